Background: an optimization exercise with open tools, aiming at small area, a short achievable clock period and few clock cycles per item. Do not read the settings as production practice. Where RTL was checked, it was by simulation tests only, not by an equivalence proof against the original. The runs stand in the order in which they began. Some may have run side by side, so a run need not build on the results above it, and the first need not be the original design. Not every run is shown, and edits may drop behaviour that the tests do not exercise. The RTL of runs 2 to 5, 7 to 13, 16, 19 and 20 was laid out without a check of its function. No activity file was given, so power comes from the tool's default toggle rates.

==> flow/design.v <==
package lfs_pkg;
  localparam int IMG_COLS   = 80;
  localparam int CENTRE_Q4  = 16 * (IMG_COLS / 2 - 1);
  localparam int RIGHT_Q4   = 16 * (IMG_COLS - 1);
  localparam int WIDE_LIM   = IMG_COLS - 2;
  localparam int EDGE_LO    = 2;
  localparam int EDGE_HI    = IMG_COLS - 3;
  localparam int BELOW_LIM  = 60;
  localparam int MARK_HI    = IMG_COLS - 2;
  localparam int PIX_W      = 7;
  localparam int CQ_W       = 11;
  localparam int TURN_W     = 6;
  localparam int DUTY_W     = 12;
  localparam int SPEED_W    = 10;
  localparam int COEFF_W    = 11;
  localparam int ROW_W      = 6;
  localparam int COL_W      = 7;
  localparam int GAIN_W     = 16;
  localparam int CFG_IDX_W  = 2;
  localparam int CFG_DATA_W = 16;
  localparam int C_W        = $clog2(2 ** CQ_W + RIGHT_Q4);
  localparam int ERR_W      = C_W + 1;
  localparam int DIF_W      = C_W + 2;
  localparam int DCT_W      = CQ_W + 1;
  localparam int OPD_W      = 24;
  localparam int PROD_W     = 2 * OPD_W;
  localparam int ACC_W      = 36;
  localparam int X_W        = 22;
  localparam int QM_W       = 20;
  localparam int Q_W        = QM_W + 1;
  localparam int SV_W       = ERR_W + 5;
  localparam int MARKC_W    = C_W - 4;
  localparam int DUTY_MID   = 1500;
  localparam int ACC_BASE   = 5 * DUTY_MID * 4096;
  localparam int ACC_SH     = 12;
  localparam int RECIP5     = 838861;
  localparam int DIV5_SH    = 22;
  localparam int RECIP45    = 186414;
  localparam int DIV45_SH   = 23;
  localparam int COEFF_OFS  = 72;
  localparam int SPEED_BASE = 6400;
  localparam int SPEED_TURN = 208;
  localparam int SPEED_ERR  = 7;
  localparam int SPEED_MIN  = 150;
  localparam int SPEED_MAX  = 800;
  localparam int NO_TURN    = 59;
  localparam int ROW_NEAR   = 27;
  localparam int ROW_EXIT   = 22;
  localparam int ROW_ENTRY  = 43;
  localparam logic [CFG_IDX_W-1:0] CFG_PROP_GAIN  = 2'd0;
  localparam logic [CFG_IDX_W-1:0] CFG_DERIV_GAIN = 2'd1;
  localparam logic [CFG_IDX_W-1:0] CFG_DUTY_MIN   = 2'd2;
  localparam logic [CFG_IDX_W-1:0] CFG_DUTY_MAX   = 2'd3;
  localparam int DUTY_MIN_RST = 1140;
  localparam int DUTY_MAX_RST = 1860;
  typedef struct packed {
    logic [PIX_W-1:0]  width_near;
    logic [PIX_W-1:0]  width_below;
    logic [PIX_W-1:0]  left_edge_near;
    logic [PIX_W-1:0]  right_edge_near;
    logic [CQ_W-1:0]   centre_exit;
    logic [CQ_W-1:0]   centre_near;
    logic [CQ_W-1:0]   centre_entry;
    logic [CQ_W-1:0]   centre_turn;
    logic [TURN_W-1:0] turn_row;
  } in_item_t;
  typedef struct packed {
    logic [DUTY_W-1:0]  servo_duty;
    logic [SPEED_W-1:0] speed_target;
    logic [COEFF_W-1:0] diff_coeff;
    logic [ROW_W-1:0]   marker_row;
    logic [COL_W-1:0]   marker_col;
    logic               marker_valid;
  } out_item_t;
  typedef struct packed {
    logic signed [GAIN_W-1:0] prop_gain;
    logic signed [GAIN_W-1:0] deriv_gain;
    logic [DUTY_W-1:0]        duty_min;
    logic [DUTY_W-1:0]        duty_max;
  } cfg_regs_t;
  typedef struct packed {
    logic signed [OPD_W-1:0] a;
    logic signed [OPD_W-1:0] b;
  } mul_req_t;
endpackage
module lfs_cfg (
  input  logic                             clk,
  input  logic                             rst_n,
  input  logic                             cfg_we,
  input  logic [lfs_pkg::CFG_IDX_W-1:0]    cfg_idx,
  input  logic [lfs_pkg::CFG_DATA_W-1:0]   cfg_data,
  output lfs_pkg::cfg_regs_t               regs
);
  lfs_pkg::cfg_regs_t regs_r;
  always_ff @(posedge clk) begin
    if (!rst_n) begin
      regs_r.prop_gain  <= '0;
      regs_r.deriv_gain <= '0;
      regs_r.duty_min   <= lfs_pkg::DUTY_W'(lfs_pkg::DUTY_MIN_RST);
      regs_r.duty_max   <= lfs_pkg::DUTY_W'(lfs_pkg::DUTY_MAX_RST);
    end else if (cfg_we) begin
      case (cfg_idx)
        lfs_pkg::CFG_PROP_GAIN:  regs_r.prop_gain  <= cfg_data[lfs_pkg::GAIN_W-1:0];
        lfs_pkg::CFG_DERIV_GAIN: regs_r.deriv_gain <= cfg_data[lfs_pkg::GAIN_W-1:0];
        lfs_pkg::CFG_DUTY_MIN:   regs_r.duty_min   <= cfg_data[lfs_pkg::DUTY_W-1:0];
        lfs_pkg::CFG_DUTY_MAX:   regs_r.duty_max   <= cfg_data[lfs_pkg::DUTY_W-1:0];
        default: ;
      endcase
    end
  end
  assign regs = regs_r;
endmodule
module lfs_mul (
  input  logic                                clk,
  input  lfs_pkg::mul_req_t                   req,
  output logic signed [lfs_pkg::PROD_W-1:0]   prod
);
  logic signed [lfs_pkg::PROD_W-1:0] prod_r;
  always_ff @(posedge clk) begin
    prod_r <= req.a * req.b;
  end
  assign prod = prod_r;
endmodule
module lfs_ctrl (
  input  logic                                clk,
  input  logic                                rst_n,
  input  logic                                in_valid,
  output logic                                in_ready,
  input  lfs_pkg::in_item_t                   in_data,
  output logic                                out_valid,
  input  logic                                out_ready,
  output lfs_pkg::out_item_t                  out_data,
  input  lfs_pkg::cfg_regs_t                  cfg,
  output lfs_pkg::mul_req_t                   mul_req,
  input  logic signed [lfs_pkg::PROD_W-1:0]   prod
);
  localparam logic [3:0] ST_IDLE = 4'd0;
  localparam logic [3:0] ST_MP   = 4'd1;
  localparam logic [3:0] ST_MD   = 4'd2;
  localparam logic [3:0] ST_MT   = 4'd3;
  localparam logic [3:0] ST_SUM  = 4'd4;
  localparam logic [3:0] ST_ABS  = 4'd5;
  localparam logic [3:0] ST_DIV  = 4'd6;
  localparam logic [3:0] ST_CLMP = 4'd7;
  localparam logic [3:0] ST_COEF = 4'd8;
  localparam logic [3:0] ST_DONE = 4'd9;
  localparam int C_W    = lfs_pkg::C_W;
  localparam int ERR_W  = lfs_pkg::ERR_W;
  localparam int DIF_W  = lfs_pkg::DIF_W;
  localparam int DCT_W  = lfs_pkg::DCT_W;
  localparam int OPD_W  = lfs_pkg::OPD_W;
  localparam int ACC_W  = lfs_pkg::ACC_W;
  localparam int X_W    = lfs_pkg::X_W;
  localparam int QM_W   = lfs_pkg::QM_W;
  localparam int Q_W    = lfs_pkg::Q_W;
  localparam int SV_W   = lfs_pkg::SV_W;
  localparam int MC_W   = lfs_pkg::MARKC_W;
  localparam int DUTY_W = lfs_pkg::DUTY_W;
  logic [3:0] state_r, state_nxt;
  logic                     in_xfer;
  logic                     out_wr;
  logic                     out_valid_r;
  lfs_pkg::out_item_t       out_r;
  logic signed [ERR_W-1:0]  prev_err_r;
  logic signed [ERR_W-1:0]  err_r;
  logic signed [OPD_W-1:0]  err5_r;
  logic signed [OPD_W-1:0]  dif5_r;
  logic signed [OPD_W-1:0]  tf_r;
  logic signed [DCT_W-1:0]  dct_r;
  logic [lfs_pkg::TURN_W-1:0] turn_r;
  logic [lfs_pkg::ROW_W-1:0]  row_r;
  logic [MC_W-1:0]          col_r;
  logic                     mval_r;
  logic signed [ACC_W-1:0]  acc_r;
  logic [X_W-1:0]           x_r;
  logic                     neg_r;
  logic [lfs_pkg::SPEED_W-1:0] spd_r;
  logic [DUTY_W-1:0]        duty_r;
  logic [C_W-1:0]           c_sel;
  logic [C_W-1:0]           c_sum;
  logic [lfs_pkg::ROW_W-1:0] row_sel;
  logic signed [ERR_W-1:0]  err_cap;
  logic signed [DIF_W-1:0]  dif_cap;
  logic signed [OPD_W-1:0]  err_ext;
  logic signed [OPD_W-1:0]  dif_ext;
  logic [OPD_W-1:0]         turn_ext;
  logic [MC_W-1:0]          col_cap;
  logic [ACC_W-1:0]         acc_abs;
  logic [ERR_W-1:0]         aerr;
  logic signed [SV_W-1:0]   spd_raw;
  logic [SV_W-7:0]          spd_div;
  logic [lfs_pkg::SPEED_W-1:0] spd_calc;
  logic [QM_W-1:0]          q_mag;
  logic signed [Q_W-1:0]    q_s;
  logic signed [Q_W-1:0]    q_lo;
  logic signed [Q_W-1:0]    q_hi;
  logic signed [Q_W-1:0]    q_t;
  logic [DUTY_W-1:0]        duty_calc;
  logic [DUTY_W-1:0]        mag;
  logic [OPD_W-1:0]         coef_y;
  assign in_xfer   = in_valid && in_ready;
  assign in_ready  = (state_r == ST_IDLE);
  assign out_wr    = (state_r == ST_DONE) && (!out_valid_r || out_ready);
  assign out_valid = out_valid_r;
  assign out_data  = out_r;
  always_comb begin
    c_sum   = C_W'(in_data.centre_near) + C_W'(lfs_pkg::RIGHT_Q4);
    c_sel   = C_W'(in_data.centre_near);
    row_sel = lfs_pkg::ROW_W'(lfs_pkg::ROW_NEAR);
    if (int'(in_data.width_near) >= lfs_pkg::WIDE_LIM) begin
      c_sel   = C_W'(in_data.centre_entry);
      row_sel = lfs_pkg::ROW_W'(lfs_pkg::ROW_ENTRY);
    end else if (int'(in_data.width_below) >= lfs_pkg::BELOW_LIM) begin
      c_sel   = C_W'(in_data.centre_exit);
      row_sel = lfs_pkg::ROW_W'(lfs_pkg::ROW_EXIT);
    end else if (int'(in_data.left_edge_near) < lfs_pkg::EDGE_LO) begin
      c_sel   = C_W'(in_data.centre_near) >> 1;
    end else if (int'(in_data.right_edge_near) > lfs_pkg::EDGE_HI) begin
      c_sel   = c_sum >> 1;
    end
  end
  always_comb begin
    err_cap  = $signed({1'b0, c_sel}) - $signed(ERR_W'(lfs_pkg::CENTRE_Q4));
    dif_cap  = DIF_W'(err_cap) - DIF_W'(prev_err_r);
    err_ext  = OPD_W'(err_cap);
    dif_ext  = OPD_W'(dif_cap);
    turn_ext = OPD_W'(in_data.turn_row);
    col_cap  = c_sel[C_W-1:4];
  end
  always_comb begin
    aerr     = err_r[ERR_W-1] ? ERR_W'(-err_r) : ERR_W'(err_r);
    spd_raw  = $signed(SV_W'(lfs_pkg::SPEED_BASE))
             - $signed(SV_W'(turn_r) * SV_W'(lfs_pkg::SPEED_TURN))
             - $signed(SV_W'(aerr) * SV_W'(lfs_pkg::SPEED_ERR));
    spd_div  = spd_raw[SV_W-2:5];
    if (spd_raw[SV_W-1] || int'(spd_div) < lfs_pkg::SPEED_MIN) begin
      spd_calc = lfs_pkg::SPEED_W'(lfs_pkg::SPEED_MIN);
    end else if (int'(spd_div) > lfs_pkg::SPEED_MAX) begin
      spd_calc = lfs_pkg::SPEED_W'(lfs_pkg::SPEED_MAX);
    end else begin
      spd_calc = lfs_pkg::SPEED_W'(spd_div);
    end
  end
  always_comb begin
    acc_abs   = acc_r[ACC_W-1] ? ACC_W'(-acc_r) : ACC_W'(acc_r);
    q_mag     = prod[lfs_pkg::DIV5_SH +: QM_W];
    q_s       = neg_r ? -$signed(Q_W'(q_mag)) : $signed(Q_W'(q_mag));
    q_lo      = $signed(Q_W'(cfg.duty_min));
    q_hi      = $signed(Q_W'(cfg.duty_max));
    q_t       = (q_s < q_lo) ? q_lo : q_s;
    q_t       = (q_t > q_hi) ? q_hi : q_t;
    duty_calc = q_t[DUTY_W-1:0];
    mag       = (int'(duty_r) >= lfs_pkg::DUTY_MID) ?
                duty_r - DUTY_W'(lfs_pkg::DUTY_MID) :
                DUTY_W'(lfs_pkg::DUTY_MID) - duty_r;
    coef_y    = (OPD_W'(mag) + OPD_W'(lfs_pkg::COEFF_OFS)) << 5;
  end
  always_comb begin
    mul_req.a = '0;
    mul_req.b = '0;
    case (state_r)
      ST_MP: begin
        mul_req.a = OPD_W'(cfg.prop_gain);
        mul_req.b = err5_r;
      end
      ST_MD: begin
        mul_req.a = OPD_W'(cfg.deriv_gain);
        mul_req.b = dif5_r;
      end
      ST_MT: begin
        mul_req.a = tf_r;
        mul_req.b = OPD_W'(dct_r);
      end
      ST_DIV: begin
        mul_req.a = $signed(OPD_W'(x_r));
        mul_req.b = $signed(OPD_W'(lfs_pkg::RECIP5));
      end
      ST_COEF, ST_DONE: begin
        mul_req.a = $signed(coef_y);
        mul_req.b = $signed(OPD_W'(lfs_pkg::RECIP45));
      end
      default: ;
    endcase
  end
  always_comb begin
    state_nxt = state_r;
    case (state_r)
      ST_IDLE: if (in_xfer) state_nxt = ST_MP;
      ST_MP:   state_nxt = ST_MD;
      ST_MD:   state_nxt = ST_MT;
      ST_MT:   state_nxt = ST_SUM;
      ST_SUM:  state_nxt = ST_ABS;
      ST_ABS:  state_nxt = ST_DIV;
      ST_DIV:  state_nxt = ST_CLMP;
      ST_CLMP: state_nxt = ST_COEF;
      ST_COEF: state_nxt = ST_DONE;
      ST_DONE: if (out_wr) state_nxt = ST_IDLE;
      default: state_nxt = ST_IDLE;
    endcase
  end
  always_ff @(posedge clk) begin
    if (!rst_n) begin
      state_r     <= ST_IDLE;
      prev_err_r  <= '0;
      out_valid_r <= 1'b0;
    end else begin
      state_r <= state_nxt;
      if (in_xfer) begin
        prev_err_r <= err_cap;
      end
      if (out_wr) begin
        out_valid_r <= 1'b1;
      end else if (out_ready) begin
        out_valid_r <= 1'b0;
      end
    end
  end
  always_ff @(posedge clk) begin
    if (in_xfer) begin
      err_r  <= err_cap;
      err5_r <= (err_ext <<< 2) + err_ext;
      dif5_r <= (dif_ext <<< 2) + dif_ext;
      if (int'(in_data.turn_row) != lfs_pkg::NO_TURN) begin
        tf_r <= $signed((turn_ext << 7) + (turn_ext << 6));
      end else begin
        tf_r <= '0;
      end
      dct_r  <= $signed({1'b0, in_data.centre_turn})
              - $signed(DCT_W'(lfs_pkg::CENTRE_Q4));
      turn_r <= in_data.turn_row;
      row_r  <= row_sel;
      col_r  <= col_cap;
      mval_r <= (int'(col_cap) > 1) && (int'(col_cap) < lfs_pkg::MARK_HI);
    end
    case (state_r)
      ST_MD:  acc_r <= $signed(ACC_W'(lfs_pkg::ACC_BASE)) + ACC_W'(prod);
      ST_MT:  acc_r <= acc_r + ACC_W'(prod);
      ST_SUM: acc_r <= acc_r + ACC_W'(prod);
      ST_ABS: begin
        x_r   <= acc_abs[lfs_pkg::ACC_SH +: X_W];
        neg_r <= acc_r[ACC_W-1];
        spd_r <= spd_calc;
      end
      ST_CLMP: duty_r <= duty_calc;
      default: ;
    endcase
    if (out_wr) begin
      out_r.servo_duty   <= duty_r;
      out_r.speed_target <= spd_r;
      out_r.diff_coeff   <= prod[lfs_pkg::DIV45_SH +: lfs_pkg::COEFF_W];
      out_r.marker_row   <= row_r;
      out_r.marker_col   <= col_r[lfs_pkg::COL_W-1:0];
      out_r.marker_valid <= mval_r;
    end
  end
endmodule
module line_follow_steer_pd_core (
  input  logic                              clk,
  input  logic                              rst_n,
  input  logic                              in_valid,
  output logic                              in_ready,
  input  logic [lfs_pkg::PIX_W-1:0]         in_width_near,
  input  logic [lfs_pkg::PIX_W-1:0]         in_width_below,
  input  logic [lfs_pkg::PIX_W-1:0]         in_left_edge_near,
  input  logic [lfs_pkg::PIX_W-1:0]         in_right_edge_near,
  input  logic [lfs_pkg::CQ_W-1:0]          in_centre_exit,
  input  logic [lfs_pkg::CQ_W-1:0]          in_centre_near,
  input  logic [lfs_pkg::CQ_W-1:0]          in_centre_entry,
  input  logic [lfs_pkg::CQ_W-1:0]          in_centre_turn,
  input  logic [lfs_pkg::TURN_W-1:0]        in_turn_row,
  output logic                              out_valid,
  input  logic                              out_ready,
  output logic [lfs_pkg::DUTY_W-1:0]        out_servo_duty,
  output logic [lfs_pkg::SPEED_W-1:0]       out_speed_target,
  output logic [lfs_pkg::COEFF_W-1:0]       out_diff_coeff,
  output logic [lfs_pkg::ROW_W-1:0]         out_marker_row,
  output logic [lfs_pkg::COL_W-1:0]         out_marker_col,
  output logic                              out_marker_valid,
  input  logic                              cfg_we,
  input  logic [lfs_pkg::CFG_IDX_W-1:0]     cfg_idx,
  input  logic [lfs_pkg::CFG_DATA_W-1:0]    cfg_data
);
  lfs_pkg::cfg_regs_t                  cfg_regs;
  lfs_pkg::mul_req_t                   mul_req;
  logic signed [lfs_pkg::PROD_W-1:0]   mul_prod;
  lfs_pkg::in_item_t                   in_data;
  lfs_pkg::out_item_t                  out_data;
  assign in_data.width_near      = in_width_near;
  assign in_data.width_below     = in_width_below;
  assign in_data.left_edge_near  = in_left_edge_near;
  assign in_data.right_edge_near = in_right_edge_near;
  assign in_data.centre_exit     = in_centre_exit;
  assign in_data.centre_near     = in_centre_near;
  assign in_data.centre_entry    = in_centre_entry;
  assign in_data.centre_turn     = in_centre_turn;
  assign in_data.turn_row        = in_turn_row;
  assign out_servo_duty   = out_data.servo_duty;
  assign out_speed_target = out_data.speed_target;
  assign out_diff_coeff   = out_data.diff_coeff;
  assign out_marker_row   = out_data.marker_row;
  assign out_marker_col   = out_data.marker_col;
  assign out_marker_valid = out_data.marker_valid;
  lfs_cfg u_cfg (
    .clk      (clk),
    .rst_n    (rst_n),
    .cfg_we   (cfg_we),
    .cfg_idx  (cfg_idx),
    .cfg_data (cfg_data),
    .regs     (cfg_regs)
  );
  lfs_mul u_mul (
    .clk  (clk),
    .req  (mul_req),
    .prod (mul_prod)
  );
  lfs_ctrl u_ctrl (
    .clk       (clk),
    .rst_n     (rst_n),
    .in_valid  (in_valid),
    .in_ready  (in_ready),
    .in_data   (in_data),
    .out_valid (out_valid),
    .out_ready (out_ready),
    .out_data  (out_data),
    .cfg       (cfg_regs),
    .mul_req   (mul_req),
    .prod      (mul_prod)
  );
endmodule
==> flow/run.sh <==
#!/bin/bash
# synth_recipe.tcl (not shown) runs the flow's synth.tcl, then flattens the netlist and writes it again
# the make line also repeats each setting of config.mk as NAME=value (left out here)
make -C /OpenROAD-flow-scripts/flow DESIGN_CONFIG=/design/flow/config.mk WORK_HOME=/design/flow/orfs CLKGATE_MAP_FILE= SYNTH_SCRIPT=/design/flow/synth_recipe.tcl finish
==> flow/config.mk <==
export PLATFORM = sky130hd
export DESIGN_NAME = line_follow_steer_pd_core
export DESIGN_NICKNAME = line_follow_steer_pd_core
export VERILOG_FILES = /design/flow/design.v
export SDC_FILE = /design/flow/constraint.sdc
export NUM_CORES = 4
export LEC_CHECK = 0
export CAP_MARGIN = 20
export CORE_MARGIN = 2
export CORE_UTILIZATION = 40
export SLEW_MARGIN = 20
==> flow/constraint.sdc <==
create_clock -name core_clock -period 11.0 [get_ports {clk}]
set_input_delay 2.2000 -clock core_clock [delete_from_list [all_inputs] [get_ports {clk}]]
set_output_delay 2.2000 -clock core_clock [all_outputs]
set_load 0.01 [all_outputs]
==> results of run 1 <==
[critical path, delay by kind of cell (launching register included)]
| kind | cells | cell delay [ns] |
|---|---|---|
| adder cells (fa/ha/maj) | 10 | 4.38 |
| flip-flops | 1 | 0.51 |
| AO/OA/AOI/OAI | 11 | 2.95 |
| buffers and inverters | 7 | 0.63 |
| multiplexers | 1 | 0.44 |
| AND/OR/NAND/NOR | 7 | 1.25 |
[repair_timing]
| item | CTS | global route |
|---|---|---|
| setup endpoints to repair | 0 | 3 |
| hold buffers | 0 | 0 |
| gates resized for setup | 0 | 6 |
[through the flow]
stage	instances	worst slack [ns]	area [um2]	power (W)	util, %
6_report	5615	0.731	43000	0.00740	45.2
5_1_grt	5614	0.0857	43000	0.00804	45.2
4_1_cts	5614	0.508	43000	0.00744	45.2
3_5_place_dp	5540	0.566	41600	0.00603	43.7
3_3_place_gp	5540	0.605	41600	0.00600	43.7
2_1_floorplan	4191	1.57	38400	0.00501	-
[registers in the layout (all words and copies together) (netlist names), 13 cells and up]
| name | flops |
|---|---|
| u_ctrl.err5_r | 16 |
| u_ctrl.x_r | 22 |
| u_mul.prod_r | 42 |
| u_ctrl.dif5_r | 17 |
| u_ctrl.acc_r | 36 |
| u_ctrl.out_r | 45 |
| u_ctrl.prev_err_r | 13 |
| u_cfg.regs_r | 56 |
[Yosys cell counts (all sizes together) (17+ instances only)]
master  count  area share [%]
inv       825             8.1
nand2     559             5.5
fa        553              29
nor2      304             3.0
ha        300             9.8
a21oi     241             3.2
edfxtp    207              16
xnor2     151             3.4
clkbuf    128             1.2
o21ai     120             1.6
dfxtp     116             6.0
xor2       68             1.5
a21o       47            0.92
nand3      39            0.51
o211ai     31            0.61
nor3       29            0.39
o21bai     29            0.57
nor2b      28            0.46
nand2b     27            0.45
a211oi     26            0.51
a22oi      24            0.47
and2       24            0.39
and3       24            0.39
o21a       20            0.39
o31ai      20            0.43
a31oi      18            0.29
mux2       18            0.53
or3        17            0.28
[placed cells by master (no fill, tap or decap), types with 19 or more instances in the layout]
cell type                           n
sky130_fd_sc_hd__nand2_1          559
sky130_fd_sc_hd__clkbuf_16         42
sky130_fd_sc_hd__dfxtp_1          116
sky130_fd_sc_hd__nand2b_1          26
sky130_fd_sc_hd__a21o_1            47
sky130_fd_sc_hd__inv_1            824
sky130_fd_sc_hd__buf_4             77
sky130_fd_sc_hd__o211ai_1          31
sky130_fd_sc_hd__o21a_1            19
sky130_fd_sc_hd__nor2_1           299
sky130_fd_sc_hd__nand3_1           39
sky130_fd_sc_hd__xor2_1            68
sky130_fd_sc_hd__fa_1             553
sky130_fd_sc_hd__and3_1            24
sky130_fd_sc_hd__nor3_1            28
sky130_fd_sc_hd__a22oi_1           24
sky130_fd_sc_hd__ha_1             300
sky130_fd_sc_hd__o21ai_0          117
sky130_fd_sc_hd__and2_1            24
sky130_fd_sc_hd__nor2b_1           28
sky130_fd_sc_hd__edfxtp_1         207
sky130_fd_sc_hd__xnor2_1          151
sky130_fd_sc_hd__a21oi_1          237
sky130_fd_sc_hd__a211oi_1          25
sky130_fd_sc_hd__o21bai_1          29
sky130_fd_sc_hd__clkdlybuf4s50_1  143
[final cells by class]
class / instances / area [um2]
clock inverters: 22 / 262
well taps: 1265 / 1580
multi-input cells: 2902 / 26400
repair buffers: 222 / 2050
fillers: 9172 / 52100
flip-flops and latches: 323 / 8540
clock buffers: 52 / 1100
inverters: 828 / 3110
diodes: 1 / 2.50
[cells by family after synthesis]
family                   Yosys count  share of synthesized area (%)
buffers and inverters            966                           9.49
multiplexers                      24                          0.683
adder cells (fa/ha/maj)          853                           38.6
other                              1                        0.00975
AO/OA/AOI/OAI                    678                           11.3
flip-flops                       323                           22.2
XOR/XNOR                         219                           4.99
AND/OR/NAND/NOR                 1127                           12.8
[worst paths after layout]
check / start / endpoint / slack [ns] / cells past startpoint
setup / recovery: u_ctrl.duty_r[2] / u_mul.prod_r[41] / 0.73 / 36
hold / removal: u_ctrl.row_r[3] / u_ctrl.out_r[11] / 0.41 / 0
setup reg to reg: u_ctrl.duty_r[2] / u_mul.prod_r[41] / 0.73 / 36
hold reg to reg: u_ctrl.row_r[3] / u_ctrl.out_r[11] / 0.41 / 0
[power by group through the flow]
stage               registers (W)  clock network [W]  logic (W)
CTS                       0.00171            0.00140    0.00433
finish                    0.00172            0.00136    0.00432
global placement          0.00174                  0    0.00426
detailed placement        0.00174                  0    0.00429
global route              0.00173            0.00145    0.00486
floorplan                 0.00165                  0    0.00336
[routing by layer]
metal / track usage [%] / wire length [um] / vias up
li1: - / - / 13701
met1: 28.9 / 44500 / 14409
met2: 37.8 / 51200 / 778
met3: 2.65 / 5880 / 172
met4: 8.37 / 4530 / 0
met5: 0 / 0 / -
==> flow_results.org, run 1 <==
** Run status
- The run finished with no timing, DRC or antenna violations.

** Global routing
- The first global-routing pass estimated 168000 um of wire.
- Grt total ovfl :: 0
- Total routing usage reported by global routing :: 22.2%
- Largest net degree at the start of global routing :: 74
- Via count of the first global-routing pass :: 29833
- Initial antenna violation count :: 1

** CTS
- Number of H-tree levels :: 2
- Clock tree buffer depth :: 3
- CTS saw 323 sinks.
- Counting the buffers created by CTS gives 40.
- Clock-pin slew was measured on the worst setup and hold paths at 0.06 ns.
- Worst-skew pair later-pin latency :: 0.59 ns
- CTS root buf :: sky130_fd_sc_hd__clkbuf_16
- Clock tree from TritonCTS :: done
- Buffers added to address setup during post-CTS repair amount to 0.

** Logic synthesis
- Number of synthesized flops with an enable pin :: 207
- Synthesis produced a netlist whose cell count is 4191.
- Of the synthesized area, sequential elements account for 22.2%.
- The cell area that synthesis handed to floorplanning was 38400 um2.
- Register bit count reported by yosys :: 323
- For this run, the leading register cell type out of synthesis is sky130_fd_sc_hd__edfxtp_1.
- Post-synthesis async set-or-reset flop share :: 0%
- The synthesized netlist contains 82 unique library cells.
- After synthesis, the mean cell area works out to 9.17 um2.
- The Yosys step of the flow raised 3 warnings.

** Die
- The floorplan has 113 rows.
- Number of top-level pins :: 150
- Area of the core :: 95200 um2
- Initial Util :: 40.4%
- Die extent in x :: 314 um
- In this run the vertical extent of the chip is 314 um.
- The die covers 98600 um2.

** Drt
- Drt wl/cell :: 18.9 um
- Drt initial violations :: 1956
- Post-DR vias/cell :: 5.18
- After detailed routing, the total wire length is 106000 um.
- Count of antenna-violating nets left after detailed routing :: 0
- Final routed DRC violation total :: 0
- For this block, the via count after detailed routing is 29060.
- Drt first pass iters :: 5

** Timing
- Post-Route Hold Slack :: 0.413 ns
- Measured slew at the worst slew-check pin :: 1.12 ns
- Final number of setup-violating endpoints :: 0
- In the final timing run, aggregate negative setup slack is 0 ns.
- Share of the cycle needed by the critical path after routing :: 93.4%
- Final period demand of the worst path :: 10.27 ns
- Worst setup skew after layout :: 0.0491 ns
- Setup repair after global routing left no endpoint under its margin.
- Final count of hold timing violations :: 0
- Static timing analysis puts the maximum clock frequency at 97.4 MHz.
- In this run the tightest slew margin relative to its limit is 24.8%.
- The number of slew-limit violations in the final report came to 0.

** Critical path
- Most used cell along the critical path :: sky130_fd_sc_hd__fa_1
- STA classifies the critical path endpoint as a register.
- Critical path arrival :: 10.75 ns
- Crit-path max cell delay :: 0.56 ns
- The slowest stage of the critical path is the sky130_fd_sc_hd__fa_1 cell.
- Setup Crit Path Kind :: reg -> reg
- The worst setup path is launched from a register.
- In this run the worst path has a maximum fanout of 7.
- Critical path data required time :: 11.48 ns

** Placement
- The congestion estimate from routability-driven global placement came to 0.914.
- In this run the tool buffered the top-level ports with 143 buffer cells.
- Placed wire-length estimate after detailed placement :: 87700 um

** Pwr
- Internal power :: 0.00414 W
- Power density cells :: 172 nW/um2
- Fraction of power consumed by sequential logic :: 23.2%
- For this design the total switching power over the nets is 0.00325 W.
- Leakage dissipation :: 19.8 nW
- Clk pwr share :: 18.4%
- VDD sags by at most 0.325 mV.
- Net switching is 44.0% of the power.
- The share of total power dissipated in combinational logic is 58.4%.

** Worst hold path
- The tightest min-delay check is of the reg -> reg type.

** Final layout
- The net count of the finished layout is 5271.
- Synth-to-layout area growth :: 11.9%
- Share of post-route cells with drive strength above 1 :: 4.90%

** Flow run
- Max capacitance violation total :: 0
Testbench counts, summed over its fixed seeds: cycles 32,008, items 3,200.
==> run 2: changes to the inputs <==
==> flow/design.v (replaced) <==
package lfs_pkg;
  localparam int PIX_W      = 7;
  localparam int CQ_W       = 11;
  localparam int TURN_W     = 6;
  localparam int DUTY_W     = 12;
  localparam int SPEED_W    = 10;
  localparam int COEFF_W    = 11;
  localparam int ROW_W      = 6;
  localparam int COL_W      = 7;
  localparam int GAIN_W     = 16;
  localparam int CFG_IDX_W  = 2;
  localparam int CFG_DATA_W = 16;
  localparam int GAIN5_W    = GAIN_W + 3;
  localparam int DUTY_MIN_RST = 1140;
  localparam int DUTY_MAX_RST = 1860;
endpackage
module lfs_cfg (
  input  logic                                 clk,
  input  logic                                 rst_n,
  input  logic                                 cfg_we,
  input  logic [lfs_pkg::CFG_IDX_W-1:0]        cfg_idx,
  input  logic [lfs_pkg::CFG_DATA_W-1:0]       cfg_data,
  output logic signed [lfs_pkg::GAIN5_W-1:0]   kp5,
  output logic signed [lfs_pkg::GAIN5_W-1:0]   kd5,
  output logic [lfs_pkg::DUTY_W-1:0]           duty_min,
  output logic [lfs_pkg::DUTY_W-1:0]           duty_max
);
  logic signed [lfs_pkg::GAIN5_W-1:0] g5;
  assign g5 = ($signed(cfg_data) <<< 2) + $signed(cfg_data);
  always_ff @(posedge clk) begin
    if (!rst_n) begin
      kp5      <= '0;
      kd5      <= '0;
      duty_min <= lfs_pkg::DUTY_W'(lfs_pkg::DUTY_MIN_RST);
      duty_max <= lfs_pkg::DUTY_W'(lfs_pkg::DUTY_MAX_RST);
    end else if (cfg_we) begin
      case (cfg_idx)
        2'd0: kp5      <= g5;
        2'd1: kd5      <= g5;
        2'd2: duty_min <= cfg_data[lfs_pkg::DUTY_W-1:0];
        default: duty_max <= cfg_data[lfs_pkg::DUTY_W-1:0];
      endcase
    end
  end
endmodule
module lfs_mul (
  input  logic signed [18:0] kp5,
  input  logic signed [18:0] kd5,
  input  logic signed [12:0] err,
  input  logic signed [13:0] dif,
  input  logic        [7:0]  tr3,
  input  logic signed [11:0] dct,
  output logic signed [31:0] acc
);
  assign acc = kp5 * err + kd5 * dif + (($signed({1'b0, tr3}) * dct) <<< 6)
             + 32'sd30720000;
endmodule
module lfs_ctrl (
  input  logic                clk,
  input  logic                rst_n,
  input  logic                in_valid,
  output logic                in_ready,
  input  logic [6:0]          in_width_near,
  input  logic [6:0]          in_width_below,
  input  logic [6:0]          in_left_edge_near,
  input  logic [6:0]          in_right_edge_near,
  input  logic [10:0]         in_centre_exit,
  input  logic [10:0]         in_centre_near,
  input  logic [10:0]         in_centre_entry,
  input  logic [10:0]         in_centre_turn,
  input  logic [5:0]          in_turn_row,
  output logic                out_valid,
  input  logic                out_ready,
  output logic [11:0]         out_servo_duty,
  output logic [9:0]          out_speed_target,
  output logic [10:0]         out_diff_coeff,
  output logic [5:0]          out_marker_row,
  output logic [6:0]          out_marker_col,
  output logic                out_marker_valid,
  input  logic signed [18:0]  kp5,
  input  logic signed [18:0]  kd5,
  input  logic [11:0]         duty_min,
  input  logic [11:0]         duty_max
);
  logic adv;
  logic kv_r;
  logic v1_r, v2_r, v3_r, v4_r, ov_r;
  assign adv       = !(ov_r && !out_ready);
  assign in_ready  = !kv_r;
  assign out_valid = ov_r;
  typedef struct packed {
    logic [11:0] c;
    logic        e;      
    logic        x;      
    logic [5:0]  tr;
    logic [10:0] ct;
  } fr_t;
  fr_t f_in, k_r, s1_r;
  logic [11:0] c_sum;
  always_comb begin
    c_sum    = {1'b0, in_centre_near} + 12'd1264;
    f_in.e   = (in_width_near >= 7'd78);
    f_in.x   = !f_in.e && (in_width_below >= 7'd60);
    f_in.tr  = in_turn_row;
    f_in.ct  = in_centre_turn;
    if (f_in.e)                        f_in.c = {1'b0, in_centre_entry};
    else if (f_in.x)                   f_in.c = {1'b0, in_centre_exit};
    else if (in_left_edge_near < 7'd2) f_in.c = {2'b0, in_centre_near[10:1]};
    else if (in_right_edge_near > 7'd77) f_in.c = {1'b0, c_sum[11:1]};
    else                               f_in.c = {1'b0, in_centre_near};
  end
  always_ff @(posedge clk) begin
    if (!kv_r) k_r <= f_in;
    if (adv) s1_r <= kv_r ? k_r : f_in;
  end
  logic signed [12:0] err1, prev_err_r;
  logic signed [13:0] dif1;
  logic signed [11:0] dct1;
  logic [7:0]         tr3_1;
  logic [12:0]        aerr1;
  logic signed [15:0] spd_raw1;
  logic [6:0]         spd1;
  logic [7:0]         col1;
  logic               mval1;
  always_comb begin
    err1     = $signed({1'b0, s1_r.c}) - 13'sd624;
    dif1     = 14'(err1) - 14'(prev_err_r);
    dct1     = $signed({1'b0, s1_r.ct}) - 12'sd624;
    tr3_1    = (s1_r.tr == 6'd59) ? 8'd0 : 8'({s1_r.tr, 1'b0}) + 8'(s1_r.tr);
    aerr1    = err1[12] ? 13'(-err1) : 13'(err1);
    spd_raw1 = 16'sd6400 - $signed(16'(s1_r.tr) * 16'd208) - $signed(16'(aerr1) * 16'd7);
    spd1     = (spd_raw1 >= 16'sd4800) ? spd_raw1[11:5] : 7'd22;
    col1     = s1_r.c[11:4];
    mval1    = (col1 > 8'd1) && (col1 < 8'd78);
  end
  typedef struct packed {
    logic [6:0] spd;     
    logic [6:0] col;
    logic       mval;
    logic       e;
    logic       x;
  } side_t;
  side_t side1, s2_side, s3_side, s4_side;
  assign side1 = {spd1, col1[6:0], mval1, s1_r.e, s1_r.x};
  logic signed [12:0] s2_err;
  logic signed [13:0] s2_dif;
  logic signed [11:0] s2_dct;
  logic [7:0]         s2_tr3;
  always_ff @(posedge clk) begin
    if (adv) begin
      s2_err  <= err1;
      s2_dif  <= dif1;
      s2_dct  <= dct1;
      s2_tr3  <= tr3_1;
      s2_side <= side1;
    end
  end
  logic signed [31:0] acc2;
  lfs_mul u_mul (
    .kp5 (kp5),
    .kd5 (kd5),
    .err (s2_err),
    .dif (s2_dif),
    .tr3 (s2_tr3),
    .dct (s2_dct),
    .acc (acc2)
  );
  logic        s3_neg, s3_sat;
  logic [14:0] s3_x;
  always_ff @(posedge clk) begin
    if (adv) begin
      s3_neg  <= acc2[31];
      s3_sat  <= (acc2[30:12] >= 19'd20480);
      s3_x    <= acc2[26:12];
      s3_side <= s2_side;
    end
  end
  logic [31:0] qp3;
  logic [11:0] q3, t3, duty3;
  always_comb begin
    qp3   = 32'(s3_x) * 32'd52429;
    q3    = s3_neg ? 12'd0 : s3_sat ? 12'd4095 : qp3[29:18];
    t3    = (q3 < duty_min) ? duty_min : q3;
    duty3 = (t3 > duty_max) ? duty_max : t3;
  end
  logic [11:0] s4_duty;
  always_ff @(posedge clk) begin
    if (adv) begin
      s4_duty <= duty3;
      s4_side <= s3_side;
    end
  end
  logic signed [12:0] d4;
  logic [11:0]        m4;
  logic [28:0]        cp4;
  logic [10:0]        coef4;
  always_comb begin
    d4    = $signed({1'b0, s4_duty}) - 13'sd1500;
    m4    = d4[12] ? 12'(~d4) + 12'd73 : 12'(d4) + 12'd72;
    cp4   = 29'(m4) * 29'd93207;
    coef4 = cp4[27:17];
  end
  always_ff @(posedge clk) begin
    if (adv) begin
      out_servo_duty   <= s4_duty;
      out_speed_target <= {3'b001, s4_side.spd};
      out_diff_coeff   <= coef4;
      out_marker_row   <= {s4_side.e, !s4_side.e, !s4_side.x,
                           s4_side.x, 1'b1, !s4_side.x};
      out_marker_col   <= s4_side.col;
      out_marker_valid <= s4_side.mval;
    end
  end
  always_ff @(posedge clk) begin
    if (!rst_n) begin
      kv_r       <= 1'b0;
      v1_r       <= 1'b0;
      v2_r       <= 1'b0;
      v3_r       <= 1'b0;
      v4_r       <= 1'b0;
      ov_r       <= 1'b0;
      prev_err_r <= '0;
    end else begin
      kv_r <= (kv_r || in_valid) && !adv;
      if (adv) begin
        v1_r <= kv_r || in_valid;
        v2_r <= v1_r;
        v3_r <= v2_r;
        v4_r <= v3_r;
        ov_r <= v4_r;
        if (v1_r) prev_err_r <= err1;
      end
    end
  end
endmodule
module line_follow_steer_pd_core (
  input  logic                              clk,
  input  logic                              rst_n,
  input  logic                              in_valid,
  output logic                              in_ready,
  input  logic [lfs_pkg::PIX_W-1:0]         in_width_near,
  input  logic [lfs_pkg::PIX_W-1:0]         in_width_below,
  input  logic [lfs_pkg::PIX_W-1:0]         in_left_edge_near,
  input  logic [lfs_pkg::PIX_W-1:0]         in_right_edge_near,
  input  logic [lfs_pkg::CQ_W-1:0]          in_centre_exit,
  input  logic [lfs_pkg::CQ_W-1:0]          in_centre_near,
  input  logic [lfs_pkg::CQ_W-1:0]          in_centre_entry,
  input  logic [lfs_pkg::CQ_W-1:0]          in_centre_turn,
  input  logic [lfs_pkg::TURN_W-1:0]        in_turn_row,
  output logic                              out_valid,
  input  logic                              out_ready,
  output logic [lfs_pkg::DUTY_W-1:0]        out_servo_duty,
  output logic [lfs_pkg::SPEED_W-1:0]       out_speed_target,
  output logic [lfs_pkg::COEFF_W-1:0]       out_diff_coeff,
  output logic [lfs_pkg::ROW_W-1:0]         out_marker_row,
  output logic [lfs_pkg::COL_W-1:0]         out_marker_col,
  output logic                              out_marker_valid,
  input  logic                              cfg_we,
  input  logic [lfs_pkg::CFG_IDX_W-1:0]     cfg_idx,
  input  logic [lfs_pkg::CFG_DATA_W-1:0]    cfg_data
);
  logic signed [lfs_pkg::GAIN5_W-1:0] kp5, kd5;
  logic [lfs_pkg::DUTY_W-1:0]         duty_min, duty_max;
  lfs_cfg u_cfg (
    .clk      (clk),
    .rst_n    (rst_n),
    .cfg_we   (cfg_we),
    .cfg_idx  (cfg_idx),
    .cfg_data (cfg_data),
    .kp5      (kp5),
    .kd5      (kd5),
    .duty_min (duty_min),
    .duty_max (duty_max)
  );
  lfs_ctrl u_ctrl (
    .clk                (clk),
    .rst_n              (rst_n),
    .in_valid           (in_valid),
    .in_ready           (in_ready),
    .in_width_near      (in_width_near),
    .in_width_below     (in_width_below),
    .in_left_edge_near  (in_left_edge_near),
    .in_right_edge_near (in_right_edge_near),
    .in_centre_exit     (in_centre_exit),
    .in_centre_near     (in_centre_near),
    .in_centre_entry    (in_centre_entry),
    .in_centre_turn     (in_centre_turn),
    .in_turn_row        (in_turn_row),
    .out_valid          (out_valid),
    .out_ready          (out_ready),
    .out_servo_duty     (out_servo_duty),
    .out_speed_target   (out_speed_target),
    .out_diff_coeff     (out_diff_coeff),
    .out_marker_row     (out_marker_row),
    .out_marker_col     (out_marker_col),
    .out_marker_valid   (out_marker_valid),
    .kp5                (kp5),
    .kd5                (kd5),
    .duty_min           (duty_min),
    .duty_max           (duty_max)
  );
endmodule
==> run 2 against run 1 <==
Net effect:
- synthesized area grew 15%
- critical path type unchanged
- via count grew 0.90%
- global-route usage shrank 4.0 points
- critical endpoint is now u_ctrl.s4_duty[5]
- sequential share of layout area shrank 2.7 points
- register-to-register slack gained 0.03 ns
- clock-buffer cell count shrank 6
==> flow_results.org, run 2 <==
** Run status
- The run finished with no timing, DRC or antenna violations.

** Drt
- Drt initial violations :: 1261 (-36%)
- Count of antenna-violating nets left after detailed routing :: 0 (unchanged)
- Total wire length :: 97700 um (-7.9%)
- Final routed DRC violation total :: 0 (unchanged)
- The wire length per cell was 16.1 um (-15%).
- The number of optimization iterations in the first detailed-route pass is 5 (unchanged).
- Post-DR vias/cell :: 4.83 (-6.6%)
- Count of vias placed by the detailed router :: 29321 (+0.90%)

** Final layout
- Area occupied by registers :: 8250 um2 (-3.4%)
- Final cell count without fillers :: 6067 (+8.0%)
- Synth-to-layout area growth :: 9.23%
- The combined area of the multi-input logic cells was 31400 um2 (+19%).
- The net count of the finished layout is 5917 (+12%).
- The total of fill cells in the finished design is 10463 (+14%).
- Commonest non-fill, non-tap cells in the layout :: 1041 x sky130_fd_sc_hd__inv_1, 785 x sky130_fd_sc_hd__fa_1, 615 x sky130_fd_sc_hd__nand2_1
- Leading registers by flop count :: u_ctrl.k_r: 31 flops, u_ctrl.s1_r: 31 flops
- Leading cell type in the layout, fill and taps excluded :: sky130_fd_sc_hd__inv_1
- Share of post-route cells with drive strength above 1 :: 3.03% (-1.9 points)

** Placement
- The number of buffers inserted by port buffering came to 140 (-2.1%).
- Cell Count Post-Placement :: 5995 (+8.2%)
- Final estimated routing congestion in global placement :: 0.872 (-4.6%)
- Placed wire-length estimate after detailed placement :: 83200 um (-5.2%)

** Timing
- Post-Route Hold Slack :: 0.411 ns (-0.00274 ns)
- Setup repair after global routing left no endpoint under its margin.
- The fraction of the cycle the final worst path needs was 93.1% (-0.30 points).
- Max Freq :: 97.7 MHz (+0.32%)
- The number of slew-limit violations in the final report was 0 (unchanged).
- Worst setup skew after layout :: 0.0218 ns (-0.0273 ns)
- The actual slew at the worst max-slew pin came to 1.05 ns (-0.0649 ns).
- Final period demand of the worst path :: 10.24 ns (-0.0326 ns)
- The hold violation count in the final report was 0 (unchanged).
- The worst slew slack as a fraction of its limit was 29.8% (+5.0 points).
- The sum of negative setup slack came to 0 ns (unchanged).
- Final number of setup-violating endpoints :: 0 (unchanged)

** Critical path
- The worst endpoint data arrival time is 10.57 ns (-0.18 ns).
- Startpoint of the most critical register-to-register path :: u_ctrl.s3_x[9]
- Grouping stages by cell kind, the critical path spends the most delay in adder cells.
- Critical path's slowest cell :: sky130_fd_sc_hd__fa_1
- STA classifies the critical path endpoint as a register.
- The endpoint identified for the worst register-to-register timing path is u_ctrl.s4_duty[5].
- Most used cell along the critical path :: sky130_fd_sc_hd__fa_1
- Crit-path max cell delay :: 0.58 ns (+0.02 ns)
- Setup Crit Path Kind :: reg -> reg
- The worst path required time came to 11.33 ns (-0.15 ns).
- Largest fanout of any net on the critical path :: 18 (+11)
- The minimum setup slack among reg-to-reg paths was 0.76 ns (+0.03 ns).
- Worst Setup SP :: u_ctrl.s3_x[9]
- The length in cells of the worst reg-to-reg path was 34 (-5.6%).
- STA classifies the critical path startpoint as a register.
- Critical path buffer and inverter count :: 3 (-4)

** Die
- Die Span Y :: 336 um (+7.0%)
- Die extent in x :: 336 um (+7.0%)
- The initial core utilization was 40.4% (about the same).
- Area of the core :: 109000 um2 (+15%)
- Number of top-level pins :: 150 (unchanged)
- Area of the die :: 113000 um2 (+14%)
- The number of placement rows was 121 (+7.1%).

** Logic synthesis
- Top cell types by occurrence after synthesis :: 1042 x sky130_fd_sc_hd__inv_1, 785 x sky130_fd_sc_hd__fa_1, 615 x sky130_fd_sc_hd__nand2_1
- Distinct cells, synth :: 75 (-8.5%)
- Synth area leader :: sky130_fd_sc_hd__fa_1
- Area share of the largest cell type after synthesis :: 35.6% (+6.9 points)
- Number of instances in the synthesized netlist :: 4507 (+7.5%)
- Top_reg_cell synth :: sky130_fd_sc_hd__edfxtp_1
- The synthesis-stage register bit count came to 312 (-3.4%).
- Fraction of the yosys area taken by sequential cells :: 18.7% (-3.5 points)
- Netlist area before placement :: 44100 um2 (+15%)
- Number of synthesized flops with an enable pin :: 200 (-3.4%)
- Yosys instantiated no cell more often than sky130_fd_sc_hd__inv_1.
- Top cells by area in the synthesized netlist :: sky130_fd_sc_hd__fa_1 36%, sky130_fd_sc_hd__edfxtp_1 14%, sky130_fd_sc_hd__ha_1 13%, sky130_fd_sc_hd__inv_1 8.9%, sky130_fd_sc_hd__nand2_1 5.2%
- Synth warnings :: 2 (-1)
- The share of synthesized registers carrying an async set or reset is 0% (unchanged).
- Avg Inst Size Synth :: 9.78 um2 (+6.6%)

** Worst hold path
- The cell count of the worst hold path is 0 (unchanged).
- Hold worst-path end :: u_ctrl.s4_side[0]
- The worst hold path belongs to the class reg -> reg.
- The startpoint identified for the worst hold timing path is u_ctrl.s3_side[0].

** CTS
- Number of H-tree levels :: 2 (unchanged)
- Worst-skew pair later-pin latency :: 0.59 ns (about the same)
- Post-CTS Hold Fix Bufs :: 0 (unchanged)
- Setup bufs post-CTS :: 0 (unchanged)
- TritonCTS Buffers :: 38 (-5.0%)
- TritonCTS built the clock tree.
- The clock tree buffer depth is 3 (unchanged).
- CTS root buf :: sky130_fd_sc_hd__clkbuf_16
- Count of instances resized after the clock tree is built :: 0 (unchanged)
- Clock Sink Count :: 312 (-3.4%)
- CTS clock-pin slew for the worst setup and hold paths :: 0.06 ns (about the same)

** Global routing
- Total routing usage reported by global routing :: 18.2% (-4.0 points)
- The number of global-route vias before repair came to 31861 (+6.8%).
- Initial antenna violation count :: 7 (+6)
- Largest net degree at the start of global routing :: 99 (+34%)
- First-pass GRT wire length :: 164000 um (-2.4%)
- Grt total ovfl :: 0 (unchanged)

** Flow run
- The number of max-capacitance violations reported came to 0 (unchanged).
-- run 2: cell types whose count changed in the layout (fill, tap and decap cells not counted), sizes merged, moves of 46 or more --
| cell | before | now |
|---|---|---|
| a21oi | 241 | 148 |
| inv | 830 | 1046 |
| xnor2 | 151 | 92 |
| fa | 553 | 785 |
| o21ai | 120 | 74 |
| buf | 79 | 13 |
| nand2 | 559 | 615 |
| and2 | 24 | 181 |
| ha | 300 | 472 |
| nor2 | 304 | 111 |
-- run 2: cells by family (layout without fill, tap and decap cells) --
| group | Yosys count | after routing | share of synthesized area [%] |
|---|---|---|---|
| and+or+nand+nor | 1135 | 1135 | 11.8 |
| xor gates and xnor gates | 144 | 144 | 2.86 |
| other | 2 | 8 | 0.0170 |
| AOI/OAI and AO/OA | 428 | 428 | 6.31 |
| muxes | 39 | 39 | 1.00 |
| adders and majority gates | 1257 | 1257 | 49.0 |
| DFF | 312 | 312 | 18.7 |
| buffers and inverters | 1190 | 1268 | 10.2 |
-- run 2: worst register-to-register path: cells and delay by family (launching register included) --
kind / cells / cell delay [ns]
mux: 2 / 0.78
flops: 1 / 0.50
compound gates: 8 / 1.85
buf+inv: 3 / 0.37
fa+ha+maj: 9 / 3.95
simple gates: 12 / 2.57
-- run 2: routing by layer --
metal / part of all wire [%] / GRT usage (%)
met3: 4.5 / 2.76
met2: 48 / 30.8
met1: 46 / 24.3
met4: 2.3 / 4.75
met5: 0 / 0
-- run 2: cell type report --
type	instances	area share, %
Multi-Input combinational cell	3009	65.1
Tap cell	1476	3.84
Sequential cell	312	17.1
Clock buffer	46	2.13
Timing Repair Buffer	153	3.11
Antenna cell	2	0.0104
Inverter	1045	8.16
Clock inverter	24	0.501
-- run 2: worst max path at each step --
| stage | endpoint | cells past startpoint | slack, ns |
|---|---|---|---|
| 2_1_floorplan | u_ctrl.s4_duty[7] | 37 | 1.56 |
| 3_3_place_gp | u_ctrl.s3_neg | 34 | 0.96 |
| 3_5_place_dp | u_ctrl.s4_duty[5] | 33 | 0.86 |
| 4_1_cts | u_ctrl.s3_neg | 34 | 0.78 |
| 5_1_grt | u_ctrl.s4_duty[5] | 34 | 0.005 |
| 6_report | u_ctrl.s4_duty[5] | 34 | 0.76 |
-- run 2: stage by stage --
stage | area (um2) | setup WS, ns | util, %
final | 48200 | 0.764 | 44.1
after global routing | 48200 | 0.00506 | 44.1
after CTS | 48100 | 0.783 | 44.1
after detailed placement | 46900 | 0.856 | 42.9
after global placement | 46900 | 0.962 | 42.9
after floorplan | 44100 | 1.56 | -
Power of run 2 is not shown: default switching activity piles up to over one toggle a cycle in this logic, so the estimate is an artifact.
==> run 3: too many edits to list; what changed since run 2 <==
flow/design.v: 302 -> 1354 lines; modules unchanged: 1
  lfs_cfg: edited, 29 -> 29 lines
  lfs_fa: new, 10 lines
  lfs_mac: new, 780 lines, shown in part
  lfs_div5: new, 112 lines, not shown
  lfs_coef: new, 116 lines, not shown
  lfs_spd: new, 52 lines
  lfs_ctrl: edited, 178 -> 172 lines, not shown
  removed: lfs_mul
==> module lfs_cfg, changes in run 3 <==
@@ -19,9 +19,9 @@
       duty_max <= lfs_pkg::DUTY_W'(lfs_pkg::DUTY_MAX_RST);
     end else if (cfg_we) begin
       case (cfg_idx)
-        2'd0: kp5      <= g5;
-        2'd1: kd5      <= g5;
-        2'd2: duty_min <= cfg_data[lfs_pkg::DUTY_W-1:0];
+        2'd0:    kp5      <= g5;
+        2'd1:    kd5      <= g5;
+        2'd2:    duty_min <= cfg_data[lfs_pkg::DUTY_W-1:0];
         default: duty_max <= cfg_data[lfs_pkg::DUTY_W-1:0];
       endcase
     end
==> module lfs_fa as of run 3 <==
module lfs_fa (
  input  logic a,
  input  logic b,
  input  logic c,
  output logic s,
  output logic co
);
  assign s  = a ^ b ^ c;
  assign co = (a & b) | (a & c) | (b & c);
endmodule
==> module lfs_mac as of run 3, first 42 of 780 lines <==
module lfs_mac (
  input  logic signed [18:0] kp5,
  input  logic signed [18:0] kd5,
  input  logic signed [11:0] err,
  input  logic signed [11:0] dif,
  input  logic        [5:0]  trz,
  input  logic signed [13:0] dct3,
  output logic        [19:0] hi_a,
  output logic        [19:0] hi_b,
  output logic               cin
);
  logic bp_p10, bp_n10, bp_p20, bp_n20, bp_ng0;
  assign bp_p10 = ~err[1] & (err[0] ^ 1'b0);
  assign bp_n10 = err[1] & (err[0] ^ 1'b0);
  assign bp_p20 = ~err[1] & err[0] & 1'b0;
  assign bp_n20 = err[1] & ~err[0] & ~1'b0;
  assign bp_ng0 = err[1] & ~(err[0] & 1'b0);
  logic bp_p11, bp_n11, bp_p21, bp_n21, bp_ng1;
  assign bp_p11 = ~err[3] & (err[2] ^ err[1]);
  assign bp_n11 = err[3] & (err[2] ^ err[1]);
  assign bp_p21 = ~err[3] & err[2] & err[1];
  assign bp_n21 = err[3] & ~err[2] & ~err[1];
  assign bp_ng1 = err[3] & ~(err[2] & err[1]);
  logic bp_p12, bp_n12, bp_p22, bp_n22, bp_ng2;
  assign bp_p12 = ~err[5] & (err[4] ^ err[3]);
  assign bp_n12 = err[5] & (err[4] ^ err[3]);
  assign bp_p22 = ~err[5] & err[4] & err[3];
  assign bp_n22 = err[5] & ~err[4] & ~err[3];
  assign bp_ng2 = err[5] & ~(err[4] & err[3]);
  logic bp_p13, bp_n13, bp_p23, bp_n23, bp_ng3;
  assign bp_p13 = ~err[7] & (err[6] ^ err[5]);
  assign bp_n13 = err[7] & (err[6] ^ err[5]);
  assign bp_p23 = ~err[7] & err[6] & err[5];
  assign bp_n23 = err[7] & ~err[6] & ~err[5];
  assign bp_ng3 = err[7] & ~(err[6] & err[5]);
  logic bp_p14, bp_n14, bp_p24, bp_n24, bp_ng4;
  assign bp_p14 = ~err[9] & (err[8] ^ err[7]);
  assign bp_n14 = err[9] & (err[8] ^ err[7]);
  assign bp_p24 = ~err[9] & err[8] & err[7];
  assign bp_n24 = err[9] & ~err[8] & ~err[7];
  assign bp_ng4 = err[9] & ~(err[8] & err[7]);
  logic bp_p15, bp_n15, bp_p25, bp_n25, bp_ng5;
==> module lfs_spd as of run 3 <==
module lfs_spd (
  input  logic [5:0]  tr,
  input  logic [11:0] aerr,
  output logic [6:0]  spd
);
  logic p0, p1, p2, p3, p4, p5, p6, p7, p8, p9, p10, p11, p12, p13, p14, p15;
  logic p16, p17, p18, p19, p20, p21, p22, p23, p24, p25, p26, p27, p28, p29, p30, p31;
  logic p32, p33, p34, p35, p36, p37, p38, p39, p40, p41, p42, p43, p44, p45, p46, p47;
  logic p48, p49, p50, p51, p52, p53, p54, p55, p56, p57, p58, p59, p60, p61;
  assign p0 = ~(~aerr[0] ^ aerr[3]);
  assign p1 = ~aerr[0] | aerr[3];
  assign p2 = ~(~tr[0] ^ ~aerr[1]);
  assign p3 = ~tr[0] | ~aerr[1];
  lfs_fa u_p4 (.a(aerr[4]), .b(p1), .c(p2), .s(p4), .co(p5));
  lfs_fa u_p6 (.a(~tr[1]), .b(~aerr[2]), .c(aerr[5]), .s(p6), .co(p7));
  lfs_fa u_p8 (.a(p3), .b(p6), .c(p5), .s(p8), .co(p9));
  assign p10 = ~(~tr[0] ^ ~tr[2]);
  assign p11 = ~tr[0] | ~tr[2];
  lfs_fa u_p12 (.a(~aerr[3]), .b(aerr[6]), .c(p10), .s(p12), .co(p13));
  lfs_fa u_p14 (.a(p7), .b(p12), .c(p9), .s(p14), .co(p15));
  assign p16 = ~(~tr[0] ^ ~tr[1]);
  assign p17 = ~tr[0] | ~tr[1];
  lfs_fa u_p18 (.a(~tr[3]), .b(~aerr[4]), .c(aerr[7]), .s(p18), .co(p19));
  lfs_fa u_p20 (.a(p11), .b(p16), .c(p18), .s(p20), .co(p21));
  lfs_fa u_p22 (.a(p13), .b(p20), .c(p15), .s(p22), .co(p23));
  assign p24 = ~(~tr[1] ^ ~tr[2]);
  assign p25 = ~tr[1] | ~tr[2];
  lfs_fa u_p26 (.a(~tr[4]), .b(~aerr[5]), .c(aerr[8]), .s(p26), .co(p27));
  lfs_fa u_p28 (.a(p17), .b(p24), .c(p19), .s(p28), .co(p29));
  lfs_fa u_p30 (.a(p26), .b(p21), .c(p28), .s(p30), .co(p31));
  lfs_fa u_p32 (.a(~tr[2]), .b(~tr[3]), .c(~tr[5]), .s(p32), .co(p33));
  lfs_fa u_p34 (.a(~aerr[6]), .b(aerr[9]), .c(p25), .s(p34), .co(p35));
  lfs_fa u_p36 (.a(p27), .b(p32), .c(p34), .s(p36), .co(p37));
  lfs_fa u_p38 (.a(p29), .b(p36), .c(p31), .s(p38), .co(p39));
  assign p40 = ~(~tr[3] ^ ~tr[4]);
  assign p41 = ~tr[3] | ~tr[4];
  lfs_fa u_p42 (.a(~aerr[7]), .b(aerr[10]), .c(p40), .s(p42), .co(p43));
  lfs_fa u_p44 (.a(p33), .b(p35), .c(p42), .s(p44), .co(p45));
  lfs_fa u_p46 (.a(p37), .b(p44), .c(p39), .s(p46), .co(p47));
  lfs_fa u_p48 (.a(~tr[4]), .b(~tr[5]), .c(~aerr[8]), .s(p48), .co(p49));
  lfs_fa u_p50 (.a(aerr[11]), .b(p41), .c(p48), .s(p50), .co(p51));
  lfs_fa u_p52 (.a(p43), .b(p50), .c(p45), .s(p52), .co(p53));
  lfs_fa u_p54 (.a(~tr[5]), .b(~aerr[9]), .c(p49), .s(p54), .co(p55));
  lfs_fa u_p56 (.a(p51), .b(p54), .c(p53), .s(p56), .co(p57));
  assign p58 = ~(~aerr[10] ^ p55);
  assign p59 = ~aerr[10] | p55;
  assign p60 = ~(~aerr[11] ^ p59);
  assign p61 = ~aerr[11] | p59;
  logic [15:0] raw;
  assign raw = {p61, p60, p57, p56, p47, p46, p38, p23, p22, p14, p8, p4, p0, aerr[2], aerr[1], aerr[0]} + {1'b0, 1'b0, p58, 1'b0, p52, 1'b0, 1'b0, p30, 1'b0, 1'b0, 1'b0, 1'b0, 1'b0, 1'b0, 1'b0, 1'b0};
  assign spd = (!raw[15] && raw[14:0] >= 15'd4800) ? raw[11:5] : 7'd22;
endmodule
--- a/flow/config.mk
+++ b/flow/config.mk
@@ -9,3 +9,4 @@
 export CORE_MARGIN = 2
 export CORE_UTILIZATION = 40
 export SLEW_MARGIN = 20
+export SYNTH_HIERARCHICAL = 1
==> run 3 against run 2 <==
Net effect:
- still clean
- clock-buffer cell count down 11
- wire length fell by 3.0%
- first-iteration DRC count grew 68%
- clock skew fell by 0.00084 ns
- hold slack barely moved
- fmax is 25% higher
- global-route usage up 3.8 points
- synthesized area fell by 23%
- core utilization fell by 0.22 points
- critical endpoint is now u_ctrl.s4_duty[7]
==> flow_results.org, run 3 <==
** Run status
- The run finished with no timing, DRC or antenna violations.

** Logic synthesis
- Area share of the largest cell type after synthesis :: 29.2% (-6.4 points)
- The number of instances in the synthesized netlist was 3298 (-27%).
- The sequential area share after synthesis came to 20.7% (+2.0 points).
- For this run, the leading register cell type out of synthesis is sky130_fd_sc_hd__edfxtp_1.
- By area, the combinational part of the netlist is dominated by adder cells.
- The adder-cell area share of the yosys netlist was 36.4% (-13 points).
- The number of library cell types mapped by synthesis is 103 (+37%).
- The synthesized design spends more area on one cell type than any other, namely sky130_fd_sc_hd__fa_1.
- Register bit count reported by yosys :: 261 (-16%)
- Netlist area before placement :: 34100 um2 (-23%)
- Post-synthesis async set-or-reset flop share :: 0% (unchanged)
- Share of cell area taken by muxes after synthesis :: 0.415% (-0.59 points)
- The number of enable flip-flop cells after synthesis is 184 (-8.0%).
- Library cell with the highest instance count after synthesis :: sky130_fd_sc_hd__fa_1
- The post-synthesis area per instance came to 10.3 um2 (+5.7%).
- Ranked by instance count, the synthesized netlist is headed by 498 x sky130_fd_sc_hd__fa_1, 277 x sky130_fd_sc_hd__a21oi_1, 249 x sky130_fd_sc_hd__nand2_1.
- Synth warnings :: 8 (+6)
- Basic-gate share of the synthesized area counting and, or, nand and nor cells :: 10.2% (-1.7 points)
- The post-synthesis compound-gate area fraction was 22.4% (+16 points).
- The post-synthesis xor/xnor area fraction came to 3.44% (+0.58 points).
- Top cells by area in the synthesized netlist :: sky130_fd_sc_hd__fa_1 29%, sky130_fd_sc_hd__edfxtp_1 16%, sky130_fd_sc_hd__ha_1 7.1%, sky130_fd_sc_hd__dfxtp_1 4.5%, sky130_fd_sc_hd__a21oi_1 4.1%

** Timing
- Worst setup skew after layout :: 0.0209 ns (-0.000836 ns)
- Final count of hold timing violations :: 0 (unchanged)
- Measured slew at the worst slew-check pin :: 1.10 ns (+0.0482 ns)
- The worst slew slack as a fraction of its limit was 26.6% (-3.2 points).
- Setup repair after global routing left no endpoint under its margin.
- The highest clock rate came to 122 MHz (+25%).
- The fraction of the cycle the final worst path needs is 74.4% (-19 points).
- The setup slack of the critical path after layout was 2.82 ns (+2.05 ns).
- Final number of setup-violating endpoints :: 0 (unchanged)
- The final period demand of the worst path was 8.18 ns (-2.05 ns).
- The number of slew-limit violations in the final report came to 0 (unchanged).
- The sum of negative setup slack was 0 ns (unchanged).

** Worst hold path
- HP Class :: reg -> reg
- Hold worst-path end :: u_ctrl.s3_col[6]
- Worst hold path depth :: 0 (unchanged)
- The startpoint identified for the worst hold timing path is u_ctrl.s2_col[6].

** Drt
- The violation count after the first detailed-route iteration was 2124 (+68%).
- The wire length per cell was 21.3 um (+32%).
- The number of vias after detailed routing came to 25997 (-11%).
- Total wire length :: 94800 um (-3.0%)
- Final routed DRC violation total :: 0 (unchanged)
- Post-DR vias/cell :: 5.84 (+21%)
- The number of optimization iterations in the first detailed-route pass is 6 (+1).
- The final antenna-violating net count was 0 (unchanged).

** Critical path
- The length in cells of the worst reg-to-reg path is 23 (-32%).
- The minimum setup slack among reg-to-reg paths was 2.82 ns (+2.05 ns).
- Setup Crit Path Kind :: reg -> reg
- Critical Path Source Type :: register
- In this run the critical register-to-register path is launched from u_ctrl.s3_a[0].
- The worst path required time was 11.32 ns (about the same).
- Critical path arrival :: 8.50 ns (-2.07 ns)
- Critical path capture point type :: register
- RR Endpoint :: u_ctrl.s4_duty[7]
- The maximum fanout along the worst path is 9 (-9).

** CTS
- The clock slew at the register clock pins of the worst setup and hold paths is 0.06 ns (about the same).
- The quantity of hold-fixing buffers added after cts came to 0 (unchanged).
- The number of buffers created by CTS came to 31 (-18%).
- The clock net sink count came to 261 (-16%).
- Count of instances resized after the clock tree is built :: 0 (unchanged)
- The clock insertion delay at the later pin of the skew report is 0.61 ns (+0.02 ns).
- CTS root buf :: sky130_fd_sc_hd__clkbuf_16
- The clock tree buffer depth came to 3 (unchanged).
- Number of H-tree levels :: 1 (-1)
- Clock tree from TritonCTS :: done
- Setup bufs post-CTS :: 0 (unchanged)

** Final layout
- The combined area of the multi-input logic cells is 25000 um2 (-20%).
- The utilization after layout is 43.9% (-0.22 points).
- Leading registers by flop count :: u_ctrl.s3_a: 20 flops, u_ctrl.s3_b: 20 flops
- The total of fill cells in the finished design came to 8171 (-22%).
- Area occupied by registers :: 7070 um2 (-14%)
- Leading cell type in the layout, fill and taps excluded :: sky130_fd_sc_hd__fa_1
- Synth-to-layout area growth :: 9.27% (about the same)
- Final #Nets :: 4075 (-31%)
- Commonest non-fill, non-tap cells in the layout :: 498 x sky130_fd_sc_hd__fa_1, 277 x sky130_fd_sc_hd__a21oi_1, 249 x sky130_fd_sc_hd__nand2_1
- The total inserted antenna cells was 0 (-2).
- Share of post-route cells with drive strength above 1 :: 8.80% (+5.8 points)

** Global routing
- Initial antenna violation count :: 0 (-7)
- The wire length of the first global-routing pass is 151000 um (-8.4%).
- Grt total ovfl :: 0 (unchanged)
- The largest net degree at the start of global routing was 93 (-6.1%).
- The aggregate global-route resource usage is 21.9% (+3.8 points).
- The number of global-route vias before repair is 25734 (-19%).

** Die
- The core region area came to 84900 um2 (-22%).
- Area of the die :: 87600 um2 (-22%)
- Die extent in x :: 296 um (-12%)
- The die boundary height is 296 um (-12%).
- Number of top-level pins :: 150 (unchanged)
- The initial core utilization is 40.2% (-0.22 points).
- Number of core rows :: 107 (-12%)

** Placement
- The setup slack after placement was 2.75 ns (+1.90 ns).
- Placed wire-length estimate after detailed placement :: 72900 um (-12%)
- Final estimated routing congestion in global placement :: 0.878 (+0.66%)
- Number of input and output port buffers inserted :: 140 (unchanged)

** Flow run
- The number of max-capacitance violations reported is 0 (unchanged).
run 3: changes by cell type after synthesis, sizes merged, moves of 33 or more:
cell    before  now
inv       1042  183
nand2      615  249
fa         785  498
ha         472  193
a22oi        2  171
a221oi       0  163
buf         20  156
a21oi      148  279
and2       181   99
o21ai       74  125
dfxtp      112   77
mux2        36    1
a21boi       7   40
run 3: per-stage QoR:
stage / instances / hold WS, ns / cell area, um2
after global placement: 4391 / 0.400 / 36200
after floorplan: 3309 / 0.400 / 34100
after global routing: 4452 / 0.422 / 37300
final: 4452 / 0.411 / 37300
after detailed placement: 4393 / 0.405 / 36200
after CTS: 4451 / 0.413 / 37200
run 3: layer usage:
metal	part of all wire [%]	up-vias	global-route usage, %	wire [um]
met4	2.0	2	4.18	1920
met2	45	1035	34.8	43100
met3	9.4	129	5.12	8910
li1	-	11858	-	-
met5	0.12	-	0.998	117
met1	43	12973	30.7	40800
run 3: how the worst max path moves through the flow:
stage,start,end,slack (ns),cells after the start
2_1_floorplan,out_ready,in_ready,2.87,2
3_3_place_gp,u_ctrl.s3_a[0],u_ctrl.s4_duty[7],2.85,23
3_5_place_dp,u_ctrl.s3_a[0],u_ctrl.s4_duty[7],2.75,23
4_1_cts,u_ctrl.s3_a[0],u_ctrl.s4_duty[7],2.73,23
5_1_grt,u_ctrl.s3_a[0],u_ctrl.s4_duty[7],2.43,23
6_report,u_ctrl.s3_a[0],u_ctrl.s4_duty[7],2.82,23
run 3: critical path, stage by stage (launching register included):
cell and delay [ns]:
sky130_fd_sc_hd__edfxtp_1 0.39, sky130_fd_sc_hd__fa_1 0.49, sky130_fd_sc_hd__fa_1 0.50, sky130_fd_sc_hd__a211oi_2 0.29, sky130_fd_sc_hd__o311ai_2 0.16, sky130_fd_sc_hd__a21oi_2 0.22, sky130_fd_sc_hd__xor2_2 0.35, sky130_fd_sc_hd__inv_1 0.40
sky130_fd_sc_hd__fa_1 0.53, sky130_fd_sc_hd__fa_1 0.43, sky130_fd_sc_hd__fa_1 0.42, sky130_fd_sc_hd__fa_1 0.44, sky130_fd_sc_hd__fa_1 0.40, sky130_fd_sc_hd__fa_1 0.39, sky130_fd_sc_hd__fa_1 0.39, sky130_fd_sc_hd__ha_1 0.28
sky130_fd_sc_hd__and4_1 0.24, sky130_fd_sc_hd__and3_1 0.21, sky130_fd_sc_hd__o211ai_2 0.19, sky130_fd_sc_hd__a211oi_2 0.36, sky130_fd_sc_hd__o211ai_1 0.14, sky130_fd_sc_hd__xnor2_1 0.16, sky130_fd_sc_hd__nor3_1 0.42, sky130_fd_sc_hd__a311oi_2 0.09
run 3: modules after synthesis (local to each module, per instance), a selection:
module | area, um2 | cells | flops+latches
lfs_spd | 482 | 71 | 0
lfs_cfg | 3160 | 391 | 62
lfs_div5 | 556 | 71 | 0
lfs_fa | 20.0 | 1 | 0
lfs_ctrl | 11300 | 984 | 199
lfs_coef | 931 | 118 | 0
lfs_mac | 7790 | 1172 | 0
run 3: cell type report:
cell class,instances,share of cell area (%)
clock buffer,35,2.12
clock inverter,23,0.641
timing repair buffer,228,5.56
inverter,183,1.86
sequential,261,19.0
multi-input combinational,2578,67.0
tap,1144,3.84
run 3: kinds of logic after synthesis:
family,count (synthesis)
AOI/OAI and AO/OA,1028
adders and majority gates,693
and+or+nand+nor,695
xor gates and xnor gates,133
buffers and inverters,470
muxes,14
other,4
DFF,261
Power of run 3 is left out for the same reason.
--- run 4: outline of the changes from run 3 ---
flow/design.v: 1354 -> 1421 lines; modules unchanged: 3
  lfs_mac: edited, 780 -> 799 lines, shown in part
  lfs_div5: edited, 112 -> 126 lines, not shown
  lfs_coef: edited, 116 -> 126 lines, not shown
  lfs_spd: edited, 52 -> 53 lines
  lfs_ctrl: edited, 172 -> 195 lines, not shown
==> module lfs_mac as of run 4, first 42 of 799 lines <==
module lfs_mac (
  input  logic signed [18:0] kp5,
  input  logic signed [18:0] kd5,
  input  logic signed [11:0] err,
  input  logic signed [11:0] dif,
  input  logic        [5:0]  trz,
  input  logic signed [13:0] dct3,
  output logic        [19:0] hi_a,
  output logic        [19:0] hi_b,
  output logic               cin
);
  logic bp_p10, bp_n10, bp_p20, bp_n20, bp_ng0;
  assign bp_p10 = ~err[1] & (err[0] ^ 1'b0);
  assign bp_n10 = err[1] & (err[0] ^ 1'b0);
  assign bp_p20 = ~err[1] & err[0] & 1'b0;
  assign bp_n20 = err[1] & ~err[0] & ~1'b0;
  assign bp_ng0 = err[1] & ~(err[0] & 1'b0);
  logic bp_p11, bp_n11, bp_p21, bp_n21, bp_ng1;
  assign bp_p11 = ~err[3] & (err[2] ^ err[1]);
  assign bp_n11 = err[3] & (err[2] ^ err[1]);
  assign bp_p21 = ~err[3] & err[2] & err[1];
  assign bp_n21 = err[3] & ~err[2] & ~err[1];
  assign bp_ng1 = err[3] & ~(err[2] & err[1]);
  logic bp_p12, bp_n12, bp_p22, bp_n22, bp_ng2;
  assign bp_p12 = ~err[5] & (err[4] ^ err[3]);
  assign bp_n12 = err[5] & (err[4] ^ err[3]);
  assign bp_p22 = ~err[5] & err[4] & err[3];
  assign bp_n22 = err[5] & ~err[4] & ~err[3];
  assign bp_ng2 = err[5] & ~(err[4] & err[3]);
  logic bp_p13, bp_n13, bp_p23, bp_n23, bp_ng3;
  assign bp_p13 = ~err[7] & (err[6] ^ err[5]);
  assign bp_n13 = err[7] & (err[6] ^ err[5]);
  assign bp_p23 = ~err[7] & err[6] & err[5];
  assign bp_n23 = err[7] & ~err[6] & ~err[5];
  assign bp_ng3 = err[7] & ~(err[6] & err[5]);
  logic bp_p14, bp_n14, bp_p24, bp_n24, bp_ng4;
  assign bp_p14 = ~err[9] & (err[8] ^ err[7]);
  assign bp_n14 = err[9] & (err[8] ^ err[7]);
  assign bp_p24 = ~err[9] & err[8] & err[7];
  assign bp_n24 = err[9] & ~err[8] & ~err[7];
  assign bp_ng4 = err[9] & ~(err[8] & err[7]);
  logic bp_p15, bp_n15, bp_p25, bp_n25, bp_ng5;
==> module lfs_spd as of run 4 <==
module lfs_spd (
  input  logic [5:0]  tr,
  input  logic [11:0] aerr,
  output logic [6:0]  spd
);
  logic p0, p1, p2, p3, p4, p5, p6, p7, p8, p9, p10, p11, p12, p13, p14, p15;
  logic p16, p17, p18, p19, p20, p21, p22, p23, p24, p25, p26, p27, p28, p29, p30, p31;
  logic p32, p33, p34, p35, p36, p37, p38, p39, p40, p41, p42, p43, p44, p45, p46, p47;
  logic p48, p49, p50, p51, p52, p53, p54, p55, p56, p57;
  assign p0 = ~~tr[0];
  assign p1 = ~(~tr[0] ^ ~tr[1]);
  assign p2 = ~tr[0] | ~tr[1];
  assign p3 = ~tr[3] ^ ~aerr[4];
  assign p4 = ~tr[3] & ~aerr[4];
  assign p5 = ~(~tr[1] ^ ~tr[2]);
  assign p6 = ~tr[1] | ~tr[2];
  lfs_fa u_p7 (.a(~tr[4]), .b(~aerr[5]), .c(aerr[8]), .s(p7), .co(p8));
  lfs_fa u_p9 (.a(~tr[2]), .b(~tr[3]), .c(~tr[5]), .s(p9), .co(p10));
  assign p11 = ~aerr[6] ^ aerr[9];
  assign p12 = ~aerr[6] & aerr[9];
  assign p13 = ~(~tr[3] ^ ~tr[4]);
  assign p14 = ~tr[3] | ~tr[4];
  assign p15 = ~aerr[7] ^ aerr[10];
  assign p16 = ~aerr[7] & aerr[10];
  lfs_fa u_p17 (.a(~tr[4]), .b(~tr[5]), .c(~aerr[8]), .s(p17), .co(p18));
  assign p19 = ~~tr[0];
  assign p20 = ~tr[1] ^ ~aerr[2];
  assign p21 = ~tr[1] & ~aerr[2];
  lfs_fa u_p22 (.a(~tr[2]), .b(~aerr[3]), .c(aerr[6]), .s(p22), .co(p23));
  lfs_fa u_p24 (.a(~tr[0]), .b(aerr[7]), .c(p1), .s(p24), .co(p25));
  lfs_fa u_p26 (.a(p2), .b(p4), .c(p5), .s(p26), .co(p27));
  lfs_fa u_p28 (.a(p6), .b(p11), .c(p8), .s(p28), .co(p29));
  lfs_fa u_p30 (.a(p12), .b(p13), .c(p15), .s(p30), .co(p31));
  lfs_fa u_p32 (.a(aerr[11]), .b(p14), .c(p16), .s(p32), .co(p33));
  assign p34 = ~tr[5] ^ ~aerr[9];
  assign p35 = ~tr[5] & ~aerr[9];
  assign p36 = ~~aerr[0];
  lfs_fa u_p37 (.a(~aerr[1]), .b(aerr[4]), .c(p19), .s(p37), .co(p38));
  lfs_fa u_p39 (.a(~tr[0]), .b(aerr[5]), .c(p20), .s(p39), .co(p40));
  lfs_fa u_p41 (.a(p0), .b(p21), .c(p22), .s(p41), .co(p42));
  lfs_fa u_p43 (.a(p3), .b(p23), .c(p24), .s(p43), .co(p44));
  lfs_fa u_p45 (.a(p7), .b(p25), .c(p26), .s(p45), .co(p46));
  lfs_fa u_p47 (.a(p9), .b(p27), .c(p28), .s(p47), .co(p48));
  lfs_fa u_p49 (.a(p10), .b(p30), .c(p29), .s(p49), .co(p50));
  lfs_fa u_p51 (.a(p17), .b(p32), .c(p31), .s(p51), .co(p52));
  lfs_fa u_p53 (.a(p34), .b(p18), .c(p33), .s(p53), .co(p54));
  assign p55 = ~(~aerr[10] ^ p35);
  assign p56 = ~aerr[10] | p35;
  assign p57 = ~~aerr[11];
  logic [15:0] raw;
  assign raw = {~aerr[11], p56, p54, p52, p50, p48, p46, p44, p42, p40, p38, ~aerr[0], p36, aerr[2], aerr[1], aerr[0]} + {1'b0, p57, p55, p53, p51, p49, p47, p45, p43, p41, p39, p37, aerr[3], 1'b0, 1'b0, 1'b0};
  assign spd = (!raw[15] && raw[14:0] >= 15'd4800) ? raw[11:5] : 7'd22;
endmodule
==> run 4 against run 3 <==
Net effect:
- still clean on timing, DRC and antenna
- flip-flop and latch count rose by 97
- sequential share of layout area grew 4.3 points
- critical path depth fell by 6
==> flow_results.org, run 4 <==
** Logic synthesis
- Fraction of the yosys area taken by sequential cells :: 25.2% (+4.5 points)
- The number of library cell types mapped by synthesis was 109 (+5.8%).
- After synthesis, the most frequently instantiated cells are 449 x sky130_fd_sc_hd__fa_1, 408 x sky130_fd_sc_hd__a21oi_1, 317 x sky130_fd_sc_hd__nand2_1.
- The number of instances in the synthesized netlist was 3899 (+18%).
- The number of enable flip-flop cells after synthesis is 248 (+35%).
- Register bit count reported by yosys :: 358 (+37%)
- After synthesis, the cell types taking the most area are sky130_fd_sc_hd__fa_1 23%, sky130_fd_sc_hd__edfxtp_1 19%, sky130_fd_sc_hd__ha_1 9.0%, sky130_fd_sc_hd__dfxtp_1 5.7%, sky130_fd_sc_hd__a21oi_1 5.3%.
- Netlist area before placement :: 38300 um2 (+12%)
- The area share of the largest cell type after synthesis was 23.5% (-5.8 points).
- Post-synthesis async set-or-reset flop share :: 0% (unchanged)
- The number of warnings printed during yosys synthesis was 8 (unchanged).
- Top_reg_cell synth :: sky130_fd_sc_hd__edfxtp_1
- Library cell with the highest instance count after synthesis :: sky130_fd_sc_hd__fa_1
- Synth area leader :: sky130_fd_sc_hd__fa_1
- Avg Inst Size Synth :: 9.83 um2 (-4.9%)

** Final layout
- The total inserted antenna cells came to 0 (unchanged).
- Leading cell type in the layout, fill and taps excluded :: sky130_fd_sc_hd__fa_1
- The total of fill cells in the finished design came to 9102 (+11%).
- Area occupied by registers :: 9650 um2 (+37%)
- In the final layout, the registers with the most flip-flops are u_ctrl.k_r: 30 flops, u_ctrl.s1_r: 30 flops.
- Share of post-route cells with drive strength above 1 :: 5.41% (-3.4 points)
- Final #Nets :: 4650 (+14%)
- Synth-to-layout area growth :: 8.44%
- Area occupied by multi-input gates :: 26200 um2 (+4.9%)
- Final Core Density :: 43.7% (-0.15 points)
- The top cell types in the final layout, fill and taps aside, are 449 x sky130_fd_sc_hd__fa_1, 408 x sky130_fd_sc_hd__a21oi_1, 317 x sky130_fd_sc_hd__nand2_1.

** Global routing
- Initial antenna violation count :: 0 (unchanged)
- Total routing usage reported by global routing :: 21.7% (-0.23 points)
- Via count of the first global-routing pass :: 28440 (+11%)
- Grt total ovfl :: 0 (unchanged)
- The wire length of the first global-routing pass came to 168000 um (+11%).
- Largest net degree at the start of global routing :: 115 (+24%)

** CTS
- CTS root buf :: sky130_fd_sc_hd__clkbuf_16
- Clock tree from TritonCTS :: done
- Worst-skew pair later-pin latency :: 0.62 ns (about the same)
- Clock Sink Count :: 358 (+37%)
- The clock slew at the register clock pins of the worst setup and hold paths is 0.07 ns (about the same).
- The maximum level of the CTS H-tree was 2 (+1).
- The clock tree buffer depth came to 3 (unchanged).
- Post-CTS Hold Fix Bufs :: 0 (unchanged)
- Setup bufs post-CTS :: 0 (unchanged)
- TritonCTS Buffers :: 44 (+42%)
- The post-cts repair resize count was 0 (unchanged).

** Timing
- The setup slack of the critical path after layout was 4.03 ns (+1.21 ns).
- Final number of setup-violating endpoints :: 0 (unchanged)
- The worst clock skew came to 0.0202 ns (-0.000712 ns).
- The worst slew slack as a fraction of its limit was 27.0% (+0.47 points).
- Setup repair after global routing left no endpoint under its margin.
- Measured slew at the worst slew-check pin :: 1.08 ns (-0.0212 ns)
- The hold violation count in the final report came to 0 (unchanged).
- The highest clock rate was 143 MHz (+17%).
- The number of slew-limit violations in the final report was 0 (unchanged).
- Share of the cycle needed by the critical path after routing :: 63.4% (-11 points)
- The sum of negative setup slack was 0 ns (unchanged).
- The final period demand of the worst path came to 6.97 ns (-1.21 ns).

** Die
- The core region area came to 95000 um2 (+12%).
- Number of top-level pins :: 150 (unchanged)
- Initial Util :: 40.3% (+0.17 points)
- The die extent in x was 314 um (+5.9%).
- Die Span Y :: 314 um (+5.9%)
- Number of core rows :: 113 (+5.6%)
- The total die area is 98300 um2 (+12%).

** Run status
- Outcome :: timing/DRC/antenna clean

** Critical path
- By startpoint and endpoint, the worst setup path is classified as reg -> reg.
- Critical path data required time :: 11.32 ns (about the same)
- STA classifies the critical path startpoint as a register.
- Largest fanout of any net on the critical path :: 18 (+9)
- Critical path capture point type :: register
- The worst endpoint data arrival time came to 7.29 ns (-1.21 ns).

** Drt
- The highest metal layer carrying signal wires in the routed design is met4.
- The violation count after the first detailed-route iteration came to 2562 (+21%).
- The number of optimization iterations in the first detailed-route pass came to 9 (+3).
- The wire length per cell is 20.8 um (-2.2%).
- Total wire length :: 107000 um (+13%)
- Final routed DRC violation total :: 0 (unchanged)
- The mean number of vias per cell was 5.79 (-0.85%).
- The number of vias after detailed routing was 29673 (+14%).
- Detailed-routed wire length on met2 :: 49100 um (+14%)
- Met3 layer wire length in the routed design :: 9290 um (+4.3%)
- The routed length on met1 came to 45700 um (+12%).
- The final antenna-violating net count came to 0 (unchanged).

** Placement
- Final estimated routing congestion in global placement :: 0.921 (+4.9%)
- The half-perimeter wire length after placement is 81700 um (+12%).
- The number of buffers inserted by port buffering was 140 (unchanged).
- Worst setup slack after placement :: 4.11 ns (+1.35 ns)

** Flow run
- The number of max-capacitance violations reported came to 0 (unchanged).

** Worst hold path
- The tightest min-delay check is of the reg -> reg type.
run 4: changes by cell type after synthesis, sizes merged, moves of 49 or more:
cell    change
nor2      +145
a21oi     +139
a22oi     -122
ha         +82
o21ai      +74
nand2      +68
edfxtp     +64
fa         -49
run 4: layer usage:
layer / up-vias / GRT usage [%]
met5: - / 0
li1: 13757 / -
met2: 1224 / 35.0
met1: 14543 / 29.8
met4: 0 / 5.88
met3: 149 / 4.39
run 4: kinds of logic (layout without fill, tap and decap cells):
| group | Yosys count | count (layout) | synth area share [%] |
|---|---|---|---|
| AO/OA/AOI/OAI | 1165 | 1165 | 20.1 |
| XOR/XNOR | 134 | 134 | 3.06 |
| adder cells (fa/ha/maj) | 724 | 724 | 32.4 |
| buffers and inverters | 536 | 495 | 6.54 |
| flip-flops | 358 | 358 | 25.2 |
| multiplexers | 34 | 34 | 0.989 |
| other | 4 | 6 | 0.0392 |
| AND/OR/NAND/NOR | 944 | 944 | 11.7 |
run 4: final timing paths:
check,start,end,slack (ns),depth (start not counted)
hold reg to reg,u_ctrl.s4_side[16],u_ctrl.s5_side[16],0.41,0
hold / removal,u_ctrl.s4_side[16],u_ctrl.s5_side[16],0.41,0
setup / recovery,u_ctrl.s5_duty[2],u_ctrl.out_diff_coeff[7],4.03,17
setup reg to reg,u_ctrl.s5_duty[2],u_ctrl.out_diff_coeff[7],4.03,17
run 4: through the flow:
stage,std cells,hold slack (ns),area [um2]
2_1_floorplan,3901,0.400,38300
3_3_place_gp,5044,0.401,40100
3_5_place_dp,5044,0.405,40100
4_1_cts,5125,0.406,41500
5_1_grt,5125,0.424,41600
6_report,5125,0.406,41600
run 4: per-module statistics from Yosys, one instance, submodules excluded, a selection:
module / flip-flops and latches / cells
lfs_ctrl: 296 / 1194
lfs_mac: 0 / 1357
lfs_cfg: 62 / 391
lfs_coef: 0 / 246
lfs_div5: 0 / 140
lfs_spd: 0 / 129
lfs_fa: 0 / 1
run 4: cell type report:
cell class                 count  area share, %
inverter                     212           1.93
multi-input combinational   3007           63.0
clock inverter                22          0.593
timing repair buffer         202           4.48
tap                         1265           3.81
clock buffer                  59           2.96
sequential                   358           23.2
run 4: critical path: stages, from the launching register on:
cell                        delay, ns
sky130_fd_sc_hd__edfxtp_1        0.52
sky130_fd_sc_hd__ha_1            0.23
sky130_fd_sc_hd__a21oi_1         0.08
sky130_fd_sc_hd__nor3b_1         0.34
sky130_fd_sc_hd__o21ai_1         0.14
sky130_fd_sc_hd__nand2_1         0.68
sky130_fd_sc_hd__inv_2           0.44
sky130_fd_sc_hd__ha_1            0.47
sky130_fd_sc_hd__inv_1           0.35
sky130_fd_sc_hd__fa_1            0.52
sky130_fd_sc_hd__fa_1            0.51
sky130_fd_sc_hd__fa_1            0.42
sky130_fd_sc_hd__ha_1            0.42
sky130_fd_sc_hd__a21o_1          0.24
sky130_fd_sc_hd__a31o_2          0.25
sky130_fd_sc_hd__a2111oi_0       0.81
sky130_fd_sc_hd__a21o_1          0.20
sky130_fd_sc_hd__a211oi_1        0.05
Power of run 4 is left out for the same reason.
==> run 5: too many edits to list; what changed since run 4 <==
flow/design.v: 1421 -> 1409 lines; modules unchanged: 4
  lfs_mac: edited, 799 -> 614 lines, shown in part
  lfs_p3: new, 160 lines, not shown
  lfs_div5: edited, 126 -> 131 lines, not shown
  lfs_coef: edited, 126 -> 95 lines, not shown
  lfs_ctrl: edited, 195 -> 234 lines
==> module lfs_mac, changes in run 5, first 46 of 847 lines <==
@@ -1,86 +1,87 @@
 module lfs_mac (
   input  logic signed [18:0] kp5,
   input  logic signed [18:0] kd5,
-  input  logic signed [11:0] err,
-  input  logic signed [11:0] dif,
-  input  logic        [5:0]  trz,
-  input  logic signed [13:0] dct3,
-  output logic        [19:0] hi_a,
-  output logic        [19:0] hi_b,
-  output logic               cin
+  input  logic        [5:0]  e_h,
+  input  logic        [5:0]  e_o,
+  input  logic        [5:0]  e_t,
+  input  logic        [5:0]  d_h,
+  input  logic        [5:0]  d_o,
+  input  logic        [5:0]  d_t,
+  output logic        [31:0] m_a,
+  output logic        [31:0] m_b
 );
   logic bp_p10, bp_n10, bp_p20, bp_n20, bp_ng0;
-  assign bp_p10 = ~err[1] & (err[0] ^ 1'b0);
-  assign bp_n10 = err[1] & (err[0] ^ 1'b0);
-  assign bp_p20 = ~err[1] & err[0] & 1'b0;
-  assign bp_n20 = err[1] & ~err[0] & ~1'b0;
-  assign bp_ng0 = err[1] & ~(err[0] & 1'b0);
+  assign bp_p10 = ~e_h[0] & e_o[0];
+  assign bp_n10 = e_h[0] & e_o[0];
+  assign bp_p20 = ~e_h[0] & e_t[0];
+  assign bp_n20 = e_h[0] & e_t[0];
+  assign bp_ng0 = e_h[0] & (e_o[0] | e_t[0]);
   logic bp_p11, bp_n11, bp_p21, bp_n21, bp_ng1;
-  assign bp_p11 = ~err[3] & (err[2] ^ err[1]);
-  assign bp_n11 = err[3] & (err[2] ^ err[1]);
-  assign bp_p21 = ~err[3] & err[2] & err[1];
-  assign bp_n21 = err[3] & ~err[2] & ~err[1];
-  assign bp_ng1 = err[3] & ~(err[2] & err[1]);
+  assign bp_p11 = ~e_h[1] & e_o[1];
+  assign bp_n11 = e_h[1] & e_o[1];
+  assign bp_p21 = ~e_h[1] & e_t[1];
+  assign bp_n21 = e_h[1] & e_t[1];
+  assign bp_ng1 = e_h[1] & (e_o[1] | e_t[1]);
   logic bp_p12, bp_n12, bp_p22, bp_n22, bp_ng2;
-  assign bp_p12 = ~err[5] & (err[4] ^ err[3]);
-  assign bp_n12 = err[5] & (err[4] ^ err[3]);
-  assign bp_p22 = ~err[5] & err[4] & err[3];
==> module lfs_ctrl, changes in run 5 <==
@@ -58,20 +58,42 @@
   logic [10:0]        pc_r;         
   logic signed [11:0] err1, dif1;
   logic signed [13:0] dct3_1;
+  logic [11:0]        aerr1;
+  logic [5:0]         eh1, eo1, et1, dh1, do1, dt1;
+  function automatic logic [17:0] booth12(input logic [11:0] y);
+    logic [12:0] yp;
+    logic [5:0]  h, o, t;
+    yp = {y, 1'b0};
+    for (int i = 0; i < 6; i++) begin
+      h[i] = yp[2*i+2];
+      o[i] = yp[2*i+1] ^ yp[2*i];
+      t[i] = (yp[2*i+2] & !yp[2*i+1] & !yp[2*i]) | (!yp[2*i+2] & yp[2*i+1] & yp[2*i]);
+    end
+    booth12 = {h, o, t};
+  endfunction
   always_comb begin
     err1   = $signed({1'b0, s1_r.c}) - 12'sd624;
     dif1   = $signed({1'b0, s1_r.c}) - $signed({1'b0, pc_r});
     dct3_1 = $signed({1'b0, s1_r.ct, 1'b0}) + $signed({1'b0, s1_r.ct}) - 14'sd1872;
-  end
-  logic signed [11:0] s2_err, s2_dif;
+    aerr1  = err1[11] ? 12'(-err1) : 12'(err1);
+    {eh1, eo1, et1} = booth12(err1);
+    {dh1, do1, dt1} = booth12(dif1);
+  end
+  logic [5:0]         s2_eh, s2_eo, s2_et, s2_dh, s2_do, s2_dt;
+  logic [11:0]        s2_aerr;
   logic signed [13:0] s2_dct3;
   logic [5:0]         s2_tr;
   logic               s2_z, s2_e, s2_x, s2_mval;
   logic [6:0]         s2_col;
   always_ff @(posedge clk) begin
     if (adv) begin
-      s2_err  <= err1;
-      s2_dif  <= dif1;
+      s2_eh   <= eh1;
+      s2_eo   <= eo1;
+      s2_et   <= et1;
+      s2_dh   <= dh1;
+      s2_do   <= do1;
+      s2_dt   <= dt1;
+      s2_aerr <= aerr1;
       s2_dct3 <= dct3_1;
       s2_tr   <= s1_r.tr;
       s2_z    <= (s1_r.tr == 6'd59);
@@ -82,26 +104,32 @@
     end
   end
   logic [5:0]  trz2;
-  logic [11:0] aerr2;
-  logic [19:0] hi_a2, hi_b2;
-  logic        cin2;
+  logic [31:0] m_a2, m_b2;
+  logic [19:0] p3_2;
+  logic [9:0]  lo2;
   logic [6:0]  spd2;
-  assign trz2  = s2_z ? 6'd0 : s2_tr;
-  assign aerr2 = s2_err[11] ? 12'(-s2_err) : 12'(s2_err);
+  assign trz2 = s2_z ? 6'd0 : s2_tr;
   lfs_mac u_mac (
-    .kp5  (kp5),
-    .kd5  (kd5),
-    .err  (s2_err),
-    .dif  (s2_dif),
+    .kp5 (kp5),
+    .kd5 (kd5),
+    .e_h (s2_eh),
+    .e_o (s2_eo),
+    .e_t (s2_et),
+    .d_h (s2_dh),
+    .d_o (s2_do),
+    .d_t (s2_dt),
+    .m_a (m_a2),
+    .m_b (m_b2)
+  );
+  lfs_p3 u_p3 (
     .trz  (trz2),
     .dct3 (s2_dct3),
-    .hi_a (hi_a2),
-    .hi_b (hi_b2),
-    .cin  (cin2)
-  );
+    .p3   (p3_2)
+  );
+  assign lo2 = {2'b00, m_a2[7:0]} + {2'b00, m_b2[7:0]} + {2'b00, p3_2[1:0], 6'b0};
   lfs_spd u_spd (
     .tr   (s2_tr),
-    .aerr (aerr2),
+    .aerr (s2_aerr),
     .spd  (spd2)
   );
   typedef struct packed {
@@ -111,52 +139,63 @@
     logic       e;
     logic       x;
   } side_t;
-  logic [19:0] s3_a, s3_b;
-  logic        s3_cin;
+  logic [23:0] s3_a, s3_b;
+  logic [17:0] s3_p;
+  logic [1:0]  s3_c;
   side_t       s3_side, s4_side, s5_side;
   always_ff @(posedge clk) begin
     if (adv) begin
-      s3_a    <= hi_a2;
-      s3_b    <= hi_b2;
-      s3_cin  <= cin2;
+      s3_a    <= m_a2[31:8];
+      s3_b    <= m_b2[31:8];
+      s3_p    <= p3_2[19:2];
+      s3_c    <= lo2[9:8];
       s3_side <= {spd2, s2_col, s2_mval, s2_e, s2_x};
     end
   end
-  logic [20:0] xs3;
+  logic [23:0] hs3;
+  logic [19:0] xs3;
   logic [14:0] lo5, hi5p;
-  logic        low3, high3;
-  assign xs3   = {s3_a, 1'b1} + {s3_b, s3_cin};
+  logic        low3, high3, sq3;
+  assign hs3   = s3_a + s3_b + {{6{s3_p[17]}}, s3_p} + 24'(s3_c);
+  assign xs3   = hs3[23:4];
   assign lo5   = {duty_min, 2'b00} + 15'(duty_min);
   assign hi5p  = {duty_max, 2'b00} + 15'(duty_max) + 15'd4;
-  assign low3  = xs3[20] || (xs3[19:1] < 19'(lo5));
-  assign high3 = (xs3[19:1] > 19'(hi5p));
+  assign low3  = xs3[19] || (xs3[18:0] < 19'(lo5));
+  assign high3 = (xs3[18:0] > 19'(hi5p));
+  assign sq3   = (xs3[18:0] < 19'd7500);       
   logic [14:0] s4_x;
-  logic        s4_low, s4_high;
-  always_ff @(posedge clk) begin
-    if (adv) begin
-      s4_x    <= xs3[15:1];
+  logic        s4_low, s4_high, s4_sq;
+  always_ff @(posedge clk) begin
+    if (adv) begin
+      s4_x    <= xs3[14:0];
       s4_low  <= low3;
       s4_high <= high3;
+      s4_sq   <= sq3;
       s4_side <= s3_side;
     end
   end
   logic [11:0] q4, mlh4, duty4;
+  logic        s4;
   lfs_div5 u_div5 (
     .x (s4_x),
     .q (q4)
   );
   assign mlh4  = (duty_min > duty_max) ? duty_max : duty_min;
   assign duty4 = s4_low ? mlh4 : s4_high ? duty_max : q4;
+  assign s4    = s4_low ? (mlh4 < 12'd1500) : s4_high ? (duty_max < 12'd1500) : s4_sq;
   logic [11:0] s5_duty;
+  logic        s5_s;
   always_ff @(posedge clk) begin
     if (adv) begin
       s5_duty <= duty4;
+      s5_s    <= s4;
       s5_side <= s4_side;
     end
   end
   logic [10:0] coeff5;
   lfs_coef u_coef (
-    .duty  (s5_duty),
+    .u     (s5_duty ^ {12{s5_s}}),
+    .s     (s5_s),
     .coeff (coeff5)
   );
   always_ff @(posedge clk) begin
==> run 5 against run 4 <==
Net effect:
- critical path depth up 2
- non-clock buffer count decreased by 38
- clock skew up 0.035 ns
- synthesized cell count decreased by 7.3%
- final cell count is 5.0% lower
- cell area is 2.3% higher
==> flow_results.org, run 5 <==
** Logic synthesis
- The mapped cell area is 39200 um2 (+2.2%).
- The post-synthesis compound-gate area fraction is 16.8% (-3.2 points).
- By instance count, the leading cell after synthesis is sky130_fd_sc_hd__fa_1.
- The biggest area contributor in the post-synthesis netlist is sky130_fd_sc_hd__edfxtp_1.
- Top cells by area in the synthesized netlist :: sky130_fd_sc_hd__edfxtp_1 23%, sky130_fd_sc_hd__fa_1 21%, sky130_fd_sc_hd__ha_1 10%, sky130_fd_sc_hd__dfxtp_1 5.6%, sky130_fd_sc_hd__xor2_1 4.8%
- Number of synthesized flops with an enable pin :: 300 (+21%)
- Arithmetic-cell share of the synthesized area counting full adders, half adders and majority gates :: 31.1% (-1.3 points)
- Share of cell area taken by muxes after synthesis :: 0.866% (-0.12 points)
- The share of synthesized registers carrying an async set or reset came to 0% (unchanged).
- Avg Inst Size Synth :: 10.8 um2 (+10%)
- The synthesis-stage register bit count came to 410 (+15%).
- Distinct cells, synth :: 116 (+6.4%)
- Top_reg_cell synth :: sky130_fd_sc_hd__edfxtp_1
- Fraction of the yosys area taken by sequential cells :: 28.6% (+3.4 points)
- The area share of the largest cell type after synthesis came to 23.0% (-0.45 points).
- Xor and xnor fraction of the mapped netlist area :: 6.53% (+3.5 points)
- After synthesis, the largest family of logic cells by area is adder cells.
- Number of instances in the synthesized netlist :: 3615 (-7.3%)
- Top cell types by occurrence after synthesis :: 405 x sky130_fd_sc_hd__fa_1, 325 x sky130_fd_sc_hd__ha_1, 300 x sky130_fd_sc_hd__edfxtp_1
- Synth warnings :: 8 (unchanged)
- The synthesized-area fraction occupied by and/or/nand/nor cells came to 9.82% (-1.9 points).

** Timing
- The sum of negative setup slack came to 0 ns (unchanged).
- Share of the cycle needed by the critical path after routing :: 48.7% (-15 points)
- The hold violation count in the final report came to 0 (unchanged).
- The number of slew-limit violations in the final report came to 0 (unchanged).
- Setup repair after global routing left no endpoint under its margin.
- The actual slew at the worst max-slew pin is 1.10 ns (+0.0222 ns).
- Worst slew margin relative to its limit :: 26.5% (-0.53 points)
- Worst setup skew after layout :: 0.0553 ns (+0.0350 ns)
- Final period demand of the worst path :: 5.36 ns (-1.62 ns)
- The total of endpoints with negative setup slack in the final report came to 0 (unchanged).
- The highest clock rate was 187 MHz (+30%).

** Critical path
- The worst path required time was 11.33 ns (about the same).
- Setup Crit Path Kind :: reg -> reg
- Worst Setup SP :: u_ctrl.s3_a[1]
- The maximum fanout along the worst path was 8 (-10).
- The worst endpoint data arrival time was 5.69 ns (-1.60 ns).
- Critical Path Source Type :: register
- Critical path capture point type :: register
- In this run the critical register-to-register path is launched from u_ctrl.s3_a[1].

** Die
- The core region area came to 96900 um2 (+1.9%).
- The total die area is 100000 um2 (+2.2%).
- The number of placement rows is 114 (+0.88%).
- Die extent in x :: 317 um (+1.1%)
- The initial core utilization came to 40.4% (+0.098 points).
- Number of top-level pins :: 150 (unchanged)
- The die boundary height came to 317 um (+1.1%).

** CTS
- The number of buffers created by CTS came to 47 (+6.8%).
- CTS clock-pin slew for the worst setup and hold paths :: 0.07 ns (about the same)
- The post-cts repair resize count is 0 (unchanged).
- The root buffer cell chosen for the clock tree is sky130_fd_sc_hd__clkbuf_16.
- Clock tree from TritonCTS :: done
- Post-CTS Hold Fix Bufs :: 0 (unchanged)
- The clock tree buffer depth came to 3 (unchanged).
- Clock Sink Count :: 410 (+15%)
- The clock insertion delay at the later pin of the skew report was 0.63 ns (about the same).
- Number of H-tree levels :: 2 (unchanged)
- The buffer count from post-CTS setup fixing came to 0 (unchanged).

** Drt
- Drt first pass iters :: 8 (-1)
- Count of antenna-violating nets left after detailed routing :: 0 (unchanged)
- Total wire length :: 94000 um (-12%)
- Post-DR vias/cell :: 5.47 (-5.6%)
- The residual DRC count came to 0 (unchanged).
- Drt initial violations :: 1880 (-27%)
- The number of vias after detailed routing was 26624 (-10%).
- Drt wl/cell :: 19.3 um (-7.3%)

** Final layout
- The net count of the finished layout was 4387 (-5.7%).
- The total inserted antenna cells came to 0 (unchanged).
- The largest registers in the layout are u_ctrl.k_r: 30 flops, u_ctrl.s1_r: 30 flops.
- The share of cells above drive strength 1 was 6.65% (+1.2 points).
- Leaving out fill and tap cells, the most frequent cell in the layout is sky130_fd_sc_hd__fa_1.
- Leaving out fill and tap cells, the most frequent cells in the layout are 405 x sky130_fd_sc_hd__fa_1, 325 x sky130_fd_sc_hd__ha_1, 300 x sky130_fd_sc_hd__edfxtp_1.
- Synth-to-layout area growth :: 8.54% (about the same)

** Global routing
- Via count of the first global-routing pass :: 26957 (-5.2%)
- Total routing usage reported by global routing :: 18.9% (-2.8 points)
- The initial antenna violation count came to 1 (+1).
- Grt total ovfl :: 0 (unchanged)
- Largest net degree at the start of global routing :: 94 (-18%)
- The wire length of the first global-routing pass came to 150000 um (-11%).

** Placement
- The global placement routability congestion was 0.895 (-2.9%).
- The half-perimeter wire length after placement was 73400 um (-10%).
- The number of buffers inserted by port buffering came to 140 (unchanged).

** Run status
- The flow ran to the end and the layout has no timing, DRC or antenna violations.

** Worst hold path
- Beginning of the worst hold path :: u_ctrl.s4_side[0]
- HP Class :: reg -> reg

** Flow run
- Max capacitance violation total :: 0 (unchanged)
==> run 5: layout make-up <==
| class | count | area, um2 |
|---|---|---|
| timing repair buffer | 164 | 1610 |
| multi-input combinational | 2679 | 25500 |
| clock inverter | 31 | 330 |
| tap | 1276 | 1600 |
| sequential | 410 | 11200 |
| clock buffer | 57 | 1240 |
| fill | 9088 | 54300 |
| inverter | 254 | 961 |
==> run 5: critical path, cell delays in order, from the launching register on <==
cell	delay (ns)
sky130_fd_sc_hd__edfxtp_1	0.33
sky130_fd_sc_hd__inv_1	0.06
sky130_fd_sc_hd__fa_1	0.52
sky130_fd_sc_hd__inv_1	0.05
sky130_fd_sc_hd__fa_1	0.39
sky130_fd_sc_hd__ha_1	0.28
sky130_fd_sc_hd__and4b_1	0.21
sky130_fd_sc_hd__o221a_1	0.53
sky130_fd_sc_hd__a2111oi_4	0.19
sky130_fd_sc_hd__o21ai_1	0.36
sky130_fd_sc_hd__a21oi_1	0.16
sky130_fd_sc_hd__xnor2_1	0.59
sky130_fd_sc_hd__ha_1	0.37
sky130_fd_sc_hd__a21o_1	0.16
sky130_fd_sc_hd__a21o_1	0.16
sky130_fd_sc_hd__a21oi_1	0.15
sky130_fd_sc_hd__nor2_1	0.06
sky130_fd_sc_hd__a211oi_1	0.21
sky130_fd_sc_hd__o31ai_1	0.11
sky130_fd_sc_hd__a21o_1	0.16
==> run 5: logic make-up (layout without fill, tap and decap cells) <==
family	count (synthesis)	after routing
XOR/XNOR	291	291
flip-flops	410	410
other	4	6
AO/OA/AOI/OAI	856	856
buffers and inverters	528	506
AND/OR/NAND/NOR	764	764
adder cells (fa/ha/maj)	731	731
multiplexers	31	31
==> run 5: metal layers <==
| layer | vias up | part of all wire (%) | GRT usage, % |
|---|---|---|---|
| met2 | 541 | 49 | 32.8 |
| met1 | 13188 | 44 | 24.4 |
| met3 | 148 | 3.5 | 2.18 |
| met5 | - | 0 | 0 |
| met4 | 0 | 3.4 | 6.53 |
| li1 | 12747 | - | - |
==> run 5: worst paths after layout <==
path | to | slack [ns] | cells after the start
worst max-delay path | u_ctrl.s4_high | 5.64 | 19
worst min-delay path | u_ctrl.s5_side[0] | 0.41 | 0
worst max register to register | u_ctrl.s4_high | 5.64 | 19
worst min register to register | u_ctrl.s5_side[0] | 0.41 | 0
==> run 5: modules after synthesis (local to each module, per instance), excerpt <==
| module | flip-flops and latches | cells inside | cell area, um2 |
|---|---|---|---|
| lfs_fa | 0 | 1 | 20.0 |
| lfs_cfg | 62 | 354 | 2910 |
| lfs_spd | 0 | 129 | 927 |
| lfs_p3 | 0 | 222 | 1530 |
| lfs_mac | 0 | 837 | 6250 |
| lfs_coef | 0 | 176 | 1300 |
| lfs_ctrl | 348 | 1394 | 17700 |
| lfs_div5 | 0 | 131 | 1050 |
==> run 5: through the flow <==
stage	hold WS, ns	utilization [%]	cell area [um2]	worst slack [ns]	instances
final	0.414	43.9	42500	5.64	4871
after global placement	0.401	42.2	40800	5.48	4777
after global routing	0.420	43.9	42500	5.26	4871
after detailed placement	0.405	42.2	40800	5.47	4777
after floorplan	0.400	-	39200	0.114	3617
after CTS	0.410	43.8	42400	5.59	4865
Power of run 5 is left out for the same reason.
==> run 6: changes to the inputs <==
--- a/flow/design.v
+++ b/flow/design.v
@@ -27,20 +27,16 @@
 );
   logic signed [lfs_pkg::GAIN5_W-1:0] g5;
   assign g5 = ($signed(cfg_data) <<< 2) + $signed(cfg_data);
+  logic we_p, we_d, we_l, we_h;
+  assign we_p = !rst_n || (cfg_we && cfg_idx == 2'd0);
+  assign we_d = !rst_n || (cfg_we && cfg_idx == 2'd1);
+  assign we_l = !rst_n || (cfg_we && cfg_idx == 2'd2);
+  assign we_h = !rst_n || (cfg_we && cfg_idx == 2'd3);
   always_ff @(posedge clk) begin
-    if (!rst_n) begin
-      kp5      <= '0;
-      kd5      <= '0;
-      duty_min <= lfs_pkg::DUTY_W'(lfs_pkg::DUTY_MIN_RST);
-      duty_max <= lfs_pkg::DUTY_W'(lfs_pkg::DUTY_MAX_RST);
-    end else if (cfg_we) begin
-      case (cfg_idx)
-        2'd0:    kp5      <= g5;
-        2'd1:    kd5      <= g5;
-        2'd2:    duty_min <= cfg_data[lfs_pkg::DUTY_W-1:0];
-        default: duty_max <= cfg_data[lfs_pkg::DUTY_W-1:0];
-      endcase
-    end
+    if (we_p) kp5      <= rst_n ? g5 : '0;
+    if (we_d) kd5      <= rst_n ? g5 : '0;
+    if (we_l) duty_min <= rst_n ? cfg_data[lfs_pkg::DUTY_W-1:0] : lfs_pkg::DUTY_W'(lfs_pkg::DUTY_MIN_RST);
+    if (we_h) duty_max <= rst_n ? cfg_data[lfs_pkg::DUTY_W-1:0] : lfs_pkg::DUTY_W'(lfs_pkg::DUTY_MAX_RST);
   end
 endmodule
 module lfs_fa (
@@ -1134,9 +1130,9 @@
   input  logic [11:0]         duty_max
 );
   logic adv;
-  logic kv_r, v1_r, v2_r, v3_r, v4_r, v5_r, ov_r;
+  logic v1_r, v2_r, v3_r, v4_r, v5_r, ov_r;
   assign adv       = !(ov_r && !out_ready);
-  assign in_ready  = !kv_r;
+  assign in_ready  = adv;
   assign out_valid = ov_r;
   typedef struct packed {
     logic [10:0] c;
@@ -1145,7 +1141,7 @@
     logic [5:0]  tr;
     logic [10:0] ct;
   } fr_t;
-  fr_t         f_in, k_r, s1_r;
+  fr_t         f_in, s1_r;
   logic [11:0] c_sum;
   always_comb begin
     c_sum   = {1'b0, in_centre_near} + 12'd1264;
@@ -1160,8 +1156,7 @@
     else                                  f_in.c = in_centre_near;
   end
   always_ff @(posedge clk) begin
-    if (!kv_r) k_r <= f_in;
-    if (adv) s1_r <= kv_r ? k_r : f_in;
+    if (adv) s1_r <= f_in;
   end
   logic [10:0]        pc_r;         
   logic signed [11:0] err1, dif1;
@@ -1318,7 +1313,6 @@
   end
   always_ff @(posedge clk) begin
     if (!rst_n) begin
-      kv_r <= 1'b0;
       v1_r <= 1'b0;
       v2_r <= 1'b0;
       v3_r <= 1'b0;
@@ -1327,9 +1321,8 @@
       ov_r <= 1'b0;
       pc_r <= 11'd624;
     end else begin
-      kv_r <= (kv_r || in_valid) && !adv;
       if (adv) begin
-        v1_r <= kv_r || in_valid;
+        v1_r <= in_valid;
         v2_r <= v1_r;
         v3_r <= v2_r;
         v4_r <= v3_r;
==> run 6 against run 5 <==
Net effect:
- highest routed layer unchanged
- non-clock buffer count increased by 11
- wire length down 3.0%
- critical endpoint is now in_ready
- clock skew fell by 0.027 ns
- still clean
==> flow_results.org, run 6 <==
** Drt
- The mean number of vias per cell came to 5.50 (+0.65%).
- The wire length per cell came to 19.3 um (about the same).
- Count of vias placed by the detailed router :: 25977 (-2.4%)
- Count of antenna-violating nets left after detailed routing :: 0 (unchanged)
- Met3 layer wire length in the routed design :: 4390 um (+35%)
- The residual DRC count came to 0 (unchanged).
- The number of optimization iterations in the first detailed-route pass is 5 (-3).
- The highest metal layer carrying signal wires in the routed design is met4.
- Drt initial violations :: 1808 (-3.8%)
- Sum of routed wire segments on met1 :: 41200 um (+0.38%)
- Total wire length :: 91200 um (-3.0%)
- Detailed-routed wire length on met2 :: 43400 um (-6.6%)

** Timing
- The fraction of the cycle the final worst path needs was 57.6% (+8.9 points).
- Final period demand of the worst path :: 6.34 ns (+0.979 ns)
- The sum of negative setup slack is 0 ns (unchanged).
- Post-Route Hold Slack :: 0.408 ns (-0.00586 ns)
- Measured slew at the worst slew-check pin :: 1.14 ns (+0.0388 ns)
- Max Freq :: 158 MHz (-15%)
- The worst clock skew came to 0.0286 ns (-0.0267 ns).
- Final count of hold timing violations :: 0 (unchanged)
- Min setup slack post-route :: 4.66 ns (-0.979 ns)
- Worst slew margin relative to its limit :: 23.9% (-2.6 points)
- Final slew viol count :: 0 (unchanged)
- Final number of setup-violating endpoints :: 0 (unchanged)
- Setup repair after global routing left no endpoint under its margin.

** Logic synthesis
- The number of warnings printed during yosys synthesis is 8 (unchanged).
- sky130_fd_sc_hd__fa_1 is the most common cell in the netlist.
- The post-synthesis area per instance is 11.1 um2 (+2.8%).
- The number of enable flip-flop cells after synthesis came to 362 (+21%).
- The number of instances in the synthesized netlist was 3452 (-4.5%).
- The mapped cell area came to 38400 um2 (-1.8%).
- Fraction of the yosys area taken by sequential cells :: 29.2% (+0.54 points)
- The number of library cell types mapped by synthesis was 111 (-4.3%).
- The area share of the largest cell type after synthesis came to 28.3% (+5.3 points).
- By count the netlist is led by 405 x sky130_fd_sc_hd__fa_1, 362 x sky130_fd_sc_hd__edfxtp_1, 325 x sky130_fd_sc_hd__ha_1.
- Post-synthesis async set-or-reset flop share :: 0% (unchanged)
- Synth area leader :: sky130_fd_sc_hd__edfxtp_1
- Register bit count reported by yosys :: 379 (-7.6%)
- Among all flip-flop cells after synthesis, the most frequent one is sky130_fd_sc_hd__edfxtp_1.
- Top cells by area in the synthesized netlist :: sky130_fd_sc_hd__edfxtp_1 28%, sky130_fd_sc_hd__fa_1 21%, sky130_fd_sc_hd__ha_1 11%, sky130_fd_sc_hd__xor2_1 4.9%, sky130_fd_sc_hd__a22o_1 3.4%

** Critical path
- The length in cells of the worst reg-to-reg path is 14 (-5).
- RR Endpoint :: u_ctrl.s5_duty[11]
- The worst setup path is launched from a primary input.
- By startpoint and endpoint, the worst setup path is classified as in -> out.
- Largest fanout of any net on the critical path :: 93 (+85)
- Critical path data required time :: 8.80 ns (-2.53 ns)
- Startpoint of the most critical register-to-register path :: u_ctrl.s4_x[7]
- The minimum setup slack among reg-to-reg paths is 5.71 ns (+0.07 ns).
- Critical path capture point type :: output port
- Worst Setup SP :: out_ready
- The worst endpoint data arrival time came to 4.14 ns (-1.55 ns).

** Global routing
- The largest net degree at the start of global routing is 94 (unchanged).
- First-pass GRT wire length :: 146000 um (-2.3%)
- The overall overflow remaining after global route was 0 (unchanged).
- The number of global-route vias before repair came to 26464 (-1.8%).
- Total routing usage reported by global routing :: 18.7% (-0.24 points)
- The initial antenna violation count was 0 (-1).

** Placement
- Number of input and output port buffers inserted :: 140 (unchanged)
- Worst setup slack after placement :: 4.59 ns (-0.886 ns)
- The half-perimeter wire length after placement was 71900 um (-2.0%).
- Final estimated routing congestion in global placement :: 0.878 (-1.9%)

** CTS
- Clock Sink Count :: 379 (-7.6%)
- Clock tree buffer depth :: 3 (unchanged)
- The clock insertion delay at the later pin of the skew report came to 0.64 ns (about the same).
- The clock slew at the register clock pins of the worst setup and hold paths was 0.07 ns (about the same).
- TritonCTS Buffers :: 46 (-2.1%)
- Setup bufs post-CTS :: 0 (unchanged)
- CTS root buf :: sky130_fd_sc_hd__clkbuf_16
- The quantity of hold-fixing buffers added after cts was 0 (unchanged).
- TritonCTS built the clock tree.
- Count of instances resized after the clock tree is built :: 0 (unchanged)
- Number of H-tree levels :: 2 (unchanged)

** Die
- The number of placement rows was 113 (-0.88%).
- The number of I/O pins was 150 (unchanged).
- The initial core utilization came to 40.4% (about the same).
- The total die area is 98600 um2 (-1.8%).
- Die Span Y :: 314 um (-0.92%)
- Area of the core :: 95200 um2 (-1.8%)
- The die extent in x came to 314 um (-0.92%).

** Final layout
- The area growth from synthesis to layout is 9.33%.
- Leading registers by flop count :: u_ctrl.s1_r: 30 flops, u_ctrl.s3_a: 24 flops, u_ctrl.s3_b: 24 flops
- The area of all sequential standard cells is 11200 um2 (about the same).
- Largest register FFs :: 30
- Filler instances :: 8885 (-2.2%)
- More flip-flops sit in one register than any other, and that register is u_ctrl.s1_r.
- The net count of the finished layout is 4251 (-3.1%).
- The total inserted antenna cells came to 0 (unchanged).
- Commonest non-fill, non-tap cells in the layout :: 405 x sky130_fd_sc_hd__fa_1, 362 x sky130_fd_sc_hd__edfxtp_1, 325 x sky130_fd_sc_hd__ha_1
- Leaving out fill and tap cells, the most frequent cell in the layout is sky130_fd_sc_hd__fa_1.
- The combined area of the multi-input logic cells was 24900 um2 (-2.6%).
- Share of post-route cells with drive strength above 1 :: 6.68% (+0.034 points)

** Worst hold path
- Beginning of the worst hold path :: u_ctrl.s5_side[3]
- HP Class :: reg -> reg
- Hold worst-path end :: u_ctrl.out_marker_col[0]
- Worst hold path depth :: 0 (unchanged)

** Run status
- The run finished with no timing, DRC or antenna violations.

** Flow run
- The number of max-capacitance violations reported is 0 (unchanged).
==> run 6: changes by cell type in the layout (fill, tap and decap cells not counted), moves of 20 or more <==
cell,delta
sky130_fd_sc_hd__nand2_1,-90
sky130_fd_sc_hd__a21oi_1,+34
sky130_fd_sc_hd__nand3_1,-29
sky130_fd_sc_hd__a21boi_0,-35
sky130_fd_sc_hd__edfxtp_1,+62
sky130_fd_sc_hd__dfxtp_1,-92
sky130_fd_sc_hd__and2_1,+20
==> run 6: metal layers <==
metal / up-vias / track usage [%]
li1: 12335 / -
met1: 12907 / 25.4
met2: 609 / 31.3
met3: 126 / 2.72
met4: 0 / 4.81
met5: - / 0
==> run 6: worst max-delay path: stages <==
cell	delay, ns
sky130_fd_sc_hd__clkdlybuf4s50_1	0.39
sky130_fd_sc_hd__nor2b_1	0.57
sky130_fd_sc_hd__inv_8	0.37
sky130_fd_sc_hd__clkdlybuf4s50_1	0.60
==> run 6: final cells by class <==
class                      instances  share of cell area [%]
tap                             1265                    3.77
clock inverter                    35                    1.22
sequential                       379                    26.7
timing repair buffer             175                    4.01
inverter                         258                    2.32
clock buffer                      50                    2.78
multi-input combinational       2560                    59.2
==> run 6: cells by family after synthesis <==
logic type | after synthesis | synth area share, %
AOI/OAI and AO/OA | 856 | 17.0
adders and majority gates | 730 | 31.7
and+or+nand+nor | 668 | 9.04
buffers and inverters | 515 | 6.15
DFF | 379 | 29.2
xor gates and xnor gates | 284 | 6.47
muxes | 16 | 0.436
other | 4 | 0.0391
==> run 6: worst max-delay path by stage <==
stage                    end  depth (start not counted)  slack (ns)
finish              in_ready                          4        4.66
CTS                 in_ready                          4        4.58
floorplan           in_ready                          3        0.50
global placement    in_ready                          4        4.61
global route        in_ready                          4        4.54
detailed placement  in_ready                          4        4.59
==> run 6: Yosys stat by module (local to each module, per instance), excerpt <==
module,cells,flops+latches,copies in the design
lfs_ctrl,1333,317,1
lfs_mac,837,0,1
lfs_cfg,193,62,1
lfs_p3,222,0,1
lfs_div5,197,0,1
lfs_coef,169,0,1
lfs_spd,129,0,1
lfs_fa,1,0,372
==> run 6: per-stage QoR <==
step,instances,instance area [um2],util [%]
after global placement,4635,40300,42.3
after detailed placement,4635,40300,42.3
after CTS,4720,42000,44.1
after global routing,4722,42000,44.2
final,4722,42000,44.2
after floorplan,3454,38400,-
Testbench counts for the RTL of run 6, summed over its fixed seeds: cycles 3,248, items 3,200.
Power of run 6 is left out for the same reason.
==> run 7: changes to the inputs <==
==> flow/design.v: back to that of run 5 <==
--- a/flow/config.mk
+++ b/flow/config.mk
@@ -5,8 +5,8 @@
 export SDC_FILE = /design/flow/constraint.sdc
 export NUM_CORES = 4
 export LEC_CHECK = 0
-export CAP_MARGIN = 20
+export CAP_MARGIN = 50
 export CORE_MARGIN = 2
 export CORE_UTILIZATION = 40
-export SLEW_MARGIN = 20
+export SLEW_MARGIN = 70
 export SYNTH_HIERARCHICAL = 1
==> run 7 against run 6 <==
Net effect:
- still clean
- cell area is 4.0% higher
- setup slack better by 1.2 ns
- final cell count is 5.3% higher
- clock skew is 0.029 ns higher
- die area is 1.9% higher
- via count is 3.7% higher
- wire length is 3.4% higher
- sequential share of layout area is 0.88 points lower
- first-iteration DRC count is 0.94% higher
- flip-flop and latch count is 31 higher
- synthesized cell count is 4.7% higher
- fmax is 24% higher
- largest cell class unchanged
==> flow_results.org, run 7 <==
** Critical path
- Among cell families on the critical path, the largest total delay comes from compound AO/OA/AOI/OAI gates.
- Most used cell along the critical path :: sky130_fd_sc_hd__a21o_1
- The total buffers and inverters traversed by the critical path was 3 (unchanged).
- The critical path is of the reg -> reg type.
- STA classifies the critical path startpoint as a register.
- The worst path required time came to 11.34 ns (+2.54 ns).
- The maximum single-stage delay on the critical path came to 0.52 ns (-0.08 ns).
- The slowest stage of the critical path belongs to the cell sky130_fd_sc_hd__fa_1.
- Critical path capture point type :: register
- Critical path arrival :: 5.45 ns (+1.31 ns)
- The maximum fanout along the worst path came to 8 (-91%).
- Cells traversed along the worst timing path :: inv_1 -> fa_1 -> inv_1 -> fa_1 -> ha_1 -> or3_1 -> o221a_2 -> a2111oi_4 -> o21ai_2 -> a21oi_1 -> xnor2_2 -> buf_2 -> ha_1 -> a21o_1 -> a21o_1 -> a21oi_1 -> nor2_1 -> a211oi_1 -> o31ai_1 -> a21o_1

** Final layout
- Final cell count without fillers :: 4972 (+5.3%)
- Final #Nets :: 4487 (+5.6%)
- Leading registers by flop count :: u_ctrl.k_r: 30 flops, u_ctrl.s1_r: 30 flops
- Synth-to-layout area growth :: 11.6%
- Final Core Density :: 45.1% (+0.95 points)
- The share of cells above drive strength 1 was 11.9% (+5.2 points).
- The total inserted antenna cells is 0 (unchanged).
- Leaving out fill and tap cells, the most frequent cell in the layout is sky130_fd_sc_hd__fa_1.
- Commonest non-fill, non-tap cells in the layout :: 405 x sky130_fd_sc_hd__fa_1, 325 x sky130_fd_sc_hd__ha_1, 300 x sky130_fd_sc_hd__edfxtp_1

** Placement
- Placed wire-length estimate after detailed placement :: 75000 um (+4.3%)
- Number of input and output port buffers inserted :: 140 (unchanged)
- The post-placement cell count was 4877 (+5.2%).
- The global placement routability congestion came to 0.895 (+1.9%).

** Logic synthesis
- Basic-gate share of the synthesized area counting and, or, nand and nor cells :: 9.82% (+0.78 points)
- Area share of the largest cell type after synthesis :: 23.0% (-5.3 points)
- Xor and xnor fraction of the mapped netlist area :: 6.53% (+0.056 points)
- Number of instances in the synthesized netlist :: 3615 (+4.7%)
- The commonest cells after synthesis are 405 x sky130_fd_sc_hd__fa_1, 325 x sky130_fd_sc_hd__ha_1, 300 x sky130_fd_sc_hd__edfxtp_1.
- The number of library cell types mapped by synthesis came to 116 (+4.5%).
- The most used flip-flop cell after synthesis is sky130_fd_sc_hd__edfxtp_1.
- The post-synthesis area per instance came to 10.8 um2 (-2.7%).
- The number of warnings printed during yosys synthesis is 8 (unchanged).
- The post-synthesis compound-gate area fraction came to 16.8% (-0.18 points).
- The sequential area share after synthesis came to 28.6% (-0.54 points).
- The synthesis-stage register bit count is 410 (+8.2%).
- After synthesis, the largest family of logic cells by area is adder cells.
- Arithmetic-cell share of the synthesized area counting full adders, half adders and majority gates :: 31.1% (-0.56 points)
- The synthesized design spends more area on one cell type than any other, namely sky130_fd_sc_hd__edfxtp_1.
- Share of cell area taken by muxes after synthesis :: 0.866% (+0.43 points)
- After synthesis, the cell types taking the most area are sky130_fd_sc_hd__edfxtp_1 23%, sky130_fd_sc_hd__fa_1 21%, sky130_fd_sc_hd__ha_1 10%, sky130_fd_sc_hd__dfxtp_1 5.6%, sky130_fd_sc_hd__xor2_1 4.8%.
- The share of synthesized registers carrying an async set or reset was 0% (unchanged).
- Number of synthesized flops with an enable pin :: 300 (-17%)
- Library cell with the highest instance count after synthesis :: sky130_fd_sc_hd__fa_1
- The mapped cell area is 39200 um2 (+1.9%).

** Drt
- The number of vias after detailed routing came to 26927 (+3.7%).
- Drt initial violations :: 1825 (+0.94%)
- Drt first pass iters :: 7 (+2)
- The wire length per cell is 19.0 um (-1.8%).
- The residual DRC count came to 0 (unchanged).
- The wire length reported by the detailed router was 94300 um (+3.4%).
- Post-DR vias/cell :: 5.42 (-1.6%)
- The final antenna-violating net count came to 0 (unchanged).

** CTS
- Worst-skew pair later-pin latency :: 0.64 ns (about the same)
- CTS clock-pin slew for the worst setup and hold paths :: 0.06 ns (about the same)
- The quantity of hold-fixing buffers added after cts is 0 (unchanged).
- Clock tree from TritonCTS :: done
- Count of instances resized after the clock tree is built :: 0 (unchanged)
- The tree is rooted in a sky130_fd_sc_hd__clkbuf_16.
- The clock tree buffer depth is 3 (unchanged).
- The maximum level of the CTS H-tree came to 2 (unchanged).
- TritonCTS Buffers :: 48 (+4.3%)
- Clock Sink Count :: 410 (+8.2%)
- Setup bufs post-CTS :: 0 (unchanged)

** Global routing
- The largest net degree at the start of global routing came to 94 (unchanged).
- The aggregate global-route resource usage came to 19.0% (+0.36 points).
- The wire length of the first global-routing pass came to 151000 um (+3.5%).
- Grt total ovfl :: 0 (unchanged)
- Via count of the first global-routing pass :: 27231 (+2.9%)
- Initial antenna violation count :: 0 (unchanged)

** Die
- Number of top-level pins :: 150 (unchanged)
- Die Span Y :: 317 um (+0.93%)
- Area of the core :: 96900 um2 (+1.8%)
- The number of placement rows is 114 (+0.88%).
- Die extent in x :: 317 um (+0.93%)
- Area of the die :: 100000 um2 (+1.9%)
- Initial Util :: 40.4% (about the same)

** Timing
- The highest clock rate was 196 MHz (+24%).
- Worst setup skew after layout :: 0.0578 ns (+0.0293 ns)
- Final number of setup-violating endpoints :: 0 (unchanged)
- Final count of hold timing violations :: 0 (unchanged)
- Final slew viol count :: 0 (unchanged)
- The fraction of the cycle the final worst path needs came to 46.5% (-11 points).
- Setup repair after global routing left no endpoint under its margin.
- Summed negative setup slack over all endpoints :: 0 ns (unchanged)
- The final period demand of the worst path was 5.11 ns (-1.22 ns).

** Flow run
- Max capacitance violation total :: 0 (unchanged)

** Run status
- Outcome :: timing/DRC/antenna clean

** Worst hold path
- HP Class :: reg -> reg
run 7: per-layer routing:
metal  GRT usage (%)  part of all wire, %  up-vias
li1                -                    -    12952
met1            24.5                   44    13247
met2            32.6                   49      563
met3            2.24                  3.5      165
met4            7.58                  4.2        0
met5               0                    0        -
run 7: cell families (layout without fill, tap and decap cells):
logic type	Yosys count	count (layout)
DFF	410	410
xor gates and xnor gates	291	291
muxes	31	31
adders and majority gates	731	731
and+or+nand+nor	764	764
buffers and inverters	528	607
other	4	6
AOI/OAI and AO/OA	856	856
run 7: final cells by class:
type | instances | area, um2
Tap cell | 1276 | 1600
Inverter | 254 | 980
Clock buffer | 52 | 1220
Multi-Input combinational cell | 2679 | 26000
Fill cell | 9027 | 53200
Sequential cell | 410 | 11300
Clock inverter | 38 | 405
Timing Repair Buffer | 263 | 2230
run 7: path summary, 6_finish.rpt:
kind / from / endpoint / slack (ns) / depth (start not counted)
hold / removal: u_ctrl.s5_side[3] / u_ctrl.out_marker_col[0] / 0.41 / 0
hold reg to reg: u_ctrl.s5_side[3] / u_ctrl.out_marker_col[0] / 0.41 / 0
setup reg to reg: u_ctrl.s3_a[1] / u_ctrl.s4_high / 5.89 / 20
setup / recovery: u_ctrl.s3_a[1] / u_ctrl.s4_high / 5.89 / 20
run 7: per-module statistics from Yosys, one instance, submodules excluded, a selection:
module | cell area (um2) | cells inside | copies in the design
lfs_mac | 6250 | 837 | 1
lfs_cfg | 2910 | 354 | 1
lfs_fa | 20.0 | 1 | 372
lfs_div5 | 1050 | 131 | 1
lfs_spd | 927 | 129 | 1
lfs_p3 | 1530 | 222 | 1
lfs_coef | 1300 | 176 | 1
lfs_ctrl | 17700 | 1394 | 1
run 7: worst reg2reg max path: cells and delay by family, from the launching register on:
family	cells	cell delay, ns
AOI/OAI and AO/OA	10	2.24
adders and majority gates	4	1.40
and+or+nand+nor	2	0.43
DFF	1	0.33
buffers and inverters	3	0.32
xor gates and xnor gates	1	0.13
run 7: per-stage QoR:
step	area (um2)	setup WS, ns	hold WS (ns)
floorplan	39200	0.114	0.400
global placement	40800	5.48	0.401
detailed placement	41900	5.87	0.405
CTS	43500	5.80	0.407
global route	43700	5.57	0.417
finish	43700	5.89	0.408
Power of run 7 is left out for the same reason.
--- run 8: outline of the changes from run 7 ---
flow/design.v: 1409 -> 1536 lines; modules unchanged: 4
  lfs_cfg: edited, 29 -> 41 lines
  lfs_mac: edited, 614 -> 678 lines, shown in part
  lfs_p3: edited, 160 -> 201 lines, not shown
  lfs_ctrl: edited, 234 -> 237 lines, not shown
  line_follow_steer_pd_core: edited, 67 -> 74 lines
==> module lfs_cfg as of run 8 <==
module lfs_cfg (
  input  logic                                 clk,
  input  logic                                 rst_n,
  input  logic                                 cfg_we,
  input  logic [lfs_pkg::CFG_IDX_W-1:0]        cfg_idx,
  input  logic [lfs_pkg::CFG_DATA_W-1:0]       cfg_data,
  output logic signed [lfs_pkg::GAIN5_W-1:0]   kp5,
  output logic signed [lfs_pkg::GAIN5_W-1:0]   kd5,
  output logic [lfs_pkg::DUTY_W-1:0]           duty_min,
  output logic [lfs_pkg::DUTY_W-1:0]           duty_max,
  output logic [lfs_pkg::DUTY_W-1:0]           duty_mlh,     
  output logic                                 mlh_below,    
  output logic                                 max_below     
);
  logic                                we_r;
  logic [lfs_pkg::CFG_IDX_W-1:0]       idx_r;
  logic [lfs_pkg::CFG_DATA_W-1:0]      data_r;
  always_ff @(posedge clk) begin
    we_r   <= cfg_we && rst_n;
    idx_r  <= cfg_idx;
    data_r <= cfg_data;
  end
  logic signed [lfs_pkg::GAIN5_W-1:0] g5;
  assign g5 = ($signed(data_r) <<< 2) + $signed(data_r);
  logic we_p, we_d, we_l, we_h;
  assign we_p = !rst_n || (we_r && idx_r == 2'd0);
  assign we_d = !rst_n || (we_r && idx_r == 2'd1);
  assign we_l = !rst_n || (we_r && idx_r == 2'd2);
  assign we_h = !rst_n || (we_r && idx_r == 2'd3);
  always_ff @(posedge clk) begin
    if (we_p) kp5      <= rst_n ? g5 : '0;
    if (we_d) kd5      <= rst_n ? g5 : '0;
    if (we_l) duty_min <= rst_n ? data_r[lfs_pkg::DUTY_W-1:0] : lfs_pkg::DUTY_W'(lfs_pkg::DUTY_MIN_RST);
    if (we_h) duty_max <= rst_n ? data_r[lfs_pkg::DUTY_W-1:0] : lfs_pkg::DUTY_W'(lfs_pkg::DUTY_MAX_RST);
  end
  always_ff @(posedge clk) begin
    duty_mlh  <= (duty_min > duty_max) ? duty_max : duty_min;
    mlh_below <= (duty_min < 12'd1500) || (duty_max < 12'd1500);
    max_below <= (duty_max < 12'd1500);
  end
endmodule
==> module lfs_mac, changes in run 8, first 26 of 577 lines <==
@@ -7,6 +7,8 @@
   input  logic        [5:0]  d_h,
   input  logic        [5:0]  d_o,
   input  logic        [5:0]  d_t,
+  input  logic        [25:0] p3_a,
+  input  logic        [25:0] p3_b,
   output logic        [31:0] m_a,
   output logic        [31:0] m_b
 );
@@ -124,7 +126,13 @@
   logic m624, m625, m626, m627, m628, m629, m630, m631, m632, m633, m634, m635, m636, m637, m638, m639;
   logic m640, m641, m642, m643, m644, m645, m646, m647, m648, m649, m650, m651, m652, m653, m654, m655;
   logic m656, m657, m658, m659, m660, m661, m662, m663, m664, m665, m666, m667, m668, m669, m670, m671;
-  logic m672, m673, m674, m675;
+  logic m672, m673, m674, m675, m676, m677, m678, m679, m680, m681, m682, m683, m684, m685, m686, m687;
+  logic m688, m689, m690, m691, m692, m693, m694, m695, m696, m697, m698, m699, m700, m701, m702, m703;
+  logic m704, m705, m706, m707, m708, m709, m710, m711, m712, m713, m714, m715, m716, m717, m718, m719;
+  logic m720, m721, m722, m723, m724, m725, m726, m727, m728, m729, m730, m731, m732, m733, m734, m735;
+  logic m736, m737, m738, m739, m740, m741, m742, m743, m744, m745, m746, m747, m748, m749, m750, m751;
+  logic m752, m753, m754, m755, m756, m757, m758, m759, m760, m761, m762, m763, m764, m765, m766, m767;
+  logic m768, m769, m770, m771, m772, m773, m774, m775, m776, m777, m778;
   assign m0 = (kp5[0] & bp_p10) | (~kp5[0] & bp_n10) | (1'b0 & bp_p20) | bp_n20;
   assign m1 = (kp5[1] & bp_p10) | (~kp5[1] & bp_n10) | (kp5[0] & bp_p20) | (~kp5[0] & bp_n20);
   assign m2 = (kp5[2] & bp_p10) | (~kp5[2] & bp_n10) | (kp5[1] & bp_p20) | (~kp5[1] & bp_n20);
@@ -365,250 +373,306 @@
   assign m237 = (kd5[17] & bd_p15) | (~kd5[17] & bd_n15) | (kd5[16] & bd_p25) | (~kd5[16] & bd_n25);
==> module line_follow_steer_pd_core, changes in run 8 <==
@@ -25,7 +25,8 @@
   input  logic [lfs_pkg::CFG_DATA_W-1:0]    cfg_data
 );
   logic signed [lfs_pkg::GAIN5_W-1:0] kp5, kd5;
-  logic [lfs_pkg::DUTY_W-1:0]         duty_min, duty_max;
+  logic [lfs_pkg::DUTY_W-1:0]         duty_min, duty_max, duty_mlh;
+  logic                               mlh_below, max_below;
   lfs_cfg u_cfg (
     .clk      (clk),
     .rst_n    (rst_n),
@@ -35,7 +36,10 @@
     .kp5      (kp5),
     .kd5      (kd5),
     .duty_min (duty_min),
-    .duty_max (duty_max)
+    .duty_max  (duty_max),
+    .duty_mlh  (duty_mlh),
+    .mlh_below (mlh_below),
+    .max_below (max_below)
   );
   lfs_ctrl u_ctrl (
     .clk                (clk),
@@ -62,6 +66,9 @@
     .kp5                (kp5),
     .kd5                (kd5),
     .duty_min           (duty_min),
-    .duty_max           (duty_max)
+    .duty_max           (duty_max),
+    .duty_mlh           (duty_mlh),
+    .mlh_below          (mlh_below),
+    .max_below          (max_below)
   );
 endmodule
--- a/flow/config.mk
+++ b/flow/config.mk
@@ -5,8 +5,8 @@
 export SDC_FILE = /design/flow/constraint.sdc
 export NUM_CORES = 4
 export LEC_CHECK = 0
-export CAP_MARGIN = 50
+export CAP_MARGIN = 20
 export CORE_MARGIN = 2
 export CORE_UTILIZATION = 40
-export SLEW_MARGIN = 70
+export SLEW_MARGIN = 20
 export SYNTH_HIERARCHICAL = 1
==> run 8 against run 7 <==
Net effect:
- die area grew 5.0%
- cell area up 1.8%
- global-route usage shrank 1.6 points
- wire length shrank 2.3%
- synthesized area increased by 5.1%
- clock skew fell by 0.019 ns
- clock-buffer cell count up 6
- critical path depth is 4 lower
- synthesized cell count fell by 0.69%
- flip-flop and latch count increased by 57
- register-to-register slack got worse by 0.43 ns
- critical endpoint is now u_ctrl.s5_u[8]
==> flow_results.org, run 8 <==
** Timing
- Max Freq :: 180 MHz (-7.8%)
- Final number of setup-violating endpoints :: 0 (unchanged)
- The number of slew-limit violations in the final report came to 0 (unchanged).
- Worst slew margin relative to its limit :: 25.3%
- The worst clock skew came to 0.0393 ns (-0.0185 ns).
- Measured slew at the worst slew-check pin :: 1.12 ns
- The final period demand of the worst path came to 5.54 ns (+0.430 ns).
- The sum of negative setup slack came to 0 ns (unchanged).
- Share of the cycle needed by the critical path after routing :: 50.4% (+3.9 points)
- Final count of hold timing violations :: 0 (unchanged)
- Setup repair after global routing missed its margin :: false

** Critical path
- In this design, the critical path's most frequently occurring cell is sky130_fd_sc_hd__fa_1.
- Among all stages on the critical path, the largest delay is contributed by sky130_fd_sc_hd__edfxtp_1.
- Critical Path Source Type :: register
- Critical path buffer and inverter count :: 1 (-2)
- Setup slack, reg-to-reg :: 5.46 ns (-0.43 ns)
- Crit path max-delay family :: adder cells
- Cells traversed along the worst timing path :: inv_1 -> fa_1 -> fa_1 -> fa_1 -> fa_1 -> ha_1 -> nand4_1 -> a2111oi_0 -> o31ai_2 -> a21boi_4 -> o21ai_1 -> a221oi_2 -> xnor2_1 -> nor2_1 -> a211oi_1 -> a21oi_1
- The maximum fanout along the worst path came to 6 (-2).
- Crit-path max cell delay :: 0.61 ns (+0.09 ns)
- The worst endpoint data arrival time was 5.88 ns (+0.43 ns).
- The worst setup path is captured at a register.
- The worst path required time came to 11.34 ns (about the same).
- By startpoint and endpoint, the worst setup path is classified as reg -> reg.

** Logic synthesis
- The share of synthesized registers carrying an async set or reset is 0% (unchanged).
- Top_reg_cell synth :: sky130_fd_sc_hd__edfxtp_1
- The number of instances in the synthesized netlist is 3590 (-0.69%).
- The proportion of synthesized area in mux cells came to 0.860% (-0.0055 points).
- Basic-gate share of the synthesized area counting and, or, nand and nor cells :: 8.71% (-1.1 points)
- Synth warnings :: 8 (unchanged)
- Library cell with the highest instance count after synthesis :: sky130_fd_sc_hd__fa_1
- Area share of the largest cell type after synthesis :: 27.9% (+4.9 points)
- The number of enable flip-flop cells after synthesis is 383 (+28%).
- After synthesis, the largest family of logic cells by area is adder cells.
- Register bit count reported by yosys :: 467 (+14%)
- Compound-gate portion of the synthesized area :: 14.1% (-2.7 points)
- Fraction of the yosys area taken by sequential cells :: 32.0% (+3.4 points)
- By count the netlist is led by 444 x sky130_fd_sc_hd__fa_1, 383 x sky130_fd_sc_hd__edfxtp_1, 292 x sky130_fd_sc_hd__ha_1.
- The number of library cell types mapped by synthesis came to 111 (-4.3%).
- Avg Inst Size Synth :: 11.5 um2 (+5.8%)
- By area the synthesized netlist is led by sky130_fd_sc_hd__edfxtp_1 28%, sky130_fd_sc_hd__fa_1 22%, sky130_fd_sc_hd__ha_1 8.9%, sky130_fd_sc_hd__xor2_1 5.0%, sky130_fd_sc_hd__dfxtp_1 4.1%.
- Summed over all instances, the cell type with the most area after synthesis is sky130_fd_sc_hd__edfxtp_1.
- Xor and xnor fraction of the mapped netlist area :: 6.81% (+0.28 points)
- Netlist area before placement :: 41200 um2 (+5.1%)
- Arithmetic-cell share of the synthesized area counting full adders, half adders and majority gates :: 30.5% (-0.62 points)

** Drt
- Count of vias placed by the detailed router :: 26029 (-3.3%)
- The number of optimization iterations in the first detailed-route pass came to 5 (-2).
- Count of antenna-violating nets left after detailed routing :: 0 (unchanged)
- The wire length per cell was 18.7 um (-1.2%).
- The violation count after the first detailed-route iteration came to 1738 (-4.8%).
- Final routed DRC violation total :: 0 (unchanged)
- The wire length reported by the detailed router came to 92200 um (-2.3%).
- The mean number of vias per cell came to 5.29 (-2.3%).

** Die
- The number of I/O pins is 150 (unchanged).
- The total die area was 105000 um2 (+5.0%).
- The number of placement rows came to 117 (+2.6%).
- The die boundary height was 325 um (+2.5%).
- The core region area was 102000 um2 (+5.2%).
- The initial core utilization came to 40.4% (-0.043 points).
- The die extent in x was 325 um (+2.5%).

** CTS
- Worst-skew pair later-pin latency :: 0.62 ns (-0.02 ns)
- The clock net sink count was 467 (+14%).
- The number of buffers created by CTS was 50 (+4.2%).
- Post-CTS Hold Fix Bufs :: 0 (unchanged)
- The clock slew at the register clock pins of the worst setup and hold paths came to 0.06 ns (about the same).
- Setup bufs post-CTS :: 0 (unchanged)
- Clock tree from TritonCTS :: done
- The maximum level of the CTS H-tree came to 2 (unchanged).
- The tree is rooted in a sky130_fd_sc_hd__clkbuf_16.
- Count of instances resized after the clock tree is built :: 0 (unchanged)
- The clock tree buffer depth came to 3 (unchanged).

** Global routing
- The aggregate global-route resource usage is 17.5% (-1.6 points).
- Global-route track usage on met1 :: 23.2% (-1.3 points)
- Largest net degree at the start of global routing :: 210 (+120%)
- The number of global-route vias before repair was 26801 (-1.6%).
- Initial antenna violation count :: 2 (+2)
- Met3 Usage GRT :: 2.75% (+0.52 points)
- In this run the most used layer during global routing was met2.
- Grt total ovfl :: 0 (unchanged)
- First-pass GRT wire length :: 148000 um (-2.3%)
- The global-route track usage on met2 is 29.8% (-2.8 points).

** Placement
- The number of buffers inserted by port buffering came to 140 (unchanged).
- The global placement routability congestion was 0.861 (-3.7%).
- The half-perimeter wire length after placement came to 72900 um (-2.8%).

** Final layout
- The share of cells above drive strength 1 came to 5.66% (-6.2 points).
- From synthesis to final layout, the design area changed by 8.11%.
- Leading registers by flop count :: u_ctrl.k_r: 33 flops, u_ctrl.s1_r: 33 flops
- Final #Nets :: 4346 (-3.1%)
- The library cell used most frequently in the layout, excluding fill and tap cells, is sky130_fd_sc_hd__fa_1.
- Final antenna diode count :: 0 (unchanged)
- The top cell types in the final layout, fill and taps aside, are 444 x sky130_fd_sc_hd__fa_1, 383 x sky130_fd_sc_hd__edfxtp_1, 292 x sky130_fd_sc_hd__ha_1.

** Flow run
- Max capacitance violation total :: 0 (unchanged)

** Run status
- The run finished with no timing, DRC or antenna violations.

** Worst hold path
- HP Class :: reg -> reg
run 8: cell types whose count changed after synthesis, moves of 35 or more:
cell and delta:
sky130_fd_sc_hd__o221a_2 -52, sky130_fd_sc_hd__buf_4 +44, sky130_fd_sc_hd__edfxtp_1 +83, sky130_fd_sc_hd__nand2b_1 +86
sky130_fd_sc_hd__nand2_1 -90, sky130_fd_sc_hd__fa_1 +39, sky130_fd_sc_hd__a21oi_1 +35
run 8: path summary, 6_finish.rpt:
path                                                 end  cells after the start         startpoint
worst max-delay path                      u_ctrl.s5_u[8]                     16     u_ctrl.s4_x[9]
worst min-delay path            u_ctrl.out_marker_col[3]                      0  u_ctrl.s5_side[6]
worst max register to register            u_ctrl.s5_u[8]                     16     u_ctrl.s4_x[9]
worst min register to register  u_ctrl.out_marker_col[3]                      0  u_ctrl.s5_side[6]
run 8: routing by layer:
metal	vias to the layer above	wire, um
met5	-	0
met4	0	1960
met3	142	4640
met2	577	44400
met1	12925	41100
li1	12385	-
run 8: worst reg2reg max path, stage by stage (launching register included):
cell and delay [ns]:
sky130_fd_sc_hd__edfxtp_1 0.61, sky130_fd_sc_hd__inv_1 0.19, sky130_fd_sc_hd__fa_1 0.50, sky130_fd_sc_hd__fa_1 0.40, sky130_fd_sc_hd__fa_1 0.51, sky130_fd_sc_hd__fa_1 0.43, sky130_fd_sc_hd__ha_1 0.37, sky130_fd_sc_hd__nand4_1 0.20
sky130_fd_sc_hd__a2111oi_0 0.58, sky130_fd_sc_hd__o31ai_2 0.22, sky130_fd_sc_hd__a21boi_4 0.24, sky130_fd_sc_hd__o21ai_1 0.11, sky130_fd_sc_hd__a221oi_2 0.30, sky130_fd_sc_hd__xnor2_1 0.15, sky130_fd_sc_hd__nor2_1 0.08, sky130_fd_sc_hd__a211oi_1 0.35
sky130_fd_sc_hd__a21oi_1 0.07
run 8: final cells by class:
class,count,area (um2)
fill,9605,57400
multi-input combinational,2579,25200
sequential,467,13200
tap,1368,1710
timing repair buffer,169,1640
clock buffer,58,1300
inverter,242,921
clock inverter,36,532
run 8: through the flow:
stage | worst slack (ns) | utilization [%] | hold WS, ns | cell area, um2 | instances
final | 5.46 | 43.7 | 0.416 | 44500 | 4919
after global placement | 5.29 | 41.8 | 0.403 | 42600 | 4821
after global routing | 5.06 | 43.7 | 0.422 | 44500 | 4919
after floorplan | 3.67 | - | 0.400 | 41200 | 3604
after detailed placement | 5.25 | 41.8 | 0.405 | 42600 | 4821
after CTS | 5.41 | 43.6 | 0.417 | 44400 | 4915
run 8: logic make-up after synthesis:
group / after synthesis
compound gates: 806
xor+xnor: 317
fa+ha+maj: 737
buf+inv: 558
flops: 467
mux: 29
other cells: 4
simple gates: 672
run 8: per-module statistics from Yosys (local to each module, per instance), a selection:
module / cells / copies in the design
lfs_cfg: 306 / 1
lfs_mac: 865 / 1
lfs_p3: 172 / 1
lfs_ctrl: 1297 / 1
lfs_fa: 1 / 438
lfs_spd: 129 / 1
lfs_coef: 192 / 1
lfs_div5: 191 / 1
Power of run 8 is left out for the same reason.
==> run 9: changes to the inputs <==
--- a/flow/design.v
+++ b/flow/design.v
@@ -74,8 +74,7 @@
   input  logic        [5:0]  d_h,
   input  logic        [5:0]  d_o,
   input  logic        [5:0]  d_t,
-  input  logic        [25:0] p3_a,
-  input  logic        [25:0] p3_b,
+  input  logic signed [19:0] p3,
   output logic        [31:0] m_a,
   output logic        [31:0] m_b
 );
@@ -195,11 +194,7 @@
   logic m656, m657, m658, m659, m660, m661, m662, m663, m664, m665, m666, m667, m668, m669, m670, m671;
   logic m672, m673, m674, m675, m676, m677, m678, m679, m680, m681, m682, m683, m684, m685, m686, m687;
   logic m688, m689, m690, m691, m692, m693, m694, m695, m696, m697, m698, m699, m700, m701, m702, m703;
-  logic m704, m705, m706, m707, m708, m709, m710, m711, m712, m713, m714, m715, m716, m717, m718, m719;
-  logic m720, m721, m722, m723, m724, m725, m726, m727, m728, m729, m730, m731, m732, m733, m734, m735;
-  logic m736, m737, m738, m739, m740, m741, m742, m743, m744, m745, m746, m747, m748, m749, m750, m751;
-  logic m752, m753, m754, m755, m756, m757, m758, m759, m760, m761, m762, m763, m764, m765, m766, m767;
-  logic m768, m769, m770, m771, m772, m773, m774, m775, m776, m777, m778;
+  logic m704, m705, m706, m707, m708, m709, m710, m711, m712, m713, m714, m715, m716, m717, m718;
   assign m0 = (kp5[0] & bp_p10) | (~kp5[0] & bp_n10) | (1'b0 & bp_p20) | bp_n20;
   assign m1 = (kp5[1] & bp_p10) | (~kp5[1] & bp_n10) | (kp5[0] & bp_p20) | (~kp5[0] & bp_n20);
   assign m2 = (kp5[2] & bp_p10) | (~kp5[2] & bp_n10) | (kp5[1] & bp_p20) | (~kp5[1] & bp_n20);
@@ -440,314 +435,281 @@
   assign m237 = (kd5[17] & bd_p15) | (~kd5[17] & bd_n15) | (kd5[16] & bd_p25) | (~kd5[16] & bd_n25);
   assign m238 = (kd5[18] & bd_p15) | (~kd5[18] & bd_n15) | (kd5[17] & bd_p25) | (~kd5[17] & bd_n25);
   assign m239 = (kd5[18] & bd_p15) | (~kd5[18] & bd_n15) | (kd5[18] & bd_p25) | (~kd5[18] & bd_n25);
-  assign m240 = p3_a[2] ^ p3_b[2];
-  assign m241 = p3_a[2] & p3_b[2];
-  lfs_fa u_m242 (.a(p3_a[4]), .b(p3_b[4]), .c(bp_ng5), .s(m242), .co(m243));
-  assign m244 = bd_ng5 ^ m10;
-  assign m245 = bd_ng5 & m10;
-  lfs_fa u_m246 (.a(p3_a[5]), .b(p3_b[5]), .c(m11), .s(m246), .co(m247));
-  assign m248 = m29 ^ m47;
-  assign m249 = m29 & m47;
-  lfs_fa u_m250 (.a(p3_a[6]), .b(p3_b[6]), .c(m12), .s(m250), .co(m251));
-  assign m252 = m30 ^ m48;
-  assign m253 = m30 & m48;
-  lfs_fa u_m254 (.a(p3_a[7]), .b(p3_b[7]), .c(m13), .s(m254), .co(m255));
-  assign m256 = m31 ^ m49;
-  assign m257 = m31 & m49;
-  assign m258 = ~(p3_a[8] ^ p3_b[8]);
-  assign m259 = p3_a[8] | p3_b[8];
-  lfs_fa u_m260 (.a(m14), .b(m32), .c(m50), .s(m260), .co(m261));
-  assign m262 = ~(p3_a[9] ^ p3_b[9]);
-  assign m263 = p3_a[9] | p3_b[9];
-  lfs_fa u_m264 (.a(m15), .b(m33), .c(m51), .s(m264), .co(m265));
-  lfs_fa u_m266 (.a(p3_a[10]), .b(p3_b[10]), .c(m16), .s(m266), .co(m267));
-  assign m268 = m34 ^ m52;
-  assign m269 = m34 & m52;
-  lfs_fa u_m270 (.a(p3_a[11]), .b(p3_b[11]), .c(m17), .s(m270), .co(m271));
-  assign m272 = m35 ^ m53;
-  assign m273 = m35 & m53;
-  assign m274 = ~(p3_a[12] ^ p3_b[12]);
-  assign m275 = p3_a[12] | p3_b[12];
-  lfs_fa u_m276 (.a(m18), .b(m36), .c(m54), .s(m276), .co(m277));
-  lfs_fa u_m278 (.a(p3_a[13]), .b(p3_b[13]), .c(~(m19)), .s(m278), .co(m279));
-  assign m280 = m37 ^ m55;
-  assign m281 = m37 & m55;
-  assign m282 = p3_a[14] ^ p3_b[14];
-  assign m283 = p3_a[14] & p3_b[14];
-  lfs_fa u_m284 (.a(p3_a[0]), .b(p3_b[0]), .c(bp_ng3), .s(m284), .co(m285));
-  assign m286 = bd_ng3 ^ m6;
-  assign m287 = bd_ng3 & m6;
-  lfs_fa u_m288 (.a(p3_a[1]), .b(p3_b[1]), .c(m7), .s(m288), .co(m289));
-  assign m290 = m25 ^ m43;
-  assign m291 = m25 & m43;
-  lfs_fa u_m292 (.a(bp_ng4), .b(bd_ng4), .c(m8), .s(m292), .co(m293));
-  lfs_fa u_m294 (.a(m26), .b(m44), .c(m62), .s(m294), .co(m295));
-  lfs_fa u_m296 (.a(m80), .b(m128), .c(m146), .s(m296), .co(m297));
-  lfs_fa u_m298 (.a(p3_a[3]), .b(p3_b[3]), .c(m241), .s(m298), .co(m299));
-  lfs_fa u_m300 (.a(m9), .b(m27), .c(m45), .s(m300), .co(m301));
-  lfs_fa u_m302 (.a(m63), .b(m81), .c(m129), .s(m302), .co(m303));
-  assign m304 = m147 ^ m165;
-  assign m305 = m147 & m165;
-  lfs_fa u_m306 (.a(m28), .b(m46), .c(m64), .s(m306), .co(m307));
-  lfs_fa u_m308 (.a(m82), .b(m100), .c(m130), .s(m308), .co(m309));
-  lfs_fa u_m310 (.a(m148), .b(m166), .c(m184), .s(m310), .co(m311));
-  lfs_fa u_m312 (.a(m202), .b(m220), .c(m244), .s(m312), .co(m313));
-  lfs_fa u_m314 (.a(m65), .b(m83), .c(m101), .s(m314), .co(m315));
-  lfs_fa u_m316 (.a(m131), .b(m149), .c(m167), .s(m316), .co(m317));
-  lfs_fa u_m318 (.a(m185), .b(m203), .c(m221), .s(m318), .co(m319));
-  lfs_fa u_m320 (.a(m245), .b(m248), .c(m243), .s(m320), .co(m321));
-  lfs_fa u_m322 (.a(m66), .b(m84), .c(m102), .s(m322), .co(m323));
-  lfs_fa u_m324 (.a(m132), .b(m150), .c(m168), .s(m324), .co(m325));
-  lfs_fa u_m326 (.a(m186), .b(m204), .c(m222), .s(m326), .co(m327));
-  lfs_fa u_m328 (.a(m249), .b(m252), .c(m247), .s(m328), .co(m329));
-  lfs_fa u_m330 (.a(m67), .b(m85), .c(m103), .s(m330), .co(m331));
-  lfs_fa u_m332 (.a(m133), .b(m151), .c(m169), .s(m332), .co(m333));
-  lfs_fa u_m334 (.a(m187), .b(m205), .c(m223), .s(m334), .co(m335));
-  lfs_fa u_m336 (.a(m253), .b(m256), .c(m251), .s(m336), .co(m337));
-  lfs_fa u_m338 (.a(m68), .b(m86), .c(m104), .s(m338), .co(m339));
-  lfs_fa u_m340 (.a(m134), .b(m152), .c(m170), .s(m340), .co(m341));
-  lfs_fa u_m342 (.a(m188), .b(m206), .c(m224), .s(m342), .co(m343));
-  lfs_fa u_m344 (.a(m258), .b(m257), .c(m255), .s(m344), .co(m345));
-  lfs_fa u_m346 (.a(m259), .b(m69), .c(m87), .s(m346), .co(m347));
-  lfs_fa u_m348 (.a(m105), .b(m135), .c(m153), .s(m348), .co(m349));
-  lfs_fa u_m350 (.a(m171), .b(m189), .c(m207), .s(m350), .co(m351));
-  lfs_fa u_m352 (.a(m225), .b(m262), .c(m261), .s(m352), .co(m353));
-  lfs_fa u_m354 (.a(m263), .b(m70), .c(m88), .s(m354), .co(m355));
-  lfs_fa u_m356 (.a(m106), .b(m136), .c(m154), .s(m356), .co(m357));
-  lfs_fa u_m358 (.a(m172), .b(m190), .c(m208), .s(m358), .co(m359));
-  lfs_fa u_m360 (.a(m226), .b(m268), .c(m265), .s(m360), .co(m361));
-  lfs_fa u_m362 (.a(m71), .b(m89), .c(m107), .s(m362), .co(m363));
-  lfs_fa u_m364 (.a(m137), .b(m155), .c(m173), .s(m364), .co(m365));
-  lfs_fa u_m366 (.a(m191), .b(m209), .c(m227), .s(m366), .co(m367));
-  lfs_fa u_m368 (.a(m269), .b(m272), .c(m267), .s(m368), .co(m369));
-  lfs_fa u_m370 (.a(m72), .b(m90), .c(m108), .s(m370), .co(m371));
-  lfs_fa u_m372 (.a(m138), .b(m156), .c(m174), .s(m372), .co(m373));
-  lfs_fa u_m374 (.a(m192), .b(m210), .c(m228), .s(m374), .co(m375));
-  lfs_fa u_m376 (.a(m274), .b(m273), .c(m271), .s(m376), .co(m377));
-  lfs_fa u_m378 (.a(m275), .b(m73), .c(m91), .s(m378), .co(m379));
-  lfs_fa u_m380 (.a(m109), .b(~(m139)), .c(m157), .s(m380), .co(m381));
-  lfs_fa u_m382 (.a(m175), .b(m193), .c(m211), .s(m382), .co(m383));
-  lfs_fa u_m384 (.a(m229), .b(m280), .c(m277), .s(m384), .co(m385));
-  lfs_fa u_m386 (.a(m38), .b(m56), .c(m74), .s(m386), .co(m387));
-  lfs_fa u_m388 (.a(m92), .b(m110), .c(m158), .s(m388), .co(m389));
-  lfs_fa u_m390 (.a(m176), .b(m194), .c(m212), .s(m390), .co(m391));
-  lfs_fa u_m392 (.a(m230), .b(m282), .c(m281), .s(m392), .co(m393));
-  lfs_fa u_m394 (.a(p3_a[15]), .b(p3_b[15]), .c(m283), .s(m394), .co(m395));
-  lfs_fa u_m396 (.a(~(m39)), .b(m57), .c(m75), .s(m396), .co(m397));
-  lfs_fa u_m398 (.a(m93), .b(m111), .c(~(m159)), .s(m398), .co(m399));
-  lfs_fa u_m400 (.a(m177), .b(m195), .c(m213), .s(m400), .co(m401));
-  lfs_fa u_m402 (.a(p3_a[16]), .b(p3_b[16]), .c(m58), .s(m402), .co(m403));
-  lfs_fa u_m404 (.a(m76), .b(m94), .c(m112), .s(m404), .co(m405));
-  assign m406 = m178 ^ m196;
-  assign m407 = m178 & m196;
-  assign m408 = ~(p3_a[17] ^ p3_b[17]);
-  assign m409 = p3_a[17] | p3_b[17];
-  lfs_fa u_m410 (.a(~(m59)), .b(m77), .c(m95), .s(m410), .co(m411));
-  assign m412 = m113 ^ ~(m179);
-  assign m413 = m113 & ~(m179);
-  lfs_fa u_m414 (.a(p3_a[18]), .b(p3_b[18]), .c(m78), .s(m414), .co(m415));
-  lfs_fa u_m416 (.a(bp_ng2), .b(bd_ng2), .c(m4), .s(m416), .co(m417));
-  assign m418 = m5 ^ m23;
-  assign m419 = m5 & m23;
-  lfs_fa u_m420 (.a(m24), .b(m42), .c(m60), .s(m420), .co(m421));
-  lfs_fa u_m422 (.a(m126), .b(m144), .c(m162), .s(m422), .co(m423));
-  lfs_fa u_m424 (.a(m61), .b(m127), .c(m145), .s(m424), .co(m425));
-  lfs_fa u_m426 (.a(m163), .b(m181), .c(m287), .s(m426), .co(m427));
-  assign m428 = m290 ^ m285;
-  assign m429 = m290 & m285;
-  lfs_fa u_m430 (.a(m164), .b(m182), .c(m200), .s(m430), .co(m431));
-  lfs_fa u_m432 (.a(m240), .b(m291), .c(m289), .s(m432), .co(m433));
-  lfs_fa u_m434 (.a(m292), .b(m294), .c(m296), .s(m434), .co(m435));
-  lfs_fa u_m436 (.a(m183), .b(m201), .c(m304), .s(m436), .co(m437));
-  lfs_fa u_m438 (.a(m298), .b(m293), .c(m295), .s(m438), .co(m439));
-  lfs_fa u_m440 (.a(m297), .b(m300), .c(m302), .s(m440), .co(m441));
-  lfs_fa u_m442 (.a(m305), .b(m242), .c(m299), .s(m442), .co(m443));
-  lfs_fa u_m444 (.a(m301), .b(m303), .c(m306), .s(m444), .co(m445));
-  lfs_fa u_m446 (.a(m308), .b(m310), .c(m312), .s(m446), .co(m447));
-  lfs_fa u_m448 (.a(m307), .b(m309), .c(m311), .s(m448), .co(m449));
-  lfs_fa u_m450 (.a(m314), .b(m316), .c(m318), .s(m450), .co(m451));
-  lfs_fa u_m452 (.a(m246), .b(m313), .c(m320), .s(m452), .co(m453));
-  lfs_fa u_m454 (.a(m315), .b(m317), .c(m319), .s(m454), .co(m455));
-  lfs_fa u_m456 (.a(m322), .b(m324), .c(m326), .s(m456), .co(m457));
-  lfs_fa u_m458 (.a(m250), .b(m321), .c(m328), .s(m458), .co(m459));
-  lfs_fa u_m460 (.a(m323), .b(m325), .c(m327), .s(m460), .co(m461));
-  lfs_fa u_m462 (.a(m330), .b(m332), .c(m334), .s(m462), .co(m463));
-  lfs_fa u_m464 (.a(m254), .b(m329), .c(m336), .s(m464), .co(m465));
-  lfs_fa u_m466 (.a(m331), .b(m333), .c(m335), .s(m466), .co(m467));
-  lfs_fa u_m468 (.a(m338), .b(m340), .c(m342), .s(m468), .co(m469));
-  lfs_fa u_m470 (.a(m260), .b(m337), .c(m344), .s(m470), .co(m471));
-  lfs_fa u_m472 (.a(m339), .b(m341), .c(m343), .s(m472), .co(m473));
-  lfs_fa u_m474 (.a(m346), .b(m348), .c(m350), .s(m474), .co(m475));
-  lfs_fa u_m476 (.a(m264), .b(m345), .c(m352), .s(m476), .co(m477));
-  lfs_fa u_m478 (.a(m347), .b(m349), .c(m351), .s(m478), .co(m479));
-  lfs_fa u_m480 (.a(m354), .b(m356), .c(m358), .s(m480), .co(m481));
-  lfs_fa u_m482 (.a(m266), .b(m353), .c(m360), .s(m482), .co(m483));
-  lfs_fa u_m484 (.a(m355), .b(m357), .c(m359), .s(m484), .co(m485));
-  lfs_fa u_m486 (.a(m362), .b(m364), .c(m366), .s(m486), .co(m487));
-  lfs_fa u_m488 (.a(m270), .b(m361), .c(m368), .s(m488), .co(m489));
-  lfs_fa u_m490 (.a(m363), .b(m365), .c(m367), .s(m490), .co(m491));
-  lfs_fa u_m492 (.a(m370), .b(m372), .c(m374), .s(m492), .co(m493));
-  lfs_fa u_m494 (.a(m276), .b(m369), .c(m376), .s(m494), .co(m495));
-  lfs_fa u_m496 (.a(m371), .b(m373), .c(m375), .s(m496), .co(m497));
-  lfs_fa u_m498 (.a(m378), .b(m380), .c(m382), .s(m498), .co(m499));
-  lfs_fa u_m500 (.a(m278), .b(m377), .c(m384), .s(m500), .co(m501));
-  lfs_fa u_m502 (.a(m379), .b(m381), .c(m383), .s(m502), .co(m503));
-  lfs_fa u_m504 (.a(m386), .b(m388), .c(m390), .s(m504), .co(m505));
-  lfs_fa u_m506 (.a(m279), .b(m392), .c(m385), .s(m506), .co(m507));
-  lfs_fa u_m508 (.a(m231), .b(m394), .c(m387), .s(m508), .co(m509));
-  lfs_fa u_m510 (.a(m389), .b(m391), .c(m396), .s(m510), .co(m511));
-  lfs_fa u_m512 (.a(m398), .b(m400), .c(m393), .s(m512), .co(m513));
-  lfs_fa u_m514 (.a(m214), .b(m232), .c(m406), .s(m514), .co(m515));
-  lfs_fa u_m516 (.a(m395), .b(m397), .c(m399), .s(m516), .co(m517));
-  lfs_fa u_m518 (.a(m401), .b(m402), .c(m404), .s(m518), .co(m519));
-  lfs_fa u_m520 (.a(m197), .b(m215), .c(m233), .s(m520), .co(m521));
-  lfs_fa u_m522 (.a(m408), .b(m407), .c(m412), .s(m522), .co(m523));
-  lfs_fa u_m524 (.a(m403), .b(m405), .c(m410), .s(m524), .co(m525));
-  lfs_fa u_m526 (.a(m409), .b(m96), .c(m114), .s(m526), .co(m527));
-  lfs_fa u_m528 (.a(m198), .b(m216), .c(m234), .s(m528), .co(m529));
-  lfs_fa u_m530 (.a(m413), .b(m411), .c(m414), .s(m530), .co(m531));
-  lfs_fa u_m532 (.a(p3_a[19]), .b(p3_b[19]), .c(~(m79)), .s(m532), .co(m533));
-  lfs_fa u_m534 (.a(m97), .b(m115), .c(~(m199)), .s(m534), .co(m535));
-  lfs_fa u_m536 (.a(m217), .b(m235), .c(m415), .s(m536), .co(m537));
-  assign m538 = ~(p3_a[20] ^ p3_b[20]);
-  assign m539 = p3_a[20] | p3_b[20];
-  lfs_fa u_m540 (.a(m98), .b(m116), .c(m218), .s(m540), .co(m541));
-  assign m542 = ~(p3_a[21] ^ p3_b[21]);
-  assign m543 = p3_a[21] | p3_b[21];
-  assign m544 = ~(m99) ^ m117;
-  assign m545 = ~(m99) & m117;
-  lfs_fa u_m546 (.a(bp_ng1), .b(bd_ng1), .c(m2), .s(m546), .co(m547));
-  assign m548 = m3 ^ m21;
-  assign m549 = m3 & m21;
-  lfs_fa u_m550 (.a(m22), .b(m40), .c(m124), .s(m550), .co(m551));
-  assign m552 = m142 ^ m160;
-  assign m553 = m142 & m160;
-  lfs_fa u_m554 (.a(m41), .b(m125), .c(m143), .s(m554), .co(m555));
-  lfs_fa u_m556 (.a(m161), .b(m418), .c(m417), .s(m556), .co(m557));
-  lfs_fa u_m558 (.a(m180), .b(m419), .c(m286), .s(m558), .co(m559));
-  lfs_fa u_m560 (.a(m284), .b(m420), .c(m422), .s(m560), .co(m561));
-  lfs_fa u_m562 (.a(m421), .b(m423), .c(m424), .s(m562), .co(m563));
-  lfs_fa u_m564 (.a(m288), .b(m428), .c(m426), .s(m564), .co(m565));
-  lfs_fa u_m566 (.a(m425), .b(m430), .c(m429), .s(m566), .co(m567));
-  lfs_fa u_m568 (.a(m427), .b(m432), .c(m434), .s(m568), .co(m569));
-  lfs_fa u_m570 (.a(m431), .b(m436), .c(m433), .s(m570), .co(m571));
-  lfs_fa u_m572 (.a(m435), .b(m438), .c(m440), .s(m572), .co(m573));
-  lfs_fa u_m574 (.a(m437), .b(m442), .c(m439), .s(m574), .co(m575));
-  lfs_fa u_m576 (.a(m441), .b(m444), .c(m446), .s(m576), .co(m577));
-  lfs_fa u_m578 (.a(m443), .b(m445), .c(m448), .s(m578), .co(m579));
-  lfs_fa u_m580 (.a(m450), .b(m447), .c(m452), .s(m580), .co(m581));
-  lfs_fa u_m582 (.a(m449), .b(m451), .c(m454), .s(m582), .co(m583));
-  lfs_fa u_m584 (.a(m456), .b(m453), .c(m458), .s(m584), .co(m585));
-  lfs_fa u_m586 (.a(m455), .b(m457), .c(m460), .s(m586), .co(m587));
-  lfs_fa u_m588 (.a(m462), .b(m459), .c(m464), .s(m588), .co(m589));
-  lfs_fa u_m590 (.a(m461), .b(m463), .c(m466), .s(m590), .co(m591));
-  lfs_fa u_m592 (.a(m468), .b(m465), .c(m470), .s(m592), .co(m593));
-  lfs_fa u_m594 (.a(m467), .b(m469), .c(m472), .s(m594), .co(m595));
-  lfs_fa u_m596 (.a(m474), .b(m471), .c(m476), .s(m596), .co(m597));
-  lfs_fa u_m598 (.a(m473), .b(m475), .c(m478), .s(m598), .co(m599));
-  lfs_fa u_m600 (.a(m480), .b(m477), .c(m482), .s(m600), .co(m601));
-  lfs_fa u_m602 (.a(m479), .b(m481), .c(m484), .s(m602), .co(m603));
-  lfs_fa u_m604 (.a(m486), .b(m483), .c(m488), .s(m604), .co(m605));
-  lfs_fa u_m606 (.a(m485), .b(m487), .c(m490), .s(m606), .co(m607));
-  lfs_fa u_m608 (.a(m492), .b(m489), .c(m494), .s(m608), .co(m609));
-  lfs_fa u_m610 (.a(m491), .b(m493), .c(m496), .s(m610), .co(m611));
-  lfs_fa u_m612 (.a(m498), .b(m495), .c(m500), .s(m612), .co(m613));
-  lfs_fa u_m614 (.a(m497), .b(m499), .c(m502), .s(m614), .co(m615));
-  lfs_fa u_m616 (.a(m504), .b(m501), .c(m506), .s(m616), .co(m617));
-  lfs_fa u_m618 (.a(m503), .b(m505), .c(m508), .s(m618), .co(m619));
-  lfs_fa u_m620 (.a(m510), .b(m512), .c(m507), .s(m620), .co(m621));
-  lfs_fa u_m622 (.a(m514), .b(m509), .c(m511), .s(m622), .co(m623));
-  lfs_fa u_m624 (.a(m516), .b(m518), .c(m513), .s(m624), .co(m625));
-  lfs_fa u_m626 (.a(m520), .b(m515), .c(m522), .s(m626), .co(m627));
-  lfs_fa u_m628 (.a(m517), .b(m519), .c(m524), .s(m628), .co(m629));
-  lfs_fa u_m630 (.a(m521), .b(m526), .c(m528), .s(m630), .co(m631));
-  lfs_fa u_m632 (.a(m523), .b(m525), .c(m530), .s(m632), .co(m633));
-  lfs_fa u_m634 (.a(m527), .b(m529), .c(m532), .s(m634), .co(m635));
-  lfs_fa u_m636 (.a(m534), .b(m531), .c(m536), .s(m636), .co(m637));
-  lfs_fa u_m638 (.a(m236), .b(m538), .c(m533), .s(m638), .co(m639));
-  lfs_fa u_m640 (.a(m535), .b(m540), .c(m537), .s(m640), .co(m641));
-  lfs_fa u_m642 (.a(m539), .b(~(m219)), .c(m237), .s(m642), .co(m643));
-  lfs_fa u_m644 (.a(m542), .b(m544), .c(m541), .s(m644), .co(m645));
-  lfs_fa u_m646 (.a(p3_a[22]), .b(p3_b[22]), .c(m543), .s(m646), .co(m647));
-  lfs_fa u_m648 (.a(m118), .b(m238), .c(m545), .s(m648), .co(m649));
-  assign m650 = ~(p3_a[23] ^ p3_b[23]);
-  assign m651 = p3_a[23] | p3_b[23];
-  assign m652 = ~(m119) ^ ~(m239);
-  assign m653 = ~(m119) & ~(m239);
-  assign m654 = bp_ng0 ^ bd_ng0;
-  assign m655 = bp_ng0 & bd_ng0;
-  assign m656 = m20 ^ m122;
-  assign m657 = m20 & m122;
-  lfs_fa u_m658 (.a(m123), .b(m141), .c(m548), .s(m658), .co(m659));
-  lfs_fa u_m660 (.a(m549), .b(m552), .c(m550), .s(m660), .co(m661));
-  lfs_fa u_m662 (.a(m553), .b(m551), .c(m554), .s(m662), .co(m663));
-  lfs_fa u_m664 (.a(m555), .b(m558), .c(m557), .s(m664), .co(m665));
-  lfs_fa u_m666 (.a(m559), .b(m561), .c(m562), .s(m666), .co(m667));
-  lfs_fa u_m668 (.a(m563), .b(m566), .c(m565), .s(m668), .co(m669));
-  lfs_fa u_m670 (.a(m567), .b(m569), .c(m570), .s(m670), .co(m671));
-  lfs_fa u_m672 (.a(m571), .b(m573), .c(m574), .s(m672), .co(m673));
-  lfs_fa u_m674 (.a(m575), .b(m578), .c(m577), .s(m674), .co(m675));
-  lfs_fa u_m676 (.a(m579), .b(m582), .c(m581), .s(m676), .co(m677));
-  lfs_fa u_m678 (.a(m583), .b(m586), .c(m585), .s(m678), .co(m679));
-  lfs_fa u_m680 (.a(m587), .b(m590), .c(m589), .s(m680), .co(m681));
-  lfs_fa u_m682 (.a(m591), .b(m594), .c(m593), .s(m682), .co(m683));
-  lfs_fa u_m684 (.a(m595), .b(m598), .c(m597), .s(m684), .co(m685));
-  lfs_fa u_m686 (.a(m599), .b(m602), .c(m601), .s(m686), .co(m687));
-  lfs_fa u_m688 (.a(m603), .b(m606), .c(m605), .s(m688), .co(m689));
-  lfs_fa u_m690 (.a(m607), .b(m610), .c(m609), .s(m690), .co(m691));
-  lfs_fa u_m692 (.a(m611), .b(m614), .c(m613), .s(m692), .co(m693));
-  lfs_fa u_m694 (.a(m615), .b(m618), .c(m617), .s(m694), .co(m695));
-  lfs_fa u_m696 (.a(m619), .b(m622), .c(m624), .s(m696), .co(m697));
-  lfs_fa u_m698 (.a(m626), .b(m623), .c(m628), .s(m698), .co(m699));
-  lfs_fa u_m700 (.a(m630), .b(m627), .c(m629), .s(m700), .co(m701));
-  lfs_fa u_m702 (.a(m631), .b(m634), .c(m633), .s(m702), .co(m703));
-  lfs_fa u_m704 (.a(m635), .b(m638), .c(m637), .s(m704), .co(m705));
-  lfs_fa u_m706 (.a(m642), .b(m639), .c(m644), .s(m706), .co(m707));
-  lfs_fa u_m708 (.a(m646), .b(m643), .c(m648), .s(m708), .co(m709));
-  lfs_fa u_m710 (.a(m650), .b(m652), .c(m647), .s(m710), .co(m711));
-  lfs_fa u_m712 (.a(p3_a[24]), .b(p3_b[24]), .c(m651), .s(m712), .co(m713));
-  assign m714 = ~p3_a[25];
-  assign m715 = m0 ^ m120;
-  assign m716 = m0 & m120;
-  lfs_fa u_m717 (.a(m1), .b(m121), .c(m655), .s(m717), .co(m718));
-  lfs_fa u_m719 (.a(m140), .b(m656), .c(m546), .s(m719), .co(m720));
-  lfs_fa u_m721 (.a(m657), .b(m547), .c(m658), .s(m721), .co(m722));
-  lfs_fa u_m723 (.a(m416), .b(m659), .c(m660), .s(m723), .co(m724));
-  lfs_fa u_m725 (.a(m661), .b(m662), .c(m556), .s(m725), .co(m726));
-  lfs_fa u_m727 (.a(m663), .b(m560), .c(m664), .s(m727), .co(m728));
-  lfs_fa u_m729 (.a(m564), .b(m665), .c(m666), .s(m729), .co(m730));
-  lfs_fa u_m731 (.a(m667), .b(m568), .c(m668), .s(m731), .co(m732));
-  lfs_fa u_m733 (.a(m572), .b(m669), .c(m670), .s(m733), .co(m734));
-  lfs_fa u_m735 (.a(m576), .b(m671), .c(m672), .s(m735), .co(m736));
-  lfs_fa u_m737 (.a(m580), .b(m673), .c(m674), .s(m737), .co(m738));
-  lfs_fa u_m739 (.a(m584), .b(m675), .c(m676), .s(m739), .co(m740));
-  lfs_fa u_m741 (.a(m588), .b(m677), .c(m678), .s(m741), .co(m742));
-  lfs_fa u_m743 (.a(m592), .b(m679), .c(m680), .s(m743), .co(m744));
-  lfs_fa u_m745 (.a(m596), .b(m681), .c(m682), .s(m745), .co(m746));
-  lfs_fa u_m747 (.a(m600), .b(m683), .c(m684), .s(m747), .co(m748));
-  lfs_fa u_m749 (.a(m604), .b(m685), .c(m686), .s(m749), .co(m750));
-  lfs_fa u_m751 (.a(m608), .b(m687), .c(m688), .s(m751), .co(m752));
-  lfs_fa u_m753 (.a(m612), .b(m689), .c(m690), .s(m753), .co(m754));
-  lfs_fa u_m755 (.a(m616), .b(m691), .c(m692), .s(m755), .co(m756));
-  lfs_fa u_m757 (.a(m620), .b(m693), .c(m694), .s(m757), .co(m758));
-  lfs_fa u_m759 (.a(m621), .b(m696), .c(m695), .s(m759), .co(m760));
-  lfs_fa u_m761 (.a(m625), .b(m698), .c(m697), .s(m761), .co(m762));
-  lfs_fa u_m763 (.a(m632), .b(m699), .c(m700), .s(m763), .co(m764));
-  lfs_fa u_m765 (.a(m636), .b(m701), .c(m702), .s(m765), .co(m766));
-  lfs_fa u_m767 (.a(m640), .b(m703), .c(m704), .s(m767), .co(m768));
-  lfs_fa u_m769 (.a(m706), .b(m641), .c(m705), .s(m769), .co(m770));
-  lfs_fa u_m771 (.a(m645), .b(m708), .c(m707), .s(m771), .co(m772));
-  lfs_fa u_m773 (.a(m649), .b(m710), .c(m709), .s(m773), .co(m774));
-  lfs_fa u_m775 (.a(m653), .b(m712), .c(m711), .s(m775), .co(m776));
-  lfs_fa u_m777 (.a(p3_b[25]), .b(m714), .c(m713), .s(m777), .co(m778));
-  assign m_a = {m776, m774, m772, m770, m768, m766, m764, m762, m760, m758, m756, m754, m752, m750, m748, m746, m744, m742, m740, m738, m736, m734, m732, m730, m728, m726, m724, m722, m720, m718, m716, m715};
-  assign m_b = {m777, m775, m773, m771, m769, m767, m765, m763, m761, m759, m757, m755, m753, m751, m749, m747, m745, m743, m741, m739, m737, m735, m733, m731, m729, m727, m725, m723, m721, m719, m717, m654};
+  lfs_fa u_m240 (.a(p3[4]), .b(bp_ng5), .c(bd_ng5), .s(m240), .co(m241));
+  assign m242 = p3[5] ^ m11;
+  assign m243 = p3[5] & m11;
+  assign m244 = p3[6] ^ m12;
+  assign m245 = p3[6] & m12;
+  assign m246 = p3[7] ^ m13;
+  assign m247 = p3[7] & m13;
+  assign m248 = ~(p3[8] ^ m14);
+  assign m249 = p3[8] | m14;
+  assign m250 = ~(p3[9] ^ m15);
+  assign m251 = p3[9] | m15;
+  assign m252 = p3[10] ^ m16;
+  assign m253 = p3[10] & m16;
+  assign m254 = p3[11] ^ m17;
+  assign m255 = p3[11] & m17;
+  assign m256 = ~(p3[12] ^ m18);
+  assign m257 = p3[12] | m18;
+  assign m258 = p3[13] ^ ~(m19);
+  assign m259 = p3[13] & ~(m19);
+  lfs_fa u_m260 (.a(p3[0]), .b(bp_ng3), .c(bd_ng3), .s(m260), .co(m261));
+  assign m262 = p3[1] ^ m7;
+  assign m263 = p3[1] & m7;
+  lfs_fa u_m264 (.a(p3[2]), .b(bp_ng4), .c(bd_ng4), .s(m264), .co(m265));
+  lfs_fa u_m266 (.a(m8), .b(m26), .c(m44), .s(m266), .co(m267));
+  assign m268 = m62 ^ m80;
+  assign m269 = m62 & m80;
+  lfs_fa u_m270 (.a(p3[3]), .b(m9), .c(m27), .s(m270), .co(m271));
+  lfs_fa u_m272 (.a(m45), .b(m63), .c(m81), .s(m272), .co(m273));
+  assign m274 = m129 ^ m147;
+  assign m275 = m129 & m147;
+  lfs_fa u_m276 (.a(m10), .b(m28), .c(m46), .s(m276), .co(m277));
+  lfs_fa u_m278 (.a(m64), .b(m82), .c(m100), .s(m278), .co(m279));
+  lfs_fa u_m280 (.a(m130), .b(m148), .c(m166), .s(m280), .co(m281));
+  assign m282 = m184 ^ m202;
+  assign m283 = m184 & m202;
+  lfs_fa u_m284 (.a(m29), .b(m47), .c(m65), .s(m284), .co(m285));
+  lfs_fa u_m286 (.a(m83), .b(m101), .c(m131), .s(m286), .co(m287));
+  lfs_fa u_m288 (.a(m149), .b(m167), .c(m185), .s(m288), .co(m289));
+  lfs_fa u_m290 (.a(m203), .b(m221), .c(m242), .s(m290), .co(m291));
+  lfs_fa u_m292 (.a(m30), .b(m48), .c(m66), .s(m292), .co(m293));
+  lfs_fa u_m294 (.a(m84), .b(m102), .c(m132), .s(m294), .co(m295));
+  lfs_fa u_m296 (.a(m150), .b(m168), .c(m186), .s(m296), .co(m297));
+  lfs_fa u_m298 (.a(m204), .b(m222), .c(m243), .s(m298), .co(m299));
+  lfs_fa u_m300 (.a(m31), .b(m49), .c(m67), .s(m300), .co(m301));
+  lfs_fa u_m302 (.a(m85), .b(m103), .c(m133), .s(m302), .co(m303));
+  lfs_fa u_m304 (.a(m151), .b(m169), .c(m187), .s(m304), .co(m305));
+  lfs_fa u_m306 (.a(m205), .b(m223), .c(m245), .s(m306), .co(m307));
+  lfs_fa u_m308 (.a(m32), .b(m50), .c(m68), .s(m308), .co(m309));
+  lfs_fa u_m310 (.a(m86), .b(m104), .c(m134), .s(m310), .co(m311));
+  lfs_fa u_m312 (.a(m152), .b(m170), .c(m188), .s(m312), .co(m313));
+  lfs_fa u_m314 (.a(m206), .b(m224), .c(m247), .s(m314), .co(m315));
+  lfs_fa u_m316 (.a(m33), .b(m51), .c(m69), .s(m316), .co(m317));
+  lfs_fa u_m318 (.a(m87), .b(m105), .c(m135), .s(m318), .co(m319));
+  lfs_fa u_m320 (.a(m153), .b(m171), .c(m189), .s(m320), .co(m321));
+  lfs_fa u_m322 (.a(m207), .b(m225), .c(m249), .s(m322), .co(m323));
+  lfs_fa u_m324 (.a(m34), .b(m52), .c(m70), .s(m324), .co(m325));
+  lfs_fa u_m326 (.a(m88), .b(m106), .c(m136), .s(m326), .co(m327));
+  lfs_fa u_m328 (.a(m154), .b(m172), .c(m190), .s(m328), .co(m329));
+  lfs_fa u_m330 (.a(m208), .b(m226), .c(m251), .s(m330), .co(m331));
+  lfs_fa u_m332 (.a(m35), .b(m53), .c(m71), .s(m332), .co(m333));
+  lfs_fa u_m334 (.a(m89), .b(m107), .c(m137), .s(m334), .co(m335));
+  lfs_fa u_m336 (.a(m155), .b(m173), .c(m191), .s(m336), .co(m337));
+  lfs_fa u_m338 (.a(m209), .b(m227), .c(m253), .s(m338), .co(m339));
+  lfs_fa u_m340 (.a(m36), .b(m54), .c(m72), .s(m340), .co(m341));
+  lfs_fa u_m342 (.a(m90), .b(m108), .c(m138), .s(m342), .co(m343));
+  lfs_fa u_m344 (.a(m156), .b(m174), .c(m192), .s(m344), .co(m345));
+  lfs_fa u_m346 (.a(m210), .b(m228), .c(m255), .s(m346), .co(m347));
+  lfs_fa u_m348 (.a(m37), .b(m55), .c(m73), .s(m348), .co(m349));
+  lfs_fa u_m350 (.a(m91), .b(m109), .c(~(m139)), .s(m350), .co(m351));
+  lfs_fa u_m352 (.a(m157), .b(m175), .c(m193), .s(m352), .co(m353));
+  lfs_fa u_m354 (.a(m211), .b(m229), .c(m257), .s(m354), .co(m355));
+  lfs_fa u_m356 (.a(p3[14]), .b(m38), .c(m56), .s(m356), .co(m357));
+  lfs_fa u_m358 (.a(m74), .b(m92), .c(m110), .s(m358), .co(m359));
+  lfs_fa u_m360 (.a(m158), .b(m176), .c(m194), .s(m360), .co(m361));
+  assign m362 = m212 ^ m230;
+  assign m363 = m212 & m230;
+  lfs_fa u_m364 (.a(p3[15]), .b(~(m39)), .c(m57), .s(m364), .co(m365));
+  lfs_fa u_m366 (.a(m75), .b(m93), .c(m111), .s(m366), .co(m367));
+  lfs_fa u_m368 (.a(~(m159)), .b(m177), .c(m195), .s(m368), .co(m369));
+  lfs_fa u_m370 (.a(p3[16]), .b(m58), .c(m76), .s(m370), .co(m371));
+  assign m372 = m94 ^ m112;
+  assign m373 = m94 & m112;
+  assign m374 = ~(p3[17] ^ ~(m59));
+  assign m375 = p3[17] | ~(m59);
+  assign m376 = m77 ^ m95;
+  assign m377 = m77 & m95;
+  lfs_fa u_m378 (.a(bp_ng2), .b(bd_ng2), .c(m4), .s(m378), .co(m379));
+  assign m380 = m5 ^ m23;
+  assign m381 = m5 & m23;
+  lfs_fa u_m382 (.a(m6), .b(m24), .c(m42), .s(m382), .co(m383));
+  lfs_fa u_m384 (.a(m60), .b(m126), .c(m144), .s(m384), .co(m385));
+  lfs_fa u_m386 (.a(m25), .b(m43), .c(m61), .s(m386), .co(m387));
+  lfs_fa u_m388 (.a(m127), .b(m145), .c(m163), .s(m388), .co(m389));
+  assign m390 = m181 ^ m262;
+  assign m391 = m181 & m262;
+  lfs_fa u_m392 (.a(m128), .b(m146), .c(m164), .s(m392), .co(m393));
+  lfs_fa u_m394 (.a(m182), .b(m200), .c(m263), .s(m394), .co(m395));
+  lfs_fa u_m396 (.a(m268), .b(m264), .c(m266), .s(m396), .co(m397));
+  lfs_fa u_m398 (.a(m165), .b(m183), .c(m201), .s(m398), .co(m399));
+  lfs_fa u_m400 (.a(m269), .b(m274), .c(m265), .s(m400), .co(m401));
+  lfs_fa u_m402 (.a(m267), .b(m270), .c(m272), .s(m402), .co(m403));
+  lfs_fa u_m404 (.a(m220), .b(m275), .c(m282), .s(m404), .co(m405));
+  lfs_fa u_m406 (.a(m240), .b(m271), .c(m273), .s(m406), .co(m407));
+  lfs_fa u_m408 (.a(m276), .b(m278), .c(m280), .s(m408), .co(m409));
+  lfs_fa u_m410 (.a(m283), .b(m241), .c(m277), .s(m410), .co(m411));
+  lfs_fa u_m412 (.a(m279), .b(m281), .c(m284), .s(m412), .co(m413));
+  lfs_fa u_m414 (.a(m286), .b(m288), .c(m290), .s(m414), .co(m415));
+  lfs_fa u_m416 (.a(m244), .b(m285), .c(m287), .s(m416), .co(m417));
+  lfs_fa u_m418 (.a(m289), .b(m292), .c(m294), .s(m418), .co(m419));
+  lfs_fa u_m420 (.a(m296), .b(m298), .c(m291), .s(m420), .co(m421));
+  lfs_fa u_m422 (.a(m246), .b(m293), .c(m295), .s(m422), .co(m423));
+  lfs_fa u_m424 (.a(m297), .b(m300), .c(m302), .s(m424), .co(m425));
+  lfs_fa u_m426 (.a(m304), .b(m299), .c(m306), .s(m426), .co(m427));
+  lfs_fa u_m428 (.a(m248), .b(m301), .c(m303), .s(m428), .co(m429));
+  lfs_fa u_m430 (.a(m305), .b(m308), .c(m310), .s(m430), .co(m431));
+  lfs_fa u_m432 (.a(m312), .b(m307), .c(m314), .s(m432), .co(m433));
+  lfs_fa u_m434 (.a(m250), .b(m309), .c(m311), .s(m434), .co(m435));
+  lfs_fa u_m436 (.a(m313), .b(m316), .c(m318), .s(m436), .co(m437));
+  lfs_fa u_m438 (.a(m320), .b(m315), .c(m322), .s(m438), .co(m439));
+  lfs_fa u_m440 (.a(m252), .b(m317), .c(m319), .s(m440), .co(m441));
+  lfs_fa u_m442 (.a(m321), .b(m324), .c(m326), .s(m442), .co(m443));
+  lfs_fa u_m444 (.a(m328), .b(m323), .c(m330), .s(m444), .co(m445));
+  lfs_fa u_m446 (.a(m254), .b(m325), .c(m327), .s(m446), .co(m447));
+  lfs_fa u_m448 (.a(m329), .b(m332), .c(m334), .s(m448), .co(m449));
+  lfs_fa u_m450 (.a(m336), .b(m331), .c(m338), .s(m450), .co(m451));
+  lfs_fa u_m452 (.a(m256), .b(m333), .c(m335), .s(m452), .co(m453));
+  lfs_fa u_m454 (.a(m337), .b(m340), .c(m342), .s(m454), .co(m455));
+  lfs_fa u_m456 (.a(m344), .b(m339), .c(m346), .s(m456), .co(m457));
+  lfs_fa u_m458 (.a(m258), .b(m341), .c(m343), .s(m458), .co(m459));
+  lfs_fa u_m460 (.a(m345), .b(m348), .c(m350), .s(m460), .co(m461));
+  lfs_fa u_m462 (.a(m352), .b(m347), .c(m354), .s(m462), .co(m463));
+  lfs_fa u_m464 (.a(m259), .b(m362), .c(m349), .s(m464), .co(m465));
+  lfs_fa u_m466 (.a(m351), .b(m353), .c(m356), .s(m466), .co(m467));
+  lfs_fa u_m468 (.a(m358), .b(m360), .c(m355), .s(m468), .co(m469));
+  lfs_fa u_m470 (.a(m213), .b(m231), .c(m363), .s(m470), .co(m471));
+  lfs_fa u_m472 (.a(m357), .b(m359), .c(m361), .s(m472), .co(m473));
+  lfs_fa u_m474 (.a(m364), .b(m366), .c(m368), .s(m474), .co(m475));
+  lfs_fa u_m476 (.a(m178), .b(m196), .c(m214), .s(m476), .co(m477));
+  lfs_fa u_m478 (.a(m232), .b(m372), .c(m365), .s(m478), .co(m479));
+  lfs_fa u_m480 (.a(m367), .b(m369), .c(m370), .s(m480), .co(m481));
+  lfs_fa u_m482 (.a(m113), .b(~(m179)), .c(m197), .s(m482), .co(m483));
+  lfs_fa u_m484 (.a(m215), .b(m233), .c(m373), .s(m484), .co(m485));
+  lfs_fa u_m486 (.a(m374), .b(m376), .c(m371), .s(m486), .co(m487));
+  lfs_fa u_m488 (.a(p3[18]), .b(m78), .c(m96), .s(m488), .co(m489));
+  lfs_fa u_m490 (.a(m114), .b(m198), .c(m216), .s(m490), .co(m491));
+  lfs_fa u_m492 (.a(m234), .b(m375), .c(m377), .s(m492), .co(m493));
+  assign m494 = ~(~(p3[19]) ^ ~(m79));
+  assign m495 = ~(p3[19]) | ~(m79);
+  lfs_fa u_m496 (.a(m97), .b(m115), .c(~(m199)), .s(m496), .co(m497));
+  assign m498 = m217 ^ m235;
+  assign m499 = m217 & m235;
+  assign m500 = m98 ^ m116;
+  assign m501 = m98 & m116;
+  lfs_fa u_m502 (.a(bp_ng1), .b(bd_ng1), .c(m2), .s(m502), .co(m503));
+  assign m504 = m3 ^ m21;
+  assign m505 = m3 & m21;
+  lfs_fa u_m506 (.a(m22), .b(m40), .c(m124), .s(m506), .co(m507));
+  assign m508 = m142 ^ m160;
+  assign m509 = m142 & m160;
+  lfs_fa u_m510 (.a(m41), .b(m125), .c(m143), .s(m510), .co(m511));
+  lfs_fa u_m512 (.a(m161), .b(m380), .c(m379), .s(m512), .co(m513));
+  lfs_fa u_m514 (.a(m162), .b(m180), .c(m381), .s(m514), .co(m515));
+  lfs_fa u_m516 (.a(m260), .b(m382), .c(m384), .s(m516), .co(m517));
+  lfs_fa u_m518 (.a(m261), .b(m383), .c(m385), .s(m518), .co(m519));
+  lfs_fa u_m520 (.a(m386), .b(m388), .c(m390), .s(m520), .co(m521));
+  lfs_fa u_m522 (.a(m387), .b(m389), .c(m391), .s(m522), .co(m523));
+  lfs_fa u_m524 (.a(m392), .b(m394), .c(m396), .s(m524), .co(m525));
+  lfs_fa u_m526 (.a(m393), .b(m398), .c(m395), .s(m526), .co(m527));
+  lfs_fa u_m528 (.a(m400), .b(m397), .c(m402), .s(m528), .co(m529));
+  lfs_fa u_m530 (.a(m399), .b(m404), .c(m401), .s(m530), .co(m531));
+  lfs_fa u_m532 (.a(m403), .b(m406), .c(m408), .s(m532), .co(m533));
+  lfs_fa u_m534 (.a(m405), .b(m407), .c(m409), .s(m534), .co(m535));
+  lfs_fa u_m536 (.a(m410), .b(m412), .c(m414), .s(m536), .co(m537));
+  lfs_fa u_m538 (.a(m411), .b(m413), .c(m416), .s(m538), .co(m539));
+  lfs_fa u_m540 (.a(m418), .b(m415), .c(m420), .s(m540), .co(m541));
+  lfs_fa u_m542 (.a(m417), .b(m419), .c(m422), .s(m542), .co(m543));
+  lfs_fa u_m544 (.a(m424), .b(m426), .c(m421), .s(m544), .co(m545));
+  lfs_fa u_m546 (.a(m423), .b(m425), .c(m428), .s(m546), .co(m547));
+  lfs_fa u_m548 (.a(m430), .b(m427), .c(m432), .s(m548), .co(m549));
+  lfs_fa u_m550 (.a(m429), .b(m431), .c(m434), .s(m550), .co(m551));
+  lfs_fa u_m552 (.a(m436), .b(m433), .c(m438), .s(m552), .co(m553));
+  lfs_fa u_m554 (.a(m435), .b(m437), .c(m440), .s(m554), .co(m555));
+  lfs_fa u_m556 (.a(m442), .b(m439), .c(m444), .s(m556), .co(m557));
+  lfs_fa u_m558 (.a(m441), .b(m443), .c(m446), .s(m558), .co(m559));
+  lfs_fa u_m560 (.a(m448), .b(m445), .c(m450), .s(m560), .co(m561));
+  lfs_fa u_m562 (.a(m447), .b(m449), .c(m452), .s(m562), .co(m563));
+  lfs_fa u_m564 (.a(m454), .b(m451), .c(m456), .s(m564), .co(m565));
+  lfs_fa u_m566 (.a(m453), .b(m455), .c(m458), .s(m566), .co(m567));
+  lfs_fa u_m568 (.a(m460), .b(m457), .c(m462), .s(m568), .co(m569));
+  lfs_fa u_m570 (.a(m459), .b(m461), .c(m464), .s(m570), .co(m571));
+  lfs_fa u_m572 (.a(m466), .b(m463), .c(m468), .s(m572), .co(m573));
+  lfs_fa u_m574 (.a(m470), .b(m465), .c(m467), .s(m574), .co(m575));
+  lfs_fa u_m576 (.a(m472), .b(m474), .c(m469), .s(m576), .co(m577));
+  lfs_fa u_m578 (.a(m476), .b(m471), .c(m473), .s(m578), .co(m579));
+  lfs_fa u_m580 (.a(m475), .b(m478), .c(m480), .s(m580), .co(m581));
+  lfs_fa u_m582 (.a(m477), .b(m482), .c(m484), .s(m582), .co(m583));
+  lfs_fa u_m584 (.a(m479), .b(m481), .c(m486), .s(m584), .co(m585));
+  lfs_fa u_m586 (.a(m483), .b(m488), .c(m490), .s(m586), .co(m587));
+  lfs_fa u_m588 (.a(m485), .b(m492), .c(m487), .s(m588), .co(m589));
+  lfs_fa u_m590 (.a(m494), .b(m498), .c(m489), .s(m590), .co(m591));
+  lfs_fa u_m592 (.a(m491), .b(m496), .c(m493), .s(m592), .co(m593));
+  lfs_fa u_m594 (.a(m218), .b(m236), .c(m495), .s(m594), .co(m595));
+  lfs_fa u_m596 (.a(m499), .b(m500), .c(m497), .s(m596), .co(m597));
+  assign m598 = ~(~(m99) ^ m117);
+  assign m599 = ~(m99) | m117;
+  lfs_fa u_m600 (.a(~(m219)), .b(m237), .c(m501), .s(m600), .co(m601));
+  assign m602 = bp_ng0 ^ bd_ng0;
+  assign m603 = bp_ng0 & bd_ng0;
+  assign m604 = m20 ^ m122;
+  assign m605 = m20 & m122;
+  lfs_fa u_m606 (.a(m123), .b(m141), .c(m504), .s(m606), .co(m607));
+  lfs_fa u_m608 (.a(m505), .b(m508), .c(m506), .s(m608), .co(m609));
+  lfs_fa u_m610 (.a(m509), .b(m507), .c(m510), .s(m610), .co(m611));
+  lfs_fa u_m612 (.a(m511), .b(m514), .c(m513), .s(m612), .co(m613));
+  lfs_fa u_m614 (.a(m515), .b(m517), .c(m518), .s(m614), .co(m615));
+  lfs_fa u_m616 (.a(m519), .b(m522), .c(m521), .s(m616), .co(m617));
+  lfs_fa u_m618 (.a(m523), .b(m526), .c(m525), .s(m618), .co(m619));
+  lfs_fa u_m620 (.a(m527), .b(m530), .c(m529), .s(m620), .co(m621));
+  lfs_fa u_m622 (.a(m531), .b(m533), .c(m534), .s(m622), .co(m623));
+  lfs_fa u_m624 (.a(m535), .b(m538), .c(m537), .s(m624), .co(m625));
+  lfs_fa u_m626 (.a(m539), .b(m542), .c(m541), .s(m626), .co(m627));
+  lfs_fa u_m628 (.a(m543), .b(m546), .c(m548), .s(m628), .co(m629));
+  lfs_fa u_m630 (.a(m547), .b(m550), .c(m549), .s(m630), .co(m631));
+  lfs_fa u_m632 (.a(m551), .b(m554), .c(m553), .s(m632), .co(m633));
+  lfs_fa u_m634 (.a(m555), .b(m558), .c(m557), .s(m634), .co(m635));
+  lfs_fa u_m636 (.a(m559), .b(m562), .c(m561), .s(m636), .co(m637));
+  lfs_fa u_m638 (.a(m563), .b(m566), .c(m565), .s(m638), .co(m639));
+  lfs_fa u_m640 (.a(m567), .b(m570), .c(m569), .s(m640), .co(m641));
+  lfs_fa u_m642 (.a(m571), .b(m574), .c(m573), .s(m642), .co(m643));
+  lfs_fa u_m644 (.a(m575), .b(m578), .c(m580), .s(m644), .co(m645));
+  lfs_fa u_m646 (.a(m582), .b(m579), .c(m581), .s(m646), .co(m647));
+  lfs_fa u_m648 (.a(m586), .b(m583), .c(m585), .s(m648), .co(m649));
+  lfs_fa u_m650 (.a(m587), .b(m590), .c(m592), .s(m650), .co(m651));
+  lfs_fa u_m652 (.a(m594), .b(m591), .c(m596), .s(m652), .co(m653));
+  lfs_fa u_m654 (.a(m598), .b(m595), .c(m600), .s(m654), .co(m655));
+  lfs_fa u_m656 (.a(m118), .b(m238), .c(m599), .s(m656), .co(m657));
+  assign m658 = ~~(m119);
+  assign m659 = m0 ^ m120;
+  assign m660 = m0 & m120;
+  lfs_fa u_m661 (.a(m1), .b(m121), .c(m603), .s(m661), .co(m662));
+  lfs_fa u_m663 (.a(m140), .b(m604), .c(m502), .s(m663), .co(m664));
+  lfs_fa u_m665 (.a(m605), .b(m503), .c(m606), .s(m665), .co(m666));
+  lfs_fa u_m667 (.a(m378), .b(m607), .c(m608), .s(m667), .co(m668));
+  lfs_fa u_m669 (.a(m609), .b(m610), .c(m512), .s(m669), .co(m670));
+  lfs_fa u_m671 (.a(m611), .b(m516), .c(m612), .s(m671), .co(m672));
+  lfs_fa u_m673 (.a(m520), .b(m613), .c(m614), .s(m673), .co(m674));
+  lfs_fa u_m675 (.a(m615), .b(m524), .c(m616), .s(m675), .co(m676));
+  lfs_fa u_m677 (.a(m528), .b(m617), .c(m618), .s(m677), .co(m678));
+  lfs_fa u_m679 (.a(m532), .b(m619), .c(m620), .s(m679), .co(m680));
+  lfs_fa u_m681 (.a(m536), .b(m621), .c(m622), .s(m681), .co(m682));
+  lfs_fa u_m683 (.a(m540), .b(m623), .c(m624), .s(m683), .co(m684));
+  lfs_fa u_m685 (.a(m544), .b(m625), .c(m626), .s(m685), .co(m686));
+  lfs_fa u_m687 (.a(m545), .b(m628), .c(m627), .s(m687), .co(m688));
+  lfs_fa u_m689 (.a(m552), .b(m629), .c(m630), .s(m689), .co(m690));
+  lfs_fa u_m691 (.a(m556), .b(m631), .c(m632), .s(m691), .co(m692));
+  lfs_fa u_m693 (.a(m560), .b(m633), .c(m634), .s(m693), .co(m694));
+  lfs_fa u_m695 (.a(m564), .b(m635), .c(m636), .s(m695), .co(m696));
+  lfs_fa u_m697 (.a(m568), .b(m637), .c(m638), .s(m697), .co(m698));
+  lfs_fa u_m699 (.a(m572), .b(m639), .c(m640), .s(m699), .co(m700));
+  lfs_fa u_m701 (.a(m576), .b(m641), .c(m642), .s(m701), .co(m702));
+  lfs_fa u_m703 (.a(m577), .b(m644), .c(m643), .s(m703), .co(m704));
+  lfs_fa u_m705 (.a(m584), .b(m645), .c(m646), .s(m705), .co(m706));
+  lfs_fa u_m707 (.a(m588), .b(m647), .c(m648), .s(m707), .co(m708));
+  lfs_fa u_m709 (.a(m589), .b(m650), .c(m649), .s(m709), .co(m710));
+  lfs_fa u_m711 (.a(m593), .b(m652), .c(m651), .s(m711), .co(m712));
+  lfs_fa u_m713 (.a(m597), .b(m654), .c(m653), .s(m713), .co(m714));
+  lfs_fa u_m715 (.a(m656), .b(m601), .c(m655), .s(m715), .co(m716));
+  lfs_fa u_m717 (.a(~(m239)), .b(m658), .c(m657), .s(m717), .co(m718));
+  assign m_a = {1'b1, m718, m716, m714, m712, m710, m708, m706, m704, m702, m700, m698, m696, m694, m692, m690, m688, m686, m684, m682, m680, m678, m676, m674, m672, m670, m668, m666, m664, m662, m660, m659};
+  assign m_b = {1'b0, ~(m119), m717, m715, m713, m711, m709, m707, m705, m703, m701, m699, m697, m695, m693, m691, m689, m687, m685, m683, m681, m679, m677, m675, m673, m671, m669, m667, m665, m663, m661, m602};
 endmodule
 module lfs_p3 (
   input  logic [5:0]  trz,
   input  logic [12:0] ct3,
-  output logic [25:0] p3_a,
-  output logic [25:0] p3_b
+  output logic [19:0] p3
 );
   logic t0, t1, t2, t3, t4, t5, t6, t7, t8, t9, t10, t11, t12, t13, t14, t15;
   logic t16, t17, t18, t19, t20, t21, t22, t23, t24, t25, t26, t27, t28, t29, t30, t31;
@@ -941,8 +903,7 @@
   lfs_fa u_t238 (.a(t175), .b(t206), .c(t205), .s(t238), .co(t239));
   lfs_fa u_t240 (.a(t179), .b(t208), .c(t207), .s(t240), .co(t241));
   assign t242 = ~t209;
-  assign p3_a = {1'b1, 1'b1, 1'b1, 1'b1, 1'b1, 1'b1, t209, t241, t239, t237, t235, t233, t231, t229, t227, t225, t223, t221, t219, t217, t215, t213, t211, t210, t1, t0};
-  assign p3_b = {1'b0, 1'b0, 1'b0, 1'b0, 1'b0, 1'b0, 1'b1, t242, t240, t238, t236, t234, t232, t230, t228, t226, t224, t222, t220, t218, t216, t214, t212, t26, t13, 1'b0};
+  assign p3 = {t209, t241, t239, t237, t235, t233, t231, t229, t227, t225, t223, t221, t219, t217, t215, t213, t211, t210, t1, t0} + {1'b1, t242, t240, t238, t236, t234, t232, t230, t228, t226, t224, t222, t220, t218, t216, t214, t212, t26, t13, 1'b0};
 endmodule
 module lfs_div5 (
   input  logic [14:0] x,
@@ -1287,7 +1248,7 @@
   end
   logic [10:0]        pc_r;         
   logic signed [11:0] err1, dif1;
-  logic [25:0]        p3a_1, p3b_1;
+  logic [19:0]        p3_1;
   logic [11:0]        aerr1;
   logic [5:0]         eh1, eo1, et1, dh1, do1, dt1;
   function automatic logic [17:0] booth12(input logic [11:0] y);
@@ -1312,11 +1273,10 @@
   lfs_p3 u_p3 (
     .trz  (s1_r.z ? 6'd0 : s1_r.tr),
     .ct3  (s1_r.ct3),
-    .p3_a (p3a_1),
-    .p3_b (p3b_1)
+    .p3   (p3_1)
   );
   logic [11:0]        s2_aerr;
-  logic [25:0]        s2_p3a, s2_p3b;
+  logic [19:0]        s2_p3;
   logic [5:0]         s2_tr;
   logic               s2_e, s2_x, s2_mval;
   logic [6:0]         s2_col;
@@ -1329,8 +1289,7 @@
       s2_do   <= do1;
       s2_dt   <= dt1;
       s2_aerr <= aerr1;
-      s2_p3a  <= p3a_1;
-      s2_p3b  <= p3b_1;
+      s2_p3   <= p3_1;
       s2_tr   <= s1_r.tr;
       s2_e    <= s1_r.e;
       s2_x    <= s1_r.x;
@@ -1350,8 +1309,7 @@
     .d_h (s2_dh),
     .d_o (s2_do),
     .d_t (s2_dt),
-    .p3_a (s2_p3a),
-    .p3_b (s2_p3b),
+    .p3  (s2_p3),
     .m_a (m_a2),
     .m_b (m_b2)
   );
--- a/flow/config.mk
+++ b/flow/config.mk
@@ -5,8 +5,8 @@
 export SDC_FILE = /design/flow/constraint.sdc
 export NUM_CORES = 4
 export LEC_CHECK = 0
-export CAP_MARGIN = 20
+export CAP_MARGIN = 50
 export CORE_MARGIN = 2
 export CORE_UTILIZATION = 40
-export SLEW_MARGIN = 20
+export SLEW_MARGIN = 70
 export SYNTH_HIERARCHICAL = 1
==> run 9 against run 8 <==
Net effect:
- first-iteration DRC count is 2.9% lower
- synthesized cell count is 2.3% lower
- core utilization increased by 1.6 points
- via count increased by 2.9%
- sequential share of layout area fell by 2.1 points
- synthesized area down 3.9%
- flip-flop and latch count shrank 32
- wire length is 2.8% higher
- setup slack better by 0.46 ns
- critical path type unchanged
- largest cell class unchanged
==> flow_results.org, run 9 <==
** Run status
- The run finished with no timing, DRC or antenna violations.

** Global routing
- The aggregate global-route resource usage was 18.8% (+1.3 points).
- Via count of the first global-routing pass :: 27566 (+2.9%)
- The initial antenna violation count is 0 (-2).
- First-pass GRT wire length :: 153000 um (+3.4%)
- The overall overflow remaining after global route came to 0 (unchanged).
- Largest net degree at the start of global routing :: 63 (-70%)

** Drt
- The wire length per cell came to 19.1 um (+2.0%).
- The mean number of vias per cell was 5.40 (+2.1%).
- The met2 wire length was 45300 um (+2.0%).
- Signal routing reaches up to met4.
- Final routed DRC violation total :: 0 (unchanged)
- Count of antenna-violating nets left after detailed routing :: 0 (unchanged)
- Count of vias placed by the detailed router :: 26772 (+2.9%)
- Met3 layer wire length in the routed design :: 4750 um (+2.5%)
- Sum of routed wire segments on met1 :: 42700 um (+3.9%)
- Drt first pass iters :: 6 (+1)
- The wire length reported by the detailed router is 94800 um (+2.8%).
- The violation count after the first detailed-route iteration was 1688 (-2.9%).

** Logic synthesis
- The synthesis-stage register bit count came to 435 (-6.9%).
- The number of instances in the synthesized netlist is 3509 (-2.3%).
- The number of warnings printed during yosys synthesis was 8 (unchanged).
- For this run, the leading register cell type out of synthesis is sky130_fd_sc_hd__edfxtp_1.
- The mapped cell area was 39500 um2 (-3.9%).
- The post-synthesis area per instance is 11.3 um2 (-1.7%).
- The sequential area share after synthesis is 30.9% (-1.1 points).
- Distinct cells, synth :: 109 (-1.8%)
- In the post-synthesis netlist, the biggest area contributors are sky130_fd_sc_hd__edfxtp_1 27%, sky130_fd_sc_hd__fa_1 21%, sky130_fd_sc_hd__ha_1 9.7%, sky130_fd_sc_hd__xor2_1 5.4%, sky130_fd_sc_hd__dfxtp_1 4.3%.
- sky130_fd_sc_hd__edfxtp_1 takes more of the synthesized area than any other cell.
- The share of synthesized registers carrying an async set or reset came to 0% (unchanged).
- Sorting the synthesized cells by how often they occur yields 417 x sky130_fd_sc_hd__fa_1, 351 x sky130_fd_sc_hd__edfxtp_1, 307 x sky130_fd_sc_hd__ha_1.
- Area share of the largest cell type after synthesis :: 26.7% (-1.3 points)
- The number of enable flip-flop cells after synthesis is 351 (-8.4%).
- Library cell with the highest instance count after synthesis :: sky130_fd_sc_hd__fa_1

** Final layout
- Final Core Density :: 45.3% (+1.6 points)
- The final cell area excluding filler cells was 44400 um2 (-0.16%).
- Leading registers by flop count :: u_ctrl.k_r: 33 flops, u_ctrl.s1_r: 33 flops
- Commonest non-fill, non-tap cells in the layout :: 417 x sky130_fd_sc_hd__fa_1, 351 x sky130_fd_sc_hd__edfxtp_1, 307 x sky130_fd_sc_hd__ha_1
- Final #Nets :: 4452 (+2.4%)
- The share of cells above drive strength 1 came to 10.6% (+5.0 points).
- The area growth from synthesis to layout is 12.4%.
- Leading cell type in the layout, fill and taps excluded :: sky130_fd_sc_hd__fa_1
- The total inserted antenna cells is 0 (unchanged).

** Critical path
- Setup slack, reg-to-reg :: 5.92 ns (+0.46 ns)
- STA classifies the critical path endpoint as a register.
- Critical Path Source Type :: register
- Critical path arrival :: 5.47 ns (-0.41 ns)
- The maximum fanout along the worst path came to 4 (-2).
- In this run the critical register-to-register path is launched from u_ctrl.s4_x[9].
- The endpoint identified for the worst register-to-register timing path is u_ctrl.s5_u[8].
- The critical path is of the reg -> reg type.
- The length in cells of the worst reg-to-reg path came to 19 (+3).
- The worst path required time is 11.39 ns (+0.05 ns).

** CTS
- The number of buffers created by CTS was 51 (+2.0%).
- TritonCTS built the clock tree.
- Count of instances resized after the clock tree is built :: 0 (unchanged)
- The tree is rooted in a sky130_fd_sc_hd__clkbuf_16.
- The buffer count from post-CTS setup fixing is 0 (unchanged).
- The clock insertion delay at the later pin of the skew report came to 0.65 ns (+0.03 ns).
- Clock Sink Count :: 435 (-6.9%)
- Post-CTS Hold Fix Bufs :: 0 (unchanged)
- Clock tree buffer depth :: 3 (unchanged)
- The clock slew at the register clock pins of the worst setup and hold paths is 0.07 ns (about the same).
- The maximum level of the CTS H-tree was 2 (unchanged).

** Timing
- Share of the cycle needed by the critical path after routing :: 46.2% (-4.2 points)
- The hold violation count in the final report came to 0 (unchanged).
- Min setup slack post-route :: 5.92 ns (+0.461 ns)
- The number of slew-limit violations in the final report came to 0 (unchanged).
- Final period demand of the worst path :: 5.08 ns (-0.461 ns)
- Max Freq :: 197 MHz (+9.1%)
- Final number of setup-violating endpoints :: 0 (unchanged)
- The worst clock skew was 0.0481 ns (+0.00877 ns).
- Summed negative setup slack over all endpoints :: 0 ns (unchanged)
- Setup repair after global routing left no endpoint under its margin.

** Die
- Number of top-level pins :: 150 (unchanged)
- Die Span Y :: 318 um (-2.0%)
- Die extent in x :: 318 um (-2.0%)
- Area of the core :: 98100 um2 (-3.7%)
- Area of the die :: 101000 um2 (-3.9%)
- The initial core utilization was 40.3% (-0.10 points).
- Number of core rows :: 115 (-1.7%)

** Placement
- The setup slack after placement was 5.68 ns (+0.430 ns).
- The global placement routability congestion came to 0.862 (+0.14%).
- Number of input and output port buffers inserted :: 140 (unchanged)
- The half-perimeter wire length after placement came to 76200 um (+4.6%).
- Placed Area :: 42500 um2 (-0.16%)

** Worst hold path
- The worst hold path belongs to the class reg -> reg.
- The startpoint identified for the worst hold timing path is u_ctrl.s4_side[9].
- Hold worst-path end :: u_ctrl.s5_side[9]
- The cell count of the worst hold path is 0 (unchanged).

** Flow run
- The number of max-capacitance violations reported came to 0 (unchanged).
run 9: cell types whose count changed after synthesis, sizes merged, moves of 12 or more:
cell	before	now
buf	224	144
ha	292	307
edfxtp	383	351
clkbuf	92	104
fa	444	417
nand2b	136	105
xnor2	82	95
a31oi	67	54
nor2	102	126
o221a	1	17
run 9: worst max-delay path by stage:
stage / startpoint / end / slack [ns] / cells past startpoint
detailed placement: in_centre_turn[1] / u_ctrl.s1_r[11] / 5.68 / 13
global route: u_ctrl.s4_x[9] / u_ctrl.s5_u[8] / 5.62 / 19
CTS: u_ctrl.s4_x[9] / u_ctrl.s5_u[8] / 5.86 / 18
global placement: u_ctrl.s1_r[13] / u_ctrl.s2_p3[18] / 5.61 / 13
finish: u_ctrl.s4_x[9] / u_ctrl.s5_u[8] / 5.92 / 19
floorplan: out_ready / u_ctrl.pc_r[4] / 0.38 / 8
run 9: per-stage QoR:
stage	std cells	hold WS, ns
after global placement	4718	0.403
final	4956	0.403
after global routing	4956	0.405
after CTS	4949	0.396
after detailed placement	4854	0.405
after floorplan	3511	0.400
run 9: worst max-delay path, cell delays in order (launching register included):
cell,delay (ns)
sky130_fd_sc_hd__edfxtp_1,0.45
sky130_fd_sc_hd__buf_4,0.20
sky130_fd_sc_hd__inv_1,0.14
sky130_fd_sc_hd__fa_1,0.46
sky130_fd_sc_hd__fa_1,0.40
sky130_fd_sc_hd__fa_1,0.51
sky130_fd_sc_hd__fa_1,0.42
sky130_fd_sc_hd__ha_1,0.29
sky130_fd_sc_hd__nand3_1,0.08
sky130_fd_sc_hd__nor2_1,0.06
sky130_fd_sc_hd__a31oi_1,0.23
sky130_fd_sc_hd__nand4b_2,0.22
sky130_fd_sc_hd__a31oi_4,0.31
sky130_fd_sc_hd__o21bai_2,0.12
sky130_fd_sc_hd__a21oi_1,0.18
sky130_fd_sc_hd__xnor2_1,0.15
sky130_fd_sc_hd__xnor2_1,0.14
sky130_fd_sc_hd__nor2_1,0.07
sky130_fd_sc_hd__a211oi_1,0.30
sky130_fd_sc_hd__a21oi_1,0.07
run 9: cell type report:
type | count | area (um2)
clock inverters | 39 | 460
flip-flops and latches | 435 | 12200
repair buffers | 311 | 2550
inverters | 236 | 902
well taps | 1287 | 1610
multi-input cells | 2592 | 25300
clock buffers | 56 | 1320
fillers | 9067 | 53700
run 9: per-layer routing:
| metal | up-vias | GRT usage [%] |
|---|---|---|
| li1 | 12649 | - |
| met1 | 13343 | 25.7 |
| met2 | 668 | 31.4 |
| met3 | 112 | 2.64 |
| met4 | 0 | 4.74 |
| met5 | - | 0 |
run 9: per-module statistics from Yosys, one instance, submodules excluded, excerpt:
module | times used | flops+latches
lfs_p3 | 1 | 0
lfs_coef | 1 | 0
lfs_spd | 1 | 0
lfs_mac | 1 | 0
lfs_cfg | 1 | 95
lfs_fa | 410 | 0
lfs_div5 | 1 | 0
lfs_ctrl | 1 | 340
run 9: logic make-up after synthesis:
kind of cell	count (synthesis)	synth area share [%]
adder cells (fa/ha/maj)	724	30.8
multiplexers	29	0.896
AND/OR/NAND/NOR	677	8.92
XOR/XNOR	338	7.51
buffers and inverters	484	5.71
other	4	0.0380
flip-flops	435	30.9
AO/OA/AOI/OAI	818	15.2
Power of run 9 is left out for the same reason.
==> run 10: changes to the inputs <==
--- a/flow/design.v
+++ b/flow/design.v
@@ -907,7 +907,12 @@
 endmodule
 module lfs_div5 (
   input  logic [14:0] x,
-  output logic [11:0] q
+  input  logic        sq,
+  input  logic        low,
+  input  logic        high,
+  input  logic [11:0] u_low,
+  input  logic [11:0] u_high,
+  output logic [11:0] u
 );
   logic d0, d1, d2, d3, d4, d5, d6, d7, d8, d9, d10, d11, d12, d13, d14, d15;
   logic d16, d17, d18, d19, d20, d21, d22, d23, d24, d25, d26, d27, d28, d29, d30, d31;
@@ -1034,7 +1039,7 @@
   assign d177 = ~x[14] & x[13];
   logic [28:0] p;
   assign p = {d175, d173, d171, d169, d167, d165, d163, d161, d159, d157, d155, d153, d151, d149, d147, d145, d143, d141, d139, d137, d135, d133, d131, d130, ~x[4], ~x[3], ~x[2], ~x[1], 1'b1} + {d176, d174, d172, d170, d168, d166, d164, d162, d160, d158, d156, d154, d152, d150, d148, d146, d144, d142, d140, d138, d136, d134, d132, d86, x[1], x[0], 1'b0, 1'b0, ~x[0]};
-  assign q = p[28:17];
+  assign u = (low || high) ? (low ? u_low : u_high) : (p[28:17] ^ {12{sq}});
 endmodule
 module lfs_coef (
   input  logic [11:0] u,
@@ -1223,7 +1228,7 @@
     logic [10:0] c;
     logic        e;      
     logic        x;      
-    logic [5:0]  tr;
+    logic [5:0]  trz;    
     logic        z;      
     logic [12:0] ct3;    
   } fr_t;
@@ -1233,7 +1238,7 @@
     c_sum   = {1'b0, in_centre_near} + 12'd1264;
     f_in.e  = (in_width_near >= 7'd78);
     f_in.x  = !f_in.e && (in_width_below >= 7'd60);
-    f_in.tr = in_turn_row;
+    f_in.trz  = (in_turn_row == 6'd59) ? 6'd0 : in_turn_row;
     f_in.z    = (in_turn_row == 6'd59);
     f_in.ct3  = {1'b0, in_centre_turn, 1'b0} + {2'b0, in_centre_turn};
     if (f_in.e)                           f_in.c = in_centre_entry;
@@ -1271,7 +1276,7 @@
   end
   logic [5:0]         s2_eh, s2_eo, s2_et, s2_dh, s2_do, s2_dt;
   lfs_p3 u_p3 (
-    .trz  (s1_r.z ? 6'd0 : s1_r.tr),
+    .trz  (s1_r.trz),
     .ct3  (s1_r.ct3),
     .p3   (p3_1)
   );
@@ -1290,7 +1295,7 @@
       s2_dt   <= dt1;
       s2_aerr <= aerr1;
       s2_p3   <= p3_1;
-      s2_tr   <= s1_r.tr;
+      s2_tr   <= s1_r.z ? 6'd59 : s1_r.trz;
       s2_e    <= s1_r.e;
       s2_x    <= s1_r.x;
       s2_col  <= s1_r.c[10:4];
@@ -1359,16 +1364,18 @@
       s4_side <= s3_side;
     end
   end
-  logic [11:0] q4;
-  lfs_div5 u_div5 (
-    .x (s4_x),
-    .q (q4)
-  );
   logic        s4;
   logic [11:0] u4;
   assign s4 = s4_low ? mlh_below : s4_high ? max_below : s4_sq;
-  assign u4 = s4_low ? (duty_mlh ^ {12{mlh_below}}) : s4_high ? (duty_max ^ {12{max_below}})
-                     : (q4 ^ {12{s4_sq}});
+  lfs_div5 u_div5 (
+    .x      (s4_x),
+    .sq     (s4_sq),
+    .low    (s4_low),
+    .high   (s4_high),
+    .u_low  (duty_mlh ^ {12{mlh_below}}),
+    .u_high (duty_max ^ {12{max_below}}),
+    .u      (u4)
+  );
   logic [11:0] s5_u;
   logic        s5_s;
   always_ff @(posedge clk) begin
==> run 10 against run 9 <==
Net effect:
- cell area grew 0.54%
- clock skew is essentially flat
- critical path type unchanged
- fmax grew 8.5%
- wire length shrank 1.8%
- core utilization is essentially flat
- first-iteration DRC count shrank 22%
- largest cell class unchanged
- via count grew 1.2%
- register-to-register slack gained 0.40 ns
- sequential share of layout area shrank 0.15 points
==> flow_results.org, run 10 <==
** Drt
- The violation count after the first detailed-route iteration is 1311 (-22%).
- Count of antenna-violating nets left after detailed routing :: 0 (unchanged)
- Drt wl/cell :: 18.6 um (-2.7%)
- Count of vias placed by the detailed router :: 27100 (+1.2%)
- Drt first pass iters :: 7 (+1)
- The residual DRC count was 0 (unchanged).
- Total wire length :: 93100 um (-1.8%)
- The mean number of vias per cell was 5.42 (+0.29%).

** Critical path
- Critical path capture point type :: register
- Worst Setup SP :: u_ctrl.s1_r[14]
- Largest fanout of any net on the critical path :: 9 (+5)
- The worst endpoint data arrival time is 5.06 ns (-0.41 ns).
- In this run the critical register-to-register path is launched from u_ctrl.s1_r[14].
- Critical Path Source Type :: register
- The worst path required time was 11.37 ns (-0.02 ns).
- The critical path is of the reg -> reg type.

** CTS
- CTS clock-pin slew for the worst setup and hold paths :: 0.06 ns (about the same)
- The quantity of hold-fixing buffers added after cts is 0 (unchanged).
- TritonCTS built the clock tree.
- In this run the clock root is driven by a sky130_fd_sc_hd__clkbuf_16.
- The buffer count from post-CTS setup fixing came to 0 (unchanged).
- TritonCTS Buffers :: 50 (-2.0%)
- The maximum level of the CTS H-tree was 2 (unchanged).
- Clock Sink Count :: 435 (unchanged)
- The clock tree buffer depth is 3 (unchanged).
- Count of instances resized after the clock tree is built :: 0 (unchanged)
- Worst-skew pair later-pin latency :: 0.63 ns (-0.02 ns)

** Logic synthesis
- The number of library cell types mapped by synthesis was 114 (+4.6%).
- The post-synthesis area per instance came to 11.2 um2 (-1.0%).
- In the post-synthesis netlist, the biggest area contributors are sky130_fd_sc_hd__edfxtp_1 26%, sky130_fd_sc_hd__fa_1 21%, sky130_fd_sc_hd__ha_1 9.6%, sky130_fd_sc_hd__xor2_1 5.5%, sky130_fd_sc_hd__dfxtp_1 4.2%.
- The sequential area share after synthesis came to 30.6% (-0.33 points).
- Netlist area before placement :: 40000 um2 (+1.1%)
- Register bit count reported by yosys :: 435 (unchanged)
- Synth area leader :: sky130_fd_sc_hd__edfxtp_1
- The number of enable flip-flop cells after synthesis is 351 (unchanged).
- The area share of the largest cell type after synthesis is 26.4% (-0.28 points).
- Post-synthesis async set-or-reset flop share :: 0% (unchanged)
- Top cell types by occurrence after synthesis :: 417 x sky130_fd_sc_hd__fa_1, 351 x sky130_fd_sc_hd__edfxtp_1, 307 x sky130_fd_sc_hd__ha_1
- The number of warnings printed during yosys synthesis came to 8 (unchanged).
- Top_reg_cell synth :: sky130_fd_sc_hd__edfxtp_1
- The number of instances in the synthesized netlist came to 3583 (+2.1%).
- Library cell with the highest instance count after synthesis :: sky130_fd_sc_hd__fa_1

** Timing
- Worst setup skew after layout :: 0.0482 ns (+0.0000986 ns)
- The final period demand of the worst path was 4.69 ns (-0.396 ns).
- The sum of negative setup slack is 0 ns (unchanged).
- Final count of hold timing violations :: 0 (unchanged)
- Setup repair after global routing missed its margin :: false
- Final number of setup-violating endpoints :: 0 (unchanged)
- The fraction of the cycle the final worst path needs came to 42.6% (-3.6 points).
- Max Freq :: 213 MHz (+8.5%)
- Final slew viol count :: 0 (unchanged)

** Final layout
- Leading cell type in the layout, fill and taps excluded :: sky130_fd_sc_hd__fa_1
- Filler instances :: 9116 (+0.54%)
- Leading registers by flop count :: u_ctrl.k_r: 33 flops, u_ctrl.s1_r: 33 flops
- Commonest non-fill, non-tap cells in the layout :: 417 x sky130_fd_sc_hd__fa_1, 351 x sky130_fd_sc_hd__edfxtp_1, 307 x sky130_fd_sc_hd__ha_1
- The net count of the finished layout came to 4499 (+1.1%).
- The number of standard cells in the final layout excluding fillers is 5002 (+0.93%).
- The share of cells above drive strength 1 was 10.6% (-0.078 points).
- The total inserted antenna cells is 0 (unchanged).
- Fin area :: 44700 um2 (+0.54%)
- Synth-to-layout area growth :: 11.8%

** Placement
- Placed wire-length estimate after detailed placement :: 75700 um (-0.75%)
- Final estimated routing congestion in global placement :: 0.881 (+2.2%)
- The post-placement cell count was 4897 (+0.89%).
- The number of buffers inserted by port buffering is 140 (unchanged).
- The area after detailed placement is 42800 um2 (+0.58%).

** Die
- Number of top-level pins :: 150 (unchanged)
- The die extent in x was 320 um (+0.53%).
- The total die area was 102000 um2 (+1.1%).
- The core region area is 98700 um2 (+0.59%).
- Number of core rows :: 115 (unchanged)
- The initial core utilization was 40.5% (+0.20 points).
- Die Span Y :: 320 um (+0.53%)

** Global routing
- The wire length of the first global-routing pass was 150000 um (-1.6%).
- Via count of the first global-routing pass :: 28223 (+2.4%)
- Total routing usage reported by global routing :: 18.2% (-0.62 points)
- The overall overflow remaining after global route is 0 (unchanged).
- The largest net degree at the start of global routing came to 69 (+9.5%).
- The initial antenna violation count was 0 (unchanged).

** Worst hold path
- In this run the worst hold path is classified as reg -> reg.
- Beginning of the worst hold path :: u_ctrl.s2_mval

** Run status
- The run finished with no timing, DRC or antenna violations.

** Flow run
- The number of max-capacitance violations reported came to 0 (unchanged).
-- run 10: changes by cell type after synthesis, sizes merged, moves of 9 or more --
cell	change
buf	+9
o21ai	+19
xnor2	-21
xor2	+10
nand4	+10
nand2	+19
nor2	-13
-- run 10: final cells by class --
class / count / area [um2] / share of cell area, %
Tap cell: 1287 / 1610 / 3.61
Clock buffer: 61 / 1380 / 3.08
Multi-Input combinational cell: 2660 / 25800 / 57.8
Timing Repair Buffer: 289 / 2390 / 5.34
Clock inverter: 32 / 354 / 0.793
Sequential cell: 435 / 12200 / 27.4
Inverter: 238 / 910 / 2.04
-- run 10: cells by family after synthesis --
logic type               after synthesis  share of synthesized area [%]
AO/OA/AOI/OAI                        862                           15.7
other                                  4                         0.0376
multiplexers                          25                          0.773
AND/OR/NAND/NOR                      716                           9.39
adder cells (fa/ha/maj)              724                           30.5
XOR/XNOR                             327                           7.19
flip-flops                           435                           30.6
buffers and inverters                490                           5.78
-- run 10: per-stage QoR --
| stage | utilization [%] | worst slack (ns) | hold slack [ns] |
|---|---|---|---|
| final | 45.2 | 6.31 | 0.416 |
| after global routing | 45.2 | 6.05 | 0.423 |
| after CTS | 45.1 | 6.27 | 0.415 |
| after detailed placement | 43.3 | 5.78 | 0.405 |
| after global placement | 42.3 | 5.72 | 0.402 |
| after floorplan | - | 0.382 | 0.400 |
-- run 10: worst paths after layout --
kind	end	slack, ns	depth (start not counted)
worst max-delay path	u_ctrl.s2_p3[17]	6.31	14
worst min register to register	u_ctrl.s3_side[2]	0.42	0
worst min-delay path	u_ctrl.s3_side[2]	0.42	0
worst max register to register	u_ctrl.s2_p3[17]	6.31	14
-- run 10: metal layers --
| layer | up-vias | part of all wire [%] | global-route usage, % |
|---|---|---|---|
| met4 | 0 | 3.5 | 6.42 |
| li1 | 12930 | - | - |
| met1 | 13468 | 44 | 23.7 |
| met5 | - | 0 | 0 |
| met2 | 553 | 48 | 31.3 |
| met3 | 149 | 3.9 | 2.15 |
-- run 10: Yosys stat by module, one instance, submodules excluded, a selection --
module	times used	cells	area, um2
lfs_fa	410	1	20.0
lfs_cfg	1	306	4050
lfs_mac	1	826	6170
lfs_spd	1	129	927
lfs_div5	1	249	1780
lfs_ctrl	1	1205	15600
lfs_p3	1	244	1680
lfs_coef	1	214	1510
-- run 10: critical path, cell delays in order (launching register included) --
cell                       delay (ns)
sky130_fd_sc_hd__edfxtp_1        0.42
sky130_fd_sc_hd__buf_4           0.19
sky130_fd_sc_hd__buf_2           0.18
sky130_fd_sc_hd__and2_1          0.17
sky130_fd_sc_hd__fa_1            0.46
sky130_fd_sc_hd__fa_1            0.47
sky130_fd_sc_hd__fa_1            0.51
sky130_fd_sc_hd__fa_1            0.41
sky130_fd_sc_hd__ha_1            0.45
sky130_fd_sc_hd__a21o_1          0.20
sky130_fd_sc_hd__o21bai_1        0.15
sky130_fd_sc_hd__o31ai_2         0.13
sky130_fd_sc_hd__o211ai_1        0.36
sky130_fd_sc_hd__a31oi_1         0.17
sky130_fd_sc_hd__xnor2_1         0.15
Power of run 10 is left out for the same reason.
## Run 11: large edit since run 10, in outline
flow/design.v: 1501 -> 1473 lines; modules unchanged: 6
  lfs_mac: edited, 641 -> 657 lines, shown in part
  lfs_p3: edited, 199 -> 155 lines, not shown
  lfs_ctrl: edited, 236 -> 236 lines
==> module lfs_mac, changes in run 11, first 29 of 579 lines <==
@@ -7,7 +7,7 @@
   input  logic        [5:0]  d_h,
   input  logic        [5:0]  d_o,
   input  logic        [5:0]  d_t,
-  input  logic signed [19:0] p3,
+  input  logic signed [17:0] p3,
   output logic        [31:0] m_a,
   output logic        [31:0] m_b
 );
@@ -127,7 +127,9 @@
   logic m656, m657, m658, m659, m660, m661, m662, m663, m664, m665, m666, m667, m668, m669, m670, m671;
   logic m672, m673, m674, m675, m676, m677, m678, m679, m680, m681, m682, m683, m684, m685, m686, m687;
   logic m688, m689, m690, m691, m692, m693, m694, m695, m696, m697, m698, m699, m700, m701, m702, m703;
-  logic m704, m705, m706, m707, m708, m709, m710, m711, m712, m713, m714, m715, m716, m717, m718;
+  logic m704, m705, m706, m707, m708, m709, m710, m711, m712, m713, m714, m715, m716, m717, m718, m719;
+  logic m720, m721, m722, m723, m724, m725, m726, m727, m728, m729, m730, m731, m732, m733, m734, m735;
+  logic m736, m737, m738, m739, m740, m741, m742, m743, m744, m745, m746, m747, m748, m749;
   assign m0 = (kp5[0] & bp_p10) | (~kp5[0] & bp_n10) | (1'b0 & bp_p20) | bp_n20;
   assign m1 = (kp5[1] & bp_p10) | (~kp5[1] & bp_n10) | (kp5[0] & bp_p20) | (~kp5[0] & bp_n20);
   assign m2 = (kp5[2] & bp_p10) | (~kp5[2] & bp_n10) | (kp5[1] & bp_p20) | (~kp5[1] & bp_n20);
@@ -368,274 +370,288 @@
   assign m237 = (kd5[17] & bd_p15) | (~kd5[17] & bd_n15) | (kd5[16] & bd_p25) | (~kd5[16] & bd_n25);
   assign m238 = (kd5[18] & bd_p15) | (~kd5[18] & bd_n15) | (kd5[17] & bd_p25) | (~kd5[17] & bd_n25);
   assign m239 = (kd5[18] & bd_p15) | (~kd5[18] & bd_n15) | (kd5[18] & bd_p25) | (~kd5[18] & bd_n25);
-  lfs_fa u_m240 (.a(p3[4]), .b(bp_ng5), .c(bd_ng5), .s(m240), .co(m241));
-  assign m242 = p3[5] ^ m11;
-  assign m243 = p3[5] & m11;
-  assign m244 = p3[6] ^ m12;
-  assign m245 = p3[6] & m12;
==> module lfs_ctrl, changes in run 11 <==
@@ -39,7 +39,7 @@
     logic        x;      
     logic [5:0]  trz;    
     logic        z;      
-    logic [12:0] ct3;    
+    logic [10:0] ct;
   } fr_t;
   fr_t         f_in, k_r, s1_r;
   logic [11:0] c_sum;
@@ -49,7 +49,7 @@
     f_in.x  = !f_in.e && (in_width_below >= 7'd60);
     f_in.trz  = (in_turn_row == 6'd59) ? 6'd0 : in_turn_row;
     f_in.z    = (in_turn_row == 6'd59);
-    f_in.ct3  = {1'b0, in_centre_turn, 1'b0} + {2'b0, in_centre_turn};
+    f_in.ct   = in_centre_turn;
     if (f_in.e)                           f_in.c = in_centre_entry;
     else if (f_in.x)                      f_in.c = in_centre_exit;
     else if (in_left_edge_near < 7'd2)    f_in.c = {1'b0, in_centre_near[10:1]};
@@ -62,7 +62,7 @@
   end
   logic [10:0]        pc_r;         
   logic signed [11:0] err1, dif1;
-  logic [19:0]        p3_1;
+  logic [17:0]        p3_1;
   logic [11:0]        aerr1;
   logic [5:0]         eh1, eo1, et1, dh1, do1, dt1;
   function automatic logic [17:0] booth12(input logic [11:0] y);
@@ -86,11 +86,11 @@
   logic [5:0]         s2_eh, s2_eo, s2_et, s2_dh, s2_do, s2_dt;
   lfs_p3 u_p3 (
     .trz  (s1_r.trz),
-    .ct3  (s1_r.ct3),
+    .ct   (s1_r.ct),
     .p3   (p3_1)
   );
   logic [11:0]        s2_aerr;
-  logic [19:0]        s2_p3;
+  logic [17:0]        s2_p3;
   logic [5:0]         s2_tr;
   logic               s2_e, s2_x, s2_mval;
   logic [6:0]         s2_col;
==> run 11 against run 10 <==
Net effect:
- critical endpoint is now u_ctrl.s5_u[5]
- sequential share of layout area down 0.051 points
- still clean
- highest routed layer unchanged
- synthesized cell count increased by 0.17%
- largest cell class unchanged
- fmax fell by 8.3%
- core utilization is 0.45 points lower
- hold slack better by 0.0014 ns
==> flow_results.org, run 11 <==
** Run status
- Outcome :: timing/DRC/antenna clean

** Flow run
- The number of max-capacitance violations reported was 0 (unchanged).

** Logic synthesis
- Distinct cells, synth :: 107 (-6.1%)
- Post-synthesis async set-or-reset flop share :: 0% (unchanged)
- Top cells by area in the synthesized netlist :: sky130_fd_sc_hd__edfxtp_1 26%, sky130_fd_sc_hd__fa_1 21%, sky130_fd_sc_hd__ha_1 8.9%, sky130_fd_sc_hd__xor2_1 5.0%, sky130_fd_sc_hd__dfxtp_1 4.1%
- Register bit count reported by yosys :: 429 (-1.4%)
- Number of synthesized flops with an enable pin :: 347 (-1.1%)
- The sequential area share after synthesis came to 30.3% (-0.28 points).
- The largest total area in the synthesized netlist belongs to sky130_fd_sc_hd__edfxtp_1.
- The mapped cell area is 39800 um2 (-0.40%).
- The area share of the largest cell type after synthesis is 26.2% (-0.20 points).
- By instance count, the leading cell after synthesis is sky130_fd_sc_hd__fa_1.
- Top cell types by occurrence after synthesis :: 419 x sky130_fd_sc_hd__fa_1, 347 x sky130_fd_sc_hd__edfxtp_1, 284 x sky130_fd_sc_hd__ha_1
- Among all flip-flop cells after synthesis, the most frequent one is sky130_fd_sc_hd__edfxtp_1.
- The post-synthesis area per instance came to 11.1 um2 (-0.56%).
- Synth warnings :: 8 (unchanged)
- Number of instances in the synthesized netlist :: 3589 (+0.17%)

** Die
- The initial core utilization was 40.4% (-0.10 points).
- Die extent in x :: 319 um (-0.20%)
- The die boundary height is 319 um (-0.20%).
- The number of placement rows is 115 (unchanged).
- Area of the die :: 102000 um2 (-0.39%)
- Number of top-level pins :: 150 (unchanged)
- Area of the core :: 98600 um2 (-0.15%)

** Final layout
- The utilization after layout came to 44.8% (-0.45 points).
- Commonest non-fill, non-tap cells in the layout :: 419 x sky130_fd_sc_hd__fa_1, 347 x sky130_fd_sc_hd__edfxtp_1, 284 x sky130_fd_sc_hd__ha_1
- The net count of the finished layout came to 4458 (-0.91%).
- Share of post-route cells with drive strength above 1 :: 9.97% (-0.58 points)
- The final cell area excluding filler cells came to 44200 um2 (-1.1%).
- Filler instances :: 9127 (+0.12%)
- Leading registers by flop count :: u_ctrl.k_r: 31 flops, u_ctrl.s1_r: 31 flops
- Synth-to-layout area growth :: 10.9%
- The library cell used most frequently in the layout, excluding fill and tap cells, is sky130_fd_sc_hd__fa_1.
- Final antenna diode count :: 0 (unchanged)

** Timing
- The sum of negative setup slack was 0 ns (unchanged).
- Setup repair after global routing left no endpoint under its margin.
- The worst clock skew is 0.0299 ns (-0.0183 ns).
- Final count of hold timing violations :: 0 (unchanged)
- Share of the cycle needed by the critical path after routing :: 46.5% (+3.8 points)
- The total of endpoints with negative setup slack in the final report came to 0 (unchanged).
- Final slew viol count :: 0 (unchanged)
- The highest clock rate came to 196 MHz (-8.3%).
- Final period demand of the worst path :: 5.11 ns (+0.423 ns)

** Critical path
- Setup slack, reg-to-reg :: 5.89 ns (-0.42 ns)
- Startpoint of the most critical register-to-register path :: u_ctrl.s4_x[9]
- The total buffers and inverters traversed by the critical path came to 2 (unchanged).
- On the critical path, the stage with the largest delay is an instance of sky130_fd_sc_hd__or4_1.
- Traced cell by cell, the critical path runs through buf_2 -> inv_1 -> fa_1 -> fa_1 -> fa_1 -> fa_1 -> ha_1 -> nand4_2 -> or4_1 -> or3_1 -> nand3_2 -> a21boi_0 -> xnor2_1 -> o21ai_0.
- The maximum single-stage delay on the critical path is 0.53 ns (+0.02 ns).
- Critical path data required time :: 11.34 ns (-0.03 ns)
- Critical path capture point type :: register
- Critical path arrival :: 5.45 ns (+0.39 ns)
- Most used cell along the critical path :: sky130_fd_sc_hd__fa_1
- Worst Setup SP :: u_ctrl.s4_x[9]
- Critical Path Source Type :: register
- Crit path max-delay family :: adder cells
- Setup Crit Path Kind :: reg -> reg
- Largest fanout of any net on the critical path :: 7 (-2)

** Placement
- Placed Area :: 42400 um2 (-0.95%)
- The global placement routability congestion came to 0.908 (+3.0%).
- The number of buffers inserted by port buffering was 140 (unchanged).
- Placed wire-length estimate after detailed placement :: 75900 um (+0.37%)

** CTS
- The quantity of hold-fixing buffers added after cts came to 0 (unchanged).
- Clock tree from TritonCTS :: done
- The clock slew at the register clock pins of the worst setup and hold paths was 0.06 ns (about the same).
- Clock tree synthesis selected as its root buffer the cell sky130_fd_sc_hd__clkbuf_16.
- The maximum level of the CTS H-tree came to 2 (unchanged).
- Worst-skew pair later-pin latency :: 0.62 ns (about the same)
- TritonCTS Buffers :: 47 (-6.0%)
- Clock Sink Count :: 429 (-1.4%)
- Count of instances resized after the clock tree is built :: 0 (unchanged)
- The buffer count from post-CTS setup fixing is 0 (unchanged).
- Clock tree buffer depth :: 3 (unchanged)

** Drt
- Post-DR vias/cell :: 5.49 (+1.3%)
- The residual DRC count came to 0 (unchanged).
- The wire length per cell came to 18.9 um (+1.8%).
- Count of antenna-violating nets left after detailed routing :: 0 (unchanged)
- The violation count after the first detailed-route iteration was 1933 (+47%).
- The number of optimization iterations in the first detailed-route pass came to 5 (-2).
- The wire length reported by the detailed router was 94300 um (+1.4%).
- The number of vias after detailed routing came to 27317 (+0.80%).

** Global routing
- The aggregate global-route resource usage came to 18.3% (+0.12 points).
- The largest net degree at the start of global routing came to 62 (-10%).
- First-pass GRT wire length :: 151000 um (+0.30%)
- The overall overflow remaining after global route was 0 (unchanged).
- Initial antenna violation count :: 0 (unchanged)
- The number of global-route vias before repair was 27737 (-1.7%).

** Worst hold path
- In this run the most critical hold path is launched from u_ctrl.s4_side[5].
- The worst hold path belongs to the class reg -> reg.
[run 11: cell types whose count changed after synthesis, sizes merged, moves of 14 or more]
cell,before,now
ha,307,284
buf,153,182
a221oi,55,79
inv,237,219
xor2,253,226
nand2b,106,169
a31oi,56,88
nand3,44,58
o221a,17,1
a22o,168,150
[run 11: stage by stage]
stage | instances | worst slack (ns) | hold slack [ns]
detailed placement | 4879 | 5.93 | 0.405
floorplan | 3591 | 0.480 | 0.400
global route | 4978 | 5.77 | 0.422
finish | 4978 | 5.89 | 0.418
global placement | 4771 | 5.83 | 0.402
CTS | 4965 | 5.91 | 0.419
[run 11: cells by family after synthesis]
logic type | synth area share [%]
multiplexers | 1.08
buffers and inverters | 6.03
AND/OR/NAND/NOR | 10.2
other | 0.0377
adder cells (fa/ha/maj) | 30.0
flip-flops | 30.3
XOR/XNOR | 6.55
AO/OA/AOI/OAI | 15.8
[run 11: worst register-to-register path: cells and delay by family (launching register included)]
| family | cells | cell delay, ns |
|---|---|---|
| compound gates | 2 | 0.27 |
| xor+xnor | 1 | 0.29 |
| buf+inv | 2 | 0.38 |
| fa+ha+maj | 5 | 2.23 |
| simple gates | 4 | 1.21 |
| flops | 1 | 0.47 |
[run 11: modules after synthesis, one instance, submodules excluded, excerpt]
| module | flops+latches | cells inside |
|---|---|---|
| lfs_div5 | 0 | 254 |
| lfs_cfg | 95 | 306 |
| lfs_coef | 0 | 192 |
| lfs_fa | 0 | 1 |
| lfs_p3 | 0 | 190 |
| lfs_mac | 0 | 901 |
| lfs_ctrl | 334 | 1204 |
| lfs_spd | 0 | 129 |
[run 11: worst paths after layout]
path / endpoint / cells past startpoint
max: u_ctrl.s5_u[5] / 14
min: u_ctrl.s5_side[5] / 0
max reg2reg: u_ctrl.s5_u[5] / 14
min reg2reg: u_ctrl.s5_side[5] / 0
[run 11: per-layer routing]
layer | wire length [um] | global-route usage [%]
met1 | 42600 | 24.7
met2 | 45500 | 31.3
met3 | 4030 | 2.08
met4 | 2270 | 4.90
met5 | 0 | 0
[run 11: layout make-up]
cell class,instances,area (um2),area share (%)
timing repair buffer,288,2420,5.49
inverter,220,845,1.91
tap,1287,1610,3.65
multi-input combinational,2668,25700,58.1
clock inverter,36,367,0.830
clock buffer,50,1190,2.69
sequential,429,12100,27.3
Power of run 11 is left out for the same reason.
==> run 12: changes to the inputs <==
--- a/flow/design.v
+++ b/flow/design.v
@@ -879,6 +879,7 @@
 endmodule
 module lfs_div5 (
   input  logic [14:0] x,
+  input  logic [16:0] y,
   input  logic        sq,
   input  logic        low,
   input  logic        high,
@@ -890,128 +891,62 @@
   logic d16, d17, d18, d19, d20, d21, d22, d23, d24, d25, d26, d27, d28, d29, d30, d31;
   logic d32, d33, d34, d35, d36, d37, d38, d39, d40, d41, d42, d43, d44, d45, d46, d47;
   logic d48, d49, d50, d51, d52, d53, d54, d55, d56, d57, d58, d59, d60, d61, d62, d63;
-  logic d64, d65, d66, d67, d68, d69, d70, d71, d72, d73, d74, d75, d76, d77, d78, d79;
-  logic d80, d81, d82, d83, d84, d85, d86, d87, d88, d89, d90, d91, d92, d93, d94, d95;
-  logic d96, d97, d98, d99, d100, d101, d102, d103, d104, d105, d106, d107, d108, d109, d110, d111;
-  logic d112, d113, d114, d115, d116, d117, d118, d119, d120, d121, d122, d123, d124, d125, d126, d127;
-  logic d128, d129, d130, d131, d132, d133, d134, d135, d136, d137, d138, d139, d140, d141, d142, d143;
-  logic d144, d145, d146, d147, d148, d149, d150, d151, d152, d153, d154, d155, d156, d157, d158, d159;
-  logic d160, d161, d162, d163, d164, d165, d166, d167, d168, d169, d170, d171, d172, d173, d174, d175;
-  logic d176, d177;
-  assign d0 = ~(~x[13] ^ x[10]);
-  assign d1 = ~x[13] | x[10];
-  lfs_fa u_d2 (.a(~x[14]), .b(x[11]), .c(~x[9]), .s(d2), .co(d3));
-  assign d4 = ~(x[12] ^ ~x[10]);
-  assign d5 = x[12] | ~x[10];
-  assign d6 = x[8] ^ ~x[6];
-  assign d7 = x[8] & ~x[6];
-  assign d8 = ~(x[13] ^ ~x[11]);
-  assign d9 = x[13] | ~x[11];
-  lfs_fa u_d10 (.a(x[9]), .b(~x[7]), .c(x[5]), .s(d10), .co(d11));
-  assign d12 = ~(x[14] ^ ~x[12]);
-  assign d13 = x[14] | ~x[12];
-  lfs_fa u_d14 (.a(x[10]), .b(~x[8]), .c(x[6]), .s(d14), .co(d15));
-  assign d16 = ~(~x[13] ^ x[11]);
-  assign d17 = ~x[13] | x[11];
-  assign d18 = ~x[9] ^ x[7];
-  assign d19 = ~x[9] & x[7];
-  assign d20 = ~(~x[14] ^ x[12]);
-  assign d21 = ~x[14] | x[12];
-  assign d22 = ~x[10] ^ x[8];
-  assign d23 = ~x[10] & x[8];
-  assign d24 = x[13] ^ ~x[11];
-  assign d25 = x[13] & ~x[11];
-  assign d26 = ~x[14];
-  assign d27 = ~(~x[9] ^ x[6]);
-  assign d28 = ~x[9] | x[6];
-  lfs_fa u_d29 (.a(~x[10]), .b(x[7]), .c(~x[5]), .s(d29), .co(d30));
-  lfs_fa u_d31 (.a(~x[11]), .b(x[8]), .c(~x[6]), .s(d31), .co(d32));
-  assign d33 = x[4] ^ ~x[2];
-  assign d34 = x[4] & ~x[2];
-  lfs_fa u_d35 (.a(~x[12]), .b(x[9]), .c(~x[7]), .s(d35), .co(d36));
-  lfs_fa u_d37 (.a(x[5]), .b(~x[3]), .c(x[1]), .s(d37), .co(d38));
-  lfs_fa u_d39 (.a(~x[8]), .b(x[6]), .c(~x[4]), .s(d39), .co(d40));
-  lfs_fa u_d41 (.a(x[2]), .b(~x[0]), .c(d0), .s(d41), .co(d42));
-  lfs_fa u_d43 (.a(x[7]), .b(~x[5]), .c(x[3]), .s(d43), .co(d44));
-  lfs_fa u_d45 (.a(~x[1]), .b(d1), .c(d2), .s(d45), .co(d46));
-  lfs_fa u_d47 (.a(x[4]), .b(~x[2]), .c(x[0]), .s(d47), .co(d48));
-  lfs_fa u_d49 (.a(d4), .b(d6), .c(d3), .s(d49), .co(d50));
-  lfs_fa u_d51 (.a(~x[3]), .b(x[1]), .c(d5), .s(d51), .co(d52));
-  lfs_fa u_d53 (.a(d7), .b(d8), .c(d10), .s(d53), .co(d54));
-  lfs_fa u_d55 (.a(~x[4]), .b(x[2]), .c(d9), .s(d55), .co(d56));
-  lfs_fa u_d57 (.a(d12), .b(d11), .c(d14), .s(d57), .co(d58));
-  lfs_fa u_d59 (.a(~x[5]), .b(x[3]), .c(d13), .s(d59), .co(d60));
-  lfs_fa u_d61 (.a(d16), .b(d18), .c(d15), .s(d61), .co(d62));
-  lfs_fa u_d63 (.a(~x[6]), .b(x[4]), .c(d17), .s(d63), .co(d64));
-  lfs_fa u_d65 (.a(d19), .b(d20), .c(d22), .s(d65), .co(d66));
-  lfs_fa u_d67 (.a(x[9]), .b(~x[7]), .c(x[5]), .s(d67), .co(d68));
-  lfs_fa u_d69 (.a(d21), .b(d23), .c(d24), .s(d69), .co(d70));
-  lfs_fa u_d71 (.a(~x[12]), .b(x[10]), .c(~x[8]), .s(d71), .co(d72));
-  lfs_fa u_d73 (.a(x[6]), .b(d26), .c(d25), .s(d73), .co(d74));
-  assign d75 = ~(x[14] ^ ~x[13]);
-  assign d76 = x[14] | ~x[13];
-  lfs_fa u_d77 (.a(x[11]), .b(~x[9]), .c(x[7]), .s(d77), .co(d78));
-  assign d79 = ~(~x[14] ^ x[12]);
-  assign d80 = ~x[14] | x[12];
-  assign d81 = ~x[10] ^ x[8];
-  assign d82 = ~x[10] & x[8];
-  assign d83 = x[13] ^ ~x[11];
-  assign d84 = x[13] & ~x[11];
-  assign d85 = ~x[14];
-  assign d86 = ~~x[5];
-  assign d87 = ~x[6] ^ x[3];
-  assign d88 = ~x[6] & x[3];
-  lfs_fa u_d89 (.a(~x[7]), .b(x[4]), .c(~x[2]), .s(d89), .co(d90));
-  lfs_fa u_d91 (.a(~x[8]), .b(x[5]), .c(~x[3]), .s(d91), .co(d92));
-  lfs_fa u_d93 (.a(~x[4]), .b(x[2]), .c(~x[0]), .s(d93), .co(d94));
-  lfs_fa u_d95 (.a(x[3]), .b(~x[1]), .c(d28), .s(d95), .co(d96));
-  lfs_fa u_d97 (.a(x[0]), .b(d33), .c(d30), .s(d97), .co(d98));
-  lfs_fa u_d99 (.a(d34), .b(d32), .c(d35), .s(d99), .co(d100));
-  lfs_fa u_d101 (.a(d36), .b(d38), .c(d39), .s(d101), .co(d102));
-  lfs_fa u_d103 (.a(d40), .b(d43), .c(d42), .s(d103), .co(d104));
-  lfs_fa u_d105 (.a(d44), .b(d47), .c(d46), .s(d105), .co(d106));
-  lfs_fa u_d107 (.a(d48), .b(d51), .c(d50), .s(d107), .co(d108));
-  lfs_fa u_d109 (.a(d52), .b(d55), .c(d54), .s(d109), .co(d110));
-  lfs_fa u_d111 (.a(d56), .b(d59), .c(d58), .s(d111), .co(d112));
-  lfs_fa u_d113 (.a(d60), .b(d63), .c(d65), .s(d113), .co(d114));
-  lfs_fa u_d115 (.a(d67), .b(d64), .c(d66), .s(d115), .co(d116));
-  lfs_fa u_d117 (.a(d68), .b(d71), .c(d73), .s(d117), .co(d118));
-  lfs_fa u_d119 (.a(d75), .b(d72), .c(d77), .s(d119), .co(d120));
-  lfs_fa u_d121 (.a(d76), .b(d79), .c(d81), .s(d121), .co(d122));
-  lfs_fa u_d123 (.a(x[9]), .b(d80), .c(d82), .s(d123), .co(d124));
-  lfs_fa u_d125 (.a(~x[12]), .b(x[10]), .c(d85), .s(d125), .co(d126));
-  assign d127 = ~(x[14] ^ ~x[13]);
-  assign d128 = x[14] | ~x[13];
-  assign d129 = ~~x[14];
-  assign d130 = x[2] ^ ~x[0];
-  assign d131 = x[2] & ~x[0];
-  lfs_fa u_d132 (.a(~x[5]), .b(~x[1]), .c(d87), .s(d132), .co(d133));
-  lfs_fa u_d134 (.a(x[0]), .b(d88), .c(d89), .s(d134), .co(d135));
-  lfs_fa u_d136 (.a(x[1]), .b(d90), .c(d91), .s(d136), .co(d137));
-  lfs_fa u_d138 (.a(d27), .b(d92), .c(d93), .s(d138), .co(d139));
-  lfs_fa u_d140 (.a(d94), .b(d29), .c(d95), .s(d140), .co(d141));
-  lfs_fa u_d142 (.a(d31), .b(d96), .c(d97), .s(d142), .co(d143));
-  lfs_fa u_d144 (.a(d37), .b(d98), .c(d99), .s(d144), .co(d145));
-  lfs_fa u_d146 (.a(d41), .b(d100), .c(d101), .s(d146), .co(d147));
-  lfs_fa u_d148 (.a(d102), .b(d45), .c(d103), .s(d148), .co(d149));
-  lfs_fa u_d150 (.a(d49), .b(d104), .c(d105), .s(d150), .co(d151));
-  lfs_fa u_d152 (.a(d53), .b(d106), .c(d107), .s(d152), .co(d153));
-  lfs_fa u_d154 (.a(d57), .b(d108), .c(d109), .s(d154), .co(d155));
-  lfs_fa u_d156 (.a(d61), .b(d110), .c(d111), .s(d156), .co(d157));
-  lfs_fa u_d158 (.a(d62), .b(d113), .c(d112), .s(d158), .co(d159));
-  lfs_fa u_d160 (.a(d69), .b(d114), .c(d115), .s(d160), .co(d161));
-  lfs_fa u_d162 (.a(d70), .b(d117), .c(d116), .s(d162), .co(d163));
-  lfs_fa u_d164 (.a(d74), .b(d119), .c(d118), .s(d164), .co(d165));
-  lfs_fa u_d166 (.a(d78), .b(d121), .c(d120), .s(d166), .co(d167));
-  lfs_fa u_d168 (.a(d83), .b(d123), .c(d122), .s(d168), .co(d169));
-  lfs_fa u_d170 (.a(d84), .b(d125), .c(d124), .s(d170), .co(d171));
-  lfs_fa u_d172 (.a(x[11]), .b(d127), .c(d126), .s(d172), .co(d173));
-  lfs_fa u_d174 (.a(x[12]), .b(d129), .c(d128), .s(d174), .co(d175));
-  assign d176 = ~x[14] ^ x[13];
-  assign d177 = ~x[14] & x[13];
-  logic [28:0] p;
-  assign p = {d175, d173, d171, d169, d167, d165, d163, d161, d159, d157, d155, d153, d151, d149, d147, d145, d143, d141, d139, d137, d135, d133, d131, d130, ~x[4], ~x[3], ~x[2], ~x[1], 1'b1} + {d176, d174, d172, d170, d168, d166, d164, d162, d160, d158, d156, d154, d152, d150, d148, d146, d144, d142, d140, d138, d136, d134, d132, d86, x[1], x[0], 1'b0, 1'b0, ~x[0]};
-  assign u = (low || high) ? (low ? u_low : u_high) : (p[28:17] ^ {12{sq}});
+  logic d64, d65, d66, d67, d68, d69, d70, d71, d72, d73, d74, d75, d76, d77;
+  assign d0 = y[12] ^ y[8];
+  assign d1 = y[12] & y[8];
+  assign d2 = y[13] ^ y[9];
+  assign d3 = y[13] & y[9];
+  assign d4 = y[14] ^ y[10];
+  assign d5 = y[14] & y[10];
+  assign d6 = y[15] ^ y[11];
+  assign d7 = y[15] & y[11];
+  assign d8 = y[16] ^ y[12];
+  assign d9 = y[16] & y[12];
+  assign d10 = y[8] ^ y[4];
+  assign d11 = y[8] & y[4];
+  lfs_fa u_d12 (.a(y[9]), .b(y[5]), .c(y[1]), .s(d12), .co(d13));
+  lfs_fa u_d14 (.a(y[10]), .b(y[6]), .c(y[2]), .s(d14), .co(d15));
+  lfs_fa u_d16 (.a(y[11]), .b(y[7]), .c(y[3]), .s(d16), .co(d17));
+  lfs_fa u_d18 (.a(y[4]), .b(y[0]), .c(x[14]), .s(d18), .co(d19));
+  lfs_fa u_d20 (.a(y[5]), .b(y[1]), .c(d1), .s(d20), .co(d21));
+  lfs_fa u_d22 (.a(y[6]), .b(y[2]), .c(d3), .s(d22), .co(d23));
+  lfs_fa u_d24 (.a(y[7]), .b(y[3]), .c(d5), .s(d24), .co(d25));
+  lfs_fa u_d26 (.a(y[8]), .b(y[4]), .c(d7), .s(d26), .co(d27));
+  lfs_fa u_d28 (.a(y[13]), .b(y[9]), .c(y[5]), .s(d28), .co(d29));
+  assign d30 = y[14] ^ y[10];
+  assign d31 = y[14] & y[10];
+  assign d32 = y[15] ^ y[11];
+  assign d33 = y[15] & y[11];
+  assign d34 = y[16] ^ y[12];
+  assign d35 = y[16] & y[12];
+  assign d36 = y[4] ^ y[0];
+  assign d37 = y[4] & y[0];
+  lfs_fa u_d38 (.a(y[5]), .b(y[1]), .c(x[7]), .s(d38), .co(d39));
+  lfs_fa u_d40 (.a(y[6]), .b(y[2]), .c(x[8]), .s(d40), .co(d41));
+  lfs_fa u_d42 (.a(y[7]), .b(y[3]), .c(x[9]), .s(d42), .co(d43));
+  lfs_fa u_d44 (.a(y[0]), .b(x[10]), .c(d10), .s(d44), .co(d45));
+  lfs_fa u_d46 (.a(x[11]), .b(d11), .c(d12), .s(d46), .co(d47));
+  lfs_fa u_d48 (.a(x[12]), .b(d13), .c(d14), .s(d48), .co(d49));
+  lfs_fa u_d50 (.a(x[13]), .b(d15), .c(d16), .s(d50), .co(d51));
+  lfs_fa u_d52 (.a(d0), .b(d17), .c(d18), .s(d52), .co(d53));
+  lfs_fa u_d54 (.a(d2), .b(d19), .c(d20), .s(d54), .co(d55));
+  lfs_fa u_d56 (.a(d4), .b(d21), .c(d22), .s(d56), .co(d57));
+  lfs_fa u_d58 (.a(d6), .b(d23), .c(d24), .s(d58), .co(d59));
+  lfs_fa u_d60 (.a(d8), .b(d25), .c(d26), .s(d60), .co(d61));
+  lfs_fa u_d62 (.a(d9), .b(d28), .c(d27), .s(d62), .co(d63));
+  lfs_fa u_d64 (.a(y[6]), .b(d30), .c(d29), .s(d64), .co(d65));
+  lfs_fa u_d66 (.a(y[7]), .b(d31), .c(d32), .s(d66), .co(d67));
+  lfs_fa u_d68 (.a(y[8]), .b(d33), .c(d34), .s(d68), .co(d69));
+  lfs_fa u_d70 (.a(y[13]), .b(y[9]), .c(d35), .s(d70), .co(d71));
+  assign d72 = y[14] ^ y[10];
+  assign d73 = y[14] & y[10];
+  assign d74 = y[15] ^ y[11];
+  assign d75 = y[15] & y[11];
+  assign d76 = y[16] ^ y[12];
+  assign d77 = y[16] & y[12];
+  logic [29:0] p;
+  assign p = {y[15], y[14], d77, d75, d73, d71, d69, d67, d65, d63, d61, d59, d57, d55, d53, d51, d49, d47, d45, d43, d41, d39, d37, d36, y[3], y[2], y[1], y[0], x[1], x[0]} + {1'b0, 1'b0, y[13], d76, d74, d72, d70, d68, d66, d64, d62, d60, d58, d56, d54, d52, d50, d48, d46, d44, d42, d40, d38, x[6], x[5], x[4], x[3], x[2], 1'b0, 1'b0};
+  assign u = (low || high) ? (low ? u_low : u_high) : (p[29:18] ^ {12{sq}});
 endmodule
 module lfs_coef (
   input  logic [11:0] u,
@@ -1326,10 +1261,12 @@
   assign high3 = (xs3[18:0] > 19'(hi5p));
   assign sq3   = (xs3[18:0] < 19'd7500);       
   logic [14:0] s4_x;
+  logic [16:0] s4_y;
   logic        s4_low, s4_high, s4_sq;
   always_ff @(posedge clk) begin
     if (adv) begin
       s4_x    <= xs3[14:0];
+      s4_y    <= {1'b0, xs3[14:0], 1'b0} + {2'b00, xs3[14:0]};    
       s4_low  <= low3;
       s4_high <= high3;
       s4_sq   <= sq3;
@@ -1341,6 +1278,7 @@
   assign s4 = s4_low ? mlh_below : s4_high ? max_below : s4_sq;
   lfs_div5 u_div5 (
     .x      (s4_x),
+    .y      (s4_y),
     .sq     (s4_sq),
     .low    (s4_low),
     .high   (s4_high),
==> run 12 against run 11 <==
Net effect:
- still clean
- cell area hardly changed
- clock-buffer cell count is 15 higher
- flip-flop and latch count is 15 higher
- critical path type unchanged
- highest routed layer unchanged
==> flow_results.org, run 12 <==
** Die
- Die Span Y :: 318 um (-0.39%)
- Area of the core :: 98100 um2 (-0.44%)
- Die extent in x :: 318 um (-0.39%)
- The total die area came to 101000 um2 (-0.78%).
- The initial core utilization is 40.2% (-0.14 points).
- The number of placement rows came to 115 (unchanged).
- Number of top-level pins :: 150 (unchanged)

** CTS
- The maximum level of the CTS H-tree came to 2 (unchanged).
- The clock insertion delay at the later pin of the skew report came to 0.65 ns (+0.03 ns).
- TritonCTS Buffers :: 50 (+6.4%)
- Clock Sink Count :: 444 (+3.5%)
- The clock slew at the register clock pins of the worst setup and hold paths came to 0.06 ns (about the same).
- Clock tree buffer depth :: 3 (unchanged)
- TritonCTS built the clock tree.
- The tree is rooted in a sky130_fd_sc_hd__clkbuf_16.
- The buffer count from post-CTS setup fixing came to 0 (unchanged).
- The post-cts repair resize count came to 0 (unchanged).
- Post-CTS Hold Fix Bufs :: 0 (unchanged)

** Placement
- Final estimated routing congestion in global placement :: 0.870 (-4.2%)
- The half-perimeter wire length after placement came to 73800 um (-2.8%).
- Number of input and output port buffers inserted :: 140 (unchanged)

** Critical path
- Critical path arrival :: 5.04 ns (-0.41 ns)
- Largest fanout of any net on the critical path :: 8 (+1)
- The minimum setup slack among reg-to-reg paths came to 6.34 ns (+0.45 ns).
- The worst path required time came to 11.38 ns (+0.04 ns).
- In this run the critical register-to-register path is launched from u_ctrl.s1_r[15].
- RR Endpoint :: u_ctrl.s2_p3[16]
- The length in cells of the worst reg-to-reg path was 12 (-2).
- The critical path is of the reg -> reg type.
- The worst setup path is launched from a register.
- Critical path capture point type :: register

** Flow run
- The number of max-capacitance violations reported is 0 (unchanged).

** Logic synthesis
- The number of warnings printed during yosys synthesis came to 8 (unchanged).
- The mapped cell area was 39500 um2 (-0.79%).
- Number of instances in the synthesized netlist :: 3528 (-1.7%)
- The post-synthesis area per instance was 11.2 um2 (+0.93%).

** Drt
- The wire length per cell was 18.6 um (-1.9%).
- Drt initial violations :: 1876 (-2.9%)
- The number of vias after detailed routing was 26708 (-2.2%).
- The mean number of vias per cell is 5.41 (-1.4%).
- Count of antenna-violating nets left after detailed routing :: 0 (unchanged)
- Drt first pass iters :: 7 (+2)
- Total wire length :: 91800 um (-2.7%)
- Final routed DRC violation total :: 0 (unchanged)

** Final layout
- In the layout the commonest cells are 379 x sky130_fd_sc_hd__fa_1, 362 x sky130_fd_sc_hd__edfxtp_1, 299 x sky130_fd_sc_hd__ha_1.
- Share of post-route cells with drive strength above 1 :: 10.3% (+0.33 points)
- Final antenna diode count :: 0 (unchanged)
- Synth-to-layout area growth :: 11.8%
- Leading cell type in the layout, fill and taps excluded :: sky130_fd_sc_hd__fa_1
- The largest registers in the layout are u_ctrl.k_r: 31 flops, u_ctrl.s1_r: 31 flops.
- Final #Nets :: 4389 (-1.5%)

** Timing
- Final count of hold timing violations :: 0 (unchanged)
- Max Freq :: 214 MHz (+9.6%)
- The total of endpoints with negative setup slack in the final report was 0 (unchanged).
- Setup repair after global routing left no endpoint under its margin.
- The worst hold slack after final layout was 0.418 ns (-0.000252 ns).
- The final period demand of the worst path was 4.66 ns (-0.446 ns).
- The fraction of the cycle the final worst path needs is 42.4% (-4.1 points).
- The number of slew-limit violations in the final report came to 0 (unchanged).
- Worst setup skew after layout :: 0.0588 ns (+0.0289 ns)
- The sum of negative setup slack was 0 ns (unchanged).

** Global routing
- Total routing usage reported by global routing :: 18.0% (-0.29 points)
- Initial antenna violation count :: 1 (+1)
- The overall overflow remaining after global route was 0 (unchanged).
- Largest net degree at the start of global routing :: 62 (unchanged)
- Met3 Usage GRT :: 2.42% (+0.34 points)
- Global-route track usage on met1 :: 24.0% (-0.70 points)
- The number of global-route vias before repair came to 27400 (-1.2%).
- The layer flagged by global routing as most heavily used is met2.
- Met2 usage in global routing :: 30.7% (-0.60 points)
- The wire length of the first global-routing pass is 148000 um (-2.0%).

** Run status
- The run finished with no timing, DRC or antenna violations.

** Worst hold path
- The cell count of the worst hold path is 0 (unchanged).
- Hold worst-path end :: u_ctrl.s3_side[3]
- The worst hold path begins at u_ctrl.s2_col[0].
- The worst hold path belongs to the class reg -> reg.
==> run 12: through the flow <==
| stage | instance area, um2 | worst slack, ns | utilization, % | std cells |
|---|---|---|---|---|
| 3_5_place_dp | 42200 | 6.22 | 43.0 | 4837 |
| 4_1_cts | 44000 | 6.32 | 44.8 | 4929 |
| 2_1_floorplan | 39500 | 0.114 | - | 3530 |
| 3_3_place_gp | 41200 | 5.60 | 42.0 | 4719 |
| 5_1_grt | 44100 | 6.15 | 45.0 | 4937 |
| 6_report | 44100 | 6.34 | 45.0 | 4937 |
==> run 12: how the worst max path moves through the flow <==
stage,start,to
floorplan,out_ready,u_ctrl.pc_r[4]
global placement,out_ready,u_ctrl.s4_y[1]
detailed placement,out_ready,u_ctrl.s4_x[0]
CTS,u_ctrl.s1_r[15],u_ctrl.s2_p3[16]
global route,u_ctrl.s1_r[16],u_ctrl.s2_p3[16]
finish,u_ctrl.s1_r[15],u_ctrl.s2_p3[16]
==> run 12: metal layers <==
| layer | wire length (um) | up-vias |
|---|---|---|
| li1 | - | 12737 |
| met1 | 41000 | 13188 |
| met2 | 44100 | 654 |
| met3 | 4320 | 129 |
| met4 | 2420 | 0 |
| met5 | 0 | - |
==> run 12: critical path, stage by stage, from the launching register on <==
cell and delay (ns):
sky130_fd_sc_hd__edfxtp_1 0.51, sky130_fd_sc_hd__buf_4 0.22, sky130_fd_sc_hd__inv_1 0.13, sky130_fd_sc_hd__fa_1 0.47, sky130_fd_sc_hd__fa_1 0.45, sky130_fd_sc_hd__fa_1 0.47
sky130_fd_sc_hd__fa_1 0.42, sky130_fd_sc_hd__ha_1 0.40, sky130_fd_sc_hd__a21o_1 0.21, sky130_fd_sc_hd__a21o_1 0.16, sky130_fd_sc_hd__a21oi_1 0.23, sky130_fd_sc_hd__mux2_2 0.36
sky130_fd_sc_hd__or3b_1 0.38
==> run 12: layout make-up <==
| class | count | area, um2 |
|---|---|---|
| Clock inverter | 27 | 387 |
| Tap cell | 1287 | 1610 |
| Clock buffer | 65 | 1400 |
| Timing Repair Buffer | 296 | 2460 |
| Inverter | 192 | 737 |
| Multi-Input combinational cell | 2626 | 25000 |
| Fill cell | 9257 | 54000 |
| Sequential cell | 444 | 12500 |
Power of run 12 is left out for the same reason.
==> run 13: changes to the inputs <==
--- a/flow/design.v
+++ b/flow/design.v
@@ -74,7 +74,8 @@
   input  logic        [5:0]  d_h,
   input  logic        [5:0]  d_o,
   input  logic        [5:0]  d_t,
-  input  logic signed [17:0] p3,
+  input  logic        [17:0] p3_a,
+  input  logic        [17:0] p3_b,
   output logic        [31:0] m_a,
   output logic        [31:0] m_b
 );
@@ -196,7 +197,12 @@
   logic m688, m689, m690, m691, m692, m693, m694, m695, m696, m697, m698, m699, m700, m701, m702, m703;
   logic m704, m705, m706, m707, m708, m709, m710, m711, m712, m713, m714, m715, m716, m717, m718, m719;
   logic m720, m721, m722, m723, m724, m725, m726, m727, m728, m729, m730, m731, m732, m733, m734, m735;
-  logic m736, m737, m738, m739, m740, m741, m742, m743, m744, m745, m746, m747, m748, m749;
+  logic m736, m737, m738, m739, m740, m741, m742, m743, m744, m745, m746, m747, m748, m749, m750, m751;
+  logic m752, m753, m754, m755, m756, m757, m758, m759, m760, m761, m762, m763, m764, m765, m766, m767;
+  logic m768, m769, m770, m771, m772, m773, m774, m775, m776, m777, m778, m779, m780, m781, m782, m783;
+  logic m784, m785, m786, m787, m788, m789, m790, m791, m792, m793, m794, m795, m796, m797, m798, m799;
+  logic m800, m801, m802, m803, m804, m805, m806, m807, m808, m809, m810, m811, m812, m813, m814, m815;
+  logic m816, m817, m818, m819, m820, m821, m822;
   assign m0 = (kp5[0] & bp_p10) | (~kp5[0] & bp_n10) | (1'b0 & bp_p20) | bp_n20;
   assign m1 = (kp5[1] & bp_p10) | (~kp5[1] & bp_n10) | (kp5[0] & bp_p20) | (~kp5[0] & bp_n20);
   assign m2 = (kp5[2] & bp_p10) | (~kp5[2] & bp_n10) | (kp5[1] & bp_p20) | (~kp5[1] & bp_n20);
@@ -437,295 +443,334 @@
   assign m237 = (kd5[17] & bd_p15) | (~kd5[17] & bd_n15) | (kd5[16] & bd_p25) | (~kd5[16] & bd_n25);
   assign m238 = (kd5[18] & bd_p15) | (~kd5[18] & bd_n15) | (kd5[17] & bd_p25) | (~kd5[17] & bd_n25);
   assign m239 = (kd5[18] & bd_p15) | (~kd5[18] & bd_n15) | (kd5[18] & bd_p25) | (~kd5[18] & bd_n25);
-  assign m240 = p3[2] ^ p3[1];
-  assign m241 = p3[2] & p3[1];
-  lfs_fa u_m242 (.a(p3[4]), .b(p3[3]), .c(bp_ng5), .s(m242), .co(m243));
-  assign m244 = bd_ng5 ^ m10;
-  assign m245 = bd_ng5 & m10;
-  lfs_fa u_m246 (.a(p3[5]), .b(p3[4]), .c(m11), .s(m246), .co(m247));
-  assign m248 = m29 ^ m47;
-  assign m249 = m29 & m47;
-  lfs_fa u_m250 (.a(p3[6]), .b(p3[5]), .c(m12), .s(m250), .co(m251));
-  assign m252 = m30 ^ m48;
-  assign m253 = m30 & m48;
-  lfs_fa u_m254 (.a(p3[7]), .b(p3[6]), .c(m13), .s(m254), .co(m255));
-  assign m256 = m31 ^ m49;
-  assign m257 = m31 & m49;
-  assign m258 = ~(p3[8] ^ p3[7]);
-  assign m259 = p3[8] | p3[7];
-  lfs_fa u_m260 (.a(m14), .b(m32), .c(m50), .s(m260), .co(m261));
-  assign m262 = ~(p3[9] ^ p3[8]);
-  assign m263 = p3[9] | p3[8];
-  lfs_fa u_m264 (.a(m15), .b(m33), .c(m51), .s(m264), .co(m265));
-  lfs_fa u_m266 (.a(p3[10]), .b(p3[9]), .c(m16), .s(m266), .co(m267));
-  assign m268 = m34 ^ m52;
-  assign m269 = m34 & m52;
-  lfs_fa u_m270 (.a(p3[11]), .b(p3[10]), .c(m17), .s(m270), .co(m271));
-  assign m272 = m35 ^ m53;
-  assign m273 = m35 & m53;
-  assign m274 = ~(p3[12] ^ p3[11]);
-  assign m275 = p3[12] | p3[11];
-  lfs_fa u_m276 (.a(m18), .b(m36), .c(m54), .s(m276), .co(m277));
-  lfs_fa u_m278 (.a(p3[13]), .b(p3[12]), .c(~(m19)), .s(m278), .co(m279));
-  assign m280 = m37 ^ m55;
-  assign m281 = m37 & m55;
-  assign m282 = p3[14] ^ p3[13];
-  assign m283 = p3[14] & p3[13];
-  lfs_fa u_m284 (.a(p3[0]), .b(bp_ng3), .c(bd_ng3), .s(m284), .co(m285));
-  lfs_fa u_m286 (.a(p3[1]), .b(p3[0]), .c(m7), .s(m286), .co(m287));
-  lfs_fa u_m288 (.a(bp_ng4), .b(bd_ng4), .c(m8), .s(m288), .co(m289));
-  lfs_fa u_m290 (.a(m26), .b(m44), .c(m62), .s(m290), .co(m291));
-  assign m292 = m80 ^ m128;
-  assign m293 = m80 & m128;
-  lfs_fa u_m294 (.a(p3[3]), .b(p3[2]), .c(m241), .s(m294), .co(m295));
-  lfs_fa u_m296 (.a(m9), .b(m27), .c(m45), .s(m296), .co(m297));
-  lfs_fa u_m298 (.a(m63), .b(m81), .c(m129), .s(m298), .co(m299));
-  assign m300 = m147 ^ m165;
-  assign m301 = m147 & m165;
-  lfs_fa u_m302 (.a(m28), .b(m46), .c(m64), .s(m302), .co(m303));
-  lfs_fa u_m304 (.a(m82), .b(m100), .c(m130), .s(m304), .co(m305));
-  lfs_fa u_m306 (.a(m148), .b(m166), .c(m184), .s(m306), .co(m307));
-  lfs_fa u_m308 (.a(m202), .b(m220), .c(m244), .s(m308), .co(m309));
-  lfs_fa u_m310 (.a(m65), .b(m83), .c(m101), .s(m310), .co(m311));
-  lfs_fa u_m312 (.a(m131), .b(m149), .c(m167), .s(m312), .co(m313));
-  lfs_fa u_m314 (.a(m185), .b(m203), .c(m221), .s(m314), .co(m315));
-  lfs_fa u_m316 (.a(m245), .b(m248), .c(m243), .s(m316), .co(m317));
-  lfs_fa u_m318 (.a(m66), .b(m84), .c(m102), .s(m318), .co(m319));
-  lfs_fa u_m320 (.a(m132), .b(m150), .c(m168), .s(m320), .co(m321));
-  lfs_fa u_m322 (.a(m186), .b(m204), .c(m222), .s(m322), .co(m323));
-  lfs_fa u_m324 (.a(m249), .b(m252), .c(m247), .s(m324), .co(m325));
-  lfs_fa u_m326 (.a(m67), .b(m85), .c(m103), .s(m326), .co(m327));
-  lfs_fa u_m328 (.a(m133), .b(m151), .c(m169), .s(m328), .co(m329));
-  lfs_fa u_m330 (.a(m187), .b(m205), .c(m223), .s(m330), .co(m331));
-  lfs_fa u_m332 (.a(m253), .b(m256), .c(m251), .s(m332), .co(m333));
-  lfs_fa u_m334 (.a(m68), .b(m86), .c(m104), .s(m334), .co(m335));
-  lfs_fa u_m336 (.a(m134), .b(m152), .c(m170), .s(m336), .co(m337));
-  lfs_fa u_m338 (.a(m188), .b(m206), .c(m224), .s(m338), .co(m339));
-  lfs_fa u_m340 (.a(m258), .b(m257), .c(m255), .s(m340), .co(m341));
-  lfs_fa u_m342 (.a(m259), .b(m69), .c(m87), .s(m342), .co(m343));
-  lfs_fa u_m344 (.a(m105), .b(m135), .c(m153), .s(m344), .co(m345));
-  lfs_fa u_m346 (.a(m171), .b(m189), .c(m207), .s(m346), .co(m347));
-  lfs_fa u_m348 (.a(m225), .b(m262), .c(m261), .s(m348), .co(m349));
-  lfs_fa u_m350 (.a(m263), .b(m70), .c(m88), .s(m350), .co(m351));
-  lfs_fa u_m352 (.a(m106), .b(m136), .c(m154), .s(m352), .co(m353));
-  lfs_fa u_m354 (.a(m172), .b(m190), .c(m208), .s(m354), .co(m355));
-  lfs_fa u_m356 (.a(m226), .b(m268), .c(m265), .s(m356), .co(m357));
-  lfs_fa u_m358 (.a(m71), .b(m89), .c(m107), .s(m358), .co(m359));
-  lfs_fa u_m360 (.a(m137), .b(m155), .c(m173), .s(m360), .co(m361));
-  lfs_fa u_m362 (.a(m191), .b(m209), .c(m227), .s(m362), .co(m363));
-  lfs_fa u_m364 (.a(m269), .b(m272), .c(m267), .s(m364), .co(m365));
-  lfs_fa u_m366 (.a(m72), .b(m90), .c(m108), .s(m366), .co(m367));
-  lfs_fa u_m368 (.a(m138), .b(m156), .c(m174), .s(m368), .co(m369));
-  lfs_fa u_m370 (.a(m192), .b(m210), .c(m228), .s(m370), .co(m371));
-  lfs_fa u_m372 (.a(m274), .b(m273), .c(m271), .s(m372), .co(m373));
-  lfs_fa u_m374 (.a(m275), .b(m73), .c(m91), .s(m374), .co(m375));
-  lfs_fa u_m376 (.a(m109), .b(~(m139)), .c(m157), .s(m376), .co(m377));
-  lfs_fa u_m378 (.a(m175), .b(m193), .c(m211), .s(m378), .co(m379));
-  lfs_fa u_m380 (.a(m229), .b(m280), .c(m277), .s(m380), .co(m381));
-  lfs_fa u_m382 (.a(m38), .b(m56), .c(m74), .s(m382), .co(m383));
-  lfs_fa u_m384 (.a(m92), .b(m110), .c(m158), .s(m384), .co(m385));
-  lfs_fa u_m386 (.a(m176), .b(m194), .c(m212), .s(m386), .co(m387));
-  lfs_fa u_m388 (.a(m230), .b(m282), .c(m281), .s(m388), .co(m389));
-  lfs_fa u_m390 (.a(p3[15]), .b(p3[14]), .c(m283), .s(m390), .co(m391));
-  lfs_fa u_m392 (.a(~(m39)), .b(m57), .c(m75), .s(m392), .co(m393));
-  lfs_fa u_m394 (.a(m93), .b(m111), .c(~(m159)), .s(m394), .co(m395));
-  lfs_fa u_m396 (.a(m177), .b(m195), .c(m213), .s(m396), .co(m397));
-  lfs_fa u_m398 (.a(p3[16]), .b(p3[15]), .c(m58), .s(m398), .co(m399));
-  lfs_fa u_m400 (.a(m76), .b(m94), .c(m112), .s(m400), .co(m401));
-  assign m402 = m178 ^ m196;
-  assign m403 = m178 & m196;
-  lfs_fa u_m404 (.a(~(p3[17])), .b(p3[16]), .c(~(m59)), .s(m404), .co(m405));
-  lfs_fa u_m406 (.a(m77), .b(m95), .c(m113), .s(m406), .co(m407));
-  assign m408 = ~~(p3[17]);
-  lfs_fa u_m409 (.a(bp_ng2), .b(bd_ng2), .c(m4), .s(m409), .co(m410));
-  assign m411 = m5 ^ m23;
-  assign m412 = m5 & m23;
-  lfs_fa u_m413 (.a(m6), .b(m24), .c(m42), .s(m413), .co(m414));
-  lfs_fa u_m415 (.a(m60), .b(m126), .c(m144), .s(m415), .co(m416));
-  lfs_fa u_m417 (.a(m25), .b(m43), .c(m61), .s(m417), .co(m418));
-  lfs_fa u_m419 (.a(m127), .b(m145), .c(m163), .s(m419), .co(m420));
-  assign m421 = m181 ^ m285;
-  assign m422 = m181 & m285;
-  lfs_fa u_m423 (.a(m146), .b(m164), .c(m182), .s(m423), .co(m424));
-  lfs_fa u_m425 (.a(m200), .b(m240), .c(m292), .s(m425), .co(m426));
-  lfs_fa u_m427 (.a(m287), .b(m288), .c(m290), .s(m427), .co(m428));
-  lfs_fa u_m429 (.a(m183), .b(m201), .c(m293), .s(m429), .co(m430));
-  lfs_fa u_m431 (.a(m300), .b(m294), .c(m289), .s(m431), .co(m432));
-  lfs_fa u_m433 (.a(m291), .b(m296), .c(m298), .s(m433), .co(m434));
-  lfs_fa u_m435 (.a(m301), .b(m242), .c(m295), .s(m435), .co(m436));
-  lfs_fa u_m437 (.a(m297), .b(m299), .c(m302), .s(m437), .co(m438));
-  lfs_fa u_m439 (.a(m304), .b(m306), .c(m308), .s(m439), .co(m440));
-  lfs_fa u_m441 (.a(m303), .b(m305), .c(m307), .s(m441), .co(m442));
-  lfs_fa u_m443 (.a(m310), .b(m312), .c(m314), .s(m443), .co(m444));
-  lfs_fa u_m445 (.a(m246), .b(m309), .c(m316), .s(m445), .co(m446));
-  lfs_fa u_m447 (.a(m311), .b(m313), .c(m315), .s(m447), .co(m448));
-  lfs_fa u_m449 (.a(m318), .b(m320), .c(m322), .s(m449), .co(m450));
-  lfs_fa u_m451 (.a(m250), .b(m317), .c(m324), .s(m451), .co(m452));
-  lfs_fa u_m453 (.a(m319), .b(m321), .c(m323), .s(m453), .co(m454));
-  lfs_fa u_m455 (.a(m326), .b(m328), .c(m330), .s(m455), .co(m456));
-  lfs_fa u_m457 (.a(m254), .b(m325), .c(m332), .s(m457), .co(m458));
-  lfs_fa u_m459 (.a(m327), .b(m329), .c(m331), .s(m459), .co(m460));
-  lfs_fa u_m461 (.a(m334), .b(m336), .c(m338), .s(m461), .co(m462));
-  lfs_fa u_m463 (.a(m260), .b(m333), .c(m340), .s(m463), .co(m464));
-  lfs_fa u_m465 (.a(m335), .b(m337), .c(m339), .s(m465), .co(m466));
-  lfs_fa u_m467 (.a(m342), .b(m344), .c(m346), .s(m467), .co(m468));
-  lfs_fa u_m469 (.a(m264), .b(m341), .c(m348), .s(m469), .co(m470));
-  lfs_fa u_m471 (.a(m343), .b(m345), .c(m347), .s(m471), .co(m472));
-  lfs_fa u_m473 (.a(m350), .b(m352), .c(m354), .s(m473), .co(m474));
-  lfs_fa u_m475 (.a(m266), .b(m349), .c(m356), .s(m475), .co(m476));
-  lfs_fa u_m477 (.a(m351), .b(m353), .c(m355), .s(m477), .co(m478));
-  lfs_fa u_m479 (.a(m358), .b(m360), .c(m362), .s(m479), .co(m480));
-  lfs_fa u_m481 (.a(m270), .b(m357), .c(m364), .s(m481), .co(m482));
-  lfs_fa u_m483 (.a(m359), .b(m361), .c(m363), .s(m483), .co(m484));
-  lfs_fa u_m485 (.a(m366), .b(m368), .c(m370), .s(m485), .co(m486));
-  lfs_fa u_m487 (.a(m276), .b(m365), .c(m372), .s(m487), .co(m488));
-  lfs_fa u_m489 (.a(m367), .b(m369), .c(m371), .s(m489), .co(m490));
-  lfs_fa u_m491 (.a(m374), .b(m376), .c(m378), .s(m491), .co(m492));
-  lfs_fa u_m493 (.a(m278), .b(m373), .c(m380), .s(m493), .co(m494));
-  lfs_fa u_m495 (.a(m375), .b(m377), .c(m379), .s(m495), .co(m496));
-  lfs_fa u_m497 (.a(m382), .b(m384), .c(m386), .s(m497), .co(m498));
-  lfs_fa u_m499 (.a(m279), .b(m388), .c(m381), .s(m499), .co(m500));
-  lfs_fa u_m501 (.a(m231), .b(m390), .c(m383), .s(m501), .co(m502));
-  lfs_fa u_m503 (.a(m385), .b(m387), .c(m392), .s(m503), .co(m504));
-  lfs_fa u_m505 (.a(m394), .b(m396), .c(m389), .s(m505), .co(m506));
-  lfs_fa u_m507 (.a(m214), .b(m232), .c(m402), .s(m507), .co(m508));
-  lfs_fa u_m509 (.a(m391), .b(m393), .c(m395), .s(m509), .co(m510));
-  lfs_fa u_m511 (.a(m397), .b(m398), .c(m400), .s(m511), .co(m512));
-  lfs_fa u_m513 (.a(~(m179)), .b(m197), .c(m215), .s(m513), .co(m514));
-  lfs_fa u_m515 (.a(m233), .b(m403), .c(m399), .s(m515), .co(m516));
-  lfs_fa u_m517 (.a(m401), .b(m404), .c(m406), .s(m517), .co(m518));
-  lfs_fa u_m519 (.a(m408), .b(m78), .c(m96), .s(m519), .co(m520));
-  lfs_fa u_m521 (.a(m114), .b(m198), .c(m216), .s(m521), .co(m522));
-  lfs_fa u_m523 (.a(m234), .b(m405), .c(m407), .s(m523), .co(m524));
-  assign m525 = ~(~(p3[17]) ^ ~(m79));
-  assign m526 = ~(p3[17]) | ~(m79);
-  lfs_fa u_m527 (.a(m97), .b(m115), .c(~(m199)), .s(m527), .co(m528));
-  assign m529 = m217 ^ m235;
-  assign m530 = m217 & m235;
-  assign m531 = m98 ^ m116;
-  assign m532 = m98 & m116;
-  lfs_fa u_m533 (.a(bp_ng1), .b(bd_ng1), .c(m2), .s(m533), .co(m534));
-  assign m535 = m3 ^ m21;
-  assign m536 = m3 & m21;
-  lfs_fa u_m537 (.a(m22), .b(m40), .c(m124), .s(m537), .co(m538));
-  assign m539 = m142 ^ m160;
-  assign m540 = m142 & m160;
-  lfs_fa u_m541 (.a(m41), .b(m125), .c(m143), .s(m541), .co(m542));
-  lfs_fa u_m543 (.a(m161), .b(m411), .c(m410), .s(m543), .co(m544));
-  lfs_fa u_m545 (.a(m162), .b(m180), .c(m412), .s(m545), .co(m546));
-  lfs_fa u_m547 (.a(m284), .b(m413), .c(m415), .s(m547), .co(m548));
-  lfs_fa u_m549 (.a(m414), .b(m416), .c(m417), .s(m549), .co(m550));
-  lfs_fa u_m551 (.a(m419), .b(m286), .c(m421), .s(m551), .co(m552));
-  lfs_fa u_m553 (.a(m418), .b(m420), .c(m423), .s(m553), .co(m554));
-  lfs_fa u_m555 (.a(m422), .b(m425), .c(m427), .s(m555), .co(m556));
-  lfs_fa u_m557 (.a(m424), .b(m429), .c(m426), .s(m557), .co(m558));
-  lfs_fa u_m559 (.a(m428), .b(m431), .c(m433), .s(m559), .co(m560));
-  lfs_fa u_m561 (.a(m430), .b(m435), .c(m432), .s(m561), .co(m562));
-  lfs_fa u_m563 (.a(m434), .b(m437), .c(m439), .s(m563), .co(m564));
-  lfs_fa u_m565 (.a(m436), .b(m438), .c(m441), .s(m565), .co(m566));
-  lfs_fa u_m567 (.a(m443), .b(m440), .c(m445), .s(m567), .co(m568));
-  lfs_fa u_m569 (.a(m442), .b(m444), .c(m447), .s(m569), .co(m570));
-  lfs_fa u_m571 (.a(m449), .b(m446), .c(m451), .s(m571), .co(m572));
-  lfs_fa u_m573 (.a(m448), .b(m450), .c(m453), .s(m573), .co(m574));
-  lfs_fa u_m575 (.a(m455), .b(m452), .c(m457), .s(m575), .co(m576));
-  lfs_fa u_m577 (.a(m454), .b(m456), .c(m459), .s(m577), .co(m578));
-  lfs_fa u_m579 (.a(m461), .b(m458), .c(m463), .s(m579), .co(m580));
-  lfs_fa u_m581 (.a(m460), .b(m462), .c(m465), .s(m581), .co(m582));
-  lfs_fa u_m583 (.a(m467), .b(m464), .c(m469), .s(m583), .co(m584));
-  lfs_fa u_m585 (.a(m466), .b(m468), .c(m471), .s(m585), .co(m586));
-  lfs_fa u_m587 (.a(m473), .b(m470), .c(m475), .s(m587), .co(m588));
-  lfs_fa u_m589 (.a(m472), .b(m474), .c(m477), .s(m589), .co(m590));
-  lfs_fa u_m591 (.a(m479), .b(m476), .c(m481), .s(m591), .co(m592));
-  lfs_fa u_m593 (.a(m478), .b(m480), .c(m483), .s(m593), .co(m594));
-  lfs_fa u_m595 (.a(m485), .b(m482), .c(m487), .s(m595), .co(m596));
-  lfs_fa u_m597 (.a(m484), .b(m486), .c(m489), .s(m597), .co(m598));
-  lfs_fa u_m599 (.a(m491), .b(m488), .c(m493), .s(m599), .co(m600));
-  lfs_fa u_m601 (.a(m490), .b(m492), .c(m495), .s(m601), .co(m602));
-  lfs_fa u_m603 (.a(m497), .b(m494), .c(m499), .s(m603), .co(m604));
-  lfs_fa u_m605 (.a(m496), .b(m498), .c(m501), .s(m605), .co(m606));
-  lfs_fa u_m607 (.a(m503), .b(m505), .c(m500), .s(m607), .co(m608));
-  lfs_fa u_m609 (.a(m507), .b(m502), .c(m504), .s(m609), .co(m610));
-  lfs_fa u_m611 (.a(m509), .b(m511), .c(m506), .s(m611), .co(m612));
-  lfs_fa u_m613 (.a(m513), .b(m508), .c(m510), .s(m613), .co(m614));
-  lfs_fa u_m615 (.a(m512), .b(m515), .c(m517), .s(m615), .co(m616));
-  lfs_fa u_m617 (.a(m514), .b(m519), .c(m521), .s(m617), .co(m618));
-  lfs_fa u_m619 (.a(m516), .b(m518), .c(m523), .s(m619), .co(m620));
-  lfs_fa u_m621 (.a(m525), .b(m529), .c(m520), .s(m621), .co(m622));
-  lfs_fa u_m623 (.a(m522), .b(m527), .c(m524), .s(m623), .co(m624));
-  lfs_fa u_m625 (.a(m218), .b(m236), .c(m526), .s(m625), .co(m626));
-  lfs_fa u_m627 (.a(m530), .b(m531), .c(m528), .s(m627), .co(m628));
-  assign m629 = ~(~(m99) ^ m117);
-  assign m630 = ~(m99) | m117;
-  lfs_fa u_m631 (.a(~(m219)), .b(m237), .c(m532), .s(m631), .co(m632));
-  assign m633 = bp_ng0 ^ bd_ng0;
-  assign m634 = bp_ng0 & bd_ng0;
-  assign m635 = m20 ^ m122;
-  assign m636 = m20 & m122;
-  lfs_fa u_m637 (.a(m123), .b(m141), .c(m535), .s(m637), .co(m638));
-  lfs_fa u_m639 (.a(m536), .b(m539), .c(m537), .s(m639), .co(m640));
-  lfs_fa u_m641 (.a(m540), .b(m538), .c(m541), .s(m641), .co(m642));
-  lfs_fa u_m643 (.a(m542), .b(m545), .c(m544), .s(m643), .co(m644));
-  lfs_fa u_m645 (.a(m546), .b(m548), .c(m549), .s(m645), .co(m646));
-  lfs_fa u_m647 (.a(m550), .b(m553), .c(m552), .s(m647), .co(m648));
-  lfs_fa u_m649 (.a(m554), .b(m557), .c(m556), .s(m649), .co(m650));
-  lfs_fa u_m651 (.a(m558), .b(m560), .c(m561), .s(m651), .co(m652));
-  lfs_fa u_m653 (.a(m562), .b(m565), .c(m564), .s(m653), .co(m654));
-  lfs_fa u_m655 (.a(m566), .b(m569), .c(m568), .s(m655), .co(m656));
-  lfs_fa u_m657 (.a(m570), .b(m573), .c(m572), .s(m657), .co(m658));
-  lfs_fa u_m659 (.a(m574), .b(m577), .c(m576), .s(m659), .co(m660));
-  lfs_fa u_m661 (.a(m578), .b(m581), .c(m580), .s(m661), .co(m662));
-  lfs_fa u_m663 (.a(m582), .b(m585), .c(m584), .s(m663), .co(m664));
-  lfs_fa u_m665 (.a(m586), .b(m589), .c(m588), .s(m665), .co(m666));
-  lfs_fa u_m667 (.a(m590), .b(m593), .c(m592), .s(m667), .co(m668));
-  lfs_fa u_m669 (.a(m594), .b(m597), .c(m596), .s(m669), .co(m670));
-  lfs_fa u_m671 (.a(m598), .b(m601), .c(m600), .s(m671), .co(m672));
-  lfs_fa u_m673 (.a(m602), .b(m605), .c(m604), .s(m673), .co(m674));
-  lfs_fa u_m675 (.a(m606), .b(m609), .c(m611), .s(m675), .co(m676));
-  lfs_fa u_m677 (.a(m610), .b(m613), .c(m615), .s(m677), .co(m678));
-  lfs_fa u_m679 (.a(m617), .b(m614), .c(m616), .s(m679), .co(m680));
-  lfs_fa u_m681 (.a(m618), .b(m621), .c(m620), .s(m681), .co(m682));
-  lfs_fa u_m683 (.a(m625), .b(m622), .c(m627), .s(m683), .co(m684));
-  lfs_fa u_m685 (.a(m629), .b(m626), .c(m631), .s(m685), .co(m686));
-  lfs_fa u_m687 (.a(m118), .b(m238), .c(m630), .s(m687), .co(m688));
-  assign m689 = ~~(m119);
-  assign m690 = m0 ^ m120;
-  assign m691 = m0 & m120;
-  lfs_fa u_m692 (.a(m1), .b(m121), .c(m634), .s(m692), .co(m693));
-  lfs_fa u_m694 (.a(m140), .b(m635), .c(m533), .s(m694), .co(m695));
-  lfs_fa u_m696 (.a(m636), .b(m534), .c(m637), .s(m696), .co(m697));
-  lfs_fa u_m698 (.a(m409), .b(m638), .c(m639), .s(m698), .co(m699));
-  lfs_fa u_m700 (.a(m640), .b(m641), .c(m543), .s(m700), .co(m701));
-  lfs_fa u_m702 (.a(m642), .b(m547), .c(m643), .s(m702), .co(m703));
-  lfs_fa u_m704 (.a(m551), .b(m644), .c(m645), .s(m704), .co(m705));
-  lfs_fa u_m706 (.a(m646), .b(m555), .c(m647), .s(m706), .co(m707));
-  lfs_fa u_m708 (.a(m559), .b(m648), .c(m649), .s(m708), .co(m709));
-  lfs_fa u_m710 (.a(m563), .b(m650), .c(m651), .s(m710), .co(m711));
-  lfs_fa u_m712 (.a(m567), .b(m652), .c(m653), .s(m712), .co(m713));
-  lfs_fa u_m714 (.a(m571), .b(m654), .c(m655), .s(m714), .co(m715));
-  lfs_fa u_m716 (.a(m575), .b(m656), .c(m657), .s(m716), .co(m717));
-  lfs_fa u_m718 (.a(m579), .b(m658), .c(m659), .s(m718), .co(m719));
-  lfs_fa u_m720 (.a(m583), .b(m660), .c(m661), .s(m720), .co(m721));
-  lfs_fa u_m722 (.a(m587), .b(m662), .c(m663), .s(m722), .co(m723));
-  lfs_fa u_m724 (.a(m591), .b(m664), .c(m665), .s(m724), .co(m725));
-  lfs_fa u_m726 (.a(m595), .b(m666), .c(m667), .s(m726), .co(m727));
-  lfs_fa u_m728 (.a(m599), .b(m668), .c(m669), .s(m728), .co(m729));
-  lfs_fa u_m730 (.a(m603), .b(m670), .c(m671), .s(m730), .co(m731));
-  lfs_fa u_m732 (.a(m607), .b(m672), .c(m673), .s(m732), .co(m733));
-  lfs_fa u_m734 (.a(m608), .b(m675), .c(m674), .s(m734), .co(m735));
-  lfs_fa u_m736 (.a(m612), .b(m677), .c(m676), .s(m736), .co(m737));
-  lfs_fa u_m738 (.a(m619), .b(m678), .c(m679), .s(m738), .co(m739));
-  lfs_fa u_m740 (.a(m623), .b(m680), .c(m681), .s(m740), .co(m741));
-  lfs_fa u_m742 (.a(m683), .b(m624), .c(m682), .s(m742), .co(m743));
-  lfs_fa u_m744 (.a(m628), .b(m685), .c(m684), .s(m744), .co(m745));
-  lfs_fa u_m746 (.a(m687), .b(m632), .c(m686), .s(m746), .co(m747));
-  lfs_fa u_m748 (.a(~(m239)), .b(m689), .c(m688), .s(m748), .co(m749));
-  assign m_a = {1'b1, m749, m747, m745, m743, m741, m739, m737, m735, m733, m731, m729, m727, m725, m723, m721, m719, m717, m715, m713, m711, m709, m707, m705, m703, m701, m699, m697, m695, m693, m691, m690};
-  assign m_b = {1'b0, ~(m119), m748, m746, m744, m742, m740, m738, m736, m734, m732, m730, m728, m726, m724, m722, m720, m718, m716, m714, m712, m710, m708, m706, m704, m702, m700, m698, m696, m694, m692, m633};
+  lfs_fa u_m240 (.a(p3_a[2]), .b(p3_a[1]), .c(p3_b[2]), .s(m240), .co(m241));
+  assign m242 = p3_b[1] ^ bp_ng4;
+  assign m243 = p3_b[1] & bp_ng4;
+  lfs_fa u_m244 (.a(p3_a[3]), .b(p3_a[2]), .c(p3_b[3]), .s(m244), .co(m245));
+  assign m246 = p3_b[2] ^ m9;
+  assign m247 = p3_b[2] & m9;
+  assign m248 = ~(p3_a[4] ^ p3_a[3]);
+  assign m249 = p3_a[4] | p3_a[3];
+  lfs_fa u_m250 (.a(p3_b[4]), .b(p3_b[3]), .c(bp_ng5), .s(m250), .co(m251));
+  lfs_fa u_m252 (.a(bd_ng5), .b(m10), .c(m28), .s(m252), .co(m253));
+  lfs_fa u_m254 (.a(m46), .b(m64), .c(m82), .s(m254), .co(m255));
+  lfs_fa u_m256 (.a(p3_a[5]), .b(p3_a[4]), .c(p3_b[5]), .s(m256), .co(m257));
+  lfs_fa u_m258 (.a(p3_b[4]), .b(m11), .c(m29), .s(m258), .co(m259));
+  lfs_fa u_m260 (.a(m47), .b(m65), .c(m83), .s(m260), .co(m261));
+  assign m262 = m101 ^ m131;
+  assign m263 = m101 & m131;
+  assign m264 = ~(p3_a[6] ^ p3_a[5]);
+  assign m265 = p3_a[6] | p3_a[5];
+  lfs_fa u_m266 (.a(p3_b[6]), .b(p3_b[5]), .c(m12), .s(m266), .co(m267));
+  lfs_fa u_m268 (.a(m30), .b(m48), .c(m66), .s(m268), .co(m269));
+  lfs_fa u_m270 (.a(m84), .b(m102), .c(m132), .s(m270), .co(m271));
+  lfs_fa u_m272 (.a(p3_a[7]), .b(p3_a[6]), .c(p3_b[7]), .s(m272), .co(m273));
+  lfs_fa u_m274 (.a(p3_b[6]), .b(m13), .c(m31), .s(m274), .co(m275));
+  lfs_fa u_m276 (.a(m49), .b(m67), .c(m85), .s(m276), .co(m277));
+  assign m278 = m103 ^ m133;
+  assign m279 = m103 & m133;
+  lfs_fa u_m280 (.a(p3_a[8]), .b(p3_a[7]), .c(p3_b[8]), .s(m280), .co(m281));
+  lfs_fa u_m282 (.a(p3_b[7]), .b(m14), .c(m32), .s(m282), .co(m283));
+  lfs_fa u_m284 (.a(m50), .b(m68), .c(m86), .s(m284), .co(m285));
+  assign m286 = m104 ^ m134;
+  assign m287 = m104 & m134;
+  assign m288 = ~(p3_a[9] ^ p3_a[8]);
+  assign m289 = p3_a[9] | p3_a[8];
+  lfs_fa u_m290 (.a(p3_b[9]), .b(p3_b[8]), .c(m15), .s(m290), .co(m291));
+  lfs_fa u_m292 (.a(m33), .b(m51), .c(m69), .s(m292), .co(m293));
+  lfs_fa u_m294 (.a(m87), .b(m105), .c(m135), .s(m294), .co(m295));
+  assign m296 = ~(p3_a[10] ^ p3_a[9]);
+  assign m297 = p3_a[10] | p3_a[9];
+  lfs_fa u_m298 (.a(p3_b[10]), .b(p3_b[9]), .c(m16), .s(m298), .co(m299));
+  lfs_fa u_m300 (.a(m34), .b(m52), .c(m70), .s(m300), .co(m301));
+  lfs_fa u_m302 (.a(m88), .b(m106), .c(m136), .s(m302), .co(m303));
+  lfs_fa u_m304 (.a(p3_a[11]), .b(p3_a[10]), .c(p3_b[11]), .s(m304), .co(m305));
+  lfs_fa u_m306 (.a(p3_b[10]), .b(m17), .c(m35), .s(m306), .co(m307));
+  lfs_fa u_m308 (.a(m53), .b(m71), .c(m89), .s(m308), .co(m309));
+  assign m310 = m107 ^ m137;
+  assign m311 = m107 & m137;
+  lfs_fa u_m312 (.a(p3_a[12]), .b(p3_a[11]), .c(p3_b[12]), .s(m312), .co(m313));
+  lfs_fa u_m314 (.a(p3_b[11]), .b(m18), .c(m36), .s(m314), .co(m315));
+  lfs_fa u_m316 (.a(m54), .b(m72), .c(m90), .s(m316), .co(m317));
+  assign m318 = m108 ^ m138;
+  assign m319 = m108 & m138;
+  lfs_fa u_m320 (.a(p3_a[13]), .b(p3_a[12]), .c(p3_b[13]), .s(m320), .co(m321));
+  lfs_fa u_m322 (.a(p3_b[12]), .b(~(m19)), .c(m37), .s(m322), .co(m323));
+  lfs_fa u_m324 (.a(m55), .b(m73), .c(m91), .s(m324), .co(m325));
+  assign m326 = m109 ^ ~(m139);
+  assign m327 = m109 & ~(m139);
+  assign m328 = ~(p3_a[14] ^ p3_a[13]);
+  assign m329 = p3_a[14] | p3_a[13];
+  lfs_fa u_m330 (.a(p3_b[14]), .b(p3_b[13]), .c(m38), .s(m330), .co(m331));
+  lfs_fa u_m332 (.a(m56), .b(m74), .c(m92), .s(m332), .co(m333));
+  lfs_fa u_m334 (.a(p3_a[15]), .b(p3_a[14]), .c(p3_b[15]), .s(m334), .co(m335));
+  lfs_fa u_m336 (.a(p3_b[14]), .b(~(m39)), .c(m57), .s(m336), .co(m337));
+  assign m338 = p3_a[16] ^ p3_a[15];
+  assign m339 = p3_a[16] & p3_a[15];
+  lfs_fa u_m340 (.a(p3_a[0]), .b(p3_b[0]), .c(bp_ng3), .s(m340), .co(m341));
+  assign m342 = bd_ng3 ^ m6;
+  assign m343 = bd_ng3 & m6;
+  lfs_fa u_m344 (.a(p3_a[1]), .b(p3_a[0]), .c(p3_b[1]), .s(m344), .co(m345));
+  lfs_fa u_m346 (.a(p3_b[0]), .b(m7), .c(m25), .s(m346), .co(m347));
+  assign m348 = m43 ^ m61;
+  assign m349 = m43 & m61;
+  lfs_fa u_m350 (.a(bd_ng4), .b(m8), .c(m26), .s(m350), .co(m351));
+  lfs_fa u_m352 (.a(m44), .b(m62), .c(m80), .s(m352), .co(m353));
+  lfs_fa u_m354 (.a(m128), .b(m146), .c(m164), .s(m354), .co(m355));
+  assign m356 = m182 ^ m200;
+  assign m357 = m182 & m200;
+  lfs_fa u_m358 (.a(m27), .b(m45), .c(m63), .s(m358), .co(m359));
+  lfs_fa u_m360 (.a(m81), .b(m129), .c(m147), .s(m360), .co(m361));
+  lfs_fa u_m362 (.a(m165), .b(m183), .c(m201), .s(m362), .co(m363));
+  lfs_fa u_m364 (.a(m243), .b(m241), .c(m244), .s(m364), .co(m365));
+  lfs_fa u_m366 (.a(m100), .b(m130), .c(m148), .s(m366), .co(m367));
+  lfs_fa u_m368 (.a(m166), .b(m184), .c(m202), .s(m368), .co(m369));
+  lfs_fa u_m370 (.a(m220), .b(m248), .c(m247), .s(m370), .co(m371));
+  lfs_fa u_m372 (.a(m245), .b(m250), .c(m252), .s(m372), .co(m373));
+  lfs_fa u_m374 (.a(m249), .b(m149), .c(m167), .s(m374), .co(m375));
+  lfs_fa u_m376 (.a(m185), .b(m203), .c(m221), .s(m376), .co(m377));
+  lfs_fa u_m378 (.a(m256), .b(m262), .c(m251), .s(m378), .co(m379));
+  lfs_fa u_m380 (.a(m253), .b(m255), .c(m258), .s(m380), .co(m381));
+  lfs_fa u_m382 (.a(m150), .b(m168), .c(m186), .s(m382), .co(m383));
+  lfs_fa u_m384 (.a(m204), .b(m222), .c(m264), .s(m384), .co(m385));
+  lfs_fa u_m386 (.a(m263), .b(m257), .c(m259), .s(m386), .co(m387));
+  lfs_fa u_m388 (.a(m261), .b(m266), .c(m268), .s(m388), .co(m389));
+  lfs_fa u_m390 (.a(m265), .b(m151), .c(m169), .s(m390), .co(m391));
+  lfs_fa u_m392 (.a(m187), .b(m205), .c(m223), .s(m392), .co(m393));
+  lfs_fa u_m394 (.a(m272), .b(m278), .c(m267), .s(m394), .co(m395));
+  lfs_fa u_m396 (.a(m269), .b(m271), .c(m274), .s(m396), .co(m397));
+  lfs_fa u_m398 (.a(m152), .b(m170), .c(m188), .s(m398), .co(m399));
+  lfs_fa u_m400 (.a(m206), .b(m224), .c(m279), .s(m400), .co(m401));
+  lfs_fa u_m402 (.a(m273), .b(m280), .c(m286), .s(m402), .co(m403));
+  lfs_fa u_m404 (.a(m275), .b(m277), .c(m282), .s(m404), .co(m405));
+  lfs_fa u_m406 (.a(m153), .b(m171), .c(m189), .s(m406), .co(m407));
+  lfs_fa u_m408 (.a(m207), .b(m225), .c(m288), .s(m408), .co(m409));
+  lfs_fa u_m410 (.a(m287), .b(m281), .c(m283), .s(m410), .co(m411));
+  lfs_fa u_m412 (.a(m285), .b(m290), .c(m292), .s(m412), .co(m413));
+  lfs_fa u_m414 (.a(m289), .b(m154), .c(m172), .s(m414), .co(m415));
+  lfs_fa u_m416 (.a(m190), .b(m208), .c(m226), .s(m416), .co(m417));
+  lfs_fa u_m418 (.a(m296), .b(m291), .c(m293), .s(m418), .co(m419));
+  lfs_fa u_m420 (.a(m295), .b(m298), .c(m300), .s(m420), .co(m421));
+  lfs_fa u_m422 (.a(m297), .b(m155), .c(m173), .s(m422), .co(m423));
+  lfs_fa u_m424 (.a(m191), .b(m209), .c(m227), .s(m424), .co(m425));
+  lfs_fa u_m426 (.a(m304), .b(m310), .c(m299), .s(m426), .co(m427));
+  lfs_fa u_m428 (.a(m301), .b(m303), .c(m306), .s(m428), .co(m429));
+  lfs_fa u_m430 (.a(m156), .b(m174), .c(m192), .s(m430), .co(m431));
+  lfs_fa u_m432 (.a(m210), .b(m228), .c(m311), .s(m432), .co(m433));
+  lfs_fa u_m434 (.a(m305), .b(m312), .c(m318), .s(m434), .co(m435));
+  lfs_fa u_m436 (.a(m307), .b(m309), .c(m314), .s(m436), .co(m437));
+  lfs_fa u_m438 (.a(m157), .b(m175), .c(m193), .s(m438), .co(m439));
+  lfs_fa u_m440 (.a(m211), .b(m229), .c(m319), .s(m440), .co(m441));
+  lfs_fa u_m442 (.a(m313), .b(m320), .c(m326), .s(m442), .co(m443));
+  lfs_fa u_m444 (.a(m315), .b(m317), .c(m322), .s(m444), .co(m445));
+  lfs_fa u_m446 (.a(m110), .b(m158), .c(m176), .s(m446), .co(m447));
+  lfs_fa u_m448 (.a(m194), .b(m212), .c(m230), .s(m448), .co(m449));
+  lfs_fa u_m450 (.a(m328), .b(m327), .c(m321), .s(m450), .co(m451));
+  lfs_fa u_m452 (.a(m323), .b(m325), .c(m330), .s(m452), .co(m453));
+  lfs_fa u_m454 (.a(m329), .b(m75), .c(m93), .s(m454), .co(m455));
+  lfs_fa u_m456 (.a(m111), .b(~(m159)), .c(m177), .s(m456), .co(m457));
+  lfs_fa u_m458 (.a(m195), .b(m213), .c(m231), .s(m458), .co(m459));
+  lfs_fa u_m460 (.a(m334), .b(m331), .c(m333), .s(m460), .co(m461));
+  lfs_fa u_m462 (.a(p3_b[16]), .b(p3_b[15]), .c(m58), .s(m462), .co(m463));
+  lfs_fa u_m464 (.a(m76), .b(m94), .c(m112), .s(m464), .co(m465));
+  lfs_fa u_m466 (.a(m178), .b(m196), .c(m214), .s(m466), .co(m467));
+  lfs_fa u_m468 (.a(m232), .b(m338), .c(m335), .s(m468), .co(m469));
+  lfs_fa u_m470 (.a(p3_a[17]), .b(p3_a[16]), .c(p3_b[17]), .s(m470), .co(m471));
+  lfs_fa u_m472 (.a(p3_b[16]), .b(m339), .c(~(m59)), .s(m472), .co(m473));
+  lfs_fa u_m474 (.a(m77), .b(m95), .c(m113), .s(m474), .co(m475));
+  lfs_fa u_m476 (.a(~(m179)), .b(m197), .c(m215), .s(m476), .co(m477));
+  lfs_fa u_m478 (.a(p3_a[17]), .b(p3_b[17]), .c(m78), .s(m478), .co(m479));
+  assign m480 = m96 ^ m114;
+  assign m481 = m96 & m114;
+  lfs_fa u_m482 (.a(bp_ng2), .b(bd_ng2), .c(m4), .s(m482), .co(m483));
+  assign m484 = m5 ^ m23;
+  assign m485 = m5 & m23;
+  lfs_fa u_m486 (.a(m24), .b(m42), .c(m60), .s(m486), .co(m487));
+  lfs_fa u_m488 (.a(m126), .b(m144), .c(m162), .s(m488), .co(m489));
+  lfs_fa u_m490 (.a(m127), .b(m145), .c(m163), .s(m490), .co(m491));
+  lfs_fa u_m492 (.a(m181), .b(m343), .c(m344), .s(m492), .co(m493));
+  assign m494 = m348 ^ m341;
+  assign m495 = m348 & m341;
+  lfs_fa u_m496 (.a(m242), .b(m349), .c(m345), .s(m496), .co(m497));
+  lfs_fa u_m498 (.a(m240), .b(m356), .c(m347), .s(m498), .co(m499));
+  lfs_fa u_m500 (.a(m350), .b(m352), .c(m354), .s(m500), .co(m501));
+  lfs_fa u_m502 (.a(m357), .b(m246), .c(m351), .s(m502), .co(m503));
+  lfs_fa u_m504 (.a(m353), .b(m355), .c(m358), .s(m504), .co(m505));
+  lfs_fa u_m506 (.a(m360), .b(m362), .c(m364), .s(m506), .co(m507));
+  lfs_fa u_m508 (.a(m359), .b(m361), .c(m363), .s(m508), .co(m509));
+  lfs_fa u_m510 (.a(m366), .b(m368), .c(m254), .s(m510), .co(m511));
+  lfs_fa u_m512 (.a(m370), .b(m365), .c(m372), .s(m512), .co(m513));
+  lfs_fa u_m514 (.a(m367), .b(m369), .c(m374), .s(m514), .co(m515));
+  lfs_fa u_m516 (.a(m376), .b(m260), .c(m371), .s(m516), .co(m517));
+  lfs_fa u_m518 (.a(m378), .b(m373), .c(m380), .s(m518), .co(m519));
+  lfs_fa u_m520 (.a(m375), .b(m377), .c(m382), .s(m520), .co(m521));
+  lfs_fa u_m522 (.a(m270), .b(m384), .c(m379), .s(m522), .co(m523));
+  lfs_fa u_m524 (.a(m381), .b(m386), .c(m388), .s(m524), .co(m525));
+  lfs_fa u_m526 (.a(m383), .b(m390), .c(m392), .s(m526), .co(m527));
+  lfs_fa u_m528 (.a(m276), .b(m385), .c(m387), .s(m528), .co(m529));
+  lfs_fa u_m530 (.a(m389), .b(m394), .c(m396), .s(m530), .co(m531));
+  lfs_fa u_m532 (.a(m391), .b(m393), .c(m398), .s(m532), .co(m533));
+  lfs_fa u_m534 (.a(m284), .b(m400), .c(m402), .s(m534), .co(m535));
+  lfs_fa u_m536 (.a(m395), .b(m397), .c(m404), .s(m536), .co(m537));
+  lfs_fa u_m538 (.a(m399), .b(m406), .c(m294), .s(m538), .co(m539));
+  lfs_fa u_m540 (.a(m408), .b(m401), .c(m403), .s(m540), .co(m541));
+  lfs_fa u_m542 (.a(m405), .b(m410), .c(m412), .s(m542), .co(m543));
+  lfs_fa u_m544 (.a(m407), .b(m414), .c(m416), .s(m544), .co(m545));
+  lfs_fa u_m546 (.a(m302), .b(m409), .c(m411), .s(m546), .co(m547));
+  lfs_fa u_m548 (.a(m413), .b(m418), .c(m420), .s(m548), .co(m549));
+  lfs_fa u_m550 (.a(m415), .b(m417), .c(m422), .s(m550), .co(m551));
+  lfs_fa u_m552 (.a(m424), .b(m308), .c(m419), .s(m552), .co(m553));
+  lfs_fa u_m554 (.a(m421), .b(m426), .c(m428), .s(m554), .co(m555));
+  lfs_fa u_m556 (.a(m423), .b(m425), .c(m430), .s(m556), .co(m557));
+  lfs_fa u_m558 (.a(m316), .b(m432), .c(m434), .s(m558), .co(m559));
+  lfs_fa u_m560 (.a(m427), .b(m429), .c(m436), .s(m560), .co(m561));
+  lfs_fa u_m562 (.a(m431), .b(m438), .c(m324), .s(m562), .co(m563));
+  lfs_fa u_m564 (.a(m433), .b(m440), .c(m435), .s(m564), .co(m565));
+  lfs_fa u_m566 (.a(m442), .b(m437), .c(m444), .s(m566), .co(m567));
+  lfs_fa u_m568 (.a(m439), .b(m446), .c(m448), .s(m568), .co(m569));
+  lfs_fa u_m570 (.a(m332), .b(m441), .c(m450), .s(m570), .co(m571));
+  lfs_fa u_m572 (.a(m443), .b(m445), .c(m452), .s(m572), .co(m573));
+  lfs_fa u_m574 (.a(m447), .b(m449), .c(m454), .s(m574), .co(m575));
+  lfs_fa u_m576 (.a(m456), .b(m458), .c(m336), .s(m576), .co(m577));
+  lfs_fa u_m578 (.a(m451), .b(m453), .c(m460), .s(m578), .co(m579));
+  lfs_fa u_m580 (.a(m455), .b(m457), .c(m459), .s(m580), .co(m581));
+  lfs_fa u_m582 (.a(m462), .b(m464), .c(m466), .s(m582), .co(m583));
+  lfs_fa u_m584 (.a(m337), .b(m468), .c(m461), .s(m584), .co(m585));
+  lfs_fa u_m586 (.a(m233), .b(m470), .c(m463), .s(m586), .co(m587));
+  lfs_fa u_m588 (.a(m465), .b(m467), .c(m472), .s(m588), .co(m589));
+  lfs_fa u_m590 (.a(m474), .b(m476), .c(m469), .s(m590), .co(m591));
+  lfs_fa u_m592 (.a(m198), .b(m216), .c(m234), .s(m592), .co(m593));
+  lfs_fa u_m594 (.a(m471), .b(m480), .c(m473), .s(m594), .co(m595));
+  lfs_fa u_m596 (.a(m475), .b(m477), .c(m478), .s(m596), .co(m597));
+  lfs_fa u_m598 (.a(~(m79)), .b(m97), .c(m115), .s(m598), .co(m599));
+  lfs_fa u_m600 (.a(~(m199)), .b(m217), .c(m235), .s(m600), .co(m601));
+  assign m602 = m481 ^ m479;
+  assign m603 = m481 & m479;
+  assign m604 = ~(m98 ^ m116);
+  assign m605 = m98 | m116;
+  lfs_fa u_m606 (.a(bp_ng1), .b(bd_ng1), .c(m2), .s(m606), .co(m607));
+  assign m608 = m3 ^ m21;
+  assign m609 = m3 & m21;
+  lfs_fa u_m610 (.a(m22), .b(m40), .c(m124), .s(m610), .co(m611));
+  assign m612 = m142 ^ m160;
+  assign m613 = m142 & m160;
+  lfs_fa u_m614 (.a(m41), .b(m125), .c(m143), .s(m614), .co(m615));
+  lfs_fa u_m616 (.a(m161), .b(m484), .c(m483), .s(m616), .co(m617));
+  lfs_fa u_m618 (.a(m180), .b(m485), .c(m342), .s(m618), .co(m619));
+  lfs_fa u_m620 (.a(m340), .b(m486), .c(m488), .s(m620), .co(m621));
+  lfs_fa u_m622 (.a(m487), .b(m489), .c(m490), .s(m622), .co(m623));
+  lfs_fa u_m624 (.a(m346), .b(m494), .c(m492), .s(m624), .co(m625));
+  lfs_fa u_m626 (.a(m491), .b(m495), .c(m493), .s(m626), .co(m627));
+  lfs_fa u_m628 (.a(m496), .b(m498), .c(m500), .s(m628), .co(m629));
+  lfs_fa u_m630 (.a(m497), .b(m499), .c(m501), .s(m630), .co(m631));
+  lfs_fa u_m632 (.a(m502), .b(m504), .c(m506), .s(m632), .co(m633));
+  lfs_fa u_m634 (.a(m503), .b(m505), .c(m508), .s(m634), .co(m635));
+  lfs_fa u_m636 (.a(m510), .b(m507), .c(m512), .s(m636), .co(m637));
+  lfs_fa u_m638 (.a(m509), .b(m511), .c(m514), .s(m638), .co(m639));
+  lfs_fa u_m640 (.a(m516), .b(m513), .c(m518), .s(m640), .co(m641));
+  lfs_fa u_m642 (.a(m515), .b(m520), .c(m517), .s(m642), .co(m643));
+  lfs_fa u_m644 (.a(m522), .b(m519), .c(m524), .s(m644), .co(m645));
+  lfs_fa u_m646 (.a(m521), .b(m526), .c(m523), .s(m646), .co(m647));
+  lfs_fa u_m648 (.a(m525), .b(m528), .c(m530), .s(m648), .co(m649));
+  lfs_fa u_m650 (.a(m527), .b(m532), .c(m534), .s(m650), .co(m651));
+  lfs_fa u_m652 (.a(m529), .b(m531), .c(m536), .s(m652), .co(m653));
+  lfs_fa u_m654 (.a(m533), .b(m538), .c(m535), .s(m654), .co(m655));
+  lfs_fa u_m656 (.a(m540), .b(m537), .c(m542), .s(m656), .co(m657));
+  lfs_fa u_m658 (.a(m539), .b(m544), .c(m541), .s(m658), .co(m659));
+  lfs_fa u_m660 (.a(m543), .b(m546), .c(m548), .s(m660), .co(m661));
+  lfs_fa u_m662 (.a(m545), .b(m550), .c(m547), .s(m662), .co(m663));
+  lfs_fa u_m664 (.a(m549), .b(m552), .c(m554), .s(m664), .co(m665));
+  lfs_fa u_m666 (.a(m551), .b(m556), .c(m558), .s(m666), .co(m667));
+  lfs_fa u_m668 (.a(m553), .b(m555), .c(m560), .s(m668), .co(m669));
+  lfs_fa u_m670 (.a(m557), .b(m562), .c(m559), .s(m670), .co(m671));
+  lfs_fa u_m672 (.a(m564), .b(m561), .c(m566), .s(m672), .co(m673));
+  lfs_fa u_m674 (.a(m563), .b(m568), .c(m570), .s(m674), .co(m675));
+  lfs_fa u_m676 (.a(m565), .b(m567), .c(m572), .s(m676), .co(m677));
+  lfs_fa u_m678 (.a(m569), .b(m574), .c(m576), .s(m678), .co(m679));
+  lfs_fa u_m680 (.a(m571), .b(m573), .c(m578), .s(m680), .co(m681));
+  lfs_fa u_m682 (.a(m575), .b(m577), .c(m580), .s(m682), .co(m683));
+  lfs_fa u_m684 (.a(m582), .b(m579), .c(m584), .s(m684), .co(m685));
+  lfs_fa u_m686 (.a(m581), .b(m583), .c(m586), .s(m686), .co(m687));
+  lfs_fa u_m688 (.a(m588), .b(m590), .c(m585), .s(m688), .co(m689));
+  lfs_fa u_m690 (.a(m592), .b(m587), .c(m589), .s(m690), .co(m691));
+  lfs_fa u_m692 (.a(m594), .b(m596), .c(m591), .s(m692), .co(m693));
+  lfs_fa u_m694 (.a(m593), .b(m598), .c(m600), .s(m694), .co(m695));
+  lfs_fa u_m696 (.a(m602), .b(m595), .c(m597), .s(m696), .co(m697));
+  lfs_fa u_m698 (.a(m218), .b(m236), .c(m604), .s(m698), .co(m699));
+  lfs_fa u_m700 (.a(m599), .b(m601), .c(m603), .s(m700), .co(m701));
+  assign m702 = ~(~(m99) ^ m117);
+  assign m703 = ~(m99) | m117;
+  lfs_fa u_m704 (.a(~(m219)), .b(m237), .c(m605), .s(m704), .co(m705));
+  assign m706 = bp_ng0 ^ bd_ng0;
+  assign m707 = bp_ng0 & bd_ng0;
+  assign m708 = m20 ^ m122;
+  assign m709 = m20 & m122;
+  lfs_fa u_m710 (.a(m123), .b(m141), .c(m608), .s(m710), .co(m711));
+  lfs_fa u_m712 (.a(m609), .b(m612), .c(m610), .s(m712), .co(m713));
+  lfs_fa u_m714 (.a(m613), .b(m611), .c(m614), .s(m714), .co(m715));
+  lfs_fa u_m716 (.a(m615), .b(m618), .c(m617), .s(m716), .co(m717));
+  lfs_fa u_m718 (.a(m619), .b(m621), .c(m622), .s(m718), .co(m719));
+  lfs_fa u_m720 (.a(m623), .b(m625), .c(m626), .s(m720), .co(m721));
+  lfs_fa u_m722 (.a(m627), .b(m629), .c(m630), .s(m722), .co(m723));
+  lfs_fa u_m724 (.a(m631), .b(m634), .c(m633), .s(m724), .co(m725));
+  lfs_fa u_m726 (.a(m635), .b(m638), .c(m637), .s(m726), .co(m727));
+  lfs_fa u_m728 (.a(m639), .b(m642), .c(m641), .s(m728), .co(m729));
+  lfs_fa u_m730 (.a(m643), .b(m646), .c(m645), .s(m730), .co(m731));
+  lfs_fa u_m732 (.a(m650), .b(m647), .c(m649), .s(m732), .co(m733));
+  lfs_fa u_m734 (.a(m651), .b(m654), .c(m653), .s(m734), .co(m735));
+  lfs_fa u_m736 (.a(m655), .b(m658), .c(m657), .s(m736), .co(m737));
+  lfs_fa u_m738 (.a(m659), .b(m661), .c(m662), .s(m738), .co(m739));
+  lfs_fa u_m740 (.a(m666), .b(m663), .c(m665), .s(m740), .co(m741));
+  lfs_fa u_m742 (.a(m667), .b(m670), .c(m669), .s(m742), .co(m743));
+  lfs_fa u_m744 (.a(m674), .b(m671), .c(m673), .s(m744), .co(m745));
+  lfs_fa u_m746 (.a(m678), .b(m675), .c(m677), .s(m746), .co(m747));
+  lfs_fa u_m748 (.a(m679), .b(m682), .c(m681), .s(m748), .co(m749));
+  lfs_fa u_m750 (.a(m683), .b(m686), .c(m685), .s(m750), .co(m751));
+  lfs_fa u_m752 (.a(m687), .b(m690), .c(m692), .s(m752), .co(m753));
+  lfs_fa u_m754 (.a(m694), .b(m691), .c(m696), .s(m754), .co(m755));
+  lfs_fa u_m756 (.a(m698), .b(m695), .c(m700), .s(m756), .co(m757));
+  lfs_fa u_m758 (.a(m702), .b(m704), .c(m699), .s(m758), .co(m759));
+  lfs_fa u_m760 (.a(m118), .b(m238), .c(m703), .s(m760), .co(m761));
+  assign m762 = ~~(m119);
+  assign m763 = m0 ^ m120;
+  assign m764 = m0 & m120;
+  lfs_fa u_m765 (.a(m1), .b(m121), .c(m707), .s(m765), .co(m766));
+  lfs_fa u_m767 (.a(m140), .b(m708), .c(m606), .s(m767), .co(m768));
+  lfs_fa u_m769 (.a(m709), .b(m607), .c(m710), .s(m769), .co(m770));
+  lfs_fa u_m771 (.a(m482), .b(m711), .c(m712), .s(m771), .co(m772));
+  lfs_fa u_m773 (.a(m713), .b(m714), .c(m616), .s(m773), .co(m774));
+  lfs_fa u_m775 (.a(m715), .b(m620), .c(m716), .s(m775), .co(m776));
+  lfs_fa u_m777 (.a(m624), .b(m717), .c(m718), .s(m777), .co(m778));
+  lfs_fa u_m779 (.a(m719), .b(m628), .c(m720), .s(m779), .co(m780));
+  lfs_fa u_m781 (.a(m721), .b(m632), .c(m722), .s(m781), .co(m782));
+  lfs_fa u_m783 (.a(m723), .b(m636), .c(m724), .s(m783), .co(m784));
+  lfs_fa u_m785 (.a(m640), .b(m725), .c(m726), .s(m785), .co(m786));
+  lfs_fa u_m787 (.a(m644), .b(m727), .c(m728), .s(m787), .co(m788));
+  lfs_fa u_m789 (.a(m648), .b(m729), .c(m730), .s(m789), .co(m790));
+  lfs_fa u_m791 (.a(m652), .b(m731), .c(m732), .s(m791), .co(m792));
+  lfs_fa u_m793 (.a(m656), .b(m733), .c(m734), .s(m793), .co(m794));
+  lfs_fa u_m795 (.a(m660), .b(m735), .c(m736), .s(m795), .co(m796));
+  lfs_fa u_m797 (.a(m664), .b(m737), .c(m738), .s(m797), .co(m798));
+  lfs_fa u_m799 (.a(m668), .b(m739), .c(m740), .s(m799), .co(m800));
+  lfs_fa u_m801 (.a(m672), .b(m741), .c(m742), .s(m801), .co(m802));
+  lfs_fa u_m803 (.a(m676), .b(m743), .c(m744), .s(m803), .co(m804));
+  lfs_fa u_m805 (.a(m680), .b(m745), .c(m746), .s(m805), .co(m806));
+  lfs_fa u_m807 (.a(m684), .b(m747), .c(m748), .s(m807), .co(m808));
+  lfs_fa u_m809 (.a(m688), .b(m749), .c(m750), .s(m809), .co(m810));
+  lfs_fa u_m811 (.a(m689), .b(m752), .c(m751), .s(m811), .co(m812));
+  lfs_fa u_m813 (.a(m693), .b(m754), .c(m753), .s(m813), .co(m814));
+  lfs_fa u_m815 (.a(m697), .b(m756), .c(m755), .s(m815), .co(m816));
+  lfs_fa u_m817 (.a(m701), .b(m758), .c(m757), .s(m817), .co(m818));
+  lfs_fa u_m819 (.a(m760), .b(m705), .c(m759), .s(m819), .co(m820));
+  lfs_fa u_m821 (.a(~(m239)), .b(m762), .c(m761), .s(m821), .co(m822));
+  assign m_a = {1'b1, m822, m820, m818, m816, m814, m812, m810, m808, m806, m804, m802, m800, m798, m796, m794, m792, m790, m788, m786, m784, m782, m780, m778, m776, m774, m772, m770, m768, m766, m764, m763};
+  assign m_b = {1'b0, ~(m119), m821, m819, m817, m815, m813, m811, m809, m807, m805, m803, m801, m799, m797, m795, m793, m791, m789, m787, m785, m783, m781, m779, m777, m775, m773, m771, m769, m767, m765, m706};
 endmodule
 module lfs_p3 (
   input  logic [5:0]  trz,
   input  logic [10:0] ct,
-  output logic [17:0] p3
+  output logic [17:0] p3_a,
+  output logic [17:0] p3_b
 );
   logic t0, t1, t2, t3, t4, t5, t6, t7, t8, t9, t10, t11, t12, t13, t14, t15;
   logic t16, t17, t18, t19, t20, t21, t22, t23, t24, t25, t26, t27, t28, t29, t30, t31;
@@ -738,7 +783,8 @@
   logic t128, t129, t130, t131, t132, t133, t134, t135, t136, t137, t138, t139, t140, t141, t142, t143;
   logic t144, t145, t146, t147, t148, t149, t150, t151, t152, t153, t154, t155, t156, t157, t158, t159;
   logic t160, t161, t162, t163, t164, t165, t166, t167, t168, t169, t170, t171, t172, t173, t174, t175;
-  logic t176, t177, t178, t179, t180, t181, t182, t183, t184, t185, t186, t187, t188;
+  logic t176, t177, t178, t179, t180, t181, t182, t183, t184, t185, t186, t187, t188, t189, t190, t191;
+  logic t192, t193, t194, t195, t196, t197, t198, t199;
   assign t0 = trz[0] & ct[0];
   assign t1 = trz[0] & ct[1];
   assign t2 = trz[0] & ct[2];
@@ -805,77 +851,84 @@
   assign t63 = trz[5] & ct[8];
   assign t64 = trz[5] & ct[9];
   assign t65 = trz[5] & ct[10];
-  assign t66 = ~trz[5];
-  assign t67 = trz[1] ^ t5;
-  assign t68 = trz[1] & t5;
-  lfs_fa u_t69 (.a(trz[2]), .b(t6), .c(t16), .s(t69), .co(t70));
-  assign t71 = ~(trz[3] ^ ~trz[0]);
-  assign t72 = trz[3] | ~trz[0];
-  lfs_fa u_t73 (.a(t7), .b(t17), .c(t27), .s(t73), .co(t74));
-  lfs_fa u_t75 (.a(trz[4]), .b(~trz[1]), .c(t8), .s(t75), .co(t76));
-  lfs_fa u_t77 (.a(t18), .b(t28), .c(t38), .s(t77), .co(t78));
-  lfs_fa u_t79 (.a(~trz[2]), .b(~trz[0]), .c(t66), .s(t79), .co(t80));
-  lfs_fa u_t81 (.a(t9), .b(t19), .c(t29), .s(t81), .co(t82));
-  assign t83 = t39 ^ t49;
-  assign t84 = t39 & t49;
-  lfs_fa u_t85 (.a(trz[5]), .b(~trz[3]), .c(~trz[1]), .s(t85), .co(t86));
-  lfs_fa u_t87 (.a(t10), .b(t20), .c(t30), .s(t87), .co(t88));
-  lfs_fa u_t89 (.a(t40), .b(t50), .c(t60), .s(t89), .co(t90));
-  lfs_fa u_t91 (.a(~trz[4]), .b(~trz[2]), .c(t21), .s(t91), .co(t92));
-  lfs_fa u_t93 (.a(t31), .b(t41), .c(t51), .s(t93), .co(t94));
-  lfs_fa u_t95 (.a(~trz[5]), .b(~trz[3]), .c(t32), .s(t95), .co(t96));
-  lfs_fa u_t97 (.a(trz[0]), .b(t4), .c(t14), .s(t97), .co(t98));
-  lfs_fa u_t99 (.a(t15), .b(t25), .c(t35), .s(t99), .co(t100));
-  assign t101 = t45 ^ t55;
-  assign t102 = t45 & t55;
-  lfs_fa u_t103 (.a(t26), .b(t36), .c(t46), .s(t103), .co(t104));
-  lfs_fa u_t105 (.a(t56), .b(t68), .c(t69), .s(t105), .co(t106));
-  lfs_fa u_t107 (.a(t37), .b(t47), .c(t57), .s(t107), .co(t108));
-  lfs_fa u_t109 (.a(t71), .b(t70), .c(t73), .s(t109), .co(t110));
-  lfs_fa u_t111 (.a(t72), .b(t48), .c(t58), .s(t111), .co(t112));
-  lfs_fa u_t113 (.a(t74), .b(t75), .c(t77), .s(t113), .co(t114));
-  lfs_fa u_t115 (.a(t59), .b(t83), .c(t79), .s(t115), .co(t116));
-  lfs_fa u_t117 (.a(t76), .b(t78), .c(t81), .s(t117), .co(t118));
-  lfs_fa u_t119 (.a(t84), .b(t85), .c(t80), .s(t119), .co(t120));
-  lfs_fa u_t121 (.a(t82), .b(t87), .c(t89), .s(t121), .co(t122));
-  lfs_fa u_t123 (.a(t61), .b(t86), .c(t88), .s(t123), .co(t124));
-  lfs_fa u_t125 (.a(t90), .b(t91), .c(t93), .s(t125), .co(t126));
-  lfs_fa u_t127 (.a(t42), .b(t52), .c(t62), .s(t127), .co(t128));
-  lfs_fa u_t129 (.a(t92), .b(t94), .c(t95), .s(t129), .co(t130));
-  assign t131 = ~(~trz[4] ^ t43);
-  assign t132 = ~trz[4] | t43;
-  lfs_fa u_t133 (.a(t53), .b(t63), .c(t96), .s(t133), .co(t134));
-  assign t135 = ~(~trz[5] ^ t54);
-  assign t136 = ~trz[5] | t54;
-  assign t137 = t3 ^ t13;
-  assign t138 = t3 & t13;
-  lfs_fa u_t139 (.a(t24), .b(t34), .c(t44), .s(t139), .co(t140));
-  lfs_fa u_t141 (.a(t101), .b(t67), .c(t98), .s(t141), .co(t142));
-  lfs_fa u_t143 (.a(t102), .b(t100), .c(t103), .s(t143), .co(t144));
-  lfs_fa u_t145 (.a(t104), .b(t107), .c(t106), .s(t145), .co(t146));
-  lfs_fa u_t147 (.a(t108), .b(t111), .c(t110), .s(t147), .co(t148));
-  lfs_fa u_t149 (.a(t112), .b(t115), .c(t114), .s(t149), .co(t150));
-  lfs_fa u_t151 (.a(t116), .b(t119), .c(t118), .s(t151), .co(t152));
-  lfs_fa u_t153 (.a(t120), .b(t122), .c(t123), .s(t153), .co(t154));
-  lfs_fa u_t155 (.a(t127), .b(t124), .c(t126), .s(t155), .co(t156));
-  lfs_fa u_t157 (.a(t131), .b(t128), .c(t130), .s(t157), .co(t158));
-  lfs_fa u_t159 (.a(t64), .b(t132), .c(t135), .s(t159), .co(t160));
-  assign t161 = t2 ^ t12;
-  assign t162 = t2 & t12;
-  lfs_fa u_t163 (.a(t23), .b(t33), .c(t137), .s(t163), .co(t164));
-  lfs_fa u_t165 (.a(t138), .b(t139), .c(t97), .s(t165), .co(t166));
-  lfs_fa u_t167 (.a(t140), .b(t99), .c(t141), .s(t167), .co(t168));
-  lfs_fa u_t169 (.a(t142), .b(t143), .c(t105), .s(t169), .co(t170));
-  lfs_fa u_t171 (.a(t144), .b(t109), .c(t145), .s(t171), .co(t172));
-  lfs_fa u_t173 (.a(t113), .b(t146), .c(t147), .s(t173), .co(t174));
-  lfs_fa u_t175 (.a(t117), .b(t148), .c(t149), .s(t175), .co(t176));
-  lfs_fa u_t177 (.a(t121), .b(t150), .c(t151), .s(t177), .co(t178));
-  lfs_fa u_t179 (.a(t125), .b(t152), .c(t153), .s(t179), .co(t180));
-  lfs_fa u_t181 (.a(t129), .b(t154), .c(t155), .s(t181), .co(t182));
-  lfs_fa u_t183 (.a(t133), .b(t156), .c(t157), .s(t183), .co(t184));
-  lfs_fa u_t185 (.a(t159), .b(t134), .c(t158), .s(t185), .co(t186));
-  lfs_fa u_t187 (.a(t65), .b(t136), .c(t160), .s(t187), .co(t188));
-  assign p3 = {1'b1, t188, t186, t184, t182, t180, t178, t176, t174, t172, t170, t168, t166, t164, t162, t161, t1, t0} + {1'b0, 1'b1, t187, t185, t183, t181, t179, t177, t175, t173, t171, t169, t167, t165, t163, t22, t11, 1'b0};
+  assign t66 = ~trz[5] ^ ~trz[4];
+  assign t67 = ~trz[5] & ~trz[4];
+  assign t68 = ~trz[5] ^ ~trz[4];
+  assign t69 = ~trz[5] & ~trz[4];
+  lfs_fa u_t70 (.a(~trz[1]), .b(~trz[0]), .c(t5), .s(t70), .co(t71));
+  lfs_fa u_t72 (.a(~trz[2]), .b(~trz[1]), .c(~trz[0]), .s(t72), .co(t73));
+  lfs_fa u_t74 (.a(t6), .b(t16), .c(t26), .s(t74), .co(t75));
+  lfs_fa u_t76 (.a(~trz[3]), .b(~trz[2]), .c(~trz[1]), .s(t76), .co(t77));
+  lfs_fa u_t78 (.a(t7), .b(t17), .c(t27), .s(t78), .co(t79));
+  assign t80 = t37 ^ t47;
+  assign t81 = t37 & t47;
+  lfs_fa u_t82 (.a(~trz[4]), .b(~trz[3]), .c(~trz[2]), .s(t82), .co(t83));
+  lfs_fa u_t84 (.a(t8), .b(t18), .c(t28), .s(t84), .co(t85));
+  lfs_fa u_t86 (.a(t38), .b(t48), .c(t58), .s(t86), .co(t87));
+  lfs_fa u_t88 (.a(~trz[3]), .b(~trz[0]), .c(t9), .s(t88), .co(t89));
+  lfs_fa u_t90 (.a(t19), .b(t29), .c(t39), .s(t90), .co(t91));
+  lfs_fa u_t92 (.a(t49), .b(t59), .c(t66), .s(t92), .co(t93));
+  lfs_fa u_t94 (.a(~trz[1]), .b(t67), .c(t10), .s(t94), .co(t95));
+  lfs_fa u_t96 (.a(t20), .b(t30), .c(t40), .s(t96), .co(t97));
+  lfs_fa u_t98 (.a(t50), .b(t60), .c(t68), .s(t98), .co(t99));
+  lfs_fa u_t100 (.a(~trz[5]), .b(~trz[2]), .c(t69), .s(t100), .co(t101));
+  lfs_fa u_t102 (.a(t21), .b(t31), .c(t41), .s(t102), .co(t103));
+  assign t104 = t51 ^ t61;
+  assign t105 = t51 & t61;
+  lfs_fa u_t106 (.a(~trz[3]), .b(t32), .c(t42), .s(t106), .co(t107));
+  lfs_fa u_t108 (.a(~trz[0]), .b(t4), .c(t14), .s(t108), .co(t109));
+  lfs_fa u_t110 (.a(t15), .b(t25), .c(t35), .s(t110), .co(t111));
+  assign t112 = t45 ^ t55;
+  assign t113 = t45 & t55;
+  lfs_fa u_t114 (.a(t36), .b(t46), .c(t56), .s(t114), .co(t115));
+  lfs_fa u_t116 (.a(t72), .b(t71), .c(t74), .s(t116), .co(t117));
+  lfs_fa u_t118 (.a(t57), .b(t73), .c(t76), .s(t118), .co(t119));
+  lfs_fa u_t120 (.a(t80), .b(t75), .c(t78), .s(t120), .co(t121));
+  lfs_fa u_t122 (.a(t81), .b(t77), .c(t82), .s(t122), .co(t123));
+  lfs_fa u_t124 (.a(t79), .b(t84), .c(t86), .s(t124), .co(t125));
+  lfs_fa u_t126 (.a(t83), .b(t85), .c(t87), .s(t126), .co(t127));
+  lfs_fa u_t128 (.a(t88), .b(t90), .c(t92), .s(t128), .co(t129));
+  lfs_fa u_t130 (.a(t89), .b(t91), .c(t94), .s(t130), .co(t131));
+  lfs_fa u_t132 (.a(t96), .b(t93), .c(t98), .s(t132), .co(t133));
+  lfs_fa u_t134 (.a(t104), .b(t100), .c(t95), .s(t134), .co(t135));
+  lfs_fa u_t136 (.a(t97), .b(t102), .c(t99), .s(t136), .co(t137));
+  lfs_fa u_t138 (.a(t52), .b(t62), .c(t105), .s(t138), .co(t139));
+  lfs_fa u_t140 (.a(t101), .b(t103), .c(t106), .s(t140), .co(t141));
+  lfs_fa u_t142 (.a(~trz[4]), .b(t43), .c(t53), .s(t142), .co(t143));
+  assign t144 = t63 ^ t107;
+  assign t145 = t63 & t107;
+  assign t146 = ~trz[5] ^ t54;
+  assign t147 = ~trz[5] & t54;
+  assign t148 = t3 ^ t13;
+  assign t149 = t3 & t13;
+  lfs_fa u_t150 (.a(t24), .b(t34), .c(t44), .s(t150), .co(t151));
+  lfs_fa u_t152 (.a(t112), .b(t109), .c(t110), .s(t152), .co(t153));
+  lfs_fa u_t154 (.a(t113), .b(t111), .c(t114), .s(t154), .co(t155));
+  lfs_fa u_t156 (.a(t115), .b(t118), .c(t117), .s(t156), .co(t157));
+  lfs_fa u_t158 (.a(t119), .b(t122), .c(t121), .s(t158), .co(t159));
+  lfs_fa u_t160 (.a(t123), .b(t125), .c(t126), .s(t160), .co(t161));
+  lfs_fa u_t162 (.a(t127), .b(t130), .c(t129), .s(t162), .co(t163));
+  lfs_fa u_t164 (.a(t131), .b(t134), .c(t133), .s(t164), .co(t165));
+  lfs_fa u_t166 (.a(t138), .b(t135), .c(t140), .s(t166), .co(t167));
+  lfs_fa u_t168 (.a(t142), .b(t139), .c(t144), .s(t168), .co(t169));
+  lfs_fa u_t170 (.a(t64), .b(t146), .c(t143), .s(t170), .co(t171));
+  assign t172 = t2 ^ t12;
+  assign t173 = t2 & t12;
+  lfs_fa u_t174 (.a(t23), .b(t33), .c(t148), .s(t174), .co(t175));
+  lfs_fa u_t176 (.a(t149), .b(t150), .c(t108), .s(t176), .co(t177));
+  lfs_fa u_t178 (.a(t151), .b(t70), .c(t152), .s(t178), .co(t179));
+  lfs_fa u_t180 (.a(t153), .b(t154), .c(t116), .s(t180), .co(t181));
+  lfs_fa u_t182 (.a(t155), .b(t120), .c(t156), .s(t182), .co(t183));
+  lfs_fa u_t184 (.a(t124), .b(t157), .c(t158), .s(t184), .co(t185));
+  lfs_fa u_t186 (.a(t128), .b(t159), .c(t160), .s(t186), .co(t187));
+  lfs_fa u_t188 (.a(t132), .b(t161), .c(t162), .s(t188), .co(t189));
+  lfs_fa u_t190 (.a(t136), .b(t163), .c(t164), .s(t190), .co(t191));
+  lfs_fa u_t192 (.a(t137), .b(t166), .c(t165), .s(t192), .co(t193));
+  lfs_fa u_t194 (.a(t141), .b(t168), .c(t167), .s(t194), .co(t195));
+  lfs_fa u_t196 (.a(t145), .b(t170), .c(t169), .s(t196), .co(t197));
+  lfs_fa u_t198 (.a(t65), .b(t147), .c(t171), .s(t198), .co(t199));
+  assign p3_a = {1'b0, t199, t197, t195, t193, t191, t189, t187, t185, t183, t181, t179, t177, t175, t173, t172, t1, t0};
+  assign p3_b = {1'b0, 1'b0, t198, t196, t194, t192, t190, t188, t186, t184, t182, t180, t178, t176, t174, t22, t11, 1'b0};
 endmodule
 module lfs_div5 (
   input  logic [14:0] x,
@@ -1160,7 +1213,7 @@
   end
   logic [10:0]        pc_r;         
   logic signed [11:0] err1, dif1;
-  logic [17:0]        p3_1;
+  logic [17:0]        p3a_1, p3b_1;
   logic [11:0]        aerr1;
   logic [5:0]         eh1, eo1, et1, dh1, do1, dt1;
   function automatic logic [17:0] booth12(input logic [11:0] y);
@@ -1185,10 +1238,11 @@
   lfs_p3 u_p3 (
     .trz  (s1_r.trz),
     .ct   (s1_r.ct),
-    .p3   (p3_1)
+    .p3_a (p3a_1),
+    .p3_b (p3b_1)
   );
   logic [11:0]        s2_aerr;
-  logic [17:0]        s2_p3;
+  logic [17:0]        s2_p3a, s2_p3b;
   logic [5:0]         s2_tr;
   logic               s2_e, s2_x, s2_mval;
   logic [6:0]         s2_col;
@@ -1201,7 +1255,8 @@
       s2_do   <= do1;
       s2_dt   <= dt1;
       s2_aerr <= aerr1;
-      s2_p3   <= p3_1;
+      s2_p3a  <= p3a_1;
+      s2_p3b  <= p3b_1;
       s2_tr   <= s1_r.z ? 6'd59 : s1_r.trz;
       s2_e    <= s1_r.e;
       s2_x    <= s1_r.x;
@@ -1221,7 +1276,8 @@
     .d_h (s2_dh),
     .d_o (s2_do),
     .d_t (s2_dt),
-    .p3  (s2_p3),
+    .p3_a (s2_p3a),
+    .p3_b (s2_p3b),
     .m_a (m_a2),
     .m_b (m_b2)
   );
==> run 13 against run 12 <==
Net effect:
- final cell count fell by 0.20%
- first-iteration DRC count fell by 15%
- core utilization hardly changed
- synthesized area rose by 2.2%
- setup slack improved by 0.012 ns
- via count decreased by 1.4%
- critical path depth shrank 2
- wire length grew 1.6%
- critical endpoint is now u_ctrl.s3_b[9]
==> flow_results.org, run 13 <==
** CTS
- Worst-skew pair later-pin latency :: 0.63 ns (-0.02 ns)
- The maximum level of the CTS H-tree is 2 (unchanged).
- CTS placed an instance of sky130_fd_sc_hd__clkbuf_16 at the clock tree root.
- Post-CTS Hold Fix Bufs :: 0 (unchanged)
- The buffer count from post-CTS setup fixing came to 0 (unchanged).
- Clock tree from TritonCTS :: done
- The clock slew at the register clock pins of the worst setup and hold paths came to 0.06 ns (about the same).
- Count of instances resized after the clock tree is built :: 0 (unchanged)
- The number of buffers created by CTS came to 51 (+2.0%).
- The clock tree buffer depth was 3 (unchanged).
- Clock Sink Count :: 462 (+4.1%)

** Timing
- The worst clock skew came to 0.0340 ns (-0.0247 ns).
- Setup repair after global routing left no endpoint under its margin.
- Final number of setup-violating endpoints :: 0 (unchanged)
- Summed negative setup slack over all endpoints :: 0 ns (unchanged)
- Max Freq :: 215 MHz (+0.26%)
- The number of slew-limit violations in the final report is 0 (unchanged).
- The setup slack of the critical path after layout was 6.35 ns (+0.0123 ns).
- The hold violation count in the final report was 0 (unchanged).
- Final period demand of the worst path :: 4.65 ns (-0.0123 ns)
- The fraction of the cycle the final worst path needs is 42.3% (-0.11 points).

** Critical path
- Setup Crit Path Kind :: reg -> reg
- The minimum setup slack among reg-to-reg paths came to 6.35 ns (about the same).
- In this run the critical register-to-register path is launched from u_ctrl.s2_eh[2].
- Critical Path Source Type :: register
- The worst endpoint data arrival time is 5.00 ns (-0.04 ns).
- The endpoint identified for the worst register-to-register timing path is u_ctrl.s3_b[9].
- Largest fanout of any net on the critical path :: 6 (-2)
- The worst setup path is captured at a register.
- Path depth of the worst reg2reg path :: 10 (-2)
- Critical path data required time :: 11.35 ns (-0.03 ns)

** Final layout
- The utilization after layout was 45.0% (about the same).
- The area of all sequential standard cells was 13100 um2 (+4.3%).
- The net count of the finished layout came to 4391 (+0.046%).
- Commonest non-fill, non-tap cells in the layout :: 418 x sky130_fd_sc_hd__fa_1, 380 x sky130_fd_sc_hd__edfxtp_1, 286 x sky130_fd_sc_hd__ha_1
- Compared with the post-synthesis result, the final layout area differs by 11.4%.
- Final antenna diode count :: 0 (unchanged)
- Final cell count without fillers :: 4927 (-0.20%)
- The total of fill cells in the finished design was 9075 (-2.0%).
- The share of cells above drive strength 1 was 10.9% (+0.56 points).
- Area occupied by multi-input gates :: 25200 um2 (+0.53%)
- The largest registers in the layout are u_ctrl.k_r: 31 flops, u_ctrl.s1_r: 31 flops.
- Leading cell type in the layout, fill and taps excluded :: sky130_fd_sc_hd__fa_1

** Placement
- Placed wire-length estimate after detailed placement :: 75500 um (+2.3%)
- The setup slack after placement was 6.29 ns (+0.0738 ns).
- Number of input and output port buffers inserted :: 140 (unchanged)
- The global placement routability congestion is 0.859 (-1.3%).
- Cell Count Post-Placement :: 4818 (-0.39%)

** Die
- Number of top-level pins :: 150 (unchanged)
- Die extent in x :: 322 um (+1.1%)
- Area of the die :: 103000 um2 (+2.2%)
- The initial core utilization was 40.4% (+0.12 points).
- Area of the core :: 100000 um2 (+1.9%)
- The die boundary height was 322 um (+1.1%).
- Number of core rows :: 116 (+0.87%)

** Global routing
- The aggregate global-route resource usage came to 18.3% (+0.27 points).
- Grt total ovfl :: 0 (unchanged)
- The wire length of the first global-routing pass came to 151000 um (+2.2%).
- The largest net degree at the start of global routing was 87 (+40%).
- The number of global-route vias before repair came to 27465 (+0.24%).
- The initial antenna violation count came to 0 (-1).

** Worst hold path
- The cell count of the worst hold path came to 0 (unchanged).
- The min-delay analysis places its worst path in the category reg -> reg.
- Beginning of the worst hold path :: u_ctrl.s4_side[3]
- Hold worst-path end :: u_ctrl.s5_side[3]

** Logic synthesis
- The mapped cell area was 40400 um2 (+2.2%).
- The number of instances in the synthesized netlist was 3501 (-0.77%).
- Synth warnings :: 8 (unchanged)
- The post-synthesis area per instance came to 11.5 um2 (+3.0%).

** Run status
- Outcome :: timing/DRC/antenna clean

** Flow run
- Max capacitance violation total :: 0 (unchanged)

** Drt
- Count of vias placed by the detailed router :: 26324 (-1.4%)
- Drt initial violations :: 1599 (-15%)
- Count of antenna-violating nets left after detailed routing :: 0 (unchanged)
- The wire length per cell is 18.9 um (+1.8%).
- Total wire length :: 93200 um (+1.6%)
- Final routed DRC violation total :: 0 (unchanged)
- Drt first pass iters :: 5 (-2)
- The mean number of vias per cell came to 5.34 (-1.2%).
run 13: final cells by class:
cell class	count	area share, %
multi-input combinational	2566	56.0
sequential	462	29.0
timing repair buffer	307	5.63
tap	1298	3.61
clock buffer	64	2.97
inverter	198	1.71
clock inverter	32	1.08
run 13: through the flow:
step                      cell area (um2)  hold WS [ns]
final                               45000         0.417
after global routing                45000         0.423
after global placement              41800         0.401
after CTS                           44800         0.418
after detailed placement            42900         0.405
after floorplan                     40400         0.400
run 13: worst max-delay path: stages, from the launching register on:
cell	delay [ns]
sky130_fd_sc_hd__edfxtp_1	0.55
sky130_fd_sc_hd__buf_2	0.27
sky130_fd_sc_hd__buf_2	0.23
sky130_fd_sc_hd__xor2_1	0.13
sky130_fd_sc_hd__a22o_1	0.27
sky130_fd_sc_hd__fa_1	0.45
sky130_fd_sc_hd__fa_1	0.48
sky130_fd_sc_hd__fa_1	0.49
sky130_fd_sc_hd__fa_1	0.51
sky130_fd_sc_hd__fa_1	0.57
sky130_fd_sc_hd__fa_1	0.41
run 13: layer usage:
metal / up-vias / part of all wire [%] / global-route usage [%]
met2: 538 / 48 / 30.9
met3: 97 / 3.9 / 2.23
met1: 13106 / 46 / 25.2
met5: - / 0 / 0
met4: 0 / 1.6 / 3.80
li1: 12583 / - / -
run 13: worst max path at each step:
stage,startpoint,to
detailed placement,in_centre_near[4],u_ctrl.s1_r[29]
CTS,u_ctrl.s2_eh[2],u_ctrl.s3_b[9]
floorplan,out_ready,u_ctrl.pc_r[4]
finish,u_ctrl.s2_eh[2],u_ctrl.s3_b[9]
global placement,out_ready,u_ctrl.s4_y[1]
global route,u_ctrl.s2_eh[2],u_ctrl.s3_b[9]
Power of run 13 is left out for the same reason.
==> run 14: changes to the inputs <==
--- a/flow/design.v
+++ b/flow/design.v
@@ -931,7 +931,6 @@
   assign p3_b = {1'b0, 1'b0, t198, t196, t194, t192, t190, t188, t186, t184, t182, t180, t178, t176, t174, t22, t11, 1'b0};
 endmodule
 module lfs_div5 (
-  input  logic [14:0] x,
   input  logic [16:0] y,
   input  logic        sq,
   input  logic        low,
@@ -943,63 +942,53 @@
   logic d0, d1, d2, d3, d4, d5, d6, d7, d8, d9, d10, d11, d12, d13, d14, d15;
   logic d16, d17, d18, d19, d20, d21, d22, d23, d24, d25, d26, d27, d28, d29, d30, d31;
   logic d32, d33, d34, d35, d36, d37, d38, d39, d40, d41, d42, d43, d44, d45, d46, d47;
-  logic d48, d49, d50, d51, d52, d53, d54, d55, d56, d57, d58, d59, d60, d61, d62, d63;
-  logic d64, d65, d66, d67, d68, d69, d70, d71, d72, d73, d74, d75, d76, d77;
-  assign d0 = y[12] ^ y[8];
-  assign d1 = y[12] & y[8];
-  assign d2 = y[13] ^ y[9];
-  assign d3 = y[13] & y[9];
-  assign d4 = y[14] ^ y[10];
-  assign d5 = y[14] & y[10];
-  assign d6 = y[15] ^ y[11];
-  assign d7 = y[15] & y[11];
-  assign d8 = y[16] ^ y[12];
-  assign d9 = y[16] & y[12];
-  assign d10 = y[8] ^ y[4];
-  assign d11 = y[8] & y[4];
-  lfs_fa u_d12 (.a(y[9]), .b(y[5]), .c(y[1]), .s(d12), .co(d13));
-  lfs_fa u_d14 (.a(y[10]), .b(y[6]), .c(y[2]), .s(d14), .co(d15));
-  lfs_fa u_d16 (.a(y[11]), .b(y[7]), .c(y[3]), .s(d16), .co(d17));
-  lfs_fa u_d18 (.a(y[4]), .b(y[0]), .c(x[14]), .s(d18), .co(d19));
-  lfs_fa u_d20 (.a(y[5]), .b(y[1]), .c(d1), .s(d20), .co(d21));
-  lfs_fa u_d22 (.a(y[6]), .b(y[2]), .c(d3), .s(d22), .co(d23));
-  lfs_fa u_d24 (.a(y[7]), .b(y[3]), .c(d5), .s(d24), .co(d25));
-  lfs_fa u_d26 (.a(y[8]), .b(y[4]), .c(d7), .s(d26), .co(d27));
-  lfs_fa u_d28 (.a(y[13]), .b(y[9]), .c(y[5]), .s(d28), .co(d29));
-  assign d30 = y[14] ^ y[10];
-  assign d31 = y[14] & y[10];
-  assign d32 = y[15] ^ y[11];
-  assign d33 = y[15] & y[11];
-  assign d34 = y[16] ^ y[12];
-  assign d35 = y[16] & y[12];
-  assign d36 = y[4] ^ y[0];
-  assign d37 = y[4] & y[0];
-  lfs_fa u_d38 (.a(y[5]), .b(y[1]), .c(x[7]), .s(d38), .co(d39));
-  lfs_fa u_d40 (.a(y[6]), .b(y[2]), .c(x[8]), .s(d40), .co(d41));
-  lfs_fa u_d42 (.a(y[7]), .b(y[3]), .c(x[9]), .s(d42), .co(d43));
-  lfs_fa u_d44 (.a(y[0]), .b(x[10]), .c(d10), .s(d44), .co(d45));
-  lfs_fa u_d46 (.a(x[11]), .b(d11), .c(d12), .s(d46), .co(d47));
-  lfs_fa u_d48 (.a(x[12]), .b(d13), .c(d14), .s(d48), .co(d49));
-  lfs_fa u_d50 (.a(x[13]), .b(d15), .c(d16), .s(d50), .co(d51));
-  lfs_fa u_d52 (.a(d0), .b(d17), .c(d18), .s(d52), .co(d53));
-  lfs_fa u_d54 (.a(d2), .b(d19), .c(d20), .s(d54), .co(d55));
-  lfs_fa u_d56 (.a(d4), .b(d21), .c(d22), .s(d56), .co(d57));
-  lfs_fa u_d58 (.a(d6), .b(d23), .c(d24), .s(d58), .co(d59));
-  lfs_fa u_d60 (.a(d8), .b(d25), .c(d26), .s(d60), .co(d61));
-  lfs_fa u_d62 (.a(d9), .b(d28), .c(d27), .s(d62), .co(d63));
-  lfs_fa u_d64 (.a(y[6]), .b(d30), .c(d29), .s(d64), .co(d65));
-  lfs_fa u_d66 (.a(y[7]), .b(d31), .c(d32), .s(d66), .co(d67));
-  lfs_fa u_d68 (.a(y[8]), .b(d33), .c(d34), .s(d68), .co(d69));
-  lfs_fa u_d70 (.a(y[13]), .b(y[9]), .c(d35), .s(d70), .co(d71));
-  assign d72 = y[14] ^ y[10];
-  assign d73 = y[14] & y[10];
-  assign d74 = y[15] ^ y[11];
-  assign d75 = y[15] & y[11];
-  assign d76 = y[16] ^ y[12];
-  assign d77 = y[16] & y[12];
-  logic [29:0] p;
-  assign p = {y[15], y[14], d77, d75, d73, d71, d69, d67, d65, d63, d61, d59, d57, d55, d53, d51, d49, d47, d45, d43, d41, d39, d37, d36, y[3], y[2], y[1], y[0], x[1], x[0]} + {1'b0, 1'b0, y[13], d76, d74, d72, d70, d68, d66, d64, d62, d60, d58, d56, d54, d52, d50, d48, d46, d44, d42, d40, d38, x[6], x[5], x[4], x[3], x[2], 1'b0, 1'b0};
-  assign u = (low || high) ? (low ? u_low : u_high) : (p[29:18] ^ {12{sq}});
+  logic d48, d49, d50, d51, d52, d53, d54, d55, d56, d57, d58, d59, d60;
+  assign d0 = ~y[12];
+  assign d1 = y[13] ^ y[9];
+  assign d2 = y[13] & y[9];
+  assign d3 = y[14] ^ y[10];
+  assign d4 = y[14] & y[10];
+  assign d5 = y[15] ^ y[11];
+  assign d6 = y[15] & y[11];
+  assign d7 = y[16] ^ y[12];
+  assign d8 = y[16] & y[12];
+  assign d9 = y[8] ^ y[4];
+  assign d10 = y[8] & y[4];
+  lfs_fa u_d11 (.a(y[12]), .b(y[5]), .c(y[1]), .s(d11), .co(d12));
+  lfs_fa u_d13 (.a(y[6]), .b(y[2]), .c(d2), .s(d13), .co(d14));
+  lfs_fa u_d15 (.a(y[7]), .b(y[3]), .c(d4), .s(d15), .co(d16));
+  lfs_fa u_d17 (.a(y[8]), .b(y[4]), .c(d6), .s(d17), .co(d18));
+  lfs_fa u_d19 (.a(y[13]), .b(y[9]), .c(y[5]), .s(d19), .co(d20));
+  assign d21 = y[14] ^ y[10];
+  assign d22 = y[14] & y[10];
+  assign d23 = y[15] ^ y[11];
+  assign d24 = y[15] & y[11];
+  assign d25 = y[16] ^ y[12];
+  assign d26 = y[16] & y[12];
+  assign d27 = y[8] ^ y[4];
+  assign d28 = y[8] & y[4];
+  lfs_fa u_d29 (.a(y[9]), .b(y[5]), .c(y[1]), .s(d29), .co(d30));
+  lfs_fa u_d31 (.a(y[10]), .b(y[6]), .c(y[2]), .s(d31), .co(d32));
+  lfs_fa u_d33 (.a(y[11]), .b(y[7]), .c(y[3]), .s(d33), .co(d34));
+  lfs_fa u_d35 (.a(y[0]), .b(d0), .c(d9), .s(d35), .co(d36));
+  lfs_fa u_d37 (.a(d10), .b(d1), .c(d11), .s(d37), .co(d38));
+  lfs_fa u_d39 (.a(d3), .b(d12), .c(d13), .s(d39), .co(d40));
+  lfs_fa u_d41 (.a(d5), .b(d14), .c(d15), .s(d41), .co(d42));
+  lfs_fa u_d43 (.a(d7), .b(d16), .c(d17), .s(d43), .co(d44));
+  lfs_fa u_d45 (.a(d8), .b(d19), .c(d18), .s(d45), .co(d46));
+  lfs_fa u_d47 (.a(y[6]), .b(d21), .c(d20), .s(d47), .co(d48));
+  lfs_fa u_d49 (.a(y[7]), .b(d22), .c(d23), .s(d49), .co(d50));
+  lfs_fa u_d51 (.a(y[8]), .b(d24), .c(d25), .s(d51), .co(d52));
+  lfs_fa u_d53 (.a(y[13]), .b(y[9]), .c(d26), .s(d53), .co(d54));
+  assign d55 = y[14] ^ y[10];
+  assign d56 = y[14] & y[10];
+  assign d57 = y[15] ^ y[11];
+  assign d58 = y[15] & y[11];
+  assign d59 = y[16] ^ y[12];
+  assign d60 = y[16] & y[12];
+  logic [28:0] p;
+  assign p = {y[16], y[15], y[14], d60, d58, d56, d54, d52, d50, d48, d46, d44, d42, d40, d38, d36, d34, d32, d30, d28, d27, y[7], y[6], y[5], y[4], y[3], y[2], y[1], y[0]} + {1'b0, 1'b0, 1'b0, y[13], d59, d57, d55, d53, d51, d49, d47, d45, d43, d41, d39, d37, d35, d33, d31, d29, y[0], y[3], y[2], y[1], y[0], 1'b0, 1'b0, 1'b0, 1'b0};
+  assign u = (low || high) ? (low ? u_low : u_high) : (p[27:16] ^ {12{sq}});
 endmodule
 module lfs_coef (
   input  logic [11:0] u,
@@ -1244,7 +1233,7 @@
   logic [11:0]        s2_aerr;
   logic [17:0]        s2_p3a, s2_p3b;
   logic [5:0]         s2_tr;
-  logic               s2_e, s2_x, s2_mval;
+  logic               s2_e, s2_x;
   logic [6:0]         s2_col;
   always_ff @(posedge clk) begin
     if (adv) begin
@@ -1261,7 +1250,6 @@
       s2_e    <= s1_r.e;
       s2_x    <= s1_r.x;
       s2_col  <= s1_r.c[10:4];
-      s2_mval <= (s1_r.c[10:4] > 7'd1) && (s1_r.c[10:4] < 7'd78);
     end
   end
   logic [31:0] m_a2, m_b2;
@@ -1290,7 +1278,6 @@
   typedef struct packed {
     logic [6:0] spd;     
     logic [6:0] col;
-    logic       mval;
     logic       e;
     logic       x;
   } side_t;
@@ -1302,7 +1289,7 @@
       s3_a    <= m_a2[31:8];
       s3_b    <= m_b2[31:8];
       s3_c    <= lo2[8];
-      s3_side <= {spd2, s2_col, s2_mval, s2_e, s2_x};
+      s3_side <= {spd2, s2_col, s2_e, s2_x};
     end
   end
   logic [23:0] hs3;
@@ -1316,12 +1303,10 @@
   assign low3  = xs3[19] || (xs3[18:0] < 19'(lo5));
   assign high3 = (xs3[18:0] > 19'(hi5p));
   assign sq3   = (xs3[18:0] < 19'd7500);       
-  logic [14:0] s4_x;
   logic [16:0] s4_y;
   logic        s4_low, s4_high, s4_sq;
   always_ff @(posedge clk) begin
     if (adv) begin
-      s4_x    <= xs3[14:0];
       s4_y    <= {1'b0, xs3[14:0], 1'b0} + {2'b00, xs3[14:0]};    
       s4_low  <= low3;
       s4_high <= high3;
@@ -1333,7 +1318,6 @@
   logic [11:0] u4;
   assign s4 = s4_low ? mlh_below : s4_high ? max_below : s4_sq;
   lfs_div5 u_div5 (
-    .x      (s4_x),
     .y      (s4_y),
     .sq     (s4_sq),
     .low    (s4_low),
@@ -1364,7 +1348,7 @@
       out_diff_coeff   <= coeff5;
       out_marker_row   <= {s5_side.e, !s5_side.e, !s5_side.x, s5_side.x, 1'b1, !s5_side.x};
       out_marker_col   <= s5_side.col;
-      out_marker_valid <= s5_side.mval;
+      out_marker_valid <= (s5_side.col > 7'd1) && (s5_side.col < 7'd78);
     end
   end
   always_ff @(posedge clk) begin
==> run 14 against run 13 <==
Net effect:
- still clean
- final cell count is 3.1% lower
- critical path depth is 7 higher
- die area is 3.5% lower
- global-route usage is 0.20 points lower
- clock-buffer cell count is 3 higher
- non-clock buffer count is 11 lower
- clock skew is 0.015 ns higher
- hold slack worse by 0.0015 ns
- setup slack better by 0.054 ns
- first-iteration DRC count is 14% higher
==> flow_results.org, run 14 <==
** Critical path
- Crit-path max cell delay :: 0.48 ns (-0.09 ns)
- Critical Path Source Type :: register
- Critical path data required time :: 11.32 ns (-0.03 ns)
- In this run the worst setup path begins at u_ctrl.s3_a[1].
- The worst setup path is captured at a register.
- The setup path with the least slack is of type reg -> reg.
- Largest fanout of any net on the critical path :: 5 (-1)
- Critical path buffer and inverter count :: 0 (-2)
- The kind of cell with the highest combined delay along the critical path is compound AO/OA/AOI/OAI gates.
- Cells traversed along the worst timing path :: ha_1 -> a211oi_4 -> o21ai_2 -> a311oi_4 -> nor2b_1 -> o21a_1 -> nor2_1 -> xnor2_2 -> ha_1 -> or3_1 -> o21ai_0 -> a21oi_1 -> nand4_1 -> nand4b_1 -> a41o_1 -> a21oi_1 -> xnor2_1
- In this run the critical register-to-register path is launched from u_ctrl.s3_a[1].
- The length in cells of the worst reg-to-reg path is 17 (+7).
- The worst endpoint data arrival time is 4.92 ns (-0.08 ns).
- Critical path's slowest cell :: sky130_fd_sc_hd__edfxtp_1
- Path length in cells of the critical path :: 17 (+7)

** Logic synthesis
- Number of instances in the synthesized netlist :: 3381 (-3.4%)
- Area share of the largest cell type after synthesis :: 28.0%
- The post-synthesis area per instance was 11.5 um2 (-0.15%).
- Fraction of the yosys area taken by sequential cells :: 32.2%
- Library cell with the highest instance count after synthesis :: sky130_fd_sc_hd__fa_1
- The mapped cell area is 38900 um2 (-3.6%).
- Top cells by area in the synthesized netlist :: sky130_fd_sc_hd__edfxtp_1 28%, sky130_fd_sc_hd__fa_1 21%, sky130_fd_sc_hd__ha_1 9.0%, sky130_fd_sc_hd__xor2_1 5.6%, sky130_fd_sc_hd__dfxtp_1 4.2%
- Top_reg_cell synth :: sky130_fd_sc_hd__edfxtp_1
- Yosys mapped a number of flops with a built-in enable equal to 363.
- In this run, synthesis produced a sequential element count of 445.
- Of all cell types, the one taking the most synthesized area is sky130_fd_sc_hd__edfxtp_1.
- The number of different library cells used by synthesis comes to 100.
- Post-synthesis async set-or-reset flop share :: 0%
- Top cell types by occurrence after synthesis :: 410 x sky130_fd_sc_hd__fa_1, 363 x sky130_fd_sc_hd__edfxtp_1, 279 x sky130_fd_sc_hd__ha_1
- The number of warnings printed during yosys synthesis came to 8 (unchanged).

** Flow run
- The number of max-capacitance violations reported is 0 (unchanged).

** Final layout
- The share of cells above drive strength 1 is 10.8% (-0.057 points).
- Filler instances :: 8898 (-2.0%)
- Leading cell type in the layout, fill and taps excluded :: sky130_fd_sc_hd__fa_1
- The net count of the finished layout came to 4248 (-3.3%).
- Commonest non-fill, non-tap cells in the layout :: 410 x sky130_fd_sc_hd__fa_1, 363 x sky130_fd_sc_hd__edfxtp_1, 279 x sky130_fd_sc_hd__ha_1
- Synth-to-layout area growth :: 11.2%
- Final antenna diode count :: 0 (unchanged)
- The largest registers in the layout are u_ctrl.k_r: 31 flops, u_ctrl.s1_r: 31 flops.

** CTS
- The clock slew at the register clock pins of the worst setup and hold paths came to 0.06 ns (about the same).
- TritonCTS Buffers :: 50 (-2.0%)
- Post-CTS Hold Fix Bufs :: 0 (unchanged)
- The cell sitting at the root of the clock tree is a sky130_fd_sc_hd__clkbuf_16.
- Clock tree buffer depth :: 3 (unchanged)
- The buffer count from post-CTS setup fixing was 0 (unchanged).
- Number of H-tree levels :: 2 (unchanged)
- The clock net sink count came to 445 (-3.7%).
- The clock insertion delay at the later pin of the skew report was 0.63 ns (about the same).
- The post-cts repair resize count was 0 (unchanged).
- TritonCTS built the clock tree.

** Global routing
- The overall overflow remaining after global route is 0 (unchanged).
- Total routing usage reported by global routing :: 18.1% (-0.20 points)
- The largest net degree at the start of global routing came to 94 (+8.0%).
- Via count of the first global-routing pass :: 26451 (-3.7%)
- The wire length of the first global-routing pass is 143000 um (-5.2%).
- Initial antenna violation count :: 0 (unchanged)

** Die
- Die extent in x :: 316 um (-1.8%)
- The die boundary height came to 316 um (-1.8%).
- Number of core rows :: 114 (-1.7%)
- Number of top-level pins :: 150 (unchanged)
- The core region area was 96600 um2 (-3.4%).
- Area of the die :: 99800 um2 (-3.5%)
- Initial Util :: 40.3% (-0.058 points)

** Drt
- Post-DR vias/cell :: 5.35 (about the same)
- The wire length reported by the detailed router came to 89900 um (-3.6%).
- Final routed DRC violation total :: 0 (unchanged)
- The final antenna-violating net count was 0 (unchanged).
- Count of vias placed by the detailed router :: 25531 (-3.0%)
- Drt first pass iters :: 5 (unchanged)
- Drt wl/cell :: 18.8 um (-0.57%)
- Drt initial violations :: 1830 (+14%)

** Worst hold path
- In this run the most critical hold path is launched from u_ctrl.s4_side[2].
- The cell count of the worst hold path came to 0 (unchanged).
- In this run the worst hold path is classified as reg -> reg.

** Timing
- Setup repair after global routing missed its margin :: false
- Worst setup skew after layout :: 0.0487 ns (+0.0147 ns)
- The number of slew-limit violations in the final report is 0 (unchanged).
- Summed negative setup slack over all endpoints :: 0 ns (unchanged)
- The hold violation count in the final report came to 0 (unchanged).
- Share of the cycle needed by the critical path after routing :: 41.8% (-0.49 points)
- The total of endpoints with negative setup slack in the final report is 0 (unchanged).
- The highest clock rate came to 218 MHz (+1.2%).
- Final period demand of the worst path :: 4.60 ns (-0.0543 ns)

** Placement
- Final estimated routing congestion in global placement :: 0.876 (+2.0%)
- The half-perimeter wire length after placement was 72400 um (-4.1%).
- Number of input and output port buffers inserted :: 140 (unchanged)

** Run status
- Outcome :: timing/DRC/antenna clean
[run 14: layer usage]
layer	routed length, um	GRT usage, %	vias to the layer above
met4	1680	3.96	0
met2	43600	31.2	631
li1	-	-	12049
met5	0	0	-
met1	40300	24.5	12729
met3	4270	2.06	122
[run 14: logic make-up (layout without fill, tap and decap cells)]
| family | Yosys count | in the layout | share of synthesized area [%] |
|---|---|---|---|
| other | 5 | 10 | 0.0482 |
| XOR/XNOR | 321 | 321 | 7.26 |
| adder cells (fa/ha/maj) | 691 | 691 | 30.1 |
| buffers and inverters | 473 | 587 | 6.34 |
| multiplexers | 34 | 34 | 1.05 |
| flip-flops | 445 | 445 | 32.2 |
| AND/OR/NAND/NOR | 638 | 638 | 8.66 |
| AO/OA/AOI/OAI | 774 | 774 | 14.3 |
[run 14: worst paths after layout]
path	slack (ns)	end
setup reg to reg	6.40	u_ctrl.s4_y[15]
setup / recovery	6.40	u_ctrl.s4_y[15]
hold / removal	0.42	u_ctrl.s5_side[2]
hold reg to reg	0.42	u_ctrl.s5_side[2]
[run 14: worst reg2reg max path, delay by kind of cell (launching register included)]
family	cells	cell delay (ns)
AO/OA/AOI/OAI	8	1.81
XOR/XNOR	2	0.32
adder cells (fa/ha/maj)	2	0.69
flip-flops	1	0.48
AND/OR/NAND/NOR	5	1.00
[run 14: area by class of cell]
type	count	area (um2)	area share [%]
Sequential cell	445	12500	29.0
Timing Repair Buffer	296	2460	5.68
Clock inverter	27	255	0.590
Clock buffer	67	1390	3.20
Tap cell	1276	1600	3.69
Inverter	197	756	1.75
Multi-Input combinational cell	2468	24300	56.1
[run 14: per-stage QoR]
stage | utilization [%] | setup WS [ns] | area (um2) | cells | hold WS, ns
floorplan | - | 0.0901 | 38900 | 3386 | 0.400
global placement | 41.8 | 5.50 | 40400 | 4550 | 0.401
detailed placement | 42.8 | 6.38 | 41400 | 4667 | 0.405
CTS | 44.5 | 6.43 | 43000 | 4761 | 0.417
global route | 44.8 | 6.15 | 43300 | 4776 | 0.424
finish | 44.8 | 6.40 | 43300 | 4776 | 0.416
[run 14: Yosys stat by module, one instance, submodules excluded, excerpt]
module	cells inside	flops+latches	cell area, um2
lfs_spd	129	0	927
lfs_cfg	306	95	4050
lfs_div5	177	0	1310
lfs_fa	1	0	20.0
lfs_p3	123	0	890
lfs_mac	842	0	6360
lfs_ctrl	1208	350	16000
lfs_coef	192	0	1320
Testbench counts for the RTL of run 14, summed over its fixed seeds: cycles 3,248, items 3,200.
Power of run 14 is left out for the same reason.
==> run 15: changes to the inputs <==
--- a/flow/config.mk
+++ b/flow/config.mk
@@ -8,5 +8,6 @@
 export CAP_MARGIN = 50
 export CORE_MARGIN = 2
 export CORE_UTILIZATION = 40
+export CTS_BUF_LIST = sky130_fd_sc_hd__clkbuf_4 sky130_fd_sc_hd__clkbuf_8
 export SLEW_MARGIN = 70
 export SYNTH_HIERARCHICAL = 1
==> run 15 against run 14 <==
Net effect:
- synthesized area stayed put
- final cell count is 1.1% higher
- clock skew shrank 0.0017 ns
- fmax increased by 0.95%
- clock-buffer cell count rose by 37
- core utilization grew 0.079 points
- first-iteration DRC count is 15% lower
- via count rose by 0.79%
- die area unchanged
- non-clock buffer count decreased by 1
- highest routed layer unchanged
==> flow_results.org, run 15 <==
** Global routing
- The wire length of the first global-routing pass is 143000 um (+0.20%).
- Via count of the first global-routing pass :: 26719 (+1.0%)
- The met3 track demand over resource came to 2.85% (+0.79 points).
- The global routing met1 resource utilization came to 24.2% (-0.29 points).
- The overall overflow remaining after global route was 0 (unchanged).
- Met2 usage in global routing :: 31.0% (-0.16 points)
- Global routing's busiest layer :: met2
- The largest net degree at the start of global routing was 94 (unchanged).
- Total routing usage reported by global routing :: 18.3% (+0.18 points)
- The initial antenna violation count is 3 (+3).

** Logic synthesis
- Top_reg_cell synth :: sky130_fd_sc_hd__edfxtp_1
- The number of warnings printed during yosys synthesis is 8 (unchanged).
- Post-synthesis async set-or-reset flop share :: 0% (unchanged)
- Register bit count reported by yosys :: 445 (unchanged)
- Top cell types by occurrence after synthesis :: 410 x sky130_fd_sc_hd__fa_1, 363 x sky130_fd_sc_hd__edfxtp_1, 279 x sky130_fd_sc_hd__ha_1
- The number of enable flip-flop cells after synthesis was 363 (unchanged).
- Area share of the largest cell type after synthesis :: 28.0% (unchanged)
- The number of instances in the synthesized netlist came to 3381 (unchanged).
- Sorting the synthesized cells by area gives the leading types as sky130_fd_sc_hd__edfxtp_1 28%, sky130_fd_sc_hd__fa_1 21%, sky130_fd_sc_hd__ha_1 9.0%, sky130_fd_sc_hd__xor2_1 5.6%, sky130_fd_sc_hd__dfxtp_1 4.2%.
- Fraction of the yosys area taken by sequential cells :: 32.2% (unchanged)
- sky130_fd_sc_hd__edfxtp_1 takes more of the synthesized area than any other cell.
- Netlist area before placement :: 38900 um2 (unchanged)
- sky130_fd_sc_hd__fa_1 is the most common cell in the netlist.
- The post-synthesis area per instance is 11.5 um2 (unchanged).
- The number of library cell types mapped by synthesis was 100 (unchanged).

** Drt
- The wire length per cell is 18.8 um (-0.31%).
- Drt first pass iters :: 5 (unchanged)
- The number of vias after detailed routing is 25732 (+0.79%).
- Post-DR vias/cell :: 5.33 (-0.32%)
- Drt initial violations :: 1561 (-15%)
- The wire length reported by the detailed router is 90600 um (+0.80%).
- Final routed DRC violation total :: 0 (unchanged)
- Count of antenna-violating nets left after detailed routing :: 0 (unchanged)

** Timing
- Setup repair after global routing left no endpoint under its margin.
- The worst hold slack after final layout came to 0.398 ns (-0.0173 ns).
- Summed negative setup slack over all endpoints :: 0 ns (unchanged)
- Final slew viol count :: 0 (unchanged)
- Worst setup skew after layout :: 0.0470 ns (-0.00167 ns)
- Max Freq :: 220 MHz (+0.95%)
- Final number of setup-violating endpoints :: 0 (unchanged)
- Share of the cycle needed by the critical path after routing :: 41.4% (-0.39 points)
- The hold violation count in the final report is 0 (unchanged).
- The final period demand of the worst path is 4.55 ns (-0.0433 ns).

** Critical path
- Critical path capture point type :: register
- Critical Path Source Type :: register
- Setup Crit Path Kind :: reg -> reg
- Setup slack, reg-to-reg :: 6.45 ns (+0.04 ns)
- Largest fanout of any net on the critical path :: 5 (unchanged)
- Critical path data required time :: 11.48 ns (+0.16 ns)
- Critical path arrival :: 5.04 ns (+0.12 ns)

** Die
- The number of I/O pins is 150 (unchanged).
- The total die area came to 99800 um2 (unchanged).
- The initial core utilization was 40.3% (unchanged).
- Die Span Y :: 316 um (unchanged)
- The die extent in x was 316 um (unchanged).
- The number of placement rows is 114 (unchanged).
- The core region area was 96600 um2 (unchanged).

** Placement
- Number of input and output port buffers inserted :: 140 (unchanged)
- The global placement routability congestion was 0.876 (unchanged).
- Placed wire-length estimate after detailed placement :: 72400 um (unchanged)

** CTS
- The quantity of hold-fixing buffers added after cts is 0 (unchanged).
- The clock insertion delay at the later pin of the skew report is 0.73 ns (+0.10 ns).
- Setup bufs post-CTS :: 0 (unchanged)
- The tree is rooted in a sky130_fd_sc_hd__clkbuf_8.
- Clock tree from TritonCTS :: done
- The maximum level of the CTS H-tree is 3 (+1).
- Clock tree buffer depth :: 3 (unchanged)
- The clock slew at the register clock pins of the worst setup and hold paths was 0.07 ns (about the same).
- The clock net sink count is 445 (unchanged).
- The post-cts repair resize count came to 0 (unchanged).
- The number of buffers created by CTS is 79 (+58%).

** Final layout
- The largest registers in the layout are u_ctrl.k_r: 31 flops, u_ctrl.s1_r: 31 flops.
- Leaving out fill and tap cells, the most frequent cell in the layout is sky130_fd_sc_hd__fa_1.
- In the layout the commonest cells are 410 x sky130_fd_sc_hd__fa_1, 363 x sky130_fd_sc_hd__edfxtp_1, 279 x sky130_fd_sc_hd__ha_1.
- The net count of the finished layout is 4276 (+0.66%).
- The total of fill cells in the finished design is 8924 (+0.29%).
- Synth-to-layout area growth :: 11.4%
- The share of cells above drive strength 1 came to 12.2% (+1.4 points).

** Worst hold path
- The tightest min-delay check is of the reg -> reg type.

** Flow run
- The number of max-capacitance violations reported was 0 (unchanged).

** Run status
- Outcome :: timing/DRC/antenna clean
-- run 15: cell families after synthesis --
logic type / Yosys count / synth area share (%)
other cells: 5 / 0.0482
xor+xnor: 321 / 7.26
simple gates: 638 / 8.66
mux: 34 / 1.05
buf+inv: 473 / 6.34
fa+ha+maj: 691 / 30.1
compound gates: 774 / 14.3
flops: 445 / 32.2
-- run 15: worst paths after layout --
path	start	end	depth (start not counted)
setup / recovery	u_ctrl.s3_a[1]	u_ctrl.s4_y[15]	17
hold / removal	u_ctrl.s2_col[5]	u_ctrl.s3_side[7]	0
setup reg to reg	u_ctrl.s3_a[1]	u_ctrl.s4_y[15]	17
hold reg to reg	u_ctrl.s2_col[5]	u_ctrl.s3_side[7]	0
-- run 15: stage by stage --
step | area, um2 | utilization [%] | setup slack, ns | cells
after floorplan | 38900 | - | 0.0901 | 3386
after global placement | 40400 | 41.8 | 5.50 | 4550
after detailed placement | 41400 | 42.8 | 6.38 | 4667
after CTS | 43100 | 44.6 | 6.49 | 4812
after global routing | 43300 | 44.9 | 6.24 | 4828
final | 43300 | 44.9 | 6.45 | 4829
-- run 15: modules after synthesis, one instance, submodules excluded, excerpt --
module | area (um2) | flip-flops and latches
lfs_cfg | 4050 | 95
lfs_coef | 1320 | 0
lfs_ctrl | 16000 | 350
lfs_div5 | 1310 | 0
lfs_fa | 20.0 | 0
lfs_mac | 6360 | 0
lfs_p3 | 890 | 0
lfs_spd | 927 | 0
-- run 15: worst max-delay path, stage by stage, from the launching register on --
cell and delay [ns]:
sky130_fd_sc_hd__edfxtp_1 0.47, sky130_fd_sc_hd__ha_1 0.35, sky130_fd_sc_hd__a211oi_4 0.37, sky130_fd_sc_hd__o21ai_2 0.20, sky130_fd_sc_hd__a311oi_4 0.40, sky130_fd_sc_hd__nor2b_1 0.12
sky130_fd_sc_hd__o21a_1 0.21, sky130_fd_sc_hd__nor2_1 0.23, sky130_fd_sc_hd__xnor2_2 0.24, sky130_fd_sc_hd__ha_1 0.36, sky130_fd_sc_hd__or3_1 0.38, sky130_fd_sc_hd__o21ai_0 0.08
sky130_fd_sc_hd__a21oi_1 0.11, sky130_fd_sc_hd__nand4_1 0.12, sky130_fd_sc_hd__nand4b_1 0.13, sky130_fd_sc_hd__a41o_1 0.27, sky130_fd_sc_hd__a21oi_1 0.17, sky130_fd_sc_hd__xnor2_1 0.08
-- run 15: layout make-up --
class	instances	area, um2	share of cell area [%]
Clock inverter	41	405	0.935
Antenna cell	3	7.51	0.0173
Sequential cell	445	12500	28.9
Clock buffer	104	1330	3.06
Timing Repair Buffer	295	2440	5.63
Tap cell	1276	1600	3.68
Inverter	197	756	1.74
Multi-Input combinational cell	2468	24300	56.0
-- run 15: layer usage --
| layer | up-vias | part of all wire [%] |
|---|---|---|
| li1 | 12123 | - |
| met1 | 12797 | 44 |
| met2 | 663 | 48 |
| met3 | 149 | 5.5 |
| met4 | 0 | 2.2 |
| met5 | - | 0 |
Power of run 15 is left out for the same reason.
## Run 16: large edit since run 15, in outline
flow/design.v: 1451 -> 1375 lines; modules unchanged: 4
  lfs_cfg: edited, 41 -> 25 lines
  lfs_mac: edited, 701 -> 657 lines, shown in part
  lfs_p3: edited, 164 -> 155 lines, not shown
  lfs_ctrl: edited, 237 -> 237 lines
  line_follow_steer_pd_core: edited, 74 -> 67 lines
==> module lfs_cfg as of run 16 <==
module lfs_cfg (
  input  logic                                 clk,
  input  logic                                 rst_n,
  input  logic                                 cfg_we,
  input  logic [lfs_pkg::CFG_IDX_W-1:0]        cfg_idx,
  input  logic [lfs_pkg::CFG_DATA_W-1:0]       cfg_data,
  output logic signed [lfs_pkg::GAIN5_W-1:0]   kp5,
  output logic signed [lfs_pkg::GAIN5_W-1:0]   kd5,
  output logic [lfs_pkg::DUTY_W-1:0]           duty_min,
  output logic [lfs_pkg::DUTY_W-1:0]           duty_max
);
  logic signed [lfs_pkg::GAIN5_W-1:0] g5;
  assign g5 = ($signed(cfg_data) <<< 2) + $signed(cfg_data);
  logic we_p, we_d, we_l, we_h;
  assign we_p = !rst_n || (cfg_we && cfg_idx == 2'd0);
  assign we_d = !rst_n || (cfg_we && cfg_idx == 2'd1);
  assign we_l = !rst_n || (cfg_we && cfg_idx == 2'd2);
  assign we_h = !rst_n || (cfg_we && cfg_idx == 2'd3);
  always_ff @(posedge clk) begin
    if (we_p) kp5      <= rst_n ? g5 : '0;
    if (we_d) kd5      <= rst_n ? g5 : '0;
    if (we_l) duty_min <= rst_n ? cfg_data[lfs_pkg::DUTY_W-1:0] : lfs_pkg::DUTY_W'(lfs_pkg::DUTY_MIN_RST);
    if (we_h) duty_max <= rst_n ? cfg_data[lfs_pkg::DUTY_W-1:0] : lfs_pkg::DUTY_W'(lfs_pkg::DUTY_MAX_RST);
  end
endmodule
==> module lfs_mac as of run 16, first 48 of 657 lines <==
module lfs_mac (
  input  logic signed [18:0] kp5,
  input  logic signed [18:0] kd5,
  input  logic        [5:0]  e_h,
  input  logic        [5:0]  e_o,
  input  logic        [5:0]  e_t,
  input  logic        [5:0]  d_h,
  input  logic        [5:0]  d_o,
  input  logic        [5:0]  d_t,
  input  logic signed [17:0] p3,
  output logic        [31:0] m_a,
  output logic        [31:0] m_b
);
  logic bp_p10, bp_n10, bp_p20, bp_n20, bp_ng0;
  assign bp_p10 = ~e_h[0] & e_o[0];
  assign bp_n10 = e_h[0] & e_o[0];
  assign bp_p20 = ~e_h[0] & e_t[0];
  assign bp_n20 = e_h[0] & e_t[0];
  assign bp_ng0 = e_h[0] & (e_o[0] | e_t[0]);
  logic bp_p11, bp_n11, bp_p21, bp_n21, bp_ng1;
  assign bp_p11 = ~e_h[1] & e_o[1];
  assign bp_n11 = e_h[1] & e_o[1];
  assign bp_p21 = ~e_h[1] & e_t[1];
  assign bp_n21 = e_h[1] & e_t[1];
  assign bp_ng1 = e_h[1] & (e_o[1] | e_t[1]);
  logic bp_p12, bp_n12, bp_p22, bp_n22, bp_ng2;
  assign bp_p12 = ~e_h[2] & e_o[2];
  assign bp_n12 = e_h[2] & e_o[2];
  assign bp_p22 = ~e_h[2] & e_t[2];
  assign bp_n22 = e_h[2] & e_t[2];
  assign bp_ng2 = e_h[2] & (e_o[2] | e_t[2]);
  logic bp_p13, bp_n13, bp_p23, bp_n23, bp_ng3;
  assign bp_p13 = ~e_h[3] & e_o[3];
  assign bp_n13 = e_h[3] & e_o[3];
  assign bp_p23 = ~e_h[3] & e_t[3];
  assign bp_n23 = e_h[3] & e_t[3];
  assign bp_ng3 = e_h[3] & (e_o[3] | e_t[3]);
  logic bp_p14, bp_n14, bp_p24, bp_n24, bp_ng4;
  assign bp_p14 = ~e_h[4] & e_o[4];
  assign bp_n14 = e_h[4] & e_o[4];
  assign bp_p24 = ~e_h[4] & e_t[4];
  assign bp_n24 = e_h[4] & e_t[4];
  assign bp_ng4 = e_h[4] & (e_o[4] | e_t[4]);
  logic bp_p15, bp_n15, bp_p25, bp_n25, bp_ng5;
  assign bp_p15 = ~e_h[5] & e_o[5];
  assign bp_n15 = e_h[5] & e_o[5];
  assign bp_p25 = ~e_h[5] & e_t[5];
  assign bp_n25 = e_h[5] & e_t[5];
==> module lfs_ctrl, changes in run 16 <==
@@ -23,10 +23,7 @@
   input  logic signed [18:0]  kp5,
   input  logic signed [18:0]  kd5,
   input  logic [11:0]         duty_min,
-  input  logic [11:0]         duty_max,
-  input  logic [11:0]         duty_mlh,
-  input  logic                mlh_below,
-  input  logic                max_below
+  input  logic [11:0]         duty_max
 );
   logic adv;
   logic kv_r, v1_r, v2_r, v3_r, v4_r, v5_r, ov_r;
@@ -62,7 +59,7 @@
   end
   logic [10:0]        pc_r;         
   logic signed [11:0] err1, dif1;
-  logic [17:0]        p3a_1, p3b_1;
+  logic [17:0]        p3_1;
   logic [11:0]        aerr1;
   logic [5:0]         eh1, eo1, et1, dh1, do1, dt1;
   function automatic logic [17:0] booth12(input logic [11:0] y);
@@ -87,11 +84,10 @@
   lfs_p3 u_p3 (
     .trz  (s1_r.trz),
     .ct   (s1_r.ct),
-    .p3_a (p3a_1),
-    .p3_b (p3b_1)
+    .p3   (p3_1)
   );
   logic [11:0]        s2_aerr;
-  logic [17:0]        s2_p3a, s2_p3b;
+  logic [17:0]        s2_p3;
   logic [5:0]         s2_tr;
   logic               s2_e, s2_x;
   logic [6:0]         s2_col;
@@ -104,8 +100,7 @@
       s2_do   <= do1;
       s2_dt   <= dt1;
       s2_aerr <= aerr1;
-      s2_p3a  <= p3a_1;
-      s2_p3b  <= p3b_1;
+      s2_p3   <= p3_1;
       s2_tr   <= s1_r.z ? 6'd59 : s1_r.trz;
       s2_e    <= s1_r.e;
       s2_x    <= s1_r.x;
@@ -124,8 +119,7 @@
     .d_h (s2_dh),
     .d_o (s2_do),
     .d_t (s2_dt),
-    .p3_a (s2_p3a),
-    .p3_b (s2_p3b),
+    .p3  (s2_p3),
     .m_a (m_a2),
     .m_b (m_b2)
   );
@@ -176,6 +170,12 @@
   end
   logic        s4;
   logic [11:0] u4;
+  logic [11:0] duty_mlh;     
+  logic        mlh_below;    
+  logic        max_below;    
+  assign duty_mlh  = (duty_min > duty_max) ? duty_max : duty_min;
+  assign mlh_below = (duty_min < 12'd1500) || (duty_max < 12'd1500);
+  assign max_below = (duty_max < 12'd1500);
   assign s4 = s4_low ? mlh_below : s4_high ? max_below : s4_sq;
   lfs_div5 u_div5 (
     .y      (s4_y),
==> module line_follow_steer_pd_core, changes in run 16 <==
@@ -25,8 +25,7 @@
   input  logic [lfs_pkg::CFG_DATA_W-1:0]    cfg_data
 );
   logic signed [lfs_pkg::GAIN5_W-1:0] kp5, kd5;
-  logic [lfs_pkg::DUTY_W-1:0]         duty_min, duty_max, duty_mlh;
-  logic                               mlh_below, max_below;
+  logic [lfs_pkg::DUTY_W-1:0]         duty_min, duty_max;
   lfs_cfg u_cfg (
     .clk      (clk),
     .rst_n    (rst_n),
@@ -36,10 +35,7 @@
     .kp5      (kp5),
     .kd5      (kd5),
     .duty_min (duty_min),
-    .duty_max  (duty_max),
-    .duty_mlh  (duty_mlh),
-    .mlh_below (mlh_below),
-    .max_below (max_below)
+    .duty_max (duty_max)
   );
   lfs_ctrl u_ctrl (
     .clk                (clk),
@@ -66,9 +62,6 @@
     .kp5                (kp5),
     .kd5                (kd5),
     .duty_min           (duty_min),
-    .duty_max           (duty_max),
-    .duty_mlh           (duty_mlh),
-    .mlh_below          (mlh_below),
-    .max_below          (max_below)
+    .duty_max           (duty_max)
   );
 endmodule
==> run 16 against run 15 <==
Net effect:
- final cell count up 1.0%
- non-clock buffer count down 3
- setup slack worse by 0.17 ns
- via count up 2.1%
- core utilization about the same
- wire length up 0.18%
- fmax down 3.7%
- synthesized area down 2.3%
- hold slack better by 0.014 ns
- sequential share of layout area down 2.2 points
- first-iteration DRC count up 7.7%
- synthesized cell count up 2.3%
- critical path type unchanged
- critical endpoint is now u_ctrl.s4_high
==> flow_results.org, run 16 <==
** Die
- Number of top-level pins :: 150 (unchanged)
- Number of core rows :: 113 (-0.88%)
- Die extent in x :: 312 um (-1.1%)
- Area of the die :: 97600 um2 (-2.2%)
- Area of the core :: 94600 um2 (-2.0%)
- Initial Util :: 40.2% (-0.084 points)
- The die boundary height was 312 um (-1.1%).

** Placement
- The post-placement cell count came to 4741 (+1.6%).
- The half-perimeter wire length after placement was 72600 um (+0.30%).
- Placed Area :: 40700 um2 (-1.6%)
- The number of buffers inserted by port buffering was 140 (unchanged).
- The global placement routability congestion came to 0.875 (-0.13%).

** Timing
- The number of slew-limit violations in the final report is 0 (unchanged).
- Final number of setup-violating endpoints :: 0 (unchanged)
- Setup repair after global routing left no endpoint under its margin.
- Worst setup skew after layout :: 0.0425 ns (-0.00453 ns)
- Summed negative setup slack over all endpoints :: 0 ns (unchanged)
- The highest clock rate was 212 MHz (-3.7%).
- Final period demand of the worst path :: 4.73 ns (+0.174 ns)
- Final count of hold timing violations :: 0 (unchanged)
- Share of the cycle needed by the critical path after routing :: 43.0% (+1.6 points)

** CTS
- The buffer count from post-CTS setup fixing was 0 (unchanged).
- Worst-skew pair later-pin latency :: 0.68 ns (-0.05 ns)
- CTS root buf :: sky130_fd_sc_hd__clkbuf_8
- TritonCTS Buffers :: 69 (-13%)
- CTS clock-pin slew for the worst setup and hold paths :: 0.08 ns (about the same)
- Clock tree from TritonCTS :: done
- Number of H-tree levels :: 3 (unchanged)
- The clock net sink count was 394 (-11%).
- Post-CTS Hold Fix Bufs :: 0 (unchanged)
- The post-cts repair resize count is 0 (unchanged).
- The clock tree buffer depth is 3 (unchanged).

** Drt
- Count of antenna-violating nets left after detailed routing :: 0 (unchanged)
- Total wire length :: 90700 um (+0.18%)
- The number of vias after detailed routing came to 26265 (+2.1%).
- The mean number of vias per cell came to 5.38 (+1.0%).
- Final routed DRC violation total :: 0 (unchanged)
- Drt wl/cell :: 18.6 um (-0.84%)
- The violation count after the first detailed-route iteration is 1681 (+7.7%).
- Drt first pass iters :: 5 (unchanged)

** Critical path
- The worst path required time is 11.44 ns (-0.04 ns).
- STA classifies the critical path endpoint as a register.
- Critical path arrival :: 5.17 ns (+0.13 ns)
- Largest fanout of any net on the critical path :: 5 (unchanged)
- Startpoint of the most critical register-to-register path :: u_ctrl.s3_a[0]
- Setup Crit Path Kind :: reg -> reg
- The critical path starts at u_ctrl.s3_a[0].
- Path depth of the worst reg2reg path :: 17 (unchanged)
- The worst setup path is launched from a register.

** Global routing
- The met3 track demand over resource was 3.46% (+0.62 points).
- The number of global-route vias before repair is 26560 (-0.60%).
- Global-route track usage on met1 :: 24.9% (+0.64 points)
- Initial antenna violation count :: 2 (-1)
- The layer flagged by global routing as most heavily used is met2.
- Grt total ovfl :: 0 (unchanged)
- The global-route track usage on met2 is 30.7% (-0.30 points).
- First-pass GRT wire length :: 145000 um (+1.1%)
- The aggregate global-route resource usage is 18.6% (+0.36 points).
- The largest net degree at the start of global routing was 63 (-33%).

** Logic synthesis
- Among all flip-flop cells after synthesis, the most frequent one is sky130_fd_sc_hd__edfxtp_1.
- The share of synthesized registers carrying an async set or reset was 0% (unchanged).
- Synth area leader :: sky130_fd_sc_hd__edfxtp_1
- The mapped cell area came to 38000 um2 (-2.3%).
- The number of enable flip-flop cells after synthesis came to 345 (-5.0%).
- Fraction of the yosys area taken by sequential cells :: 29.8% (-2.4 points)
- The most common cell in the synthesized netlist is sky130_fd_sc_hd__fa_1.
- The number of library cell types mapped by synthesis was 108 (+8.0%).
- Synth warnings :: 8 (unchanged)
- Area share of the largest cell type after synthesis :: 27.2% (-0.78 points)
- Sorting the synthesized cells by area gives the leading types as sky130_fd_sc_hd__edfxtp_1 27%, sky130_fd_sc_hd__fa_1 20%, sky130_fd_sc_hd__ha_1 9.6%, sky130_fd_sc_hd__xor2_1 4.7%, sky130_fd_sc_hd__nand2b_1 3.4%.
- Counting instances in the post-synthesis netlist gives the leading cell types as 371 x sky130_fd_sc_hd__fa_1, 345 x sky130_fd_sc_hd__edfxtp_1, 292 x sky130_fd_sc_hd__ha_1.
- Register bit count reported by yosys :: 394 (-11%)
- The post-synthesis area per instance is 11.0 um2 (-4.5%).
- Number of instances in the synthesized netlist :: 3459 (+2.3%)

** Final layout
- Final #Nets :: 4317 (+0.96%)
- Final cell count without fillers :: 4879 (+1.0%)
- Share of post-route cells with drive strength above 1 :: 11.2% (-0.95 points)
- The total of fill cells in the finished design is 8727 (-2.2%).
- The library cell used most frequently in the layout, excluding fill and tap cells, is sky130_fd_sc_hd__fa_1.
- The largest registers in the layout are u_ctrl.k_r: 31 flops, u_ctrl.s1_r: 31 flops.
- Synth-to-layout area growth :: 11.5%
- Final Core Density :: 44.8% (about the same)
- Fin area :: 42400 um2 (-2.1%)
- Commonest non-fill, non-tap cells in the layout :: 371 x sky130_fd_sc_hd__fa_1, 345 x sky130_fd_sc_hd__edfxtp_1, 292 x sky130_fd_sc_hd__ha_1

** Worst hold path
- Worst hold path depth :: 0 (unchanged)
- The tightest min-delay check is of the reg -> reg type.
- In this run the most critical hold path is launched from u_ctrl.s1_r[18].

** Run status
- Outcome :: timing/DRC/antenna clean

** Flow run
- The number of max-capacitance violations reported came to 0 (unchanged).
## run 16: changes by cell type after synthesis, sizes merged, moves of 17 or more
| cell | before | now |
|---|---|---|
| a21o | 22 | 43 |
| a221oi | 60 | 95 |
| a22o | 168 | 132 |
| a31oi | 69 | 109 |
| dfxtp | 82 | 49 |
| edfxtp | 363 | 345 |
| fa | 410 | 371 |
| nand2b | 138 | 209 |
| xnor2 | 69 | 86 |
| xor2 | 252 | 208 |
## run 16: logic make-up (layout without fill, tap and decap cells)
logic type | after synthesis | count (layout) | share of synthesized area (%)
buffers and inverters | 465 | 613 | 6.21
AND/OR/NAND/NOR | 752 | 752 | 10.6
other | 4 | 11 | 0.0395
XOR/XNOR | 294 | 294 | 6.81
flip-flops | 394 | 394 | 29.8
multiplexers | 38 | 38 | 1.06
adder cells (fa/ha/maj) | 664 | 664 | 29.2
AO/OA/AOI/OAI | 848 | 848 | 16.3
## run 16: per-layer routing
metal,vias up,part of all wire (%)
met5,-,0
met4,0,2.8
met3,140,5.5
met2,660,47
met1,12886,45
li1,12579,-
## run 16: critical path, cell delays in order, from the launching register on
cell and delay (ns):
sky130_fd_sc_hd__edfxtp_1 0.37, sky130_fd_sc_hd__ha_1 0.30, sky130_fd_sc_hd__a211oi_1 0.30, sky130_fd_sc_hd__o21ai_1 0.22, sky130_fd_sc_hd__a31oi_1 0.35, sky130_fd_sc_hd__o21bai_1 0.19, sky130_fd_sc_hd__a21oi_1 0.33, sky130_fd_sc_hd__nor3_1 0.10
sky130_fd_sc_hd__a211oi_1 0.34, sky130_fd_sc_hd__xnor2_2 0.23, sky130_fd_sc_hd__ha_1 0.31, sky130_fd_sc_hd__nand4_1 0.14, sky130_fd_sc_hd__nor2_1 0.07, sky130_fd_sc_hd__or3_1 0.36, sky130_fd_sc_hd__a21oi_1 0.15, sky130_fd_sc_hd__nor2_1 0.05
sky130_fd_sc_hd__maj3_1 0.35, sky130_fd_sc_hd__a311o_1 0.35
## run 16: worst paths after layout
path	to	slack, ns
worst min register to register	u_ctrl.s2_x	0.41
worst min-delay path	u_ctrl.s2_x	0.41
worst max-delay path	u_ctrl.s4_high	6.27
worst max register to register	u_ctrl.s4_high	6.27
## run 16: cell type report
| type | instances | area, um2 | area share (%) |
|---|---|---|---|
| diodes | 5 | 12.5 | 0.0295 |
| clock buffers | 94 | 1170 | 2.77 |
| clock inverters | 33 | 349 | 0.823 |
| inverters | 194 | 744 | 1.75 |
| multi-input cells | 2602 | 24700 | 58.3 |
| flip-flops and latches | 394 | 11300 | 26.7 |
| well taps | 1265 | 1580 | 3.73 |
| repair buffers | 292 | 2490 | 5.88 |
## run 16: per-module statistics from Yosys (local to each module, per instance), a selection
module / times used / flip-flops and latches / area, um2
lfs_fa: 364 / 0 / 20.0
lfs_div5: 1 / 0 / 1310
lfs_coef: 1 / 0 / 1260
lfs_mac: 1 / 0 / 6920
lfs_p3: 1 / 0 / 1370
lfs_cfg: 1 / 62 / 2790
lfs_ctrl: 1 / 332 / 16200
## run 16: stage by stage
| step | setup WS (ns) | hold WS [ns] |
|---|---|---|
| after floorplan | 0.529 | 0.400 |
| after global placement | 5.98 | 0.403 |
| after detailed placement | 5.91 | 0.405 |
| after CTS | 6.19 | 0.414 |
| after global routing | 5.90 | 0.418 |
| final | 6.27 | 0.412 |
Power of run 16 is left out for the same reason.
==> run 17: changes to the inputs <==
--- a/flow/design.v
+++ b/flow/design.v
@@ -23,20 +23,36 @@
   output logic signed [lfs_pkg::GAIN5_W-1:0]   kp5,
   output logic signed [lfs_pkg::GAIN5_W-1:0]   kd5,
   output logic [lfs_pkg::DUTY_W-1:0]           duty_min,
-  output logic [lfs_pkg::DUTY_W-1:0]           duty_max
+  output logic [lfs_pkg::DUTY_W-1:0]           duty_max,
+  output logic [lfs_pkg::DUTY_W-1:0]           duty_mlh,     
+  output logic                                 mlh_below,    
+  output logic                                 max_below     
 );
+  logic                                we_r;
+  logic [lfs_pkg::CFG_IDX_W-1:0]       idx_r;
+  logic [lfs_pkg::CFG_DATA_W-1:0]      data_r;
+  always_ff @(posedge clk) begin
+    we_r   <= cfg_we && rst_n;
+    idx_r  <= cfg_idx;
+    data_r <= cfg_data;
+  end
   logic signed [lfs_pkg::GAIN5_W-1:0] g5;
-  assign g5 = ($signed(cfg_data) <<< 2) + $signed(cfg_data);
+  assign g5 = ($signed(data_r) <<< 2) + $signed(data_r);
   logic we_p, we_d, we_l, we_h;
-  assign we_p = !rst_n || (cfg_we && cfg_idx == 2'd0);
-  assign we_d = !rst_n || (cfg_we && cfg_idx == 2'd1);
-  assign we_l = !rst_n || (cfg_we && cfg_idx == 2'd2);
-  assign we_h = !rst_n || (cfg_we && cfg_idx == 2'd3);
+  assign we_p = !rst_n || (we_r && idx_r == 2'd0);
+  assign we_d = !rst_n || (we_r && idx_r == 2'd1);
+  assign we_l = !rst_n || (we_r && idx_r == 2'd2);
+  assign we_h = !rst_n || (we_r && idx_r == 2'd3);
   always_ff @(posedge clk) begin
     if (we_p) kp5      <= rst_n ? g5 : '0;
     if (we_d) kd5      <= rst_n ? g5 : '0;
-    if (we_l) duty_min <= rst_n ? cfg_data[lfs_pkg::DUTY_W-1:0] : lfs_pkg::DUTY_W'(lfs_pkg::DUTY_MIN_RST);
-    if (we_h) duty_max <= rst_n ? cfg_data[lfs_pkg::DUTY_W-1:0] : lfs_pkg::DUTY_W'(lfs_pkg::DUTY_MAX_RST);
+    if (we_l) duty_min <= rst_n ? data_r[lfs_pkg::DUTY_W-1:0] : lfs_pkg::DUTY_W'(lfs_pkg::DUTY_MIN_RST);
+    if (we_h) duty_max <= rst_n ? data_r[lfs_pkg::DUTY_W-1:0] : lfs_pkg::DUTY_W'(lfs_pkg::DUTY_MAX_RST);
+  end
+  always_ff @(posedge clk) begin
+    duty_mlh  <= (duty_min > duty_max) ? duty_max : duty_min;
+    mlh_below <= (duty_min < 12'd1500) || (duty_max < 12'd1500);
+    max_below <= (duty_max < 12'd1500);
   end
 endmodule
 module lfs_fa (
@@ -1094,7 +1110,10 @@
   input  logic signed [18:0]  kp5,
   input  logic signed [18:0]  kd5,
   input  logic [11:0]         duty_min,
-  input  logic [11:0]         duty_max
+  input  logic [11:0]         duty_max,
+  input  logic [11:0]         duty_mlh,
+  input  logic                mlh_below,
+  input  logic                max_below
 );
   logic adv;
   logic kv_r, v1_r, v2_r, v3_r, v4_r, v5_r, ov_r;
@@ -1241,12 +1260,6 @@
   end
   logic        s4;
   logic [11:0] u4;
-  logic [11:0] duty_mlh;     
-  logic        mlh_below;    
-  logic        max_below;    
-  assign duty_mlh  = (duty_min > duty_max) ? duty_max : duty_min;
-  assign mlh_below = (duty_min < 12'd1500) || (duty_max < 12'd1500);
-  assign max_below = (duty_max < 12'd1500);
   assign s4 = s4_low ? mlh_below : s4_high ? max_below : s4_sq;
   lfs_div5 u_div5 (
     .y      (s4_y),
@@ -1333,7 +1346,8 @@
   input  logic [lfs_pkg::CFG_DATA_W-1:0]    cfg_data
 );
   logic signed [lfs_pkg::GAIN5_W-1:0] kp5, kd5;
-  logic [lfs_pkg::DUTY_W-1:0]         duty_min, duty_max;
+  logic [lfs_pkg::DUTY_W-1:0]         duty_min, duty_max, duty_mlh;
+  logic                               mlh_below, max_below;
   lfs_cfg u_cfg (
     .clk      (clk),
     .rst_n    (rst_n),
@@ -1343,7 +1357,10 @@
     .kp5      (kp5),
     .kd5      (kd5),
     .duty_min (duty_min),
-    .duty_max (duty_max)
+    .duty_max  (duty_max),
+    .duty_mlh  (duty_mlh),
+    .mlh_below (mlh_below),
+    .max_below (max_below)
   );
   lfs_ctrl u_ctrl (
     .clk                (clk),
@@ -1370,6 +1387,9 @@
     .kp5                (kp5),
     .kd5                (kd5),
     .duty_min           (duty_min),
-    .duty_max           (duty_max)
+    .duty_max           (duty_max),
+    .duty_mlh           (duty_mlh),
+    .mlh_below          (mlh_below),
+    .max_below          (max_below)
   );
 endmodule
==> run 17 against run 16 <==
Net effect:
- critical endpoint is now u_ctrl.s2_p3[14]
- still clean
- final cell count about the same
- sequential share of layout area increased by 1.3 points
- register-to-register slack improved by 0.28 ns
- clock skew increased by 0.040 ns
- wire length decreased by 2.4%
==> flow_results.org, run 17 <==
** Die
- The die boundary height is 313 um (+0.35%).
- The initial core utilization came to 40.3% (+0.11 points).
- Number of top-level pins :: 150 (unchanged)
- The total die area came to 98300 um2 (+0.70%).
- Area of the core :: 95000 um2 (+0.45%)
- The number of placement rows came to 113 (unchanged).
- The die extent in x was 313 um (+0.35%).

** Timing
- The final period demand of the worst path is 4.45 ns (-0.276 ns).
- Final count of hold timing violations :: 0 (unchanged)
- Worst setup skew after layout :: 0.0823 ns (+0.0398 ns)
- Summed negative setup slack over all endpoints :: 0 ns (unchanged)
- Max Freq :: 225 MHz (+6.2%)
- Share of the cycle needed by the critical path after routing :: 40.5% (-2.5 points)
- The number of slew-limit violations in the final report came to 0 (unchanged).
- The total of endpoints with negative setup slack in the final report came to 0 (unchanged).
- Setup repair after global routing missed its margin :: false
- The worst hold slack after final layout is 0.416 ns (+0.00393 ns).

** Logic synthesis
- The post-synthesis area per instance was 11.1 um2 (+0.86%).
- Top cell types by occurrence after synthesis :: 371 x sky130_fd_sc_hd__fa_1, 345 x sky130_fd_sc_hd__edfxtp_1, 292 x sky130_fd_sc_hd__ha_1
- Library cell with the highest instance count after synthesis :: sky130_fd_sc_hd__fa_1
- The share of synthesized registers carrying an async set or reset was 0% (unchanged).
- The number of library cell types mapped by synthesis was 105 (-2.8%).
- Synth area leader :: sky130_fd_sc_hd__edfxtp_1
- Register bit count reported by yosys :: 427 (+8.4%)
- The sequential area share after synthesis is 31.3% (+1.5 points).
- The number of enable flip-flop cells after synthesis was 345 (unchanged).
- Top_reg_cell synth :: sky130_fd_sc_hd__edfxtp_1
- Netlist area before placement :: 38300 um2 (+0.71%)
- The area share of the largest cell type after synthesis was 27.0% (-0.19 points).
- The number of warnings printed during yosys synthesis is 8 (unchanged).
- Number of instances in the synthesized netlist :: 3454 (-0.14%)
- Ranked by total cell area, the synthesized netlist is headed by sky130_fd_sc_hd__edfxtp_1 27%, sky130_fd_sc_hd__fa_1 19%, sky130_fd_sc_hd__ha_1 9.5%, sky130_fd_sc_hd__xor2_1 5.4%, sky130_fd_sc_hd__dfxtp_1 4.3%.

** Drt
- Count of vias placed by the detailed router :: 25987 (-1.1%)
- Final routed DRC violation total :: 0 (unchanged)
- The final antenna-violating net count is 0 (unchanged).
- The number of optimization iterations in the first detailed-route pass came to 6 (+1).
- The mean number of vias per cell is 5.32 (-1.1%).
- Drt wl/cell :: 18.1 um (-2.4%)
- The wire length reported by the detailed router was 88600 um (-2.4%).
- Drt initial violations :: 1538 (-8.5%)

** Critical path
- Setup Crit Path Kind :: reg -> reg
- Largest fanout of any net on the critical path :: 9 (+4)
- Among cell families on the critical path, the largest total delay comes from adder cells.
- The endpoint identified for the worst register-to-register timing path is u_ctrl.s2_p3[14].
- The startpoint identified for the worst register-to-register timing path is u_ctrl.s1_r[12].
- The minimum setup slack among reg-to-reg paths came to 6.55 ns (+0.28 ns).
- Critical path data required time :: 11.42 ns (-0.02 ns)
- Crit-path max cell delay :: 0.51 ns (+0.14 ns)
- Most used cell along the critical path :: sky130_fd_sc_hd__fa_1
- Critical Path Source Type :: register
- Path depth of the worst reg2reg path :: 13 (-4)
- Critical path's slowest cell :: sky130_fd_sc_hd__fa_1
- STA classifies the critical path endpoint as a register.
- The critical path goes through buf_2 -> buf_2 -> and2_1 -> fa_1 -> fa_1 -> fa_1 -> fa_1 -> ha_1 -> a21oi_1 -> nor2_1 -> o41ai_1 -> o41ai_2 -> xor2_1.
- Critical path arrival :: 4.87 ns (-0.30 ns)
- The total buffers and inverters traversed by the critical path was 2 (+2).

** Worst hold path
- The cell count of the worst hold path was 0 (unchanged).
- Hold worst-path end :: u_ctrl.s4_side[15]
- Beginning of the worst hold path :: u_ctrl.s3_side[15]
- The tightest min-delay check is of the reg -> reg type.

** Final layout
- Final #Nets :: 4317 (unchanged)
- The library cell used most frequently in the layout, excluding fill and tap cells, is sky130_fd_sc_hd__fa_1.
- The share of cells above drive strength 1 was 11.4% (+0.15 points).
- Leading registers by flop count :: u_ctrl.k_r: 31 flops, u_ctrl.s1_r: 31 flops
- Synth-to-layout area growth :: 11.7%
- The library cells used most frequently in the layout, excluding fill and tap cells, are 371 x sky130_fd_sc_hd__fa_1, 345 x sky130_fd_sc_hd__edfxtp_1, 292 x sky130_fd_sc_hd__ha_1.

** Global routing
- After global routing, the most crowded layer is met2.
- The aggregate global-route resource usage was 18.3% (-0.35 points).
- The global-route track usage on met2 came to 31.0% (+0.27 points).
- The global routing met1 resource utilization came to 24.0% (-0.88 points).
- Largest net degree at the start of global routing :: 66 (+4.8%)
- The met3 track demand over resource is 3.05% (-0.41 points).
- Grt total ovfl :: 0 (unchanged)
- The number of global-route vias before repair is 26838 (+1.0%).
- The wire length of the first global-routing pass came to 144000 um (-0.49%).
- Initial antenna violation count :: 1 (-1)

** Run status
- The run finished with no timing, DRC or antenna violations.

** Flow run
- Max capacitance violation total :: 0 (unchanged)

** CTS
- Setup bufs post-CTS :: 0 (unchanged)
- The post-cts repair resize count is 0 (unchanged).
- The tree is rooted in a sky130_fd_sc_hd__clkbuf_8.
- The clock insertion delay at the later pin of the skew report is 0.74 ns (+0.06 ns).
- The clock tree buffer depth is 3 (unchanged).
- CTS clock-pin slew for the worst setup and hold paths :: 0.07 ns (about the same)
- The maximum level of the CTS H-tree is 3 (unchanged).
- The clock net sink count was 427 (+8.4%).
- Post-CTS Hold Fix Bufs :: 0 (unchanged)
- TritonCTS Buffers :: 78 (+13%)
- TritonCTS built the clock tree.

** Placement
- Final estimated routing congestion in global placement :: 0.861 (-1.7%)
- The number of buffers inserted by port buffering came to 140 (unchanged).
- Placed wire-length estimate after detailed placement :: 71300 um (-1.8%)
run 17: layer usage:
layer  vias up  routed length [um]
li1      12468                   -
met1     12764               39400
met2       606               42500
met3       149                4150
met4         0                2580
met5         -                   0
run 17: cell families after synthesis:
kind of cell             after synthesis  synth area share (%)
AO/OA/AOI/OAI                        827                  15.5
AND/OR/NAND/NOR                      716                  9.88
adder cells (fa/ha/maj)              665                  29.0
buffers and inverters                464                  5.94
flip-flops                           427                  31.3
XOR/XNOR                             316                  7.26
multiplexers                          35                  1.09
other                                  4                0.0392
run 17: per-stage QoR:
| step | setup slack (ns) | area (um2) | std cells | util, % |
|---|---|---|---|---|
| 2_1_floorplan | 0.529 | 38300 | 3456 | - |
| 5_1_grt | 6.36 | 42800 | 4881 | 45.0 |
| 3_5_place_dp | 6.40 | 41000 | 4733 | 43.1 |
| 6_report | 6.55 | 42800 | 4881 | 45.0 |
| 3_3_place_gp | 6.20 | 40000 | 4627 | 42.1 |
| 4_1_cts | 6.55 | 42600 | 4875 | 44.9 |
run 17: how the worst max path moves through the flow:
stage                     cells past startpoint             startpoint  slack, ns                        end
final                                        13        u_ctrl.s1_r[12]       6.55           u_ctrl.s2_p3[14]
after detailed placement                     11  in_right_edge_near[2]       6.40            u_ctrl.s1_r[28]
after global placement                        4              out_ready       6.20  u_ctrl.out_diff_coeff[10]
after global routing                         12         u_ctrl.s5_u[9]       6.36  u_ctrl.out_diff_coeff[10]
after floorplan                               8              out_ready       0.53             u_ctrl.pc_r[4]
after CTS                                    13        u_ctrl.s1_r[12]       6.55           u_ctrl.s2_p3[14]
run 17: area by class of cell:
| class | instances | area [um2] |
|---|---|---|
| inverter | 202 | 774 |
| sequential | 427 | 12000 |
| tap | 1265 | 1580 |
| clock buffer | 104 | 1290 |
| timing repair buffer | 279 | 2360 |
| multi-input combinational | 2565 | 24400 |
| fill | 8883 | 52200 |
| clock inverter | 38 | 379 |
| antenna | 1 | 2.50 |
run 17: worst register-to-register path, cell delays in order, from the launching register on:
cell and delay [ns]:
sky130_fd_sc_hd__edfxtp_1 0.41, sky130_fd_sc_hd__buf_2 0.18, sky130_fd_sc_hd__buf_2 0.18, sky130_fd_sc_hd__and2_1 0.17
sky130_fd_sc_hd__fa_1 0.46, sky130_fd_sc_hd__fa_1 0.47, sky130_fd_sc_hd__fa_1 0.51, sky130_fd_sc_hd__fa_1 0.41
sky130_fd_sc_hd__ha_1 0.38, sky130_fd_sc_hd__a21oi_1 0.27, sky130_fd_sc_hd__nor2_1 0.09, sky130_fd_sc_hd__o41ai_1 0.32
sky130_fd_sc_hd__o41ai_2 0.15, sky130_fd_sc_hd__xor2_1 0.17
run 17: modules after synthesis, one instance, submodules excluded, excerpt:
| module | cell area, um2 | times used |
|---|---|---|
| lfs_div5 | 1310 | 1 |
| lfs_fa | 20.0 | 364 |
| lfs_cfg | 4050 | 1 |
| lfs_ctrl | 15400 | 1 |
| lfs_spd | 927 | 1 |
| lfs_coef | 1360 | 1 |
| lfs_p3 | 1330 | 1 |
| lfs_mac | 6610 | 1 |
Testbench counts for the RTL of run 17, summed over its fixed seeds: cycles 3,248, items 3,200.
Power of run 17 is left out for the same reason.
==> run 18: changes to the inputs <==
--- a/flow/config.mk
+++ b/flow/config.mk
@@ -7,7 +7,7 @@
 export LEC_CHECK = 0
 export CAP_MARGIN = 50
 export CORE_MARGIN = 2
-export CORE_UTILIZATION = 40
+export CORE_UTILIZATION = 50
 export CTS_BUF_LIST = sky130_fd_sc_hd__clkbuf_4 sky130_fd_sc_hd__clkbuf_8
 export SLEW_MARGIN = 70
 export SYNTH_HIERARCHICAL = 1
==> run 18 against run 17 <==
Net effect:
- synthesized cell count unchanged
- clock-buffer cell count fell by 14
- via count up 3.5%
- flip-flop and latch count did not move
- hold slack got worse by 0.0043 ns
- critical path type unchanged
- highest routed layer unchanged
==> flow_results.org, run 18 <==
** Run status
- The run finished with no timing, DRC or antenna violations.

** Logic synthesis
- Avg Inst Size Synth :: 11.1 um2 (unchanged)
- Synth warnings :: 8 (unchanged)
- Number of instances in the synthesized netlist :: 3454 (unchanged)
- Top cell types by occurrence after synthesis :: 371 x sky130_fd_sc_hd__fa_1, 345 x sky130_fd_sc_hd__edfxtp_1, 292 x sky130_fd_sc_hd__ha_1
- Top cells by area in the synthesized netlist :: sky130_fd_sc_hd__edfxtp_1 27%, sky130_fd_sc_hd__fa_1 19%, sky130_fd_sc_hd__ha_1 9.5%, sky130_fd_sc_hd__xor2_1 5.4%, sky130_fd_sc_hd__dfxtp_1 4.3%
- Netlist area before placement :: 38300 um2 (unchanged)
- The most common cell in the synthesized netlist is sky130_fd_sc_hd__fa_1.
- Fraction of the yosys area taken by sequential cells :: 31.3% (unchanged)
- Among all flip-flop cells after synthesis, the most frequent one is sky130_fd_sc_hd__edfxtp_1.
- The number of enable flip-flop cells after synthesis came to 345 (unchanged).
- The share of synthesized registers carrying an async set or reset was 0% (unchanged).
- Distinct cells, synth :: 105 (unchanged)
- Synth area leader :: sky130_fd_sc_hd__edfxtp_1
- Register bit count reported by yosys :: 427 (unchanged)
- The area share of the largest cell type after synthesis is 27.0% (unchanged).

** Final layout
- The share of cells above drive strength 1 was 11.5% (+0.082 points).
- Synth-to-layout area growth :: 11.2%
- Leading registers by flop count :: u_ctrl.k_r: 31 flops, u_ctrl.s1_r: 31 flops
- Leading cell type in the layout, fill and taps excluded :: sky130_fd_sc_hd__fa_1
- The total of fill cells in the finished design was 6417 (-28%).
- The net count of the finished layout came to 4328 (+0.25%).
- The library cells used most frequently in the layout, excluding fill and tap cells, are 371 x sky130_fd_sc_hd__fa_1, 345 x sky130_fd_sc_hd__edfxtp_1, 292 x sky130_fd_sc_hd__ha_1.
- The utilization after layout came to 56.1% (+11 points).

** Drt
- The number of vias after detailed routing came to 26884 (+3.5%).
- The final antenna-violating net count was 0 (unchanged).
- Post-DR vias/cell :: 5.77 (+8.4%)
- The routed length on met1 came to 43500 um (+11%).
- The number of optimization iterations in the first detailed-route pass was 5 (-1).
- The highest metal layer carrying signal wires in the routed design is met4.
- The violation count after the first detailed-route iteration was 2120 (+38%).
- Final routed DRC violation total :: 0 (unchanged)
- Drt wl/cell :: 21.1 um (+16%)
- Detailed-routed wire length on met2 :: 44900 um (+5.7%)
- Met3 layer wire length in the routed design :: 6040 um (+45%)
- Total wire length :: 98200 um (+11%)

** Flow run
- The number of max-capacitance violations reported was 0 (unchanged).

** Die
- Number of top-level pins :: 150 (unchanged)
- Area of the die :: 78900 um2 (-20%)
- Number of core rows :: 101 (-11%)
- The core region area came to 75900 um2 (-20%).
- The initial core utilization was 50.4% (+10 points).
- Die Span Y :: 281 um (-10%)
- Die extent in x :: 281 um (-10%)

** CTS
- Clock tree synthesis selected as its root buffer the cell sky130_fd_sc_hd__clkbuf_8.
- Worst-skew pair later-pin latency :: 0.69 ns (-0.05 ns)
- Clock tree from TritonCTS :: done
- The clock slew at the register clock pins of the worst setup and hold paths came to 0.06 ns (about the same).
- Setup bufs post-CTS :: 0 (unchanged)
- The post-cts repair resize count came to 0 (unchanged).
- Post-CTS Hold Fix Bufs :: 0 (unchanged)
- The number of buffers created by CTS came to 76 (-2.6%).
- The clock tree buffer depth is 3 (unchanged).
- The clock net sink count was 427 (unchanged).
- The maximum level of the CTS H-tree was 3 (unchanged).

** Timing
- The number of slew-limit violations in the final report is 0 (unchanged).
- Final number of setup-violating endpoints :: 0 (unchanged)
- Share of the cycle needed by the critical path after routing :: 41.0% (+0.49 points)
- Worst slew margin relative to its limit :: 66.9%
- For the pin with the worst max-slew slack, the measured transition is 0.494 ns.
- The worst clock skew came to 0.0447 ns (-0.0376 ns).
- Setup repair after global routing left no endpoint under its margin.
- Max Freq :: 222 MHz (-1.2%)
- Final period demand of the worst path :: 4.51 ns (+0.0538 ns)
- Final count of hold timing violations :: 0 (unchanged)
- The sum of negative setup slack is 0 ns (unchanged).

** Worst hold path
- The min-delay analysis places its worst path in the category reg -> reg.
- Hold worst-path end :: u_ctrl.s4_side[0]
- The startpoint identified for the worst hold timing path is u_ctrl.s3_side[0].
- The cell count of the worst hold path was 0 (unchanged).

** Placement
- Final estimated routing congestion in global placement :: 0.886 (+3.0%)
- Placed wire-length estimate after detailed placement :: 78400 um (+9.9%)
- Number of input and output port buffers inserted :: 140 (unchanged)

** Critical path
- Critical path capture point type :: register
- The worst setup path is of the reg -> reg kind.
- The minimum setup slack among reg-to-reg paths was 6.49 ns (-0.05 ns).
- The maximum fanout along the worst path came to 4 (-5).
- The worst register-to-register path ends at u_ctrl.s4_y[15].
- Critical path arrival :: 4.88 ns (about the same)
- The worst register-to-register path begins at u_ctrl.s3_a[6].
- Critical path data required time :: 11.38 ns (-0.04 ns)
- Path depth of the worst reg2reg path :: 18 (+5)
- The worst setup path is launched from a register.

** Global routing
- The number of global-route vias before repair was 27756 (+3.4%).
- The largest net degree at the start of global routing came to 67 (+1.5%).
- The initial antenna violation count came to 5 (+4).
- The wire length of the first global-routing pass is 156000 um (+8.0%).
- Grt total ovfl :: 0 (unchanged)
- Total routing usage reported by global routing :: 25.4% (+7.2 points)
==> run 18: final cells by class <==
type                    instances  area (um2)  share of cell area [%]
clock buffers                  90        1160                    2.72
well taps                    1030        1290                    3.03
diodes                          5        12.5                  0.0294
clock inverters                48         464                    1.09
inverters                     202         774                    1.82
multi-input cells            2565       24400                    57.2
flip-flops and latches        427       12000                    28.2
repair buffers                292        2500                    5.88
==> run 18: how the worst max path moves through the flow <==
stage                          startpoint              end  slack (ns)
floorplan                       out_ready   u_ctrl.pc_r[4]        0.53
global placement                out_ready   u_ctrl.s5_u[5]        6.14
detailed placement  in_right_edge_near[2]  u_ctrl.s1_r[28]        6.42
CTS                        u_ctrl.s3_a[6]  u_ctrl.s4_y[15]        6.49
global route               u_ctrl.s3_a[0]  u_ctrl.s4_y[15]        6.19
finish                     u_ctrl.s3_a[6]  u_ctrl.s4_y[15]        6.49
==> run 18: per-stage QoR <==
step	area [um2]	setup WS [ns]	hold WS, ns	cells
final	42600	6.49	0.412	4659
after global routing	42600	6.19	0.412	4659
after CTS	42400	6.49	0.412	4649
after detailed placement	40800	6.42	0.405	4511
after global placement	39700	6.14	0.405	4392
after floorplan	38300	0.529	0.400	3456
==> run 18: routing by layer <==
| layer | GRT usage (%) | vias up |
|---|---|---|
| li1 | - | 12487 |
| met1 | 35.1 | 13381 |
| met2 | 40.2 | 839 |
| met3 | 4.46 | 177 |
| met4 | 9.49 | 0 |
| met5 | 0 | - |
==> run 18: cells by family after synthesis <==
| group | count (synthesis) | share of synthesized area, % |
|---|---|---|
| buf+inv | 464 | 5.94 |
| mux | 35 | 1.09 |
| flops | 427 | 31.3 |
| simple gates | 716 | 9.88 |
| xor+xnor | 316 | 7.26 |
| compound gates | 827 | 15.5 |
| other cells | 4 | 0.0392 |
| fa+ha+maj | 665 | 29.0 |
==> run 18: per-module statistics from Yosys, one instance, submodules excluded, excerpt <==
module	cell area (um2)	flops+latches	cells	copies in the design
lfs_ctrl	15400	332	1190	1
lfs_mac	6610	0	901	1
lfs_cfg	4050	95	306	1
lfs_coef	1360	0	197	1
lfs_p3	1330	0	190	1
lfs_div5	1310	0	177	1
lfs_spd	927	0	129	1
lfs_fa	20.0	0	1	364
==> run 18: critical path, stage by stage (launching register included) <==
cell and delay, ns:
sky130_fd_sc_hd__edfxtp_1 0.37, sky130_fd_sc_hd__ha_1 0.38, sky130_fd_sc_hd__a21o_1 0.22, sky130_fd_sc_hd__a21oi_1 0.21
sky130_fd_sc_hd__nor2b_1 0.08, sky130_fd_sc_hd__a311oi_2 0.38, sky130_fd_sc_hd__nor2b_1 0.11, sky130_fd_sc_hd__o21a_1 0.21
sky130_fd_sc_hd__nor2_1 0.23, sky130_fd_sc_hd__xnor2_2 0.25, sky130_fd_sc_hd__ha_1 0.36, sky130_fd_sc_hd__or3_1 0.38
sky130_fd_sc_hd__o21ai_0 0.08, sky130_fd_sc_hd__a21oi_1 0.12, sky130_fd_sc_hd__nand4_1 0.14, sky130_fd_sc_hd__nand4b_1 0.14
sky130_fd_sc_hd__a41o_1 0.27, sky130_fd_sc_hd__a21oi_1 0.17, sky130_fd_sc_hd__xnor2_1 0.13
Power of run 18 is left out for the same reason.
==> run 19: changes to the inputs <==
--- a/flow/design.v
+++ b/flow/design.v
@@ -723,9 +723,9 @@
   assign m_b = {1'b0, ~(m119), m748, m746, m744, m742, m740, m738, m736, m734, m732, m730, m728, m726, m724, m722, m720, m718, m716, m714, m712, m710, m708, m706, m704, m702, m700, m698, m696, m694, m692, m633};
 endmodule
 module lfs_p3 (
-  input  logic [5:0]  trz,
-  input  logic [10:0] ct,
-  output logic [17:0] p3
+  input  logic        [5:0]  trz,
+  input  logic signed [11:0] dct,
+  output logic        [17:0] p3
 );
   logic t0, t1, t2, t3, t4, t5, t6, t7, t8, t9, t10, t11, t12, t13, t14, t15;
   logic t16, t17, t18, t19, t20, t21, t22, t23, t24, t25, t26, t27, t28, t29, t30, t31;
@@ -737,145 +737,129 @@
   logic t112, t113, t114, t115, t116, t117, t118, t119, t120, t121, t122, t123, t124, t125, t126, t127;
   logic t128, t129, t130, t131, t132, t133, t134, t135, t136, t137, t138, t139, t140, t141, t142, t143;
   logic t144, t145, t146, t147, t148, t149, t150, t151, t152, t153, t154, t155, t156, t157, t158, t159;
-  logic t160, t161, t162, t163, t164, t165, t166, t167, t168, t169, t170, t171, t172, t173, t174, t175;
-  logic t176, t177, t178, t179, t180, t181, t182, t183, t184, t185, t186, t187, t188;
-  assign t0 = trz[0] & ct[0];
-  assign t1 = trz[0] & ct[1];
-  assign t2 = trz[0] & ct[2];
-  assign t3 = trz[0] & ct[3];
-  assign t4 = trz[0] & ct[4];
-  assign t5 = trz[0] & ct[5];
-  assign t6 = trz[0] & ct[6];
-  assign t7 = trz[0] & ct[7];
-  assign t8 = trz[0] & ct[8];
-  assign t9 = trz[0] & ct[9];
-  assign t10 = trz[0] & ct[10];
-  assign t11 = trz[1] & ct[0];
-  assign t12 = trz[1] & ct[1];
-  assign t13 = trz[1] & ct[2];
-  assign t14 = trz[1] & ct[3];
-  assign t15 = trz[1] & ct[4];
-  assign t16 = trz[1] & ct[5];
-  assign t17 = trz[1] & ct[6];
-  assign t18 = trz[1] & ct[7];
-  assign t19 = trz[1] & ct[8];
-  assign t20 = trz[1] & ct[9];
-  assign t21 = trz[1] & ct[10];
-  assign t22 = trz[2] & ct[0];
-  assign t23 = trz[2] & ct[1];
-  assign t24 = trz[2] & ct[2];
-  assign t25 = trz[2] & ct[3];
-  assign t26 = trz[2] & ct[4];
-  assign t27 = trz[2] & ct[5];
-  assign t28 = trz[2] & ct[6];
-  assign t29 = trz[2] & ct[7];
-  assign t30 = trz[2] & ct[8];
-  assign t31 = trz[2] & ct[9];
-  assign t32 = trz[2] & ct[10];
-  assign t33 = trz[3] & ct[0];
-  assign t34 = trz[3] & ct[1];
-  assign t35 = trz[3] & ct[2];
-  assign t36 = trz[3] & ct[3];
-  assign t37 = trz[3] & ct[4];
-  assign t38 = trz[3] & ct[5];
-  assign t39 = trz[3] & ct[6];
-  assign t40 = trz[3] & ct[7];
-  assign t41 = trz[3] & ct[8];
-  assign t42 = trz[3] & ct[9];
-  assign t43 = trz[3] & ct[10];
-  assign t44 = trz[4] & ct[0];
-  assign t45 = trz[4] & ct[1];
-  assign t46 = trz[4] & ct[2];
-  assign t47 = trz[4] & ct[3];
-  assign t48 = trz[4] & ct[4];
-  assign t49 = trz[4] & ct[5];
-  assign t50 = trz[4] & ct[6];
-  assign t51 = trz[4] & ct[7];
-  assign t52 = trz[4] & ct[8];
-  assign t53 = trz[4] & ct[9];
-  assign t54 = trz[4] & ct[10];
-  assign t55 = trz[5] & ct[0];
-  assign t56 = trz[5] & ct[1];
-  assign t57 = trz[5] & ct[2];
-  assign t58 = trz[5] & ct[3];
-  assign t59 = trz[5] & ct[4];
-  assign t60 = trz[5] & ct[5];
-  assign t61 = trz[5] & ct[6];
-  assign t62 = trz[5] & ct[7];
-  assign t63 = trz[5] & ct[8];
-  assign t64 = trz[5] & ct[9];
-  assign t65 = trz[5] & ct[10];
-  assign t66 = ~trz[5];
-  assign t67 = trz[1] ^ t5;
-  assign t68 = trz[1] & t5;
-  lfs_fa u_t69 (.a(trz[2]), .b(t6), .c(t16), .s(t69), .co(t70));
-  assign t71 = ~(trz[3] ^ ~trz[0]);
-  assign t72 = trz[3] | ~trz[0];
-  lfs_fa u_t73 (.a(t7), .b(t17), .c(t27), .s(t73), .co(t74));
-  lfs_fa u_t75 (.a(trz[4]), .b(~trz[1]), .c(t8), .s(t75), .co(t76));
-  lfs_fa u_t77 (.a(t18), .b(t28), .c(t38), .s(t77), .co(t78));
-  lfs_fa u_t79 (.a(~trz[2]), .b(~trz[0]), .c(t66), .s(t79), .co(t80));
-  lfs_fa u_t81 (.a(t9), .b(t19), .c(t29), .s(t81), .co(t82));
-  assign t83 = t39 ^ t49;
-  assign t84 = t39 & t49;
-  lfs_fa u_t85 (.a(trz[5]), .b(~trz[3]), .c(~trz[1]), .s(t85), .co(t86));
-  lfs_fa u_t87 (.a(t10), .b(t20), .c(t30), .s(t87), .co(t88));
-  lfs_fa u_t89 (.a(t40), .b(t50), .c(t60), .s(t89), .co(t90));
-  lfs_fa u_t91 (.a(~trz[4]), .b(~trz[2]), .c(t21), .s(t91), .co(t92));
-  lfs_fa u_t93 (.a(t31), .b(t41), .c(t51), .s(t93), .co(t94));
-  lfs_fa u_t95 (.a(~trz[5]), .b(~trz[3]), .c(t32), .s(t95), .co(t96));
-  lfs_fa u_t97 (.a(trz[0]), .b(t4), .c(t14), .s(t97), .co(t98));
-  lfs_fa u_t99 (.a(t15), .b(t25), .c(t35), .s(t99), .co(t100));
-  assign t101 = t45 ^ t55;
-  assign t102 = t45 & t55;
-  lfs_fa u_t103 (.a(t26), .b(t36), .c(t46), .s(t103), .co(t104));
-  lfs_fa u_t105 (.a(t56), .b(t68), .c(t69), .s(t105), .co(t106));
-  lfs_fa u_t107 (.a(t37), .b(t47), .c(t57), .s(t107), .co(t108));
-  lfs_fa u_t109 (.a(t71), .b(t70), .c(t73), .s(t109), .co(t110));
-  lfs_fa u_t111 (.a(t72), .b(t48), .c(t58), .s(t111), .co(t112));
-  lfs_fa u_t113 (.a(t74), .b(t75), .c(t77), .s(t113), .co(t114));
-  lfs_fa u_t115 (.a(t59), .b(t83), .c(t79), .s(t115), .co(t116));
-  lfs_fa u_t117 (.a(t76), .b(t78), .c(t81), .s(t117), .co(t118));
-  lfs_fa u_t119 (.a(t84), .b(t85), .c(t80), .s(t119), .co(t120));
-  lfs_fa u_t121 (.a(t82), .b(t87), .c(t89), .s(t121), .co(t122));
-  lfs_fa u_t123 (.a(t61), .b(t86), .c(t88), .s(t123), .co(t124));
-  lfs_fa u_t125 (.a(t90), .b(t91), .c(t93), .s(t125), .co(t126));
-  lfs_fa u_t127 (.a(t42), .b(t52), .c(t62), .s(t127), .co(t128));
-  lfs_fa u_t129 (.a(t92), .b(t94), .c(t95), .s(t129), .co(t130));
-  assign t131 = ~(~trz[4] ^ t43);
-  assign t132 = ~trz[4] | t43;
-  lfs_fa u_t133 (.a(t53), .b(t63), .c(t96), .s(t133), .co(t134));
-  assign t135 = ~(~trz[5] ^ t54);
-  assign t136 = ~trz[5] | t54;
-  assign t137 = t3 ^ t13;
-  assign t138 = t3 & t13;
-  lfs_fa u_t139 (.a(t24), .b(t34), .c(t44), .s(t139), .co(t140));
-  lfs_fa u_t141 (.a(t101), .b(t67), .c(t98), .s(t141), .co(t142));
-  lfs_fa u_t143 (.a(t102), .b(t100), .c(t103), .s(t143), .co(t144));
-  lfs_fa u_t145 (.a(t104), .b(t107), .c(t106), .s(t145), .co(t146));
-  lfs_fa u_t147 (.a(t108), .b(t111), .c(t110), .s(t147), .co(t148));
-  lfs_fa u_t149 (.a(t112), .b(t115), .c(t114), .s(t149), .co(t150));
-  lfs_fa u_t151 (.a(t116), .b(t119), .c(t118), .s(t151), .co(t152));
-  lfs_fa u_t153 (.a(t120), .b(t122), .c(t123), .s(t153), .co(t154));
-  lfs_fa u_t155 (.a(t127), .b(t124), .c(t126), .s(t155), .co(t156));
-  lfs_fa u_t157 (.a(t131), .b(t128), .c(t130), .s(t157), .co(t158));
-  lfs_fa u_t159 (.a(t64), .b(t132), .c(t135), .s(t159), .co(t160));
-  assign t161 = t2 ^ t12;
-  assign t162 = t2 & t12;
-  lfs_fa u_t163 (.a(t23), .b(t33), .c(t137), .s(t163), .co(t164));
-  lfs_fa u_t165 (.a(t138), .b(t139), .c(t97), .s(t165), .co(t166));
-  lfs_fa u_t167 (.a(t140), .b(t99), .c(t141), .s(t167), .co(t168));
-  lfs_fa u_t169 (.a(t142), .b(t143), .c(t105), .s(t169), .co(t170));
-  lfs_fa u_t171 (.a(t144), .b(t109), .c(t145), .s(t171), .co(t172));
-  lfs_fa u_t173 (.a(t113), .b(t146), .c(t147), .s(t173), .co(t174));
-  lfs_fa u_t175 (.a(t117), .b(t148), .c(t149), .s(t175), .co(t176));
-  lfs_fa u_t177 (.a(t121), .b(t150), .c(t151), .s(t177), .co(t178));
-  lfs_fa u_t179 (.a(t125), .b(t152), .c(t153), .s(t179), .co(t180));
-  lfs_fa u_t181 (.a(t129), .b(t154), .c(t155), .s(t181), .co(t182));
-  lfs_fa u_t183 (.a(t133), .b(t156), .c(t157), .s(t183), .co(t184));
-  lfs_fa u_t185 (.a(t159), .b(t134), .c(t158), .s(t185), .co(t186));
-  lfs_fa u_t187 (.a(t65), .b(t136), .c(t160), .s(t187), .co(t188));
-  assign p3 = {1'b1, t188, t186, t184, t182, t180, t178, t176, t174, t172, t170, t168, t166, t164, t162, t161, t1, t0} + {1'b0, 1'b1, t187, t185, t183, t181, t179, t177, t175, t173, t171, t169, t167, t165, t163, t22, t11, 1'b0};
+  logic t160;
+  assign t0 = trz[0] & dct[0];
+  assign t1 = trz[0] & dct[1];
+  assign t2 = trz[0] & dct[2];
+  assign t3 = trz[0] & dct[3];
+  assign t4 = trz[0] & dct[4];
+  assign t5 = trz[0] & dct[5];
+  assign t6 = trz[0] & dct[6];
+  assign t7 = trz[0] & dct[7];
+  assign t8 = trz[0] & dct[8];
+  assign t9 = trz[0] & dct[9];
+  assign t10 = trz[0] & dct[10];
+  assign t11 = trz[0] & dct[11];
+  assign t12 = trz[1] & dct[0];
+  assign t13 = trz[1] & dct[1];
+  assign t14 = trz[1] & dct[2];
+  assign t15 = trz[1] & dct[3];
+  assign t16 = trz[1] & dct[4];
+  assign t17 = trz[1] & dct[5];
+  assign t18 = trz[1] & dct[6];
+  assign t19 = trz[1] & dct[7];
+  assign t20 = trz[1] & dct[8];
+  assign t21 = trz[1] & dct[9];
+  assign t22 = trz[1] & dct[10];
+  assign t23 = trz[1] & dct[11];
+  assign t24 = trz[2] & dct[0];
+  assign t25 = trz[2] & dct[1];
+  assign t26 = trz[2] & dct[2];
+  assign t27 = trz[2] & dct[3];
+  assign t28 = trz[2] & dct[4];
+  assign t29 = trz[2] & dct[5];
+  assign t30 = trz[2] & dct[6];
+  assign t31 = trz[2] & dct[7];
+  assign t32 = trz[2] & dct[8];
+  assign t33 = trz[2] & dct[9];
+  assign t34 = trz[2] & dct[10];
+  assign t35 = trz[2] & dct[11];
+  assign t36 = trz[3] & dct[0];
+  assign t37 = trz[3] & dct[1];
+  assign t38 = trz[3] & dct[2];
+  assign t39 = trz[3] & dct[3];
+  assign t40 = trz[3] & dct[4];
+  assign t41 = trz[3] & dct[5];
+  assign t42 = trz[3] & dct[6];
+  assign t43 = trz[3] & dct[7];
+  assign t44 = trz[3] & dct[8];
+  assign t45 = trz[3] & dct[9];
+  assign t46 = trz[3] & dct[10];
+  assign t47 = trz[3] & dct[11];
+  assign t48 = trz[4] & dct[0];
+  assign t49 = trz[4] & dct[1];
+  assign t50 = trz[4] & dct[2];
+  assign t51 = trz[4] & dct[3];
+  assign t52 = trz[4] & dct[4];
+  assign t53 = trz[4] & dct[5];
+  assign t54 = trz[4] & dct[6];
+  assign t55 = trz[4] & dct[7];
+  assign t56 = trz[4] & dct[8];
+  assign t57 = trz[4] & dct[9];
+  assign t58 = trz[4] & dct[10];
+  assign t59 = trz[4] & dct[11];
+  assign t60 = trz[5] & dct[0];
+  assign t61 = trz[5] & dct[1];
+  assign t62 = trz[5] & dct[2];
+  assign t63 = trz[5] & dct[3];
+  assign t64 = trz[5] & dct[4];
+  assign t65 = trz[5] & dct[5];
+  assign t66 = trz[5] & dct[6];
+  assign t67 = trz[5] & dct[7];
+  assign t68 = trz[5] & dct[8];
+  assign t69 = trz[5] & dct[9];
+  assign t70 = trz[5] & dct[10];
+  assign t71 = trz[5] & dct[11];
+  assign t72 = ~~(t11);
+  assign t73 = t4 ^ t15;
+  assign t74 = t4 & t15;
+  lfs_fa u_t75 (.a(t5), .b(t16), .c(t27), .s(t75), .co(t76));
+  assign t77 = t38 ^ t49;
+  assign t78 = t38 & t49;
+  lfs_fa u_t79 (.a(t6), .b(t17), .c(t28), .s(t79), .co(t80));
+  lfs_fa u_t81 (.a(t39), .b(t50), .c(t61), .s(t81), .co(t82));
+  lfs_fa u_t83 (.a(t7), .b(t18), .c(t29), .s(t83), .co(t84));
+  lfs_fa u_t85 (.a(t40), .b(t51), .c(t62), .s(t85), .co(t86));
+  lfs_fa u_t87 (.a(t8), .b(t19), .c(t30), .s(t87), .co(t88));
+  lfs_fa u_t89 (.a(t41), .b(t52), .c(t63), .s(t89), .co(t90));
+  lfs_fa u_t91 (.a(t9), .b(t20), .c(t31), .s(t91), .co(t92));
+  lfs_fa u_t93 (.a(t42), .b(t53), .c(t64), .s(t93), .co(t94));
+  lfs_fa u_t95 (.a(t10), .b(t21), .c(t32), .s(t95), .co(t96));
+  lfs_fa u_t97 (.a(t43), .b(t54), .c(t65), .s(t97), .co(t98));
+  lfs_fa u_t99 (.a(t22), .b(t33), .c(t44), .s(t99), .co(t100));
+  lfs_fa u_t101 (.a(t55), .b(t66), .c(t72), .s(t101), .co(t102));
+  lfs_fa u_t103 (.a(~(t11)), .b(~(t23)), .c(t34), .s(t103), .co(t104));
+  lfs_fa u_t105 (.a(t45), .b(t56), .c(t67), .s(t105), .co(t106));
+  lfs_fa u_t107 (.a(~(t35)), .b(t46), .c(t57), .s(t107), .co(t108));
+  assign t109 = t3 ^ t14;
+  assign t110 = t3 & t14;
+  lfs_fa u_t111 (.a(t26), .b(t37), .c(t48), .s(t111), .co(t112));
+  lfs_fa u_t113 (.a(t60), .b(t74), .c(t77), .s(t113), .co(t114));
+  lfs_fa u_t115 (.a(t78), .b(t76), .c(t79), .s(t115), .co(t116));
+  lfs_fa u_t117 (.a(t80), .b(t82), .c(t83), .s(t117), .co(t118));
+  lfs_fa u_t119 (.a(t84), .b(t86), .c(t87), .s(t119), .co(t120));
+  lfs_fa u_t121 (.a(t88), .b(t90), .c(t91), .s(t121), .co(t122));
+  lfs_fa u_t123 (.a(t92), .b(t94), .c(t95), .s(t123), .co(t124));
+  lfs_fa u_t125 (.a(t96), .b(t98), .c(t99), .s(t125), .co(t126));
+  lfs_fa u_t127 (.a(t100), .b(t103), .c(t105), .s(t127), .co(t128));
+  lfs_fa u_t129 (.a(t68), .b(t104), .c(t106), .s(t129), .co(t130));
+  lfs_fa u_t131 (.a(~(t47)), .b(t58), .c(t69), .s(t131), .co(t132));
+  assign t133 = t2 ^ t13;
+  assign t134 = t2 & t13;
+  lfs_fa u_t135 (.a(t25), .b(t36), .c(t109), .s(t135), .co(t136));
+  lfs_fa u_t137 (.a(t110), .b(t73), .c(t111), .s(t137), .co(t138));
+  lfs_fa u_t139 (.a(t112), .b(t75), .c(t113), .s(t139), .co(t140));
+  lfs_fa u_t141 (.a(t81), .b(t114), .c(t115), .s(t141), .co(t142));
+  lfs_fa u_t143 (.a(t85), .b(t116), .c(t117), .s(t143), .co(t144));
+  lfs_fa u_t145 (.a(t89), .b(t118), .c(t119), .s(t145), .co(t146));
+  lfs_fa u_t147 (.a(t93), .b(t120), .c(t121), .s(t147), .co(t148));
+  lfs_fa u_t149 (.a(t97), .b(t122), .c(t123), .s(t149), .co(t150));
+  lfs_fa u_t151 (.a(t101), .b(t124), .c(t125), .s(t151), .co(t152));
+  lfs_fa u_t153 (.a(t102), .b(t126), .c(t127), .s(t153), .co(t154));
+  lfs_fa u_t155 (.a(t107), .b(t128), .c(t129), .s(t155), .co(t156));
+  lfs_fa u_t157 (.a(t131), .b(t108), .c(t130), .s(t157), .co(t158));
+  lfs_fa u_t159 (.a(~(t59)), .b(t70), .c(t132), .s(t159), .co(t160));
+  assign p3 = {1'b1, t160, t158, t156, t154, t152, t150, t148, t146, t144, t142, t140, t138, t136, t134, t133, t1, t0} + {1'b0, ~(t71), t159, t157, t155, t153, t151, t149, t147, t145, t143, t141, t139, t137, t135, t24, t12, 1'b0};
 endmodule
 module lfs_div5 (
   input  logic [16:0] y,
@@ -1126,7 +1110,7 @@
     logic        x;      
     logic [5:0]  trz;    
     logic        z;      
-    logic [10:0] ct;
+    logic [11:0] dct;    
   } fr_t;
   fr_t         f_in, k_r, s1_r;
   logic [11:0] c_sum;
@@ -1136,7 +1120,7 @@
     f_in.x  = !f_in.e && (in_width_below >= 7'd60);
     f_in.trz  = (in_turn_row == 6'd59) ? 6'd0 : in_turn_row;
     f_in.z    = (in_turn_row == 6'd59);
-    f_in.ct   = in_centre_turn;
+    f_in.dct  = {1'b0, in_centre_turn} - 12'd624;
     if (f_in.e)                           f_in.c = in_centre_entry;
     else if (f_in.x)                      f_in.c = in_centre_exit;
     else if (in_left_edge_near < 7'd2)    f_in.c = {1'b0, in_centre_near[10:1]};
@@ -1173,7 +1157,7 @@
   logic [5:0]         s2_eh, s2_eo, s2_et, s2_dh, s2_do, s2_dt;
   lfs_p3 u_p3 (
     .trz  (s1_r.trz),
-    .ct   (s1_r.ct),
+    .dct  (s1_r.dct),
     .p3   (p3_1)
   );
   logic [11:0]        s2_aerr;
--- a/flow/config.mk
+++ b/flow/config.mk
@@ -7,7 +7,7 @@
 export LEC_CHECK = 0
 export CAP_MARGIN = 50
 export CORE_MARGIN = 2
-export CORE_UTILIZATION = 50
+export CORE_UTILIZATION = 40
 export CTS_BUF_LIST = sky130_fd_sc_hd__clkbuf_4 sky130_fd_sc_hd__clkbuf_8
 export SLEW_MARGIN = 70
 export SYNTH_HIERARCHICAL = 1
==> run 19 against run 18 <==
Net effect:
- global-route usage decreased by 6.9 points
- synthesized area increased by 1.3%
- cell area increased by 1.5%
- critical path depth decreased by 1
- hold slack improved by 0.0039 ns
==> flow_results.org, run 19 <==
** CTS
- The clock net sink count came to 429 (+0.47%).
- CTS clock-pin slew for the worst setup and hold paths :: 0.06 ns (about the same)
- TritonCTS built the clock tree.
- The clock tree buffer depth was 3 (unchanged).
- The quantity of hold-fixing buffers added after cts was 0 (unchanged).
- Number of H-tree levels :: 3 (unchanged)
- Worst-skew pair later-pin latency :: 0.72 ns (+0.03 ns)
- The number of buffers created by CTS came to 73 (-3.9%).
- Count of instances resized after the clock tree is built :: 0 (unchanged)
- CTS root buf :: sky130_fd_sc_hd__clkbuf_8
- The buffer count from post-CTS setup fixing is 0 (unchanged).

** Critical path
- The length in cells of the worst reg-to-reg path was 17 (-1).
- The endpoint identified for the worst register-to-register timing path is u_ctrl.s4_y[15].
- The worst path required time came to 11.49 ns (+0.11 ns).
- The worst endpoint data arrival time came to 5.42 ns (+0.54 ns).
- Setup slack, reg-to-reg :: 6.06 ns (-0.43 ns)
- Critical path capture point type :: register
- Setup Crit Path Kind :: reg -> reg
- Largest fanout of any net on the critical path :: 4 (unchanged)
- The worst setup path is launched from a register.
- Startpoint of the most critical register-to-register path :: u_ctrl.s3_a[3]

** Timing
- Worst setup skew after layout :: 0.0819 ns (+0.0371 ns)
- The highest clock rate came to 203 MHz (-8.7%).
- Setup repair after global routing missed its margin :: false
- Final count of hold timing violations :: 0 (unchanged)
- The final period demand of the worst path came to 4.94 ns (+0.431 ns).
- The total of endpoints with negative setup slack in the final report was 0 (unchanged).
- The fraction of the cycle the final worst path needs was 44.9% (+3.9 points).
- The sum of negative setup slack is 0 ns (unchanged).
- The number of slew-limit violations in the final report is 0 (unchanged).

** Drt
- The wire length reported by the detailed router was 91800 um (-6.5%).
- The residual DRC count was 0 (unchanged).
- Post-DR vias/cell :: 5.37 (-6.9%)
- Drt initial violations :: 1918 (-9.5%)
- Count of vias placed by the detailed router :: 26718 (-0.62%)
- The final antenna-violating net count was 0 (unchanged).
- The number of optimization iterations in the first detailed-route pass is 5 (unchanged).
- The wire length per cell came to 18.4 um (-12%).

** Global routing
- The largest net degree at the start of global routing is 65 (-3.0%).
- The wire length of the first global-routing pass came to 148000 um (-5.2%).
- Via count of the first global-routing pass :: 27269 (-1.8%)
- Initial antenna violation count :: 2 (-3)
- The overall overflow remaining after global route came to 0 (unchanged).
- Total routing usage reported by global routing :: 18.6% (-6.9 points)

** Die
- Area of the core :: 96400 um2 (+27%)
- Die extent in x :: 315 um (+12%)
- Die Span Y :: 315 um (+12%)
- Number of top-level pins :: 150 (unchanged)
- Number of core rows :: 114 (+13%)
- Initial Util :: 40.3% (-10 points)
- Area of the die :: 99500 um2 (+26%)

** Logic synthesis
- The area share of the largest cell type after synthesis was 26.8% (-0.27 points).
- Number of synthesized flops with an enable pin :: 346 (+0.29%)
- Number of instances in the synthesized netlist :: 3537 (+2.4%)
- By area the synthesized netlist is led by sky130_fd_sc_hd__edfxtp_1 27%, sky130_fd_sc_hd__fa_1 18%, sky130_fd_sc_hd__ha_1 9.3%, sky130_fd_sc_hd__xor2_1 5.3%, sky130_fd_sc_hd__dfxtp_1 4.3%.
- The sequential area share after synthesis was 31.1% (-0.27 points).
- sky130_fd_sc_hd__edfxtp_1 takes more of the synthesized area than any other cell.
- The number of warnings printed during yosys synthesis is 8 (unchanged).
- Register bit count reported by yosys :: 429 (+0.47%)
- Top cell types by occurrence after synthesis :: 358 x sky130_fd_sc_hd__fa_1, 346 x sky130_fd_sc_hd__edfxtp_1, 290 x sky130_fd_sc_hd__ha_1
- Distinct cells, synth :: 102 (-2.9%)
- The post-synthesis area per instance came to 11.0 um2 (-1.1%).
- Library cell with the highest instance count after synthesis :: sky130_fd_sc_hd__fa_1
- Post-synthesis async set-or-reset flop share :: 0% (unchanged)
- The mapped cell area came to 38800 um2 (+1.3%).
- The most used flip-flop cell after synthesis is sky130_fd_sc_hd__edfxtp_1.

** Worst hold path
- The path with the worst hold slack has its endpoint at u_ctrl.s3_side[8].
- The worst hold path begins at u_ctrl.s2_col[6].
- HP Class :: reg -> reg
- The cell count of the worst hold path came to 0 (unchanged).

** Final layout
- The combined area of the multi-input logic cells is 24800 um2 (+1.6%).
- Leading cell type in the layout, fill and taps excluded :: sky130_fd_sc_hd__fa_1
- Area occupied by registers :: 12100 um2 (+0.40%)
- The library cells used most frequently in the layout, excluding fill and tap cells, are 358 x sky130_fd_sc_hd__fa_1, 346 x sky130_fd_sc_hd__edfxtp_1, 290 x sky130_fd_sc_hd__ha_1.
- The largest registers in the layout are u_ctrl.k_r: 32 flops, u_ctrl.s1_r: 32 flops.
- From synthesis to final layout, the design area changed by 11.4%.
- The total of fill cells in the finished design came to 9061 (+41%).
- Final #Nets :: 4387 (+1.4%)
- The share of cells above drive strength 1 is 11.6% (+0.13 points).

** Placement
- The number of buffers inserted by port buffering is 140 (unchanged).
- Placed wire-length estimate after detailed placement :: 72900 um (-7.0%)
- Final estimated routing congestion in global placement :: 0.868 (-2.0%)

** Flow run
- The number of max-capacitance violations reported is 0 (unchanged).

** Run status
- The run finished with no timing, DRC or antenna violations.
## run 19: changes by cell type in the layout (fill, tap and decap cells not counted), sizes merged, moves of 8 or more
| cell | before | now |
|---|---|---|
| clkbuf | 93 | 108 |
| a211oi | 22 | 35 |
| o21bai | 19 | 11 |
| inv | 206 | 193 |
| a21o | 31 | 47 |
| nor3 | 29 | 45 |
| clkinv | 33 | 17 |
| fa | 371 | 358 |
| nand3b | 2 | 12 |
| nor2 | 96 | 105 |
## run 19: Yosys stat by module (local to each module, per instance), a selection
module    area, um2  times used  flops+latches  cells
lfs_ctrl      16100           1            334   1284
lfs_mac        6610           1              0    901
lfs_cfg        4050           1             95    306
lfs_coef       1500           1              0    210
lfs_div5       1320           1              0    177
lfs_p3         1270           1              0    179
lfs_spd         927           1              0    129
lfs_fa         20.0         351              0      1
## run 19: worst max-delay path by stage
stage / slack, ns / cells past startpoint / to / startpoint
after floorplan: 0.50 / 8 / u_ctrl.pc_r[4] / out_ready
after global placement: 5.79 / 8 / u_ctrl.pc_r[7] / out_ready
after detailed placement: 6.13 / 17 / u_ctrl.s4_y[15] / u_ctrl.s3_a[0]
after CTS: 6.05 / 17 / u_ctrl.s4_y[15] / u_ctrl.s3_a[0]
after global routing: 5.83 / 17 / u_ctrl.s4_y[15] / u_ctrl.s3_a[2]
final: 6.06 / 17 / u_ctrl.s4_y[15] / u_ctrl.s3_a[3]
## run 19: through the flow
stage	util, %	setup slack [ns]	cells	cell area [um2]	hold slack, ns
2_1_floorplan	-	0.505	3539	38800	0.400
3_3_place_gp	42.0	5.79	4711	40500	0.403
3_5_place_dp	43.0	6.13	4830	41500	0.405
4_1_cts	44.7	6.05	4963	43100	0.414
5_1_grt	44.8	5.83	4976	43200	0.423
6_report	44.8	6.06	4976	43200	0.416
## run 19: worst max-delay path: stages (launching register included)
cell and delay (ns):
sky130_fd_sc_hd__edfxtp_1 0.37, sky130_fd_sc_hd__ha_1 0.35, sky130_fd_sc_hd__and3_1 0.21, sky130_fd_sc_hd__a221oi_1 0.30
sky130_fd_sc_hd__clkdlybuf4s50_1 0.58, sky130_fd_sc_hd__xor2_2 0.33, sky130_fd_sc_hd__inv_1 0.12, sky130_fd_sc_hd__ha_1 0.22
sky130_fd_sc_hd__inv_1 0.07, sky130_fd_sc_hd__fa_1 0.20, sky130_fd_sc_hd__nor2b_1 0.06, sky130_fd_sc_hd__o31a_1 0.27
sky130_fd_sc_hd__or4b_1 0.51, sky130_fd_sc_hd__o2111ai_1 0.16, sky130_fd_sc_hd__a21oi_1 0.13, sky130_fd_sc_hd__a311o_1 0.37
sky130_fd_sc_hd__a2111o_1 0.43, sky130_fd_sc_hd__o211ai_2 0.06
## run 19: per-layer routing
metal / GRT usage [%] / vias up / wire [um]
li1: - / 12855 / -
met2: 31.4 / 661 / 44100
met1: 24.7 / 13064 / 41200
met5: 0 / - / 0
met4: 5.07 / 0 / 2270
met3: 3.01 / 138 / 4260
## run 19: cell families (layout without fill, tap and decap cells)
| group | count (synthesis) | count (layout) | synth area share [%] |
|---|---|---|---|
| buffers and inverters | 465 | 622 | 5.96 |
| other | 4 | 10 | 0.0387 |
| XOR/XNOR | 318 | 318 | 7.20 |
| adder cells (fa/ha/maj) | 649 | 649 | 27.8 |
| AND/OR/NAND/NOR | 773 | 773 | 10.6 |
| flip-flops | 429 | 429 | 31.1 |
| multiplexers | 32 | 32 | 1.01 |
| AO/OA/AOI/OAI | 867 | 867 | 16.3 |
## run 19: final cells by class
cell class | count | share of cell area, %
repair buffers | 298 | 5.69
diodes | 4 | 0.0231
inverters | 191 | 1.70
clock buffers | 107 | 3.03
flip-flops and latches | 429 | 27.9
well taps | 1276 | 3.69
multi-input cells | 2645 | 57.3
clock inverters | 26 | 0.723
Power of run 19 is left out for the same reason.
==> run 20: changes to the inputs <==
--- a/flow/design.v
+++ b/flow/design.v
@@ -723,9 +723,9 @@
   assign m_b = {1'b0, ~(m119), m748, m746, m744, m742, m740, m738, m736, m734, m732, m730, m728, m726, m724, m722, m720, m718, m716, m714, m712, m710, m708, m706, m704, m702, m700, m698, m696, m694, m692, m633};
 endmodule
 module lfs_p3 (
-  input  logic        [5:0]  trz,
-  input  logic signed [11:0] dct,
-  output logic        [17:0] p3
+  input  logic [5:0]  trz,
+  input  logic [10:0] ct,
+  output logic [17:0] p3
 );
   logic t0, t1, t2, t3, t4, t5, t6, t7, t8, t9, t10, t11, t12, t13, t14, t15;
   logic t16, t17, t18, t19, t20, t21, t22, t23, t24, t25, t26, t27, t28, t29, t30, t31;
@@ -737,129 +737,246 @@
   logic t112, t113, t114, t115, t116, t117, t118, t119, t120, t121, t122, t123, t124, t125, t126, t127;
   logic t128, t129, t130, t131, t132, t133, t134, t135, t136, t137, t138, t139, t140, t141, t142, t143;
   logic t144, t145, t146, t147, t148, t149, t150, t151, t152, t153, t154, t155, t156, t157, t158, t159;
-  logic t160;
-  assign t0 = trz[0] & dct[0];
-  assign t1 = trz[0] & dct[1];
-  assign t2 = trz[0] & dct[2];
-  assign t3 = trz[0] & dct[3];
-  assign t4 = trz[0] & dct[4];
-  assign t5 = trz[0] & dct[5];
-  assign t6 = trz[0] & dct[6];
-  assign t7 = trz[0] & dct[7];
-  assign t8 = trz[0] & dct[8];
-  assign t9 = trz[0] & dct[9];
-  assign t10 = trz[0] & dct[10];
-  assign t11 = trz[0] & dct[11];
-  assign t12 = trz[1] & dct[0];
-  assign t13 = trz[1] & dct[1];
-  assign t14 = trz[1] & dct[2];
-  assign t15 = trz[1] & dct[3];
-  assign t16 = trz[1] & dct[4];
-  assign t17 = trz[1] & dct[5];
-  assign t18 = trz[1] & dct[6];
-  assign t19 = trz[1] & dct[7];
-  assign t20 = trz[1] & dct[8];
-  assign t21 = trz[1] & dct[9];
-  assign t22 = trz[1] & dct[10];
-  assign t23 = trz[1] & dct[11];
-  assign t24 = trz[2] & dct[0];
-  assign t25 = trz[2] & dct[1];
-  assign t26 = trz[2] & dct[2];
-  assign t27 = trz[2] & dct[3];
-  assign t28 = trz[2] & dct[4];
-  assign t29 = trz[2] & dct[5];
-  assign t30 = trz[2] & dct[6];
-  assign t31 = trz[2] & dct[7];
-  assign t32 = trz[2] & dct[8];
-  assign t33 = trz[2] & dct[9];
-  assign t34 = trz[2] & dct[10];
-  assign t35 = trz[2] & dct[11];
-  assign t36 = trz[3] & dct[0];
-  assign t37 = trz[3] & dct[1];
-  assign t38 = trz[3] & dct[2];
-  assign t39 = trz[3] & dct[3];
-  assign t40 = trz[3] & dct[4];
-  assign t41 = trz[3] & dct[5];
-  assign t42 = trz[3] & dct[6];
-  assign t43 = trz[3] & dct[7];
-  assign t44 = trz[3] & dct[8];
-  assign t45 = trz[3] & dct[9];
-  assign t46 = trz[3] & dct[10];
-  assign t47 = trz[3] & dct[11];
-  assign t48 = trz[4] & dct[0];
-  assign t49 = trz[4] & dct[1];
-  assign t50 = trz[4] & dct[2];
-  assign t51 = trz[4] & dct[3];
-  assign t52 = trz[4] & dct[4];
-  assign t53 = trz[4] & dct[5];
-  assign t54 = trz[4] & dct[6];
-  assign t55 = trz[4] & dct[7];
-  assign t56 = trz[4] & dct[8];
-  assign t57 = trz[4] & dct[9];
-  assign t58 = trz[4] & dct[10];
-  assign t59 = trz[4] & dct[11];
-  assign t60 = trz[5] & dct[0];
-  assign t61 = trz[5] & dct[1];
-  assign t62 = trz[5] & dct[2];
-  assign t63 = trz[5] & dct[3];
-  assign t64 = trz[5] & dct[4];
-  assign t65 = trz[5] & dct[5];
-  assign t66 = trz[5] & dct[6];
-  assign t67 = trz[5] & dct[7];
-  assign t68 = trz[5] & dct[8];
-  assign t69 = trz[5] & dct[9];
-  assign t70 = trz[5] & dct[10];
-  assign t71 = trz[5] & dct[11];
-  assign t72 = ~~(t11);
-  assign t73 = t4 ^ t15;
-  assign t74 = t4 & t15;
-  lfs_fa u_t75 (.a(t5), .b(t16), .c(t27), .s(t75), .co(t76));
-  assign t77 = t38 ^ t49;
-  assign t78 = t38 & t49;
-  lfs_fa u_t79 (.a(t6), .b(t17), .c(t28), .s(t79), .co(t80));
-  lfs_fa u_t81 (.a(t39), .b(t50), .c(t61), .s(t81), .co(t82));
-  lfs_fa u_t83 (.a(t7), .b(t18), .c(t29), .s(t83), .co(t84));
-  lfs_fa u_t85 (.a(t40), .b(t51), .c(t62), .s(t85), .co(t86));
-  lfs_fa u_t87 (.a(t8), .b(t19), .c(t30), .s(t87), .co(t88));
-  lfs_fa u_t89 (.a(t41), .b(t52), .c(t63), .s(t89), .co(t90));
-  lfs_fa u_t91 (.a(t9), .b(t20), .c(t31), .s(t91), .co(t92));
-  lfs_fa u_t93 (.a(t42), .b(t53), .c(t64), .s(t93), .co(t94));
-  lfs_fa u_t95 (.a(t10), .b(t21), .c(t32), .s(t95), .co(t96));
-  lfs_fa u_t97 (.a(t43), .b(t54), .c(t65), .s(t97), .co(t98));
-  lfs_fa u_t99 (.a(t22), .b(t33), .c(t44), .s(t99), .co(t100));
-  lfs_fa u_t101 (.a(t55), .b(t66), .c(t72), .s(t101), .co(t102));
-  lfs_fa u_t103 (.a(~(t11)), .b(~(t23)), .c(t34), .s(t103), .co(t104));
-  lfs_fa u_t105 (.a(t45), .b(t56), .c(t67), .s(t105), .co(t106));
-  lfs_fa u_t107 (.a(~(t35)), .b(t46), .c(t57), .s(t107), .co(t108));
-  assign t109 = t3 ^ t14;
-  assign t110 = t3 & t14;
-  lfs_fa u_t111 (.a(t26), .b(t37), .c(t48), .s(t111), .co(t112));
-  lfs_fa u_t113 (.a(t60), .b(t74), .c(t77), .s(t113), .co(t114));
-  lfs_fa u_t115 (.a(t78), .b(t76), .c(t79), .s(t115), .co(t116));
-  lfs_fa u_t117 (.a(t80), .b(t82), .c(t83), .s(t117), .co(t118));
-  lfs_fa u_t119 (.a(t84), .b(t86), .c(t87), .s(t119), .co(t120));
-  lfs_fa u_t121 (.a(t88), .b(t90), .c(t91), .s(t121), .co(t122));
-  lfs_fa u_t123 (.a(t92), .b(t94), .c(t95), .s(t123), .co(t124));
-  lfs_fa u_t125 (.a(t96), .b(t98), .c(t99), .s(t125), .co(t126));
-  lfs_fa u_t127 (.a(t100), .b(t103), .c(t105), .s(t127), .co(t128));
-  lfs_fa u_t129 (.a(t68), .b(t104), .c(t106), .s(t129), .co(t130));
-  lfs_fa u_t131 (.a(~(t47)), .b(t58), .c(t69), .s(t131), .co(t132));
-  assign t133 = t2 ^ t13;
-  assign t134 = t2 & t13;
-  lfs_fa u_t135 (.a(t25), .b(t36), .c(t109), .s(t135), .co(t136));
-  lfs_fa u_t137 (.a(t110), .b(t73), .c(t111), .s(t137), .co(t138));
-  lfs_fa u_t139 (.a(t112), .b(t75), .c(t113), .s(t139), .co(t140));
-  lfs_fa u_t141 (.a(t81), .b(t114), .c(t115), .s(t141), .co(t142));
-  lfs_fa u_t143 (.a(t85), .b(t116), .c(t117), .s(t143), .co(t144));
-  lfs_fa u_t145 (.a(t89), .b(t118), .c(t119), .s(t145), .co(t146));
-  lfs_fa u_t147 (.a(t93), .b(t120), .c(t121), .s(t147), .co(t148));
-  lfs_fa u_t149 (.a(t97), .b(t122), .c(t123), .s(t149), .co(t150));
-  lfs_fa u_t151 (.a(t101), .b(t124), .c(t125), .s(t151), .co(t152));
-  lfs_fa u_t153 (.a(t102), .b(t126), .c(t127), .s(t153), .co(t154));
-  lfs_fa u_t155 (.a(t107), .b(t128), .c(t129), .s(t155), .co(t156));
-  lfs_fa u_t157 (.a(t131), .b(t108), .c(t130), .s(t157), .co(t158));
-  lfs_fa u_t159 (.a(~(t59)), .b(t70), .c(t132), .s(t159), .co(t160));
-  assign p3 = {1'b1, t160, t158, t156, t154, t152, t150, t148, t146, t144, t142, t140, t138, t136, t134, t133, t1, t0} + {1'b0, ~(t71), t159, t157, t155, t153, t151, t149, t147, t145, t143, t141, t139, t137, t135, t24, t12, 1'b0};
+  logic t160, t161, t162, t163, t164, t165, t166, t167, t168, t169, t170, t171, t172, t173, t174, t175;
+  logic t176, t177, t178, t179, t180, t181, t182, t183, t184, t185, t186, t187, t188;
+  assign t0 = trz[0] & ct[0];
+  assign t1 = trz[0] & ct[1];
+  assign t2 = trz[0] & ct[2];
+  assign t3 = trz[0] & ct[3];
+  assign t4 = trz[0] & ct[4];
+  assign t5 = trz[0] & ct[5];
+  assign t6 = trz[0] & ct[6];
+  assign t7 = trz[0] & ct[7];
+  assign t8 = trz[0] & ct[8];
+  assign t9 = trz[0] & ct[9];
+  assign t10 = trz[0] & ct[10];
+  assign t11 = trz[1] & ct[0];
+  assign t12 = trz[1] & ct[1];
+  assign t13 = trz[1] & ct[2];
+  assign t14 = trz[1] & ct[3];
+  assign t15 = trz[1] & ct[4];
+  assign t16 = trz[1] & ct[5];
+  assign t17 = trz[1] & ct[6];
+  assign t18 = trz[1] & ct[7];
+  assign t19 = trz[1] & ct[8];
+  assign t20 = trz[1] & ct[9];
+  assign t21 = trz[1] & ct[10];
+  assign t22 = trz[2] & ct[0];
+  assign t23 = trz[2] & ct[1];
+  assign t24 = trz[2] & ct[2];
+  assign t25 = trz[2] & ct[3];
+  assign t26 = trz[2] & ct[4];
+  assign t27 = trz[2] & ct[5];
+  assign t28 = trz[2] & ct[6];
+  assign t29 = trz[2] & ct[7];
+  assign t30 = trz[2] & ct[8];
+  assign t31 = trz[2] & ct[9];
+  assign t32 = trz[2] & ct[10];
+  assign t33 = trz[3] & ct[0];
+  assign t34 = trz[3] & ct[1];
+  assign t35 = trz[3] & ct[2];
+  assign t36 = trz[3] & ct[3];
+  assign t37 = trz[3] & ct[4];
+  assign t38 = trz[3] & ct[5];
+  assign t39 = trz[3] & ct[6];
+  assign t40 = trz[3] & ct[7];
+  assign t41 = trz[3] & ct[8];
+  assign t42 = trz[3] & ct[9];
+  assign t43 = trz[3] & ct[10];
+  assign t44 = trz[4] & ct[0];
+  assign t45 = trz[4] & ct[1];
+  assign t46 = trz[4] & ct[2];
+  assign t47 = trz[4] & ct[3];
+  assign t48 = trz[4] & ct[4];
+  assign t49 = trz[4] & ct[5];
+  assign t50 = trz[4] & ct[6];
+  assign t51 = trz[4] & ct[7];
+  assign t52 = trz[4] & ct[8];
+  assign t53 = trz[4] & ct[9];
+  assign t54 = trz[4] & ct[10];
+  assign t55 = trz[5] & ct[0];
+  assign t56 = trz[5] & ct[1];
+  assign t57 = trz[5] & ct[2];
+  assign t58 = trz[5] & ct[3];
+  assign t59 = trz[5] & ct[4];
+  assign t60 = trz[5] & ct[5];
+  assign t61 = trz[5] & ct[6];
+  assign t62 = trz[5] & ct[7];
+  assign t63 = trz[5] & ct[8];
+  assign t64 = trz[5] & ct[9];
+  assign t65 = trz[5] & ct[10];
+  assign t66 = ~trz[5];
+  assign t67 = trz[1] ^ t5;
+  assign t68 = trz[1] & t5;
+  lfs_fa u_t69 (.a(trz[2]), .b(t6), .c(t16), .s(t69), .co(t70));
+  assign t71 = ~(trz[3] ^ ~trz[0]);
+  assign t72 = trz[3] | ~trz[0];
+  lfs_fa u_t73 (.a(t7), .b(t17), .c(t27), .s(t73), .co(t74));
+  lfs_fa u_t75 (.a(trz[4]), .b(~trz[1]), .c(t8), .s(t75), .co(t76));
+  lfs_fa u_t77 (.a(t18), .b(t28), .c(t38), .s(t77), .co(t78));
+  lfs_fa u_t79 (.a(~trz[2]), .b(~trz[0]), .c(t66), .s(t79), .co(t80));
+  lfs_fa u_t81 (.a(t9), .b(t19), .c(t29), .s(t81), .co(t82));
+  assign t83 = t39 ^ t49;
+  assign t84 = t39 & t49;
+  lfs_fa u_t85 (.a(trz[5]), .b(~trz[3]), .c(~trz[1]), .s(t85), .co(t86));
+  lfs_fa u_t87 (.a(t10), .b(t20), .c(t30), .s(t87), .co(t88));
+  lfs_fa u_t89 (.a(t40), .b(t50), .c(t60), .s(t89), .co(t90));
+  lfs_fa u_t91 (.a(~trz[4]), .b(~trz[2]), .c(t21), .s(t91), .co(t92));
+  lfs_fa u_t93 (.a(t31), .b(t41), .c(t51), .s(t93), .co(t94));
+  lfs_fa u_t95 (.a(~trz[5]), .b(~trz[3]), .c(t32), .s(t95), .co(t96));
+  lfs_fa u_t97 (.a(trz[0]), .b(t4), .c(t14), .s(t97), .co(t98));
+  lfs_fa u_t99 (.a(t15), .b(t25), .c(t35), .s(t99), .co(t100));
+  assign t101 = t45 ^ t55;
+  assign t102 = t45 & t55;
+  lfs_fa u_t103 (.a(t26), .b(t36), .c(t46), .s(t103), .co(t104));
+  lfs_fa u_t105 (.a(t56), .b(t68), .c(t69), .s(t105), .co(t106));
+  lfs_fa u_t107 (.a(t37), .b(t47), .c(t57), .s(t107), .co(t108));
+  lfs_fa u_t109 (.a(t71), .b(t70), .c(t73), .s(t109), .co(t110));
+  lfs_fa u_t111 (.a(t72), .b(t48), .c(t58), .s(t111), .co(t112));
+  lfs_fa u_t113 (.a(t74), .b(t75), .c(t77), .s(t113), .co(t114));
+  lfs_fa u_t115 (.a(t59), .b(t83), .c(t79), .s(t115), .co(t116));
+  lfs_fa u_t117 (.a(t76), .b(t78), .c(t81), .s(t117), .co(t118));
+  lfs_fa u_t119 (.a(t84), .b(t85), .c(t80), .s(t119), .co(t120));
+  lfs_fa u_t121 (.a(t82), .b(t87), .c(t89), .s(t121), .co(t122));
+  lfs_fa u_t123 (.a(t61), .b(t86), .c(t88), .s(t123), .co(t124));
+  lfs_fa u_t125 (.a(t90), .b(t91), .c(t93), .s(t125), .co(t126));
+  lfs_fa u_t127 (.a(t42), .b(t52), .c(t62), .s(t127), .co(t128));
+  lfs_fa u_t129 (.a(t92), .b(t94), .c(t95), .s(t129), .co(t130));
+  assign t131 = ~(~trz[4] ^ t43);
+  assign t132 = ~trz[4] | t43;
+  lfs_fa u_t133 (.a(t53), .b(t63), .c(t96), .s(t133), .co(t134));
+  assign t135 = ~(~trz[5] ^ t54);
+  assign t136 = ~trz[5] | t54;
+  assign t137 = t3 ^ t13;
+  assign t138 = t3 & t13;
+  lfs_fa u_t139 (.a(t24), .b(t34), .c(t44), .s(t139), .co(t140));
+  lfs_fa u_t141 (.a(t101), .b(t67), .c(t98), .s(t141), .co(t142));
+  lfs_fa u_t143 (.a(t102), .b(t100), .c(t103), .s(t143), .co(t144));
+  lfs_fa u_t145 (.a(t104), .b(t107), .c(t106), .s(t145), .co(t146));
+  lfs_fa u_t147 (.a(t108), .b(t111), .c(t110), .s(t147), .co(t148));
+  lfs_fa u_t149 (.a(t112), .b(t115), .c(t114), .s(t149), .co(t150));
+  lfs_fa u_t151 (.a(t116), .b(t119), .c(t118), .s(t151), .co(t152));
+  lfs_fa u_t153 (.a(t120), .b(t122), .c(t123), .s(t153), .co(t154));
+  lfs_fa u_t155 (.a(t127), .b(t124), .c(t126), .s(t155), .co(t156));
+  lfs_fa u_t157 (.a(t131), .b(t128), .c(t130), .s(t157), .co(t158));
+  lfs_fa u_t159 (.a(t64), .b(t132), .c(t135), .s(t159), .co(t160));
+  assign t161 = t2 ^ t12;
+  assign t162 = t2 & t12;
+  lfs_fa u_t163 (.a(t23), .b(t33), .c(t137), .s(t163), .co(t164));
+  lfs_fa u_t165 (.a(t138), .b(t139), .c(t97), .s(t165), .co(t166));
+  lfs_fa u_t167 (.a(t140), .b(t99), .c(t141), .s(t167), .co(t168));
+  lfs_fa u_t169 (.a(t142), .b(t143), .c(t105), .s(t169), .co(t170));
+  lfs_fa u_t171 (.a(t144), .b(t109), .c(t145), .s(t171), .co(t172));
+  lfs_fa u_t173 (.a(t113), .b(t146), .c(t147), .s(t173), .co(t174));
+  lfs_fa u_t175 (.a(t117), .b(t148), .c(t149), .s(t175), .co(t176));
+  lfs_fa u_t177 (.a(t121), .b(t150), .c(t151), .s(t177), .co(t178));
+  lfs_fa u_t179 (.a(t125), .b(t152), .c(t153), .s(t179), .co(t180));
+  lfs_fa u_t181 (.a(t129), .b(t154), .c(t155), .s(t181), .co(t182));
+  lfs_fa u_t183 (.a(t133), .b(t156), .c(t157), .s(t183), .co(t184));
+  lfs_fa u_t185 (.a(t159), .b(t134), .c(t158), .s(t185), .co(t186));
+  lfs_fa u_t187 (.a(t65), .b(t136), .c(t160), .s(t187), .co(t188));
+  assign p3 = {1'b1, t188, t186, t184, t182, t180, t178, t176, t174, t172, t170, t168, t166, t164, t162, t161, t1, t0} + {1'b0, 1'b1, t187, t185, t183, t181, t179, t177, t175, t173, t171, t169, t167, t165, t163, t22, t11, 1'b0};
+endmodule
+module lfs_y3 (
+  input  logic [23:0] a,
+  input  logic [23:0] b,
+  input  logic        c,
+  output logic [16:0] y
+);
+  logic y0, y1, y2, y3, y4, y5, y6, y7, y8, y9, y10, y11, y12, y13, y14, y15;
+  logic y16, y17, y18, y19, y20, y21, y22, y23, y24, y25, y26, y27, y28, y29, y30, y31;
+  logic y32, y33, y34, y35, y36, y37, y38, y39, y40, y41, y42, y43, y44, y45, y46, y47;
+  logic y48, y49, y50, y51, y52, y53, y54, y55, y56, y57, y58, y59, y60, y61, y62, y63;
+  logic y64, y65, y66, y67, y68, y69, y70, y71, y72, y73, y74, y75, y76, y77, y78, y79;
+  logic y80, y81, y82, y83, y84, y85, y86, y87, y88, y89, y90, y91, y92, y93, y94, y95;
+  logic y96, y97, y98, y99, y100, y101, y102, y103, y104, y105, y106, y107, y108, y109, y110, y111;
+  logic y112, y113, y114, y115, y116, y117, y118, y119, y120, y121;
+  assign y0 = a[1] ^ a[0];
+  assign y1 = a[1] & a[0];
+  assign y2 = a[2] ^ a[1];
+  assign y3 = a[2] & a[1];
+  assign y4 = a[3] ^ a[2];
+  assign y5 = a[3] & a[2];
+  assign y6 = a[4] ^ a[3];
+  assign y7 = a[4] & a[3];
+  assign y8 = a[5] ^ a[4];
+  assign y9 = a[5] & a[4];
+  assign y10 = a[6] ^ a[5];
+  assign y11 = a[6] & a[5];
+  assign y12 = a[7] ^ a[6];
+  assign y13 = a[7] & a[6];
+  assign y14 = a[8] ^ a[7];
+  assign y15 = a[8] & a[7];
+  assign y16 = a[9] ^ a[8];
+  assign y17 = a[9] & a[8];
+  assign y18 = a[10] ^ a[9];
+  assign y19 = a[10] & a[9];
+  assign y20 = a[11] ^ a[10];
+  assign y21 = a[11] & a[10];
+  assign y22 = a[12] ^ a[11];
+  assign y23 = a[12] & a[11];
+  assign y24 = a[13] ^ a[12];
+  assign y25 = a[13] & a[12];
+  assign y26 = a[14] ^ a[13];
+  assign y27 = a[14] & a[13];
+  assign y28 = a[15] ^ a[14];
+  assign y29 = a[15] & a[14];
+  assign y30 = a[16] ^ a[15];
+  assign y31 = a[16] & a[15];
+  assign y32 = a[17] ^ a[16];
+  assign y33 = a[17] & a[16];
+  assign y34 = a[18] ^ a[17];
+  assign y35 = a[18] & a[17];
+  assign y36 = a[19] ^ a[18];
+  assign y37 = a[19] & a[18];
+  assign y38 = a[20] ^ a[19];
+  assign y39 = a[20] & a[19];
+  assign y40 = b[1] ^ b[0];
+  assign y41 = b[1] & b[0];
+  lfs_fa u_y42 (.a(b[2]), .b(b[1]), .c(y1), .s(y42), .co(y43));
+  lfs_fa u_y44 (.a(b[3]), .b(b[2]), .c(y3), .s(y44), .co(y45));
+  lfs_fa u_y46 (.a(b[4]), .b(b[3]), .c(y5), .s(y46), .co(y47));
+  lfs_fa u_y48 (.a(b[5]), .b(b[4]), .c(y7), .s(y48), .co(y49));
+  lfs_fa u_y50 (.a(b[6]), .b(b[5]), .c(y9), .s(y50), .co(y51));
+  lfs_fa u_y52 (.a(b[7]), .b(b[6]), .c(y11), .s(y52), .co(y53));
+  lfs_fa u_y54 (.a(b[8]), .b(b[7]), .c(y13), .s(y54), .co(y55));
+  lfs_fa u_y56 (.a(b[9]), .b(b[8]), .c(y15), .s(y56), .co(y57));
+  lfs_fa u_y58 (.a(b[10]), .b(b[9]), .c(y17), .s(y58), .co(y59));
+  lfs_fa u_y60 (.a(b[11]), .b(b[10]), .c(y19), .s(y60), .co(y61));
+  lfs_fa u_y62 (.a(b[12]), .b(b[11]), .c(y21), .s(y62), .co(y63));
+  lfs_fa u_y64 (.a(b[13]), .b(b[12]), .c(y23), .s(y64), .co(y65));
+  lfs_fa u_y66 (.a(b[14]), .b(b[13]), .c(y25), .s(y66), .co(y67));
+  lfs_fa u_y68 (.a(b[15]), .b(b[14]), .c(y27), .s(y68), .co(y69));
+  lfs_fa u_y70 (.a(b[16]), .b(b[15]), .c(y29), .s(y70), .co(y71));
+  lfs_fa u_y72 (.a(b[17]), .b(b[16]), .c(y31), .s(y72), .co(y73));
+  lfs_fa u_y74 (.a(b[18]), .b(b[17]), .c(y33), .s(y74), .co(y75));
+  lfs_fa u_y76 (.a(b[19]), .b(b[18]), .c(y35), .s(y76), .co(y77));
+  lfs_fa u_y78 (.a(b[20]), .b(b[19]), .c(y37), .s(y78), .co(y79));
+  assign y80 = a[0] ^ b[0];
+  assign y81 = a[0] & b[0];
+  lfs_fa u_y82 (.a(c), .b(y40), .c(y0), .s(y82), .co(y83));
+  lfs_fa u_y84 (.a(y41), .b(y2), .c(y42), .s(y84), .co(y85));
+  lfs_fa u_y86 (.a(y4), .b(y43), .c(y44), .s(y86), .co(y87));
+  lfs_fa u_y88 (.a(y6), .b(y45), .c(y46), .s(y88), .co(y89));
+  lfs_fa u_y90 (.a(y8), .b(y47), .c(y48), .s(y90), .co(y91));
+  lfs_fa u_y92 (.a(y10), .b(y49), .c(y50), .s(y92), .co(y93));
+  lfs_fa u_y94 (.a(y12), .b(y51), .c(y52), .s(y94), .co(y95));
+  lfs_fa u_y96 (.a(y14), .b(y53), .c(y54), .s(y96), .co(y97));
+  lfs_fa u_y98 (.a(y16), .b(y55), .c(y56), .s(y98), .co(y99));
+  lfs_fa u_y100 (.a(y18), .b(y57), .c(y58), .s(y100), .co(y101));
+  lfs_fa u_y102 (.a(y20), .b(y59), .c(y60), .s(y102), .co(y103));
+  lfs_fa u_y104 (.a(y22), .b(y61), .c(y62), .s(y104), .co(y105));
+  lfs_fa u_y106 (.a(y24), .b(y63), .c(y64), .s(y106), .co(y107));
+  lfs_fa u_y108 (.a(y26), .b(y65), .c(y66), .s(y108), .co(y109));
+  lfs_fa u_y110 (.a(y28), .b(y67), .c(y68), .s(y110), .co(y111));
+  lfs_fa u_y112 (.a(y30), .b(y69), .c(y70), .s(y112), .co(y113));
+  lfs_fa u_y114 (.a(y32), .b(y71), .c(y72), .s(y114), .co(y115));
+  lfs_fa u_y116 (.a(y34), .b(y73), .c(y74), .s(y116), .co(y117));
+  lfs_fa u_y118 (.a(y36), .b(y75), .c(y76), .s(y118), .co(y119));
+  lfs_fa u_y120 (.a(y38), .b(y77), .c(y78), .s(y120), .co(y121));
+  logic [20:0] p;
+  assign p = {y119, y117, y115, y113, y111, y109, y107, y105, y103, y101, y99, y97, y95, y93, y91, y89, y87, y85, y83, y81, y80} + {y120, y118, y116, y114, y112, y110, y108, y106, y104, y102, y100, y98, y96, y94, y92, y90, y88, y86, y84, y82, c};
+  assign y = p[20:4];
 endmodule
 module lfs_div5 (
   input  logic [16:0] y,
@@ -1110,7 +1227,7 @@
     logic        x;      
     logic [5:0]  trz;    
     logic        z;      
-    logic [11:0] dct;    
+    logic [10:0] ct;
   } fr_t;
   fr_t         f_in, k_r, s1_r;
   logic [11:0] c_sum;
@@ -1120,7 +1237,7 @@
     f_in.x  = !f_in.e && (in_width_below >= 7'd60);
     f_in.trz  = (in_turn_row == 6'd59) ? 6'd0 : in_turn_row;
     f_in.z    = (in_turn_row == 6'd59);
-    f_in.dct  = {1'b0, in_centre_turn} - 12'd624;
+    f_in.ct   = in_centre_turn;
     if (f_in.e)                           f_in.c = in_centre_entry;
     else if (f_in.x)                      f_in.c = in_centre_exit;
     else if (in_left_edge_near < 7'd2)    f_in.c = {1'b0, in_centre_near[10:1]};
@@ -1157,7 +1274,7 @@
   logic [5:0]         s2_eh, s2_eo, s2_et, s2_dh, s2_do, s2_dt;
   lfs_p3 u_p3 (
     .trz  (s1_r.trz),
-    .dct  (s1_r.dct),
+    .ct   (s1_r.ct),
     .p3   (p3_1)
   );
   logic [11:0]        s2_aerr;
@@ -1231,11 +1348,17 @@
   assign low3  = xs3[19] || (xs3[18:0] < 19'(lo5));
   assign high3 = (xs3[18:0] > 19'(hi5p));
   assign sq3   = (xs3[18:0] < 19'd7500);       
-  logic [16:0] s4_y;
+  logic [16:0] y3, s4_y;
+  lfs_y3 u_y3 (
+    .a (s3_a),
+    .b (s3_b),
+    .c (s3_c),
+    .y (y3)
+  );
   logic        s4_low, s4_high, s4_sq;
   always_ff @(posedge clk) begin
     if (adv) begin
-      s4_y    <= {1'b0, xs3[14:0], 1'b0} + {2'b00, xs3[14:0]};    
+      s4_y    <= y3;
       s4_low  <= low3;
       s4_high <= high3;
       s4_sq   <= sq3;
==> run 20 against run 19 <==
Net effect:
- highest routed layer unchanged
- core utilization increased by 0.13 points
- global-route usage decreased by 0.30 points
- non-clock buffer count decreased by 13
- wire length increased by 2.2%
- critical endpoint is now u_ctrl.s2_p3[14]
- critical path depth decreased by 4
- setup slack improved by 0.47 ns
- clock-buffer cell count decreased by 4
- flip-flop and latch count decreased by 2
==> flow_results.org, run 20 <==
** Run status
- Outcome :: timing/DRC/antenna clean

** Global routing
- The number of global-route vias before repair was 27987 (+2.6%).
- Grt total ovfl :: 0 (unchanged)
- Initial antenna violation count :: 1 (-1)
- The aggregate global-route resource usage came to 18.3% (-0.30 points).
- First-pass GRT wire length :: 150000 um (+1.9%)
- The largest net degree at the start of global routing is 66 (+1.5%).

** Critical path
- Setup slack, reg-to-reg :: 6.53 ns (+0.47 ns)
- The length in cells of the worst reg-to-reg path was 13 (-4).
- Critical path capture point type :: register
- Critical path arrival :: 4.89 ns (-0.53 ns)
- The startpoint identified for the worst register-to-register timing path is u_ctrl.s1_r[16].
- Largest fanout of any net on the critical path :: 8 (+4)
- The endpoint identified for the worst register-to-register timing path is u_ctrl.s2_p3[14].
- STA classifies the critical path startpoint as a register.
- Setup Crit Path Kind :: reg -> reg
- Critical path data required time :: 11.43 ns (-0.06 ns)

** Final layout
- The number of standard cells in the final layout excluding fillers was 5024 (+0.96%).
- Share of post-route cells with drive strength above 1 :: 11.4% (-0.20 points)
- Commonest non-fill, non-tap cells in the layout :: 409 x sky130_fd_sc_hd__fa_1, 345 x sky130_fd_sc_hd__edfxtp_1, 311 x sky130_fd_sc_hd__ha_1
- The net count of the finished layout is 4495 (+2.5%).
- Relative to the synthesized area, the layout overhead comes to 11.2%.
- The utilization after layout is 45.0% (+0.13 points).
- Leading cell type in the layout, fill and taps excluded :: sky130_fd_sc_hd__fa_1
- In the final layout, the registers with the most flip-flops are u_ctrl.k_r: 31 flops, u_ctrl.s1_r: 31 flops.

** Logic synthesis
- Register bit count reported by yosys :: 427 (-0.47%)
- Area share of the largest cell type after synthesis :: 26.0% (-0.82 points)
- Yosys instantiated no cell more often than sky130_fd_sc_hd__fa_1.
- By count the netlist is led by 409 x sky130_fd_sc_hd__fa_1, 345 x sky130_fd_sc_hd__edfxtp_1, 311 x sky130_fd_sc_hd__ha_1.
- Distinct cells, synth :: 110 (+7.8%)
- Fraction of the yosys area taken by sequential cells :: 30.1% (-0.98 points)
- Post-synthesis async set-or-reset flop share :: 0% (unchanged)
- The number of instances in the synthesized netlist was 3578 (+1.2%).
- Top_reg_cell synth :: sky130_fd_sc_hd__edfxtp_1
- Number of synthesized flops with an enable pin :: 345 (-0.29%)
- The post-synthesis area per instance came to 11.2 um2 (+1.7%).
- The mapped cell area came to 39900 um2 (+2.8%).
- Top cells by area in the synthesized netlist :: sky130_fd_sc_hd__edfxtp_1 26%, sky130_fd_sc_hd__fa_1 21%, sky130_fd_sc_hd__ha_1 9.7%, sky130_fd_sc_hd__xor2_1 5.1%, sky130_fd_sc_hd__dfxtp_1 4.1%
- The number of warnings printed during yosys synthesis was 8 (unchanged).
- Synth area leader :: sky130_fd_sc_hd__edfxtp_1

** Placement
- Placed wire-length estimate after detailed placement :: 75900 um (+4.1%)
- The setup slack after placement is 6.45 ns (+0.320 ns).
- Final estimated routing congestion in global placement :: 0.883 (+1.7%)
- Number of input and output port buffers inserted :: 140 (unchanged)
- The post-placement cell count was 4873 (+0.89%).

** Die
- Die extent in x :: 320 um (+1.4%)
- The die boundary height came to 320 um (+1.4%).
- Initial Util :: 40.4% (+0.19 points)
- Area of the die :: 102000 um2 (+2.8%)
- Area of the core :: 98700 um2 (+2.4%)
- Number of core rows :: 115 (+0.88%)
- The number of I/O pins came to 150 (unchanged).

** CTS
- TritonCTS Buffers :: 75 (+2.7%)
- The clock tree buffer depth is 3 (unchanged).
- CTS clock-pin slew for the worst setup and hold paths :: 0.06 ns (about the same)
- Setup bufs post-CTS :: 0 (unchanged)
- The maximum level of the CTS H-tree came to 3 (unchanged).
- The tree is rooted in a sky130_fd_sc_hd__clkbuf_8.
- The clock insertion delay at the later pin of the skew report was 0.69 ns (-0.03 ns).
- Count of instances resized after the clock tree is built :: 0 (unchanged)
- The quantity of hold-fixing buffers added after cts is 0 (unchanged).
- Clock Sink Count :: 427 (-0.47%)
- TritonCTS built the clock tree.

** Worst hold path
- Worst hold path depth :: 0 (unchanged)
- Beginning of the worst hold path :: u_ctrl.s2_col[4]
- HP Class :: reg -> reg
- Hold worst-path end :: u_ctrl.s3_side[6]

** Timing
- The fraction of the cycle the final worst path needs is 40.6% (-4.3 points).
- Max Freq :: 224 MHz (+11%)
- The number of slew-limit violations in the final report is 0 (unchanged).
- Final period demand of the worst path :: 4.47 ns (-0.471 ns)
- Final number of setup-violating endpoints :: 0 (unchanged)
- Worst setup skew after layout :: 0.0583 ns (-0.0236 ns)
- Setup repair after global routing left no endpoint under its margin.
- The hold violation count in the final report came to 0 (unchanged).
- The sum of negative setup slack came to 0 ns (unchanged).
- The setup slack of the critical path after layout was 6.53 ns (+0.471 ns).

** Drt
- Final routed DRC violation total :: 0 (unchanged)
- Drt initial violations :: 1650 (-14%)
- Total wire length :: 93800 um (+2.2%)
- The mean number of vias per cell is 5.42 (+0.90%).
- The wire length per cell came to 18.7 um (+1.2%).
- The number of optimization iterations in the first detailed-route pass is 5 (unchanged).
- The final antenna-violating net count is 0 (unchanged).
- The number of vias after detailed routing is 27218 (+1.9%).

** Flow run
- The number of max-capacitance violations reported was 0 (unchanged).
[run 20: cell types whose count changed in the layout (fill, tap and decap cells not counted), moves of 7 or more]
cell | before | now
sky130_fd_sc_hd__ha_1 | 290 | 311
sky130_fd_sc_hd__buf_2 | 107 | 91
sky130_fd_sc_hd__o21a_1 | 21 | 28
sky130_fd_sc_hd__nand2_1 | 178 | 190
sky130_fd_sc_hd__nor2_1 | 97 | 90
sky130_fd_sc_hd__a31oi_1 | 82 | 99
sky130_fd_sc_hd__nand3b_1 | 12 | 0
sky130_fd_sc_hd__o21ai_1 | 24 | 33
sky130_fd_sc_hd__nor3_1 | 40 | 24
sky130_fd_sc_hd__o21ai_0 | 106 | 92
sky130_fd_sc_hd__fa_1 | 358 | 409
[run 20: how the worst max path moves through the flow]
stage / depth (start not counted) / to / from / slack (ns)
floorplan: 7 / u_ctrl.pc_r[6] / out_ready / 0.63
global placement: 4 / u_ctrl.out_diff_coeff[2] / out_ready / 6.24
detailed placement: 9 / u_ctrl.s1_r[28] / in_right_edge_near[2] / 6.45
CTS: 13 / u_ctrl.s2_p3[14] / u_ctrl.s1_r[16] / 6.56
global route: 19 / u_ctrl.s4_high / u_cfg.duty_max[1] / 6.34
finish: 13 / u_ctrl.s2_p3[14] / u_ctrl.s1_r[16] / 6.53
[run 20: kinds of logic after synthesis]
group	count (synthesis)	share of synthesized area, %
adder cells (fa/ha/maj)	720	30.3
XOR/XNOR	318	7.02
multiplexers	38	1.13
buffers and inverters	457	5.71
flip-flops	427	30.1
AND/OR/NAND/NOR	753	9.99
other	4	0.0376
AO/OA/AOI/OAI	861	15.8
[run 20: routing by layer]
layer	up-vias	wire length (um)	track usage, %	part of all wire (%)
met5	-	0	0	0
met4	0	2340	5.32	2.5
met3	128	3830	2.48	4.1
met2	600	45900	31.7	49
met1	13524	41700	23.8	44
li1	12966	-	-	-
[run 20: final cells by class]
class                           count  area [um2]
Clock inverter                     34         372
Fill cell                        9234       54300
Tap cell                         1287        1610
Timing Repair Buffer              285        2430
Inverter                          189         726
Clock buffer                      103        1280
Multi-Input combinational cell   2696       26000
Sequential cell                   427       12000
Antenna cell                        3        7.51
[run 20: worst max-delay path, stage by stage (launching register included)]
cell and delay [ns]:
sky130_fd_sc_hd__edfxtp_1 0.52, sky130_fd_sc_hd__buf_2 0.24, sky130_fd_sc_hd__and2_1 0.18, sky130_fd_sc_hd__fa_1 0.47
sky130_fd_sc_hd__fa_1 0.42, sky130_fd_sc_hd__fa_1 0.56, sky130_fd_sc_hd__fa_1 0.42, sky130_fd_sc_hd__ha_1 0.39
sky130_fd_sc_hd__a21oi_1 0.20, sky130_fd_sc_hd__nor2b_1 0.06, sky130_fd_sc_hd__nor2_1 0.12, sky130_fd_sc_hd__nor3b_1 0.07
sky130_fd_sc_hd__a211o_1 0.28, sky130_fd_sc_hd__a311o_1 0.29
[run 20: stage by stage]
| step | hold slack, ns | area (um2) |
|---|---|---|
| 3_5_place_dp | 0.405 | 42500 |
| 6_report | 0.417 | 44400 |
| 3_3_place_gp | 0.402 | 41600 |
| 2_1_floorplan | 0.400 | 39900 |
| 4_1_cts | 0.418 | 44200 |
| 5_1_grt | 0.424 | 44400 |
[run 20: modules after synthesis, one instance, submodules excluded, a selection]
module,copies in the design,cells,flops+latches,area (um2)
lfs_p3,1,187,0,1280
lfs_fa,403,1,0,20.0
lfs_coef,1,197,0,1360
lfs_spd,1,129,0,937
lfs_ctrl,1,1132,332,15100
lfs_cfg,1,306,95,4050
lfs_div5,1,201,0,1440
lfs_mac,1,901,0,6610
lfs_y3,1,122,0,1060
Power of run 20 is left out for the same reason.
==> run 21: changes to the inputs <==
==> flow/design.v: back to that of run 17 <==
--- a/flow/config.mk
+++ b/flow/config.mk
@@ -5,9 +5,9 @@
 export SDC_FILE = /design/flow/constraint.sdc
 export NUM_CORES = 4
 export LEC_CHECK = 0
-export CAP_MARGIN = 50
+export CAP_MARGIN = 70
 export CORE_MARGIN = 2
 export CORE_UTILIZATION = 40
 export CTS_BUF_LIST = sky130_fd_sc_hd__clkbuf_4 sky130_fd_sc_hd__clkbuf_8
-export SLEW_MARGIN = 70
+export SLEW_MARGIN = 85
 export SYNTH_HIERARCHICAL = 1
==> run 21 against run 20 <==
Net effect:
- still clean on timing, DRC and antenna
- non-clock buffer count increased by 554
- hold slack got worse by 0.0032 ns
- global-route usage increased by 1.0 points
- final cell count increased by 8.3%
- flip-flop and latch count unchanged
- cell area increased by 14%
- register-to-register slack got worse by 5.1 ns
- wire length increased by 3.3%
- synthesized cell count decreased by 3.5%
- largest cell class unchanged
- highest routed layer unchanged
==> flow_results.org, run 21 <==
** Run status
- Outcome :: timing/DRC/antenna clean

** Timing
- Worst setup skew after layout :: 0.0511 ns (-0.00721 ns)
- Final slew viol count :: 0 (unchanged)
- The total of endpoints with negative setup slack in the final report was 0 (unchanged).
- Final period demand of the worst path :: 9.55 ns (+5.09 ns)
- Summed negative setup slack over all endpoints :: 0 ns (unchanged)
- The hold violation count in the final report is 0 (unchanged).
- The fraction of the cycle the final worst path needs came to 86.8% (+46 points).
- The highest clock rate was 105 MHz (-53%).
- Setup repair after global routing missed its margin :: false

** Logic synthesis
- Netlist area before placement :: 38300 um2 (-4.0%)
- The proportion of synthesized area in mux cells is 1.09% (-0.031 points).
- Post-synthesis async set-or-reset flop share :: 0% (unchanged)
- Xor and xnor fraction of the mapped netlist area :: 7.26% (+0.25 points)
- The commonest cells after synthesis are 371 x sky130_fd_sc_hd__fa_1, 345 x sky130_fd_sc_hd__edfxtp_1, 292 x sky130_fd_sc_hd__ha_1.
- Number of synthesized flops with an enable pin :: 345 (unchanged)
- Fraction of the yosys area taken by sequential cells :: 31.3% (+1.3 points)
- Synth warnings :: 8 (unchanged)
- Top_reg_cell synth :: sky130_fd_sc_hd__edfxtp_1
- The adder-cell area share of the yosys netlist came to 29.0% (-1.3 points).
- The area share of the largest cell type after synthesis was 27.0% (+1.1 points).
- Yosys attributes the largest share of cell area to sky130_fd_sc_hd__edfxtp_1 27%, sky130_fd_sc_hd__fa_1 19%, sky130_fd_sc_hd__ha_1 9.5%, sky130_fd_sc_hd__xor2_1 5.4%, sky130_fd_sc_hd__dfxtp_1 4.3%.
- Synth area leader :: sky130_fd_sc_hd__edfxtp_1
- Compound-gate portion of the synthesized area :: 15.5% (-0.31 points)
- The number of library cell types mapped by synthesis came to 105 (-4.5%).
- The number of instances in the synthesized netlist is 3454 (-3.5%).
- Library cell with the highest instance count after synthesis :: sky130_fd_sc_hd__fa_1
- Register bit count reported by yosys :: 427 (unchanged)
- Avg Inst Size Synth :: 11.1 um2 (-0.57%)
- After synthesis, the largest family of logic cells by area is adder cells.
- Basic-gate share of the synthesized area counting and, or, nand and nor cells :: 9.88% (-0.11 points)

** CTS
- Clock Sink Count :: 427 (unchanged)
- Post-CTS Hold Fix Bufs :: 0 (unchanged)
- Clock tree buffer depth :: 3 (unchanged)
- The maximum level of the CTS H-tree was 3 (unchanged).
- The number of buffers created by CTS came to 79 (+5.3%).
- The post-cts repair resize count is 0 (unchanged).
- CTS root buf :: sky130_fd_sc_hd__clkbuf_8
- TritonCTS built the clock tree.
- The buffer count from post-CTS setup fixing is 0 (unchanged).
- CTS clock-pin slew for the worst setup and hold paths :: 0.06 ns (about the same)
- Worst-skew pair later-pin latency :: 0.70 ns (about the same)

** Global routing
- The largest net degree at the start of global routing was 35 (-47%).
- The initial antenna violation count was 2 (+1).
- Total routing usage reported by global routing :: 19.3% (+1.0 points)
- Grt total ovfl :: 0 (unchanged)
- The wire length of the first global-routing pass came to 154000 um (+2.4%).
- Via count of the first global-routing pass :: 29935 (+7.0%)

** Critical path
- Critical path's slowest cell :: sky130_fd_sc_hd__clkdlybuf4s50_1
- Critical path data required time :: 11.42 ns (about the same)
- In this design, the critical path's most frequently occurring cell is sky130_fd_sc_hd__clkdlybuf4s50_1.
- Setup Crit Path Kind :: reg -> reg
- The worst setup path is launched from a register.
- Largest fanout of any net on the critical path :: 4 (-4)
- The worst endpoint data arrival time came to 9.97 ns (+5.08 ns).
- The maximum single-stage delay on the critical path came to 0.54 ns (-0.02 ns).
- Critical path capture point type :: register

** Final layout
- Area occupied by multi-input gates :: 28400 um2 (+9.5%)
- Area occupied by registers :: 12000 um2 (about the same)
- The share of cells above drive strength 1 came to 28.0% (+17 points).
- Final #Nets :: 4878 (+8.5%)
- The area growth from synthesis to layout is 31.7%.
- In the layout the commonest cells are 368 x sky130_fd_sc_hd__fa_1, 345 x sky130_fd_sc_hd__edfxtp_1, 239 x sky130_fd_sc_hd__buf_1.
- Filler instances :: 8125 (-12%)
- The library cell used most frequently in the layout, excluding fill and tap cells, is sky130_fd_sc_hd__fa_1.
- The largest registers in the layout are u_ctrl.k_r: 31 flops, u_ctrl.s1_r: 31 flops.

** Die
- The core region area was 95000 um2 (-3.7%).
- The die boundary height came to 313 um (-2.0%).
- Number of top-level pins :: 150 (unchanged)
- Initial Util :: 40.3% (-0.12 points)
- Die extent in x :: 313 um (-2.0%)
- Number of core rows :: 113 (-1.7%)
- Area of the die :: 98300 um2 (-4.0%)

** Drt
- The residual DRC count is 0 (unchanged).
- The number of optimization iterations in the first detailed-route pass came to 6 (+1).
- The wire length reported by the detailed router was 96900 um (+3.3%).
- Drt initial violations :: 1617 (-2.0%)
- The wire length per cell was 17.8 um (-4.6%).
- Count of vias placed by the detailed router :: 28683 (+5.4%)
- Post-DR vias/cell :: 5.27 (-2.7%)
- Count of antenna-violating nets left after detailed routing :: 0 (unchanged)

** Worst hold path
- The worst hold path belongs to the class reg -> reg.

** Flow run
- The number of max-capacitance violations reported came to 0 (unchanged).

** Placement
- Number of input and output port buffers inserted :: 140 (unchanged)
- The global placement routability congestion came to 0.861 (-2.6%).
- Placed wire-length estimate after detailed placement :: 78200 um (+3.0%)
[run 21: cell count changes in the layout (fill, tap and decap cells not counted), moves of 51 or more]
cell	previous run	this run
sky130_fd_sc_hd__a221oi_1	75	10
sky130_fd_sc_hd__xor2_2	5	83
sky130_fd_sc_hd__ha_1	311	226
sky130_fd_sc_hd__a221oi_2	5	56
sky130_fd_sc_hd__xor2_1	230	138
sky130_fd_sc_hd__clkdlybuf4s50_1	139	216
sky130_fd_sc_hd__ha_2	0	61
sky130_fd_sc_hd__buf_1	1	239
sky130_fd_sc_hd__clkbuf_2	0	149
sky130_fd_sc_hd__a31oi_1	99	35
[run 21: through the flow]
| stage | cells | area, um2 | utilization (%) | hold WS [ns] | worst slack, ns |
|---|---|---|---|---|---|
| 2_1_floorplan | 3456 | 38300 | - | 0.400 | 0.529 |
| 3_3_place_gp | 4627 | 40000 | 42.1 | 0.402 | 6.20 |
| 3_5_place_dp | 5243 | 46400 | 48.8 | 0.405 | 3.03 |
| 4_1_cts | 5384 | 48100 | 50.7 | 0.414 | 2.99 |
| 5_1_grt | 5440 | 50500 | 53.1 | 0.424 | 1.22 |
| 6_report | 5440 | 50500 | 53.1 | 0.413 | 1.45 |
[run 21: cells by family after synthesis]
logic type,Yosys count
flops,427
other cells,4
xor+xnor,316
mux,35
compound gates,827
buf+inv,464
simple gates,716
fa+ha+maj,665
[run 21: modules after synthesis (local to each module, per instance), a selection]
| module | copies in the design | area, um2 |
|---|---|---|
| lfs_fa | 364 | 20.0 |
| lfs_mac | 1 | 6610 |
| lfs_cfg | 1 | 4050 |
| lfs_div5 | 1 | 1310 |
| lfs_coef | 1 | 1360 |
| lfs_spd | 1 | 927 |
[run 21: path summary, 6_finish.rpt]
| kind | cells after the start | from | slack, ns | to |
|---|---|---|---|---|
| worst max-delay path | 27 | u_ctrl.s5_u[5] | 1.45 | u_ctrl.out_diff_coeff[3] |
| worst max register to register | 27 | u_ctrl.s5_u[5] | 1.45 | u_ctrl.out_diff_coeff[3] |
| worst min-delay path | 0 | u_ctrl.s3_side[7] | 0.41 | u_ctrl.s4_side[7] |
| worst min register to register | 0 | u_ctrl.s3_side[7] | 0.41 | u_ctrl.s4_side[7] |
[run 21: layout make-up]
| cell class | instances | area share [%] |
|---|---|---|
| multi-input cells | 2565 | 56.3 |
| well taps | 1265 | 3.14 |
| diodes | 1 | 0.00496 |
| flip-flops and latches | 427 | 23.8 |
| inverters | 202 | 1.55 |
| repair buffers | 839 | 11.7 |
| clock inverters | 42 | 0.987 |
| clock buffers | 99 | 2.50 |
[run 21: routing by layer]
metal | vias up | share of wire (%) | track usage (%)
met5 | - | 0 | 0
met4 | 0 | 3.6 | 6.93
met3 | 202 | 4.8 | 2.73
met2 | 705 | 49 | 33.7
met1 | 14266 | 42 | 24.5
li1 | 13510 | - | -
[run 21: worst max-delay path, delay by kind of cell, from the launching register on]
kind / cells / cell delay, ns
xor gates and xnor gates: 1 / 0.09
buffers and inverters: 18 / 6.96
and+or+nand+nor: 2 / 0.27
adders and majority gates: 3 / 1.11
AOI/OAI and AO/OA: 3 / 0.48
DFF: 1 / 0.37
Testbench counts for the RTL of run 21, summed over its fixed seeds: cycles 3,248, items 3,200.
Power of run 21 is left out for the same reason.
==> run 22: changes to the inputs <==
--- a/flow/config.mk
+++ b/flow/config.mk
@@ -5,9 +5,9 @@
 export SDC_FILE = /design/flow/constraint.sdc
 export NUM_CORES = 4
 export LEC_CHECK = 0
-export CAP_MARGIN = 70
+export CAP_MARGIN = 30
 export CORE_MARGIN = 2
 export CORE_UTILIZATION = 40
 export CTS_BUF_LIST = sky130_fd_sc_hd__clkbuf_4 sky130_fd_sc_hd__clkbuf_8
-export SLEW_MARGIN = 85
+export SLEW_MARGIN = 50
 export SYNTH_HIERARCHICAL = 1
==> run 22 against run 21 <==
Net effect:
- fmax rose by 120%
- global-route usage fell by 1.1 points
- flip-flop and latch count did not move
- critical endpoint is now u_ctrl.s2_p3[14]
- critical path depth fell by 16
- die area did not move
- final cell count fell by 12%
- clock-buffer cell count fell by 5
- register-to-register slack improved by 5.2 ns
==> flow_results.org, run 22 <==
** Run status
- The run finished with no timing, DRC or antenna violations.

** Logic synthesis
- The number of enable flip-flop cells after synthesis came to 345 (unchanged).
- Among all flip-flop cells after synthesis, the most frequent one is sky130_fd_sc_hd__edfxtp_1.
- By instance count, the leading cell after synthesis is sky130_fd_sc_hd__fa_1.
- The number of warnings printed during yosys synthesis came to 8 (unchanged).
- The sequential area share after synthesis came to 31.3% (unchanged).
- The biggest area contributor in the post-synthesis netlist is sky130_fd_sc_hd__edfxtp_1.
- Avg Inst Size Synth :: 11.1 um2 (unchanged)
- Register bit count reported by yosys :: 427 (unchanged)
- The number of library cell types mapped by synthesis came to 105 (unchanged).
- The mapped cell area came to 38300 um2 (unchanged).
- Top cells by area in the synthesized netlist :: sky130_fd_sc_hd__edfxtp_1 27%, sky130_fd_sc_hd__fa_1 19%, sky130_fd_sc_hd__ha_1 9.5%, sky130_fd_sc_hd__xor2_1 5.4%, sky130_fd_sc_hd__dfxtp_1 4.3%
- Post-synthesis async set-or-reset flop share :: 0% (unchanged)
- Sorting the synthesized cells by how often they occur yields 371 x sky130_fd_sc_hd__fa_1, 345 x sky130_fd_sc_hd__edfxtp_1, 292 x sky130_fd_sc_hd__ha_1.
- Number of instances in the synthesized netlist :: 3454 (unchanged)
- The area share of the largest cell type after synthesis was 27.0% (unchanged).

** Timing
- Setup repair after global routing left no endpoint under its margin.
- Final period demand of the worst path :: 4.40 ns (-5.15 ns)
- At the pin with the least slew margin, the transition time is 0.763 ns.
- Max Freq :: 227 MHz (+120%)
- The hold violation count in the final report came to 0 (unchanged).
- Worst setup skew after layout :: 0.0817 ns (+0.0307 ns)
- The sum of negative setup slack was 0 ns (unchanged).
- The fraction of the cycle the final worst path needs came to 40.0% (-47 points).
- The total of endpoints with negative setup slack in the final report came to 0 (unchanged).
- Final slew viol count :: 0 (unchanged)
- Worst slew margin relative to its limit :: 48.9%

** Placement
- Cell Count Post-Placement :: 4644 (-11%)
- The global placement routability congestion came to 0.861 (unchanged).
- The number of buffers inserted by port buffering came to 140 (unchanged).
- Placed wire-length estimate after detailed placement :: 69800 um (-11%)
- Placed Area :: 40200 um2 (-13%)

** Critical path
- The total buffers and inverters traversed by the critical path came to 1 (-17).
- The length in cells of the worst reg-to-reg path came to 11 (-59%).
- The worst endpoint data arrival time came to 4.82 ns (-5.15 ns).
- The slowest stage of the critical path belongs to the cell sky130_fd_sc_hd__edfxtp_1.
- The critical path is of the reg -> reg type.
- Critical Path Source Type :: register
- Setup slack, reg-to-reg :: 6.60 ns (+5.15 ns)
- Path length in cells of the critical path :: 11 (-59%)
- Cells traversed along the worst timing path :: inv_1 -> fa_1 -> fa_1 -> fa_1 -> fa_1 -> ha_1 -> a21oi_1 -> nor2_1 -> o41ai_1 -> o41ai_2 -> xor2_1
- The maximum single-stage delay on the critical path came to 0.64 ns (+0.10 ns).
- The maximum fanout along the worst path came to 14 (+10).
- The worst path required time came to 11.42 ns (about the same).
- In this run the worst setup path terminates at u_ctrl.s2_p3[14].
- Worst Setup SP :: u_ctrl.s1_r[14]
- On the critical path the largest part of the delay comes from adder cells.
- Startpoint of the most critical register-to-register path :: u_ctrl.s1_r[14]
- The endpoint identified for the worst register-to-register timing path is u_ctrl.s2_p3[14].
- Among the stages of the critical path, the cell type that occurs most often is sky130_fd_sc_hd__fa_1.
- STA classifies the critical path endpoint as a register.

** CTS
- Count of instances resized after the clock tree is built :: 0 (unchanged)
- The quantity of hold-fixing buffers added after cts was 0 (unchanged).
- The tree is rooted in a sky130_fd_sc_hd__clkbuf_8.
- The buffer count from post-CTS setup fixing is 0 (unchanged).
- TritonCTS Buffers :: 77 (-2.5%)
- The clock slew at the register clock pins of the worst setup and hold paths came to 0.06 ns (about the same).
- TritonCTS built the clock tree.
- The maximum level of the CTS H-tree was 3 (unchanged).
- Clock Sink Count :: 427 (unchanged)
- The clock insertion delay at the later pin of the skew report came to 0.72 ns (+0.02 ns).
- The clock tree buffer depth is 3 (unchanged).

** Drt
- Final routed DRC violation total :: 0 (unchanged)
- The wire length per cell was 18.3 um (+3.0%).
- Total wire length :: 87900 um (-9.3%)
- The violation count after the first detailed-route iteration was 1567 (-3.1%).
- Drt first pass iters :: 5 (-1)
- Post-DR vias/cell :: 5.32 (+0.95%)
- Count of vias placed by the detailed router :: 25496 (-11%)
- The final antenna-violating net count is 0 (unchanged).

** Final layout
- The share of cells above drive strength 1 came to 7.52% (-20 points).
- The library cell used most frequently in the layout, excluding fill and tap cells, is sky130_fd_sc_hd__fa_1.
- Fin area :: 41900 um2 (-17%)
- Final cell count without fillers :: 4790 (-12%)
- Commonest non-fill, non-tap cells in the layout :: 371 x sky130_fd_sc_hd__fa_1, 345 x sky130_fd_sc_hd__edfxtp_1, 292 x sky130_fd_sc_hd__ha_1
- The net count of the finished layout was 4226 (-13%).
- Leading registers by flop count :: u_ctrl.k_r: 31 flops, u_ctrl.s1_r: 31 flops
- Synth-to-layout area growth :: 9.33%
- The utilization after layout came to 44.1% (-9.0 points).

** Global routing
- The aggregate global-route resource usage came to 18.2% (-1.1 points).
- The wire length of the first global-routing pass is 143000 um (-7.0%).
- The number of global-route vias before repair came to 26253 (-12%).
- The largest net degree at the start of global routing was 131 (+270%).
- Initial antenna violation count :: 2 (unchanged)
- The overall overflow remaining after global route was 0 (unchanged).

** Die
- Die Span Y :: 313 um (unchanged)
- The die extent in x is 313 um (unchanged).
- The core region area was 95000 um2 (unchanged).
- The total die area came to 98300 um2 (unchanged).
- Initial Util :: 40.3% (unchanged)
- The number of I/O pins came to 150 (unchanged).
- The number of placement rows was 113 (unchanged).

** Worst hold path
- HP Class :: reg -> reg

** Flow run
- The number of max-capacitance violations reported was 0 (unchanged).
run 22: cell families after synthesis:
family	synth area share [%]
and+or+nand+nor	9.88
adders and majority gates	29.0
DFF	31.3
xor gates and xnor gates	7.26
other	0.0392
muxes	1.09
AOI/OAI and AO/OA	15.5
buffers and inverters	5.94
run 22: stage by stage:
stage	hold slack, ns	setup slack (ns)
after global placement	0.402	6.20
after floorplan	0.400	0.529
after CTS	0.411	6.56
final	0.410	6.60
after global routing	0.418	6.21
after detailed placement	0.405	6.32
run 22: how the worst min path moves through the flow:
stage,start,endpoint,cells past startpoint
2_1_floorplan,u_ctrl.s5_side[2],u_ctrl.out_marker_col[0],0
3_3_place_gp,u_ctrl.s5_side[14],u_ctrl.out_speed_target[5],0
3_5_place_dp,u_ctrl.s2_col[5],u_ctrl.s3_side[7],0
4_1_cts,u_ctrl.s4_side[14],u_ctrl.s5_side[14],0
5_1_grt,u_ctrl.s4_side[14],u_ctrl.s5_side[14],0
6_report,u_ctrl.s4_side[14],u_ctrl.s5_side[14],0
run 22: cell type report:
class | count | area (um2)
fill | 9006 | 53100
multi-input combinational | 2565 | 24100
sequential | 427 | 12000
timing repair buffer | 189 | 1800
tap | 1265 | 1580
clock buffer | 94 | 1190
inverter | 202 | 771
clock inverter | 47 | 422
antenna | 1 | 2.50
run 22: layer usage:
metal	vias up	share of wire [%]	track usage, %
met5	-	0	0
met3	118	4.4	2.82
li1	12275	-	-
met2	508	48	30.8
met1	12595	45	23.8
met4	0	3.1	6.17
run 22: worst reg2reg max path, stage by stage, from the launching register on:
cell	delay [ns]
sky130_fd_sc_hd__edfxtp_1	0.64
sky130_fd_sc_hd__inv_1	0.18
sky130_fd_sc_hd__fa_1	0.58
sky130_fd_sc_hd__fa_1	0.43
sky130_fd_sc_hd__fa_1	0.53
sky130_fd_sc_hd__fa_1	0.41
sky130_fd_sc_hd__ha_1	0.38
sky130_fd_sc_hd__a21oi_1	0.27
sky130_fd_sc_hd__nor2_1	0.09
sky130_fd_sc_hd__o41ai_1	0.32
sky130_fd_sc_hd__o41ai_2	0.15
sky130_fd_sc_hd__xor2_1	0.16
run 22: Yosys stat by module, one instance, submodules excluded, excerpt:
| module | flip-flops and latches | cells inside |
|---|---|---|
| lfs_mac | 0 | 901 |
| lfs_cfg | 95 | 306 |
| lfs_coef | 0 | 197 |
| lfs_p3 | 0 | 190 |
| lfs_div5 | 0 | 177 |
| lfs_spd | 0 | 129 |
| lfs_fa | 0 | 1 |
Power of run 22 is left out for the same reason.
==> run 23: changes to the inputs <==
--- a/flow/config.mk
+++ b/flow/config.mk
@@ -5,9 +5,9 @@
 export SDC_FILE = /design/flow/constraint.sdc
 export NUM_CORES = 4
 export LEC_CHECK = 0
-export CAP_MARGIN = 30
+export CAP_MARGIN = 25
 export CORE_MARGIN = 2
 export CORE_UTILIZATION = 40
 export CTS_BUF_LIST = sky130_fd_sc_hd__clkbuf_4 sky130_fd_sc_hd__clkbuf_8
-export SLEW_MARGIN = 50
+export SLEW_MARGIN = 40
 export SYNTH_HIERARCHICAL = 1
==> run 23 against run 22 <==
Net effect:
- setup slack worse by 0.18 ns
- cell area fell by 0.10%
- sequential share of layout area about the same
- fmax fell by 3.9%
- still clean
- core utilization about the same
- die area unchanged
- clock skew decreased by 0.047 ns
- first-iteration DRC count up 6.1%
==> flow_results.org, run 23 <==
** Logic synthesis
- Top_reg_cell synth :: sky130_fd_sc_hd__edfxtp_1
- Avg Inst Size Synth :: 11.1 um2 (unchanged)
- The number of library cell types mapped by synthesis is 105 (unchanged).
- Register bit count reported by yosys :: 427 (unchanged)
- Number of instances in the synthesized netlist :: 3454 (unchanged)
- Share of cell area taken by muxes after synthesis :: 1.09% (unchanged)
- The synthesized-area fraction occupied by and/or/nand/nor cells was 9.88% (unchanged).
- Area share of the largest cell type after synthesis :: 27.0% (unchanged)
- Xor and xnor fraction of the mapped netlist area :: 7.26% (unchanged)
- Ranked by total cell area, the synthesized netlist is headed by sky130_fd_sc_hd__edfxtp_1 27%, sky130_fd_sc_hd__fa_1 19%, sky130_fd_sc_hd__ha_1 9.5%, sky130_fd_sc_hd__xor2_1 5.4%, sky130_fd_sc_hd__dfxtp_1 4.3%.
- In the post-synthesis netlist, the cell with the most instances is sky130_fd_sc_hd__fa_1.
- The post-synthesis compound-gate area fraction is 15.5% (unchanged).
- Synth area leader :: sky130_fd_sc_hd__edfxtp_1
- Top cell types by occurrence after synthesis :: 371 x sky130_fd_sc_hd__fa_1, 345 x sky130_fd_sc_hd__edfxtp_1, 292 x sky130_fd_sc_hd__ha_1
- The sequential area share after synthesis came to 31.3% (unchanged).
- Number of synthesized flops with an enable pin :: 345 (unchanged)
- Arithmetic-cell share of the synthesized area counting full adders, half adders and majority gates :: 29.0% (unchanged)
- Netlist area before placement :: 38300 um2 (unchanged)
- Post-synthesis async set-or-reset flop share :: 0% (unchanged)
- After synthesis, the largest family of logic cells by area is adder cells.
- The number of warnings printed during yosys synthesis is 8 (unchanged).

** Drt
- The wire length per cell was 18.3 um (about the same).
- Drt first pass iters :: 5 (unchanged)
- The residual DRC count was 0 (unchanged).
- The number of vias after detailed routing was 25459 (-0.15%).
- Total wire length :: 87600 um (-0.29%)
- The violation count after the first detailed-route iteration is 1663 (+6.1%).
- Count of antenna-violating nets left after detailed routing :: 0 (unchanged)
- The mean number of vias per cell was 5.33 (about the same).

** Critical path
- Critical path capture point type :: register
- Critical Path Source Type :: primary input
- The worst path required time came to 11.30 ns (-0.12 ns).
- Setup slack, reg-to-reg :: 6.55 ns (-0.05 ns)
- Critical path arrival :: 4.87 ns (+0.05 ns)
- The worst register-to-register path begins at u_ctrl.s3_a[0].
- The length in cells of the worst reg-to-reg path came to 18 (+7).
- The maximum fanout along the worst path was 130 (+116).
- Setup Crit Path Kind :: in -> reg
- RR Endpoint :: u_ctrl.s4_y[15]

** CTS
- The quantity of hold-fixing buffers added after cts is 0 (unchanged).
- The clock tree buffer depth was 3 (unchanged).
- Setup bufs post-CTS :: 0 (unchanged)
- Clock tree from TritonCTS :: done
- The number of buffers created by CTS came to 77 (unchanged).
- Count of instances resized after the clock tree is built :: 0 (unchanged)
- In this run the clock root is driven by a sky130_fd_sc_hd__clkbuf_8.
- CTS clock-pin slew for the worst setup and hold paths :: 0.06 ns (about the same)
- Number of H-tree levels :: 3 (unchanged)
- Clock Sink Count :: 427 (unchanged)
- The clock insertion delay at the later pin of the skew report came to 0.69 ns (-0.03 ns).

** Flow run
- Max capacitance violation total :: 0 (unchanged)

** Die
- Number of top-level pins :: 150 (unchanged)
- The die boundary height came to 313 um (unchanged).
- The initial core utilization came to 40.3% (unchanged).
- The die extent in x came to 313 um (unchanged).
- Area of the core :: 95000 um2 (unchanged)
- Area of the die :: 98300 um2 (unchanged)
- Number of core rows :: 113 (unchanged)

** Global routing
- First-pass GRT wire length :: 142000 um (-0.58%)
- The aggregate global-route resource usage was 18.1% (-0.12 points).
- Initial antenna violation count :: 1 (-1)
- The overall overflow remaining after global route is 0 (unchanged).
- The largest net degree at the start of global routing was 131 (unchanged).
- The number of global-route vias before repair came to 26172 (-0.31%).

** Worst hold path
- Worst hold path depth :: 0 (unchanged)
- Beginning of the worst hold path :: u_ctrl.s4_side[13]
- Hold worst-path end :: u_ctrl.s5_side[13]
- HP Class :: reg -> reg

** Timing
- Summed negative setup slack over all endpoints :: 0 ns (unchanged)
- Worst setup skew after layout :: 0.0352 ns (-0.0465 ns)
- Share of the cycle needed by the critical path after routing :: 41.6% (+1.6 points)
- Max Freq :: 219 MHz (-3.9%)
- The final period demand of the worst path came to 4.57 ns (+0.178 ns).
- Setup repair after global routing left no endpoint under its margin.
- The hold violation count in the final report is 0 (unchanged).
- The worst slew slack as a fraction of its limit was 40.5% (-8.5 points).
- The number of slew-limit violations in the final report is 0 (unchanged).
- The total of endpoints with negative setup slack in the final report is 0 (unchanged).
- The actual slew at the worst max-slew pin was 0.893 ns (+0.130 ns).

** Final layout
- Leaving out fill and tap cells, the most frequent cell in the layout is sky130_fd_sc_hd__fa_1.
- Area occupied by multi-input gates :: 24100 um2 (-0.12%)
- The utilization after layout was 44.0% (-0.046 points).
- Filler instances :: 8993 (-0.14%)
- Share of post-route cells with drive strength above 1 :: 7.23% (-0.29 points)
- Synth-to-layout area growth :: 9.21%
- Final #Nets :: 4215 (-0.26%)
- Area occupied by registers :: 12000 um2 (about the same)
- The largest registers in the layout are u_ctrl.k_r: 31 flops, u_ctrl.s1_r: 31 flops.
- Commonest non-fill, non-tap cells in the layout :: 371 x sky130_fd_sc_hd__fa_1, 345 x sky130_fd_sc_hd__edfxtp_1, 292 x sky130_fd_sc_hd__ha_1

** Placement
- Placed wire-length estimate after detailed placement :: 69400 um (-0.60%)
- The global placement routability congestion was 0.861 (unchanged).
- The number of buffers inserted by port buffering came to 140 (unchanged).

** Run status
- The flow ran to the end and the layout has no timing, DRC or antenna violations.
[run 23: cell counts after synthesis]
No cell type changed its count.
[run 23: modules after synthesis (local to each module, per instance), a selection]
module | flip-flops and latches | copies in the design | cell area, um2 | cells inside
lfs_div5 | 0 | 1 | 1310 | 177
lfs_ctrl | 332 | 1 | 15400 | 1190
lfs_p3 | 0 | 1 | 1330 | 190
lfs_spd | 0 | 1 | 927 | 129
lfs_cfg | 95 | 1 | 4050 | 306
lfs_coef | 0 | 1 | 1360 | 197
lfs_fa | 0 | 364 | 20.0 | 1
lfs_mac | 0 | 1 | 6610 | 901
[run 23: kinds of logic (layout without fill, tap and decap cells)]
group                      count (synthesis)  count (layout)
other                                      4               8
muxes                                     35              35
buffers and inverters                    464             520
DFF                                      427             427
AOI/OAI and AO/OA                        827             827
and+or+nand+nor                          716             716
adders and majority gates                665             665
xor gates and xnor gates                 316             316
[run 23: layer usage]
layer | vias to the layer above | GRT usage (%) | routed length [um]
li1 | 12262 | - | -
met1 | 12549 | 23.9 | 39700
met2 | 521 | 30.7 | 41900
met3 | 127 | 2.36 | 3270
met4 | 0 | 6.09 | 2780
met5 | - | 0 | 0
[run 23: worst max path at each step]
stage / endpoint / cells past startpoint / start / slack [ns]
2_1_floorplan: u_ctrl.pc_r[4] / 8 / out_ready / 0.53
3_3_place_gp: u_ctrl.out_diff_coeff[10] / 4 / out_ready / 6.20
3_5_place_dp: u_ctrl.out_servo_duty[2] / 5 / out_ready / 6.11
4_1_cts: u_ctrl.s4_y[15] / 18 / u_ctrl.s3_a[0] / 6.44
5_1_grt: u_ctrl.s4_y[15] / 18 / u_ctrl.s3_a[1] / 6.19
6_report: u_ctrl.out_diff_coeff[2] / 5 / out_ready / 6.43
[run 23: per-stage QoR]
| step | setup slack, ns | hold WS (ns) | instances | area (um2) |
|---|---|---|---|---|
| floorplan | 0.529 | 0.400 | 3456 | 38300 |
| global placement | 6.20 | 0.402 | 4627 | 40000 |
| detailed placement | 6.11 | 0.405 | 4632 | 40100 |
| CTS | 6.44 | 0.411 | 4772 | 41800 |
| global route | 6.19 | 0.420 | 4779 | 41800 |
| finish | 6.43 | 0.409 | 4779 | 41800 |
[run 23: worst max-delay path: stages]
cell	delay (ns)
sky130_fd_sc_hd__clkdlybuf4s50_1	0.45
sky130_fd_sc_hd__nor2b_1	0.65
sky130_fd_sc_hd__clkinv_8	0.65
sky130_fd_sc_hd__buf_12	0.46
sky130_fd_sc_hd__buf_16	0.25
[run 23: area by class of cell]
cell class / count / share of cell area, %
well taps: 1265 / 3.78
multi-input cells: 2565 / 57.6
repair buffers: 178 / 4.18
flip-flops and latches: 427 / 28.7
clock buffers: 96 / 2.89
clock inverters: 44 / 1.06
inverters: 202 / 1.84
diodes: 2 / 0.0120
Power of run 23 is left out for the same reason.

-- separate check: timing with driven ports --
No port has a modelled driver above. Below, the same layouts with a new extraction and two added sets of constraints.
Step 1 (the two cells are an assumption about what drives the block):
set clk [get_ports {clk}]
set_driving_cell -lib_cell sky130_fd_sc_hd__clkbuf_16 $clk
set_driving_cell -lib_cell sky130_fd_sc_hd__buf_2 [delete_from_list [all_inputs] $clk]
Step 2 also shifts input and output timing later by t, the mid clock arrival at the registers, as if the neighbouring blocks saw the same clock.
Slacks: no drivers / after step 1 / after step 2; pairs: no drivers / after step 1.
run	shift t [ns]	setup WS [ns]	worst setup path at the end	worst register clock-pin slew, ns	pins driven straight from the clock port
run 1	0.640	0.731 / 0.731 / 0.731	register to register	0.07 / 0.07	1
run 2	0.649	0.764 / 0.764 / 0.764	register to register	0.06 / 0.06	1
run 3	0.663	2.818 / 2.818 / 2.818	register to register	0.07 / 0.07	1
run 4	0.677	4.027 / 4.027 / 4.027	register to register	0.07 / 0.07	1
run 5	0.665	5.644 / 5.644 / 5.560	input to register	0.07 / 0.07	1
run 6	0.696	4.665 / 4.645 / 4.645	input to output	0.07 / 0.07	1
run 7	0.673	5.886 / 5.886 / 5.886	register to register	0.07 / 0.07	1
run 8	0.668	5.456 / 5.456 / 5.375	input to register	0.08 / 0.08	1
run 9	0.699	5.917 / 5.917 / 5.693	input to register	0.07 / 0.07	1
run 10	0.680	6.313 / 6.313 / 5.807	input to register	0.07 / 0.07	1
run 11	0.677	5.890 / 5.890 / 5.890	register to register	0.07 / 0.07	1
run 12	0.680	6.336 / 6.336 / 6.336	register to register	0.07 / 0.07	1
run 13	0.691	6.348 / 6.348 / 6.298	input to register	0.07 / 0.07	1
run 14	0.675	6.403 / 6.403 / 6.403	register to register	0.07 / 0.07	1
run 15	0.772	6.446 / 6.446 / 6.354	input to register	0.07 / 0.07	1
run 16	0.728	6.272 / 6.272 / 5.930	input to register	0.08 / 0.08	1
run 17	0.761	6.548 / 6.548 / 6.456	input to register	0.07 / 0.07	1
run 18	0.730	6.494 / 6.494 / 6.410	input to register	0.07 / 0.07	1
run 19	0.748	6.064 / 6.064 / 6.064	register to register	0.07 / 0.07	1
run 20	0.730	6.535 / 6.535 / 6.462	input to register	0.07 / 0.07	1
run 21	0.740	1.448 / 1.448 / 1.448	register to register	0.07 / 0.07	1
run 22	0.746	6.603 / 6.603 / 6.297	input to register	0.08 / 0.08	1
run 23	0.738	6.425 / 6.473 / 5.734	input to register	0.07 / 0.07	1
After both steps every run listed still meets setup and hold. For run 23, which loses most, drivers alone change the setup slack by +0.048 ns; drivers and shift together by -0.691 ns.
